What follows belongs to an exercise in optimizing a design on an open flow for small area and a short achievable clock period; a production flow would make more cautious choices. Where RTL was checked, it was by simulation tests only, not by an equivalence proof against the original. The runs stand in the order in which they began. Some may have run side by side, so a run need not build on the results above it, and the first need not be the original design. The series may have gaps, and a smaller design here may also do less where the tests do not look. Function not checked in runs 3 to 12, 15, 17, 21, 23 and 24: the RTL went through the layout flow alone. Power and IR drop assume default switching activity.

===== design/flow/run.sh =====
#!/bin/bash
# synth_recipe.tcl (not shown) runs the flow's synth.tcl, then flattens the netlist and writes it again
# the make line also repeats each setting of config.mk as NAME=value (left out here)
make -C /OpenROAD-flow-scripts/flow DESIGN_CONFIG=/design/flow/config.mk WORK_HOME=/design/flow/orfs CLKGATE_MAP_FILE= SYNTH_SCRIPT=/design/flow/synth_recipe.tcl finish

===== design/flow/config.mk =====
export PLATFORM = sky130hd
export DESIGN_NAME = osiris_id_ex
export DESIGN_NICKNAME = osiris_id_ex
export VERILOG_FILES = /design/flow/design.v
export SDC_FILE = /design/flow/constraint.sdc
export NUM_CORES = 4
export LEC_CHECK = 0
export CAP_MARGIN = 20
export CORE_MARGIN = 2
export CORE_UTILIZATION = 40
export SETUP_SLACK_MARGIN = 0.2
export SLEW_MARGIN = 20

===== design/flow/constraint.sdc =====
create_clock -name core_clock -period 8.5 [get_ports {i_clk}]
set_input_delay 1.7000 -clock core_clock [delete_from_list [all_inputs] [get_ports {i_clk}]]
set_output_delay 1.7000 -clock core_clock [all_outputs]
set_load 0.01 [all_outputs]

===== design/flow/design.v =====
package osiris_pkg;
    localparam int XLEN_DEF = 32;
    typedef enum logic [4:0] {
        OPC_LOAD     = 5'b00000,
        OPC_MISC_MEM = 5'b00011,
        OPC_OP_IMM   = 5'b00100,
        OPC_AUIPC    = 5'b00101,
        OPC_STORE    = 5'b01000,
        OPC_OP       = 5'b01100,
        OPC_LUI      = 5'b01101,
        OPC_BRANCH   = 5'b11000,
        OPC_JALR     = 5'b11001,
        OPC_JAL      = 5'b11011
    } opcode_e;
    typedef enum logic [2:0] {
        ALU_OP_ADD       = 3'd0,
        ALU_OP_SUB       = 3'd1,
        ALU_OP_FUNCT     = 3'd2,
        ALU_OP_FUNCT_IMM = 3'd3,
        ALU_OP_BRANCH    = 3'd4,
        ALU_OP_PASS_B    = 3'd5
    } alu_op_e;
    typedef enum logic [4:0] {
        ALU_ADD    = 5'd0,
        ALU_SUB    = 5'd1,
        ALU_SLL    = 5'd2,
        ALU_SLT    = 5'd3,
        ALU_SLTU   = 5'd4,
        ALU_XOR    = 5'd5,
        ALU_SRL    = 5'd6,
        ALU_SRA    = 5'd7,
        ALU_OR     = 5'd8,
        ALU_AND    = 5'd9,
        ALU_SEQ    = 5'd10,
        ALU_SGE    = 5'd11,
        ALU_SGEU   = 5'd12,
        ALU_PASS_B = 5'd13
    } alu_ctrl_e;
    typedef enum logic [2:0] {
        IMM_I = 3'd0,
        IMM_S = 3'd1,
        IMM_B = 3'd2,
        IMM_U = 3'd3,
        IMM_J = 3'd4
    } imm_src_e;
    typedef enum logic [1:0] {
        SRC_A_RS1  = 2'd0,
        SRC_A_PC   = 2'd1,
        SRC_A_ZERO = 2'd2
    } src_a_e;
    typedef enum logic [1:0] {
        RES_ALU      = 2'd0,
        RES_MEM      = 2'd1,
        RES_PC_PLUS4 = 2'd2
    } result_src_e;
    typedef struct packed {
        logic        jump;
        logic        branch;
        logic        reg_write;
        result_src_e result_src;
        logic        mem_write;
        logic        alu_src_imm;
        src_a_e      src_a;
        logic        addr_src_rs1;
        alu_ctrl_e   alu_ctrl;
        logic        fence;
    } id_ctrl_t;
    typedef struct packed {
        logic                valid;
        logic [31:0]         instr;
        logic [XLEN_DEF-1:0] pc;
        logic [XLEN_DEF-1:0] rs1_data;
        logic [XLEN_DEF-1:0] rs2_data;
    } if_id_t;
    typedef struct packed {
        logic                valid;
        id_ctrl_t            ctrl;
        logic [XLEN_DEF-1:0] pc;
        logic [XLEN_DEF-1:0] rs1_data;
        logic [XLEN_DEF-1:0] rs2_data;
        logic [XLEN_DEF-1:0] imm;
        logic [4:0]          rd;
    } id_ex_t;
    typedef struct packed {
        logic                valid;
        logic [XLEN_DEF-1:0] alu_result;
        logic [XLEN_DEF-1:0] pc_plus4;
        logic [XLEN_DEF-1:0] store_data;
        logic [4:0]          rd;
        logic                reg_write;
        logic                mem_write;
        result_src_e         result_src;
        logic                fence;
    } ex_out_t;
endpackage
module if_id_reg (
    input  logic   i_clk,
    input  logic   i_rst_n,
    input  logic   i_flush,
    input  osiris_pkg::if_id_t i_d,
    output osiris_pkg::if_id_t o_q
);
    logic                valid_q;
    logic [31:0]         instr_q;
    logic [osiris_pkg::XLEN_DEF-1:0] pc_q;
    logic [osiris_pkg::XLEN_DEF-1:0] rs1_q;
    logic [osiris_pkg::XLEN_DEF-1:0] rs2_q;
    always_ff @(posedge i_clk or negedge i_rst_n) begin
        if (!i_rst_n) begin
            valid_q <= 1'b0;
        end else begin
            valid_q <= i_d.valid & ~i_flush;
        end
    end
    always_ff @(posedge i_clk) begin
        instr_q <= i_d.instr;
        pc_q    <= i_d.pc;
        rs1_q   <= i_d.rs1_data;
        rs2_q   <= i_d.rs2_data;
    end
    assign o_q = {valid_q, instr_q, pc_q, rs1_q, rs2_q};
endmodule
module op_decoder (
    input  osiris_pkg::opcode_e  i_op,
    output osiris_pkg::id_ctrl_t o_ctrl,
    output osiris_pkg::imm_src_e o_imm_src,
    output osiris_pkg::alu_op_e  o_alu_op
);
    always_comb begin
        o_ctrl    = '0;
        o_imm_src = osiris_pkg::IMM_I;
        o_alu_op  = osiris_pkg::ALU_OP_ADD;
        case (i_op)
            osiris_pkg::OPC_LOAD: begin
                o_ctrl.reg_write   = 1'b1;
                o_ctrl.result_src  = osiris_pkg::RES_MEM;
                o_ctrl.alu_src_imm = 1'b1;
            end
            osiris_pkg::OPC_STORE: begin
                o_ctrl.mem_write   = 1'b1;
                o_ctrl.alu_src_imm = 1'b1;
                o_imm_src          = osiris_pkg::IMM_S;
            end
            osiris_pkg::OPC_OP_IMM: begin
                o_ctrl.reg_write   = 1'b1;
                o_ctrl.alu_src_imm = 1'b1;
                o_alu_op           = osiris_pkg::ALU_OP_FUNCT_IMM;
            end
            osiris_pkg::OPC_OP: begin
                o_ctrl.reg_write = 1'b1;
                o_alu_op         = osiris_pkg::ALU_OP_FUNCT;
            end
            osiris_pkg::OPC_BRANCH: begin
                o_ctrl.branch = 1'b1;
                o_imm_src     = osiris_pkg::IMM_B;
                o_alu_op      = osiris_pkg::ALU_OP_BRANCH;
            end
            osiris_pkg::OPC_JAL: begin
                o_ctrl.jump       = 1'b1;
                o_ctrl.reg_write  = 1'b1;
                o_ctrl.result_src = osiris_pkg::RES_PC_PLUS4;
                o_imm_src         = osiris_pkg::IMM_J;
            end
            osiris_pkg::OPC_JALR: begin
                o_ctrl.jump         = 1'b1;
                o_ctrl.reg_write    = 1'b1;
                o_ctrl.result_src   = osiris_pkg::RES_PC_PLUS4;
                o_ctrl.addr_src_rs1 = 1'b1;
            end
            osiris_pkg::OPC_LUI: begin
                o_ctrl.reg_write   = 1'b1;
                o_ctrl.alu_src_imm = 1'b1;
                o_ctrl.src_a       = osiris_pkg::SRC_A_ZERO;
                o_imm_src          = osiris_pkg::IMM_U;
                o_alu_op           = osiris_pkg::ALU_OP_PASS_B;
            end
            osiris_pkg::OPC_AUIPC: begin
                o_ctrl.reg_write   = 1'b1;
                o_ctrl.alu_src_imm = 1'b1;
                o_ctrl.src_a       = osiris_pkg::SRC_A_PC;
                o_imm_src          = osiris_pkg::IMM_U;
            end
            osiris_pkg::OPC_MISC_MEM: begin
                o_ctrl.fence = 1'b1;
            end
            default: begin
                o_ctrl = '0;
            end
        endcase
    end
endmodule
module alu_decoder (
    input  osiris_pkg::alu_op_e    i_alu_op,
    input  logic [2:0] i_funct_3,
    input  logic       i_funct_7_5,
    input  logic       i_op_5,
    output osiris_pkg::alu_ctrl_e  o_alu_ctrl
);
    always_comb begin
        case (i_alu_op)
            osiris_pkg::ALU_OP_ADD:    o_alu_ctrl = osiris_pkg::ALU_ADD;
            osiris_pkg::ALU_OP_SUB:    o_alu_ctrl = osiris_pkg::ALU_SUB;
            osiris_pkg::ALU_OP_PASS_B: o_alu_ctrl = osiris_pkg::ALU_PASS_B;
            osiris_pkg::ALU_OP_FUNCT, osiris_pkg::ALU_OP_FUNCT_IMM: begin
                case (i_funct_3)
                    3'b000:  o_alu_ctrl = (i_op_5 && i_funct_7_5) ? osiris_pkg::ALU_SUB : osiris_pkg::ALU_ADD;
                    3'b001:  o_alu_ctrl = osiris_pkg::ALU_SLL;
                    3'b010:  o_alu_ctrl = osiris_pkg::ALU_SLT;
                    3'b011:  o_alu_ctrl = osiris_pkg::ALU_SLTU;
                    3'b100:  o_alu_ctrl = osiris_pkg::ALU_XOR;
                    3'b101:  o_alu_ctrl = i_funct_7_5 ? osiris_pkg::ALU_SRA : osiris_pkg::ALU_SRL;
                    3'b110:  o_alu_ctrl = osiris_pkg::ALU_OR;
                    default: o_alu_ctrl = osiris_pkg::ALU_AND;
                endcase
            end
            osiris_pkg::ALU_OP_BRANCH: begin
                case (i_funct_3)
                    3'b001:  o_alu_ctrl = osiris_pkg::ALU_SEQ;
                    3'b100:  o_alu_ctrl = osiris_pkg::ALU_SGE;
                    3'b101:  o_alu_ctrl = osiris_pkg::ALU_SLT;
                    3'b110:  o_alu_ctrl = osiris_pkg::ALU_SGEU;
                    3'b111:  o_alu_ctrl = osiris_pkg::ALU_SLTU;
                    default: o_alu_ctrl = osiris_pkg::ALU_SUB;
                endcase
            end
            default: o_alu_ctrl = osiris_pkg::ALU_ADD;
        endcase
    end
endmodule
module control_unit (
    input  osiris_pkg::opcode_e    i_op,
    input  logic [2:0] i_funct_3,
    input  logic       i_funct_7_5,
    input  logic       i_branch_ex,
    input  logic       i_jump_ex,
    input  logic       i_zero,
    output osiris_pkg::id_ctrl_t   o_ctrl_id,
    output osiris_pkg::imm_src_e   o_imm_src_id,
    output logic       o_pc_src_ex
);
    osiris_pkg::id_ctrl_t  op_ctrl;
    osiris_pkg::alu_op_e   alu_op;
    osiris_pkg::alu_ctrl_e alu_ctrl;
    logic      op_5;
    assign op_5 = i_op[3];
    op_decoder u_op_decoder (
        .i_op      (i_op),
        .o_ctrl    (op_ctrl),
        .o_imm_src (o_imm_src_id),
        .o_alu_op  (alu_op)
    );
    alu_decoder u_alu_decoder (
        .i_alu_op    (alu_op),
        .i_funct_3   (i_funct_3),
        .i_funct_7_5 (i_funct_7_5),
        .i_op_5      (op_5),
        .o_alu_ctrl  (alu_ctrl)
    );
    always_comb begin
        o_ctrl_id          = op_ctrl;
        o_ctrl_id.alu_ctrl = alu_ctrl;
    end
    assign o_pc_src_ex = (i_zero & i_branch_ex) | i_jump_ex;
endmodule
module imm_extend #(
    parameter int XLEN = osiris_pkg::XLEN_DEF
) (
    input  logic [31:0]     i_instr,
    input  osiris_pkg::imm_src_e        i_imm_src,
    output logic [XLEN-1:0] o_imm
);
    logic [31:0] imm_32;
    always_comb begin
        case (i_imm_src)
            osiris_pkg::IMM_I: imm_32 = {{20{i_instr[31]}}, i_instr[31:20]};
            osiris_pkg::IMM_S: imm_32 = {{20{i_instr[31]}}, i_instr[31:25], i_instr[11:7]};
            osiris_pkg::IMM_B: imm_32 = {{20{i_instr[31]}}, i_instr[7], i_instr[30:25],
                             i_instr[11:8], 1'b0};
            osiris_pkg::IMM_U: imm_32 = {i_instr[31:12], 12'b0};
            osiris_pkg::IMM_J: imm_32 = {{12{i_instr[31]}}, i_instr[19:12], i_instr[20],
                             i_instr[30:21], 1'b0};
            default: imm_32 = '0;
        endcase
    end
    assign o_imm = XLEN'($signed(imm_32));
endmodule
module id_ex_reg #(
    parameter int XLEN = osiris_pkg::XLEN_DEF
) (
    input  logic   i_clk,
    input  logic   i_rst_n,
    input  logic   i_flush,
    input  osiris_pkg::id_ex_t i_d,
    output osiris_pkg::id_ex_t o_q
);
    logic     valid_q;
    osiris_pkg::id_ctrl_t ctrl_q;
    logic     load;
    assign load = i_d.valid & ~i_flush;
    always_ff @(posedge i_clk or negedge i_rst_n) begin
        if (!i_rst_n) begin
            valid_q <= 1'b0;
            ctrl_q  <= '0;
        end else if (load) begin
            valid_q <= 1'b1;
            ctrl_q  <= i_d.ctrl;
        end else begin
            valid_q <= 1'b0;
            ctrl_q  <= '0;
        end
    end
    logic [XLEN-1:0] pc_q;
    logic [XLEN-1:0] rs1_q;
    logic [XLEN-1:0] rs2_q;
    logic [XLEN-1:0] imm_q;
    logic [4:0]      rd_q;
    always_ff @(posedge i_clk) begin
        pc_q  <= i_d.pc;
        rs1_q <= i_d.rs1_data;
        rs2_q <= i_d.rs2_data;
        imm_q <= i_d.imm;
        rd_q  <= i_d.rd;
    end
    assign o_q = {valid_q, ctrl_q, pc_q, rs1_q, rs2_q, imm_q, rd_q};
endmodule
module ex_stage #(
    parameter int XLEN = osiris_pkg::XLEN_DEF
) (
    input  osiris_pkg::id_ex_t          i_d,
    output osiris_pkg::ex_out_t         o_out,
    output logic            o_zero,
    output logic [XLEN-1:0] o_target
);
    localparam int SHW = $clog2(XLEN);
    logic [XLEN-1:0] src_a;
    logic [XLEN-1:0] src_b;
    logic [XLEN-1:0] alu_res;
    logic [XLEN-1:0] pc_plus4;
    logic [SHW-1:0]  shamt;
    logic            lt_s;
    logic            lt_u;
    logic            eq;
    always_comb begin
        case (i_d.ctrl.src_a)
            osiris_pkg::SRC_A_PC:   src_a = i_d.pc;
            osiris_pkg::SRC_A_ZERO: src_a = '0;
            default:    src_a = i_d.rs1_data;
        endcase
    end
    assign src_b = i_d.ctrl.alu_src_imm ? i_d.imm : i_d.rs2_data;
    assign shamt = src_b[SHW-1:0];
    assign lt_s = $signed(src_a) < $signed(src_b);
    assign lt_u = src_a < src_b;
    assign eq   = src_a == src_b;
    always_comb begin
        case (i_d.ctrl.alu_ctrl)
            osiris_pkg::ALU_ADD:    alu_res = src_a + src_b;
            osiris_pkg::ALU_SUB:    alu_res = src_a - src_b;
            osiris_pkg::ALU_SLL:    alu_res = src_a << shamt;
            osiris_pkg::ALU_SLT:    alu_res = XLEN'(lt_s);
            osiris_pkg::ALU_SLTU:   alu_res = XLEN'(lt_u);
            osiris_pkg::ALU_XOR:    alu_res = src_a ^ src_b;
            osiris_pkg::ALU_SRL:    alu_res = src_a >> shamt;
            osiris_pkg::ALU_SRA:    alu_res = $unsigned($signed(src_a) >>> shamt);
            osiris_pkg::ALU_OR:     alu_res = src_a | src_b;
            osiris_pkg::ALU_AND:    alu_res = src_a & src_b;
            osiris_pkg::ALU_SEQ:    alu_res = XLEN'(eq);
            osiris_pkg::ALU_SGE:    alu_res = XLEN'(!lt_s);
            osiris_pkg::ALU_SGEU:   alu_res = XLEN'(!lt_u);
            osiris_pkg::ALU_PASS_B: alu_res = src_b;
            default:    alu_res = '0;
        endcase
    end
    assign o_zero   = (alu_res == '0);
    assign pc_plus4 = i_d.pc + XLEN'(4);
    assign o_target = i_d.ctrl.addr_src_rs1 ?
                      ((i_d.rs1_data + i_d.imm) & {{(XLEN-1){1'b1}}, 1'b0}) : (i_d.pc + i_d.imm);
    assign o_out = {i_d.valid, alu_res, pc_plus4, i_d.rs2_data, i_d.rd,
                    i_d.ctrl.reg_write, i_d.ctrl.mem_write, i_d.ctrl.result_src,
                    i_d.ctrl.fence};
endmodule
module osiris_id_ex #(
    parameter int XLEN = osiris_pkg::XLEN_DEF
) (
    input  logic            i_clk,
    input  logic            i_rst_n,
    input  logic            i_valid,
    input  logic [31:0]     i_instr,
    input  logic [XLEN-1:0] i_pc,
    input  logic [XLEN-1:0] i_rs1_data,
    input  logic [XLEN-1:0] i_rs2_data,
    output logic            o_ex_valid,
    output logic [XLEN-1:0] o_ex_alu_result,
    output logic [XLEN-1:0] o_ex_pc_plus4,
    output logic [XLEN-1:0] o_ex_store_data,
    output logic [4:0]      o_ex_rd,
    output logic            o_ex_reg_write,
    output logic            o_ex_mem_write,
    output logic [1:0]      o_ex_result_src,
    output logic            o_ex_fence,
    output logic            o_pc_src,
    output logic [XLEN-1:0] o_pc_target
);
    osiris_pkg::if_id_t          if_id_d;
    osiris_pkg::if_id_t          if_id_q;
    osiris_pkg::opcode_e         op_id;
    osiris_pkg::id_ctrl_t        ctrl_id;
    osiris_pkg::imm_src_e        imm_src_id;
    logic [XLEN-1:0] imm_id;
    osiris_pkg::id_ex_t          id_ex_d;
    osiris_pkg::id_ex_t          id_ex_q;
    logic            zero_ex;
    logic            pc_src_ex;
    osiris_pkg::ex_out_t ex_out;
    assign if_id_d = {i_valid, i_instr, i_pc, i_rs1_data, i_rs2_data};
    if_id_reg u_if_id_reg (
        .i_clk   (i_clk),
        .i_rst_n (i_rst_n),
        .i_flush (pc_src_ex),
        .i_d     (if_id_d),
        .o_q     (if_id_q)
    );
    assign op_id = osiris_pkg::opcode_e'(if_id_q.instr[6:2]);
    control_unit u_control_unit (
        .i_op         (op_id),
        .i_funct_3    (if_id_q.instr[14:12]),
        .i_funct_7_5  (if_id_q.instr[30]),
        .i_branch_ex  (id_ex_q.ctrl.branch),
        .i_jump_ex    (id_ex_q.ctrl.jump),
        .i_zero       (zero_ex),
        .o_ctrl_id    (ctrl_id),
        .o_imm_src_id (imm_src_id),
        .o_pc_src_ex  (pc_src_ex)
    );
    imm_extend #(.XLEN(XLEN)) u_imm_extend (
        .i_instr   (if_id_q.instr),
        .i_imm_src (imm_src_id),
        .o_imm     (imm_id)
    );
    assign id_ex_d = {if_id_q.valid, ctrl_id, if_id_q.pc, if_id_q.rs1_data,
                      if_id_q.rs2_data, imm_id, if_id_q.instr[11:7]};
    id_ex_reg #(.XLEN(XLEN)) u_id_ex_reg (
        .i_clk   (i_clk),
        .i_rst_n (i_rst_n),
        .i_flush (pc_src_ex),
        .i_d     (id_ex_d),
        .o_q     (id_ex_q)
    );
    ex_stage #(.XLEN(XLEN)) u_ex_stage (
        .i_d      (id_ex_q),
        .o_out    (ex_out),
        .o_zero   (zero_ex),
        .o_target (o_pc_target)
    );
    assign o_pc_src = pc_src_ex;
    assign o_ex_valid      = ex_out.valid;
    assign o_ex_alu_result = ex_out.alu_result;
    assign o_ex_pc_plus4   = ex_out.pc_plus4;
    assign o_ex_store_data = ex_out.store_data;
    assign o_ex_rd         = ex_out.rd;
    assign o_ex_reg_write  = ex_out.reg_write;
    assign o_ex_mem_write  = ex_out.mem_write;
    assign o_ex_result_src = ex_out.result_src;
    assign o_ex_fence      = ex_out.fence;
endmodule

==> results of run 1 <==
==> final timing paths <==
kind,startpoint,endpoint,cells past startpoint
worst min register to register,u_if_id_reg.pc_q[14],u_id_ex_reg.pc_q[14],0
worst min-delay path,u_if_id_reg.pc_q[14],u_id_ex_reg.pc_q[14],0
max in group asynchronous,i_rst_n,u_id_ex_reg.ctrl_q[9],1
worst max-delay path,u_id_ex_reg.ctrl_q[8],o_pc_src,26
worst max register to register,u_id_ex_reg.ctrl_q[8],u_id_ex_reg.ctrl_q[3],26
min in group asynchronous,i_rst_n,u_id_ex_reg.ctrl_q[11],1
==> per-layer routing <==
layer	track usage, %	up-vias	wire length [um]
met5	0	-	9
met4	25.5	2	9050
met3	7.29	362	9930
met2	55.3	1456	45200
met1	43.2	11000	40100
li1	-	10300	-
==> metrics by stage <==
stage	utilization [%]	worst slack (ns)	cells	power (mW)	area (um^2)
floorplan	-	0.467	2677	2.43	22100
global placement	47.5	0.419	3623	3.17	26000
detailed placement	47.5	0.349	3623	3.19	26000
CTS	49.7	0.201	3674	4.57	27200
global route	50.1	0.235	3677	4.78	27400
finish	50.1	0.448	3677	4.61	27400
==> cells by family (layout without fill, tap and decap cells) <==
| logic type | Yosys count | in the layout | synth area share (%) |
|---|---|---|---|
| xor gates and xnor gates | 96 | 96 | 3.81 |
| DFF | 287 | 287 | 26.4 |
| AOI/OAI and AO/OA | 742 | 742 | 22.4 |
| and+or+nand+nor | 868 | 868 | 18.9 |
| buffers and inverters | 325 | 621 | 6.48 |
| adders and majority gates | 173 | 173 | 9.94 |
| muxes | 186 | 186 | 12.0 |
==> final cells by class <==
type	count	area share (%)
multi-input combinational	2065	55.2
sequential	287	21.3
inverter	134	1.86
tap	704	3.21
clock inverter	19	1.08
clock buffer	31	2.67
timing repair buffer	437	14.7
==> power breakdown <==
group	internal (mW)	leakage [nW]	total [mW]	switching (mW)
clock	0.812	0.496	1.36	0.549
sequential	1.42	2.49	1.51	0.0878
combinational	0.743	8.30	1.74	1.00
total	2.97	11.3	4.61	1.64
==> sequential cells by signal (all words and copies together) (netlist names), 10 cells and up <==
name                 cells
u_id_ex_reg.imm_q       32
u_id_ex_reg.ctrl_q      14
u_id_ex_reg.rs1_q       32
u_if_id_reg.rs1_q       32
u_id_ex_reg.i_d         10
u_if_id_reg.instr_q     26
u_id_ex_reg.pc_q        32
u_id_ex_reg.rs2_q       32
u_if_id_reg.pc_q        32
u_if_id_reg.rs2_q       32
==> layout by cell type, fill, tap and decap left out, types with 23 or more instances in the layout <==
master           count
clkdlybuf4s50_1    267
mux4_2              57
nand2_1            274
a31oi_1             27
o22ai_1             30
o211ai_1            39
clkbuf_16           28
mux2i_1             79
nor2_1             193
nor3_1              78
buf_4              161
o21bai_1            23
o21ai_0            130
nand2b_1            34
inv_1              126
and2_1              44
xnor2_1             66
dfxtp_1            271
xor2_1              30
or3_1               25
a21o_1              49
ha_1               166
nor2b_1             36
mux2_2              31
nand3_1             63
a21oi_1            174
==> worst max-delay path: cells and delay by family, from the launching register on <==
kind | cells | cell delay (ns)
and+or+nand+nor | 5 | 0.98
AOI/OAI and AO/OA | 7 | 1.53
muxes | 2 | 0.72
buffers and inverters | 10 | 1.55
DFF | 1 | 0.37
adders and majority gates | 2 | 0.60
==> repair_timing <==
item / 4_1_cts / 5_1_grt
gates resized for setup: 44 / 49
pin swaps: 3 / 6
setup endpoints to repair: 1 / 1
setup buffers: 1 / 3
==> impl_results.md, run 1 <==
* Outcome: complete, no violations
* # clock sinks at about 290
* Fin Clk Skew at approximately 0.009 ns
* CTS clk-pin slew, worst paths at ~0.07 ns
* Top-count cell post-synth: nand2_1
* # fillers at a little over 5k
* Die Ht at 239 um
* Overall global routing resource usage at a little over a third
* Pre-antenna DRT Iters at 9
* Num CTS Buffers at 28
* Final wirelength at 104000 um
* Multi-input logic area at 15100 um^2
* RSZ-0062 raised after global routing: no
* Area Growth Syn to Fin at 24.3%
* Slowest CP cell: or3_1
* Die X-Extent at ~240 um
* Max-cap violations at 0
* Fmax at ~120 MHz
* Post-layout min period at between 8 and 9 ns
* Maximum buffer depth of the clock tree at 3
* Crit Path Max Fanout at 23
* Worst-Margin Slew at roughly 1.1 ns
* Post-Syn Nets at around 3k
* Cells after Synth at about 2.7k
* Leakage power at 11.3 nW
* Critical path's largest stage delay at around 0.44 ns
* DRC at 0
* Max-slew violations at 0
* Asr flop ratio synth at between 5 and 6%
* Number of synthesized register bits at between 200 and 300
* Most common cell on crit path: buf_4
* I/O Buffers at ~270
* Post-layout nets at about 3.3k
* Setup_tns at 0 ns
* Initial antenna violation count at 5
* Clk root buf: clkbuf_16
* Yosys top cell area share at about 25%
* Top cells by area, synth: dfxtp_1 (25%), ha_1 (9.5%), mux4_2 (5.8%), nand2_1 (4.7%), a21oi_1 (4.1%)
* Crit end category: output port
* Hpwl dp at 84000 um
* Pin count of the biggest net entering global routing at 65
* Row cnt at 86
* Starting Density at roughly 40%
* Crit path kind: reg -> out
* Initial DRC Count at between 2k and 3k
* CP Data Arrival Time at roughly 6.4 ns
* Tcrit/Tclk final at between 90 and 100%
* GRT overflow at 0
* Reg2Reg Setup Slack at roughly 2.4 ns
* # setup viols final at 0
* First-pass GRT wire length at around 150000 um
* Core ar. at ~55000 um^2
* Dominant cell type by area after synthesis: dfxtp_1
* Crit path launch type: register
* Post-synth cell types at between 90 and 100
* WL/cell at between 20 and 30 um
* I/O Pins at roughly 270
* Seq/Total Area, Yosys at a little over a quarter
* Hold crit path type: reg -> reg
* H-Tree Depth at 1
* Worst-skew pair later-pin latency at roughly 0.57 ns
* Die area at between 50000 and 60000 um^2
* Post-synth top flop: dfxtp_1
* Number of global-route vias before repair at around 22k
* CTS hold repair buffers at 0
* Register area at 5830 um^2
* Hold_ws at between 0.3 and 0.4 ns
* Fraction of layout cells with a size suffix above 1 at ~14%
* Commonest cells post-synth: nand2_1 (274), dfxtp_1 (271), nor2_1 (198)
* Pwr per Cell Area at roughly 170 nW/um^2
* Antenna cells at 0
* DR vias at ~23k
* Peak supply drop at ~170 uV
* Post-synth EDFFs at 0
* Fin. Hold Viols at 0
* CTS tree: done
* RePlAce Congestion at roughly 1.1
* Synthesized area per cell at 8.24 um^2
* Slew HR at about a quarter
* Antenna Nets Post-Route at 0
* Synthesized area at approximately 22000 um^2
* CP Data Required Time at between 6 and 7 ns
* Warnings, synthesis at 7
* Vias per cell at between 6 and 7
==> run 2, diff against run 1 <==
==> design/flow/design.v (replaced) <==
package osiris_pkg;
    localparam int XLEN_DEF = 32;
    localparam logic [4:0] OPC_LOAD     = 5'b00000;
    localparam logic [4:0] OPC_MISC_MEM = 5'b00011;
    localparam logic [4:0] OPC_OP_IMM   = 5'b00100;
    localparam logic [4:0] OPC_AUIPC    = 5'b00101;
    localparam logic [4:0] OPC_STORE    = 5'b01000;
    localparam logic [4:0] OPC_OP       = 5'b01100;
    localparam logic [4:0] OPC_LUI      = 5'b01101;
    localparam logic [4:0] OPC_BRANCH   = 5'b11000;
    localparam logic [4:0] OPC_JALR     = 5'b11001;
    localparam logic [4:0] OPC_JAL      = 5'b11011;
endpackage
module if_id_reg (
    input  logic        i_clk,
    input  logic        i_rst_n,
    input  logic        i_flush,
    input  logic        i_valid,
    input  logic [31:2] i_instr,
    input  logic [31:0] i_pc,
    input  logic [31:0] i_rs1,
    input  logic [31:0] i_rs2,
    output logic        o_valid,
    output logic [31:2] o_instr,
    output logic [31:0] o_pc,
    output logic [31:0] o_rs1,
    output logic [31:0] o_rs2
);
    always_ff @(posedge i_clk or negedge i_rst_n) begin
        if (!i_rst_n) o_valid <= 1'b0;
        else          o_valid <= i_valid & ~i_flush;
    end
    always_ff @(posedge i_clk) begin
        o_instr <= i_instr;
        o_pc    <= i_pc;
        o_rs1   <= i_rs1;
        o_rs2   <= i_rs2;
    end
endmodule
module op_decoder (
    input  logic [4:0] i_op,
    output logic       o_load,
    output logic       o_store,
    output logic       o_op_imm,
    output logic       o_op,
    output logic       o_lui,
    output logic       o_auipc,
    output logic       o_branch,
    output logic       o_jal,
    output logic       o_jalr,
    output logic       o_fence
);
    assign o_load   = (i_op == osiris_pkg::OPC_LOAD);
    assign o_store  = (i_op == osiris_pkg::OPC_STORE);
    assign o_op_imm = (i_op == osiris_pkg::OPC_OP_IMM);
    assign o_op     = (i_op == osiris_pkg::OPC_OP);
    assign o_lui    = (i_op == osiris_pkg::OPC_LUI);
    assign o_auipc  = (i_op == osiris_pkg::OPC_AUIPC);
    assign o_branch = (i_op == osiris_pkg::OPC_BRANCH);
    assign o_jal    = (i_op == osiris_pkg::OPC_JAL);
    assign o_jalr   = (i_op == osiris_pkg::OPC_JALR);
    assign o_fence  = (i_op == osiris_pkg::OPC_MISC_MEM);
endmodule
module alu_decoder (
    input  logic       i_op,
    input  logic       i_op_imm,
    input  logic [2:0] i_funct_3,
    input  logic       i_funct_7_5,
    output logic [2:0] o_fn,
    output logic       o_sub
);
    assign o_fn  = (i_op | i_op_imm) ? i_funct_3 : 3'b000;
    assign o_sub = (i_op & i_funct_7_5 & (i_funct_3 == 3'b000)) |
                   ((i_op | i_op_imm) & (i_funct_3[2:1] == 2'b01));
endmodule
module control_unit (
    input  logic       i_go,
    input  logic       i_load,
    input  logic       i_store,
    input  logic       i_op_imm,
    input  logic       i_op,
    input  logic       i_lui,
    input  logic       i_auipc,
    input  logic       i_branch,
    input  logic       i_jal,
    input  logic       i_jalr,
    input  logic       i_fence,
    input  logic [2:0] i_funct_3,
    input  logic       i_eq,
    input  logic       i_lt,
    input  logic       i_ltu,
    output logic       o_reg_write,
    output logic       o_mem_write,
    output logic [1:0] o_result_src,
    output logic       o_fence,
    output logic       o_pc_src
);
    logic taken;
    assign taken = i_funct_3[2] ? ((i_funct_3[1] ? i_ltu : i_lt) ^ i_funct_3[0])
                                : (i_eq ^ (~i_funct_3[1] & i_funct_3[0]));
    assign o_reg_write  = i_go & (i_load | i_op_imm | i_op | i_lui | i_auipc | i_jal | i_jalr);
    assign o_mem_write  = i_go & i_store;
    assign o_result_src = {i_go & (i_jal | i_jalr), i_go & i_load};
    assign o_fence      = i_go & i_fence;
    assign o_pc_src     = i_go & (i_jal | i_jalr | (i_branch & taken));
endmodule
module imm_extend (
    input  logic [31:2] i_instr,
    input  logic        i_store,
    input  logic        i_branch,
    input  logic        i_upper,
    input  logic        i_jal,
    output logic [31:0] o_imm
);
    logic [31:0] imm_i, imm_s, imm_b, imm_u, imm_j;
    assign imm_i = {{20{i_instr[31]}}, i_instr[31:20]};
    assign imm_s = {{20{i_instr[31]}}, i_instr[31:25], i_instr[11:7]};
    assign imm_b = {{20{i_instr[31]}}, i_instr[7], i_instr[30:25], i_instr[11:8], 1'b0};
    assign imm_u = {i_instr[31:12], 12'b0};
    assign imm_j = {{12{i_instr[31]}}, i_instr[19:12], i_instr[20], i_instr[30:21], 1'b0};
    always_comb begin
        if (i_store)       o_imm = imm_s;
        else if (i_branch) o_imm = imm_b;
        else if (i_upper)  o_imm = imm_u;
        else if (i_jal)    o_imm = imm_j;
        else               o_imm = imm_i;
    end
endmodule
module id_ex_reg (
    input  logic        i_clk,
    input  logic        i_valid,
    input  logic        i_reg_write,
    input  logic        i_mem_write,
    input  logic [1:0]  i_result_src,
    input  logic        i_fence,
    input  logic        i_pc_src,
    input  logic [31:0] i_result,
    input  logic [31:0] i_pc_plus4,
    input  logic [31:0] i_store_data,
    input  logic [4:0]  i_rd,
    output logic        o_valid,
    output logic        o_reg_write,
    output logic        o_mem_write,
    output logic [1:0]  o_result_src,
    output logic        o_fence,
    output logic        o_pc_src,
    output logic [31:0] o_result,
    output logic [31:0] o_pc_plus4,
    output logic [31:0] o_store_data,
    output logic [4:0]  o_rd
);
    always_ff @(posedge i_clk) begin
        o_valid      <= i_valid;
        o_reg_write  <= i_reg_write;
        o_mem_write  <= i_mem_write;
        o_result_src <= i_result_src;
        o_fence      <= i_fence;
        o_pc_src     <= i_pc_src;
        o_result     <= i_result;
        o_pc_plus4   <= i_pc_plus4;
        o_store_data <= i_store_data;
        o_rd         <= i_rd;
    end
endmodule
module ex_stage (
    input  logic [31:0] i_a,
    input  logic [31:0] i_b,
    input  logic [2:0]  i_fn,
    input  logic        i_sub,
    input  logic        i_sra,
    input  logic        i_clr0,
    input  logic [31:0] i_rs1,
    input  logic [31:0] i_rs2,
    input  logic [31:0] i_pc,
    output logic [31:0] o_result,
    output logic [31:0] o_pc_plus4,
    output logic        o_eq,
    output logic        o_lt,
    output logic        o_ltu
);
    logic [32:0] sum;
    logic        lt_s, lt_u;
    logic        sll;
    logic [31:0] sh_in, sh_out, sh_res;
    logic [32:0] sh_ext;
    logic [31:0] a_rev, sh_rev;
    for (genvar i = 0; i < 32; i++) begin : g_rev
        assign a_rev[i]  = i_a[31-i];
        assign sh_rev[i] = sh_out[31-i];
    end
    assign sum  = {1'b0, i_a} + {1'b0, i_b ^ {32{i_sub}}} + {32'd0, i_sub};
    assign lt_u = ~sum[32];
    assign lt_s = (i_a[31] ^ i_b[31]) ? i_a[31] : sum[31];
    assign sll    = ~i_fn[2];
    assign sh_in  = sll ? a_rev : i_a;
    assign sh_ext = $signed({i_sra & ~sll & i_a[31], sh_in}) >>> i_b[4:0];
    assign sh_out = sh_ext[31:0];
    assign sh_res = sll ? sh_rev : sh_out;
    always_comb begin
        case (i_fn)
            3'b000:  o_result = {sum[31:1], sum[0] & ~i_clr0};
            3'b010:  o_result = {31'd0, lt_s};
            3'b011:  o_result = {31'd0, lt_u};
            3'b100:  o_result = i_a ^ i_b;
            3'b110:  o_result = i_a | i_b;
            3'b111:  o_result = i_a & i_b;
            default: o_result = sh_res;
        endcase
    end
    assign o_eq  = (i_rs1 == i_rs2);
    assign o_ltu = (i_rs1 < i_rs2);
    assign o_lt  = ($signed(i_rs1) < $signed(i_rs2));
    assign o_pc_plus4 = i_pc + 32'd4;
endmodule
module osiris_id_ex #(
    parameter int XLEN = osiris_pkg::XLEN_DEF
) (
    input  logic            i_clk,
    input  logic            i_rst_n,
    input  logic            i_valid,
    input  logic [31:0]     i_instr,
    input  logic [XLEN-1:0] i_pc,
    input  logic [XLEN-1:0] i_rs1_data,
    input  logic [XLEN-1:0] i_rs2_data,
    output logic            o_ex_valid,
    output logic [XLEN-1:0] o_ex_alu_result,
    output logic [XLEN-1:0] o_ex_pc_plus4,
    output logic [XLEN-1:0] o_ex_store_data,
    output logic [4:0]      o_ex_rd,
    output logic            o_ex_reg_write,
    output logic            o_ex_mem_write,
    output logic [1:0]      o_ex_result_src,
    output logic            o_ex_fence,
    output logic            o_pc_src,
    output logic [XLEN-1:0] o_pc_target
);
    logic        v_id;
    logic [31:2] instr_id;
    logic [31:0] pc_id, rs1_id, rs2_id;
    logic        pc_src_ex;
    if_id_reg u_if_id_reg (
        .i_clk   (i_clk),
        .i_rst_n (i_rst_n),
        .i_flush (pc_src_ex),
        .i_valid (i_valid),
        .i_instr (i_instr[31:2]),
        .i_pc    (i_pc),
        .i_rs1   (i_rs1_data),
        .i_rs2   (i_rs2_data),
        .o_valid (v_id),
        .o_instr (instr_id),
        .o_pc    (pc_id),
        .o_rs1   (rs1_id),
        .o_rs2   (rs2_id)
    );
    logic is_load, is_store, is_op_imm, is_op, is_lui, is_auipc;
    logic is_branch, is_jal, is_jalr, is_fence;
    op_decoder u_op_decoder (
        .i_op     (instr_id[6:2]),
        .o_load   (is_load),
        .o_store  (is_store),
        .o_op_imm (is_op_imm),
        .o_op     (is_op),
        .o_lui    (is_lui),
        .o_auipc  (is_auipc),
        .o_branch (is_branch),
        .o_jal    (is_jal),
        .o_jalr   (is_jalr),
        .o_fence  (is_fence)
    );
    logic [31:0] imm;
    imm_extend u_imm_extend (
        .i_instr  (instr_id),
        .i_store  (is_store),
        .i_branch (is_branch),
        .i_upper  (is_lui | is_auipc),
        .i_jal    (is_jal),
        .o_imm    (imm)
    );
    logic [2:0] fn;
    logic       sub;
    alu_decoder u_alu_decoder (
        .i_op        (is_op),
        .i_op_imm    (is_op_imm),
        .i_funct_3   (instr_id[14:12]),
        .i_funct_7_5 (instr_id[30]),
        .o_fn        (fn),
        .o_sub       (sub)
    );
    logic [31:0] src_a, src_b;
    assign src_a = (is_auipc | is_jal | is_branch) ? pc_id :
                   (is_lui ? 32'd0 : rs1_id);
    assign src_b = is_op ? rs2_id : imm;
    logic [31:0] result, pc_plus4;
    logic        eq, lt, ltu;
    ex_stage u_ex_stage (
        .i_a        (src_a),
        .i_b        (src_b),
        .i_fn       (fn),
        .i_sub      (sub),
        .i_sra      (instr_id[30]),
        .i_clr0     (is_jalr),
        .i_rs1      (rs1_id),
        .i_rs2      (rs2_id),
        .i_pc       (pc_id),
        .o_result   (result),
        .o_pc_plus4 (pc_plus4),
        .o_eq       (eq),
        .o_lt       (lt),
        .o_ltu      (ltu)
    );
    logic       go;
    logic       reg_write, mem_write, fence, pc_src;
    logic [1:0] result_src;
    assign go = v_id & ~pc_src_ex;
    control_unit u_control_unit (
        .i_go         (go),
        .i_load       (is_load),
        .i_store      (is_store),
        .i_op_imm     (is_op_imm),
        .i_op         (is_op),
        .i_lui        (is_lui),
        .i_auipc      (is_auipc),
        .i_branch     (is_branch),
        .i_jal        (is_jal),
        .i_jalr       (is_jalr),
        .i_fence      (is_fence),
        .i_funct_3    (instr_id[14:12]),
        .i_eq         (eq),
        .i_lt         (lt),
        .i_ltu        (ltu),
        .o_reg_write  (reg_write),
        .o_mem_write  (mem_write),
        .o_result_src (result_src),
        .o_fence      (fence),
        .o_pc_src     (pc_src)
    );
    logic [31:0] result_ex;
    id_ex_reg u_id_ex_reg (
        .i_clk        (i_clk),
        .i_valid      (go),
        .i_reg_write  (reg_write),
        .i_mem_write  (mem_write),
        .i_result_src (result_src),
        .i_fence      (fence),
        .i_pc_src     (pc_src),
        .i_result     (result),
        .i_pc_plus4   (pc_plus4),
        .i_store_data (rs2_id),
        .i_rd         (instr_id[11:7]),
        .o_valid      (o_ex_valid),
        .o_reg_write  (o_ex_reg_write),
        .o_mem_write  (o_ex_mem_write),
        .o_result_src (o_ex_result_src),
        .o_fence      (o_ex_fence),
        .o_pc_src     (pc_src_ex),
        .o_result     (result_ex),
        .o_pc_plus4   (o_ex_pc_plus4),
        .o_store_data (o_ex_store_data),
        .o_rd         (o_ex_rd)
    );
    assign o_pc_src        = pc_src_ex;
    assign o_ex_alu_result = result_ex;
    assign o_pc_target     = result_ex;
endmodule
==> run 2 against run 1 <==
  * Clock skew increased by 0.0067 ns
  * Register-to-register slack got worse by 0.69 ns
  * Cell count decreased by 35%
  * Highest routed layer is now met4
==> impl_results.md, run 2 <==
* Die Ht at approximately 200 um
* Cells after Synth at 1744
* Reg-to-reg endpoint: u_id_ex_reg.o_result[0]
* Switch share at around 34%
* Overall global routing resource usage at ~30%
* Synthesized area per cell at 8.52 um^2
* Origin of the worst setup path: u_if_id_reg.o_instr[3]
* Crit path launch type: register
* RSZ-0062 raised after global routing: no
* Max-cap violations at 0
* Post-synth cell types at between 90 and 100
* Pwr per Cell Area at 196 nW/um^2
* Post-synth top flop: dfxtp_1
* Hold_ws at between 0.3 and 0.4 ns
* Fin. Hold Viols at 0
* Core ar. at 36600 um^2
* Yosys top cell area share at between 30% and 40%
* Area Growth Syn to Fin at 23.0%
* Post-layout min period at 6.81 ns
* GRT overflow at 0
* Row cnt at 70
* Maximum buffer depth of the clock tree at 3
* Initial DRC Count at ~1.4k
* Crit end category: register
* Dominant cell type by area after synthesis: dfxtp_1
* # fillers at 3525
* Pre-antenna DRT Iters at 5
* Commonest cells post-synth: dfxtp_1 (234), a21oi_1 (151), ha_1 (129)
* Fmax at 147 MHz
* Clock share of power at around 28%
* WL/cell at approximately 25 um
* Top cells by area, synth: dfxtp_1 (32%), ha_1 (11%), a21oi_1 (5.1%), xnor2_1 (3.3%), nor2_1 (3.2%)
* # clock sinks at 235
* Antenna cells at 0
* Number of synthesized register bits at roughly 240
* Worst slack, placed at between 1.5 and 2 ns
* Post-layout nets at between 2k and 2.5k
* Slew HR at roughly an eighth
* Crit Path Max Fanout at 49
* Worst Reg2Reg Path Length in Cells at 19
* Critical path's largest stage delay at around 0.75 ns
* CTS hold repair buffers at 0
* Pin count of the biggest net entering global routing at 53
* Warnings, synthesis at 4
* Outcome: complete, no violations
* Multi-input logic area at 8940 um^2
* Critical R2R Launch: u_if_id_reg.o_instr[3]
* DR vias at around 14k
* Max-slew violations at 0
* Num CTS Buffers at 23
* Die area at between 30000 and 40000 um^2
* Top-count cell post-synth: dfxtp_1
* DRC at 0
* Hpwl dp at about 47000 um
* Post-Syn Nets at approximately 2.0k
* Leakage power at about 7.7 nW
* Peak supply drop at 180 uV
* Worst-Margin Slew at around 1.3 ns
* Die X-Extent at ~200 um
* Fin util at between 40% and 50%
* Hold Path Cell Cnt at 0
* Fin Clk Skew at ~0.016 ns
* Combinational share of power at between 30% and 40%
* CP Data Arrival Time at 7.25 ns
* Antenna Nets Post-Route at 0
* Post-CTS resize count at 0
* Worst Hold Path EP: u_id_ex_reg.o_store_data[18]
* Sw power at between 1 and 1.5 mW
* Number of global-route vias before repair at 13.6k
* Clk root buf: clkbuf_16
* Setup_tns at 0 ns
* Initial antenna violation count at 1
* Worst Hold Launch: u_if_id_reg.o_rs2[18]
* Worst-skew pair later-pin latency at between 0.5 and 0.6 ns
* Seq pwr share at ~36%
* RePlAce Congestion at 0.989
* Starting Density at between 40 and 50%
* First-pass GRT wire length at 87400 um
* H-Tree Depth at 1
* Post-synth EDFFs at 0
* Fraction of layout cells with a size suffix above 1 at 6.73%
* Hold crit path type: reg -> reg
* Final wirelength at between 50000 and 60000 um
* CTS tree: done
* CP Data Required Time at around 9 ns
* Slowest CP cell: dfxtp_1
* # setup viols final at 0
* Most common cell after layout, fill and taps aside: clkdlybuf4s50_1
* Reg2Reg Setup Slack at roughly 1.7 ns
* Setup bufs post-CTS at 0
* CTS clk-pin slew, worst paths at 0.06 ns
* Vias per cell at between 5 and 6
* Crit path kind: reg -> reg
* I/O Buffers at roughly 270
* Seq/Total Area, Yosys at 31.7%
* Crit path cell chain: nor4b_4, buf_4, and2_1, buf_4, a22o_4, nor2_4, clkinv_2, o21a_1, fa_1, a21o_1, a221oi_1, nor3_1, nor3b_1, o21ai_0, a21o_1, a311o_1, a2111oi_0, nand3_1, o2111ai_1
* Worst setup margin at 1.69 ns
* Most frequent cells in the layout: clkdlybuf4s50_1 (268), dfxtp_1 (233), a21oi_1 (151), ha_1 (129), nor2_1 (127)
* Asr flop ratio synth at less than 1%
* Internal power at about 2.4 mW
* Register area at between 4000 and 5000 um^2
* Tcrit/Tclk final at between 80% and 90%
* Synthesized area at ~15000 um^2
* I/O Pins at approximately 270
## run 2: cell count changes in the layout (fill, tap and decap cells not counted), sizes merged, moves of 54 or more
cell	previous run	this run
mux4	57	3
nand2	274	105
buf	169	21
mux2i	93	34
nor2	208	131
o21ai	149	87
## run 2: routing by layer
metal  wire [um]  GRT usage [%]
met5           0              0
met4        3070           14.4
met3        5350           5.73
met2       25800           46.5
met1       25500           40.6
## run 2: logic make-up (layout without fill, tap and decap cells)
logic type | after synthesis | count (layout) | share of synthesized area, %
simple gates | 419 | 419 | 13.9
buf+inv | 261 | 450 | 8.29
fa+ha+maj | 130 | 130 | 11.0
xor+xnor | 89 | 89 | 5.25
compound gates | 554 | 554 | 25.7
flops | 235 | 235 | 31.7
mux | 56 | 56 | 4.18
## run 2: worst max-delay path by stage
stage	endpoint	slack (ns)
detailed placement	u_id_ex_reg.o_result[0]	1.83
finish	u_id_ex_reg.o_result[0]	1.69
global placement	u_id_ex_reg.o_result[0]	1.93
global route	u_id_ex_reg.o_result[0]	1.43
floorplan	u_id_ex_reg.o_result[0]	3.54
CTS	u_id_ex_reg.o_result[0]	1.82
## run 2: power by group through the flow
stage	clock network [mW]	registers (mW)	logic [mW]
after detailed placement	0	1.33	1.24
after global placement	0	1.32	1.24
after floorplan	0	1.32	0.722
after CTS	1.03	1.30	1.25
after global routing	1.08	1.32	1.35
final	1.01	1.30	1.27
## run 2: critical path, delay by kind of cell (launching register included)
family	cells	cell delay [ns]
flip-flops	1	0.75
buffers and inverters	3	0.97
AND/OR/NAND/NOR	6	1.41
AO/OA/AOI/OAI	9	3.15
adder cells (fa/ha/maj)	1	0.40
## run 2: area by class of cell
class                   instances  share of cell area (%)
well taps                     468                    3.20
clock buffers                  31                    3.48
flip-flops and latches        235                    25.8
multi-input cells            1248                    48.9
inverters                     119                    2.45
clock inverters                11                   0.678
repair buffers                289                    15.5
## run 2: per-stage QoR
stage	power [mW]	instances	area [um^2]
2_1_floorplan	2.05	1744	14900
3_3_place_gp	2.56	2359	17500
3_5_place_dp	2.57	2359	17500
4_1_cts	3.58	2401	18300
5_1_grt	3.75	2401	18300
6_report	3.58	2401	18300
==> run 3, diff against run 2 <==
--- a/design/flow/design.v
+++ b/design/flow/design.v
@@ -12,18 +12,22 @@
     localparam logic [4:0] OPC_JAL      = 5'b11011;
 endpackage
-module if_id_reg (
-    input  logic        i_clk,
-    input  logic        i_rst_n,
-    input  logic        i_flush,
-    input  logic        i_valid,
-    input  logic [31:2] i_instr,
-    input  logic [31:0] i_pc,
-    input  logic [31:0] i_rs1,
-    input  logic [31:0] i_rs2,
-    output logic        o_valid,
-    output logic [31:2] o_instr,
-    output logic [31:0] o_pc,
-    output logic [31:0] o_rs1,
-    output logic [31:0] o_rs2
+module if_id_reg #(
+    parameter int CW = 17
+) (
+    input  logic          i_clk,
+    input  logic          i_rst_n,
+    input  logic          i_flush,
+    input  logic          i_valid,
+    input  logic [CW-1:0] i_ctrl,
+    input  logic [31:7]   i_instr,
+    input  logic [31:0]   i_pc,
+    input  logic [31:0]   i_rs1,
+    input  logic [31:0]   i_rs2,
+    output logic          o_valid,
+    output logic [CW-1:0] o_ctrl,
+    output logic [31:7]   o_instr,
+    output logic [31:0]   o_pc,
+    output logic [31:0]   o_rs1,
+    output logic [31:0]   o_rs2
 );
     always_ff @(posedge i_clk or negedge i_rst_n) begin
@@ -32,4 +36,5 @@
     end
     always_ff @(posedge i_clk) begin
+        o_ctrl  <= i_ctrl;
         o_instr <= i_instr;
         o_pc    <= i_pc;
@@ -40,50 +45,70 @@
 module op_decoder (
     input  logic [4:0] i_op,
-    output logic       o_load,
-    output logic       o_store,
-    output logic       o_op_imm,
-    output logic       o_op,
-    output logic       o_lui,
-    output logic       o_auipc,
-    output logic       o_branch,
+    input  logic [2:0] i_funct_3,
+    input  logic       i_funct_7_5,
+    output logic       o_a_pc,      
+    output logic       o_a_rs1,     
+    output logic       o_op,        
+    output logic       o_imm_i,
+    output logic       o_imm_s,
+    output logic       o_imm_b,
+    output logic       o_imm_u,
+    output logic       o_imm_j,
+    output logic       o_alu,       
+    output logic       o_sub,
     output logic       o_jal,
     output logic       o_jalr,
+    output logic       o_branch,
+    output logic       o_reg_write,
+    output logic       o_load,
+    output logic       o_store,
     output logic       o_fence
 );
-    assign o_load   = (i_op == osiris_pkg::OPC_LOAD);
-    assign o_store  = (i_op == osiris_pkg::OPC_STORE);
-    assign o_op_imm = (i_op == osiris_pkg::OPC_OP_IMM);
-    assign o_op     = (i_op == osiris_pkg::OPC_OP);
-    assign o_lui    = (i_op == osiris_pkg::OPC_LUI);
-    assign o_auipc  = (i_op == osiris_pkg::OPC_AUIPC);
-    assign o_branch = (i_op == osiris_pkg::OPC_BRANCH);
-    assign o_jal    = (i_op == osiris_pkg::OPC_JAL);
-    assign o_jalr   = (i_op == osiris_pkg::OPC_JALR);
-    assign o_fence  = (i_op == osiris_pkg::OPC_MISC_MEM);
+    logic load, store, op_imm, op, lui, auipc, branch, jal, jalr, fence;
+    assign load   = (i_op == osiris_pkg::OPC_LOAD);
+    assign store  = (i_op == osiris_pkg::OPC_STORE);
+    assign op_imm = (i_op == osiris_pkg::OPC_OP_IMM);
+    assign op     = (i_op == osiris_pkg::OPC_OP);
+    assign lui    = (i_op == osiris_pkg::OPC_LUI);
+    assign auipc  = (i_op == osiris_pkg::OPC_AUIPC);
+    assign branch = (i_op == osiris_pkg::OPC_BRANCH);
+    assign jal    = (i_op == osiris_pkg::OPC_JAL);
+    assign jalr   = (i_op == osiris_pkg::OPC_JALR);
+    assign fence  = (i_op == osiris_pkg::OPC_MISC_MEM);
+    assign o_a_pc      = auipc | jal | branch;
+    assign o_a_rs1     = ~(auipc | jal | branch | lui);
+    assign o_op        = op;
+    assign o_imm_s     = store;
+    assign o_imm_b     = branch;
+    assign o_imm_u     = lui | auipc;
+    assign o_imm_j     = jal;
+    assign o_imm_i     = ~(store | branch | lui | auipc | jal);
+    assign o_alu       = op | op_imm;
+    assign o_sub       = (op & i_funct_7_5 & (i_funct_3 == 3'b000)) |
+                         ((op | op_imm) & (i_funct_3[2:1] == 2'b01));
+    assign o_jal       = jal;
+    assign o_jalr      = jalr;
+    assign o_branch    = branch;
+    assign o_reg_write = load | op_imm | op | lui | auipc | jal | jalr;
+    assign o_load      = load;
+    assign o_store     = store;
+    assign o_fence     = fence;
 endmodule
 module alu_decoder (
-    input  logic       i_op,
-    input  logic       i_op_imm,
+    input  logic       i_alu,
     input  logic [2:0] i_funct_3,
-    input  logic       i_funct_7_5,
-    output logic [2:0] o_fn,
-    output logic       o_sub
+    output logic [2:0] o_fn
 );
-    assign o_fn  = (i_op | i_op_imm) ? i_funct_3 : 3'b000;
-    assign o_sub = (i_op & i_funct_7_5 & (i_funct_3 == 3'b000)) |
-                   ((i_op | i_op_imm) & (i_funct_3[2:1] == 2'b01));
+    assign o_fn = i_alu ? i_funct_3 : 3'b000;
 endmodule
 module control_unit (
     input  logic       i_go,
+    input  logic       i_reg_write,
     input  logic       i_load,
     input  logic       i_store,
-    input  logic       i_op_imm,
-    input  logic       i_op,
-    input  logic       i_lui,
-    input  logic       i_auipc,
+    input  logic       i_fence,
     input  logic       i_branch,
     input  logic       i_jal,
     input  logic       i_jalr,
-    input  logic       i_fence,
     input  logic [2:0] i_funct_3,
     input  logic       i_eq,
@@ -99,5 +124,5 @@
     assign taken = i_funct_3[2] ? ((i_funct_3[1] ? i_ltu : i_lt) ^ i_funct_3[0])
                                 : (i_eq ^ (~i_funct_3[1] & i_funct_3[0]));
-    assign o_reg_write  = i_go & (i_load | i_op_imm | i_op | i_lui | i_auipc | i_jal | i_jalr);
+    assign o_reg_write  = i_go & i_reg_write;
     assign o_mem_write  = i_go & i_store;
     assign o_result_src = {i_go & (i_jal | i_jalr), i_go & i_load};
@@ -106,9 +131,10 @@
 endmodule
 module imm_extend (
-    input  logic [31:2] i_instr,
-    input  logic        i_store,
-    input  logic        i_branch,
-    input  logic        i_upper,
-    input  logic        i_jal,
+    input  logic [31:7] i_instr,
+    input  logic        i_imm_i,
+    input  logic        i_imm_s,
+    input  logic        i_imm_b,
+    input  logic        i_imm_u,
+    input  logic        i_imm_j,
     output logic [31:0] o_imm
 );
@@ -119,11 +145,7 @@
     assign imm_u = {i_instr[31:12], 12'b0};
     assign imm_j = {{12{i_instr[31]}}, i_instr[19:12], i_instr[20], i_instr[30:21], 1'b0};
-    always_comb begin
-        if (i_store)       o_imm = imm_s;
-        else if (i_branch) o_imm = imm_b;
-        else if (i_upper)  o_imm = imm_u;
-        else if (i_jal)    o_imm = imm_j;
-        else               o_imm = imm_i;
-    end
+    assign o_imm = ({32{i_imm_i}} & imm_i) | ({32{i_imm_s}} & imm_s) |
+                   ({32{i_imm_b}} & imm_b) | ({32{i_imm_u}} & imm_u) |
+                   ({32{i_imm_j}} & imm_j);
 endmodule
 module id_ex_reg (
@@ -208,8 +230,26 @@
         endcase
     end
-    assign o_eq  = (i_rs1 == i_rs2);
-    assign o_ltu = (i_rs1 < i_rs2);
-    assign o_lt  = ($signed(i_rs1) < $signed(i_rs2));
-    assign o_pc_plus4 = i_pc + 32'd4;
+    logic [30:0] e, l;
+    logic        lo_lt, lo_eq, top_eq;
+    assign e = ~(i_rs1[30:0] ^ i_rs2[30:0]);
+    assign l = ~i_rs1[30:0] & i_rs2[30:0];
+    always_comb begin
+        lo_lt = 1'b0;
+        lo_eq = 1'b1;
+        for (int i = 0; i < 31; i++) begin
+            lo_lt = l[i] | (e[i] & lo_lt);
+            lo_eq = lo_eq & e[i];
+        end
+    end
+    assign top_eq = ~(i_rs1[31] ^ i_rs2[31]);
+    assign o_eq   = top_eq & lo_eq;
+    assign o_ltu  = (~i_rs1[31] & i_rs2[31]) | (top_eq & lo_lt);
+    assign o_lt   = (i_rs1[31] & ~i_rs2[31]) | (top_eq & lo_lt);
+    logic [31:2] inc_c;
+    assign inc_c[2] = 1'b1;
+    for (genvar i = 3; i < 32; i++) begin : g_inc
+        assign inc_c[i] = &i_pc[i-1:2];
+    end
+    assign o_pc_plus4 = {i_pc[31:2] ^ inc_c, i_pc[1:0]};
 endmodule
 module osiris_id_ex #(
@@ -235,18 +275,44 @@
     output logic [XLEN-1:0] o_pc_target
 );
+    localparam int CW = 17;
+    logic [CW-1:0] ctrl_if, ctrl_id;
+    op_decoder u_op_decoder (
+        .i_op        (i_instr[6:2]),
+        .i_funct_3   (i_instr[14:12]),
+        .i_funct_7_5 (i_instr[30]),
+        .o_a_pc      (ctrl_if[0]),
+        .o_a_rs1     (ctrl_if[1]),
+        .o_op        (ctrl_if[2]),
+        .o_imm_i     (ctrl_if[3]),
+        .o_imm_s     (ctrl_if[4]),
+        .o_imm_b     (ctrl_if[5]),
+        .o_imm_u     (ctrl_if[6]),
+        .o_imm_j     (ctrl_if[7]),
+        .o_alu       (ctrl_if[8]),
+        .o_sub       (ctrl_if[9]),
+        .o_jal       (ctrl_if[10]),
+        .o_jalr      (ctrl_if[11]),
+        .o_branch    (ctrl_if[12]),
+        .o_reg_write (ctrl_if[13]),
+        .o_load      (ctrl_if[14]),
+        .o_store     (ctrl_if[15]),
+        .o_fence     (ctrl_if[16])
+    );
     logic        v_id;
-    logic [31:2] instr_id;
+    logic [31:7] instr_id;
     logic [31:0] pc_id, rs1_id, rs2_id;
     logic        pc_src_ex;
-    if_id_reg u_if_id_reg (
+    if_id_reg #(.CW(CW)) u_if_id_reg (
         .i_clk   (i_clk),
         .i_rst_n (i_rst_n),
         .i_flush (pc_src_ex),
         .i_valid (i_valid),
-        .i_instr (i_instr[31:2]),
+        .i_ctrl  (ctrl_if),
+        .i_instr (i_instr[31:7]),
         .i_pc    (i_pc),
         .i_rs1   (i_rs1_data),
         .i_rs2   (i_rs2_data),
         .o_valid (v_id),
+        .o_ctrl  (ctrl_id),
         .o_instr (instr_id),
         .o_pc    (pc_id),
@@ -254,42 +320,23 @@
         .o_rs2   (rs2_id)
     );
-    logic is_load, is_store, is_op_imm, is_op, is_lui, is_auipc;
-    logic is_branch, is_jal, is_jalr, is_fence;
-    op_decoder u_op_decoder (
-        .i_op     (instr_id[6:2]),
-        .o_load   (is_load),
-        .o_store  (is_store),
-        .o_op_imm (is_op_imm),
-        .o_op     (is_op),
-        .o_lui    (is_lui),
-        .o_auipc  (is_auipc),
-        .o_branch (is_branch),
-        .o_jal    (is_jal),
-        .o_jalr   (is_jalr),
-        .o_fence  (is_fence)
-    );
     logic [31:0] imm;
     imm_extend u_imm_extend (
-        .i_instr  (instr_id),
-        .i_store  (is_store),
-        .i_branch (is_branch),
-        .i_upper  (is_lui | is_auipc),
-        .i_jal    (is_jal),
-        .o_imm    (imm)
+        .i_instr (instr_id),
+        .i_imm_i (ctrl_id[3]),
+        .i_imm_s (ctrl_id[4]),
+        .i_imm_b (ctrl_id[5]),
+        .i_imm_u (ctrl_id[6]),
+        .i_imm_j (ctrl_id[7]),
+        .o_imm   (imm)
     );
     logic [2:0] fn;
-    logic       sub;
     alu_decoder u_alu_decoder (
-        .i_op        (is_op),
-        .i_op_imm    (is_op_imm),
-        .i_funct_3   (instr_id[14:12]),
-        .i_funct_7_5 (instr_id[30]),
-        .o_fn        (fn),
-        .o_sub       (sub)
+        .i_alu     (ctrl_id[8]),
+        .i_funct_3 (instr_id[14:12]),
+        .o_fn      (fn)
     );
     logic [31:0] src_a, src_b;
-    assign src_a = (is_auipc | is_jal | is_branch) ? pc_id :
-                   (is_lui ? 32'd0 : rs1_id);
-    assign src_b = is_op ? rs2_id : imm;
+    assign src_a = ({32{ctrl_id[0]}} & pc_id) | ({32{ctrl_id[1]}} & rs1_id);
+    assign src_b = ctrl_id[2] ? rs2_id : imm;
     logic [31:0] result, pc_plus4;
     logic        eq, lt, ltu;
@@ -298,7 +345,7 @@
         .i_b        (src_b),
         .i_fn       (fn),
-        .i_sub      (sub),
+        .i_sub      (ctrl_id[9]),
         .i_sra      (instr_id[30]),
-        .i_clr0     (is_jalr),
+        .i_clr0     (ctrl_id[11]),
         .i_rs1      (rs1_id),
         .i_rs2      (rs2_id),
@@ -316,14 +363,11 @@
     control_unit u_control_unit (
         .i_go         (go),
-        .i_load       (is_load),
-        .i_store      (is_store),
-        .i_op_imm     (is_op_imm),
-        .i_op         (is_op),
-        .i_lui        (is_lui),
-        .i_auipc      (is_auipc),
-        .i_branch     (is_branch),
-        .i_jal        (is_jal),
-        .i_jalr       (is_jalr),
-        .i_fence      (is_fence),
+        .i_reg_write  (ctrl_id[13]),
+        .i_load       (ctrl_id[14]),
+        .i_store      (ctrl_id[15]),
+        .i_fence      (ctrl_id[16]),
+        .i_branch     (ctrl_id[12]),
+        .i_jal        (ctrl_id[10]),
+        .i_jalr       (ctrl_id[11]),
         .i_funct_3    (instr_id[14:12]),
         .i_eq         (eq),
--- a/design/flow/config.mk
+++ b/design/flow/config.mk
@@ -9,4 +9,4 @@
 export CORE_MARGIN = 2
 export CORE_UTILIZATION = 40
-export SETUP_SLACK_MARGIN = 0.2
+export SETUP_SLACK_MARGIN = 4.5
 export SLEW_MARGIN = 20
==> run 3 against run 2 <==
  * Highest routed layer unchanged
  * Sequential power is essentially flat
  * Register-to-register slack improved by 2.9 ns
  * Setup slack better by 2.9 ns
  * Area after synthesis fell by 7.6%
  * Fmax increased by 75%
  * Power increased by 3.0%
  * Critical endpoint unchanged
  * Non-clock buffer count grew 11
  * Clock power is 15% higher
  * Still clean
==> impl_results.md, run 3 <==
* Outcome: complete, no violations
* Hpwl dp at 37700 um
* Post-synth EDFFs at 0
* Most frequent cells in the layout: clkdlybuf4s50_1 (268), dfxtp_1 (234), ha_1 (128), inv_1 (104), mux2i_1 (99)
* Final instance count without filler cells at roughly 2.2k
* Post-placement cell area at ~16000 um^2
* Antenna cells at 0
* DR vias at around 12k
* RePlAce Congestion at approximately 0.96
* Slew HR at about 29%
* Fin util at between 50 and 60%
* Peak supply drop at 147 uV
* # clock sinks at approximately 240
* Worst-Margin Slew at ~1.1 ns
* Synthesized area at about 14000 um^2
* Fin. Hold Viols at 0
* Placed cell count at 2097
* Top cells by area, synth: dfxtp_1 (35%), ha_1 (12%), mux2i_1 (7.2%), inv_1 (2.9%), a21oi_1 (2.8%)
* Starting Density at between 40% and 50%
* Antenna Nets Post-Route at 0
* Pwr per Cell Area at around 210 nW/um^2
* Fmax at between 200 and 300 MHz
* Asr flop ratio synth at less than 1%
* Cells after Synth at 1478
* Clk root buf: clkbuf_16
* Hold crit path type: reg -> reg
* I/O Buffers at roughly 270
* Hold Path Cell Cnt at 0
* CP Data Required Time at 8.94 ns
* RSZ-0062 raised after global routing: yes
* Worst-skew pair later-pin latency at between 0.5 and 0.6 ns
* H-Tree Depth at 1
* Maximum buffer depth of the clock tree at 3
* Overall global routing resource usage at between 20% and 30%
* Fin Clk Skew at between 0.02 and 0.03 ns
* Leakage power at approximately 8 nW
* Initial antenna violation count at 1
* CTS clk-pin slew, worst paths at 0.06 ns
* Dominant cell type by area after synthesis: dfxtp_1
* Post-Syn Nets at 1743
* Synthesized area per cell at about 9.3 um^2
* Row cnt at 67
* Post-layout min period at around 4 ns
* Most common cell after layout, fill and taps aside: clkdlybuf4s50_1
* CTS tree: done
* DRC at 0
* Yosys top cell area share at between 30 and 40%
* Final wirelength at ~48000 um
* Number of synthesized register bits at between 200 and 250
* Top-count cell post-synth: dfxtp_1
* WL/cell at about 22 um
* Pin count of the biggest net entering global routing at 38
* Die Ht at between 150 and 200 um
* Crit end category: register
* CP Data Arrival Time at roughly 4.3 ns
* Crit path kind: reg -> reg
* Crit Path Max Fanout at 27
* Power Total at between 3 and 4 mW
* Post-synth cell types at 78
* Post-synth top flop: dfxtp_1
* Post-layout nets at approximately 2.0k
* Area Growth Syn to Fin at 29.9%
* Max-slew violations at 0
* I/O Pins at between 200 and 300
* Tcrit/Tclk final at approximately 46%
* Worst Reg2Reg Path Length in Cells at 15
* Max-cap violations at 0
* Initial DRC Count at between 900 and 1k
* Crit path launch type: register
* Design area at 17800 um^2
* Seq/Total Area, Yosys at 35.6%
* Number of global-route vias before repair at 11.6k
* # setup viols final at 0
* Core ar. at approximately 34000 um^2
* GRT overflow at 0
* Warnings, synthesis at 3
* # fillers at 3093
* Die X-Extent at approximately 190 um
* Fraction of layout cells with a size suffix above 1 at about 9.2%
* First-pass GRT wire length at roughly 72000 um
* Vias per cell at about 5.6
* Die area at between 30000 and 40000 um^2
* Setup_tns at 0 ns
* Pre-antenna DRT Iters at 5
* Num CTS Buffers at 26
* Commonest cells post-synth: dfxtp_1 (243), ha_1 (133), inv_1 (105)
[run 3: cell count changes after synthesis, sizes merged, moves of 16 or more]
cell,before,now
nor3,34,16
buf,87,62
nand2,105,89
a21oi,153,78
mux2i,34,99
o21ai,87,69
nand3,48,19
a22oi,54,31
a211oi,48,18
nor2,131,68
[run 3: cell families after synthesis]
kind of cell             share of synthesized area [%]
AND/OR/NAND/NOR                                   9.70
AO/OA/AOI/OAI                                     20.5
XOR/XNOR                                          5.36
adder cells (fa/ha/maj)                           12.3
flip-flops                                        35.6
buffers and inverters                             7.52
multiplexers                                      9.10
[run 3: cell type report]
| type | instances | area (um^2) | share of cell area [%] |
|---|---|---|---|
| Clock buffer | 34 | 731 | 4.10 |
| Timing Repair inverter | 2 | 13.8 | 0.0772 |
| Multi-Input combinational cell | 1016 | 8080 | 45.3 |
| Tap cell | 448 | 561 | 3.14 |
| Timing Repair Buffer | 300 | 2950 | 16.5 |
| Sequential cell | 244 | 4900 | 27.5 |
| Inverter | 108 | 429 | 2.41 |
| Clock inverter | 14 | 173 | 0.968 |
[run 3: power breakdown]
part	internal, mW	switching, mW
Clock	0.677	0.484
Combinational	0.584	0.619
Sequential	1.26	0.0747
Total	2.52	1.18
[run 3: metal layers]
layer | wire length (um) | vias up | track usage (%)
li1 | - | 5759 | -
met1 | 21400 | 5833 | 35.5
met2 | 21900 | 516 | 42.5
met3 | 3770 | 58 | 5.65
met4 | 1220 | 0 | 7.13
met5 | 0 | - | 0
[run 3: worst max-delay path: stages (launching register included)]
cell and delay (ns):
dfxtp_2 0.44, o21ai_0 0.10, a21oi_1 0.15, a21o_1 0.14
buf_8 0.22, inv_4 0.16, xnor2_1 0.17, ha_1 0.38
and4_1 0.28, nor4b_4 0.07, or2_2 0.34, a211o_2 0.40
a21oi_4 0.20, o311ai_1 0.16, a2111oi_2 0.38, a32oi_1 0.14
[run 3: worst paths after layout]
path | slack [ns] | from | endpoint
worst max-delay path | 4.61 | u_if_id_reg.o_ctrl[10] | u_id_ex_reg.o_result[0]
worst min-delay path | 0.38 | u_if_id_reg.o_instr[11] | u_id_ex_reg.o_rd[4]
worst max register to register | 4.61 | u_if_id_reg.o_ctrl[10] | u_id_ex_reg.o_result[0]
worst min register to register | 0.38 | u_if_id_reg.o_instr[11] | u_id_ex_reg.o_rd[4]
max in group asynchronous | 7.14 | i_rst_n | u_if_id_reg.o_valid
min in group asynchronous | 1.27 | i_rst_n | u_if_id_reg.o_valid
[run 3: per-stage QoR]
| step | hold WS, ns | setup WS, ns |
|---|---|---|
| 2_1_floorplan | 0.325 | 4.52 |
| 3_3_place_gp | 0.375 | 3.08 |
| 3_5_place_dp | 0.374 | 3.06 |
| 4_1_cts | 0.382 | 4.50 |
| 5_1_grt | 0.379 | 4.42 |
| 6_report | 0.377 | 4.61 |
[run 3: repair_timing]
action / CTS / global route
setup buffers: 8 / 11
endpoints found under the hold margin: 0 / 0
setup endpoints to repair: 32 / 14
pin swaps: 8 / 13
resized for setup: 35 / 28
hold buffers: 0 / 0
gates cloned: 1 / 1
==> run 4, diff against run 3 <==
--- a/design/flow/config.mk
+++ b/design/flow/config.mk
@@ -9,4 +9,4 @@
 export CORE_MARGIN = 2
 export CORE_UTILIZATION = 40
-export SETUP_SLACK_MARGIN = 4.5
+export SETUP_SLACK_MARGIN = 3.5
 export SLEW_MARGIN = 20
==> run 4 against run 3 <==
  * Power shrank 1.3%
  * Still clean
  * Die area is the same
  * Via count shrank 1.3%
  * Highest routed layer unchanged
  * Critical endpoint unchanged
==> impl_results.md, run 4 <==
* Outcome: complete, no violations
* Starting Density at between 40% and 50%
* RSZ-0062 raised after global routing: no
* Post-Syn Nets at 1743
* Most common cell after layout, fill and taps aside: clkdlybuf4s50_1
* Leakage power at just under 8 nW
* DRC at 0
* Hold Path Cell Cnt at 0
* Pwr per Cell Area at 209 nW/um^2
* Top-count cell post-synth: dfxtp_1
* Row cnt at 67
* Max-cap violations at 0
* Hpwl dp at roughly 38000 um
* Final wirelength at 47700 um
* CP Data Required Time at 8.99 ns
* Number of synthesized register bits at 244
* Overall global routing resource usage at 26.2%
* Seq pwr share at 36.5%
* # clock sinks at approximately 240
* Number of global-route vias before repair at about 12k
* Maximum buffer depth of the clock tree at 3
* CP Data Arrival Time at between 5 and 6 ns
* Slew HR at between 30% and 40%
* Post-synth cell types at 78
* Crit Path Max Fanout at 33
* Post-synthesis adder-cell area fraction at 12.3%
* Mux contribution to synthesized area at under 10%
* Post-layout nets at 1946
* Largest family of logic cells by synthesized area: compound AO/OA/AOI/OAI gates
* I/O Buffers at 268
* Reg-to-reg endpoint: u_id_ex_reg.o_result[0]
* Post-layout min period at roughly 4.7 ns
* Initial DRC Count at ~920
* Synthesized area per cell at about 9.3 um^2
* Sw power at between 1 and 1.5 mW
* Dominant cell type by area after synthesis: dfxtp_1
* First-pass GRT wire length at 71500 um
* Num CTS Buffers at 26
* Post-synth EDFFs at 0
* Vias per cell at around 5.6
* Pre-antenna DRT Iters at 7
* Synthesized area at approximately 14000 um^2
* Die area at approximately 36000 um^2
* RePlAce Congestion at between 0.9 and 1
* I/O Pins at 271
* Post-synth top flop: dfxtp_1
* Combinational share of power at around a third
* Yosys top cell area share at between 30% and 40%
* Tcrit/Tclk final at between 50 and 60%
* Peak supply drop at 147 uV
* WL/cell at approximately 22 um
* CTS hold repair buffers at 0
* Max-slew violations at 0
* Fin Clk Skew at ~0.024 ns
* Seq/Total Area, Yosys at 35.6%
* Simple-gate share of the synthesized area at around a tenth
* Internal power at 2.49 mW
* Worst Hold Launch: u_if_id_reg.o_instr[11]
* GRT overflow at 0
* Worst Hold Path EP: u_id_ex_reg.o_rd[4]
* # fillers at ~3.1k
* Setup_tns at 0 ns
* Core ar. at between 30000 and 40000 um^2
* Fin util at approximately half
* Final instance count without filler cells at 2149
* Clock share of power at 31.8%
* Register area at between 4000 and 5000 um^2
* Antenna cells at 0
* DR vias at 12.0k
* Switch share at 31.8%
* CTS clk-pin slew, worst paths at 0.06 ns
* Critical R2R Launch: u_if_id_reg.o_ctrl[1]
* Worst Reg2Reg Path Length in Cells at 14
* Post-synthesis xor/xnor area fraction at under 10%
* Antenna Nets Post-Route at 0
* Crit path launch type: register
* Power Total at approximately 3.6 mW
* Fin. Hold Viols at 0
* Warnings, synthesis at 3
* Cells after Synth at about 1.5k
* Multi-input logic area at 7860 um^2
* Fmax at around 210 MHz
* Worst-skew pair later-pin latency at 0.57 ns
* Most frequent cells in the layout: clkdlybuf4s50_1 (268), dfxtp_1 (241), ha_1 (133), inv_1 (104), mux2i_1 (99)
* Asr flop ratio synth at less than 1%
* Crit path kind: reg -> reg
* Hold crit path type: reg -> reg
* Crit end category: register
* Area Growth Syn to Fin at 27.0%
* Die Ht at 189 um
* Initial antenna violation count at 1
* Compound-Gate Fraction of Synth Area at 20.5%
* Worst-Margin Slew at between 1 and 1.5 ns
* CTS tree: done
* Fraction of layout cells with a size suffix above 1 at just over 6%
* Commonest cells post-synth: dfxtp_1 (243), ha_1 (133), inv_1 (105)
* Die X-Extent at between 150 and 200 um
* Top cells by area, synth: dfxtp_1 (35%), ha_1 (12%), mux2i_1 (7.2%), inv_1 (2.9%), a21oi_1 (2.8%)
* Origin of the worst setup path: u_if_id_reg.o_ctrl[1]
* Reg2Reg Setup Slack at approximately 3.8 ns
* Pin count of the biggest net entering global routing at 38
* H-Tree Depth at 1
* # setup viols final at 0
* Placed cell count at about 2.1k
* Clk root buf: clkbuf_16
[run 4: worst max path at each step]
stage / end / slack [ns] / cells after the start
global placement: u_id_ex_reg.o_result[0] / 3.08 / 14
finish: u_id_ex_reg.o_result[0] / 3.77 / 14
global route: u_id_ex_reg.o_result[0] / 3.61 / 14
CTS: u_id_ex_reg.o_result[0] / 3.64 / 14
detailed placement: u_id_ex_reg.o_result[0] / 3.06 / 14
floorplan: u_id_ex_reg.o_result[0] / 4.52 / 18
[run 4: cells by family (layout without fill, tap and decap cells)]
group | after synthesis | in the layout
XOR/XNOR | 84 | 84
AO/OA/AOI/OAI | 403 | 403
buffers and inverters | 218 | 441
AND/OR/NAND/NOR | 276 | 276
adder cells (fa/ha/maj) | 134 | 134
flip-flops | 244 | 244
multiplexers | 119 | 119
[run 4: layout make-up]
type | instances | area share (%)
inverter | 108 | 2.39
clock inverter | 14 | 0.990
sequential | 244 | 28.1
timing repair inverter | 1 | 0.0287
timing repair buffer | 284 | 16.1
clock buffer | 34 | 4.19
multi-input combinational | 1016 | 45.1
tap | 448 | 3.21
[run 4: timing repair]
item / 4_1_cts / 5_1_grt
setup buffers: 1 / 2
endpoints found under the setup margin: 13 / 6
resized for setup: 3 / 1
pin swaps: 1 / 1
cloned: 1 / 0
[run 4: per-stage QoR]
step	area, um^2	hold slack [ns]	setup slack [ns]
2_1_floorplan	13700	0.325	4.52
3_3_place_gp	16500	0.375	3.08
3_5_place_dp	16500	0.374	3.06
4_1_cts	17400	0.382	3.64
5_1_grt	17400	0.379	3.61
6_report	17400	0.379	3.77
[run 4: layer usage]
layer	track usage [%]	wire, um
met1	35.7	21400
met2	42.2	21500
met3	5.30	3540
met4	6.95	1170
met5	0	0
[run 4: critical path, stage by stage (launching register included)]
cell and delay (ns):
dfxtp_1 0.30, buf_4 0.24, a22oi_1 0.81, nand3_1 0.20
o21a_1 0.18, fa_1 0.46, a21o_1 0.19, and4_1 0.22
nor4b_1 0.54, or2_2 0.25, a211o_1 0.29, a21oi_1 0.19
o311ai_0 0.40, a2111oi_0 0.18, a32oi_1 0.19
[run 4: power by group through the flow]
stage	clock network [mW]	registers, mW	logic (mW)
after global routing	1.23	1.34	1.24
after floorplan	0	1.37	0.658
after detailed placement	0	1.36	1.14
after global placement	0	1.36	1.13
final	1.16	1.33	1.16
after CTS	1.19	1.33	1.14
==> run 5, diff against run 4 <==
==> design/flow/design.v (replaced) <==
package osiris_pkg;
    localparam int XLEN_DEF = 32;
    localparam logic [4:0] OPC_LOAD     = 5'b00000;
    localparam logic [4:0] OPC_MISC_MEM = 5'b00011;
    localparam logic [4:0] OPC_OP_IMM   = 5'b00100;
    localparam logic [4:0] OPC_AUIPC    = 5'b00101;
    localparam logic [4:0] OPC_STORE    = 5'b01000;
    localparam logic [4:0] OPC_OP       = 5'b01100;
    localparam logic [4:0] OPC_LUI      = 5'b01101;
    localparam logic [4:0] OPC_BRANCH   = 5'b11000;
    localparam logic [4:0] OPC_JALR     = 5'b11001;
    localparam logic [4:0] OPC_JAL      = 5'b11011;
endpackage
module if_id_reg #(
    parameter int CW = 16
) (
    input  logic          i_clk,
    input  logic          i_rst_n,
    input  logic          i_flush,
    input  logic          i_valid,
    input  logic [CW-1:0] i_ctrl,
    input  logic [4:0]    i_rd,
    input  logic [31:0]   i_a,
    input  logic [31:0]   i_b,
    input  logic [31:0]   i_pc,
    input  logic [31:0]   i_rs2,
    output logic          o_valid,
    output logic [CW-1:0] o_ctrl,
    output logic [4:0]    o_rd,
    output logic [31:0]   o_a,
    output logic [31:0]   o_b,
    output logic [31:0]   o_pc,
    output logic [31:0]   o_rs2
);
    always_ff @(posedge i_clk or negedge i_rst_n) begin
        if (!i_rst_n) o_valid <= 1'b0;
        else          o_valid <= i_valid & ~i_flush;
    end
    always_ff @(posedge i_clk) begin
        o_ctrl <= i_ctrl;
        o_rd   <= i_rd;
        o_a    <= i_a;
        o_b    <= i_b;
        o_pc   <= i_pc;
        o_rs2  <= i_rs2;
    end
endmodule
module op_decoder (
    input  logic [4:0] i_op,
    input  logic [2:0] i_funct_3,
    input  logic       i_funct_7_5,
    output logic       o_a_pc,      
    output logic       o_a_rs1,     
    output logic       o_a_rev,     
    output logic       o_b_rs2,     
    output logic       o_imm_i,
    output logic       o_imm_s,
    output logic       o_imm_b,
    output logic       o_imm_u,
    output logic       o_imm_j,
    output logic [2:0] o_fn,        
    output logic       o_sub,
    output logic       o_sra,
    output logic       o_jalr,
    output logic       o_jump,
    output logic       o_branch,
    output logic       o_reg_write,
    output logic       o_load,
    output logic       o_store,
    output logic       o_fence
);
    logic load, store, op_imm, op, lui, auipc, branch, jal, jalr, fence, alu;
    assign load   = (i_op == osiris_pkg::OPC_LOAD);
    assign store  = (i_op == osiris_pkg::OPC_STORE);
    assign op_imm = (i_op == osiris_pkg::OPC_OP_IMM);
    assign op     = (i_op == osiris_pkg::OPC_OP);
    assign lui    = (i_op == osiris_pkg::OPC_LUI);
    assign auipc  = (i_op == osiris_pkg::OPC_AUIPC);
    assign branch = (i_op == osiris_pkg::OPC_BRANCH);
    assign jal    = (i_op == osiris_pkg::OPC_JAL);
    assign jalr   = (i_op == osiris_pkg::OPC_JALR);
    assign fence  = (i_op == osiris_pkg::OPC_MISC_MEM);
    assign alu    = op | op_imm;
    assign o_a_pc      = auipc | jal | branch;
    assign o_a_rev     = alu & (i_funct_3 == 3'b001);
    assign o_a_rs1     = ~(auipc | jal | branch | lui) & ~o_a_rev;
    assign o_b_rs2     = op;
    assign o_imm_s     = store;
    assign o_imm_b     = branch;
    assign o_imm_u     = lui | auipc;
    assign o_imm_j     = jal;
    assign o_imm_i     = ~(store | branch | lui | auipc | jal);
    assign o_fn        = alu ? i_funct_3 : 3'b000;
    assign o_sub       = (op & i_funct_7_5 & (i_funct_3 == 3'b000)) |
                         (alu & (i_funct_3[2:1] == 2'b01));
    assign o_sra       = i_funct_7_5;
    assign o_jalr      = jalr;
    assign o_jump      = jal | jalr;
    assign o_branch    = branch;
    assign o_reg_write = load | op_imm | op | lui | auipc | jal | jalr;
    assign o_load      = load;
    assign o_store     = store;
    assign o_fence     = fence;
endmodule
module alu_decoder (
    input  logic [31:0] i_rs1,
    input  logic [31:0] i_rs2,
    input  logic [31:0] i_pc,
    input  logic [31:0] i_imm,
    input  logic        i_a_pc,
    input  logic        i_a_rs1,
    input  logic        i_a_rev,
    input  logic        i_b_rs2,
    input  logic        i_sub,
    output logic [31:0] o_a,
    output logic [31:0] o_b
);
    logic [31:0] rs1_rev;
    for (genvar i = 0; i < 32; i++) begin : g_rev
        assign rs1_rev[i] = i_rs1[31-i];
    end
    assign o_a = ({32{i_a_pc}} & i_pc) | ({32{i_a_rs1}} & i_rs1) |
                 ({32{i_a_rev}} & rs1_rev);
    assign o_b = (i_b_rs2 ? i_rs2 : i_imm) ^ {32{i_sub}};
endmodule
module control_unit (
    input  logic [31:0] i_rs1,
    input  logic [31:0] i_rs2,
    input  logic [2:0]  i_funct_3,
    input  logic        i_branch,
    input  logic        i_jump,
    output logic        o_redirect,
    input  logic        i_go,
    input  logic        i_reg_write,
    input  logic        i_load,
    input  logic        i_store,
    input  logic        i_fence,
    input  logic        i_jump_id,
    input  logic        i_redirect_id,
    output logic        o_reg_write,
    output logic        o_mem_write,
    output logic [1:0]  o_result_src,
    output logic        o_fence,
    output logic        o_pc_src
);
    logic [31:0] lt_t [6];
    logic [31:0] eq_t [6];
    logic        top_eq, eq, lt, ltu, taken;
    always_comb begin
        for (int i = 0; i < 32; i++) begin
            eq_t[0][i] = (i < 31) ? ~(i_rs1[i] ^ i_rs2[i]) : 1'b1;
            lt_t[0][i] = (i < 31) ? (~i_rs1[i] & i_rs2[i]) : 1'b0;
        end
        for (int k = 1; k < 6; k++) begin
            for (int i = 0; i < 32; i++) begin
                if (i < (32 >> k)) begin
                    eq_t[k][i] = eq_t[k-1][2*i+1] & eq_t[k-1][2*i];
                    lt_t[k][i] = lt_t[k-1][2*i+1] | (eq_t[k-1][2*i+1] & lt_t[k-1][2*i]);
                end else begin
                    eq_t[k][i] = 1'b0;
                    lt_t[k][i] = 1'b0;
                end
            end
        end
    end
    assign top_eq = ~(i_rs1[31] ^ i_rs2[31]);
    assign eq     = top_eq & eq_t[5][0];
    assign ltu    = (~i_rs1[31] & i_rs2[31]) | (top_eq & lt_t[5][0]);
    assign lt     = (i_rs1[31] & ~i_rs2[31]) | (top_eq & lt_t[5][0]);
    assign taken = i_funct_3[2] ? ((i_funct_3[1] ? ltu : lt) ^ i_funct_3[0])
                                : (eq ^ (~i_funct_3[1] & i_funct_3[0]));
    assign o_redirect = i_jump | (i_branch & taken);
    assign o_reg_write  = i_go & i_reg_write;
    assign o_mem_write  = i_go & i_store;
    assign o_result_src = {i_go & i_jump_id, i_go & i_load};
    assign o_fence      = i_go & i_fence;
    assign o_pc_src     = i_go & i_redirect_id;
endmodule
module imm_extend (
    input  logic [31:7] i_instr,
    input  logic        i_imm_i,
    input  logic        i_imm_s,
    input  logic        i_imm_b,
    input  logic        i_imm_u,
    input  logic        i_imm_j,
    output logic [31:0] o_imm
);
    logic [31:0] imm_i, imm_s, imm_b, imm_u, imm_j;
    assign imm_i = {{20{i_instr[31]}}, i_instr[31:20]};
    assign imm_s = {{20{i_instr[31]}}, i_instr[31:25], i_instr[11:7]};
    assign imm_b = {{20{i_instr[31]}}, i_instr[7], i_instr[30:25], i_instr[11:8], 1'b0};
    assign imm_u = {i_instr[31:12], 12'b0};
    assign imm_j = {{12{i_instr[31]}}, i_instr[19:12], i_instr[20], i_instr[30:21], 1'b0};
    assign o_imm = ({32{i_imm_i}} & imm_i) | ({32{i_imm_s}} & imm_s) |
                   ({32{i_imm_b}} & imm_b) | ({32{i_imm_u}} & imm_u) |
                   ({32{i_imm_j}} & imm_j);
endmodule
module id_ex_reg (
    input  logic        i_clk,
    input  logic        i_valid,
    input  logic        i_reg_write,
    input  logic        i_mem_write,
    input  logic [1:0]  i_result_src,
    input  logic        i_fence,
    input  logic        i_pc_src,
    input  logic [31:0] i_result,
    input  logic [31:0] i_pc_plus4,
    input  logic [31:0] i_store_data,
    input  logic [4:0]  i_rd,
    output logic        o_valid,
    output logic        o_reg_write,
    output logic        o_mem_write,
    output logic [1:0]  o_result_src,
    output logic        o_fence,
    output logic        o_pc_src,
    output logic [31:0] o_result,
    output logic [31:0] o_pc_plus4,
    output logic [31:0] o_store_data,
    output logic [4:0]  o_rd
);
    always_ff @(posedge i_clk) begin
        o_valid      <= i_valid;
        o_reg_write  <= i_reg_write;
        o_mem_write  <= i_mem_write;
        o_result_src <= i_result_src;
        o_fence      <= i_fence;
        o_pc_src     <= i_pc_src;
        o_result     <= i_result;
        o_pc_plus4   <= i_pc_plus4;
        o_store_data <= i_store_data;
        o_rd         <= i_rd;
    end
endmodule
module ex_stage (
    input  logic [31:0] i_a,
    input  logic [31:0] i_b,        
    input  logic [2:0]  i_fn,
    input  logic        i_sub,
    input  logic        i_sra,
    input  logic        i_clr0,
    input  logic [31:0] i_pc,
    output logic [31:0] o_result,
    output logic [31:0] o_pc_plus4
);
    logic [32:0] sum;
    logic        lt_s, lt_u;
    logic [31:0] sh_out, sh_rev;
    logic [32:0] sh_ext;
    assign sum  = {1'b0, i_a} + {1'b0, i_b} + {32'd0, i_sub};
    assign lt_u = ~sum[32];
    assign lt_s = (i_a[31] == i_b[31]) ? i_a[31] : sum[31];
    assign sh_ext = $signed({i_sra & i_fn[2] & i_a[31], i_a}) >>> i_b[4:0];
    assign sh_out = sh_ext[31:0];
    for (genvar i = 0; i < 32; i++) begin : g_rev
        assign sh_rev[i] = sh_out[31-i];
    end
    always_comb begin
        case (i_fn)
            3'b000:  o_result = {sum[31:1], sum[0] & ~i_clr0};
            3'b001:  o_result = sh_rev;
            3'b010:  o_result = {31'd0, lt_s};
            3'b011:  o_result = {31'd0, lt_u};
            3'b100:  o_result = i_a ^ i_b;
            3'b101:  o_result = sh_out;
            3'b110:  o_result = i_a | i_b;
            default: o_result = i_a & i_b;
        endcase
    end
    logic [31:2] inc_c;
    assign inc_c[2] = 1'b1;
    for (genvar i = 3; i < 32; i++) begin : g_inc
        assign inc_c[i] = &i_pc[i-1:2];
    end
    assign o_pc_plus4 = {i_pc[31:2] ^ inc_c, i_pc[1:0]};
endmodule
module osiris_id_ex #(
    parameter int XLEN = osiris_pkg::XLEN_DEF
) (
    input  logic            i_clk,
    input  logic            i_rst_n,
    input  logic            i_valid,
    input  logic [31:0]     i_instr,
    input  logic [XLEN-1:0] i_pc,
    input  logic [XLEN-1:0] i_rs1_data,
    input  logic [XLEN-1:0] i_rs2_data,
    output logic            o_ex_valid,
    output logic [XLEN-1:0] o_ex_alu_result,
    output logic [XLEN-1:0] o_ex_pc_plus4,
    output logic [XLEN-1:0] o_ex_store_data,
    output logic [4:0]      o_ex_rd,
    output logic            o_ex_reg_write,
    output logic            o_ex_mem_write,
    output logic [1:0]      o_ex_result_src,
    output logic            o_ex_fence,
    output logic            o_pc_src,
    output logic [XLEN-1:0] o_pc_target
);
    logic       a_pc, a_rs1, a_rev, b_rs2;
    logic       imm_i, imm_s, imm_b, imm_u, imm_j;
    logic [2:0] fn_if;
    logic       sub_if, sra_if, jalr_if, jump_if, branch_if;
    logic       reg_write_if, load_if, store_if, fence_if, redirect_if;
    op_decoder u_op_decoder (
        .i_op        (i_instr[6:2]),
        .i_funct_3   (i_instr[14:12]),
        .i_funct_7_5 (i_instr[30]),
        .o_a_pc      (a_pc),
        .o_a_rs1     (a_rs1),
        .o_a_rev     (a_rev),
        .o_b_rs2     (b_rs2),
        .o_imm_i     (imm_i),
        .o_imm_s     (imm_s),
        .o_imm_b     (imm_b),
        .o_imm_u     (imm_u),
        .o_imm_j     (imm_j),
        .o_fn        (fn_if),
        .o_sub       (sub_if),
        .o_sra       (sra_if),
        .o_jalr      (jalr_if),
        .o_jump      (jump_if),
        .o_branch    (branch_if),
        .o_reg_write (reg_write_if),
        .o_load      (load_if),
        .o_store     (store_if),
        .o_fence     (fence_if)
    );
    logic [31:0] imm;
    imm_extend u_imm_extend (
        .i_instr (i_instr[31:7]),
        .i_imm_i (imm_i),
        .i_imm_s (imm_s),
        .i_imm_b (imm_b),
        .i_imm_u (imm_u),
        .i_imm_j (imm_j),
        .o_imm   (imm)
    );
    logic [31:0] a_if, b_if;
    alu_decoder u_alu_decoder (
        .i_rs1   (i_rs1_data),
        .i_rs2   (i_rs2_data),
        .i_pc    (i_pc),
        .i_imm   (imm),
        .i_a_pc  (a_pc),
        .i_a_rs1 (a_rs1),
        .i_a_rev (a_rev),
        .i_b_rs2 (b_rs2),
        .i_sub   (sub_if),
        .o_a     (a_if),
        .o_b     (b_if)
    );
    localparam int CW = 12;
    logic          v_id, go, pc_src_ex;
    logic [CW-1:0] ctrl_id;
    logic [4:0]    rd_id;
    logic [31:0]   a_id, b_id, pc_id, rs2_id;
    if_id_reg #(.CW(CW)) u_if_id_reg (
        .i_clk   (i_clk),
        .i_rst_n (i_rst_n),
        .i_flush (pc_src_ex),
        .i_valid (i_valid),
        .i_ctrl  ({redirect_if, fence_if, store_if, load_if, reg_write_if,
                   jump_if, jalr_if, sra_if, sub_if, fn_if}),
        .i_rd    (i_instr[11:7]),
        .i_a     (a_if),
        .i_b     (b_if),
        .i_pc    (i_pc),
        .i_rs2   (i_rs2_data),
        .o_valid (v_id),
        .o_ctrl  (ctrl_id),
        .o_rd    (rd_id),
        .o_a     (a_id),
        .o_b     (b_id),
        .o_pc    (pc_id),
        .o_rs2   (rs2_id)
    );
    logic [31:0] result, pc_plus4;
    ex_stage u_ex_stage (
        .i_a        (a_id),
        .i_b        (b_id),
        .i_fn       (ctrl_id[2:0]),
        .i_sub      (ctrl_id[3]),
        .i_sra      (ctrl_id[4]),
        .i_clr0     (ctrl_id[5]),
        .i_pc       (pc_id),
        .o_result   (result),
        .o_pc_plus4 (pc_plus4)
    );
    logic       reg_write, mem_write, fence, pc_src;
    logic [1:0] result_src;
    assign go = v_id & ~pc_src_ex;
    control_unit u_control_unit (
        .i_rs1         (i_rs1_data),
        .i_rs2         (i_rs2_data),
        .i_funct_3     (i_instr[14:12]),
        .i_branch      (branch_if),
        .i_jump        (jump_if),
        .o_redirect    (redirect_if),
        .i_go          (go),
        .i_reg_write   (ctrl_id[7]),
        .i_load        (ctrl_id[8]),
        .i_store       (ctrl_id[9]),
        .i_fence       (ctrl_id[10]),
        .i_jump_id     (ctrl_id[6]),
        .i_redirect_id (ctrl_id[11]),
        .o_reg_write   (reg_write),
        .o_mem_write   (mem_write),
        .o_result_src  (result_src),
        .o_fence       (fence),
        .o_pc_src      (pc_src)
    );
    logic [31:0] result_ex;
    id_ex_reg u_id_ex_reg (
        .i_clk        (i_clk),
        .i_valid      (go),
        .i_reg_write  (reg_write),
        .i_mem_write  (mem_write),
        .i_result_src (result_src),
        .i_fence      (fence),
        .i_pc_src     (pc_src),
        .i_result     (result),
        .i_pc_plus4   (pc_plus4),
        .i_store_data (rs2_id),
        .i_rd         (rd_id),
        .o_valid      (o_ex_valid),
        .o_reg_write  (o_ex_reg_write),
        .o_mem_write  (o_ex_mem_write),
        .o_result_src (o_ex_result_src),
        .o_fence      (o_ex_fence),
        .o_pc_src     (pc_src_ex),
        .o_result     (result_ex),
        .o_pc_plus4   (o_ex_pc_plus4),
        .o_store_data (o_ex_store_data),
        .o_rd         (o_ex_rd)
    );
    assign o_pc_src        = pc_src_ex;
    assign o_ex_alu_result = result_ex;
    assign o_pc_target     = result_ex;
endmodule
==> design/flow/flow/run.sh (new file) <==
#!/bin/bash
set -euo pipefail
export BUFFER_PORTS_ARGS="-buffer_cell sky130_fd_sc_hd__buf_2"
export SETUP_SLACK_MARGIN=5.5
bash standard.sh > standard.log 2>&1
==> design/flow/standard.sh (new file) <==
#!/bin/bash
# synth_recipe.tcl (not shown) runs the flow's synth.tcl, then flattens the netlist and writes it again
# the make line also repeats each setting of config.mk as NAME=value (left out here)
make -C /OpenROAD-flow-scripts/flow DESIGN_CONFIG=/design/flow/config.mk WORK_HOME=/design/flow/orfs CLKGATE_MAP_FILE= SYNTH_SCRIPT=/design/flow/synth_recipe.tcl "${@:-finish}"
--- a/design/flow/config.mk
+++ b/design/flow/config.mk
@@ -9,4 +9,3 @@
 export CORE_MARGIN = 2
 export CORE_UTILIZATION = 40
-export SETUP_SLACK_MARGIN = 3.5
 export SLEW_MARGIN = 20
removed: design/flow/run.sh
==> run 5 against run 4 <==
  * First-iteration DRC count rose by 36%
  * Flip-flop and latch count rose by 10
  * Combinational power barely moved
  * Non-clock buffer count rose by 32
  * Synthesized cell count rose by 9.1%
  * Die area rose by 1.9%
  * Area after synthesis rose by 2.0%
  * Setup slack improved by 1.7 ns
  * Sequential share of layout area rose by 0.92 points
  * Clock skew barely moved
  * Register-to-register slack improved by 1.8 ns
  * Largest power group unchanged
==> impl_results.md, run 5 <==
* Outcome: complete, no violations
* Most frequent cells in the layout: buf_2 (248), dfxtp_1 (238), nand2_1 (192), a21oi_1 (141), nor2_1 (91)
* RePlAce Congestion at slightly below 1
* Grt met1 use at 37.4%
* Synthesized area per cell at 8.68 um^2
* Die X-Extent at about 190 um
* Crit Path Max Fanout at 3
* Slew HR at about two fifths
* Asr flop ratio synth at less than 1%
* Worst Path Buf+Inv at 1
* Number of synthesized register bits at about 250
* Peak supply drop at ~170 uV
* Synthesized area at approximately 14000 um^2
* RSZ-0062 raised after global routing: yes
* Most crowded layer after global routing: met2
* Crit path cell chain: buf_2, ha_1, a21o_1, nand3_1, a21oi_2, a2111oi_2, o21ai_1, a21oi_2, o211a_1, o31ai_4
* CTS tree: done
* I/O Buffers at approximately 270
* Top-count cell post-synth: dfxtp_1
* Clock share of power at ~32%
* Die area at approximately 37000 um^2
* Row cnt at between 60 and 70
* Crit path kind: in -> reg
* Tcrit/Tclk final at a little over a third
* Dominant cell type by area after synthesis: dfxtp_1
* Max-cap violations at 0
* Clk root buf: clkbuf_16
* Combinational share of power at 30.1%
* Post-synth EDFFs at 0
* Pre-antenna DRT Iters at 6
* Max-slew violations at 0
* Die Ht at 191 um
* Power Total at about 3.7 mW
* Hold crit path type: reg -> reg
* Internal power at between 2 and 2.5 mW
* GRT overflow at 0
* Warnings, synthesis at 6
* Seq/Total Area, Yosys at about 36%
* DR vias at ~13k
* Fin Clk Skew at 0.0244 ns
* H-Tree Depth at 1
* Crit path launch type: input port
* Yosys top cell area share at a little over a third
* Top cells by area, synth: dfxtp_1 (36%), ha_1 (9.1%), nand2_1 (5.3%), a21oi_1 (5.2%), mux4_2 (4.2%)
* GR Util met3 at between 5 and 6%
* Pwr per Cell Area at approximately 210 nW/um^2
* Overall global routing resource usage at between 20 and 30%
* Starting Density at 40.5%
* Post-layout min period at a little over 3 ns
* I/O Pins at around 270
* # clock sinks at roughly 250
* CP Depth at 10
* Num CTS Buffers at 29
* Core ar. at around 35000 um^2
* # setup viols final at 0
* Initial antenna violation count at 5
* Initial DRC Count at about 1.3k
* Switch share at 33.4%
* Post-Syn Nets at approximately 1.8k
* Most common cell on crit path: a21oi_2
* Crit end category: register
* CP Data Arrival Time at roughly 3.5 ns
* Setup_tns at 0 ns
* Hpwl dp at roughly 40000 um
* Post-synth cell types at 84
* Worst Reg2Reg Path Length in Cells at 8
* Fmax at 325 MHz
* Worst-skew pair later-pin latency at 0.58 ns
* Fin. Hold Viols at 0
* Number of global-route vias before repair at about 13k
* Final wirelength at about 54000 um
* Maximum buffer depth of the clock tree at 3
* Sw power at ~1.2 mW
* DRC at 0
* Critical path's largest stage delay at 0.30 ns
* Hold Path Cell Cnt at 0
* Leakage power at 8.04 nW
* Fraction of layout cells with a size suffix above 1 at approximately 28%
* Pin count of the biggest net entering global routing at 45
* Most common cell after layout, fill and taps aside: buf_2
* Area Growth Syn to Fin at 26.0%
* First-pass GRT wire length at 79300 um
* Post-synth top flop: dfxtp_1
* Seq pwr share at between 30% and 40%
* Commonest cells post-synth: dfxtp_1 (253), nand2_1 (197), a21oi_1 (146)
* Antenna Nets Post-Route at 0
* Cells after Synth at around 1.6k
* Worst-Margin Slew at 0.917 ns
* Vias per cell at about 5.7
* Post-layout nets at 2070
* Slowest CP cell: ha_1
* Met2 usage at between 40% and 50%
* WL/cell at ~23 um
* CTS clk-pin slew, worst paths at 0.06 ns
* CP Data Required Time at about 9 ns
* Delay-heaviest family, CP: compound AO/OA/AOI/OAI gates
run 5: area by class of cell:
class	instances	area [um^2]
Fill cell	3347	16900
Multi-Input combinational cell	1116	8450
Sequential cell	254	5120
Timing Repair Buffer	316	2100
Clock buffer	40	817
Tap cell	455	569
Inverter	118	479
Clock inverter	14	118
Antenna cell	2	5.00
run 5: power groups by stage:
stage,logic [mW],clock network [mW],registers (mW)
2_1_floorplan,0.670,0,1.43
3_3_place_gp,0.994,0,1.42
3_5_place_dp,0.998,0,1.42
4_1_cts,1.06,1.24,1.40
5_1_grt,1.22,1.29,1.41
6_report,1.13,1.21,1.40
run 5: repair_timing:
action | CTS | global route
cloned | 4 | 3
hold buffers | 0 | 0
pin swaps | 27 | 22
resized for setup | 114 | 69
setup buffers | 14 | 11
setup endpoints to repair | 61 | 62
run 5: cell families after synthesis:
family                     Yosys count  share of synthesized area [%]
and+or+nand+nor                    432                           14.0
buffers and inverters              243                           7.87
AOI/OAI and AO/OA                  451                           20.7
muxes                               60                           7.38
xor gates and xnor gates            69                           4.31
DFF                                254                           36.3
adders and majority gates          104                           9.40
run 5: worst paths after layout:
kind / from / to / slack [ns]
worst max-delay path: i_rs2_data[21] / u_if_id_reg.o_ctrl[11] / 5.42
worst min-delay path: u_if_id_reg.o_rs2[31] / u_id_ex_reg.o_store_data[31] / 0.32
worst max register to register: u_if_id_reg.o_ctrl[2] / u_id_ex_reg.o_result[29] / 5.55
worst min register to register: u_if_id_reg.o_rs2[31] / u_id_ex_reg.o_store_data[31] / 0.32
max in group asynchronous: i_rst_n / u_if_id_reg.o_valid / 7.52
min in group asynchronous: i_rst_n / u_if_id_reg.o_valid / 0.90
run 5: stage by stage:
| stage | util, % | hold WS (ns) | std cells | setup slack, ns | area [um^2] |
|---|---|---|---|---|---|
| after floorplan | - | 0.310 | 1613 | 5.20 | 14300 |
| after global placement | 45.0 | 0.310 | 2227 | 4.56 | 15500 |
| after detailed placement | 45.0 | 0.312 | 2227 | 4.50 | 15500 |
| after CTS | 49.8 | 0.322 | 2299 | 5.50 | 17200 |
| after global routing | 51.1 | 0.317 | 2314 | 5.33 | 17700 |
| final | 51.1 | 0.320 | 2315 | 5.42 | 17700 |
run 5: metal layers:
metal	share of wire, %	up-vias
li1	-	6116
met1	41	6319
met2	45	697
met3	9.1	141
met4	4.9	6
met5	0.070	-
run 5: worst register-to-register path, stage by stage (launching register included):
cell and delay, ns:
dfxtp_1 0.32, buf_6 0.34, and3_1 0.39, mux2i_1 0.10, a21oi_1 0.45, a21oi_1 0.29, a221oi_1 0.59, a22oi_1 0.22
o21ai_1 0.14
==> run 6, diff against run 5 <==
==> design/flow/run.sh (new file) <==
#!/bin/bash
# synth_recipe.tcl (not shown) runs the flow's synth.tcl, then flattens the netlist and writes it again
# the make line also repeats each setting of config.mk as NAME=value (left out here)
make -C /OpenROAD-flow-scripts/flow DESIGN_CONFIG=/design/flow/config.mk WORK_HOME=/design/flow/orfs CLKGATE_MAP_FILE= SYNTH_SCRIPT=/design/flow/synth_recipe.tcl finish
--- a/design/flow/config.mk
+++ b/design/flow/config.mk
@@ -9,3 +9,4 @@
 export CORE_MARGIN = 2
 export CORE_UTILIZATION = 40
+export SETUP_SLACK_MARGIN = 5
 export SLEW_MARGIN = 20
removed: design/flow/flow/run.sh
removed: design/flow/standard.sh
==> run 6 against run 5 <==
  * Clock power is 8% higher
  * Die area did not move
  * Cell count down 0.86%
  * Largest cell class unchanged
==> impl_results.md, run 6 <==
* Power Total at slightly below 4 mW
* Dominant cell type by area after synthesis: dfxtp_1
* Fin Clk Skew at 0.0113 ns
* Area Growth Syn to Fin at 29.3%
* Clk root buf: clkbuf_16
* Row cnt at around 70
* WL/cell at 23.4 um
* Crit Path Max Fanout at 3
* Placed cell count at approximately 2.2k
* Warnings, synthesis at 6
* RePlAce Congestion at between 0.9 and 1
* Hold Path Cell Cnt at 0
* Peak supply drop at about 160 uV
* H-Tree Depth at 1
* Post-synthesis xor/xnor area fraction at approximately 4.3%
* # clock sinks at about 250
* Largest family of logic cells by synthesized area: compound AO/OA/AOI/OAI gates
* Post-layout min period at 3.46 ns
* CTS hold repair buffers at 0
* Slew HR at approximately a third
* Simple-gate share of the synthesized area at between 10% and 20%
* Critical R2R Launch: u_if_id_reg.o_b[2]
* Tcrit/Tclk final at 40.8%
* CP Data Arrival Time at approximately 3.9 ns
* GRT overflow at 0
* First-pass GRT wire length at ~80000 um
* # setup viols final at 0
* Vias per cell at between 5 and 6
* RSZ-0062 raised after global routing: yes
* Overall global routing resource usage at about 30%
* Post-Syn Nets at approximately 1.8k
* Top cells by area, synth: dfxtp_1 (36%), ha_1 (9.1%), nand2_1 (5.3%), a21oi_1 (5.2%), mux4_2 (4.2%)
* Fmax at 289 MHz
* Die area at roughly 37000 um^2
* Post-synth cell types at 84
* Number of global-route vias before repair at around 13k
* Pwr per Cell Area at 215 nW/um^2
* Asr flop ratio synth at less than 1%
* Most common cell after layout, fill and taps aside: dfxtp_1
* Yosys top cell area share at a little over a third
* Reg-to-reg endpoint: u_id_ex_reg.o_result[19]
* Fin. Hold Viols at 0
* Compound-Gate Fraction of Synth Area at 20.7%
* Final wirelength at roughly 54000 um
* Die Ht at around 190 um
* Initial antenna violation count at 5
* Die X-Extent at between 150 and 200 um
* Hpwl dp at approximately 42000 um
* Pre-antenna DRT Iters at 6
* I/O Pins at ~270
* Top-count cell post-synth: dfxtp_1
* Post-synthesis adder-cell area fraction at a little under a tenth
* Reg2Reg Setup Slack at slightly above 5 ns
* Hold crit path type: reg -> reg
* Crit path kind: in -> reg
* Pin count of the biggest net entering global routing at 51
* Antenna Nets Post-Route at 0
* Starting Density at between 40% and 50%
* Setup_tns at 0 ns
* Most frequent cells in the layout: dfxtp_1 (251), clkdlybuf4s50_1 (231), nand2_1 (196), a21oi_1 (143), inv_1 (107)
* Number of synthesized register bits at around 250
* Worst Hold Path EP: u_id_ex_reg.o_store_data[29]
* CTS clk-pin slew, worst paths at about 0.06 ns
* Worst-skew pair later-pin latency at about 0.57 ns
* Max-cap violations at 0
* Synthesized area at 14000 um^2
* I/O Buffers at around 270
* Crit end category: register
* Crit path launch type: input port
* Max-slew violations at 0
* DRC at 0
* Worst setup margin at 5.04 ns
* Cells after Synth at about 1.6k
* Seq/Total Area, Yosys at between 30% and 40%
* Worst Reg2Reg Path Length in Cells at 11
* Synthesized area per cell at ~8.7 um^2
* Maximum buffer depth of the clock tree at 3
* Final instance count without filler cells at 2295
* CP Data Required Time at around 9.0 ns
* Leakage power at about 7.9 nW
* Post-layout nets at 2049
* DR vias at between 10k and 15k
* Initial DRC Count at approximately 1.2k
* Commonest cells post-synth: dfxtp_1 (253), nand2_1 (197), a21oi_1 (146)
* Worst Hold Launch: u_if_id_reg.o_rs2[29]
* Post-synth EDFFs at 0
* Core ar. at 34500 um^2
* CTS tree: done
* Mux contribution to synthesized area at 7.38%
* Outcome: complete, no violations
* Post-synth top flop: dfxtp_1
* Fraction of layout cells with a size suffix above 1 at 8.99%
* Num CTS Buffers at 30
* Worst-Margin Slew at ~1.0 ns
* Worst slack, placed at ~4 ns
==> run 6: cell count changes in the layout (fill, tap and decap cells not counted), moves of 9 or more <==
cell and change:
ha_1 +20, dlymetal6s2s_1 +15, ha_4 -18, buf_2 -248, clkdlybuf4s50_1 +231, o21ai_0 +12
dfxtp_2 -10, inv_1 +17, o21ai_1 -11, buf_6 -9, buf_4 -14, dfxtp_1 +13
inv_2 -10, dlygate4sd2_1 +21
==> run 6: through the flow <==
stage / hold slack, ns / instance area, um^2 / util [%]
floorplan: 0.310 / 14000 / -
global placement: 0.310 / 16700 / 48.5
detailed placement: 0.312 / 16700 / 48.5
CTS: 0.324 / 17900 / 51.7
global route: 0.330 / 18100 / 52.4
finish: 0.321 / 18100 / 52.4
==> run 6: layout make-up <==
cell class | count | area (um^2)
fillers | 3240 | 16400
multi-input cells | 1116 | 8030
flip-flops and latches | 254 | 5090
repair buffers | 294 | 2930
clock buffers | 40 | 838
well taps | 455 | 569
inverters | 118 | 452
clock inverters | 14 | 190
diodes | 4 | 10.0
==> run 6: logic make-up (layout without fill, tap and decap cells) <==
family,Yosys count,in the layout
multiplexers,60,60
flip-flops,254,254
AND/OR/NAND/NOR,432,432
adder cells (fa/ha/maj),104,104
XOR/XNOR,69,69
other,0,4
buffers and inverters,243,466
AO/OA/AOI/OAI,451,451
==> run 6: worst max-delay path by stage <==
stage	cells after the start	slack [ns]	startpoint	endpoint
after floorplan	9	5.10	i_instr[6]	u_if_id_reg.o_a[10]
after global placement	9	4.16	i_instr[5]	u_if_id_reg.o_b[0]
after detailed placement	9	4.09	i_instr[5]	u_if_id_reg.o_b[0]
after CTS	12	4.92	u_if_id_reg.o_b[0]	u_id_ex_reg.o_result[16]
after global routing	12	4.96	u_if_id_reg.o_b[0]	u_id_ex_reg.o_result[16]
final	10	5.04	i_rs2_data[2]	u_if_id_reg.o_ctrl[11]
==> run 6: critical path: stages <==
cell and delay, ns:
clkdlybuf4s50_1 0.58, ha_1 0.27, nand2_1 0.09, o21ai_0 0.11, a221o_1 0.37, a211oi_2 0.16, o21ai_1 0.11, a21oi_2 0.24
o211a_1 0.22, o31ai_2 0.08
==> run 6: what timing repair did <==
action | CTS | global route
pin swaps | 8 | 7
setup endpoints to repair | 52 | 65
setup buffers | 4 | 6
resized for setup | 51 | 44
==> run 6: power breakdown <==
part	internal, mW	switching (mW)
clock	0.788	0.524
combinational	0.554	0.625
sequential	1.31	0.0890
==> run 6: per-layer routing <==
metal / track usage [%] / up-vias / share of wire [%]
met4: 12.8 / 2 / 4.8
met1: 38.1 / 6181 / 42
li1: - / 6090 / -
met3: 5.67 / 129 / 7.7
met5: 0 / - / 0.020
met2: 46.8 / 616 / 45
==> run 7, diff against run 6 <==
==> design/flow/flow/run.sh (new file) <==
#!/bin/bash
set -euo pipefail
export BUFFER_PORTS_ARGS="-buffer_cell sky130_fd_sc_hd__buf_1"
export SETUP_SLACK_MARGIN=5.5
bash standard.sh > standard.log 2>&1
==> design/flow/standard.sh (new file) <==
#!/bin/bash
# synth_recipe.tcl (not shown) runs the flow's synth.tcl, then flattens the netlist and writes it again
# the make line also repeats each setting of config.mk as NAME=value (left out here)
make -C /OpenROAD-flow-scripts/flow DESIGN_CONFIG=/design/flow/config.mk WORK_HOME=/design/flow/orfs CLKGATE_MAP_FILE= SYNTH_SCRIPT=/design/flow/synth_recipe.tcl "${@:-finish}"
--- a/design/flow/config.mk
+++ b/design/flow/config.mk
@@ -9,4 +9,4 @@
 export CORE_MARGIN = 2
 export CORE_UTILIZATION = 40
-export SETUP_SLACK_MARGIN = 5
+export CTS_BUF_LIST = sky130_fd_sc_hd__clkbuf_4 sky130_fd_sc_hd__clkbuf_8
 export SLEW_MARGIN = 20
removed: design/flow/run.sh
==> run 7 against run 6 <==
  * Combinational power is 11% lower
  * Largest cell class unchanged
  * Sequential share of layout area is 1.7 points higher
  * Wire length is 0.39% lower
  * Cell count is 1.4% higher
  * Synthesized cell count stayed put
  * Die area stayed put
  * Clock power hardly changed
  * First-iteration DRC count is 6.4% higher
  * Highest routed layer unchanged
  * Non-clock buffer count is 10 higher
  * Critical path depth stayed put
  * Still clean
  * Via count is 1.9% higher
  * Critical path type unchanged
  * Flip-flop and latch count stayed put
==> impl_results.md, run 7 <==
* Post-synth EDFFs at 0
* Hold crit path type: reg -> reg
* Reg2Reg Setup Slack at ~5.5 ns
* Post-layout nets at about 2.1k
* Dominant cell type by area after synthesis: dfxtp_1
* Hold_ws at 0.315 ns
* CP Data Arrival Time at ~3.6 ns
* Design area at 17100 um^2
* CTS tree: done
* CTS hold repair buffers at 0
* Area Growth Syn to Fin at 22.2%
* Initial antenna violation count at 3
* Top-count cell post-synth: dfxtp_1
* Post-placement cell area at around 15000 um^2
* Largest family of logic cells by synthesized area: compound AO/OA/AOI/OAI gates
* Overall global routing resource usage at 28.7%
* Crit path kind: in -> reg
* Initial DRC Count at between 1k and 1.5k
* Pwr per Cell Area at approximately 220 nW/um^2
* Fmax at around 330 MHz
* Commonest cells post-synth: dfxtp_1 (253), nand2_1 (197), a21oi_1 (146)
* Max-cap violations at 0
* Most frequent cells in the layout: dfxtp_1 (241), buf_1 (236), nand2_1 (192), a21oi_1 (142), inv_1 (99)
* Leakage power at 7.38 nW
* I/O Buffers at roughly 270
* Crit Path Max Fanout at 4
* H-Tree Depth at 2
* Antenna cells at 0
* Post-synthesis adder-cell area fraction at 9.40%
* Antenna Nets Post-Route at 0
* Post-Syn Nets at about 1.8k
* Fraction of layout cells with a size suffix above 1 at between 10% and 20%
* Crit path launch type: input port
* Synthesized area at 14000 um^2
* Post-synth top flop: dfxtp_1
* I/O Pins at about 270
* CTS clk-pin slew, worst paths at 0.07 ns
* RePlAce Congestion at approximately 0.97
* DRC at 0
* Cells after Synth at roughly 1.6k
* Worst-skew pair later-pin latency at between 0.6 and 0.7 ns
* Peak supply drop at between 200 and 250 uV
* Post-layout min period at 3.07 ns
* # clock sinks at about 250
* Number of global-route vias before repair at 12.8k
* RSZ-0062 raised after global routing: yes
* Pin count of the biggest net entering global routing at 45
* Top cells by area, synth: dfxtp_1 (36%), ha_1 (9.1%), nand2_1 (5.3%), a21oi_1 (5.2%), mux4_2 (4.2%)
* Pre-antenna DRT Iters at 7
* Fin. Hold Viols at 0
* Final wirelength at between 50000 and 60000 um
* GRT overflow at 0
* Setup_tns at 0 ns
* Mux contribution to synthesized area at 7.38%
* Crit end category: register
* DR vias at about 13k
* Warnings, synthesis at 6
* Asr flop ratio synth at less than 1%
* Post-synth cell types at 84
* CP Data Required Time at around 9 ns
* Fin Clk Skew at approximately 0.032 ns
* # setup viols final at 0
* Slew HR at about a third
* Synthesized area per cell at roughly 8.7 um^2
* Starting Density at approximately 41%
* Die Ht at around 190 um
* Post-synthesis xor/xnor area fraction at roughly 4.3%
* Seq/Total Area, Yosys at roughly 36%
* Die area at 36500 um^2
* Num CTS Buffers at 44
* Compound-Gate Fraction of Synth Area at around a fifth
* Number of synthesized register bits at around 250
* Yosys top cell area share at a little over a third
* Vias per cell at 5.70
* Most common cell after layout, fill and taps aside: dfxtp_1
* Simple-gate share of the synthesized area at approximately 14%
* WL/cell at around 23 um
* Worst-Margin Slew at slightly below 1 ns
* Core ar. at about 35000 um^2
* Clk root buf: clkbuf_8
* Outcome: complete, no violations
* First-pass GRT wire length at 78500 um
* Hpwl dp at 39500 um
* Maximum buffer depth of the clock tree at 3
* Die X-Extent at about 190 um
* Tcrit/Tclk final at about 36%
* Row cnt at between 60 and 70
* Max-slew violations at 0
[run 7: cells by family after synthesis]
logic type / count (synthesis)
AOI/OAI and AO/OA: 451
xor gates and xnor gates: 69
adders and majority gates: 104
buffers and inverters: 243
DFF: 254
muxes: 60
and+or+nand+nor: 432
[run 7: cell type report]
cell class                 instances  area, um^2
clock inverter                    17         254
multi-input combinational       1116        8290
fill                            3307       17400
clock buffer                      63         805
inverter                         118         477
timing repair buffer             304        1610
sequential                       254        5110
tap                              455         569
[run 7: through the flow]
step | utilization (%) | setup WS [ns] | power, mW | instances
3_3_place_gp | 44.0 | 4.44 | 2.37 | 2227
4_1_cts | 48.5 | 5.47 | 3.77 | 2319
6_report | 49.6 | 5.43 | 3.79 | 2327
3_5_place_dp | 44.0 | 4.47 | 2.38 | 2227
5_1_grt | 49.6 | 5.39 | 3.98 | 2327
2_1_floorplan | - | 5.20 | 2.10 | 1613
[run 7: routing by layer]
metal	global-route usage, %	share of wire, %	up-vias
met4	12.8	4.6	6
met3	7.27	9.1	153
li1	-	-	6129
met2	46.0	45	717
met1	36.4	41	6255
met5	0	0.064	-
[run 7: power breakdown]
group	switching [mW]	leakage (nW)	internal, mW
sequential	0.0951	2.14	1.31
combinational	0.641	4.68	0.412
clock	0.533	0.559	0.800
total	1.27	7.38	2.52
[run 7: path summary, 6_finish.rpt]
path	start	end	depth (start not counted)
min in group asynchronous	i_rst_n	u_if_id_reg.o_valid	1
setup reg to reg	u_if_id_reg.o_a[0]	u_id_ex_reg.o_result[28]	11
max in group asynchronous	i_rst_n	u_if_id_reg.o_valid	1
hold reg to reg	u_if_id_reg.o_rs2[15]	u_id_ex_reg.o_store_data[15]	0
hold / removal	u_if_id_reg.o_rs2[15]	u_id_ex_reg.o_store_data[15]	0
setup / recovery	i_rs1_data[27]	u_if_id_reg.o_ctrl[11]	10
[run 7: what timing repair did]
action,4_1_cts,5_1_grt
pin swaps,19,13
gates cloned,2,5
setup buffers,10,3
setup endpoints to repair,79,76
resized for setup,107,50
[run 7: worst max-delay path: stages]
cell and delay [ns]:
buf_1 0.14, inv_1 0.10, ha_1 0.34, nand4_1 0.18, nor3_4 0.23, a31oi_4 0.17, a21o_1 0.21, a211oi_2 0.25
o32ai_2 0.14, o31ai_4 0.09
==> run 8, diff against run 7 <==
==> design/flow/flow/run.sh (replaced) <==
#!/bin/bash
set -euo pipefail
export BUFFER_PORTS_ARGS="-buffer_cell sky130_fd_sc_hd__buf_2"
export SETUP_SLACK_MARGIN=5.8
bash standard.sh > standard.log 2>&1
--- a/design/flow/config.mk
+++ b/design/flow/config.mk
@@ -9,4 +9,3 @@
 export CORE_MARGIN = 2
 export CORE_UTILIZATION = 40
-export CTS_BUF_LIST = sky130_fd_sc_hd__clkbuf_4 sky130_fd_sc_hd__clkbuf_8
 export SLEW_MARGIN = 20
==> run 8 against run 7 <==
  * Still clean on timing, DRC and antenna
  * Setup slack got worse by 0.017 ns
  * Count of clock-buffer cells in the layout decreased by 28
  * Flip-flop and latch count unchanged
  * Design area increased by 15%
  * Area after synthesis unchanged
  * Via count increased by 2.9%
  * Clock skew decreased by 0.014 ns
  * Fmax decreased by 0.56%
  * Critical path depth unchanged
  * Worst hold slack improved by 0.0084 ns
  * Combinational power increased by about 30%
  * Largest power group unchanged
  * Highest routed layer unchanged
==> impl_results.md, run 8 <==
* Worst-Margin Slew at 0.951 ns
* Commonest cells post-synth: dfxtp_1 (253), nand2_1 (197), a21oi_1 (146)
* I/O Pins at ~270
* RePlAce Congestion at ~0.97
* Worst slack, placed at ~4.5 ns
* Initial antenna violation count at 2
* WL/cell at 24.2 um
* Die area at about 37000 um^2
* Top cells by area, synth: dfxtp_1 (36%), ha_1 (9.1%), nand2_1 (5.3%), a21oi_1 (5.2%), mux4_2 (4.2%)
* Row cnt at 68
* Post-layout min period at slightly above 3 ns
* Number of synthesized register bits at 254
* Tcrit/Tclk final at a little over a third
* Power Total at about 4.2 mW
* Fin Clk Skew at between 0.015 and 0.02 ns
* Maximum buffer depth of the clock tree at 3
* Pin count of the biggest net entering global routing at between 40 and 50
* Register area at 5250 um^2
* Hold crit path type: reg -> reg
* Setup_tns at 0 ns
* Fraction of layout cells with a size suffix above 1 at about two fifths
* Area Growth Syn to Fin at 41.2%
* CTS tree: done
* Core ar. at 34500 um^2
* Yosys top cell area share at 36.2%
* CP Data Arrival Time at 3.58 ns
* Pwr per Cell Area at between 200 and 250 nW/um^2
* DR vias at around 14k
* Crit path launch type: input port
* Peak supply drop at about 180 uV
* Fmax at 324 MHz
* Fin util at about 57%
* Starting Density at between 40% and 50%
* Worst-skew pair later-pin latency at 0.59 ns
* Vias per cell at around 5.8
* Post-synth top flop: dfxtp_1
* Crit path kind: in -> reg
* Max-slew violations at 0
* Top-count cell post-synth: dfxtp_1
* CTS clk-pin slew, worst paths at 0.06 ns
* Post-layout nets at approximately 2.1k
* H-Tree Depth at 1
* Num CTS Buffers at 29
* CP Data Required Time at roughly 9 ns
* Multi-input logic area at about 9000 um^2
* Antenna Nets Post-Route at 0
* Max-cap violations at 0
* Leakage power at a little under 9 nW
* Cells after Synth at about 1.6k
* Synthesized area per cell at approximately 8.7 um^2
* Final wirelength at roughly 57000 um
* Worst setup margin at approximately 5.4 ns
* DRC at 0
* Post-synth EDFFs at 0
* # setup viols final at 0
* Number of global-route vias before repair at roughly 13k
* RSZ-0062 raised after global routing: yes
* Clk root buf: clkbuf_16
* Crit end category: register
* I/O Buffers at between 200 and 300
* Slew HR at 36.4%
* Die Ht at 191 um
* Most frequent cells in the layout: nand2_1 (168), dfxtp_1 (146), buf_6 (138), buf_2 (126), a21oi_1 (115)
* Outcome: complete, no violations
* Seq/Total Area, Yosys at a little over a third
* Overall global routing resource usage at between 30% and 40%
* Hpwl dp at a little over 40000 um
* Post-synth cell types at between 80 and 90
* Pre-antenna DRT Iters at 6
* # fillers at roughly 3.0k
* Crit Path Max Fanout at 4
* Warnings, synthesis at 6
* Die X-Extent at ~190 um
* Fin. Hold Viols at 0
* Most common cell after layout, fill and taps aside: nand2_1
* Initial DRC Count at roughly 1.3k
* # clock sinks at ~250
* Dominant cell type by area after synthesis: dfxtp_1
* GRT overflow at 0
* Synthesized area at roughly 14000 um^2
* Asr flop ratio synth at less than 1%
* Post-Syn Nets at around 1.8k
* First-pass GRT wire length at approximately 83000 um
-- run 8: power by group --
group / switching [mW] / leakage, nW / total (mW) / internal [mW]
Combinational: 0.703 / 6.10 / 1.37 / 0.669
Sequential: 0.117 / 2.15 / 1.45 / 1.33
Clock: 0.545 / 0.510 / 1.36 / 0.815
-- run 8: critical path, stage by stage --
cell,delay [ns]
buf_2,0.12
inv_1,0.08
ha_1,0.33
nand4_1,0.16
nor3_4,0.30
a31oi_4,0.18
a21o_1,0.20
a211oi_2,0.26
o32ai_2,0.14
o31ai_4,0.09
-- run 8: stage by stage --
| stage | hold slack (ns) | std cells | instance area (um^2) |
|---|---|---|---|
| after global routing | 0.330 | 2366 | 19800 |
| after CTS | 0.324 | 2327 | 18600 |
| after floorplan | 0.310 | 1613 | 14500 |
| after detailed placement | 0.312 | 2226 | 15700 |
| after global placement | 0.311 | 2226 | 15700 |
| final | 0.324 | 2367 | 19800 |
-- run 8: cell type report --
class	instances	share of cell area, %
Antenna cell	1	0.0127
Clock buffer	35	3.94
Clock inverter	19	1.36
Inverter	118	2.44
Multi-Input combinational cell	1119	45.6
Sequential cell	254	26.6
Tap cell	455	2.88
Timing Repair Buffer	366	17.2
-- run 8: logic make-up (layout without fill, tap and decap cells) --
logic type	after synthesis	count (layout)	synth area share, %
flip-flops	254	254	36.3
buffers and inverters	243	538	7.87
AO/OA/AOI/OAI	451	451	20.7
other	0	1	0
multiplexers	60	60	7.38
adder cells (fa/ha/maj)	104	104	9.40
XOR/XNOR	69	69	4.31
AND/OR/NAND/NOR	432	435	14.0
-- run 8: final timing paths --
| kind | start | end | slack, ns | cells past startpoint |
|---|---|---|---|---|
| max | i_rs1_data[27] | u_if_id_reg.o_ctrl[11] | 5.42 | 10 |
| min | u_if_id_reg.o_rs2[7] | u_id_ex_reg.o_store_data[7] | 0.32 | 0 |
| max reg2reg | u_if_id_reg.o_b[0] | u_id_ex_reg.o_result[28] | 5.72 | 12 |
| min reg2reg | u_if_id_reg.o_rs2[7] | u_id_ex_reg.o_store_data[7] | 0.32 | 0 |
| max in group asynchronous | i_rst_n | u_if_id_reg.o_valid | 7.54 | 1 |
| min in group asynchronous | i_rst_n | u_if_id_reg.o_valid | 0.87 | 1 |
-- run 8: what timing repair did --
| action | CTS | global route |
|---|---|---|
| cloned | 10 | 3 |
| pin swaps | 42 | 42 |
| setup endpoints to repair | 231 | 219 |
| setup buffers | 37 | 36 |
| hold buffers | 0 | 0 |
| gates resized for setup | 329 | 203 |
-- run 8: metal layers --
layer	GRT usage [%]	part of all wire (%)
met2	49.8	46
met5	0	0.023
met4	13.9	5.0
met1	38.4	40
met3	6.44	9.0
==> run 9, diff against run 8 <==
==> design/flow/flow/run.sh (replaced) <==
#!/bin/bash
set -euo pipefail
export BUFFER_PORTS_ARGS="-buffer_cell sky130_fd_sc_hd__buf_1"
export CTS_ARGS="-sink_clustering_enable -repair_clock_nets -dont_use_dummy_load -sink_clustering_size 20 -sink_clustering_max_diameter 100 -buf_list {sky130_fd_sc_hd__clkbuf_8 sky130_fd_sc_hd__clkbuf_16}"
export SETUP_SLACK_MARGIN=5.5
bash standard.sh > standard.log 2>&1
==> run 9 against run 8 <==
  * Clock power down 45%
  * Via count down 4.6%
  * Clock skew up 0.0092 ns
  * Count of clock-buffer cells in the layout down 18
  * Die area unchanged
  * Sequential share of layout area up 4.3 points
  * Fmax down 3.6%
  * Highest routed layer unchanged
==> impl_results.md, run 9 <==
* Outcome: complete, no violations
* DR vias at approximately 13k
* Clock share of power at 23.3%
* Number of global-route vias before repair at about 13k
* CP Data Arrival Time at approximately 3.6 ns
* H-Tree Depth at 1
* Worst-skew pair later-pin latency at 0.50 ns
* Crit end category: register
* Slowest CP cell: a221o_1
* Fin Clk Skew at about 0.027 ns
* Asr flop ratio synth at less than 1%
* Worst Path Buf+Inv at 1
* Hpwl dp at between 30000 and 40000 um
* Initial antenna violation count at 3
* Pwr per Cell Area at between 150 and 200 nW/um^2
* Post-synth cell types at 84
* Power Total at 3.22 mW
* Crit path cell chain: buf_1, ha_1, nand2_2, nor4_4, a221o_1, a211oi_2, o21ai_1, a21oi_2, o211a_1, o31ai_4
* Vias per cell at 5.74
* Commonest cells post-synth: dfxtp_1 (253), nand2_1 (197), a21oi_1 (146)
* Fin util at slightly below 50%
* GRT overflow at 0
* Internal power at 2.09 mW
* # setup viols final at 0
* Initial DRC Count at 1261
* Core ar. at approximately 35000 um^2
* Placed cell count at 2227
* Sw power at about 1.1 mW
* Seq/Total Area, Yosys at 36.3%
* Die Ht at around 190 um
* Peak supply drop at 152 uV
* Top cells by area, synth: dfxtp_1 (36%), ha_1 (9.1%), nand2_1 (5.3%), a21oi_1 (5.2%), mux4_2 (4.2%)
* Crit Path Max Fanout at 3
* Crit path kind: in -> reg
* Number of synthesized register bits at between 200 and 300
* RePlAce Congestion at 0.973
* Slew HR at between 30% and 40%
* Fraction of layout cells with a size suffix above 1 at between 10% and 20%
* Pre-antenna DRT Iters at 6
* Die area at roughly 37000 um^2
* Design area at between 15000 and 20000 um^2
* DRC at 0
* Seq pwr share at 43.7%
* Area Growth Syn to Fin at 18.5%
* Final instance count without filler cells at about 2.3k
* Overall global routing resource usage at approximately 28%
* Top-count cell post-synth: dfxtp_1
* CTS hold repair buffers at 0
* Delay-heaviest family, CP: compound AO/OA/AOI/OAI gates
* Synthesized area per cell at around 8.7 um^2
* I/O Buffers at between 200 and 300
* Antenna Nets Post-Route at 0
* Worst setup margin at between 5 and 6 ns
* Setup_tns at 0 ns
* Switch share at between 30% and 40%
* Critical path's largest stage delay at roughly 0.36 ns
* Post-synth EDFFs at 0
* Crit path launch type: input port
* CP Data Required Time at a little under 9 ns
* Worst slack, placed at roughly 4.5 ns
* Maximum buffer depth of the clock tree at 3
* Post-Syn Nets at 1848
* Fin. Hold Viols at 0
* I/O Pins at about 270
* Post-synth top flop: dfxtp_1
* Cells after Synth at approximately 1.6k
* Tcrit/Tclk final at a little under two fifths
* Die X-Extent at about 190 um
* # clock sinks at roughly 250
* RSZ-0062 raised after global routing: yes
* Leakage power at 7.07 nW
* WL/cell at 23.2 um
* First-pass GRT wire length at a little under 80000 um
* Num CTS Buffers at 17
* CTS clk-pin slew, worst paths at approximately 0.080 ns
* Yosys top cell area share at between 30% and 40%
* Hold crit path type: reg -> reg
* Max-slew violations at 0
* Most frequent cells in the layout: dfxtp_1 (238), buf_1 (237), nand2_1 (191), a21oi_1 (142), inv_1 (99)
* Pin count of the biggest net entering global routing at between 40 and 50
* Starting Density at approximately two fifths
* Warnings, synthesis at 6
* Max-cap violations at 0
* Clk root buf: clkbuf_16
* Post-layout nets at approximately 2.0k
* Final wirelength at 52600 um
* CTS tree: done
* Most common cell after layout, fill and taps aside: dfxtp_1
* Worst-Margin Slew at ~1 ns
* Antenna cells at 0
* Post-placement cell area at roughly 15000 um^2
* Dominant cell type by area after synthesis: dfxtp_1
* Row cnt at between 60 and 70
* Synthesized area at 14000 um^2
* Hold_ws at 0.326 ns
* Post-layout min period at approximately 3.2 ns
* Fmax at roughly 310 MHz
* Combinational share of power at between 30% and 40%
-- run 9: worst reg2reg max path: cells and delay by family (launching register included) --
kind                   cells  cell delay (ns)
AOI/OAI and AO/OA          5             1.56
buffers and inverters      1             0.14
DFF                        1             0.56
muxes                      1             0.54
and+or+nand+nor            1             0.08
-- run 9: power by group through the flow --
stage | sequential (mW) | combinational (mW) | clock, mW
detailed placement | 1.43 | 0.952 | 0
floorplan | 1.43 | 0.670 | 0
global route | 1.42 | 1.16 | 0.814
finish | 1.41 | 1.06 | 0.748
global placement | 1.42 | 0.948 | 0
CTS | 1.40 | 1.01 | 0.773
-- run 9: path summary, 6_finish.rpt --
check                                      start                      endpoint  slack, ns  cells past startpoint
hold / removal             u_if_id_reg.o_rs2[21]  u_id_ex_reg.o_store_data[21]       0.33                      0
setup reg to reg             u_if_id_reg.o_a[26]       u_id_ex_reg.o_result[9]       5.51                      8
max in group asynchronous                i_rst_n           u_if_id_reg.o_valid       7.46                      1
min in group asynchronous                i_rst_n           u_if_id_reg.o_valid       0.94                      1
hold reg to reg            u_if_id_reg.o_rs2[21]  u_id_ex_reg.o_store_data[21]       0.33                      0
setup / recovery                   i_rs2_data[4]        u_if_id_reg.o_ctrl[11]       5.30                     10
-- run 9: area by class of cell --
class                           count  area, um^2
Sequential cell                   254        5120
Fill cell                        3376       17900
Clock buffer                       17         425
Timing Repair Buffer              307        1670
Tap cell                          455         569
Multi-Input combinational cell   1116        8340
Inverter                          118         477
-- run 9: layer usage --
metal	part of all wire [%]	global-route usage (%)	vias up
li1	-	-	6047
met1	41	36.5	6132
met2	46	45.9	699
met3	8.8	6.00	131
met4	4.5	11.2	6
met5	0.067	0	-
-- run 9: cell families (layout without fill, tap and decap cells) --
kind of cell / count (synthesis) / count (layout) / share of synthesized area [%]
DFF: 254 / 254 / 36.3
buffers and inverters: 243 / 442 / 7.87
muxes: 60 / 60 / 7.38
AOI/OAI and AO/OA: 451 / 451 / 20.7
and+or+nand+nor: 432 / 432 / 14.0
xor gates and xnor gates: 69 / 69 / 4.31
adders and majority gates: 104 / 104 / 9.40
-- run 9: what timing repair did --
item / 4_1_cts / 5_1_grt
endpoints found under the setup margin: 93 / 64
gates resized for setup: 118 / 55
pin swaps: 21 / 12
cloned: 5 / 2
setup buffers: 11 / 5
==> run 10, diff against run 9 <==
==> design/flow/flow/run.sh (replaced) <==
#!/bin/bash
set -euo pipefail
export BUFFER_PORTS_ARGS="-buffer_cell sky130_fd_sc_hd__buf_1"
export CTS_ARGS="-sink_clustering_enable -repair_clock_nets -dont_use_dummy_load -sink_clustering_size 20 -sink_clustering_max_diameter 100 -buf_list {sky130_fd_sc_hd__clkbuf_8 sky130_fd_sc_hd__clkbuf_16}"
export SETUP_SLACK_MARGIN=5.2
bash standard.sh > standard.log 2>&1
==> run 10 against run 9 <==
  * Combinational power fell by 4%
  * Worst hold slack improved by 0.0027 ns
  * Global-route usage fell by 0.24 points
  * Die area did not move
  * Synthesized cell count did not move
  * Fmax fell by 2.0%
  * Non-clock buffer count fell by 14
  * Flip-flop and latch count did not move
  * Via count fell by 0.81%
  * Design area fell by 3.2%
  * Setup slack got worse by 0.067 ns
  * Wire length fell by 0.78%
  * Critical path type is now reg -> reg
  * Largest power group unchanged
  * Highest routed layer unchanged
==> impl_results.md, run 10 <==
* Outcome: complete, no violations
* Leakage power at 6.85 nW
* Initial antenna violation count at 2
* Commonest cells post-synth: dfxtp_1 (253), nand2_1 (197), a21oi_1 (146)
* Antenna Nets Post-Route at 0
* Post-synth EDFFs at 0
* Number of synthesized register bits at about 250
* I/O Pins at between 200 and 300
* Most common cell after layout, fill and taps aside: dfxtp_1
* Crit end category: register
* Hpwl dp at 39700 um
* Clk root buf: clkbuf_16
* Num CTS Buffers at 17
* GRT overflow at 0
* Die area at around 37000 um^2
* Fraction of layout cells with a size suffix above 1 at under 10%
* Reg2Reg Setup Slack at roughly 5.2 ns
* Max-cap violations at 0
* First-pass GRT wire length at ~77000 um
* Die X-Extent at roughly 190 um
* CP Data Required Time at ~8.9 ns
* Post-layout min period at 3.27 ns
* Max-slew violations at 0
* Initial DRC Count at around 1.3k
* Origin of the worst setup path: u_if_id_reg.o_a[26]
* Cells after Synth at 1613
* Pre-antenna DRT Iters at 8
* Pin count of the biggest net entering global routing at 51
* Synthesized area at around 14000 um^2
* Maximum buffer depth of the clock tree at 3
* Crit path kind: reg -> reg
* Fin Clk Skew at 0.0425 ns
* Tcrit/Tclk final at between 30% and 40%
* Most frequent cells in the layout: dfxtp_1 (249), buf_1 (247), nand2_1 (195), a21oi_1 (143), inv_1 (102)
* Top cells by area, synth: dfxtp_1 (36%), ha_1 (9.1%), nand2_1 (5.3%), a21oi_1 (5.2%), mux4_2 (4.2%)
* Reg-to-reg endpoint: u_id_ex_reg.o_result[9]
* RePlAce Congestion at approximately 0.96
* Fin util at 46.5%
* # setup viols final at 0
* I/O Buffers at 268
* Pwr per Cell Area at approximately 200 nW/um^2
* Dominant cell type by area after synthesis: dfxtp_1
* Starting Density at around two fifths
* Worst Hold Path EP: u_id_ex_reg.o_store_data[20]
* CTS tree: done
* WL/cell at 23.2 um
* Final wirelength at about 52000 um
* Crit path launch type: register
* Yosys top cell area share at approximately 36%
* Warnings, synthesis at 6
* Crit Path Max Fanout at 6
* Die Ht at about 190 um
* Worst-skew pair later-pin latency at between 0.5 and 0.6 ns
* H-Tree Depth at 1
* Setup_tns at 0 ns
* Hold Path Cell Cnt at 0
* Asr flop ratio synth at less than 1%
* Seq/Total Area, Yosys at 36.3%
* Worst Reg2Reg Path Length in Cells at 8
* RSZ-0062 raised after global routing: yes
* Area Growth Syn to Fin at 14.7%
* Number of global-route vias before repair at around 12k
* DR vias at around 13k
* Peak supply drop at approximately 200 uV
* Top-count cell post-synth: dfxtp_1
* DRC at 0
* Vias per cell at approximately 5.7
* Row cnt at 68
* Critical R2R Launch: u_if_id_reg.o_a[26]
* CTS clk-pin slew, worst paths at roughly 0.090 ns
* Slew HR at 40.6%
* Hold crit path type: reg -> reg
* Fmax at slightly above 300 MHz
* Worst-Margin Slew at about 0.9 ns
* Core ar. at roughly 35000 um^2
* Post-synth cell types at 84
* Worst Hold Launch: u_if_id_reg.o_rs2[20]
* # clock sinks at about 250
* Fin. Hold Viols at 0
* Synthesized area per cell at about 8.7 um^2
* Post-synth top flop: dfxtp_1
* Post-layout nets at 2035
* CTS hold repair buffers at 0
* CP Data Arrival Time at 3.64 ns
* Post-Syn Nets at around 1.8k
* Antenna cells at 0
* Overall global routing resource usage at between 20% and 30%
==> run 10: cell counts after synthesis <==
Identical to the previous run, type by type.
==> run 10: area by class of cell <==
cell class / instances / area, um^2
Timing Repair Buffer: 293 / 1400
Tap cell: 455 / 569
Clock buffer: 17 / 425
Inverter: 118 / 470
Sequential cell: 254 / 5100
Fill cell: 3490 / 18500
Multi-Input combinational cell: 1116 / 8110
==> run 10: worst max path at each step <==
stage                                to  slack, ns  depth (start not counted)
3_5_place_dp     u_if_id_reg.o_ctrl[11]       4.32                         11
6_report        u_id_ex_reg.o_result[9]       5.23                          8
4_1_cts          u_if_id_reg.o_ctrl[11]       5.21                         10
2_1_floorplan    u_if_id_reg.o_ctrl[11]       5.20                         10
5_1_grt        u_id_ex_reg.o_result[27]       5.12                         11
3_3_place_gp     u_if_id_reg.o_ctrl[11]       4.34                         11
==> run 10: per-stage QoR <==
| step | hold WS [ns] | cells | power, mW | setup WS [ns] | area (um^2) |
|---|---|---|---|---|---|
| 3_5_place_dp | 0.312 | 2227 | 2.38 | 4.32 | 15200 |
| 6_report | 0.329 | 2253 | 3.18 | 5.23 | 16100 |
| 5_1_grt | 0.335 | 2253 | 3.35 | 5.12 | 16100 |
| 3_3_place_gp | 0.311 | 2227 | 2.37 | 4.34 | 15200 |
| 4_1_cts | 0.330 | 2247 | 3.15 | 5.21 | 15700 |
| 2_1_floorplan | 0.310 | 1613 | 2.09 | 5.20 | 14100 |
==> run 10: repair_timing <==
item	4_1_cts	5_1_grt
setup buffers	3	3
gates cloned	0	3
resized for setup	36	75
pin swaps	5	16
setup endpoints to repair	36	66
==> run 10: routing by layer <==
layer | routed length, um | vias to the layer above | GRT usage, %
li1 | - | 6002 | -
met1 | 21500 | 6154 | 37.1
met2 | 24000 | 630 | 45.6
met3 | 4290 | 119 | 4.28
met4 | 2390 | 4 | 11.4
met5 | 26 | - | 0
==> run 10: power by group <==
group / internal, mW / switching (mW) / total (mW) / leakage, nW
clock network: 0.356 / 0.406 / 0.762 / 0.209
logic: 0.387 / 0.629 / 1.02 / 4.50
registers: 1.31 / 0.0914 / 1.40 / 2.14
==> run 10: logic make-up (layout without fill, tap and decap cells) <==
| group | count (synthesis) | count (layout) | share of synthesized area, % |
|---|---|---|---|
| AOI/OAI and AO/OA | 451 | 451 | 20.7 |
| DFF | 254 | 254 | 36.3 |
| buffers and inverters | 243 | 428 | 7.87 |
| muxes | 60 | 60 | 7.38 |
| and+or+nand+nor | 432 | 432 | 14.0 |
| adders and majority gates | 104 | 104 | 9.40 |
| xor gates and xnor gates | 69 | 69 | 4.31 |
==> run 10: worst max-delay path, cell delays in order, from the launching register on <==
cell       delay (ns)
dfxtp_1          0.61
inv_1            0.14
mux4_2           0.54
o21ai_0          0.47
nor2_1           0.08
o31ai_1          0.59
a22oi_1          0.23
o2bb2ai_1        0.16
a21oi_1          0.30
==> run 11, diff against run 10 <==
--- a/design/flow/design.v
+++ b/design/flow/design.v
@@ -247,5 +247,25 @@
     logic [31:0] sh_out, sh_rev;
     logic [32:0] sh_ext;
-    assign sum  = {1'b0, i_a} + {1'b0, i_b} + {32'd0, i_sub};
+    logic [31:0] p, g;
+    logic [31:0] gs [6];
+    logic [31:0] ps [6];
+    assign p = i_a ^ i_b;
+    assign g = i_a & i_b;
+    always_comb begin
+        gs[0] = g;
+        ps[0] = p;
+        gs[0][0] = g[0] | (p[0] & i_sub);
+        for (int k = 0; k < 5; k++) begin
+            gs[k+1] = gs[k];
+            ps[k+1] = ps[k];
+            for (int i = 0; i < 32; i++) begin
+                if (((i >> k) & 1) == 1) begin
+                    gs[k+1][i] = gs[k][i] | (ps[k][i] & gs[k][((i >> k) << k) - 1]);
+                    ps[k+1][i] = ps[k][i] & ps[k][((i >> k) << k) - 1];
+                end
+            end
+        end
+    end
+    assign sum = {gs[5][31], p ^ {gs[5][30:0], i_sub}};
     assign lt_u = ~sum[32];
     assign lt_s = (i_a[31] == i_b[31]) ? i_a[31] : sum[31];
@@ -255,16 +275,17 @@
         assign sh_rev[i] = sh_out[31-i];
     end
-    always_comb begin
-        case (i_fn)
-            3'b000:  o_result = {sum[31:1], sum[0] & ~i_clr0};
-            3'b001:  o_result = sh_rev;
-            3'b010:  o_result = {31'd0, lt_s};
-            3'b011:  o_result = {31'd0, lt_u};
-            3'b100:  o_result = i_a ^ i_b;
-            3'b101:  o_result = sh_out;
-            3'b110:  o_result = i_a | i_b;
-            default: o_result = i_a & i_b;
-        endcase
-    end
+    logic f_add, f_sll, f_slt, f_sltu, f_sr, s_p, s_g;
+    assign f_add  = (i_fn == 3'b000);
+    assign f_sll  = (i_fn == 3'b001);
+    assign f_slt  = (i_fn == 3'b010);
+    assign f_sltu = (i_fn == 3'b011);
+    assign f_sr   = (i_fn == 3'b101);
+    assign s_p    = (i_fn == 3'b100) | (i_fn == 3'b110);
+    assign s_g    = (i_fn == 3'b110) | (i_fn == 3'b111);
+    logic [31:0] sum_m;
+    assign sum_m = {sum[31:1], sum[0] & ~i_clr0};
+    assign o_result = ({32{f_add}} & sum_m) | ({32{f_sll}} & sh_rev) |
+                      ({32{f_sr}} & sh_out) | ({32{s_p}} & p) | ({32{s_g}} & g) |
+                      {31'd0, (f_slt & lt_s) | (f_sltu & lt_u)};
     logic [31:2] inc_c;
     assign inc_c[2] = 1'b1;
==> design/flow/flow/run.sh (replaced) <==
#!/bin/bash
set -euo pipefail
export BUFFER_PORTS_ARGS="-buffer_cell sky130_fd_sc_hd__buf_1"
export CTS_ARGS="-sink_clustering_enable -repair_clock_nets -dont_use_dummy_load -sink_clustering_size 20 -sink_clustering_max_diameter 100 -buf_list {sky130_fd_sc_hd__clkbuf_8 sky130_fd_sc_hd__clkbuf_16}"
export SETUP_SLACK_MARGIN=5.5
bash standard.sh > standard.log 2>&1
==> run 11 against run 10 <==
  * Still clean on timing, DRC and antenna
  * Core utilization increased by 2.3 points
  * Sequential power about the same
  * Die area decreased by 11%
  * Critical path type unchanged
==> impl_results.md, run 11 <==
* Outcome: complete, no violations
* Switch share at about a third
* Most common cell after layout, fill and taps aside: dfxtp_1
* I/O Pins at about 270
* Initial DRC Count at 1062
* GRT overflow at 0
* Sw power at 1.02 mW
* Clk root buf: clkbuf_16
* Fin Clk Skew at roughly 0.055 ns
* WL/cell at ~22 um
* Post-synth top flop: dfxtp_1
* Pre-antenna DRT Iters at 6
* Fin. Hold Viols at 0
* Pin count of the biggest net entering global routing at between 60 and 70
* Fmax at about 290 MHz
* Antenna Nets Post-Route at 0
* Post-Syn Nets at between 1.5k and 2k
* Slew HR at 43.7%
* Die area at around 33000 um^2
* Core ar. at between 30000 and 40000 um^2
* # clock sinks at between 200 and 300
* Max-slew violations at 0
* Internal power at between 2 and 2.5 mW
* Fraction of layout cells with a size suffix above 1 at between 10% and 20%
* Warnings, synthesis at 8
* CP Data Arrival Time at between 3 and 4 ns
* Hold crit path type: reg -> reg
* Top-count cell post-synth: dfxtp_1
* CTS clk-pin slew, worst paths at ~0.090 ns
* Clock share of power at 23.7%
* Commonest cells post-synth: dfxtp_1 (253), nand2_1 (197), a21oi_1 (96)
* Post-layout min period at about 3.5 ns
* Seq pwr share at between 40% and 50%
* DR vias at around 11k
* Crit path cell chain: buf_12, fa_2, inv_2, fa_2, nand2b_4, a21o_4, a21oi_4, or3_4, a41o_1, a211o_1, fa_2, nand2_1, o21ai_1, a22oi_2, o21ai_2
* Critical path's largest stage delay at 0.39 ns
* I/O Buffers at ~270
* Crit path launch type: register
* Cells after Synth at 1376
* Starting Density at 40.7%
* Tcrit/Tclk final at about two fifths
* Worst Path Buf+Inv at 2
* Row cnt at 64
* Peak supply drop at 184 uV
* Initial antenna violation count at 0
* First-pass GRT wire length at between 60000 and 70000 um
* Post-synth cell types at 70
* Die Ht at approximately 180 um
* Synthesized area per cell at a little over 9 um^2
* Leakage power at approximately 6.3 nW
* CTS tree: done
* Maximum buffer depth of the clock tree at 3
* CP Data Required Time at between 8 and 9 ns
* Power Total at roughly 3.0 mW
* Dominant cell type by area after synthesis: dfxtp_1
* Delay-heaviest family, CP: compound AO/OA/AOI/OAI gates
* Hpwl dp at 33400 um
* H-Tree Depth at 1
* Top cells by area, synth: dfxtp_1 (41%), ha_1 (7.0%), nand2_1 (5.9%), mux4_2 (4.7%), a21oi_1 (3.8%)
* Max-cap violations at 0
* Antenna cells at 0
* Crit end category: register
* Yosys top cell area share at 40.5%
* Number of global-route vias before repair at around 11k
* Combinational share of power at a little under a third
* Area Growth Syn to Fin at 19.8%
* Setup_tns at 0 ns
* Synthesized area at roughly 12000 um^2
* RSZ-0062 raised after global routing: yes
* Die X-Extent at about 180 um
* Post-layout nets at 1805
* Num CTS Buffers at 16
* Post-synth EDFFs at 0
* Slowest CP cell: or3_4
* Final wirelength at 44400 um
* Crit path kind: reg -> reg
* Crit Path Max Fanout at 2
* Worst-skew pair later-pin latency at 0.52 ns
* DRC at 0
* Worst-Margin Slew at between 0.8 and 0.9 ns
* Asr flop ratio synth at less than 1%
* Overall global routing resource usage at a little over a quarter
* Number of synthesized register bits at 254
* RePlAce Congestion at about 0.87
* Fin util at about half
* Vias per cell at between 5 and 6
* Seq/Total Area, Yosys at 40.7%
* Pwr per Cell Area at ~200 nW/um^2
* Most common cell on crit path: fa_2
* # setup viols final at 0
* Most frequent cells in the layout: dfxtp_1 (249), buf_1 (224), nand2_1 (190), a21oi_1 (80), o21ai_0 (64)
-- run 11: cell types whose count changed in the layout (fill, tap and decap cells not counted), sizes merged, moves of 9 or more --
| cell | delta |
|---|---|
| inv | -58 |
| a21oi | -50 |
| nor2 | -34 |
| ha | -32 |
| mux2i | +16 |
| a31oi | -14 |
| a22oi | +13 |
| buf | +13 |
| a21o | -9 |
-- run 11: power by group through the flow --
| stage | Combinational [mW] | Clock [mW] | Sequential (mW) |
|---|---|---|---|
| after floorplan | 0.585 | 0 | 1.43 |
| after global placement | 0.832 | 0 | 1.41 |
| after detailed placement | 0.836 | 0 | 1.42 |
| after CTS | 0.885 | 0.742 | 1.39 |
| after global routing | 1.00 | 0.790 | 1.40 |
| final | 0.924 | 0.719 | 1.39 |
-- run 11: worst paths after layout --
path                                       start                           end  slack, ns  depth (start not counted)
min                        u_if_id_reg.o_rs2[14]  u_id_ex_reg.o_store_data[14]       0.32                          0
min reg2reg                u_if_id_reg.o_rs2[14]  u_id_ex_reg.o_store_data[14]       0.32                          0
max                           u_if_id_reg.o_b[0]      u_id_ex_reg.o_result[17]       5.03                         15
max reg2reg                   u_if_id_reg.o_b[0]      u_id_ex_reg.o_result[17]       5.03                         15
min in group asynchronous                i_rst_n           u_if_id_reg.o_valid       0.93                          1
max in group asynchronous                i_rst_n           u_if_id_reg.o_valid       7.47                          1
-- run 11: per-stage QoR --
stage / setup slack (ns) / std cells / cell area (um^2) / hold slack (ns)
floorplan: 5.18 / 1376 / 12900 / 0.310
global placement: 4.39 / 1943 / 13800 / 0.311
detailed placement: 4.32 / 1943 / 13800 / 0.312
CTS: 5.04 / 1985 / 14800 / 0.326
global route: 4.92 / 1992 / 15000 / 0.333
finish: 5.03 / 1992 / 15000 / 0.323
-- run 11: layout make-up --
cell class / instances / area [um^2]
inverter: 58 / 236
clock buffer: 16 / 400
multi-input combinational: 956 / 7210
tap: 396 / 495
fill: 2926 / 15700
timing repair buffer: 312 / 1520
sequential: 254 / 5100
-- run 11: what timing repair did --
action	4_1_cts	5_1_grt
pin swaps	38	26
setup endpoints to repair	96	67
hold buffers	0	0
gates resized for setup	92	35
hold endpoints to repair	0	0
setup buffers	22	7
gates cloned	4	0
-- run 11: cell families after synthesis --
kind of cell / Yosys count / share of synthesized area [%]
DFF: 254 / 40.7
and+or+nand+nor: 395 / 14.6
AOI/OAI and AO/OA: 348 / 17.8
adders and majority gates: 76 / 7.97
buffers and inverters: 168 / 6.19
muxes: 66 / 7.93
xor gates and xnor gates: 69 / 4.84
-- run 11: metal layers --
| layer | share of wire [%] | up-vias | global-route usage, % |
|---|---|---|---|
| li1 | - | 5284 | - |
| met1 | 43 | 5397 | 35.5 |
| met2 | 46 | 512 | 44.2 |
| met3 | 7.5 | 88 | 4.29 |
| met4 | 3.2 | 0 | 7.32 |
| met5 | 0 | - | 0 |
==> run 12, diff against run 11 <==
--- a/design/flow/design.v
+++ b/design/flow/design.v
@@ -91,5 +91,5 @@
     assign o_imm_j     = jal;
     assign o_imm_i     = ~(store | branch | lui | auipc | jal);
-    assign o_fn        = alu ? i_funct_3 : 3'b000;
+    assign o_fn        = (alu | branch) ? i_funct_3 : 3'b000;
     assign o_sub       = (op & i_funct_7_5 & (i_funct_3 == 3'b000)) |
                          (alu & (i_funct_3[2:1] == 2'b01));
@@ -127,15 +127,14 @@
     input  logic [31:0] i_rs1,
     input  logic [31:0] i_rs2,
+    output logic [8:0]  o_cmp,
+    input  logic [8:0]  i_cmp,
     input  logic [2:0]  i_funct_3,
+    input  logic        i_go,
     input  logic        i_branch,
     input  logic        i_jump,
-    output logic        o_redirect,
-    input  logic        i_go,
     input  logic        i_reg_write,
     input  logic        i_load,
     input  logic        i_store,
     input  logic        i_fence,
-    input  logic        i_jump_id,
-    input  logic        i_redirect_id,
     output logic        o_reg_write,
     output logic        o_mem_write,
@@ -144,36 +143,39 @@
     output logic        o_pc_src
 );
-    logic [31:0] lt_t [6];
-    logic [31:0] eq_t [6];
-    logic        top_eq, eq, lt, ltu, taken;
+    logic [31:0] e, l;
+    logic [3:0]  byte_eq, byte_lt;
+    logic        top_lt_s;
+    assign e = ~(i_rs1 ^ i_rs2);
+    assign l = ~i_rs1 & i_rs2;
     always_comb begin
-        for (int i = 0; i < 32; i++) begin
-            eq_t[0][i] = (i < 31) ? ~(i_rs1[i] ^ i_rs2[i]) : 1'b1;
-            lt_t[0][i] = (i < 31) ? (~i_rs1[i] & i_rs2[i]) : 1'b0;
-        end
-        for (int k = 1; k < 6; k++) begin
-            for (int i = 0; i < 32; i++) begin
-                if (i < (32 >> k)) begin
-                    eq_t[k][i] = eq_t[k-1][2*i+1] & eq_t[k-1][2*i];
-                    lt_t[k][i] = lt_t[k-1][2*i+1] | (eq_t[k-1][2*i+1] & lt_t[k-1][2*i]);
-                end else begin
-                    eq_t[k][i] = 1'b0;
-                    lt_t[k][i] = 1'b0;
-                end
+        for (int b = 0; b < 4; b++) begin
+            byte_lt[b] = 1'b0;
+            byte_eq[b] = 1'b1;
+            for (int i = 8*b; i < 8*b + 8; i++) begin
+                byte_lt[b] = l[i] | (e[i] & byte_lt[b]);
+                byte_eq[b] = byte_eq[b] & e[i];
             end
         end
+        top_lt_s = 1'b0;
+        for (int i = 24; i < 31; i++) top_lt_s = l[i] | (e[i] & top_lt_s);
+        top_lt_s = (i_rs1[31] & ~i_rs2[31]) | (e[31] & top_lt_s);
     end
-    assign top_eq = ~(i_rs1[31] ^ i_rs2[31]);
-    assign eq     = top_eq & eq_t[5][0];
-    assign ltu    = (~i_rs1[31] & i_rs2[31]) | (top_eq & lt_t[5][0]);
-    assign lt     = (i_rs1[31] & ~i_rs2[31]) | (top_eq & lt_t[5][0]);
+    assign o_cmp = {top_lt_s, byte_lt, byte_eq};
+    logic [3:0] q_eq, q_lt;
+    logic       q_lt_s, lo_lt, eq, lt, ltu, taken;
+    assign q_eq   = i_cmp[3:0];
+    assign q_lt   = i_cmp[7:4];
+    assign q_lt_s = i_cmp[8];
+    assign lo_lt = q_lt[2] | (q_eq[2] & (q_lt[1] | (q_eq[1] & q_lt[0])));
+    assign eq    = &q_eq;
+    assign ltu   = q_lt[3] | (q_eq[3] & lo_lt);
+    assign lt    = q_lt_s  | (q_eq[3] & lo_lt);
     assign taken = i_funct_3[2] ? ((i_funct_3[1] ? ltu : lt) ^ i_funct_3[0])
                                 : (eq ^ (~i_funct_3[1] & i_funct_3[0]));
-    assign o_redirect = i_jump | (i_branch & taken);
     assign o_reg_write  = i_go & i_reg_write;
     assign o_mem_write  = i_go & i_store;
-    assign o_result_src = {i_go & i_jump_id, i_go & i_load};
+    assign o_result_src = {i_go & i_jump, i_go & i_load};
     assign o_fence      = i_go & i_fence;
-    assign o_pc_src     = i_go & i_redirect_id;
+    assign o_pc_src     = i_go & (i_jump | (i_branch & taken));
 endmodule
 module imm_extend (
@@ -239,4 +241,5 @@
     input  logic        i_sra,
     input  logic        i_clr0,
+    input  logic        i_branch,   
     input  logic [31:0] i_pc,
     output logic [31:0] o_result,
@@ -276,11 +279,11 @@
     end
     logic f_add, f_sll, f_slt, f_sltu, f_sr, s_p, s_g;
-    assign f_add  = (i_fn == 3'b000);
-    assign f_sll  = (i_fn == 3'b001);
-    assign f_slt  = (i_fn == 3'b010);
-    assign f_sltu = (i_fn == 3'b011);
-    assign f_sr   = (i_fn == 3'b101);
-    assign s_p    = (i_fn == 3'b100) | (i_fn == 3'b110);
-    assign s_g    = (i_fn == 3'b110) | (i_fn == 3'b111);
+    assign f_add  = i_branch | (i_fn == 3'b000);
+    assign f_sll  = ~i_branch & (i_fn == 3'b001);
+    assign f_slt  = ~i_branch & (i_fn == 3'b010);
+    assign f_sltu = ~i_branch & (i_fn == 3'b011);
+    assign f_sr   = ~i_branch & (i_fn == 3'b101);
+    assign s_p    = ~i_branch & ((i_fn == 3'b100) | (i_fn == 3'b110));
+    assign s_g    = ~i_branch & ((i_fn == 3'b110) | (i_fn == 3'b111));
     logic [31:0] sum_m;
     assign sum_m = {sum[31:1], sum[0] & ~i_clr0};
@@ -321,5 +324,6 @@
     logic [2:0] fn_if;
     logic       sub_if, sra_if, jalr_if, jump_if, branch_if;
-    logic       reg_write_if, load_if, store_if, fence_if, redirect_if;
+    logic       reg_write_if, load_if, store_if, fence_if;
+    logic [8:0] cmp_if;
     op_decoder u_op_decoder (
         .i_op        (i_instr[6:2]),
@@ -370,5 +374,5 @@
         .o_b     (b_if)
     );
-    localparam int CW = 12;
+    localparam int CW = 21;
     logic          v_id, go, pc_src_ex;
     logic [CW-1:0] ctrl_id;
@@ -380,5 +384,5 @@
         .i_flush (pc_src_ex),
         .i_valid (i_valid),
-        .i_ctrl  ({redirect_if, fence_if, store_if, load_if, reg_write_if,
+        .i_ctrl  ({cmp_if, branch_if, fence_if, store_if, load_if, reg_write_if,
                    jump_if, jalr_if, sra_if, sub_if, fn_if}),
         .i_rd    (i_instr[11:7]),
@@ -403,4 +407,5 @@
         .i_sra      (ctrl_id[4]),
         .i_clr0     (ctrl_id[5]),
+        .i_branch   (ctrl_id[11]),
         .i_pc       (pc_id),
         .o_result   (result),
@@ -411,22 +416,21 @@
     assign go = v_id & ~pc_src_ex;
     control_unit u_control_unit (
-        .i_rs1         (i_rs1_data),
-        .i_rs2         (i_rs2_data),
-        .i_funct_3     (i_instr[14:12]),
-        .i_branch      (branch_if),
-        .i_jump        (jump_if),
-        .o_redirect    (redirect_if),
-        .i_go          (go),
-        .i_reg_write   (ctrl_id[7]),
-        .i_load        (ctrl_id[8]),
-        .i_store       (ctrl_id[9]),
-        .i_fence       (ctrl_id[10]),
-        .i_jump_id     (ctrl_id[6]),
-        .i_redirect_id (ctrl_id[11]),
-        .o_reg_write   (reg_write),
-        .o_mem_write   (mem_write),
-        .o_result_src  (result_src),
-        .o_fence       (fence),
-        .o_pc_src      (pc_src)
+        .i_rs1        (i_rs1_data),
+        .i_rs2        (i_rs2_data),
+        .o_cmp        (cmp_if),
+        .i_cmp        (ctrl_id[20:12]),
+        .i_funct_3    (ctrl_id[2:0]),
+        .i_go         (go),
+        .i_branch     (ctrl_id[11]),
+        .i_jump       (ctrl_id[6]),
+        .i_reg_write  (ctrl_id[7]),
+        .i_load       (ctrl_id[8]),
+        .i_store      (ctrl_id[9]),
+        .i_fence      (ctrl_id[10]),
+        .o_reg_write  (reg_write),
+        .o_mem_write  (mem_write),
+        .o_result_src (result_src),
+        .o_fence      (fence),
+        .o_pc_src     (pc_src)
     );
     logic [31:0] result_ex;
==> run 12 against run 11 <==
  * Fmax grew 4.5%
  * Combinational power shrank 3.1%
  * Setup slack improved by 0.15 ns
==> impl_results.md, run 12 <==
* Top cells by area, synth: dfxtp_1 (41%), ha_1 (6.9%), mux4_2 (5.0%), a222oi_1 (3.4%), nand2_1 (3.3%)
* Synthesized area at about 13000 um^2
* Initial DRC Count at roughly 1.3k
* # fillers at just under 3k
* CTS hold repair buffers at 0
* Switch share at 32.6%
* Max-cap violations at 0
* Die Ht at roughly 180 um
* Final instance count without filler cells at between 1.5k and 2k
* Most common cell after layout, fill and taps aside: buf_1
* Peak supply drop at about 190 uV
* Area Growth Syn to Fin at 17.9%
* Yosys top cell area share at between 40% and 50%
* Most common cell on crit path: fa_2
* Die X-Extent at 182 um
* Post-synth cell types at 73
* Crit Path Max Fanout at 3
* DRC at 0
* RSZ-0062 raised after global routing: yes
* Maximum buffer depth of the clock tree at 3
* Leakage power at between 6 and 7 nW
* Pre-antenna DRT Iters at 8
* Critical path's largest stage delay at about 0.42 ns
* Post-Syn Nets at 1504
* Fmax at 301 MHz
* Crit end category: register
* First-pass GRT wire length at between 60000 and 70000 um
* Pin count of the biggest net entering global routing at 49
* Dominant cell type by area after synthesis: dfxtp_1
* Fin. Hold Viols at 0
* GRT overflow at 0
* CTS clk-pin slew, worst paths at approximately 0.09 ns
* Multi-input logic area at 6730 um^2
* Worst-skew pair later-pin latency at approximately 0.52 ns
* Fin Clk Skew at roughly 0.052 ns
* Hpwl dp at ~33000 um
* Synthesized area per cell at 9.75 um^2
* Clk root buf: clkbuf_16
* Asr flop ratio synth at 0.380%
* # clock sinks at around 260
* CP Data Required Time at 8.84 ns
* Hold crit path type: reg -> reg
* Setup_tns at 0 ns
* Pwr per Cell Area at approximately 210 nW/um^2
* Overall global routing resource usage at between 20 and 30%
* Fraction of layout cells with a size suffix above 1 at between 10% and 20%
* Seq pwr share at 46.2%
* Final wirelength at 43200 um
* Core ar. at roughly 31000 um^2
* Tcrit/Tclk final at between 30% and 40%
* Sw power at 1.02 mW
* Outcome: complete, no violations
* Starting Density at ~40%
* Seq/Total Area, Yosys at a little over two fifths
* Row cnt at 65
* Design area at 14900 um^2
* Initial antenna violation count at 3
* Num CTS Buffers at 18
* Most frequent cells in the layout: buf_1 (260), dfxtp_1 (258), nand2_1 (108), inv_1 (80), a21oi_1 (79)
* Register area at between 5000 and 6000 um^2
* Warnings, synthesis at 6
* # setup viols final at 0
* Antenna Nets Post-Route at 0
* Post-layout nets at around 1.7k
* I/O Pins at ~270
* Max-slew violations at 0
* Number of global-route vias before repair at between 10k and 15k
* Slew HR at 28.9%
* Commonest cells post-synth: dfxtp_1 (262), nand2_1 (110), inv_1 (85)
* I/O Buffers at approximately 270
* Combinational share of power at 28.7%
* H-Tree Depth at 1
* Die area at about 33000 um^2
* Worst-Margin Slew at about 1.1 ns
* Clock share of power at roughly 25%
* WL/cell at roughly 22 um
* Placed cell count at 1877
* Slowest CP cell: fa_2
* Post-synth EDFFs at 0
* Cells after Synth at roughly 1.3k
* DR vias at between 10k and 15k
* Internal power at ~2.1 mW
* CP Data Arrival Time at ~3.7 ns
* CTS tree: done
* Post-layout min period at approximately 3.3 ns
* Vias per cell at approximately 5.7
* Top-count cell post-synth: dfxtp_1
* Number of synthesized register bits at 263
* RePlAce Congestion at between 0.9 and 1
* Crit path kind: reg -> reg
* Crit path launch type: register
* Crit path cell chain: buf_12, fa_2, inv_2, fa_2, nand2b_4, a21o_4, a21oi_4, or2_4, nand4_1, a21boi_1, or2_4, fa_2, a222oi_1, o21ai_1
* Post-synth top flop: dfxtp_1
* Post-placement cell area at 13800 um^2
==> run 12: cell count changes after synthesis, sizes merged, moves of 10 or more <==
cell and change:
mux2i -10, a21o +14, a22oi -44, nor2 -12, inv +33, a21oi -15
clkbuf -12, o21ai -19, nand2 -86, a222oi +42
==> run 12: per-stage QoR <==
step / util, % / hold slack (ns) / worst slack (ns) / total power [mW]
after detailed placement: 44.1 / 0.312 / 4.48 / 2.28
final: 47.6 / 0.310 / 5.17 / 3.12
after CTS: 46.7 / 0.318 / 5.22 / 3.09
after global routing: 47.6 / 0.325 / 5.16 / 3.26
after global placement: 44.1 / 0.310 / 4.50 / 2.27
after floorplan: - / 0.310 / 5.29 / 2.04
==> run 12: what timing repair did <==
item                                    4_1_cts  5_1_grt
resized for setup                            45       44
setup buffers                                14       17
gates cloned                                  5        1
endpoints found under the setup margin       70       58
pin swaps                                    14       24
==> run 12: final timing paths <==
| path | start | endpoint | slack (ns) | cells past startpoint |
|---|---|---|---|---|
| worst max register to register | u_if_id_reg.o_b[0] | u_id_ex_reg.o_result[16] | 5.17 | 14 |
| worst min register to register | u_if_id_reg.o_rs2[16] | u_id_ex_reg.o_store_data[16] | 0.31 | 0 |
| max in group asynchronous | i_rst_n | u_if_id_reg.o_valid | 7.46 | 1 |
| worst max-delay path | u_if_id_reg.o_b[0] | u_id_ex_reg.o_result[16] | 5.17 | 14 |
| worst min-delay path | u_if_id_reg.o_rs2[16] | u_id_ex_reg.o_store_data[16] | 0.31 | 0 |
| min in group asynchronous | i_rst_n | u_if_id_reg.o_valid | 0.94 | 1 |
==> run 12: cell families (layout without fill, tap and decap cells) <==
kind of cell | after synthesis | count (layout) | share of synthesized area, %
AO/OA/AOI/OAI | 326 | 326 | 17.5
XOR/XNOR | 69 | 69 | 4.78
adder cells (fa/ha/maj) | 76 | 76 | 7.88
buffers and inverters | 195 | 428 | 7.31
flip-flops | 263 | 263 | 41.7
multiplexers | 70 | 70 | 9.31
other | 0 | 2 | 0
AND/OR/NAND/NOR | 298 | 298 | 11.5
==> run 12: power by group through the flow <==
| stage | registers [mW] | logic, mW | clock network (mW) |
|---|---|---|---|
| after global placement | 1.46 | 0.805 | 0 |
| after global routing | 1.45 | 0.966 | 0.842 |
| final | 1.44 | 0.895 | 0.784 |
| after detailed placement | 1.47 | 0.811 | 0 |
| after floorplan | 1.47 | 0.573 | 0 |
| after CTS | 1.44 | 0.850 | 0.799 |
==> run 12: layout make-up <==
| class | instances | share of cell area [%] |
|---|---|---|
| inverter | 89 | 2.27 |
| clock buffer | 18 | 3.02 |
| tap | 402 | 3.37 |
| sequential | 263 | 35.4 |
| multi-input combinational | 839 | 45.1 |
| timing repair buffer | 321 | 10.7 |
| antenna | 2 | 0.0336 |
==> run 12: per-layer routing <==
layer	vias up	share of wire [%]	global-route usage, %
met2	555	47	41.9
li1	5115	-	-
met5	-	0.028	0
met3	75	9.1	5.33
met1	5275	41	33.4
met4	2	2.9	7.38
==> run 12: critical path: cells and delay by family (launching register included) <==
family | cells | cell delay [ns]
flip-flops | 1 | 0.36
buffers and inverters | 2 | 0.15
AO/OA/AOI/OAI | 5 | 1.08
adder cells (fa/ha/maj) | 3 | 1.02
AND/OR/NAND/NOR | 4 | 0.54
==> run 13, diff against run 12 <==
--- a/design/flow/design.v
+++ b/design/flow/design.v
@@ -251,24 +251,7 @@
     logic [32:0] sh_ext;
     logic [31:0] p, g;
-    logic [31:0] gs [6];
-    logic [31:0] ps [6];
     assign p = i_a ^ i_b;
     assign g = i_a & i_b;
-    always_comb begin
-        gs[0] = g;
-        ps[0] = p;
-        gs[0][0] = g[0] | (p[0] & i_sub);
-        for (int k = 0; k < 5; k++) begin
-            gs[k+1] = gs[k];
-            ps[k+1] = ps[k];
-            for (int i = 0; i < 32; i++) begin
-                if (((i >> k) & 1) == 1) begin
-                    gs[k+1][i] = gs[k][i] | (ps[k][i] & gs[k][((i >> k) << k) - 1]);
-                    ps[k+1][i] = ps[k][i] & ps[k][((i >> k) << k) - 1];
-                end
-            end
-        end
-    end
-    assign sum = {gs[5][31], p ^ {gs[5][30:0], i_sub}};
+    assign sum = {1'b0, i_a} + {1'b0, i_b} + {32'd0, i_sub};
     assign lt_u = ~sum[32];
     assign lt_s = (i_a[31] == i_b[31]) ? i_a[31] : sum[31];
==> run 13 against run 12 <==
  * Combinational power up 4.9%
  * Clock power down 3.4%
  * Count of clock-buffer cells in the layout down 1
  * Cell count up 4.1%
  * First-iteration DRC count down 9.9%
  * Sequential power about the same
  * Global-route usage down 1.1 points
  * Non-clock buffer count down 4
  * Critical path type unchanged
==> impl_results.md, run 13 <==
* Outcome: complete, no violations
* Crit path kind: reg -> reg
* Most common cell after layout, fill and taps aside: buf_1
* Antenna cells at 0
* Post-layout min period at ~3.2 ns
* Area Growth Syn to Fin at 18.0%
* # clock sinks at 263
* WL/cell at 21.3 um
* Largest family of logic cells by synthesized area: compound AO/OA/AOI/OAI gates
* Fraction of layout cells with a size suffix above 1 at between 10% and 20%
* Num CTS Buffers at 17
* Pwr per Cell Area at between 200 and 250 nW/um^2
* Crit Path Max Fanout at 3
* Final wirelength at 43000 um
* Pre-antenna DRT Iters at 6
* Warnings, synthesis at 3
* Post-synthesis xor/xnor area fraction at 4.88%
* Hold crit path type: reg -> reg
* Worst Reg2Reg Path Length in Cells at 12
* Post-placement cell area at 14300 um^2
* Most frequent cells in the layout: buf_1 (263), dfxtp_1 (256), nand2_1 (93), inv_1 (83), a21oi_1 (66)
* Core ar. at approximately 32000 um^2
* # setup viols final at 0
* DRC at 0
* Clock share of power at about a quarter
* CP Data Required Time at about 9 ns
* Hold Path Cell Cnt at 0
* Mux contribution to synthesized area at roughly 10%
* Leakage power at approximately 6.4 nW
* Post-Syn Nets at 1551
* Overall global routing resource usage at 24.2%
* Post-synth EDFFs at 0
* Final instance count without filler cells at approximately 2k
* Number of global-route vias before repair at around 11k
* Dominant cell type by area after synthesis: dfxtp_1
* Fin Clk Skew at 0.0299 ns
* Post-synth cell types at 80
* Placed cell count at 1961
* Yosys top cell area share at 40.0%
* RePlAce Congestion at between 0.9 and 1
* Die X-Extent at roughly 180 um
* Tcrit/Tclk final at between 30% and 40%
* Commonest cells post-synth: dfxtp_1 (262), nand2_1 (94), inv_1 (87)
* Maximum buffer depth of the clock tree at 3
* Simple-gate share of the synthesized area at 11.0%
* Switch share at approximately a third
* Setup_tns at 0 ns
* Asr flop ratio synth at less than 1%
* Seq/Total Area, Yosys at roughly 40%
* Die Ht at roughly 180 um
* Initial DRC Count at between 1k and 1.5k
* I/O Buffers at around 270
* Clk root buf: clkbuf_16
* Worst-Margin Slew at about 1.2 ns
* Design area at between 15000 and 20000 um^2
* Hpwl dp at 32600 um
* Synthesized area at 13100 um^2
* CTS clk-pin slew, worst paths at approximately 0.070 ns
* Crit path launch type: register
* Top-count cell post-synth: dfxtp_1
* CTS tree: done
* Post-synthesis adder-cell area fraction at under 10%
* CP Data Arrival Time at about 3.5 ns
* Cells after Synth at 1348
* Fmax at ~320 MHz
* DR vias at ~11k
* Max-slew violations at 0
* Sw power at 1.04 mW
* I/O Pins at 271
* GRT overflow at 0
* Post-synth top flop: dfxtp_1
* First-pass GRT wire length at 63100 um
* Number of synthesized register bits at between 200 and 300
* Synthesized area per cell at 9.72 um^2
* Die area at roughly 34000 um^2
* Max-cap violations at 0
* Fin util at a little under half
* Pin count of the biggest net entering global routing at 52
* RSZ-0062 raised after global routing: yes
* Top cells by area, synth: dfxtp_1 (40%), ha_1 (6.7%), mux4_2 (5.7%), xor2_1 (3.3%), a222oi_1 (3.1%)
* Antenna Nets Post-Route at 0
* Worst-skew pair later-pin latency at between 0.5 and 0.6 ns
* Internal power at about 2.1 mW
* Peak supply drop at approximately 170 uV
* Vias per cell at roughly 5.7
* Row cnt at 66
* Crit end category: register
* Starting Density at about 40%
* Seq pwr share at between 40% and 50%
* Slew HR at between 10% and 20%
* Fin. Hold Viols at 0
* H-Tree Depth at 1
* Post-layout nets at between 1.5k and 2k
* Initial antenna violation count at 0
* Combinational share of power at around 30%
* Compound-Gate Fraction of Synth Area at roughly a fifth
run 13: cell count changes after synthesis, moves of 8 or more:
cell and delta:
a21o_1 +12, mux2_1 +8, mux2i_1 +10, nand2_1 -16, o21ai_0 -23, xnor2_1 -9, clkbuf_1 +9, xor2_1 +13
a21oi_1 -11, o21a_1 +9, o21ai_1 +10, nor2_1 +11
run 13: final cells by class:
| cell class | instances | area [um^2] |
|---|---|---|
| clock buffers | 17 | 425 |
| multi-input cells | 885 | 7210 |
| fillers | 3160 | 16900 |
| flip-flops and latches | 263 | 5290 |
| repair buffers | 317 | 1610 |
| inverters | 89 | 374 |
| well taps | 442 | 553 |
run 13: cell families (layout without fill, tap and decap cells):
| kind of cell | count (synthesis) | after routing |
|---|---|---|
| compound gates | 357 | 357 |
| simple gates | 296 | 296 |
| flops | 263 | 263 |
| buf+inv | 200 | 423 |
| mux | 87 | 87 |
| xor+xnor | 73 | 73 |
| fa+ha+maj | 72 | 72 |
run 13: final timing paths:
| kind | start | endpoint | slack [ns] |
|---|---|---|---|
| worst min register to register | u_if_id_reg.o_rs2[8] | u_id_ex_reg.o_store_data[8] | 0.33 |
| max in group asynchronous | i_rst_n | u_if_id_reg.o_valid | 7.45 |
| worst min-delay path | u_if_id_reg.o_rs2[8] | u_id_ex_reg.o_store_data[8] | 0.33 |
| worst max-delay path | u_if_id_reg.o_b[0] | u_id_ex_reg.o_result[24] | 5.34 |
| min in group asynchronous | i_rst_n | u_if_id_reg.o_valid | 0.95 |
| worst max register to register | u_if_id_reg.o_b[0] | u_id_ex_reg.o_result[24] | 5.34 |
run 13: metal layers:
metal | global-route usage, % | wire length (um)
met5 | 0 | 0
met4 | 10.1 | 1940
met3 | 6.94 | 4560
met2 | 38.1 | 19100
met1 | 31.1 | 17400
run 13: power groups by stage:
stage	Combinational, mW	Sequential (mW)	Clock, mW
2_1_floorplan	0.628	1.47	0
3_3_place_gp	0.862	1.46	0
3_5_place_dp	0.865	1.47	0
4_1_cts	0.900	1.44	0.786
5_1_grt	1.02	1.46	0.824
6_report	0.939	1.44	0.757
run 13: worst max-delay path, stage by stage, from the launching register on:
cell	delay (ns)
dfxtp_4	0.36
buf_12	0.13
clkinv_16	0.05
fa_2	0.35
fa_2	0.39
nor2b_4	0.17
o2111ai_4	0.18
buf_4	0.21
a211o_1	0.33
a21oi_2	0.16
nor3_2	0.10
o2111ai_1	0.20
or3b_1	0.38
run 13: repair_timing:
action	CTS	global route
cloned	2	3
setup endpoints to repair	82	45
hold buffers	0	0
setup buffers	20	10
pin swaps	18	17
resized for setup	37	42
run 13: metrics by stage:
stage | setup WS [ns] | total power, mW | hold slack (ns)
final | 5.34 | 3.14 | 0.329
after global routing | 5.29 | 3.30 | 0.335
after CTS | 5.19 | 3.13 | 0.330
after detailed placement | 4.12 | 2.33 | 0.312
after global placement | 4.17 | 2.33 | 0.311
after floorplan | 5.31 | 2.10 | 0.310
==> run 14, diff against run 13 <==
--- a/design/flow/config.mk
+++ b/design/flow/config.mk
@@ -8,4 +8,5 @@
 export CAP_MARGIN = 20
 export CORE_MARGIN = 2
-export CORE_UTILIZATION = 40
+export CORE_UTILIZATION = 75
+export PLACE_DENSITY = 0.85
 export SLEW_MARGIN = 20
==> run 14 against run 13 <==
  * The run now fails in global routing (5_1_grt)
  * Area after synthesis unchanged
  * Synthesized cell count did not move
==> impl_results.md, run 14 <==
* GRT overflow at roughly 130
* Post-synthesis adder-cell area fraction at under 10%
* Post-synth top flop: dfxtp_1
* Warnings, synthesis at 3
* Top cells by area, synth: dfxtp_1 (40%), ha_1 (6.7%), mux4_2 (5.7%), xor2_1 (3.3%), a222oi_1 (3.1%)
* Post-synth cell types at 80
* Pin count of the biggest net entering global routing at 52
* H-Tree Depth at 1
* Top-count cell post-synth: dfxtp_1
* Post-Syn Nets at ~1.6k
* Yosys top cell area share at 40.0%
* Compound-Gate Fraction of Synth Area at between 10% and 20%
* Maximum buffer depth of the clock tree at 3
* Post-synthesis xor/xnor area fraction at between 4 and 5%
* Synthesized area per cell at roughly 9.7 um^2
* RePlAce Congestion at ~1.1
* Commonest cells post-synth: dfxtp_1 (262), nand2_1 (94), inv_1 (87)
* Synthesized area at 13100 um^2
* Die Ht at between 100 and 150 um
* Hpwl dp at roughly 32000 um
* Starting Density at around 76%
* Worst Endpoint after GRT Repair: u_id_ex_reg.o_result[0]$_DFF_P_/D
* Fail Step: global routing (5_1_grt)
* Mux contribution to synthesized area at under 10%
* Seq/Total Area, Yosys at between 40% and 50%
* CTS hold repair buffers at 0
* Post-synth EDFFs at 0
* Number of synthesized register bits at about 260
* Largest family of logic cells by synthesized area: compound AO/OA/AOI/OAI gates
* Asr flop ratio synth at less than 1%
* # clock sinks at 263
* Cells after Synth at ~1.3k
* Clk root buf: clkbuf_16
* Overall global routing resource usage at between 70% and 80%
* Die X-Extent at roughly 140 um
* Error Message: [ERROR GRT-0232] Routing congestion too high. Check the congestion heatmap in the GUI.
* Worst slack, placed at about 4.1 ns
* Row cnt at 48
* Dominant cell type by area after synthesis: dfxtp_1
* Outcome: stopped before the end
* I/O Buffers at 268
* I/O Pins at about 270
* Post-placement cell area at roughly 14000 um^2
* Simple-gate share of the synthesized area at about 11%
* Worst-path end type: register input
* Num CTS Buffers at 17
## run 14: what timing repair did
item,4_1_cts
endpoints found under the setup margin,91
pin swaps,27
setup buffers,23
gates resized for setup,53
gates cloned,4
## run 14: cell families after synthesis
logic type,Yosys count
compound gates,357
simple gates,296
flops,263
buf+inv,200
mux,87
xor+xnor,73
fa+ha+maj,72
## run 14: power by group through the flow
stage | registers, mW | logic [mW] | clock network [mW]
CTS | 1.43 | 0.914 | 0.751
detailed placement | 1.46 | 0.864 | 0
global placement | 1.45 | 0.842 | 0
floorplan | 1.47 | 0.628 | 0
## run 14: through the flow
stage               utilization, %  instances
CTS                           87.2       1786
detailed placement            81.8       1742
global placement              81.8       1742
floorplan                        -       1348
## run 14: layer usage
metal  GRT usage (%)  GRT overflow
met2            94.1            51
met4            80.2            67
met5            30.8             1
met1            79.0             3
met3            61.1             5
## run 14: worst max path at each step
stage	start	endpoint	slack [ns]	cells after the start
CTS	u_if_id_reg.o_b[0]	u_id_ex_reg.o_result[0]	5.20	11
detailed placement	i_instr[4]	u_if_id_reg.o_a[5]	4.10	6
global placement	i_instr[4]	u_if_id_reg.o_a[28]	4.37	6
floorplan	i_instr[4]	u_if_id_reg.o_a[10]	5.31	9
==> run 15, diff against run 14 <==
--- a/design/flow/design.v
+++ b/design/flow/design.v
@@ -21,6 +21,6 @@
     input  logic [CW-1:0] i_ctrl,
     input  logic [4:0]    i_rd,
-    input  logic [31:0]   i_a,
-    input  logic [31:0]   i_b,
+    input  logic [31:0]   i_p,
+    input  logic [31:0]   i_g,
     input  logic [31:0]   i_pc,
     input  logic [31:0]   i_rs2,
@@ -28,6 +28,6 @@
     output logic [CW-1:0] o_ctrl,
     output logic [4:0]    o_rd,
-    output logic [31:0]   o_a,
-    output logic [31:0]   o_b,
+    output logic [31:0]   o_p,
+    output logic [31:0]   o_g,
     output logic [31:0]   o_pc,
     output logic [31:0]   o_rs2
@@ -40,6 +40,6 @@
         o_ctrl <= i_ctrl;
         o_rd   <= i_rd;
-        o_a    <= i_a;
-        o_b    <= i_b;
+        o_p    <= i_p;
+        o_g    <= i_g;
         o_pc   <= i_pc;
         o_rs2  <= i_rs2;
@@ -53,4 +53,5 @@
     output logic       o_a_rs1,     
     output logic       o_a_rev,     
+    output logic       o_shift,     
     output logic       o_b_rs2,     
     output logic       o_imm_i,
@@ -84,4 +85,5 @@
     assign o_a_pc      = auipc | jal | branch;
     assign o_a_rev     = alu & (i_funct_3 == 3'b001);
+    assign o_shift     = alu & (i_funct_3[1:0] == 2'b01);
     assign o_a_rs1     = ~(auipc | jal | branch | lui) & ~o_a_rev;
     assign o_b_rs2     = op;
@@ -113,14 +115,19 @@
     input  logic        i_b_rs2,
     input  logic        i_sub,
-    output logic [31:0] o_a,
-    output logic [31:0] o_b
+    input  logic        i_shift,
+    output logic [31:0] o_p,
+    output logic [31:0] o_g
 );
-    logic [31:0] rs1_rev;
+    logic [31:0] rs1_rev, a, b;
+    logic [4:0]  shamt;
     for (genvar i = 0; i < 32; i++) begin : g_rev
         assign rs1_rev[i] = i_rs1[31-i];
     end
-    assign o_a = ({32{i_a_pc}} & i_pc) | ({32{i_a_rs1}} & i_rs1) |
-                 ({32{i_a_rev}} & rs1_rev);
-    assign o_b = (i_b_rs2 ? i_rs2 : i_imm) ^ {32{i_sub}};
+    assign a = ({32{i_a_pc}} & i_pc) | ({32{i_a_rs1}} & i_rs1) |
+               ({32{i_a_rev}} & rs1_rev);
+    assign b = i_shift ? 32'd0 : ((i_b_rs2 ? i_rs2 : i_imm) ^ {32{i_sub}});
+    assign shamt = i_b_rs2 ? i_rs2[4:0] : i_imm[4:0];
+    assign o_p = a ^ b;
+    assign o_g = i_shift ? {27'd0, shamt} : (a & b);
 endmodule
 module control_unit (
@@ -235,6 +242,6 @@
 endmodule
 module ex_stage (
-    input  logic [31:0] i_a,
-    input  logic [31:0] i_b,        
+    input  logic [31:0] i_p,        
+    input  logic [31:0] i_g,        
     input  logic [2:0]  i_fn,
     input  logic        i_sub,
@@ -251,10 +258,27 @@
     logic [32:0] sh_ext;
     logic [31:0] p, g;
-    assign p = i_a ^ i_b;
-    assign g = i_a & i_b;
-    assign sum = {1'b0, i_a} + {1'b0, i_b} + {32'd0, i_sub};
+    logic [31:0] gs [6];
+    logic [31:0] ps [6];
+    assign p = i_p;
+    assign g = i_g;
+    always_comb begin
+        gs[0] = g;
+        ps[0] = p;
+        gs[0][0] = g[0] | (p[0] & i_sub);
+        for (int k = 0; k < 5; k++) begin
+            gs[k+1] = gs[k];
+            ps[k+1] = ps[k];
+            for (int i = 0; i < 32; i++) begin
+                if (i >= (1 << k)) begin
+                    gs[k+1][i] = gs[k][i] | (ps[k][i] & gs[k][i - (1 << k)]);
+                    ps[k+1][i] = ps[k][i] & ps[k][i - (1 << k)];
+                end
+            end
+        end
+    end
+    assign sum = {gs[5][31], p ^ {gs[5][30:0], i_sub}};
     assign lt_u = ~sum[32];
-    assign lt_s = (i_a[31] == i_b[31]) ? i_a[31] : sum[31];
-    assign sh_ext = $signed({i_sra & i_fn[2] & i_a[31], i_a}) >>> i_b[4:0];
+    assign lt_s = p[31] ? sum[31] : g[31];
+    assign sh_ext = $signed({i_sra & i_fn[2] & p[31], p}) >>> g[4:0];
     assign sh_out = sh_ext[31:0];
     for (genvar i = 0; i < 32; i++) begin : g_rev
@@ -303,8 +327,8 @@
     output logic [XLEN-1:0] o_pc_target
 );
-    logic       a_pc, a_rs1, a_rev, b_rs2;
+    logic       a_pc, a_rs1, a_rev, b_rs2, shift;
     logic       imm_i, imm_s, imm_b, imm_u, imm_j;
     logic [2:0] fn_if;
-    logic       sub_if, sra_if, jalr_if, jump_if, branch_if;
+    logic       sug_if, srp_if, jalr_if, jump_if, branch_if;
     logic       reg_write_if, load_if, store_if, fence_if;
     logic [8:0] cmp_if;
@@ -316,4 +340,5 @@
         .o_a_rs1     (a_rs1),
         .o_a_rev     (a_rev),
+        .o_shift     (shift),
         .o_b_rs2     (b_rs2),
         .o_imm_i     (imm_i),
@@ -323,6 +348,6 @@
         .o_imm_j     (imm_j),
         .o_fn        (fn_if),
-        .o_sub       (sub_if),
-        .o_sra       (sra_if),
+        .o_sub       (sug_if),
+        .o_sra       (srp_if),
         .o_jalr      (jalr_if),
         .o_jump      (jump_if),
@@ -343,5 +368,5 @@
         .o_imm   (imm)
     );
-    logic [31:0] a_if, b_if;
+    logic [31:0] p_if, g_if;
     alu_decoder u_alu_decoder (
         .i_rs1   (i_rs1_data),
@@ -353,7 +378,8 @@
         .i_a_rev (a_rev),
         .i_b_rs2 (b_rs2),
-        .i_sub   (sub_if),
-        .o_a     (a_if),
-        .o_b     (b_if)
+        .i_sub   (sug_if),
+        .i_shift (shift),
+        .o_p     (p_if),
+        .o_g     (g_if)
     );
     localparam int CW = 21;
@@ -361,5 +387,5 @@
     logic [CW-1:0] ctrl_id;
     logic [4:0]    rd_id;
-    logic [31:0]   a_id, b_id, pc_id, rs2_id;
+    logic [31:0]   p_id, g_id, pc_id, rs2_id;
     if_id_reg #(.CW(CW)) u_if_id_reg (
         .i_clk   (i_clk),
@@ -368,8 +394,8 @@
         .i_valid (i_valid),
         .i_ctrl  ({cmp_if, branch_if, fence_if, store_if, load_if, reg_write_if,
-                   jump_if, jalr_if, sra_if, sub_if, fn_if}),
+                   jump_if, jalr_if, srp_if, sug_if, fn_if}),
         .i_rd    (i_instr[11:7]),
-        .i_a     (a_if),
-        .i_b     (b_if),
+        .i_p     (p_if),
+        .i_g     (g_if),
         .i_pc    (i_pc),
         .i_rs2   (i_rs2_data),
@@ -377,6 +403,6 @@
         .o_ctrl  (ctrl_id),
         .o_rd    (rd_id),
-        .o_a     (a_id),
-        .o_b     (b_id),
+        .o_p     (p_id),
+        .o_g     (g_id),
         .o_pc    (pc_id),
         .o_rs2   (rs2_id)
@@ -384,6 +410,6 @@
     logic [31:0] result, pc_plus4;
     ex_stage u_ex_stage (
-        .i_a        (a_id),
-        .i_b        (b_id),
+        .i_p        (p_id),
+        .i_g        (g_id),
         .i_fn       (ctrl_id[2:0]),
         .i_sub      (ctrl_id[3]),
--- a/design/flow/config.mk
+++ b/design/flow/config.mk
@@ -8,5 +8,4 @@
 export CAP_MARGIN = 20
 export CORE_MARGIN = 2
-export CORE_UTILIZATION = 75
-export PLACE_DENSITY = 0.85
+export CORE_UTILIZATION = 40
 export SLEW_MARGIN = 20
==> run 15 against run 14 <==
  * Now clean on timing, DRC and antenna
  * Area after synthesis rose by 0.64%
  * Synthesized cell count rose by 3.4%
==> impl_results.md, run 15 <==
* Outcome: complete, no violations
* Hold crit path type: reg -> reg
* CTS tree: done
* Post-synth top flop: dfxtp_1
* I/O Buffers at about 270
* Post-layout nets at 1802
* # clock sinks at around 260
* Worst Path Buf+Inv at 3
* Final instance count without filler cells at around 2.0k
* Pin count of the biggest net entering global routing at 65
* Vias per cell at 5.67
* Number of synthesized register bits at around 260
* Seq pwr share at between 40% and 50%
* Antenna Nets Post-Route at 0
* Delay-heaviest family, CP: simple AND/OR/NAND/NOR gates
* Fin Clk Skew at between 0.03 and 0.04 ns
* Hold_ws at around 0.32 ns
* Origin of the worst setup path: i_instr[3]
* Antenna cells at 0
* Power Total at ~3.3 mW
* Grt met1 use at between 30% and 40%
* Die X-Extent at 186 um
* RePlAce Congestion at 0.930
* Post-synth cell types at 64
* First-pass GRT wire length at slightly above 60000 um
* Core ar. at around 32000 um^2
* Crit Path Max Fanout at 7
* CTS clk-pin slew, worst paths at ~0.08 ns
* RSZ-0062 raised after global routing: yes
* Internal power at between 2 and 2.5 mW
* Sw power at between 1 and 1.5 mW
* Crit path cell chain: buf_12, nor3_4, nand2_4, nor3_4, nor2_4, buf_8, a222oi_1, inv_1, ha_2, mux2_4
* Slew HR at between 40% and 50%
* # setup viols final at 0
* Combinational share of power at between 20% and 30%
* Hpwl dp at 31300 um
* Post-layout min period at about 3.2 ns
* CTS hold repair buffers at 0
* Seq/Total Area, Yosys at approximately 40%
* Setup_tns at 0 ns
* Fmax at 310 MHz
* Synthesized area per cell at 9.45 um^2
* Fraction of layout cells with a size suffix above 1 at approximately 13%
* CP Data Required Time at about 9 ns
* Top-count cell post-synth: dfxtp_1
* Initial DRC Count at between 1k and 1.5k
* Clk root buf: clkbuf_16
* Dominant cell type by area after synthesis: dfxtp_1
* Met2 usage at a little over a third
* Worst-skew pair later-pin latency at approximately 0.52 ns
* Most frequent cells in the layout: buf_1 (260), dfxtp_1 (260), nor2_1 (95), a21oi_1 (83), nand2_1 (78)
* Tcrit/Tclk final at roughly 38%
* Crit end category: register
* Crit path launch type: input port
* Fin. Hold Viols at 0
* Switch share at 34.1%
* Most crowded layer after global routing: met2
* GR Util met3 at roughly 6.2%
* DR vias at 11.6k
* Area Growth Syn to Fin at 18.0%
* Pwr per Cell Area at approximately 210 nW/um^2
* Warnings, synthesis at 6
* Crit path kind: in -> reg
* Pre-antenna DRT Iters at 10
* Maximum buffer depth of the clock tree at 3
* Clock share of power at between 20% and 30%
* Post-synth EDFFs at 0
* GRT overflow at 0
* Top cells by area, synth: dfxtp_1 (40%), ha_1 (6.8%), a222oi_1 (4.0%), mux4_2 (3.9%), xnor2_1 (3.3%)
* Max-cap violations at 0
* Yosys top cell area share at about 40%
* Cells after Synth at roughly 1.4k
* Slowest CP cell: a222oi_1
* Overall global routing resource usage at a little under a quarter
* Max-slew violations at 0
* DRC at 0
* Critical R2R Launch: u_if_id_reg.o_g[0]
* Critical path's largest stage delay at around 0.43 ns
* Leakage power at approximately 6.2 nW
* Worst-Margin Slew at 0.794 ns
* Synthesized area at around 13000 um^2
* WL/cell at a little over 20 um
* Die Ht at 186 um
* Placed cell count at about 2.0k
* CP Data Arrival Time at approximately 3.6 ns
* Initial antenna violation count at 0
* Worst Hold Launch: u_if_id_reg.o_rs2[3]
* Post-Syn Nets at between 1.5k and 2k
* Num CTS Buffers at 17
* Number of global-route vias before repair at ~11k
* Most common cell on crit path: nor3_4
* H-Tree Depth at 1
* Starting Density at 40.6%
* Row cnt at 66
* Die area at ~34000 um^2
* Final wirelength at approximately 42000 um
* Commonest cells post-synth: dfxtp_1 (262), nor2_1 (107), clkbuf_1 (91)
* Asr flop ratio synth at less than 1%
* Peak supply drop at 176 uV
* I/O Pins at roughly 270
==> run 15: timing repair <==
item                       CTS  global route
pin swaps                   28            33
setup endpoints to repair   93            77
cloned                       3             1
resized for setup           77            49
setup buffers               28            11
==> run 15: cells by family (layout without fill, tap and decap cells) <==
logic type	Yosys count	after routing	share of synthesized area, %
xor+xnor	80	80	5.32
flops	263	263	40.0
fa+ha+maj	72	72	6.83
buf+inv	221	422	7.54
compound gates	326	326	17.0
mux	89	89	10.7
simple gates	343	345	12.6
==> run 15: worst paths after layout <==
check / depth (start not counted) / end / slack (ns)
max in group asynchronous: 1 / u_if_id_reg.o_valid / 7.47
max: 10 / u_if_id_reg.o_g[0] / 5.28
min reg2reg: 0 / u_id_ex_reg.o_store_data[3] / 0.32
min in group asynchronous: 1 / u_if_id_reg.o_valid / 0.93
min: 0 / u_id_ex_reg.o_store_data[3] / 0.32
max reg2reg: 10 / u_id_ex_reg.o_result[24] / 5.61
==> run 15: power by group through the flow <==
stage	combinational [mW]	clock (mW)	sequential, mW
after floorplan	0.693	0	1.50
after global placement	0.883	0	1.56
after detailed placement	0.891	0	1.57
after CTS	0.925	0.790	1.53
after global routing	1.04	0.827	1.56
final	0.961	0.758	1.54
==> run 15: layer usage <==
metal | up-vias | part of all wire [%] | routed length (um)
li1 | 5368 | - | -
met1 | 5398 | 42 | 17700
met2 | 711 | 43 | 18300
met3 | 94 | 11 | 4700
met4 | 0 | 3.9 | 1670
met5 | - | 0 | 0
==> run 15: cell type report <==
cell class                 instances  area (um^2)
multi-input combinational        912         7380
clock buffer                      17          425
fill                            3136        16900
sequential                       263         5280
tap                              442          553
inverter                          82          313
timing repair buffer             323         1610
==> run 15: metrics by stage <==
| step | area [um^2] | setup slack, ns | util, % |
|---|---|---|---|
| CTS | 15200 | 5.37 | 47.0 |
| global route | 15600 | 5.18 | 47.9 |
| detailed placement | 14300 | 3.28 | 44.0 |
| global placement | 14300 | 3.35 | 44.0 |
| finish | 15600 | 5.28 | 47.9 |
| floorplan | 13400 | 4.84 | - |
==> run 16, diff against run 15 <==
==> design/flow/design.v: back to that of run 13 <==
--- a/design/flow/config.mk
+++ b/design/flow/config.mk
@@ -8,4 +8,5 @@
 export CAP_MARGIN = 20
 export CORE_MARGIN = 2
-export CORE_UTILIZATION = 40
+export CORE_UTILIZATION = 60
+export PLACE_DENSITY = 0.7
 export SLEW_MARGIN = 20
==> run 16 against run 15 <==
  * Register-to-register slack got worse by 0.21 ns
  * Via count fell by 0.73%
  * Power down 4.7%
  * Non-clock buffer count is 11 lower
  * Wire length is 2.8% lower
  * Fmax rose by 3.8%
==> impl_results.md, run 16 <==
* Pwr per Cell Area at 205 nW/um^2
* Slew HR at 28.0%
* Reg2Reg Setup Slack at approximately 5.4 ns
* Sw power at 1.02 mW
* WL/cell at ~22 um
* Asr flop ratio synth at less than 1%
* DR vias at about 11k
* Fin. Hold Viols at 0
* Seq pwr share at a little under half
* Leakage power at approximately 6.4 nW
* CP Data Arrival Time at 3.48 ns
* Worst-skew pair later-pin latency at around 0.51 ns
* Top-count cell post-synth: dfxtp_1
* Fmax at 322 MHz
* GRT overflow at 0
* Met3 WL post-DR at slightly below 4000 um
* Critical R2R Launch: u_if_id_reg.o_b[0]
* RePlAce Congestion at around 0.99
* Maximum buffer depth of the clock tree at 3
* Initial DRC Count at between 1k and 1.5k
* Die area at ~23000 um^2
* DRC at 0
* Synthesized area at 13100 um^2
* First-pass GRT wire length at around 60000 um
* Pin count of the biggest net entering global routing at 52
* Warnings, synthesis at 3
* Synthesized area per cell at about 9.7 um^2
* Antenna cells at 0
* Slowest CP cell: a2111oi_4
* CP Depth at 11
* Combinational share of power at between 20% and 30%
* Most common cell on crit path: fa_2
* Top sig layer: met4
* Peak supply drop at between 200 and 250 uV
* CP Data Required Time at ~8.9 ns
* Vias per cell at slightly above 6
* Die X-Extent at ~150 um
* Most common cell after layout, fill and taps aside: buf_1
* Max-cap violations at 0
* Max-slew violations at 0
* Clock share of power at 24.1%
* Crit path cell chain: buf_12, clkinv_16, fa_2, fa_2, nor2b_4, o2111ai_4, a2111oi_4, o31ai_4, a211oi_2, o211ai_1, a221o_1
* Dominant cell type by area after synthesis: dfxtp_1
* Overall global routing resource usage at 34.7%
* Post-synth cell types at 80
* CTS hold repair buffers at 0
* Post-layout nets at approximately 1.8k
* Delay-heaviest family, CP: compound AO/OA/AOI/OAI gates
* Top cells by area, synth: dfxtp_1 (40%), ha_1 (6.7%), mux4_2 (5.7%), xor2_1 (3.3%), a222oi_1 (3.1%)
* Tcrit/Tclk final at between 30% and 40%
* Cells after Synth at 1348
* Yosys top cell area share at ~40%
* Post-synth top flop: dfxtp_1
* Switch share at around 33%
* Worst Reg2Reg Path Length in Cells at 11
* # clock sinks at roughly 260
* RSZ-0062 raised after global routing: yes
* Fin Clk Skew at roughly 0.028 ns
* Pre-antenna DRT Iters at 9
* Post-synth EDFFs at 0
* Reg-to-reg endpoint: u_id_ex_reg.o_result[0]
* Fin util at 70.0%
* Fraction of layout cells with a size suffix above 1 at between 10% and 20%
* Worst-Margin Slew at 1.08 ns
* Hold crit path type: reg -> reg
* H-Tree Depth at 1
* CTS clk-pin slew, worst paths at about 0.080 ns
* Hpwl dp at about 31000 um
* Met2 wire len at around 19000 um
* # setup viols final at 0
* Most frequent cells in the layout: buf_1 (263), dfxtp_1 (258), nand2_1 (92), inv_1 (84), a21oi_1 (66)
* Origin of the worst setup path: u_if_id_reg.o_b[0]
* Final wirelength at around 41000 um
* Row cnt at 54
* I/O Pins at 271
* Number of global-route vias before repair at 10.9k
* Post-Syn Nets at between 1.5k and 2k
* Post-layout min period at around 3.1 ns
* Num CTS Buffers at 17
* Hold Path Cell Cnt at 0
* Outcome: complete, no violations
* Setup_tns at 0 ns
* Initial antenna violation count at 0
* Starting Density at ~60%
* Number of synthesized register bits at ~260
* Critical path's largest stage delay at between 0.4 and 0.5 ns
* Core ar. at around 22000 um^2
* Area Growth Syn to Fin at 15.6%
* Clk root buf: clkbuf_16
* CTS tree: done
* Crit end category: register
* I/O Buffers at 268
* Crit path launch type: register
* Die Ht at between 150 and 200 um
* Commonest cells post-synth: dfxtp_1 (262), nand2_1 (94), inv_1 (87)
* Worst Path Buf+Inv at 2
* Crit Path Max Fanout at 2
* Metal-1 WL at 16400 um
* Crit path kind: reg -> reg
* CP endpoint: u_id_ex_reg.o_result[0]
* Antenna Nets Post-Route at 0
* Seq/Total Area, Yosys at between 40% and 50%
* Internal power at about 2.1 mW
==> run 16: cell count changes after synthesis, moves of 13 or more <==
cell / previous run / this run
nor2_1: 107 / 61
xor2_1: 31 / 49
mux2_2: 29 / 11
a21o_1: 25 / 40
a21oi_1: 85 / 71
a222oi_1: 53 / 40
clkbuf_1: 91 / 56
nor2b_1: 46 / 11
o21ai_1: 0 / 17
nand2_1: 79 / 94
o21ai_0: 72 / 46
xnor2_1: 49 / 24
==> run 16: kinds of logic after synthesis <==
logic type                 synth area share [%]
and+or+nand+nor                            11.0
muxes                                      9.98
AOI/OAI and AO/OA                          19.7
buffers and inverters                      7.18
adders and majority gates                  6.99
xor gates and xnor gates                   4.88
DFF                                        40.2
==> run 16: per-stage QoR <==
stage | worst slack, ns | hold WS [ns] | power [mW] | instances | instance area [um^2]
6_report | 5.40 | 0.295 | 3.11 | 1847 | 15100
5_1_grt | 5.32 | 0.298 | 3.25 | 1847 | 15100
4_1_cts | 5.27 | 0.300 | 3.08 | 1835 | 14900
3_5_place_dp | 4.18 | 0.312 | 2.32 | 1799 | 14100
3_3_place_gp | 4.30 | 0.310 | 2.31 | 1799 | 14100
2_1_floorplan | 5.31 | 0.310 | 2.10 | 1348 | 13400
==> run 16: worst min-delay path by stage <==
stage / start / end / slack [ns]
final: u_if_id_reg.o_rs2[11] / u_id_ex_reg.o_store_data[11] / 0.29
after CTS: u_if_id_reg.o_rs2[11] / u_id_ex_reg.o_store_data[11] / 0.30
after detailed placement: u_if_id_reg.o_rs2[12] / u_id_ex_reg.o_store_data[12] / 0.31
after floorplan: u_if_id_reg.o_pc[0] / u_id_ex_reg.o_pc_plus4[0] / 0.31
after global placement: u_if_id_reg.o_rs2[28] / u_id_ex_reg.o_store_data[28] / 0.31
after global routing: u_if_id_reg.o_rs2[11] / u_id_ex_reg.o_store_data[11] / 0.30
==> run 16: power by group through the flow <==
stage          logic (mW)  registers [mW]  clock network [mW]
4_1_cts             0.890            1.43               0.761
3_3_place_gp        0.855            1.45                   0
5_1_grt             0.998            1.45               0.801
6_report            0.919            1.44               0.749
3_5_place_dp        0.861            1.46                   0
2_1_floorplan       0.628            1.47                   0
==> run 16: layout make-up <==
cell class | instances | area, um^2
multi-input combinational | 886 | 7180
fill | 1755 | 6490
sequential | 263 | 5280
timing repair buffer | 312 | 1530
clock buffer | 17 | 425
inverter | 89 | 370
tap | 280 | 350
==> run 16: repair_timing <==
item / in CTS / in global routing
endpoints found under the setup margin: 79 / 37
pin swaps: 17 / 17
gates resized for setup: 39 / 25
setup buffers: 16 / 11
cloned: 3 / 1
==> run 16: layer usage <==
metal,global-route usage (%),vias to the layer above
met5,0,-
met4,14.3,0
met3,8.35,123
met2,55.7,644
met1,45.2,5385
li1,-,5335
==> run 17, diff against run 16 <==
--- a/design/flow/design.v
+++ b/design/flow/design.v
@@ -21,6 +21,6 @@
     input  logic [CW-1:0] i_ctrl,
     input  logic [4:0]    i_rd,
-    input  logic [31:0]   i_a,
-    input  logic [31:0]   i_b,
+    input  logic [31:0]   i_p,
+    input  logic [31:0]   i_g,
     input  logic [31:0]   i_pc,
     input  logic [31:0]   i_rs2,
@@ -28,6 +28,6 @@
     output logic [CW-1:0] o_ctrl,
     output logic [4:0]    o_rd,
-    output logic [31:0]   o_a,
-    output logic [31:0]   o_b,
+    output logic [31:0]   o_p,
+    output logic [31:0]   o_g,
     output logic [31:0]   o_pc,
     output logic [31:0]   o_rs2
@@ -40,6 +40,6 @@
         o_ctrl <= i_ctrl;
         o_rd   <= i_rd;
-        o_a    <= i_a;
-        o_b    <= i_b;
+        o_p    <= i_p;
+        o_g    <= i_g;
         o_pc   <= i_pc;
         o_rs2  <= i_rs2;
@@ -53,4 +53,5 @@
     output logic       o_a_rs1,     
     output logic       o_a_rev,     
+    output logic       o_shift,     
     output logic       o_b_rs2,     
     output logic       o_imm_i,
@@ -84,4 +85,5 @@
     assign o_a_pc      = auipc | jal | branch;
     assign o_a_rev     = alu & (i_funct_3 == 3'b001);
+    assign o_shift     = alu & (i_funct_3[1:0] == 2'b01);
     assign o_a_rs1     = ~(auipc | jal | branch | lui) & ~o_a_rev;
     assign o_b_rs2     = op;
@@ -113,14 +115,17 @@
     input  logic        i_b_rs2,
     input  logic        i_sub,
-    output logic [31:0] o_a,
-    output logic [31:0] o_b
+    input  logic        i_shift,
+    output logic [31:0] o_p,
+    output logic [31:0] o_g
 );
-    logic [31:0] rs1_rev;
+    logic [31:0] rs1_rev, a, b;
     for (genvar i = 0; i < 32; i++) begin : g_rev
         assign rs1_rev[i] = i_rs1[31-i];
     end
-    assign o_a = ({32{i_a_pc}} & i_pc) | ({32{i_a_rs1}} & i_rs1) |
-                 ({32{i_a_rev}} & rs1_rev);
-    assign o_b = (i_b_rs2 ? i_rs2 : i_imm) ^ {32{i_sub}};
+    assign a = ({32{i_a_pc}} & i_pc) | ({32{i_a_rs1}} & i_rs1) |
+               ({32{i_a_rev}} & rs1_rev);
+    assign b = i_shift ? 32'd0 : ((i_b_rs2 ? i_rs2 : i_imm) ^ {32{i_sub}});
+    assign o_p = a ^ b;
+    assign o_g = a & b;
 endmodule
 module control_unit (
@@ -235,6 +240,7 @@
 endmodule
 module ex_stage (
-    input  logic [31:0] i_a,
-    input  logic [31:0] i_b,        
+    input  logic [31:0] i_p,        
+    input  logic [31:0] i_g,        
+    input  logic [4:0]  i_shamt,
     input  logic [2:0]  i_fn,
     input  logic        i_sub,
@@ -247,19 +253,36 @@
 );
     logic [32:0] sum;
-    logic        lt_s, lt_u;
+    logic        lt_c1, lt_c0;
+    logic        f_add, f_sll, f_slt, f_sltu, f_sr, s_p, s_g;
     logic [31:0] sh_out, sh_rev;
     logic [32:0] sh_ext;
     logic [31:0] p, g;
-    assign p = i_a ^ i_b;
-    assign g = i_a & i_b;
-    assign sum = {1'b0, i_a} + {1'b0, i_b} + {32'd0, i_sub};
-    assign lt_u = ~sum[32];
-    assign lt_s = (i_a[31] == i_b[31]) ? i_a[31] : sum[31];
-    assign sh_ext = $signed({i_sra & i_fn[2] & i_a[31], i_a}) >>> i_b[4:0];
+    logic [31:0] gs [6];
+    logic [31:0] ps [6];
+    assign p = i_p;
+    assign g = i_g;
+    always_comb begin
+        gs[0] = g;
+        ps[0] = p;
+        gs[0][0] = g[0] | (p[0] & i_sub);
+        for (int k = 0; k < 5; k++) begin
+            gs[k+1] = gs[k];
+            ps[k+1] = ps[k];
+            for (int i = 0; i < 32; i++) begin
+                if (i >= (1 << k)) begin
+                    gs[k+1][i] = gs[k][i] | (ps[k][i] & gs[k][i - (1 << k)]);
+                    ps[k+1][i] = ps[k][i] & ps[k][i - (1 << k)];
+                end
+            end
+        end
+    end
+    assign sum = {1'b0, p ^ {gs[5][30:0], i_sub}};
+    assign lt_c1 = (f_slt & g[31]) | (f_sltu & ~(p[31] | g[31]));
+    assign lt_c0 = (f_slt & (p[31] | g[31])) | (f_sltu & ~g[31]);
+    assign sh_ext = $signed({i_sra & i_fn[2] & p[31], p}) >>> i_shamt;
     assign sh_out = sh_ext[31:0];
     for (genvar i = 0; i < 32; i++) begin : g_rev
         assign sh_rev[i] = sh_out[31-i];
     end
-    logic f_add, f_sll, f_slt, f_sltu, f_sr, s_p, s_g;
     assign f_add  = i_branch | (i_fn == 3'b000);
     assign f_sll  = ~i_branch & (i_fn == 3'b001);
@@ -273,5 +296,5 @@
     assign o_result = ({32{f_add}} & sum_m) | ({32{f_sll}} & sh_rev) |
                       ({32{f_sr}} & sh_out) | ({32{s_p}} & p) | ({32{s_g}} & g) |
-                      {31'd0, (f_slt & lt_s) | (f_sltu & lt_u)};
+                      {31'd0, gs[5][30] ? lt_c1 : lt_c0};
     logic [31:2] inc_c;
     assign inc_c[2] = 1'b1;
@@ -303,8 +326,8 @@
     output logic [XLEN-1:0] o_pc_target
 );
-    logic       a_pc, a_rs1, a_rev, b_rs2;
+    logic       a_pc, a_rs1, a_rev, b_rs2, shift;
     logic       imm_i, imm_s, imm_b, imm_u, imm_j;
     logic [2:0] fn_if;
-    logic       sub_if, sra_if, jalr_if, jump_if, branch_if;
+    logic       sug_if, srp_if, jalr_if, jump_if, branch_if;
     logic       reg_write_if, load_if, store_if, fence_if;
     logic [8:0] cmp_if;
@@ -316,4 +339,5 @@
         .o_a_rs1     (a_rs1),
         .o_a_rev     (a_rev),
+        .o_shift     (shift),
         .o_b_rs2     (b_rs2),
         .o_imm_i     (imm_i),
@@ -323,6 +347,6 @@
         .o_imm_j     (imm_j),
         .o_fn        (fn_if),
-        .o_sub       (sub_if),
-        .o_sra       (sra_if),
+        .o_sub       (sug_if),
+        .o_sra       (srp_if),
         .o_jalr      (jalr_if),
         .o_jump      (jump_if),
@@ -343,5 +367,5 @@
         .o_imm   (imm)
     );
-    logic [31:0] a_if, b_if;
+    logic [31:0] p_if, g_if;
     alu_decoder u_alu_decoder (
         .i_rs1   (i_rs1_data),
@@ -353,13 +377,14 @@
         .i_a_rev (a_rev),
         .i_b_rs2 (b_rs2),
-        .i_sub   (sub_if),
-        .o_a     (a_if),
-        .o_b     (b_if)
+        .i_sub   (sug_if),
+        .i_shift (shift),
+        .o_p     (p_if),
+        .o_g     (g_if)
     );
-    localparam int CW = 21;
+    localparam int CW = 26;
     logic          v_id, go, pc_src_ex;
     logic [CW-1:0] ctrl_id;
     logic [4:0]    rd_id;
-    logic [31:0]   a_id, b_id, pc_id, rs2_id;
+    logic [31:0]   p_id, g_id, pc_id, rs2_id;
     if_id_reg #(.CW(CW)) u_if_id_reg (
         .i_clk   (i_clk),
@@ -367,9 +392,9 @@
         .i_flush (pc_src_ex),
         .i_valid (i_valid),
-        .i_ctrl  ({cmp_if, branch_if, fence_if, store_if, load_if, reg_write_if,
-                   jump_if, jalr_if, sra_if, sub_if, fn_if}),
+        .i_ctrl  ({i_instr[5] ? i_rs2_data[4:0] : i_instr[24:20], cmp_if, branch_if, fence_if, store_if, load_if, reg_write_if,
+                   jump_if, jalr_if, srp_if, sug_if, fn_if}),
         .i_rd    (i_instr[11:7]),
-        .i_a     (a_if),
-        .i_b     (b_if),
+        .i_p     (p_if),
+        .i_g     (g_if),
         .i_pc    (i_pc),
         .i_rs2   (i_rs2_data),
@@ -377,6 +402,6 @@
         .o_ctrl  (ctrl_id),
         .o_rd    (rd_id),
-        .o_a     (a_id),
-        .o_b     (b_id),
+        .o_p     (p_id),
+        .o_g     (g_id),
         .o_pc    (pc_id),
         .o_rs2   (rs2_id)
@@ -384,6 +409,7 @@
     logic [31:0] result, pc_plus4;
     ex_stage u_ex_stage (
-        .i_a        (a_id),
-        .i_b        (b_id),
+        .i_p        (p_id),
+        .i_g        (g_id),
+        .i_shamt    (ctrl_id[25:21]),
         .i_fn       (ctrl_id[2:0]),
         .i_sub      (ctrl_id[3]),
==> run 17 against run 16 <==
  * Design area is 1.4% higher
  * Synthesized cell count is 3.1% higher
  * Sequential share of layout area is 0.10 points higher
  * Register-to-register slack better by 0.21 ns
  * Clock skew is 0.0047 ns lower
  * Worst hold slack better by 0.032 ns
  * Combinational power is 3.2% lower
  * Fmax is 5.0% lower
  * Cell count is 1.5% higher
  * Critical path depth is 4 higher
  * Sequential power is 8% higher
  * Largest cell class unchanged
==> impl_results.md, run 17 <==
* Commonest cells post-synth: dfxtp_1 (267), nor2_1 (98), nand2_1 (95)
* Antenna cells at 0
* Mux contribution to synthesized area at between 8 and 9%
* Hold_ws at between 0.3 and 0.4 ns
* Number of synthesized register bits at around 270
* Simple-gate share of the synthesized area at 11.6%
* RSZ-0062 raised after global routing: yes
* # fillers at around 1.6k
* Post-synthesis xor/xnor area fraction at under 10%
* Slew HR at 25.8%
* CP Data Required Time at approximately 8.9 ns
* Post-synth cell types at 74
* Maximum buffer depth of the clock tree at 3
* WL/cell at 23.2 um
* Top-count cell post-synth: dfxtp_1
* CTS hold repair buffers at 0
* Die X-Extent at ~150 um
* CP Data Arrival Time at ~3.7 ns
* Tcrit/Tclk final at about 38%
* First-pass GRT wire length at about 65000 um
* Slowest CP cell: a222oi_1
* Combinational share of power at roughly 28%
* H-Tree Depth at 1
* Hold Path Cell Cnt at 0
* Hpwl dp at 31300 um
* Fin. Hold Viols at 0
* Final instance count without filler cells at 1875
* Setup_tns at 0 ns
* Fraction of layout cells with a size suffix above 1 at between 10% and 20%
* I/O Buffers at 268
* Initial antenna violation count at 0
* Overall global routing resource usage at 37.3%
* Hold crit path type: reg -> reg
* Crit end category: register
* Core ar. at 21200 um^2
* Fin Clk Skew at between 0.02 and 0.025 ns
* Most common cell after layout, fill and taps aside: dfxtp_1
* Synthesized area per cell at 9.37 um^2
* Top cells by area, synth: dfxtp_1 (41%), ha_1 (6.9%), mux4_2 (4.0%), a222oi_1 (3.7%), a21oi_1 (3.3%)
* Reg-to-reg endpoint: u_id_ex_reg.o_result[28]
* Pin count of the biggest net entering global routing at 48
* Register area at between 5000 and 6000 um^2
* Reg2Reg Setup Slack at between 5 and 6 ns
* Seq pwr share at 48.4%
* I/O Pins at 271
* Pre-antenna DRT Iters at 10
* Worst slack, placed at between 3 and 4 ns
* Clk root buf: clkbuf_16
* Power Total at 3.20 mW
* Antenna Nets Post-Route at 0
* Post-synthesis adder-cell area fraction at between 6 and 7%
* DR vias at ~12k
* Post-layout min period at around 3.3 ns
* DRC at 0
* Post-Syn Nets at roughly 1.6k
* Crit path cell chain: buf_12, nor2b_4, nand3_2, inv_2, nand2_4, nand2_4, nor2_4, nor2_4, nor2_4, buf_12, buf_4, buf_6, a222oi_1, inv_1, ha_2
* Switch share at around 33%
* Worst Hold Launch: u_if_id_reg.o_rs2[23]
* Max-cap violations at 0
* Fmax at around 310 MHz
* Number of global-route vias before repair at 11.2k
* Post-synth top flop: dfxtp_1
* Post-layout nets at around 1.8k
* Most common cell on crit path: nor2_4
* Compound-Gate Fraction of Synth Area at 19.6%
* Outcome: complete, no violations
* # clock sinks at approximately 270
* Critical R2R Launch: u_if_id_reg.o_p[0]
* RePlAce Congestion at between 0.9 and 1
* Max-slew violations at 0
* Yosys top cell area share at 41.0%
* Worst-Margin Slew at 1.11 ns
* Area Growth Syn to Fin at 17.9%
* Die Ht at 151 um
* Warnings, synthesis at 6
* Delay-heaviest family, CP: buffers and inverters
* Internal power at about 2.1 mW
* Vias per cell at about 6.4
* Worst setup margin at approximately 5.2 ns
* Peak supply drop at 195 uV
* Critical path's largest stage delay at between 0.3 and 0.4 ns
* Worst-skew pair later-pin latency at about 0.5 ns
* Starting Density at between 60% and 70%
* Dominant cell type by area after synthesis: dfxtp_1
* Crit path launch type: input port
* Placed cell count at roughly 1.8k
* Clock share of power at 23.8%
* Die area at 22900 um^2
* Crit Path Max Fanout at 5
* Worst Path Buf+Inv at 6
* Final wirelength at ~43000 um
* Initial DRC Count at roughly 1.7k
* CTS clk-pin slew, worst paths at ~0.080 ns
* Multi-input logic area at 7210 um^2
* Largest family of logic cells by synthesized area: compound AO/OA/AOI/OAI gates
* Worst Hold Path EP: u_id_ex_reg.o_store_data[23]
* Worst Reg2Reg Path Length in Cells at 11
* Synthesized area at 13000 um^2
* Pwr per Cell Area at 208 nW/um^2
* Num CTS Buffers at 17
* CTS tree: done
* Row cnt at 53
* Post-synth EDFFs at 0
* Asr flop ratio synth at less than 1%
* Most frequent cells in the layout: dfxtp_1 (267), buf_1 (256), nand2_1 (92), a21oi_1 (86), nor2_1 (81)
* Sw power at approximately 1.1 mW
* Seq/Total Area, Yosys at approximately two fifths
* Crit path kind: in -> reg
* Leakage power at 6.35 nW
* GRT overflow at 0
* # setup viols final at 0
* Cells after Synth at around 1.4k
-- run 17: stage by stage --
| stage | cell area (um^2) | utilization [%] |
|---|---|---|
| finish | 15300 | 72.5 |
| global route | 15300 | 72.5 |
| CTS | 15100 | 71.3 |
| detailed placement | 14000 | 66.3 |
| global placement | 14000 | 66.3 |
| floorplan | 13300 | - |
-- run 17: cells by family after synthesis --
kind of cell | count (synthesis)
fa+ha+maj | 72
xor+xnor | 75
compound gates | 375
buf+inv | 205
flops | 268
simple gates | 318
mux | 77
-- run 17: power groups by stage --
stage	sequential (mW)	combinational [mW]	clock, mW
CTS	1.54	0.854	0.766
floorplan	1.52	0.631	0
global route	1.57	0.966	0.815
global placement	1.56	0.812	0
detailed placement	1.57	0.817	0
finish	1.55	0.890	0.761
-- run 17: what timing repair did --
| action | 4_1_cts | 5_1_grt |
|---|---|---|
| pin swaps | 32 | 43 |
| endpoints found under the setup margin | 68 | 72 |
| gates cloned | 6 | 0 |
| gates resized for setup | 78 | 44 |
| setup buffers | 23 | 8 |
-- run 17: worst max-delay path by stage --
stage / depth (start not counted) / startpoint / slack, ns / endpoint
after floorplan: 9 / i_instr[3] / 5.05 / u_if_id_reg.o_p[14]
after global placement: 13 / i_instr[5] / 4.05 / u_if_id_reg.o_p[16]
after detailed placement: 13 / i_instr[5] / 3.99 / u_if_id_reg.o_p[16]
after CTS: 13 / i_instr[4] / 5.37 / u_if_id_reg.o_p[16]
after global routing: 15 / i_instr[4] / 5.16 / u_if_id_reg.o_p[20]
final: 15 / i_instr[4] / 5.23 / u_if_id_reg.o_p[20]
-- run 17: area by class of cell --
type / instances / area share (%)
inverters: 78 / 1.94
clock buffers: 17 / 2.77
multi-input cells: 917 / 47.0
repair buffers: 320 / 11.1
well taps: 275 / 2.24
flip-flops and latches: 268 / 35.0
-- run 17: worst register-to-register path, cell delays in order (launching register included) --
cell and delay (ns):
dfxtp_1 0.34, ha_1 0.21, or2_2 0.29, ha_1 0.21, o211ai_1 0.23, nand2_1 0.15, o21ai_2 0.21, nor3_1 0.13
o21ai_2 0.26, a21boi_2 0.13, or4_1 0.53, nand3_1 0.15
-- run 17: metal layers --
metal  share of wire [%]  up-vias  global-route usage (%)
li1                    -     5374                       -
met1                  38     5511                    48.8
met2                  45      897                    58.9
met3                  11      148                    7.86
met4                 5.5        0                    17.8
met5                   0        -                       0
==> run 18, diff against run 17 <==
--- a/design/flow/design.v
+++ b/design/flow/design.v
@@ -21,6 +21,6 @@
     input  logic [CW-1:0] i_ctrl,
     input  logic [4:0]    i_rd,
-    input  logic [31:0]   i_p,
-    input  logic [31:0]   i_g,
+    input  logic [31:0]   i_a,
+    input  logic [31:0]   i_b,
     input  logic [31:0]   i_pc,
     input  logic [31:0]   i_rs2,
@@ -28,6 +28,6 @@
     output logic [CW-1:0] o_ctrl,
     output logic [4:0]    o_rd,
-    output logic [31:0]   o_p,
-    output logic [31:0]   o_g,
+    output logic [31:0]   o_a,
+    output logic [31:0]   o_b,
     output logic [31:0]   o_pc,
     output logic [31:0]   o_rs2
@@ -40,6 +40,6 @@
         o_ctrl <= i_ctrl;
         o_rd   <= i_rd;
-        o_p    <= i_p;
-        o_g    <= i_g;
+        o_a    <= i_a;
+        o_b    <= i_b;
         o_pc   <= i_pc;
         o_rs2  <= i_rs2;
@@ -53,5 +53,4 @@
     output logic       o_a_rs1,     
     output logic       o_a_rev,     
-    output logic       o_shift,     
     output logic       o_b_rs2,     
     output logic       o_imm_i,
@@ -85,5 +84,4 @@
     assign o_a_pc      = auipc | jal | branch;
     assign o_a_rev     = alu & (i_funct_3 == 3'b001);
-    assign o_shift     = alu & (i_funct_3[1:0] == 2'b01);
     assign o_a_rs1     = ~(auipc | jal | branch | lui) & ~o_a_rev;
     assign o_b_rs2     = op;
@@ -115,17 +113,14 @@
     input  logic        i_b_rs2,
     input  logic        i_sub,
-    input  logic        i_shift,
-    output logic [31:0] o_p,
-    output logic [31:0] o_g
+    output logic [31:0] o_a,
+    output logic [31:0] o_b
 );
-    logic [31:0] rs1_rev, a, b;
+    logic [31:0] rs1_rev;
     for (genvar i = 0; i < 32; i++) begin : g_rev
         assign rs1_rev[i] = i_rs1[31-i];
     end
-    assign a = ({32{i_a_pc}} & i_pc) | ({32{i_a_rs1}} & i_rs1) |
-               ({32{i_a_rev}} & rs1_rev);
-    assign b = i_shift ? 32'd0 : ((i_b_rs2 ? i_rs2 : i_imm) ^ {32{i_sub}});
-    assign o_p = a ^ b;
-    assign o_g = a & b;
+    assign o_a = ({32{i_a_pc}} & i_pc) | ({32{i_a_rs1 & ~i_sub}} & i_rs1) |
+                 ({32{i_a_rs1 & i_sub}} & ~i_rs1) | ({32{i_a_rev}} & rs1_rev);
+    assign o_b = i_b_rs2 ? i_rs2 : i_imm;
 endmodule
 module control_unit (
@@ -240,7 +235,6 @@
 endmodule
 module ex_stage (
-    input  logic [31:0] i_p,        
-    input  logic [31:0] i_g,        
-    input  logic [4:0]  i_shamt,
+    input  logic [31:0] i_a,        
+    input  logic [31:0] i_b,
     input  logic [2:0]  i_fn,
     input  logic        i_sub,
@@ -253,32 +247,18 @@
 );
     logic [32:0] sum;
-    logic        lt_c1, lt_c0;
     logic        f_add, f_sll, f_slt, f_sltu, f_sr, s_p, s_g;
     logic [31:0] sh_out, sh_rev;
     logic [32:0] sh_ext;
     logic [31:0] p, g;
-    logic [31:0] gs [6];
-    logic [31:0] ps [6];
-    assign p = i_p;
-    assign g = i_g;
-    always_comb begin
-        gs[0] = g;
-        ps[0] = p;
-        gs[0][0] = g[0] | (p[0] & i_sub);
-        for (int k = 0; k < 5; k++) begin
-            gs[k+1] = gs[k];
-            ps[k+1] = ps[k];
-            for (int i = 0; i < 32; i++) begin
-                if (i >= (1 << k)) begin
-                    gs[k+1][i] = gs[k][i] | (ps[k][i] & gs[k][i - (1 << k)]);
-                    ps[k+1][i] = ps[k][i] & ps[k][i - (1 << k)];
-                end
-            end
-        end
-    end
-    assign sum = {1'b0, p ^ {gs[5][30:0], i_sub}};
-    assign lt_c1 = (f_slt & g[31]) | (f_sltu & ~(p[31] | g[31]));
-    assign lt_c0 = (f_slt & (p[31] | g[31])) | (f_sltu & ~g[31]);
-    assign sh_ext = $signed({i_sra & i_fn[2] & p[31], p}) >>> i_shamt;
+    assign p = i_a ^ i_b;
+    assign g = i_a & i_b;
+    logic [31:0] low;
+    logic        c31, lt_c1, lt_c0;
+    assign low = {1'b0, i_a[30:0]} + {1'b0, i_b[30:0]};
+    assign c31 = low[31];
+    assign sum = {1'b0, p[31] ^ c31, low[30:0]} ^ {1'b0, {32{i_sub}}};
+    assign lt_c1 = (f_slt & ~g[31]) | (f_sltu & (p[31] | g[31]));
+    assign lt_c0 = (f_slt & ~(p[31] | g[31])) | (f_sltu & g[31]);
+    assign sh_ext = $signed({i_sra & i_fn[2] & i_a[31], i_a}) >>> i_b[4:0];
     assign sh_out = sh_ext[31:0];
     for (genvar i = 0; i < 32; i++) begin : g_rev
@@ -296,5 +276,5 @@
     assign o_result = ({32{f_add}} & sum_m) | ({32{f_sll}} & sh_rev) |
                       ({32{f_sr}} & sh_out) | ({32{s_p}} & p) | ({32{s_g}} & g) |
-                      {31'd0, gs[5][30] ? lt_c1 : lt_c0};
+                      {31'd0, c31 ? lt_c1 : lt_c0};
     logic [31:2] inc_c;
     assign inc_c[2] = 1'b1;
@@ -326,8 +306,8 @@
     output logic [XLEN-1:0] o_pc_target
 );
-    logic       a_pc, a_rs1, a_rev, b_rs2, shift;
+    logic       a_pc, a_rs1, a_rev, b_rs2;
     logic       imm_i, imm_s, imm_b, imm_u, imm_j;
     logic [2:0] fn_if;
-    logic       sug_if, srp_if, jalr_if, jump_if, branch_if;
+    logic       sub_if, sra_if, jalr_if, jump_if, branch_if;
     logic       reg_write_if, load_if, store_if, fence_if;
     logic [8:0] cmp_if;
@@ -339,5 +319,4 @@
         .o_a_rs1     (a_rs1),
         .o_a_rev     (a_rev),
-        .o_shift     (shift),
         .o_b_rs2     (b_rs2),
         .o_imm_i     (imm_i),
@@ -347,6 +326,6 @@
         .o_imm_j     (imm_j),
         .o_fn        (fn_if),
-        .o_sub       (sug_if),
-        .o_sra       (srp_if),
+        .o_sub       (sub_if),
+        .o_sra       (sra_if),
         .o_jalr      (jalr_if),
         .o_jump      (jump_if),
@@ -367,5 +346,5 @@
         .o_imm   (imm)
     );
-    logic [31:0] p_if, g_if;
+    logic [31:0] a_if, b_if;
     alu_decoder u_alu_decoder (
         .i_rs1   (i_rs1_data),
@@ -377,14 +356,13 @@
         .i_a_rev (a_rev),
         .i_b_rs2 (b_rs2),
-        .i_sub   (sug_if),
-        .i_shift (shift),
-        .o_p     (p_if),
-        .o_g     (g_if)
+        .i_sub   (sub_if),
+        .o_a     (a_if),
+        .o_b     (b_if)
     );
-    localparam int CW = 26;
+    localparam int CW = 21;
     logic          v_id, go, pc_src_ex;
     logic [CW-1:0] ctrl_id;
     logic [4:0]    rd_id;
-    logic [31:0]   p_id, g_id, pc_id, rs2_id;
+    logic [31:0]   a_id, b_id, pc_id, rs2_id;
     if_id_reg #(.CW(CW)) u_if_id_reg (
         .i_clk   (i_clk),
@@ -392,9 +370,9 @@
         .i_flush (pc_src_ex),
         .i_valid (i_valid),
-        .i_ctrl  ({i_instr[5] ? i_rs2_data[4:0] : i_instr[24:20], cmp_if, branch_if, fence_if, store_if, load_if, reg_write_if,
-                   jump_if, jalr_if, srp_if, sug_if, fn_if}),
+        .i_ctrl  ({cmp_if, branch_if, fence_if, store_if, load_if, reg_write_if,
+                   jump_if, jalr_if, sra_if, sub_if, fn_if}),
         .i_rd    (i_instr[11:7]),
-        .i_p     (p_if),
-        .i_g     (g_if),
+        .i_a     (a_if),
+        .i_b     (b_if),
         .i_pc    (i_pc),
         .i_rs2   (i_rs2_data),
@@ -402,6 +380,6 @@
         .o_ctrl  (ctrl_id),
         .o_rd    (rd_id),
-        .o_p     (p_id),
-        .o_g     (g_id),
+        .o_a     (a_id),
+        .o_b     (b_id),
         .o_pc    (pc_id),
         .o_rs2   (rs2_id)
@@ -409,7 +387,6 @@
     logic [31:0] result, pc_plus4;
     ex_stage u_ex_stage (
-        .i_p        (p_id),
-        .i_g        (g_id),
-        .i_shamt    (ctrl_id[25:21]),
+        .i_a        (a_id),
+        .i_b        (b_id),
         .i_fn       (ctrl_id[2:0]),
         .i_sub      (ctrl_id[3]),
--- a/design/flow/config.mk
+++ b/design/flow/config.mk
@@ -8,5 +8,5 @@
 export CAP_MARGIN = 20
 export CORE_MARGIN = 2
-export CORE_UTILIZATION = 60
-export PLACE_DENSITY = 0.7
+export CORE_UTILIZATION = 55
+export PLACE_DENSITY = 0.68
 export SLEW_MARGIN = 20
==> run 18 against run 17 <==
  * Still clean
  * First-iteration DRC count decreased by 15%
  * Clock skew increased by 0.016 ns
  * Fmax increased by 10%
  * Worst hold slack got worse by 0.019 ns
  * Wire length decreased by 0.17%
  * Design area decreased by 0.67%
  * Area after synthesis increased by 1.2%
  * Global-route usage decreased by 5.0 points
  * Synthesized cell count increased by 2.2%
  * Die area increased by 10%
  * Cell count increased by 3.4%
  * Largest power group unchanged
==> impl_results.md, run 18 <==
* Worst-Margin Slew at approximately 1.1 ns
* Initial antenna violation count at 0
* Most common cell after layout, fill and taps aside: dfxtp_1
* Cells after Synth at between 1k and 1.5k
* Combinational share of power at a little under a third
* Fin Clk Skew at approximately 0.039 ns
* Worst setup margin at approximately 5.5 ns
* Critical path's largest stage delay at 0.47 ns
* CP Depth at 12
* DR vias at 11.8k
* Synthesized area at about 13000 um^2
* Max-slew violations at 0
* Commonest cells post-synth: dfxtp_1 (262), nand2_1 (149), a21oi_1 (81)
* # setup viols final at 0
* Num CTS Buffers at 17
* Post-Syn Nets at between 1.5k and 2k
* Seq pwr share at a little under half
* Die area at approximately 25000 um^2
* I/O Pins at about 270
* # clock sinks at 263
* Clock share of power at 23.8%
* Tcrit/Tclk final at between 30% and 40%
* Crit path cell chain: buf_12, ha_4, inv_1, fa_2, nor2b_2, o2111ai_2, a21oi_2, o211ai_1, o31ai_4, a311oi_2, a41oi_1, o21ai_1
* Antenna Nets Post-Route at 0
* Fin. Hold Viols at 0
* Die Ht at roughly 160 um
* Pin count of the biggest net entering global routing at 53
* Origin of the worst setup path: u_if_id_reg.o_b[0]
* CTS clk-pin slew, worst paths at around 0.08 ns
* Hpwl dp at roughly 32000 um
* Post-synth cell types at 68
* Crit path launch type: register
* Fraction of layout cells with a size suffix above 1 at approximately a tenth
* Peak supply drop at ~180 uV
* Reg2Reg Setup Slack at 5.54 ns
* Sw power at approximately 1.1 mW
* Core ar. at ~23000 um^2
* Crit Path Max Fanout at 10
* Max-cap violations at 0
* Outcome: complete, no violations
* Slowest CP cell: o31ai_4
* Post-layout nets at 1825
* Crit path kind: reg -> reg
* Slew HR at ~28%
* Worst-skew pair later-pin latency at 0.52 ns
* Top cells by area, synth: dfxtp_1 (40%), ha_1 (6.7%), mux4_2 (4.4%), nand2_1 (4.2%), xnor2_1 (3.4%)
* CP Data Arrival Time at between 3 and 4 ns
* Worst slack, placed at roughly 4.6 ns
* Number of synthesized register bits at 263
* Final wirelength at 43400 um
* Die X-Extent at approximately 160 um
* CP endpoint: u_id_ex_reg.o_result[26]
* Warnings, synthesis at 3
* Setup_tns at 0 ns
* Pwr per Cell Area at 208 nW/um^2
* WL/cell at 22.4 um
* RSZ-0062 raised after global routing: no
* Vias per cell at 6.09
* Post-synth EDFFs at 0
* RePlAce Congestion at just over 1
* Number of global-route vias before repair at 11.0k
* Dominant cell type by area after synthesis: dfxtp_1
* Starting Density at 56.2%
* CP Data Required Time at around 8.9 ns
* Fmax at 338 MHz
* Area Growth Syn to Fin at 15.6%
* Maximum buffer depth of the clock tree at 3
* Post-synth top flop: dfxtp_1
* Asr flop ratio synth at less than 1%
* Crit end category: register
* Reg-to-reg endpoint: u_id_ex_reg.o_result[26]
* Hold crit path type: reg -> reg
* Delay-heaviest family, CP: compound AO/OA/AOI/OAI gates
* Top-count cell post-synth: dfxtp_1
* Worst Reg2Reg Path Length in Cells at 12
* Internal power at approximately 2.1 mW
* Initial DRC Count at around 1.4k
* CTS tree: done
* DRC at 0
* Clk root buf: clkbuf_16
* Post-layout min period at between 2 and 3 ns
* First-pass GRT wire length at between 60000 and 70000 um
* H-Tree Depth at 1
* Synthesized area per cell at 9.28 um^2
* Hold Path Cell Cnt at 0
* Seq/Total Area, Yosys at approximately 40%
* GRT overflow at 0
* Switch share at 33.3%
* Worst Path Buf+Inv at 2
* Row cnt at 56
* Most frequent cells in the layout: dfxtp_1 (259), buf_1 (257), nand2_1 (147), a21oi_1 (78)
* Pre-antenna DRT Iters at 6
* Leakage power at around 6.2 nW
* Critical R2R Launch: u_if_id_reg.o_b[0]
* Yosys top cell area share at 39.8%
* I/O Buffers at roughly 270
* Antenna cells at 0
* Overall global routing resource usage at approximately a third
[run 18: final cells by class]
type | count | area (um^2)
fill | 2026 | 8230
sequential | 263 | 5280
clock buffer | 17 | 425
multi-input combinational | 984 | 7420
inverter | 53 | 206
timing repair buffer | 303 | 1510
tap | 319 | 399
[run 18: metrics by stage]
stage	area [um^2]	instances	util (%)	power [mW]	hold WS, ns
floorplan	13300	1421	-	2.13	0.310
global placement	14200	1903	60.6	2.36	0.310
detailed placement	14200	1903	60.6	2.37	0.312
CTS	14800	1922	63.2	3.14	0.307
global route	15200	1939	64.9	3.32	0.312
finish	15200	1939	64.9	3.18	0.308
[run 18: logic make-up after synthesis]
logic type	synth area share, %
AO/OA/AOI/OAI	20.2
AND/OR/NAND/NOR	12.2
flip-flops	40.0
buffers and inverters	6.10
multiplexers	9.26
XOR/XNOR	5.38
adder cells (fa/ha/maj)	6.89
[run 18: worst register-to-register path: stages (launching register included)]
cell and delay [ns]:
dfxtp_4 0.36, buf_12 0.15, ha_4 0.17, inv_1 0.06, fa_2 0.36, nor2b_2 0.17, o2111ai_2 0.21, a21oi_2 0.25
o211ai_1 0.23, o31ai_4 0.47, a311oi_2 0.16, a41oi_1 0.19, o21ai_1 0.08
[run 18: worst min path at each step]
| stage | from | endpoint | slack [ns] |
|---|---|---|---|
| 3_5_place_dp | u_if_id_reg.o_rs2[5] | u_id_ex_reg.o_store_data[5] | 0.31 |
| 4_1_cts | u_if_id_reg.o_rs2[8] | u_id_ex_reg.o_store_data[8] | 0.31 |
| 2_1_floorplan | u_if_id_reg.o_pc[0] | u_id_ex_reg.o_pc_plus4[0] | 0.31 |
| 6_report | u_if_id_reg.o_rs2[8] | u_id_ex_reg.o_store_data[8] | 0.31 |
| 3_3_place_gp | u_if_id_reg.o_rs2[25] | u_id_ex_reg.o_store_data[25] | 0.31 |
| 5_1_grt | u_if_id_reg.o_pc[0] | u_id_ex_reg.o_pc_plus4[0] | 0.31 |
[run 18: power by group through the flow]
stage / Clock (mW) / Sequential (mW) / Combinational, mW
2_1_floorplan: 0 / 1.48 / 0.653
3_3_place_gp: 0 / 1.46 / 0.901
3_5_place_dp: 0 / 1.47 / 0.905
4_1_cts: 0.775 / 1.44 / 0.927
5_1_grt: 0.815 / 1.45 / 1.06
6_report: 0.757 / 1.44 / 0.977
[run 18: routing by layer]
| layer | vias up | part of all wire (%) | GRT usage (%) |
|---|---|---|---|
| li1 | 5488 | - | - |
| met1 | 5531 | 40 | 42.4 |
| met2 | 655 | 45 | 52.1 |
| met3 | 125 | 11 | 7.45 |
| met4 | 0 | 4.4 | 12.0 |
| met5 | - | 0 | 0 |
[run 18: what timing repair did]
item	4_1_cts	5_1_grt
hold buffers	0	0
pin swaps	2	11
endpoints found under the setup margin	65	58
resized for setup	40	44
gates cloned	1	5
setup buffers	1	12
==> run 19, diff against run 18 <==
--- a/design/flow/design.v
+++ b/design/flow/design.v
@@ -70,5 +70,5 @@
     output logic       o_fence
 );
-    logic load, store, op_imm, op, lui, auipc, branch, jal, jalr, fence, alu;
+    logic load, store, op_imm, op, lui, auipc, branch, jal, jalr, fence;
     assign load   = (i_op == osiris_pkg::OPC_LOAD);
     assign store  = (i_op == osiris_pkg::OPC_STORE);
@@ -81,19 +81,24 @@
     assign jalr   = (i_op == osiris_pkg::OPC_JALR);
     assign fence  = (i_op == osiris_pkg::OPC_MISC_MEM);
-    assign alu    = op | op_imm;
-    assign o_a_pc      = auipc | jal | branch;
-    assign o_a_rev     = alu & (i_funct_3 == 3'b001);
-    assign o_a_rs1     = ~(auipc | jal | branch | lui) & ~o_a_rev;
-    assign o_b_rs2     = op;
-    assign o_imm_s     = store;
-    assign o_imm_b     = branch;
-    assign o_imm_u     = lui | auipc;
-    assign o_imm_j     = jal;
-    assign o_imm_i     = ~(store | branch | lui | auipc | jal);
-    assign o_fn        = (alu | branch) ? i_funct_3 : 3'b000;
-    assign o_sub       = (op & i_funct_7_5 & (i_funct_3 == 3'b000)) |
-                         (alu & (i_funct_3[2:1] == 2'b01));
+    logic d_alu, d_op, d_lui, d_branch;
+    assign d_alu       = ~i_op[4] & i_op[2] & ~i_op[0];             
+    assign d_op        = i_op[3] & i_op[2] & ~i_op[0];              
+    assign d_lui       = ~i_op[4] & i_op[3] & i_op[0];              
+    assign d_branch    = i_op[4] & ~i_op[0];                        
+    assign o_a_pc      = i_op[4] ? (~i_op[0] | i_op[1])             
+                                 : (i_op[0] & ~i_op[3]);            
+    assign o_a_rev     = d_alu & (i_funct_3 == 3'b001);
+    assign o_a_rs1     = ~o_a_pc & ~d_lui & ~o_a_rev;               
+    assign o_b_rs2     = d_op;
+    assign o_imm_s     = ~i_op[4] & i_op[3] & ~i_op[2];             
+    assign o_imm_b     = d_branch;
+    assign o_imm_u     = ~i_op[4] & i_op[0];                        
+    assign o_imm_j     = i_op[4] & i_op[1];                         
+    assign o_imm_i     = ~(o_imm_s | o_imm_b | o_imm_u | o_imm_j);
+    assign o_fn        = (d_alu | d_branch) ? i_funct_3 : 3'b000;
+    assign o_sub       = (d_op & i_funct_7_5 & (i_funct_3 == 3'b000)) |
+                         (d_alu & (i_funct_3[2:1] == 2'b01));
     assign o_sra       = i_funct_7_5;
-    assign o_jalr      = jalr;
+    assign o_jalr      = i_op[4] & i_op[0] & ~i_op[1];
     assign o_jump      = jal | jalr;
     assign o_branch    = branch;
==> design/flow/flow/run.sh (replaced) <==
#!/bin/bash
set -euo pipefail
export BUFFER_PORTS_ARGS="-buffer_cell sky130_fd_sc_hd__buf_1"
export CTS_ARGS="-sink_clustering_enable -repair_clock_nets -dont_use_dummy_load -sink_clustering_size 20 -sink_clustering_max_diameter 100 -buf_list {sky130_fd_sc_hd__clkbuf_8 sky130_fd_sc_hd__clkbuf_16}"
export SETUP_SLACK_MARGIN=5.75
bash standard.sh > standard.log 2>&1
==> run 19 against run 18 <==
  * Wire length fell by 0.58%
  * Sequential power hardly changed
  * First-iteration DRC count down 14%
  * Count of clock-buffer cells in the layout unchanged
  * Setup slack gained 0.074 ns
  * Sequential share of layout area decreased by 1.1 points
  * Via count grew 0.27%
  * Worst hold slack gained 0.011 ns
  * Still clean
  * Combinational power up 13%
  * Critical path type unchanged
  * Non-clock buffer count is 12 higher
  * Largest cell class unchanged
==> impl_results.md, run 19 <==
* Outcome: complete, no violations
* Most common cell after layout, fill and taps aside: dfxtp_1
* Worst Path Buf+Inv at 2
* Warnings, synthesis at 3
* Commonest cells post-synth: dfxtp_1 (262), nand2_1 (130), nor2_1 (107)
* Worst-skew pair later-pin latency at a little over 0.5 ns
* Post-synth cell types at 70
* Maximum buffer depth of the clock tree at 3
* Pwr per Cell Area at between 200 and 250 nW/um^2
* Critical path's largest stage delay at roughly 0.48 ns
* Area Growth Syn to Fin at 19.4%
* Crit end category: register
* Seq/Total Area, Yosys at 39.8%
* Placed cell count at between 1.5k and 2k
* Cells after Synth at 1418
* Most frequent cells in the layout: dfxtp_1 (243), buf_1 (242), nand2_1 (130), nor2_1 (99), a21oi_1 (79)
* RSZ-0062 raised after global routing: yes
* Final instance count without filler cells at about 2k
* Tcrit/Tclk final at between 30% and 40%
* Post-synth EDFFs at 0
* Seq pwr share at ~44%
* Post-synth top flop: dfxtp_1
* CTS clk-pin slew, worst paths at about 0.08 ns
* GRT overflow at 0
* Delay-heaviest family, CP: compound AO/OA/AOI/OAI gates
* Hpwl dp at 31900 um
* Fin Clk Skew at slightly below 0.05 ns
* Worst-Margin Slew at 1.03 ns
* Antenna Nets Post-Route at 0
* Crit path launch type: register
* CP Depth at 11
* Combinational share of power at around 33%
* Clock share of power at 22.5%
* Row cnt at 56
* Fin util at between 60% and 70%
* Metal-1 WL at between 15000 and 20000 um
* Fmax at 347 MHz
* Synthesized area at approximately 13000 um^2
* Max-slew violations at 0
* CP Data Required Time at about 8.9 ns
* Hold_ws at about 0.32 ns
* Dominant cell type by area after synthesis: dfxtp_1
* First-pass GRT wire length at 64700 um
* Leakage power at 6.39 nW
* Fraction of layout cells with a size suffix above 1 at 16.6%
* Hold crit path type: reg -> reg
* Hold Path Cell Cnt at 0
* I/O Buffers at 268
* Setup_tns at 0 ns
* Pre-antenna DRT Iters at 6
* Max-cap violations at 0
* Die X-Extent at 159 um
* Post-Syn Nets at 1621
* Post-layout nets at between 1.5k and 2k
* Fin. Hold Viols at 0
* DR vias at roughly 12k
* Top sig layer: met4
* Slew HR at a little under a third
* Crit Path Max Fanout at 6
* Crit path cell chain: inv_1, fa_2, nor2b_1, o21a_1, o211ai_1, buf_4, a21oi_4, o2111ai_4, o211a_4, o211ai_1, or3b_1
* Final wirelength at 43100 um
* Internal power at between 2 and 2.5 mW
* Slowest CP cell: dfxtp_1
* Top cells by area, synth: dfxtp_1 (40%), ha_1 (6.7%), mux4_2 (4.9%), xnor2_1 (4.8%), nand2_1 (3.7%)
* Peak supply drop at 166 uV
* Yosys top cell area share at between 30% and 40%
* Overall global routing resource usage at between 30% and 40%
* Switch share at 34.0%
* Met3 WL post-DR at ~3800 um
* RePlAce Congestion at slightly below 1
* DRC at 0
* Pin count of the biggest net entering global routing at 38
* I/O Pins at between 200 and 300
* Initial antenna violation count at 1
* Starting Density at between 50% and 60%
* CP Data Arrival Time at between 3 and 4 ns
* Num CTS Buffers at 17
* Worst Reg2Reg Path Length in Cells at 11
* Power Total at between 3 and 4 mW
* Vias per cell at just over 6
* Core ar. at ~24000 um^2
* # setup viols final at 0
* Die area at 25400 um^2
* Most common cell on crit path: o211ai_1
* WL/cell at between 20 and 25 um
* Synthesized area per cell at about 9.3 um^2
* Post-layout min period at around 2.9 ns
* Initial DRC Count at roughly 1.2k
* H-Tree Depth at 1
* Sw power at 1.13 mW
* CTS tree: done
* Crit path kind: reg -> reg
* Number of global-route vias before repair at 11.1k
* Number of synthesized register bits at roughly 260
* Top-count cell post-synth: dfxtp_1
* Clk root buf: clkbuf_16
* Asr flop ratio synth at less than 1%
* # clock sinks at about 260
* Met2 wire len at ~20000 um
* Die Ht at 159 um
## run 19: cell count changes in the layout (fill, tap and decap cells not counted), moves of 8 or more
cell and delta:
o21ai_0 -11, buf_1 -15, nand2_1 -17, dfxtp_1 -16, o21ai_1 +19, xnor2_2 +29, dfxtp_2 +11, mux2i_1 -20
ha_4 +8, a21o_1 -13, o211ai_1 -33, nor2_1 +37, buf_4 +17
## run 19: final timing paths
kind	start	to	slack, ns
setup / recovery	u_if_id_reg.o_a[1]	u_id_ex_reg.o_result[26]	5.61
hold / removal	u_if_id_reg.o_rs2[23]	u_id_ex_reg.o_store_data[23]	0.32
setup reg to reg	u_if_id_reg.o_a[1]	u_id_ex_reg.o_result[26]	5.61
hold reg to reg	u_if_id_reg.o_rs2[23]	u_id_ex_reg.o_store_data[23]	0.32
max in group asynchronous	i_rst_n	u_if_id_reg.o_valid	7.46
min in group asynchronous	i_rst_n	u_if_id_reg.o_valid	0.94
## run 19: logic make-up after synthesis
| family | synth area share [%] |
|---|---|
| and+or+nand+nor | 12.9 |
| DFF | 39.8 |
| adders and majority gates | 6.85 |
| AOI/OAI and AO/OA | 19.0 |
| buffers and inverters | 6.65 |
| muxes | 8.09 |
| xor gates and xnor gates | 6.81 |
## run 19: through the flow
stage / setup slack (ns) / area [um^2]
2_1_floorplan: 5.34 / 13700
3_3_place_gp: 4.64 / 14400
3_5_place_dp: 4.60 / 14500
4_1_cts: 5.62 / 15400
5_1_grt: 5.54 / 15800
6_report: 5.61 / 15800
## run 19: power groups by stage
stage	Sequential (mW)	Clock (mW)	Combinational (mW)
2_1_floorplan	1.48	0	0.722
3_3_place_gp	1.48	0	0.966
3_5_place_dp	1.48	0	0.971
4_1_cts	1.46	0.754	1.03
5_1_grt	1.47	0.795	1.19
6_report	1.46	0.743	1.10
## run 19: timing repair
item / 4_1_cts / 5_1_grt
hold endpoints to repair: 0 / 0
setup endpoints to repair: 91 / 74
cloned: 4 / 1
hold buffers: 0 / 0
pin swaps: 23 / 35
resized for setup: 90 / 75
setup buffers: 13 / 14
## run 19: cell type report
class	instances	area, um^2
clock buffers	17	425
flip-flops and latches	263	5310
well taps	319	399
fillers	2003	7720
multi-input cells	988	7800
inverters	54	223
diodes	1	2.50
repair buffers	315	1660
## run 19: metal layers
metal / vias up / global-route usage, %
met1: 5570 / 43.9
met4: 0 / 11.9
li1: 5474 / -
met3: 115 / 6.15
met5: - / 0
met2: 672 / 53.2
==> run 20, diff against run 19 <==
==> design/flow/flow/run.sh (replaced) <==
#!/bin/bash
set -euo pipefail
export BUFFER_PORTS_ARGS="-buffer_cell sky130_fd_sc_hd__buf_1"
export CTS_ARGS="-sink_clustering_enable -repair_clock_nets -dont_use_dummy_load -sink_clustering_size 20 -sink_clustering_max_diameter 100 -buf_list {sky130_fd_sc_hd__clkbuf_8 sky130_fd_sc_hd__clkbuf_16}"
export SETUP_SLACK_MARGIN=5.5
bash standard.sh > standard.log 2>&1
==> run 20 against run 19 <==
  * Clock power is 1% higher
  * Highest routed layer unchanged
  * Largest cell class unchanged
  * Die area did not move
  * Setup slack got worse by 0.066 ns
  * Clock skew decreased by 0.0087 ns
==> impl_results.md, run 20 <==
* Placed cell count at ~1.9k
* Top cells by area, synth: dfxtp_1 (40%), ha_1 (6.7%), mux4_2 (4.9%), xnor2_1 (4.8%), nand2_1 (3.7%)
* # setup viols final at 0
* Fin. Hold Viols at 0
* Top-count cell post-synth: dfxtp_1
* Seq pwr share at between 40 and 50%
* Commonest cells post-synth: dfxtp_1 (262), nand2_1 (130), nor2_1 (107)
* # clock sinks at 263
* Asr flop ratio synth at less than 1%
* H-Tree Depth at 1
* Most common cell on crit path: a21o_1
* Vias per cell at roughly 6
* Yosys top cell area share at between 30% and 40%
* Max-slew violations at 0
* Crit path launch type: input port
* Post-synth cell types at 70
* Core ar. at around 24000 um^2
* RSZ-0062 raised after global routing: yes
* Fraction of layout cells with a size suffix above 1 at 9.40%
* Die area at approximately 25000 um^2
* Switch share at 34.4%
* Crit Path Max Fanout at 3
* Post-layout min period at ~3.0 ns
* Crit path cell chain: clkbuf_4, inv_6, ha_4, a21o_1, a21o_1, a21o_1, a21o_1, a21o_1, a21oi_1, nor2b_1, or2_4
* Pin count of the biggest net entering global routing at 50
* Die X-Extent at 159 um
* Area Growth Syn to Fin at 12.8%
* Initial DRC Count at ~1.2k
* DRC at 0
* Starting Density at 56.3%
* Post-layout nets at around 1.8k
* Fin Clk Skew at just under 0.04 ns
* Overall global routing resource usage at between 30% and 40%
* Most common cell after layout, fill and taps aside: buf_1
* Hpwl dp at between 30000 and 40000 um
* GRT overflow at 0
* Dominant cell type by area after synthesis: dfxtp_1
* I/O Pins at 271
* Fmax at approximately 340 MHz
* DR vias at roughly 12k
* Clk root buf: clkbuf_16
* Slowest CP cell: or2_4
* Initial antenna violation count at 1
* Worst-Margin Slew at between 1 and 1.5 ns
* Number of global-route vias before repair at 10.9k
* WL/cell at between 20 and 25 um
* Pre-antenna DRT Iters at 6
* Post-synth EDFFs at 0
* Post-Syn Nets at 1621
* Tcrit/Tclk final at about a third
* Internal power at between 2 and 2.5 mW
* Die Ht at between 150 and 200 um
* Final wirelength at approximately 43000 um
* CP Data Arrival Time at roughly 3.4 ns
* Maximum buffer depth of the clock tree at 3
* Crit path kind: in -> reg
* Combinational share of power at between 30% and 40%
* Outcome: complete, no violations
* Critical path's largest stage delay at approximately 0.24 ns
* Number of synthesized register bits at 263
* # fillers at a little over 2k
* Setup_tns at 0 ns
* Most frequent cells in the layout: buf_1 (261), dfxtp_1 (255), nand2_1 (130), nor2_1 (102), a21oi_1 (89)
* Peak supply drop at approximately 210 uV
* I/O Buffers at 268
* Row cnt at 56
* Crit end category: register
* Cells after Synth at roughly 1.4k
* Synthesized area at 13300 um^2
* Pwr per Cell Area at between 200 and 250 nW/um^2
* Warnings, synthesis at 3
* Final instance count without filler cells at about 1.9k
* Num CTS Buffers at 17
* Sw power at 1.12 mW
* Slew HR at 22.6%
* Post-synth top flop: dfxtp_1
* RePlAce Congestion at a little under 1
* Max-cap violations at 0
* Antenna Nets Post-Route at 0
* First-pass GRT wire length at roughly 65000 um
* Worst-skew pair later-pin latency at slightly above 0.5 ns
* Hold crit path type: reg -> reg
* CP Data Required Time at 8.90 ns
* Synthesized area per cell at approximately 9.3 um^2
* CTS clk-pin slew, worst paths at around 0.08 ns
* Antenna cells at 0
* CTS tree: done
* Clock share of power at between 20% and 30%
* Seq/Total Area, Yosys at about 40%
* Leakage power at roughly 6 nW
run 20: routing by layer:
metal  wire length (um)  track usage (%)  share of wire (%)
met1              17800             45.2                 41
met2              19400             51.9                 45
met3               4190             6.30                9.7
met4               1900             13.1                4.4
met5                  0                0                  0
run 20: final cells by class:
| type | instances | area, um^2 | share of cell area, % |
|---|---|---|---|
| Tap cell | 319 | 399 | 2.67 |
| Inverter | 54 | 208 | 1.39 |
| Sequential cell | 263 | 5280 | 35.3 |
| Timing Repair Buffer | 295 | 1340 | 8.98 |
| Clock buffer | 17 | 425 | 2.84 |
| Multi-Input combinational cell | 988 | 7290 | 48.8 |
run 20: timing repair:
action / in CTS / in global routing
gates cloned: 2 / 0
pin swaps: 5 / 12
hold buffers: 0 / 0
gates resized for setup: 26 / 24
hold endpoints to repair: 0 / 0
endpoints found under the setup margin: 85 / 55
setup buffers: 7 / 4
run 20: path summary, 6_finish.rpt:
kind | from | end | slack [ns] | cells after the start
min in group asynchronous | i_rst_n | u_if_id_reg.o_valid | 0.94 | 1
max in group asynchronous | i_rst_n | u_if_id_reg.o_valid | 7.47 | 1
hold / removal | u_if_id_reg.o_rd[4] | u_id_ex_reg.o_rd[4] | 0.33 | 0
setup / recovery | i_rs1_data[25] | u_if_id_reg.o_ctrl[19] | 5.55 | 11
hold reg to reg | u_if_id_reg.o_rd[4] | u_id_ex_reg.o_rd[4] | 0.33 | 0
setup reg to reg | u_if_id_reg.o_ctrl[2] | u_id_ex_reg.o_result[21] | 5.57 | 8
run 20: through the flow:
stage	hold slack (ns)	area (um^2)	power [mW]	setup slack, ns	utilization (%)
floorplan	0.310	13400	2.18	5.34	-
global placement	0.310	14200	2.44	4.43	60.3
detailed placement	0.312	14200	2.45	4.39	60.3
CTS	0.331	14800	3.22	5.49	63.0
global route	0.336	15000	3.40	5.43	63.5
finish	0.331	15000	3.24	5.55	63.5
run 20: kinds of logic (layout without fill, tap and decap cells):
logic type,after synthesis,after routing,share of synthesized area (%)
compound gates,375,375,19.0
xor+xnor,103,103,6.81
fa+ha+maj,72,72,6.85
buf+inv,167,366,6.65
flops,263,263,39.8
mux,69,69,8.09
simple gates,369,369,12.9
run 20: power by group through the flow:
| stage | combinational [mW] | sequential (mW) | clock, mW |
|---|---|---|---|
| 2_1_floorplan | 0.707 | 1.48 | 0 |
| 3_5_place_dp | 0.968 | 1.48 | 0 |
| 6_report | 1.04 | 1.46 | 0.752 |
| 4_1_cts | 1.00 | 1.45 | 0.764 |
| 3_3_place_gp | 0.964 | 1.48 | 0 |
| 5_1_grt | 1.12 | 1.47 | 0.809 |
run 20: worst max-delay path, delay by kind of cell:
kind / cells / cell delay [ns]
AOI/OAI and AO/OA: 6 / 0.93
and+or+nand+nor: 2 / 0.33
adders and majority gates: 1 / 0.21
buffers and inverters: 2 / 0.19
==> run 21, diff against run 20 <==
--- a/design/flow/design.v
+++ b/design/flow/design.v
@@ -132,6 +132,6 @@
     input  logic [31:0] i_rs1,
     input  logic [31:0] i_rs2,
-    output logic [8:0]  o_cmp,
-    input  logic [8:0]  i_cmp,
+    output logic [16:0] o_cmp,
+    input  logic [16:0] i_cmp,
     input  logic [2:0]  i_funct_3,
     input  logic        i_go,
@@ -149,31 +149,39 @@
 );
     logic [31:0] e, l;
-    logic [3:0]  byte_eq, byte_lt;
+    logic [7:0]  nib_eq, nib_lt;
     logic        top_lt_s;
     assign e = ~(i_rs1 ^ i_rs2);
     assign l = ~i_rs1 & i_rs2;
     always_comb begin
-        for (int b = 0; b < 4; b++) begin
-            byte_lt[b] = 1'b0;
-            byte_eq[b] = 1'b1;
-            for (int i = 8*b; i < 8*b + 8; i++) begin
-                byte_lt[b] = l[i] | (e[i] & byte_lt[b]);
-                byte_eq[b] = byte_eq[b] & e[i];
+        for (int b = 0; b < 8; b++) begin
+            nib_lt[b] = 1'b0;
+            nib_eq[b] = 1'b1;
+            for (int i = 4*b; i < 4*b + 4; i++) begin
+                nib_lt[b] = l[i] | (e[i] & nib_lt[b]);
+                nib_eq[b] = nib_eq[b] & e[i];
             end
         end
         top_lt_s = 1'b0;
-        for (int i = 24; i < 31; i++) top_lt_s = l[i] | (e[i] & top_lt_s);
+        for (int i = 28; i < 31; i++) top_lt_s = l[i] | (e[i] & top_lt_s);
         top_lt_s = (i_rs1[31] & ~i_rs2[31]) | (e[31] & top_lt_s);
     end
-    assign o_cmp = {top_lt_s, byte_lt, byte_eq};
-    logic [3:0] q_eq, q_lt;
+    assign o_cmp = {top_lt_s, nib_lt, nib_eq};
+    logic [7:0] q_eq, q_lt;
     logic       q_lt_s, lo_lt, eq, lt, ltu, taken;
-    assign q_eq   = i_cmp[3:0];
-    assign q_lt   = i_cmp[7:4];
-    assign q_lt_s = i_cmp[8];
-    assign lo_lt = q_lt[2] | (q_eq[2] & (q_lt[1] | (q_eq[1] & q_lt[0])));
-    assign eq    = &q_eq;
-    assign ltu   = q_lt[3] | (q_eq[3] & lo_lt);
-    assign lt    = q_lt_s  | (q_eq[3] & lo_lt);
+    logic       lt10, eq10, lt32, eq32, lt54, eq54, lt3210;
+    assign q_eq   = i_cmp[7:0];
+    assign q_lt   = i_cmp[15:8];
+    assign q_lt_s = i_cmp[16];
+    assign lt10   = q_lt[1] | (q_eq[1] & q_lt[0]);
+    assign eq10   = q_eq[1] & q_eq[0];
+    assign lt32   = q_lt[3] | (q_eq[3] & q_lt[2]);
+    assign eq32   = q_eq[3] & q_eq[2];
+    assign lt54   = q_lt[5] | (q_eq[5] & q_lt[4]);
+    assign eq54   = q_eq[5] & q_eq[4];
+    assign lt3210 = lt32 | (eq32 & lt10);
+    assign lo_lt  = q_lt[6] | (q_eq[6] & (lt54 | (eq54 & lt3210)));
+    assign eq     = &q_eq;
+    assign ltu    = q_lt[7] | (q_eq[7] & lo_lt);
+    assign lt     = q_lt_s  | (q_eq[7] & lo_lt);
     assign taken = i_funct_3[2] ? ((i_funct_3[1] ? ltu : lt) ^ i_funct_3[0])
                                 : (eq ^ (~i_funct_3[1] & i_funct_3[0]));
@@ -316,5 +324,5 @@
     logic       sub_if, sra_if, jalr_if, jump_if, branch_if;
     logic       reg_write_if, load_if, store_if, fence_if;
-    logic [8:0] cmp_if;
+    logic [16:0] cmp_if;
     op_decoder u_op_decoder (
         .i_op        (i_instr[6:2]),
@@ -365,5 +373,5 @@
         .o_b     (b_if)
     );
-    localparam int CW = 21;
+    localparam int CW = 29;
     logic          v_id, go, pc_src_ex;
     logic [CW-1:0] ctrl_id;
@@ -410,5 +418,5 @@
         .i_rs2        (i_rs2_data),
         .o_cmp        (cmp_if),
-        .i_cmp        (ctrl_id[20:12]),
+        .i_cmp        (ctrl_id[28:12]),
         .i_funct_3    (ctrl_id[2:0]),
         .i_go         (go),
==> run 21 against run 20 <==
  * Combinational power about the same
  * Clock power up 0.8%
  * Via count rose by 0.75%
  * Fmax increased by 1.3%
  * Global-route usage shrank 1.3 points
  * Non-clock buffer count down 3
  * Still clean
  * Critical endpoint is now u_id_ex_reg.o_result[29]
  * Critical path depth shrank 1
  * Largest power group unchanged
  * Design area up 0.12%
  * Largest cell class unchanged
  * Sequential share of layout area grew 0.97 points
  * Power rose by 0.57%
  * Die area rose by 0.53%
==> impl_results.md, run 21 <==
* Peak supply drop at around 190 uV
* Delay-heaviest family, CP: compound AO/OA/AOI/OAI gates
* Worst-skew pair later-pin latency at roughly 0.50 ns
* Crit path kind: reg -> reg
* Cells after Synth at around 1.4k
* Die Ht at approximately 160 um
* Post-synth EDFFs at 0
* Fin. Hold Viols at 0
* Slew HR at between 30% and 40%
* Pwr per Cell Area at ~220 nW/um^2
* Initial antenna violation count at 0
* H-Tree Depth at 1
* Overall global routing resource usage at a little under a third
* Multi-input logic area at about 7200 um^2
* Starting Density at between 50 and 60%
* GR Util met3 at about 5.9%
* Fin Clk Skew at between 0.015 and 0.02 ns
* Top-count cell post-synth: dfxtp_1
* Number of synthesized register bits at around 270
* Yosys top cell area share at between 40% and 50%
* Most common cell after layout, fill and taps aside: dfxtp_1
* Fraction of layout cells with a size suffix above 1 at about 7.4%
* Most crowded layer after global routing: met2
* Pre-antenna DRT Iters at 5
* Antenna Nets Post-Route at 0
* CP Data Arrival Time at ~3.3 ns
* Synthesized area per cell at 9.25 um^2
* Hold crit path type: reg -> reg
* Final wirelength at 42000 um
* Post-synth top flop: dfxtp_1
* Reg-to-reg endpoint: u_id_ex_reg.o_result[29]
* Core ar. at between 20000 and 25000 um^2
* Final instance count without filler cells at 1955
* Leakage power at a little over 6 nW
* Dominant cell type by area after synthesis: dfxtp_1
* Die X-Extent at about 160 um
* Grt met1 use at 42.9%
* WL/cell at 21.5 um
* Crit Path Max Fanout at 31
* Slowest CP cell: nor4_2
* Post-layout min period at 2.91 ns
* Asr flop ratio synth at less than 1%
* Placed cell count at around 1.9k
* Most frequent cells in the layout: dfxtp_1 (268), buf_1 (266), nand2_1 (121), nor2_1 (91), a21oi_1 (85)
* # setup viols final at 0
* Synthesized area at around 13000 um^2
* Area Growth Syn to Fin at 12.3%
* Fin util at a little under two thirds
* Worst Hold Launch: u_if_id_reg.o_rs2[27]
* Die area at 25500 um^2
* Critical path's largest stage delay at 0.50 ns
* Initial DRC Count at just over 1k
* Post-Syn Nets at ~1.6k
* Max-slew violations at 0
* Crit path launch type: register
* CP Data Required Time at 8.90 ns
* RePlAce Congestion at about 0.98
* Max-cap violations at 0
* # fillers at 2089
* Setup_tns at 0 ns
* I/O Buffers at 268
* Hpwl dp at 32200 um
* Worst Reg2Reg Path Length in Cells at 10
* Clk root buf: clkbuf_16
* Maximum buffer depth of the clock tree at 3
* Hold Path Cell Cnt at 0
* I/O Pins at 271
* Crit path cell chain: buf_8, ha_2, o211ai_1, o211ai_2, a32oi_4, nor4_2, o21ai_1, nand2_1, nor4_1, a311o_1
* Commonest cells post-synth: dfxtp_1 (270), nand2_1 (122), nor2_1 (96)
* First-pass GRT wire length at roughly 63000 um
* Post-layout nets at roughly 1.8k
* Reg2Reg Setup Slack at between 5 and 6 ns
* GRT overflow at 0
* Post-synth cell types at 71
* Row cnt at between 50 and 60
* RSZ-0062 raised after global routing: no
* Num CTS Buffers at 17
* CP Depth at 10
* Crit end category: register
* Worst-Margin Slew at between 0.9 and 1 ns
* Number of global-route vias before repair at around 11k
* Critical R2R Launch: u_if_id_reg.o_b[2]
* CTS tree: done
* Pin count of the biggest net entering global routing at 37
* Met2 usage at 51.6%
* Outcome: complete, no violations
* Fmax at ~340 MHz
* CTS clk-pin slew, worst paths at 0.08 ns
* DRC at 0
* Register area at between 5000 and 6000 um^2
* Worst Path Buf+Inv at 1
* Seq/Total Area, Yosys at between 40% and 50%
* Vias per cell at 5.99
* Warnings, synthesis at 3
* DR vias at 11.7k
* # clock sinks at roughly 270
* Worst Hold Path EP: u_id_ex_reg.o_store_data[27]
* Tcrit/Tclk final at 34.3%
* Top cells by area, synth: dfxtp_1 (41%), ha_1 (6.7%), xnor2_1 (5.4%), nand2_1 (3.4%), a21oi_1 (3.3%)
run 21: cell types whose count changed in the layout (fill, tap and decap cells not counted), moves of 10 or more:
cell	change
dfxtp_1	+13
nor2_1	-11
mux2i_1	+18
and3_1	+10
o21ai_1	+11
mux4_2	-10
run 21: metrics by stage:
| stage | instance area (um^2) | setup slack (ns) | hold slack [ns] | total power [mW] |
|---|---|---|---|---|
| CTS | 14800 | 5.40 | 0.327 | 3.23 |
| floorplan | 13400 | 5.52 | 0.310 | 2.22 |
| global route | 15000 | 5.49 | 0.331 | 3.41 |
| global placement | 14300 | 4.29 | 0.310 | 2.47 |
| finish | 15000 | 5.59 | 0.321 | 3.26 |
| detailed placement | 14300 | 4.23 | 0.312 | 2.48 |
run 21: cell families after synthesis:
group / count (synthesis) / synth area share, %
compound gates: 383 / 19.0
xor+xnor: 104 / 6.83
fa+ha+maj: 72 / 6.81
buf+inv: 173 / 6.26
flops: 271 / 40.7
mux: 74 / 7.47
simple gates: 364 / 12.9
run 21: worst max-delay path by stage:
| stage | from | to |
|---|---|---|
| detailed placement | i_instr[2] | u_if_id_reg.o_b[30] |
| global placement | i_instr[2] | u_if_id_reg.o_b[17] |
| CTS | i_instr[2] | u_if_id_reg.o_b[19] |
| global route | u_if_id_reg.o_b[2] | u_id_ex_reg.o_result[25] |
| finish | u_if_id_reg.o_b[2] | u_id_ex_reg.o_result[29] |
| floorplan | i_instr[4] | u_if_id_reg.o_a[10] |
run 21: area by class of cell:
cell class              count  area share, %
well taps                 319           2.67
multi-input cells         997           48.2
diodes                      1         0.0167
inverters                  58           1.49
flip-flops and latches    271           36.3
repair buffers            292           8.43
clock buffers              17           2.84
run 21: repair_timing:
action | in CTS | in global routing
hold buffers | 0 | 0
resized for setup | 18 | 26
setup buffers | 5 | 6
pin swaps | 3 | 7
setup endpoints to repair | 81 | 52
run 21: per-layer routing:
| metal | vias up | wire [um] | part of all wire [%] |
|---|---|---|---|
| met2 | 523 | 19600 | 47 |
| met5 | - | 0 | 0 |
| met4 | 0 | 1230 | 2.9 |
| met3 | 84 | 3230 | 7.7 |
| met1 | 5617 | 18000 | 43 |
| li1 | 5485 | - | - |
run 21: report_power, final:
| part | total, mW | leakage [nW] | internal (mW) | switching [mW] |
|---|---|---|---|---|
| Clock | 0.758 | 0.209 | 0.357 | 0.401 |
| Sequential | 1.49 | 2.28 | 1.40 | 0.0855 |
| Combinational | 1.02 | 3.54 | 0.400 | 0.620 |
==> run 22, diff against run 21 <==
==> design/flow/design.v: back to that of run 19 <==
--- a/design/flow/config.mk
+++ b/design/flow/config.mk
@@ -8,5 +8,5 @@
 export CAP_MARGIN = 20
 export CORE_MARGIN = 2
-export CORE_UTILIZATION = 55
-export PLACE_DENSITY = 0.68
+export CORE_UTILIZATION = 62
+export PLACE_DENSITY = 0.72
 export SLEW_MARGIN = 20
==> run 22 against run 21 <==
  * Still clean
  * Count of clock-buffer cells in the layout stayed put
  * Global-route usage is 6.7 points higher
  * Clock power is 0.7% lower
  * Register-to-register slack hardly changed
  * Worst hold slack better by 0.0092 ns
==> impl_results.md, run 22 <==
* Area Growth Syn to Fin at 12.6%
* Post-synth EDFFs at 0
* Max-cap violations at 0
* Post-layout nets at 1828
* Number of global-route vias before repair at 11.3k
* Design area at approximately 15000 um^2
* Leakage power at about 6.0 nW
* Pin count of the biggest net entering global routing at 50
* Delay-heaviest family, CP: compound AO/OA/AOI/OAI gates
* Hold crit path type: reg -> reg
* RePlAce Congestion at roughly 0.99
* # setup viols final at 0
* CTS clk-pin slew, worst paths at 0.08 ns
* Maximum buffer depth of the clock tree at 3
* GRT overflow at 0
* RSZ-0062 raised after global routing: no
* Max-slew violations at 0
* Die X-Extent at between 150 and 200 um
* Worst-Margin Slew at 1.17 ns
* Num CTS Buffers at 17
* Fmax at roughly 340 MHz
* Die Ht at between 150 and 200 um
* Post-Syn Nets at between 1.5k and 2k
* Post-layout min period at 2.95 ns
* Slew HR at 22.1%
* Starting Density at 63.1%
* Hold Path Cell Cnt at 0
* Crit path kind: in -> reg
* Yosys top cell area share at 39.6%
* Die area at approximately 23000 um^2
* H-Tree Depth at 1
* Initial antenna violation count at 4
* DRC at 0
* I/O Pins at roughly 270
* Setup_tns at 0 ns
* Placed cell count at ~1.9k
* Worst Hold Launch: u_if_id_reg.o_rs2[22]
* Critical path's largest stage delay at around 0.24 ns
* Synthesized area per cell at approximately 9.3 um^2
* Vias per cell at about 6.3
* CP Data Required Time at between 8 and 9 ns
* Antenna Nets Post-Route at 0
* Pwr per Cell Area at 218 nW/um^2
* Hpwl dp at around 33000 um
* Warnings, synthesis at 3
* Clk root buf: clkbuf_16
* Fin Clk Skew at between 0.03 and 0.04 ns
* Top cells by area, synth: dfxtp_1 (40%), ha_1 (6.7%), mux4_2 (4.9%), xnor2_1 (4.8%), nand2_1 (3.7%)
* Critical R2R Launch: u_if_id_reg.o_b[0]
* Fraction of layout cells with a size suffix above 1 at about 9.7%
* Pre-antenna DRT Iters at 7
* Row cnt at 53
* Crit path launch type: input port
* Top-count cell post-synth: dfxtp_1
* Final instance count without filler cells at 1900
* Final wirelength at 44200 um
* Fin. Hold Viols at 0
* Most common cell after layout, fill and taps aside: buf_1
* Post-placement cell area at about 14000 um^2
* I/O Buffers at 268
* Commonest cells post-synth: dfxtp_1 (262), nand2_1 (130), nor2_1 (107)
* CTS tree: done
* Overall global routing resource usage at 38.4%
* Slowest CP cell: or2_4
* Synthesized area at between 10000 and 15000 um^2
* Dominant cell type by area after synthesis: dfxtp_1
* Post-synth top flop: dfxtp_1
* Outcome: complete, no violations
* Tcrit/Tclk final at roughly a third
* Worst Path Buf+Inv at 2
* Worst-skew pair later-pin latency at roughly 0.5 ns
* DR vias at 12.0k
* Cells after Synth at 1418
* Asr flop ratio synth at less than 1%
* Crit path cell chain: buf_2, inv_6, ha_4, a21o_1, a21o_1, a21o_1, a21o_1, a21o_1, a21oi_1, nor2b_1, or2_4
* Crit Path Max Fanout at 3
* Most common cell on crit path: a21o_1
* Peak supply drop at roughly 190 uV
* # fillers at around 1.6k
* Worst Hold Path EP: u_id_ex_reg.o_store_data[22]
* Seq/Total Area, Yosys at 39.8%
* Number of synthesized register bits at around 260
* Most frequent cells in the layout: buf_1 (262), dfxtp_1 (255), nand2_1 (130), nor2_1 (101), a21oi_1 (88)
* Post-synth cell types at 70
* WL/cell at 23.2 um
* Reg2Reg Setup Slack at between 5 and 6 ns
* Crit end category: register
* CP Data Arrival Time at about 3.4 ns
* # clock sinks at 263
* CTS hold repair buffers at 0
* Initial DRC Count at approximately 1.4k
* Power Total at 3.25 mW
* Reg-to-reg endpoint: u_id_ex_reg.o_result[26]
* First-pass GRT wire length at 65500 um
* Worst Reg2Reg Path Length in Cells at 13
* Core ar. at about 21000 um^2
==> run 22: kinds of logic after synthesis <==
group / Yosys count / share of synthesized area, %
fa+ha+maj: 72 / 6.85
buf+inv: 167 / 6.65
mux: 69 / 8.09
compound gates: 375 / 19.0
xor+xnor: 103 / 6.81
flops: 263 / 39.8
simple gates: 369 / 12.9
==> run 22: timing repair <==
item / in CTS / in global routing
setup buffers: 6 / 12
pin swaps: 4 / 5
endpoints found under the hold margin: 0 / 0
endpoints found under the setup margin: 75 / 56
gates resized for setup: 26 / 26
gates cloned: 2 / 0
==> run 22: power breakdown <==
group	leakage (nW)	total [mW]	switching, mW	internal, mW
Clock	0.210	0.753	0.397	0.356
Sequential	2.22	1.47	0.105	1.36
Combinational	3.62	1.03	0.620	0.411
Total	6.05	3.25	1.12	2.13
==> run 22: area by class of cell <==
| type | instances | area [um^2] | share of cell area (%) |
|---|---|---|---|
| Sequential cell | 263 | 5280 | 35.4 |
| Inverter | 54 | 208 | 1.39 |
| Clock buffer | 17 | 425 | 2.85 |
| Timing Repair Buffer | 301 | 1380 | 9.22 |
| Multi-Input combinational cell | 988 | 7290 | 48.8 |
| Antenna cell | 2 | 5.00 | 0.0335 |
| Tap cell | 275 | 344 | 2.30 |
==> run 22: worst max path at each step <==
stage                            start                        to  cells after the start
floorplan               i_rs2_data[25]    u_if_id_reg.o_ctrl[19]                      9
global placement            i_instr[2]       u_if_id_reg.o_b[22]                      6
detailed placement          i_instr[2]       u_if_id_reg.o_b[22]                      6
CTS                     i_rs1_data[24]    u_if_id_reg.o_ctrl[19]                     11
global route        u_if_id_reg.o_b[0]  u_id_ex_reg.o_result[26]                     13
finish                  i_rs1_data[25]    u_if_id_reg.o_ctrl[19]                     11
==> run 22: metrics by stage <==
| stage | hold slack (ns) | util, % | setup slack, ns |
|---|---|---|---|
| 6_report | 0.330 | 71.0 | 5.55 |
| 5_1_grt | 0.332 | 71.0 | 5.48 |
| 4_1_cts | 0.330 | 70.1 | 5.50 |
| 3_5_place_dp | 0.312 | 67.2 | 4.36 |
| 3_3_place_gp | 0.310 | 67.2 | 4.43 |
| 2_1_floorplan | 0.310 | - | 5.34 |
==> run 22: layer usage <==
metal  share of wire [%]  GRT usage [%]  wire [um]
met1                  37           48.1      16200
met2                  44           60.4      19600
met3                  13           11.3       5550
met4                 6.2           19.4       2730
met5               0.084              0         37
==> run 23, diff against run 22 <==
==> design/flow/design.v: back to that of run 21 <==
==> design/flow/flow/run.sh (replaced) <==
#!/bin/bash
set -euo pipefail
export BUFFER_PORTS_ARGS="-buffer_cell sky130_fd_sc_hd__buf_1"
export CTS_ARGS="-sink_clustering_enable -repair_clock_nets -dont_use_dummy_load -sink_clustering_size 20 -sink_clustering_max_diameter 100 -buf_list {sky130_fd_sc_hd__clkbuf_8 sky130_fd_sc_hd__clkbuf_16}"
export SETUP_SLACK_MARGIN=5.65
bash standard.sh > standard.log 2>&1
--- a/design/flow/config.mk
+++ b/design/flow/config.mk
@@ -8,5 +8,5 @@
 export CAP_MARGIN = 20
 export CORE_MARGIN = 2
-export CORE_UTILIZATION = 62
-export PLACE_DENSITY = 0.72
+export CORE_UTILIZATION = 55
+export PLACE_DENSITY = 0.68
 export SLEW_MARGIN = 20
==> run 23 against run 22 <==
  * Flip-flop and latch count up 8
  * Critical path depth grew 2
  * Register-to-register slack improved by 0.11 ns
  * Die area grew 13%
  * Setup slack improved by 0.14 ns
  * Via count decreased by 2.1%
  * Largest power group unchanged
  * Wire length is 3.7% lower
  * Sequential power barely moved
  * Core utilization down 6.4 points
  * Combinational power about the same
  * Critical path type is now reg -> reg
  * Highest routed layer is now met4
  * Area after synthesis rose by 0.55%
==> impl_results.md, run 23 <==
* Clk root buf: clkbuf_16
* Slowest CP cell: dfxtp_4
* Largest family of logic cells by synthesized area: compound AO/OA/AOI/OAI gates
* Top cells by area, synth: dfxtp_1 (41%), ha_1 (6.7%), xnor2_1 (5.4%), nand2_1 (3.4%), a21oi_1 (3.3%)
* Post-Syn Nets at 1644
* Warnings, synthesis at 3
* Crit Path Max Fanout at 5
* Die X-Extent at about 160 um
* CTS tree: done
* Mux contribution to synthesized area at about 7.5%
* GRT overflow at 0
* Hold crit path type: reg -> reg
* Worst Path Buf+Inv at 3
* Max-slew violations at 0
* Tcrit/Tclk final at about a third
* I/O Pins at approximately 270
* RePlAce Congestion at roughly 0.94
* Pre-antenna DRT Iters at 6
* Post-placement cell area at approximately 14000 um^2
* Post-layout min period at between 2 and 3 ns
* Initial DRC Count at around 1000
* Crit path launch type: register
* Fraction of layout cells with a size suffix above 1 at 9.29%
* Top-count cell post-synth: dfxtp_1
* Maximum buffer depth of the clock tree at 3
* Num CTS Buffers at 17
* Synthesized area at 13300 um^2
* Setup_tns at 0 ns
* Worst-skew pair later-pin latency at slightly above 0.5 ns
* # setup viols final at 0
* I/O Buffers at ~270
* Design area at between 15000 and 20000 um^2
* Post-synthesis xor/xnor area fraction at 6.83%
* Dominant cell type by area after synthesis: dfxtp_1
* Antenna Nets Post-Route at 0
* Fin Clk Skew at between 0.03 and 0.04 ns
* Max-cap violations at 0
* Pwr per Cell Area at approximately 220 nW/um^2
* Die area at approximately 25000 um^2
* Overall global routing resource usage at about a third
* Crit path cell chain: buf_12, ha_4, inv_1, fa_2, nor2b_2, o2111ai_2, a21boi_2, buf_4, nand2_2, a21oi_4, o31ai_4, and3_1, or3_1
* # clock sinks at roughly 270
* Hpwl dp at roughly 32000 um
* Post-synth EDFFs at 0
* Peak supply drop at 167 uV
* CP Data Required Time at roughly 8.9 ns
* Hold Path Cell Cnt at 0
* Cells after Synth at 1441
* Number of synthesized register bits at around 270
* Post-synth top flop: dfxtp_1
* Seq/Total Area, Yosys at between 40% and 50%
* DR vias at roughly 12k
* H-Tree Depth at 1
* Critical path's largest stage delay at between 0.3 and 0.4 ns
* Outcome: complete, no violations
* Pin count of the biggest net entering global routing at 37
* WL/cell at ~22 um
* Delay-heaviest family, CP: simple AND/OR/NAND/NOR gates
* Asr flop ratio synth at 0.369%
* Fmax at roughly 360 MHz
* Yosys top cell area share at approximately two fifths
* Fin. Hold Viols at 0
* Post-synth cell types at 71
* Worst Reg2Reg Path Length in Cells at 13
* Leakage power at approximately 6 nW
* Post-layout nets at 1852
* Slew HR at a little over half
* Row cnt at 56
* DRC at 0
* Post-synthesis adder-cell area fraction at between 6 and 7%
* Antenna cells at 0
* Crit path kind: reg -> reg
* Worst-Margin Slew at about 0.7 ns
* Power Total at roughly 3.3 mW
* Number of global-route vias before repair at around 11k
* RSZ-0062 raised after global routing: yes
* Vias per cell at 5.98
* CP Depth at 13
* Starting Density at between 50% and 60%
* Commonest cells post-synth: dfxtp_1 (270), nand2_1 (122), nor2_1 (96)
* Core ar. at roughly 24000 um^2
* Most frequent cells in the layout: buf_1 (264), dfxtp_1 (264), nand2_1 (121), nor2_1 (90), a21oi_1 (84)
* Initial antenna violation count at 0
* Compound-Gate Fraction of Synth Area at 19.0%
* CP Data Arrival Time at 3.17 ns
* CTS clk-pin slew, worst paths at ~0.080 ns
* Area Growth Syn to Fin at 14.6%
* Simple-gate share of the synthesized area at 12.9%
* Final wirelength at ~43000 um
* Die Ht at 160 um
* First-pass GRT wire length at about 65000 um
* Crit end category: register
* Synthesized area per cell at between 9 and 10 um^2
==> run 23: changes by cell type after synthesis, sizes merged, moves of 8 or more <==
cell	previous run	this run
xnor2	73	82
dfxtp	262	270
nor2	107	96
nand2	130	122
nand3	22	30
mux4	29	19
and3	7	16
xor2	30	22
o21ai	95	105
mux2i	28	44
==> run 23: final cells by class <==
class                   count  area, um^2
fillers                  2060        8340
multi-input cells         998        7370
flip-flops and latches    271        5450
repair buffers            303        1410
clock buffers              17         425
well taps                 319         399
inverters                  58         220
==> run 23: worst paths after layout <==
path | from | end | slack (ns)
hold reg to reg | u_if_id_reg.o_rs2[4] | u_id_ex_reg.o_store_data[4] | 0.33
max in group asynchronous | i_rst_n | u_if_id_reg.o_valid | 7.44
setup / recovery | u_if_id_reg.o_b[0] | u_id_ex_reg.o_result[30] | 5.69
min in group asynchronous | i_rst_n | u_if_id_reg.o_valid | 0.97
hold / removal | u_if_id_reg.o_rs2[4] | u_id_ex_reg.o_store_data[4] | 0.33
setup reg to reg | u_if_id_reg.o_b[0] | u_id_ex_reg.o_result[30] | 5.69
==> run 23: kinds of logic after synthesis <==
logic type               count (synthesis)
AND/OR/NAND/NOR                        364
AO/OA/AOI/OAI                          383
adder cells (fa/ha/maj)                 72
buffers and inverters                  173
flip-flops                             271
multiplexers                            74
XOR/XNOR                               104
==> run 23: timing repair <==
item / CTS / global route
setup buffers: 5 / 15
gates cloned: 3 / 1
hold buffers: 0 / 0
endpoints found under the setup margin: 94 / 24
pin swaps: 8 / 12
resized for setup: 47 / 23
==> run 23: per-layer routing <==
metal  GRT usage (%)  part of all wire [%]  vias up
met1            42.5                    42     5561
met3            7.53                   9.2       83
met5               0                     0        -
met2            53.1                    46      609
met4            10.1                   3.0        0
li1                -                     -     5508
==> run 23: worst reg2reg max path, cell delays in order (launching register included) <==
cell	delay [ns]
dfxtp_4	0.39
buf_12	0.12
ha_4	0.14
inv_1	0.05
fa_2	0.36
nor2b_2	0.16
o2111ai_2	0.14
a21boi_2	0.16
buf_4	0.15
nand2_2	0.09
a21oi_4	0.29
o31ai_4	0.11
and3_1	0.17
or3_1	0.36
==> run 23: through the flow <==
stage | setup WS [ns] | util [%] | hold WS, ns | std cells
after floorplan | 5.58 | - | 0.310 | 1441
after global placement | 4.30 | 60.4 | 0.310 | 1925
after detailed placement | 4.30 | 60.4 | 0.312 | 1925
after CTS | 5.62 | 63.6 | 0.329 | 1950
after global routing | 5.61 | 64.7 | 0.333 | 1966
final | 5.69 | 64.7 | 0.328 | 1966
==> run 23: power by group <==
part,internal [mW],total [mW],switching [mW]
Sequential,1.40,1.49,0.0873
Clock,0.357,0.756,0.399
Combinational,0.422,1.05,0.632
==> run 24, diff against run 23 <==
==> design/flow/flow/run.sh (replaced) <==
#!/bin/bash
set -euo pipefail
export BUFFER_PORTS_ARGS="-buffer_cell sky130_fd_sc_hd__buf_1"
export CTS_ARGS="-sink_clustering_enable -repair_clock_nets -dont_use_dummy_load -sink_clustering_size 30 -sink_clustering_max_diameter 150 -buf_list {sky130_fd_sc_hd__clkbuf_8 sky130_fd_sc_hd__clkbuf_16}"
export SETUP_SLACK_MARGIN=5.5
bash standard.sh > standard.log 2>&1
==> run 24 against run 23 <==
  * Design area fell by 2.8%
  * Largest cell class unchanged
  * Sequential power barely moved
  * Core utilization fell by 1.8 points
  * Global-route usage fell by 0.78 points
  * Still clean on timing, DRC and antenna
==> impl_results.md, run 24 <==
* Area Growth Syn to Fin at 11.4%
* CTS clk-pin slew, worst paths at 0.11 ns
* Design area at 14800 um^2
* Starting Density at a little under three fifths
* DR vias at 11.6k
* Peak supply drop at roughly 190 uV
* Max-cap violations at 0
* # setup viols final at 0
* Post-synth cell types at just over 70
* Crit end category: register
* Fin Clk Skew at 0.0604 ns
* I/O Buffers at approximately 270
* Seq/Total Area, Yosys at 40.7%
* # clock sinks at ~270
* Row cnt at 56
* Core ar. at roughly 24000 um^2
* Final instance count without filler cells at just under 2k
* Reg2Reg Setup Slack at 5.49 ns
* Pin count of the biggest net entering global routing at 37
* Final wirelength at ~42000 um
* DRC at 0
* Most common cell after layout, fill and taps aside: dfxtp_1
* I/O Pins at 271
* Initial DRC Count at around 1.0k
* CTS tree: done
* Crit path launch type: register
* Overall global routing resource usage at 31.6%
* Most frequent cells in the layout: dfxtp_1 (268), buf_1 (266), nand2_1 (122), nor2_1 (91), a21oi_1 (85)
* RePlAce Congestion at 0.975
* Tcrit/Tclk final at a little over a third
* Post-synth EDFFs at 0
* Cells after Synth at around 1.4k
* Num CTS Buffers at 13
* Fmax at 332 MHz
* Max-slew violations at 0
* Dominant cell type by area after synthesis: dfxtp_1
* Top cells by area, synth: dfxtp_1 (41%), ha_1 (6.7%), xnor2_1 (5.4%), nand2_1 (3.4%), a21oi_1 (3.3%)
* Die Ht at 160 um
* Post-layout min period at approximately 3.0 ns
* Leakage power at about 6 nW
* Post-layout nets at 1836
* Fraction of layout cells with a size suffix above 1 at 7.05%
* Placed cell count at between 1.5k and 2k
* # fillers at 2104
* Hpwl dp at around 32000 um
* Asr flop ratio synth at 0.369%
* Pwr per Cell Area at between 200 and 250 nW/um^2
* Synthesized area per cell at 9.25 um^2
* Die X-Extent at about 160 um
* Crit path kind: reg -> reg
* Number of synthesized register bits at around 270
* Yosys top cell area share at 40.6%
* WL/cell at approximately 21 um
* First-pass GRT wire length at between 60000 and 70000 um
* Fin. Hold Viols at 0
* Maximum buffer depth of the clock tree at 3
* Antenna Nets Post-Route at 0
* Crit Path Max Fanout at 31
* Top-count cell post-synth: dfxtp_1
* Die area at 25500 um^2
* Outcome: complete, no violations
* RSZ-0062 raised after global routing: yes
* CP Data Required Time at roughly 9 ns
* Fin util at 62.9%
* Clk root buf: clkbuf_16
* CTS hold repair buffers at 0
* CP Data Arrival Time at 3.37 ns
* Initial antenna violation count at 0
* Commonest cells post-synth: dfxtp_1 (270), nand2_1 (122), nor2_1 (96)
* Number of global-route vias before repair at about 11k
* Pre-antenna DRT Iters at 6
* GRT overflow at 0
* Post-placement cell area at roughly 14000 um^2
* H-Tree Depth at 1
* Worst-skew pair later-pin latency at 0.51 ns
* Post-Syn Nets at between 1.5k and 2k
* Vias per cell at 5.97
* Post-synth top flop: dfxtp_1
* Worst-Margin Slew at around 1 ns
* Synthesized area at around 13000 um^2
* Warnings, synthesis at 3
* Slew HR at 33.0%
* Power Total at ~3.2 mW
* Setup_tns at 0 ns
* Hold crit path type: reg -> reg
-- run 24: cell counts after synthesis --
Identical to the previous run, type by type.
-- run 24: path summary, 6_finish.rpt --
| path | from | endpoint | cells after the start |
|---|---|---|---|
| worst max-delay path | u_if_id_reg.o_b[2] | u_id_ex_reg.o_result[27] | 10 |
| worst min-delay path | u_if_id_reg.o_rs2[16] | u_id_ex_reg.o_store_data[16] | 0 |
| worst max register to register | u_if_id_reg.o_b[2] | u_id_ex_reg.o_result[27] | 10 |
| worst min register to register | u_if_id_reg.o_rs2[16] | u_id_ex_reg.o_store_data[16] | 0 |
| max in group asynchronous | i_rst_n | u_if_id_reg.o_valid | 1 |
| min in group asynchronous | i_rst_n | u_if_id_reg.o_valid | 1 |
-- run 24: critical path, stage by stage, from the launching register on --
cell,delay (ns)
dfxtp_1,0.33
buf_8,0.18
ha_2,0.39
o211ai_1,0.14
o211ai_2,0.32
a32oi_2,0.22
nor4_2,0.53
nor2_1,0.14
o21ai_1,0.24
a211oi_1,0.11
a211o_1,0.24
-- run 24: stage by stage --
stage / hold slack [ns] / setup WS (ns)
after global routing: 0.333 / 5.46
after global placement: 0.310 / 4.29
after floorplan: 0.310 / 5.52
after CTS: 0.319 / 5.47
after detailed placement: 0.312 / 4.23
final: 0.319 / 5.49
-- run 24: what timing repair did --
item / 4_1_cts / 5_1_grt
setup buffers: 6 / 5
cloned: 0 / 0
endpoints found under the setup margin: 82 / 50
resized for setup: 25 / 14
pin swaps: 4 / 5
-- run 24: layout make-up --
cell class | instances | area (um^2) | share of cell area (%)
sequential | 271 | 5440 | 36.6
clock buffer | 13 | 325 | 2.19
antenna | 1 | 2.50 | 0.0169
timing repair buffer | 292 | 1260 | 8.46
inverter | 58 | 223 | 1.50
tap | 319 | 399 | 2.69
multi-input combinational | 997 | 7210 | 48.5
-- run 24: power breakdown --
part	leakage [nW]	switching [mW]	internal, mW
logic	3.55	0.617	0.396
clock network	0.160	0.378	0.277
registers	2.28	0.0856	1.40
-- run 24: layer usage --
metal	track usage [%]	share of wire [%]	routed length [um]
met2	50.0	45	19000
met1	41.8	41	17300
met5	0.947	0	0
met4	13.1	4.2	1740
met3	7.14	9.2	3850
-- run 24: logic make-up (layout without fill, tap and decap cells) --
logic type               count (synthesis)  in the layout  share of synthesized area [%]
buffers and inverters                  173            363                           6.26
multiplexers                            74             74                           7.47
AO/OA/AOI/OAI                          383            383                           19.0
other                                    0              1                              0
adder cells (fa/ha/maj)                 72             72                           6.81
flip-flops                             271            271                           40.7
AND/OR/NAND/NOR                        364            364                           12.9
XOR/XNOR                               104            104                           6.83
==> run 25, diff against run 24 <==
--- a/design/flow/design.v
+++ b/design/flow/design.v
@@ -250,4 +250,5 @@
     input  logic [31:0] i_a,        
     input  logic [31:0] i_b,
+    input  logic [4:0]  i_shamt,    
     input  logic [2:0]  i_fn,
     input  logic        i_sub,
@@ -273,5 +274,5 @@
     assign lt_c1 = (f_slt & ~g[31]) | (f_sltu & (p[31] | g[31]));
     assign lt_c0 = (f_slt & ~(p[31] | g[31])) | (f_sltu & g[31]);
-    assign sh_ext = $signed({i_sra & i_fn[2] & i_a[31], i_a}) >>> i_b[4:0];
+    assign sh_ext = $signed({i_sra & i_fn[2] & i_a[31], i_a}) >>> i_shamt;
     assign sh_out = sh_ext[31:0];
     for (genvar i = 0; i < 32; i++) begin : g_rev
@@ -373,5 +374,5 @@
         .o_b     (b_if)
     );
-    localparam int CW = 29;
+    localparam int CW = 34;
     logic          v_id, go, pc_src_ex;
     logic [CW-1:0] ctrl_id;
@@ -383,5 +384,5 @@
         .i_flush (pc_src_ex),
         .i_valid (i_valid),
-        .i_ctrl  ({cmp_if, branch_if, fence_if, store_if, load_if, reg_write_if,
+        .i_ctrl  ({i_instr[5] ? i_rs2_data[4:0] : i_instr[24:20], cmp_if, branch_if, fence_if, store_if, load_if, reg_write_if,
                    jump_if, jalr_if, sra_if, sub_if, fn_if}),
         .i_rd    (i_instr[11:7]),
@@ -402,4 +403,5 @@
         .i_a        (a_id),
         .i_b        (b_id),
+        .i_shamt    (ctrl_id[33:29]),
         .i_fn       (ctrl_id[2:0]),
         .i_sub      (ctrl_id[3]),
==> design/flow/flow/run.sh (replaced) <==
#!/bin/bash
set -euo pipefail
export BUFFER_PORTS_ARGS="-buffer_cell sky130_fd_sc_hd__buf_1"
export CTS_ARGS="-sink_clustering_enable -repair_clock_nets -dont_use_dummy_load -sink_clustering_size 20 -sink_clustering_max_diameter 100 -buf_list {sky130_fd_sc_hd__clkbuf_8 sky130_fd_sc_hd__clkbuf_16}"
export SETUP_SLACK_MARGIN=5.65
bash standard.sh > standard.log 2>&1
==> run 25 against run 24 <==
  * Still clean
  * Wire length is 5.9% higher
  * Clock power increased by 21%
  * Cell count up 0.10%
  * Combinational power decreased by 5%
  * Power grew 4.0%
  * Die area rose by 1.6%
  * Sequential power is 3% higher
  * Global-route usage increased by 1.8 points
  * Count of clock-buffer cells in the layout grew 5
  * Clock skew shrank 0.029 ns
==> impl_results.md, run 25 <==
* Delay-heaviest family, CP: compound AO/OA/AOI/OAI gates
* Die X-Extent at 161 um
* Die Ht at about 160 um
* GRT overflow at 0
* Tcrit/Tclk final at between 30% and 40%
* Hold crit path type: reg -> reg
* CP Data Arrival Time at between 3 and 4 ns
* Core ar. at about 24000 um^2
* Asr flop ratio synth at 0.362%
* Row cnt at between 50 and 60
* Post-synth EDFFs at 0
* I/O Pins at between 200 and 300
* Crit path kind: reg -> reg
* Clock share of power at between 20 and 25%
* Design area at 15300 um^2
* CTS clk-pin slew, worst paths at ~0.08 ns
* Commonest cells post-synth: dfxtp_1 (275), a21oi_1 (111), o21ai_0 (97)
* Die area at between 20000 and 30000 um^2
* Initial antenna violation count at 5
* Largest register FFs at 34
* Number of global-route vias before repair at 11.2k
* Num CTS Buffers at 18
* Hold_ws at between 0.3 and 0.4 ns
* Final instance count without filler cells at ~2.0k
* H-Tree Depth at 1
* Yosys top cell area share at between 40% and 50%
* Crit end category: register
* Fraction of layout cells with a size suffix above 1 at under 10%
* Post-synth cell types at 64
* Pre-antenna DRT Iters at 7
* Critical R2R Launch: u_if_id_reg.o_a[0]
* First-pass GRT wire length at roughly 66000 um
* Starting Density at 55.9%
* Cells after Synth at 1430
* I/O Buffers at between 200 and 300
* Antenna Nets Post-Route at 0
* CTS hold repair buffers at 0
* Post-layout nets at 1832
* Post-synth top flop: dfxtp_1
* Hpwl dp at 34100 um
* Dominant cell type by area after synthesis: dfxtp_1
* Most common cell after layout, fill and taps aside: dfxtp_1
* Worst-Margin Slew at between 1 and 1.5 ns
* Top-count cell post-synth: dfxtp_1
* Overall global routing resource usage at 33.4%
* Synthesized area per cell at between 9 and 10 um^2
* Top reg by flops: u_if_id_reg.o_ctrl
* Worst-skew pair later-pin latency at approximately 0.52 ns
* Fmax at approximately 360 MHz
* Vias per cell at around 6.1
* Critical path's largest stage delay at 0.41 ns
* WL/cell at between 20 and 25 um
* DRC at 0
* Post-Syn Nets at between 1.5k and 2k
* Synthesized area at roughly 14000 um^2
* Max-slew violations at 0
* Seq/Total Area, Yosys at around two fifths
* Sw power at approximately 1.1 mW
* Placed cell count at ~1.9k
* Pwr per Cell Area at roughly 210 nW/um^2
* # setup viols final at 0
* Reg2Reg Setup Slack at around 5.7 ns
* Outcome: complete, no violations
* Worst Path Buf+Inv at 1
* Peak supply drop at approximately 190 uV
* RePlAce Congestion at slightly above 1
* Warnings, synthesis at 3
* Initial DRC Count at 1135
* CP Data Required Time at between 8 and 9 ns
* Clk root buf: clkbuf_16
* Final wirelength at around 44000 um
* Number of synthesized register bits at 276
* Area Growth Syn to Fin at 12.9%
* Seq pwr share at a little under half
* Pin count of the biggest net entering global routing at between 50 and 60
* Top cells by area, synth: dfxtp_1 (41%), ha_1 (6.6%), xnor2_1 (5.1%), mux4_2 (4.8%), a21oi_1 (4.1%)
* Slew HR at around 27%
* CTS tree: done
* DR vias at ~12k
* # clock sinks at approximately 280
* Crit Path Max Fanout at 4
* Most frequent cells in the layout: dfxtp_1 (265), buf_1 (264), a21oi_1 (105), nor2_1 (90), nand2_1 (87)
* Post-placement cell area at 14600 um^2
* Setup_tns at 0 ns
* Leakage power at approximately 6.1 nW
* Slowest CP cell: fa_1
* Maximum buffer depth of the clock tree at 3
* Max-cap violations at 0
* Worst Hold Launch: u_if_id_reg.o_rs2[11]
* Combinational share of power at just under 30%
* Origin of the worst setup path: u_if_id_reg.o_a[0]
* Internal power at between 2 and 2.5 mW
* RSZ-0062 raised after global routing: yes
* Switch share at between 30% and 40%
* Crit path cell chain: ha_4, inv_1, fa_1, nor2b_1, o21ai_1, o21ai_2, a41oi_4, a21oi_2, a31oi_1, xnor2_1, o221ai_1
* Fin Clk Skew at 0.0317 ns
* Fin. Hold Viols at 0
* Crit path launch type: register
* Post-layout min period at about 2.8 ns
-- run 25: worst reg2reg max path: stages (launching register included) --
cell	delay [ns]
dfxtp_2	0.40
ha_4	0.17
inv_1	0.05
fa_1	0.41
nor2b_1	0.13
o21ai_1	0.10
o21ai_2	0.26
a41oi_4	0.21
a21oi_2	0.22
a31oi_1	0.12
xnor2_1	0.34
o221ai_1	0.21
-- run 25: final cells by class --
cell class	instances	area [um^2]
diodes	2	5.00
clock buffers	18	450
fillers	2154	8950
inverters	53	203
multi-input cells	987	7430
flip-flops and latches	276	5550
well taps	324	405
repair buffers	293	1260
-- run 25: power groups by stage --
stage | clock (mW) | combinational, mW | sequential, mW
6_report | 0.790 | 0.956 | 1.53
3_3_place_gp | 0 | 0.904 | 1.56
4_1_cts | 0.800 | 0.931 | 1.53
2_1_floorplan | 0 | 0.661 | 1.55
3_5_place_dp | 0 | 0.909 | 1.56
5_1_grt | 0.844 | 1.04 | 1.54
-- run 25: cells by family (layout without fill, tap and decap cells) --
group | Yosys count | in the layout | synth area share, %
flip-flops | 276 | 276 | 40.8
other | 0 | 2 | 0
XOR/XNOR | 102 | 102 | 6.59
AO/OA/AOI/OAI | 399 | 399 | 19.1
AND/OR/NAND/NOR | 334 | 334 | 12.1
buffers and inverters | 167 | 364 | 5.86
adder cells (fa/ha/maj) | 72 | 72 | 6.70
multiplexers | 80 | 80 | 8.89
-- run 25: through the flow --
stage	util (%)	total power [mW]	worst slack (ns)
after CTS	62.6	3.26	5.64
after global placement	60.1	2.46	4.61
after global routing	63.1	3.43	5.63
after floorplan	-	2.21	5.61
after detailed placement	60.1	2.47	4.58
final	63.1	3.28	5.69
-- run 25: path summary, 6_finish.rpt --
path	cells after the start	endpoint
min	0	u_id_ex_reg.o_store_data[11]
max in group asynchronous	1	u_if_id_reg.o_valid
max	11	u_id_ex_reg.o_result[22]
min in group asynchronous	1	u_if_id_reg.o_valid
max reg2reg	11	u_id_ex_reg.o_result[22]
min reg2reg	0	u_id_ex_reg.o_store_data[11]
-- run 25: per-layer routing --
metal	share of wire (%)	vias to the layer above	track usage [%]	wire, um
met5	0.088	-	0	39
met4	4.4	6	12.6	1940
met3	10	108	7.85	4490
met2	46	621	55.3	20600
met1	39	5642	42.5	17300
li1	-	5508	-	-
-- run 25: timing repair --
action,in CTS,in global routing
endpoints found under the setup margin,88,71
gates resized for setup,29,21
setup buffers,3,8
pin swaps,4,7
==> run 26, diff against run 25 <==
==> design/flow/flow/run.sh (replaced) <==
#!/bin/bash
set -euo pipefail
export BUFFER_PORTS_ARGS="-buffer_cell sky130_fd_sc_hd__buf_1"
export CTS_ARGS="-sink_clustering_enable -repair_clock_nets -dont_use_dummy_load -sink_clustering_size 20 -sink_clustering_max_diameter 100 -buf_list {sky130_fd_sc_hd__clkbuf_8 sky130_fd_sc_hd__clkbuf_16}"
export SETUP_SLACK_MARGIN=5.85
bash standard.sh > standard.log 2>&1
==> run 26 against run 25 <==
  * Core utilization up 5.0 points
  * Clock skew up 0.043 ns
  * Setup slack better by 0.12 ns
  * Count of clock-buffer cells in the layout unchanged
  * Cell count up 1.3%
  * Combinational power up 13%
  * Die area unchanged
  * Non-clock buffer count up 27
  * Synthesized cell count unchanged
  * Sequential power about the same
  * Critical path type is now reg -> out
  * Critical path depth down 10
  * First-iteration DRC count down 0.70%
==> impl_results.md, run 26 <==
* Outcome: complete, no violations
* CTS hold repair buffers at 0
* Origin of the worst setup path: u_id_ex_reg.o_store_data[20]
* Yosys top cell area share at slightly above 40%
* Antenna cells at 0
* Fmax at 372 MHz
* Post-synth EDFFs at 0
* Final wirelength at 44800 um
* Peak supply drop at between 200 and 250 uV
* Worst-Margin Slew at 0.738 ns
* Fin. Hold Viols at 0
* Critical path's largest stage delay at ~0.33 ns
* Metal-1 WL at ~18000 um
* Placed cell count at 1922
* Leakage power at between 6 and 7 nW
* DRC at 0
* Die X-Extent at approximately 160 um
* Asr flop ratio synth at 0.362%
* Setup_tns at 0 ns
* Critical R2R Launch: u_if_id_reg.o_a[1]
* Initial antenna violation count at 0
* Slew HR at 50.4%
* Post-layout min period at about 2.7 ns
* Most common cell after layout, fill and taps aside: dfxtp_1
* Top-count cell post-synth: dfxtp_1
* Seq/Total Area, Yosys at about two fifths
* Clk root buf: clkbuf_16
* I/O Pins at 271
* Pwr per Cell Area at between 200 and 250 nW/um^2
* Hpwl dp at about 33000 um
* Crit Path Max Fanout at 1
* Row cnt at 57
* Initial DRC Count at 1127
* Most frequent cells in the layout: dfxtp_1 (209), buf_1 (125), a21oi_1 (97), nor2_1 (89), nand2_1 (86)
* Die area at roughly 26000 um^2
* WL/cell at about 23 um
* Met3 WL post-DR at between 3000 and 4000 um
* Post-synth top flop: dfxtp_1
* CTS clk-pin slew, worst paths at about 0.080 ns
* Die Ht at around 160 um
* Starting Density at around 56%
* Reg2Reg Setup Slack at 5.88 ns
* Number of synthesized register bits at between 200 and 300
* Met2 wire len at between 20000 and 25000 um
* First-pass GRT wire length at between 60000 and 70000 um
* Largest register FFs at 34
* Hold crit path type: reg -> reg
* Delay-heaviest family, CP: flip-flops
* Synthesized area per cell at approximately 9.5 um^2
* CP Data Arrival Time at just under 1 ns
* Pre-antenna DRT Iters at 7
* Fin util at roughly 70%
* H-Tree Depth at 1
* RSZ-0062 raised after global routing: yes
* Fraction of layout cells with a size suffix above 1 at 23.9%
* Slowest CP cell: dfxtp_1
* Warnings, synthesis at 3
* Num CTS Buffers at 18
* # clock sinks at 276
* Core ar. at 24200 um^2
* Cells after Synth at approximately 1.4k
* Commonest cells post-synth: dfxtp_1 (275), a21oi_1 (111), o21ai_0 (97)
* Maximum buffer depth of the clock tree at 3
* # setup viols final at 0
* Worst Hold Launch: u_if_id_reg.o_rs2[18]
* Worst-skew pair later-pin latency at 0.53 ns
* I/O Buffers at about 270
* Antenna Nets Post-Route at 0
* Crit path launch type: register
* Top reg by flops: u_if_id_reg.o_ctrl
* Vias per cell at around 6.1
* Tcrit/Tclk final at 31.7%
* GRT overflow at 0
* Fin Clk Skew at 0.0747 ns
* Pin count of the biggest net entering global routing at 53
* Area Growth Syn to Fin at 21.8%
* Final instance count without filler cells at 1978
* Post-layout nets at between 1.5k and 2k
* Synthesized area at 13500 um^2
* Number of global-route vias before repair at between 10k and 15k
* Top cells by area, synth: dfxtp_1 (41%), ha_1 (6.6%), xnor2_1 (5.1%), mux4_2 (4.8%), a21oi_1 (4.1%)
* Crit path kind: reg -> out
* Post-synth cell types at between 60 and 70
* Dominant cell type by area after synthesis: dfxtp_1
* DR vias at 12.0k
* Worst Path Buf+Inv at 1
* Overall global routing resource usage at 31.9%
* RePlAce Congestion at about 1
* Top sig layer: met4
* Max-cap violations at 0
* Crit end category: output port
* Max-slew violations at 0
* CP Data Required Time at just under 7 ns
* Crit path cell chain: buf_2
* Post-Syn Nets at around 1.6k
* CTS tree: done
==> run 26: cell counts after synthesis <==
Identical to the previous run, type by type.
==> run 26: area by class of cell <==
cell class,count,area (um^2)
timing repair buffer,320,2140
multi-input combinational,987,7670
fill,1962,7750
clock buffer,18,450
tap,324,405
inverter,53,205
sequential,276,5640
==> run 26: metrics by stage <==
stage	area, um^2	hold WS [ns]	power [mW]	worst slack [ns]
after floorplan	13700	0.310	2.21	5.61
after global placement	14600	0.310	2.44	4.39
after detailed placement	14600	0.312	2.46	4.38
after CTS	15600	0.279	3.29	5.80
after global routing	16500	0.287	3.54	5.79
final	16500	0.279	3.40	5.81
==> run 26: kinds of logic after synthesis <==
| logic type | synth area share (%) |
|---|---|
| AOI/OAI and AO/OA | 19.1 |
| and+or+nand+nor | 12.1 |
| DFF | 40.8 |
| buffers and inverters | 5.86 |
| xor gates and xnor gates | 6.59 |
| muxes | 8.89 |
| adders and majority gates | 6.70 |
==> run 26: path summary, 6_finish.rpt <==
kind / cells after the start / endpoint
setup / recovery: 1 / o_ex_store_data[20]
hold reg to reg: 0 / u_id_ex_reg.o_store_data[18]
setup reg to reg: 9 / u_id_ex_reg.o_result[13]
max in group asynchronous: 1 / u_if_id_reg.o_valid
hold / removal: 0 / u_id_ex_reg.o_store_data[18]
min in group asynchronous: 1 / u_if_id_reg.o_valid
==> run 26: what timing repair did <==
action / in CTS / in global routing
setup buffers: 8 / 21
pin swaps: 8 / 21
resized for setup: 213 / 146
gates cloned: 0 / 9
setup endpoints to repair: 221 / 168
==> run 26: power by group <==
part | internal, mW | leakage [nW] | switching, mW
sequential | 1.43 | 2.33 | 0.104
clock | 0.376 | 0.222 | 0.407
combinational | 0.484 | 4.29 | 0.594
==> run 26: routing by layer <==
layer | track usage (%) | vias to the layer above
li1 | - | 5575
met1 | 42.9 | 5693
met2 | 51.3 | 626
met3 | 5.71 | 103
met4 | 12.5 | 0
met5 | 0 | -
==> run 27, diff against run 26 <==
==> design/flow/flow/run.sh (replaced) <==
#!/bin/bash
set -euo pipefail
export BUFFER_PORTS_ARGS="-buffer_cell sky130_fd_sc_hd__buf_1"
export CTS_ARGS="-sink_clustering_enable -repair_clock_nets -dont_use_dummy_load -sink_clustering_size 20 -sink_clustering_max_diameter 100 -buf_list {sky130_fd_sc_hd__clkbuf_8 sky130_fd_sc_hd__clkbuf_16}"
export SETUP_SLACK_MARGIN=5.75
bash standard.sh > standard.log 2>&1
==> run 27 against run 26 <==
  * Non-clock buffer count fell by 28
  * Critical endpoint unchanged
  * Worst hold slack improved by 0.045 ns
  * First-iteration DRC count fell by 9.9%
  * Setup slack got worse by 0.038 ns
  * Clock skew fell by 0.056 ns
  * Area after synthesis did not move
  * Cell count fell by 1.5%
  * Still clean
==> impl_results.md, run 27 <==
* Outcome: complete, no violations
* Most frequent cells in the layout: dfxtp_1 (263), buf_1 (260), a21oi_1 (102), nor2_1 (88), nand2_1 (87)
* Die area at ~26000 um^2
* Critical path's largest stage delay at between 0.3 and 0.4 ns
* First-pass GRT wire length at 62000 um
* CP Data Required Time at between 6 and 7 ns
* CTS clk-pin slew, worst paths at 0.08 ns
* Asr flop ratio synth at less than 1%
* Fraction of layout cells with a size suffix above 1 at 9.91%
* Core ar. at approximately 24000 um^2
* Synthesized area at 13500 um^2
* Multi-input logic area at around 7500 um^2
* Pin count of the biggest net entering global routing at 53
* CTS tree: done
* I/O Buffers at approximately 270
* Most common cell after layout, fill and taps aside: dfxtp_1
* Number of synthesized register bits at around 280
* Tcrit/Tclk final at about 32%
* Vias per cell at about 5.9
* Post-synth EDFFs at 0
* Row cnt at 57
* Starting Density at 55.9%
* Die Ht at 161 um
* Worst slack, placed at 4.40 ns
* # clock sinks at 276
* Pwr per Cell Area at 211 nW/um^2
* Switch share at roughly a third
* I/O Pins at around 270
* Commonest cells post-synth: dfxtp_1 (275), a21oi_1 (111), o21ai_0 (97)
* Warnings, synthesis at 3
* Peak supply drop at about 180 uV
* Fin Clk Skew at about 0.019 ns
* Crit path launch type: register
* Sw power at 1.07 mW
* H-Tree Depth at 1
* Antenna cells at 0
* Worst-Margin Slew at around 0.95 ns
* RePlAce Congestion at ~1
* GRT overflow at 0
* Initial DRC Count at approximately 1.0k
* Setup_tns at 0 ns
* Post-Syn Nets at around 1.6k
* Clock share of power at between 20% and 30%
* Num CTS Buffers at 17
* Crit path kind: reg -> out
* Die X-Extent at between 150 and 200 um
* Initial antenna violation count at 0
* Top cells by area, synth: dfxtp_1 (41%), ha_1 (6.6%), xnor2_1 (5.1%), mux4_2 (4.8%), a21oi_1 (4.1%)
* Final wirelength at 41300 um
* Maximum buffer depth of the clock tree at 3
* DR vias at 11.6k
* Number of global-route vias before repair at around 11k
* Hpwl dp at approximately 32000 um
* Combinational share of power at between 20 and 30%
* Post-synth cell types at 64
* Clk root buf: clkbuf_16
* Hold crit path type: reg -> reg
* RSZ-0062 raised after global routing: no
* # fillers at 2109
* CP Data Arrival Time at ~1 ns
* Largest register FFs at 34
* WL/cell at 21.2 um
* Antenna Nets Post-Route at 0
* Delay-heaviest family, CP: flip-flops
* Seq/Total Area, Yosys at 40.8%
* Post-layout min period at 2.73 ns
* Slew HR at a little over a third
* Worst Path Buf+Inv at 1
* Worst-skew pair later-pin latency at around 0.50 ns
* Fin. Hold Viols at 0
* Register area at ~5600 um^2
* Fmax at 366 MHz
* Yosys top cell area share at roughly 41%
* Dominant cell type by area after synthesis: dfxtp_1
* Top-count cell post-synth: dfxtp_1
* Area Growth Syn to Fin at 13.4%
* Overall global routing resource usage at 30.9%
* Worst setup margin at about 5.8 ns
* Top reg by flops: u_if_id_reg.o_ctrl
* Leakage power at between 6 and 7 nW
* Post-layout nets at 1830
* Post-synth top flop: dfxtp_1
* # setup viols final at 0
* Crit path cell chain: buf_1
* Pre-antenna DRT Iters at 6
* Synthesized area per cell at 9.47 um^2
* Seq pwr share at 47.0%
* Crit Path Max Fanout at 1
* Reg2Reg Setup Slack at between 5 and 6 ns
* Slowest CP cell: dfxtp_1
* Cells after Synth at roughly 1.4k
* Internal power at ~2.2 mW
* Max-slew violations at 0
* Crit end category: output port
* Max-cap violations at 0
* DRC at 0
run 27: worst reg2reg max path, stage by stage, from the launching register on:
cell and delay [ns]:
dfxtp_1 0.45, ha_1 0.33, nand2_1 0.17, nor2_4 0.09, a311oi_2 0.27, buf_4 0.18, a21oi_1 0.06, or2_2 0.32
a21oi_1 0.19, mux2i_1 0.29, o221ai_1 0.20
run 27: power by group through the flow:
stage | Clock (mW) | Combinational [mW] | Sequential (mW)
after floorplan | 0 | 0.661 | 1.55
after global routing | 0.823 | 1.04 | 1.54
final | 0.760 | 0.959 | 1.52
after CTS | 0.777 | 0.920 | 1.52
after global placement | 0 | 0.894 | 1.55
after detailed placement | 0 | 0.901 | 1.55
run 27: metrics by stage:
stage          util, %  instances  cell area, um^2  total power, mW  hold WS [ns]
4_1_cts           62.3       1940            15100             3.22         0.327
3_3_place_gp      59.9       1920            14500             2.44         0.310
3_5_place_dp      59.9       1920            14500             2.45         0.312
6_report          63.3       1949            15400             3.24         0.324
5_1_grt           63.3       1949            15400             3.40         0.335
2_1_floorplan        -       1430            13600             2.21         0.310
run 27: logic make-up after synthesis:
logic type,share of synthesized area (%)
AND/OR/NAND/NOR,12.1
XOR/XNOR,6.59
flip-flops,40.8
adder cells (fa/ha/maj),6.70
multiplexers,8.89
buffers and inverters,5.86
AO/OA/AOI/OAI,19.1
run 27: final timing paths:
check | from | endpoint | depth (start not counted)
max | u_id_ex_reg.o_store_data[20] | o_ex_store_data[20] | 1
min | u_if_id_reg.o_rs2[20] | u_id_ex_reg.o_store_data[20] | 0
max reg2reg | u_if_id_reg.o_a[9] | u_id_ex_reg.o_result[13] | 10
min reg2reg | u_if_id_reg.o_rs2[20] | u_id_ex_reg.o_store_data[20] | 0
max in group asynchronous | i_rst_n | u_if_id_reg.o_valid | 1
min in group asynchronous | i_rst_n | u_if_id_reg.o_valid | 1
run 27: metal layers:
| metal | GRT usage (%) | routed length (um) | part of all wire, % | vias to the layer above |
|---|---|---|---|---|
| li1 | - | - | - | 5511 |
| met1 | 42.5 | 17500 | 42 | 5403 |
| met2 | 48.8 | 18600 | 45 | 571 |
| met3 | 6.64 | 3730 | 9.0 | 84 |
| met4 | 10.1 | 1470 | 3.5 | 0 |
| met5 | 0 | 0 | 0 | - |
run 27: cell type report:
class	count	area share [%]
clock buffer	17	2.77
tap	324	2.64
sequential	276	36.2
timing repair buffer	292	8.35
multi-input combinational	987	48.8
inverter	53	1.32
run 27: timing repair:
action                     4_1_cts  5_1_grt
gates cloned                     0        2
pin swaps                        4       13
setup buffers                    3        7
setup endpoints to repair       92       67
hold buffers                     0        0
resized for setup               33       39
==> run 28, diff against run 27 <==
==> design/flow/flow/run.sh (replaced) <==
#!/bin/bash
set -euo pipefail
export BUFFER_PORTS_ARGS="-buffer_cell sky130_fd_sc_hd__buf_1"
export CTS_ARGS="-sink_clustering_enable -repair_clock_nets -dont_use_dummy_load -sink_clustering_size 20 -sink_clustering_max_diameter 100 -buf_list {sky130_fd_sc_hd__clkbuf_8 sky130_fd_sc_hd__clkbuf_16}"
export SETUP_SLACK_MARGIN=5.8
bash standard.sh > standard.log 2>&1
==> run 28 against run 27 <==
  * Flip-flop and latch count did not move
  * Combinational power rose by 4%
  * Worst hold slack got worse by 0.00096 ns
  * Sequential share of layout area fell by 0.53 points
  * Via count rose by 2.4%
  * Register-to-register slack improved by 0.07 ns
  * Highest routed layer unchanged
==> impl_results.md, run 28 <==
* Outcome: complete, no violations
* Asr flop ratio synth at 0.362%
* Hold crit path type: reg -> reg
* Design area at roughly 16000 um^2
* Commonest cells post-synth: dfxtp_1 (275), a21oi_1 (111), o21ai_0 (97)
* WL/cell at around 22 um
* Slew HR at roughly 32%
* Crit path kind: in -> reg
* I/O Pins at between 200 and 300
* CTS hold repair buffers at 0
* Hold_ws at 0.323 ns
* Vias per cell at 6.05
* RePlAce Congestion at between 0.9 and 1
* Post-layout min period at ~2.7 ns
* Leakage power at approximately 6.4 nW
* Synthesized area per cell at 9.47 um^2
* # clock sinks at 276
* Synthesized area at ~14000 um^2
* Clock share of power at a little under a quarter
* Pwr per Cell Area at ~210 nW/um^2
* Pin count of the biggest net entering global routing at 53
* # setup viols final at 0
* GRT overflow at 0
* Overall global routing resource usage at about 32%
* Max-slew violations at 0
* Slowest CP cell: clkbuf_16
* Post-synth cell types at 64
* Crit end category: register
* Number of global-route vias before repair at 11.2k
* Combinational share of power at 30.3%
* Die X-Extent at between 150 and 200 um
* Warnings, synthesis at 3
* # fillers at around 2.1k
* Dominant cell type by area after synthesis: dfxtp_1
* Post-placement cell area at 14500 um^2
* Top reg by flops: u_if_id_reg.o_ctrl
* Top cells by area, synth: dfxtp_1 (41%), ha_1 (6.6%), xnor2_1 (5.1%), mux4_2 (4.8%), a21oi_1 (4.1%)
* Initial antenna violation count at 0
* Clk root buf: clkbuf_16
* Seq pwr share at between 40% and 50%
* Cells after Synth at about 1.4k
* Internal power at 2.21 mW
* Core ar. at roughly 24000 um^2
* Fmax at around 370 MHz
* Pre-antenna DRT Iters at 7
* Most common cell after layout, fill and taps aside: dfxtp_1
* Post-Syn Nets at between 1.5k and 2k
* H-Tree Depth at 1
* Seq/Total Area, Yosys at approximately two fifths
* CTS clk-pin slew, worst paths at around 0.080 ns
* Die Ht at 161 um
* Initial DRC Count at between 1k and 1.5k
* Yosys top cell area share at about two fifths
* Power Total at between 3 and 4 mW
* CP Data Required Time at 8.88 ns
* Area Growth Syn to Fin at 15.4%
* Num CTS Buffers at 17
* Setup_tns at 0 ns
* I/O Buffers at roughly 270
* Number of synthesized register bits at between 200 and 300
* DR vias at ~12k
* Worst-Margin Slew at slightly above 1 ns
* Largest register FFs at 34
* Post-layout nets at between 1.5k and 2k
* Maximum buffer depth of the clock tree at 3
* DRC at 0
* Hpwl dp at ~33000 um
* Starting Density at a little under three fifths
* Most frequent cells in the layout: dfxtp_1 (252), buf_1 (165), a21oi_1 (101), nor2_1 (87), nand2_1 (86)
* Switch share at 33.0%
* Post-synth EDFFs at 0
* Critical path's largest stage delay at about 0.27 ns
* Top-count cell post-synth: dfxtp_1
* Row cnt at 57
* Worst-skew pair later-pin latency at 0.51 ns
* Final wirelength at ~43000 um
* Fin Clk Skew at ~0.02 ns
* Crit path cell chain: buf_2, inv_2, and3_4, nand3_4, a21oi_4, clkbuf_16, xnor2_1, o21ai_1
* Die area at approximately 26000 um^2
* First-pass GRT wire length at ~64000 um
* Fin. Hold Viols at 0
* Fraction of layout cells with a size suffix above 1 at between 15 and 20%
* Post-synth top flop: dfxtp_1
* CP Data Arrival Time at 3.09 ns
* Crit path launch type: input port
* RSZ-0062 raised after global routing: yes
* Antenna Nets Post-Route at 0
* Peak supply drop at 191 uV
* CTS tree: done
* Crit Path Max Fanout at 16
* Antenna cells at 0
* Max-cap violations at 0
* Tcrit/Tclk final at approximately a third
* Sw power at 1.09 mW
-- run 28: cell counts after synthesis --
No cell type changed its count.
-- run 28: area by class of cell --
| class | count | area [um^2] | share of cell area (%) |
|---|---|---|---|
| clock buffer | 17 | 425 | 2.72 |
| inverter | 53 | 203 | 1.30 |
| multi-input combinational | 987 | 7540 | 48.2 |
| sequential | 276 | 5570 | 35.6 |
| tap | 324 | 405 | 2.59 |
| timing repair buffer | 299 | 1490 | 9.55 |
-- run 28: cell families after synthesis --
logic type	Yosys count	synth area share (%)
adders and majority gates	72	6.70
muxes	80	8.89
and+or+nand+nor	334	12.1
buffers and inverters	167	5.86
AOI/OAI and AO/OA	399	19.1
xor gates and xnor gates	102	6.59
DFF	276	40.8
-- run 28: through the flow --
stage | setup WS (ns) | instances | utilization (%)
after floorplan | 5.61 | 1430 | -
after global placement | 4.44 | 1920 | 59.9
after detailed placement | 4.38 | 1920 | 59.9
final | 5.79 | 1956 | 64.5
after CTS | 5.78 | 1942 | 62.7
after global routing | 5.76 | 1956 | 64.5
-- run 28: worst paths after layout --
check,depth (start not counted),end,startpoint,slack (ns)
max reg2reg,9,u_id_ex_reg.o_result[27],u_if_id_reg.o_a[13],5.85
max in group asynchronous,1,u_if_id_reg.o_valid,i_rst_n,7.45
min,0,u_id_ex_reg.o_rd[3],u_if_id_reg.o_rd[3],0.32
max,8,u_if_id_reg.o_a[28],i_instr[2],5.79
min reg2reg,0,u_id_ex_reg.o_rd[3],u_if_id_reg.o_rd[3],0.32
min in group asynchronous,1,u_if_id_reg.o_valid,i_rst_n,0.95
-- run 28: what timing repair did --
action / CTS / global route
gates resized for setup: 60 / 138
setup endpoints to repair: 113 / 143
gates cloned: 0 / 3
endpoints found under the hold margin: 0 / 0
setup buffers: 5 / 11
pin swaps: 5 / 14
-- run 28: per-layer routing --
metal,vias to the layer above,part of all wire (%),wire [um],global-route usage [%]
met5,-,0,0,0
met4,0,3.2,1400,9.86
met3,94,8.8,3820,5.14
met2,611,47,20200,52.5
met1,5607,41,17900,43.6
li1,5531,-,-,-
-- run 28: worst max-delay path: cells and delay by family --
kind	cells	cell delay, ns
AO/OA/AOI/OAI	2	0.33
AND/OR/NAND/NOR	2	0.31
buffers and inverters	3	0.62
XOR/XNOR	1	0.13
-- run 28: power groups by stage --
stage | logic [mW] | registers (mW) | clock network, mW
final | 1.00 | 1.53 | 0.769
after global routing | 1.09 | 1.54 | 0.820
after CTS | 0.932 | 1.52 | 0.779
after detailed placement | 0.902 | 1.55 | 0
after global placement | 0.895 | 1.55 | 0
after floorplan | 0.661 | 1.55 | 0
==> run 29, diff against run 28 <==
==> design/flow/flow/run.sh (replaced) <==
#!/bin/bash
set -euo pipefail
export BUFFER_PORTS_ARGS="-buffer_cell sky130_fd_sc_hd__buf_1"
export CTS_ARGS="-sink_clustering_enable -repair_clock_nets -dont_use_dummy_load -sink_clustering_size 14 -sink_clustering_max_diameter 80 -buf_list {sky130_fd_sc_hd__clkbuf_8 sky130_fd_sc_hd__clkbuf_16}"
export SETUP_SLACK_MARGIN=5.75
bash standard.sh > standard.log 2>&1
==> run 29 against run 28 <==
  * Die area unchanged
  * Wire length decreased by 4.4%
  * Non-clock buffer count decreased by 10
  * Synthesized cell count unchanged
  * Register-to-register slack got worse by 0.03 ns
  * Critical path type is now reg -> out
  * Clock skew increased by 0.015 ns
  * Design area decreased by 1.1%
  * Fmax decreased by 0.27%
==> impl_results.md, run 29 <==
* Clk root buf: clkbuf_16
* Peak supply drop at ~170 uV
* Yosys top cell area share at between 40 and 50%
* Largest register FFs at 34
* Seq/Total Area, Yosys at ~41%
* Asr flop ratio synth at less than 1%
* Worst Reg2Reg Path Length in Cells at 10
* Warnings, synthesis at 3
* Antenna Nets Post-Route at 0
* # clock sinks at ~280
* Most frequent cells in the layout: dfxtp_1 (262), buf_1 (251), a21oi_1 (102), nor2_1 (88), nand2_1 (87)
* DR vias at between 10k and 15k
* Die area at ~26000 um^2
* First-pass GRT wire length at about 62000 um
* Met2 wire len at 19000 um
* Crit path kind: reg -> out
* Register area at around 5600 um^2
* Pre-antenna DRT Iters at 8
* CP Data Arrival Time at around 1.0 ns
* RePlAce Congestion at around 1.0
* Crit path launch type: register
* Hold Path Cell Cnt at 0
* Slowest CP cell: dfxtp_1
* Worst Path Buf+Inv at 1
* Synthesized area at 13500 um^2
* Die Ht at roughly 160 um
* Setup_tns at 0 ns
* # setup viols final at 0
* CTS tree: done
* Outcome: complete, no violations
* # fillers at approximately 2.1k
* Antenna cells at 0
* Die X-Extent at about 160 um
* Post-layout nets at about 1.8k
* Row cnt at 57
* Starting Density at a little under three fifths
* Worst Hold Path EP: u_id_ex_reg.o_store_data[27]
* Placed cell count at 1920
* Post-layout min period at 2.72 ns
* Max-slew violations at 0
* CP Data Required Time at roughly 6.8 ns
* Worst-skew pair later-pin latency at approximately 0.53 ns
* Leakage power at around 6.2 nW
* Crit Path Max Fanout at 1
* Top reg by flops: u_if_id_reg.o_ctrl
* Fmax at roughly 370 MHz
* Delay-heaviest family, CP: flip-flops
* Metal-1 WL at around 18000 um
* DRC at 0
* Top-count cell post-synth: dfxtp_1
* WL/cell at around 21 um
* Crit end category: output port
* Fraction of layout cells with a size suffix above 1 at roughly a tenth
* Reg2Reg Setup Slack at 5.82 ns
* Worst-Margin Slew at 0.942 ns
* Post-Syn Nets at about 1.6k
* Max-cap violations at 0
* Fin Clk Skew at around 0.035 ns
* Critical R2R Launch: u_if_id_reg.o_a[7]
* Initial antenna violation count at 0
* Post-placement cell area at roughly 15000 um^2
* Reg-to-reg endpoint: u_id_ex_reg.o_result[13]
* Worst slack, placed at 4.40 ns
* CTS hold repair buffers at 0
* Dominant cell type by area after synthesis: dfxtp_1
* CTS clk-pin slew, worst paths at ~0.060 ns
* Hold crit path type: reg -> reg
* RSZ-0062 raised after global routing: yes
* Met3 WL post-DR at between 3000 and 4000 um
* Final wirelength at a little over 40000 um
* GRT overflow at 0
* Design area at about 15000 um^2
* Maximum buffer depth of the clock tree at 3
* Critical path's largest stage delay at 0.32 ns
* Crit path cell chain: buf_1
* I/O Pins at roughly 270
* H-Tree Depth at 1
* Area Growth Syn to Fin at 14.1%
* Post-synth EDFFs at 0
* Pin count of the biggest net entering global routing at 53
* Tcrit/Tclk final at 32.0%
* Vias per cell at roughly 6.0
* Overall global routing resource usage at between 30 and 40%
* Post-synth cell types at 64
* Number of synthesized register bits at between 200 and 300
* Worst setup margin at about 5.8 ns
* Top sig layer: met4
* Final instance count without filler cells at approximately 2.0k
* Slew HR at 37.1%
* Commonest cells post-synth: dfxtp_1 (275), a21oi_1 (111), o21ai_0 (97)
* Hpwl dp at around 32000 um
* Post-synth top flop: dfxtp_1
* Pwr per Cell Area at approximately 220 nW/um^2
* Initial DRC Count at between 1k and 1.5k
* Fin. Hold Viols at 0
* Multi-input logic area at 7480 um^2
* Core ar. at about 24000 um^2
* Synthesized area per cell at approximately 9.5 um^2
* Num CTS Buffers at 23
* Number of global-route vias before repair at about 11k
* Cells after Synth at roughly 1.4k
* Top cells by area, synth: dfxtp_1 (41%), ha_1 (6.6%), xnor2_1 (5.1%), mux4_2 (4.8%), a21oi_1 (4.1%)
* Worst Hold Launch: u_if_id_reg.o_rs2[27]
* Most common cell after layout, fill and taps aside: dfxtp_1
* I/O Buffers at ~270
==> run 29: area by class of cell <==
type	instances	share of cell area (%)
clock buffers	23	3.72
inverters	53	1.29
multi-input cells	987	48.4
flip-flops and latches	276	35.9
well taps	324	2.62
repair buffers	289	8.08
==> run 29: per-stage QoR <==
stage	util, %	hold slack (ns)	total power [mW]
after floorplan	-	0.310	2.21
after detailed placement	59.9	0.312	2.45
after CTS	63.0	0.326	3.36
after global placement	59.9	0.310	2.44
final	63.8	0.326	3.38
after global routing	63.8	0.332	3.54
==> run 29: worst reg2reg max path, stage by stage (launching register included) <==
cell	delay [ns]
dfxtp_2	0.38
ha_2	0.34
a21oi_1	0.22
a21oi_1	0.10
a311oi_2	0.24
buf_4	0.18
a21oi_1	0.06
or2_2	0.32
a21oi_1	0.19
mux2i_1	0.28
o221ai_1	0.19
==> run 29: cells by family (layout without fill, tap and decap cells) <==
kind of cell | count (synthesis) | after routing | share of synthesized area (%)
compound gates | 399 | 399 | 19.1
mux | 80 | 80 | 8.89
xor+xnor | 102 | 102 | 6.59
simple gates | 334 | 334 | 12.1
flops | 276 | 276 | 40.8
buf+inv | 167 | 365 | 5.86
fa+ha+maj | 72 | 72 | 6.70
==> run 29: worst max path at each step <==
stage | cells after the start | endpoint | start | slack (ns)
finish | 1 | o_ex_pc_plus4[27] | u_id_ex_reg.o_pc_plus4[27] | 5.78
floorplan | 8 | u_if_id_reg.o_a[10] | i_instr[4] | 5.61
global placement | 7 | u_if_id_reg.o_b[17] | i_instr[2] | 4.40
detailed placement | 7 | u_if_id_reg.o_b[17] | i_instr[2] | 4.40
CTS | 9 | u_id_ex_reg.o_result[27] | u_if_id_reg.o_a[8] | 5.74
global route | 10 | u_id_ex_reg.o_result[13] | u_if_id_reg.o_a[7] | 5.73
==> run 29: report_power, final <==
part / leakage, nW / switching, mW / total, mW / internal (mW)
Clock: 0.283 / 0.430 / 0.905 / 0.475
Sequential: 2.33 / 0.0960 / 1.52 / 1.43
Combinational: 3.58 / 0.564 / 0.953 / 0.388
Total: 6.19 / 1.09 / 3.38 / 2.29
==> run 29: what timing repair did <==
action,in CTS,in global routing
gates cloned,0,1
gates resized for setup,39,38
setup buffers,2,6
endpoints found under the setup margin,95,61
pin swaps,4,10
==> run 29: per-layer routing <==
metal  up-vias  track usage [%]
li1       5525                -
met1      5423             42.7
met2       603             49.4
met3        85             6.28
met4         0             9.66
met5         -                0
==> run 30, diff against run 29 <==
--- a/design/flow/config.mk
+++ b/design/flow/config.mk
@@ -9,4 +9,4 @@
 export CORE_MARGIN = 2
 export CORE_UTILIZATION = 55
-export PLACE_DENSITY = 0.68
+export PLACE_DENSITY = 0.6
 export SLEW_MARGIN = 20
==> run 30 against run 29 <==
  * Still clean
  * Power grew 0.53%
  * Count of clock-buffer cells in the layout is the same
  * Die area unchanged
  * Design area rose by 0.81%
  * Synthesized cell count stayed put
  * Register-to-register slack worse by 0.04 ns
  * Area after synthesis unchanged
  * Clock skew fell by 0.0032 ns
  * Wire length rose by 4.5%
  * Via count grew 0.95%
  * Sequential share of layout area shrank 0.30 points
  * Cell count is 0.41% higher
  * Critical endpoint is now o_ex_pc_plus4[22]
  * Largest power group unchanged
==> impl_results.md, run 30 <==
* CTS clk-pin slew, worst paths at approximately 0.06 ns
* Post-Syn Nets at 1633
* Crit path launch type: register
* First-pass GRT wire length at 64500 um
* Core ar. at 24200 um^2
* Fin util at 64.3%
* Post-synth top flop: dfxtp_1
* Pin count of the biggest net entering global routing at between 50 and 60
* # setup viols final at 0
* Synthesized area per cell at between 9 and 10 um^2
* Pwr per Cell Area at between 200 and 250 nW/um^2
* Maximum buffer depth of the clock tree at 3
* Hold crit path type: reg -> reg
* Power Total at around 3.4 mW
* Die Ht at roughly 160 um
* Starting Density at a little under three fifths
* Hold_ws at between 0.3 and 0.4 ns
* Seq/Total Area, Yosys at between 40% and 50%
* Fin. Hold Viols at 0
* I/O Buffers at 268
* Slew HR at about a third
* Top reg by flops: u_if_id_reg.o_ctrl
* CP Data Arrival Time at about 1.0 ns
* Crit end category: output port
* Initial DRC Count at between 1k and 1.5k
* Worst Hold Launch: u_if_id_reg.o_rs2[12]
* Crit Path Max Fanout at 1
* Synthesized area at 13500 um^2
* Warnings, synthesis at 3
* Max-cap violations at 0
* Fmax at around 370 MHz
* Hold Path Cell Cnt at 0
* Overall global routing resource usage at ~32%
* Number of global-route vias before repair at around 11k
* Top-count cell post-synth: dfxtp_1
* Antenna Nets Post-Route at 0
* Fraction of layout cells with a size suffix above 1 at 10.9%
* Most frequent cells in the layout: dfxtp_1 (261), buf_1 (255), a21oi_1 (102), nor2_1 (88), nand2_1 (87)
* I/O Pins at about 270
* Number of synthesized register bits at 276
* Critical R2R Launch: u_if_id_reg.o_a[11]
* Largest register FFs at 34
* Crit path kind: reg -> out
* Critical path's largest stage delay at 0.34 ns
* Reg2Reg Setup Slack at about 5.8 ns
* Peak supply drop at approximately 170 uV
* RePlAce Congestion at about 1.0
* Yosys top cell area share at 40.6%
* H-Tree Depth at 1
* Delay-heaviest family, CP: flip-flops
* Dominant cell type by area after synthesis: dfxtp_1
* Leakage power at approximately 6.2 nW
* Post-layout min period at 2.73 ns
* Reg-to-reg endpoint: u_id_ex_reg.o_result[27]
* Area Growth Syn to Fin at 15.1%
* Post-layout nets at ~1.8k
* DR vias at 11.7k
* Slowest CP cell: dfxtp_1
* Most common cell after layout, fill and taps aside: dfxtp_1
* RSZ-0062 raised after global routing: yes
* Commonest cells post-synth: dfxtp_1 (275), a21oi_1 (111), o21ai_0 (97)
* Cells after Synth at ~1.4k
* Crit path cell chain: buf_1
* Worst Hold Path EP: u_id_ex_reg.o_store_data[12]
* Top cells by area, synth: dfxtp_1 (41%), ha_1 (6.6%), xnor2_1 (5.1%), mux4_2 (4.8%), a21oi_1 (4.1%)
* Row cnt at 57
* Initial antenna violation count at 1
* Vias per cell at approximately 6.0
* Final wirelength at roughly 43000 um
* Tcrit/Tclk final at around 32%
* Register area at 5550 um^2
* Post-synth cell types at 64
* Final instance count without filler cells at 1960
* Outcome: complete, no violations
* Pre-antenna DRT Iters at 8
* Multi-input logic area at 7490 um^2
* Worst-skew pair later-pin latency at ~0.53 ns
* CP Data Required Time at slightly below 7 ns
* Worst Path Buf+Inv at 1
* DRC at 0
* Die area at 25900 um^2
* Die X-Extent at 161 um
* Max-slew violations at 0
* Placed cell count at slightly below 2k
* Fin Clk Skew at between 0.03 and 0.04 ns
* Asr flop ratio synth at less than 1%
* # fillers at around 2.1k
* Post-synth EDFFs at 0
* Worst Reg2Reg Path Length in Cells at 9
* Worst-Margin Slew at 0.977 ns
* Setup_tns at 0 ns
* Num CTS Buffers at 23
* GRT overflow at 0
* Clk root buf: clkbuf_16
* Hpwl dp at 33200 um
* CTS tree: done
* # clock sinks at roughly 280
* WL/cell at approximately 22 um
run 30: cell counts after synthesis:
No cell type changed its count.
run 30: worst max path at each step:
| stage | endpoint | start | cells past startpoint |
|---|---|---|---|
| after global placement | u_if_id_reg.o_b[17] | i_instr[2] | 7 |
| after global routing | u_id_ex_reg.o_result[22] | u_if_id_reg.o_a[0] | 11 |
| after floorplan | u_if_id_reg.o_a[10] | i_instr[4] | 8 |
| final | o_ex_pc_plus4[22] | u_id_ex_reg.o_pc_plus4[22] | 1 |
| after CTS | u_id_ex_reg.o_result[22] | u_if_id_reg.o_a[9] | 9 |
| after detailed placement | u_if_id_reg.o_b[13] | i_instr[2] | 7 |
run 30: cell type report:
cell class              count  share of cell area (%)
multi-input cells         987                    48.1
flip-flops and latches    276                    35.6
repair buffers            296                    8.69
clock buffers              23                    3.69
well taps                 324                    2.60
inverters                  53                    1.30
diodes                      1                  0.0161
run 30: cells by family (layout without fill, tap and decap cells):
| logic type | after synthesis | in the layout | share of synthesized area, % |
|---|---|---|---|
| xor+xnor | 102 | 102 | 6.59 |
| fa+ha+maj | 72 | 72 | 6.70 |
| other cells | 0 | 1 | 0 |
| buf+inv | 167 | 372 | 5.86 |
| mux | 80 | 80 | 8.89 |
| compound gates | 399 | 399 | 19.1 |
| simple gates | 334 | 334 | 12.1 |
| flops | 276 | 276 | 40.8 |
run 30: what timing repair did:
item,4_1_cts,5_1_grt
resized for setup,48,37
endpoints found under the setup margin,100,65
pin swaps,9,9
setup buffers,8,4
hold buffers,0,0
cloned,0,2
run 30: metal layers:
layer / vias to the layer above / GRT usage [%] / wire length [um]
li1: 5525 / - / -
met1: 5572 / 44.8 / 18800
met2: 566 / 51.3 / 19500
met3: 83 / 5.27 / 3360
met4: 0 / 11.0 / 1630
met5: - / 0 / 0
run 30: through the flow:
| step | worst slack (ns) | cell area (um^2) |
|---|---|---|
| floorplan | 5.61 | 13600 |
| global placement | 4.32 | 14600 |
| detailed placement | 4.26 | 14600 |
| CTS | 5.74 | 15400 |
| global route | 5.73 | 15600 |
| finish | 5.77 | 15600 |
run 30: report_power, final:
group	switching [mW]	internal (mW)
clock network	0.430	0.475
logic	0.573	0.394
registers	0.0997	1.43
total	1.10	2.30
==> run 31, diff against run 30 <==
==> design/flow/flow/run.sh (replaced) <==
#!/bin/bash
set -euo pipefail
export BUFFER_PORTS_ARGS="-buffer_cell sky130_fd_sc_hd__buf_1"
export CTS_ARGS="-sink_clustering_enable -repair_clock_nets -dont_use_dummy_load -sink_clustering_size 10 -sink_clustering_max_diameter 60 -buf_list {sky130_fd_sc_hd__clkbuf_8 sky130_fd_sc_hd__clkbuf_16}"
export SETUP_SLACK_MARGIN=5.75
bash standard.sh > standard.log 2>&1
--- a/design/flow/config.mk
+++ b/design/flow/config.mk
@@ -9,4 +9,4 @@
 export CORE_MARGIN = 2
 export CORE_UTILIZATION = 55
-export PLACE_DENSITY = 0.6
+export PLACE_DENSITY = 0.68
 export SLEW_MARGIN = 20
==> run 31 against run 30 <==
  * Flip-flop and latch count unchanged
  * Non-clock buffer count up 3
  * Wire length down 2.0%
  * Synthesized cell count unchanged
  * Die area unchanged
  * Clock skew up 0.023 ns
  * Combinational power down 0.7%
  * Critical path type unchanged
==> impl_results.md, run 31 <==
* Outcome: complete, no violations
* Slew HR at between 30% and 40%
* Worst-Margin Slew at ~0.95 ns
* CP Data Arrival Time at 1.04 ns
* Multi-input logic area at 7480 um^2
* Post-synth top flop: dfxtp_1
* Dominant cell type by area after synthesis: dfxtp_1
* Synthesized area per cell at about 9.5 um^2
* CTS tree: done
* Pin count of the biggest net entering global routing at 53
* Delay-heaviest family, CP: flip-flops
* Most common cell after layout, fill and taps aside: dfxtp_1
* Switch share at 31.2%
* Post-layout nets at 1854
* Post-synth cell types at 64
* Row cnt at 57
* Max-cap violations at 0
* Num CTS Buffers at 34
* RSZ-0062 raised after global routing: yes
* DRC at 0
* Tcrit/Tclk final at 32.2%
* H-Tree Depth at 2
* Crit end category: output port
* Number of synthesized register bits at roughly 280
* Fin. Hold Viols at 0
* Combinational share of power at about a quarter
* CTS clk-pin slew, worst paths at roughly 0.060 ns
* Post-Syn Nets at around 1.6k
* # fillers at roughly 2k
* Critical R2R Launch: u_if_id_reg.o_a[6]
* Fraction of layout cells with a size suffix above 1 at between 10 and 15%
* Number of global-route vias before repair at approximately 11k
* First-pass GRT wire length at 63100 um
* CP Data Required Time at slightly below 7 ns
* Top reg by flops: u_if_id_reg.o_ctrl
* Commonest cells post-synth: dfxtp_1 (275), a21oi_1 (111), o21ai_0 (97)
* Hold crit path type: reg -> reg
* Crit path launch type: register
* Pre-antenna DRT Iters at 6
* Leakage power at around 6.4 nW
* Setup_tns at 0 ns
* Die area at ~26000 um^2
* Post-layout min period at 2.74 ns
* Origin of the worst setup path: u_id_ex_reg.o_pc_plus4[20]
* Seq/Total Area, Yosys at 40.8%
* Area Growth Syn to Fin at 17.3%
* Slowest CP cell: dfxtp_1
* # setup viols final at 0
* Asr flop ratio synth at less than 1%
* Fmax at roughly 370 MHz
* Top-count cell post-synth: dfxtp_1
* Top cells by area, synth: dfxtp_1 (41%), ha_1 (6.6%), xnor2_1 (5.1%), mux4_2 (4.8%), a21oi_1 (4.1%)
* Initial antenna violation count at 0
* Seq pwr share at between 40% and 50%
* RePlAce Congestion at approximately 1
* WL/cell at ~22 um
* Worst Path Buf+Inv at 1
* Crit path kind: reg -> out
* Post-synth EDFFs at 0
* Crit path cell chain: buf_1
* Worst-skew pair later-pin latency at 0.53 ns
* Vias per cell at 5.96
* Register area at ~5600 um^2
* Final wirelength at about 42000 um
* Largest register FFs at 34
* Core ar. at 24200 um^2
* Most frequent cells in the layout: dfxtp_1 (263), buf_1 (261), a21oi_1 (102), nand2_1 (87), nor2_1 (87)
* Sw power at between 1 and 1.5 mW
* Die X-Extent at ~160 um
* Antenna cells at 0
* Antenna Nets Post-Route at 0
* Clock share of power at between 30% and 40%
* Reg2Reg Setup Slack at 5.79 ns
* Hpwl dp at approximately 32000 um
* Maximum buffer depth of the clock tree at 3
* Crit Path Max Fanout at 1
* Synthesized area at 13500 um^2
* Yosys top cell area share at roughly two fifths
* Peak supply drop at 171 uV
* Clk root buf: clkbuf_16
* Starting Density at 55.9%
* GRT overflow at 0
* I/O Buffers at ~270
* Warnings, synthesis at 3
* Worst setup margin at between 5 and 6 ns
* Fin Clk Skew at about 0.056 ns
* Initial DRC Count at 1143
* Critical path's largest stage delay at ~0.32 ns
* Max-slew violations at 0
* Worst Hold Launch: u_if_id_reg.o_rd[2]
* # clock sinks at between 200 and 300
* Cells after Synth at approximately 1.4k
* Die Ht at 161 um
* Internal power at between 2 and 3 mW
* Overall global routing resource usage at between 30% and 40%
* CTS hold repair buffers at 0
* Worst slack, placed at ~4.4 ns
* Pwr per Cell Area at roughly 230 nW/um^2
* DR vias at 11.8k
* I/O Pins at 271
-- run 31: cell counts after synthesis --
No cell type changed its count.
-- run 31: layer usage --
layer  vias to the layer above  GRT usage, %  part of all wire, %
met5                         -             0                    0
met4                         0          9.13                  2.9
met3                        76          6.12                  8.8
met2                       604          50.2                   46
met1                      5520          43.5                   42
li1                       5568             -                    -
-- run 31: power by group through the flow --
| stage | clock network (mW) | logic [mW] | registers, mW |
|---|---|---|---|
| 6_report | 1.18 | 0.960 | 1.53 |
| 5_1_grt | 1.25 | 1.04 | 1.54 |
| 4_1_cts | 1.19 | 0.922 | 1.53 |
| 3_5_place_dp | 0 | 0.901 | 1.55 |
| 3_3_place_gp | 0 | 0.894 | 1.55 |
| 2_1_floorplan | 0 | 0.661 | 1.55 |
-- run 31: final timing paths --
check                                                end  cells after the start
min in group asynchronous            u_if_id_reg.o_valid                      1
worst min register to register       u_id_ex_reg.o_rd[2]                      0
worst max-delay path                   o_ex_pc_plus4[20]                      1
max in group asynchronous            u_if_id_reg.o_valid                      1
worst min-delay path                 u_id_ex_reg.o_rd[2]                      0
worst max register to register  u_id_ex_reg.o_result[13]                     10
-- run 31: cell families after synthesis --
| family | synth area share, % |
|---|---|
| compound gates | 19.1 |
| mux | 8.89 |
| simple gates | 12.1 |
| flops | 40.8 |
| buf+inv | 5.86 |
| fa+ha+maj | 6.70 |
| xor+xnor | 6.59 |
-- run 31: through the flow --
stage               hold slack [ns]  std cells  power (mW)  util, %  cell area (um^2)
floorplan                     0.310       1430        2.21        -             13600
global placement              0.310       1920        2.44     59.9             14500
detailed placement            0.312       1920        2.45     59.9             14500
CTS                           0.324       1956        3.64     64.1             15600
global route                  0.325       1973        3.83     65.5             15900
finish                        0.323       1973        3.66     65.5             15900
-- run 31: final cells by class --
| class | instances | share of cell area (%) |
|---|---|---|
| inverter | 53 | 1.31 |
| multi-input combinational | 987 | 47.1 |
| tap | 324 | 2.55 |
| sequential | 276 | 35.0 |
| timing repair buffer | 299 | 8.74 |
| clock buffer | 34 | 5.36 |
-- run 31: what timing repair did --
item                                    CTS  global route
pin swaps                                 6            13
cloned                                    0             5
endpoints found under the setup margin   91            70
setup buffers                             2            11
gates resized for setup                  38            34
==> run 32, diff against run 31 <==
==> design/flow/flow/run.sh (replaced) <==
#!/bin/bash
set -euo pipefail
export BUFFER_PORTS_ARGS="-buffer_cell sky130_fd_sc_hd__buf_1"
export CTS_ARGS="-sink_clustering_enable -repair_clock_nets -dont_use_dummy_load -sink_clustering_size 14 -sink_clustering_max_diameter 80 -buf_list {sky130_fd_sc_hd__clkbuf_8 sky130_fd_sc_hd__clkbuf_16}"
export SETUP_SLACK_MARGIN=5.8
bash standard.sh > standard.log 2>&1
==> run 32 against run 31 <==
  * Largest power group unchanged
  * Clock power decreased by 21%
  * Power decreased by 4.8%
  * Critical path type unchanged
  * Design area about the same
  * Setup slack better by 0.055 ns
  * Critical endpoint is now o_ex_pc_plus4[19]
  * Core utilization is essentially flat
  * Clock skew fell by 0.037 ns
  * Area after synthesis is the same
  * Sequential power about the same
  * Fmax up 2.1%
  * Global-route usage increased by 0.86 points
  * Highest routed layer unchanged
==> impl_results.md, run 32 <==
* Outcome: complete, no violations
* Top reg by flops: u_if_id_reg.o_ctrl
* Commonest cells post-synth: dfxtp_1 (275), a21oi_1 (111), o21ai_0 (97)
* CTS hold repair buffers at 0
* Hold Path Cell Cnt at 0
* Seq pwr share at a little over two fifths
* Vias per cell at approximately 6
* Largest family of logic cells by synthesized area: compound AO/OA/AOI/OAI gates
* Fraction of layout cells with a size suffix above 1 at approximately a fifth
* Fin Clk Skew at 0.0190 ns
* Tcrit/Tclk final at between 30% and 40%
* Die Ht at 161 um
* Crit path cell chain: buf_1
* Synthesized area at between 10000 and 15000 um^2
* Slew HR at 31.9%
* CP Data Arrival Time at 0.98 ns
* Metal-1 WL at 18100 um
* Core ar. at 24200 um^2
* Asr flop ratio synth at 0.362%
* Top-count cell post-synth: dfxtp_1
* Sw power at 1.12 mW
* Clock share of power at 26.8%
* GRT overflow at 0
* Worst Path Buf+Inv at 1
* Largest register FFs at 34
* Area Growth Syn to Fin at 17.3%
* Initial antenna violation count at 0
* Synthesized area per cell at 9.47 um^2
* Critical path's largest stage delay at ~0.3 ns
* Delay-heaviest family, CP: flip-flops
* Cells after Synth at between 1k and 1.5k
* Post-synthesis xor/xnor area fraction at 6.59%
* Hpwl dp at 32800 um
* Crit path launch type: register
* Most common cell after layout, fill and taps aside: dfxtp_1
* # setup viols final at 0
* Post-synth EDFFs at 0
* Worst Hold Path EP: u_id_ex_reg.o_rd[4]
* WL/cell at around 22 um
* Reg-to-reg endpoint: u_id_ex_reg.o_result[27]
* # clock sinks at 276
* First-pass GRT wire length at between 60000 and 70000 um
* Switch share at between 30% and 40%
* CTS clk-pin slew, worst paths at about 0.070 ns
* Crit path kind: reg -> out
* Worst-Margin Slew at roughly 1 ns
* Number of synthesized register bits at between 200 and 300
* Final instance count without filler cells at 1958
* Antenna Nets Post-Route at 0
* Simple-gate share of the synthesized area at between 10% and 20%
* CTS tree: done
* Dominant cell type by area after synthesis: dfxtp_1
* Setup_tns at 0 ns
* Row cnt at 57
* Post-layout min period at roughly 2.7 ns
* Most frequent cells in the layout: dfxtp_1 (229), buf_1 (133), a21oi_1 (101), buf_2 (96), nor2_1 (87)
* Yosys top cell area share at around two fifths
* Peak supply drop at about 200 uV
* Reg2Reg Setup Slack at approximately 5.9 ns
* Critical R2R Launch: u_if_id_reg.o_a[13]
* Pwr per Cell Area at between 200 and 250 nW/um^2
* Power Total at 3.49 mW
* Post-synth top flop: dfxtp_1
* Placed cell count at between 1.5k and 2k
* Design area at about 16000 um^2
* Post-layout nets at roughly 1.8k
* Starting Density at between 50 and 60%
* Max-slew violations at 0
* Clk root buf: clkbuf_16
* Top cells by area, synth: dfxtp_1 (41%), ha_1 (6.6%), xnor2_1 (5.1%), mux4_2 (4.8%), a21oi_1 (4.1%)
* Leakage power at roughly 6.6 nW
* RSZ-0062 raised after global routing: yes
* Post-synth cell types at 64
* Hold crit path type: reg -> reg
* I/O Buffers at around 270
* Warnings, synthesis at 3
* Met2 wire len at 20200 um
* H-Tree Depth at 1
* RePlAce Congestion at ~0.95
* Compound-Gate Fraction of Synth Area at between 10% and 20%
* Num CTS Buffers at 24
* Met3 WL post-DR at roughly 3700 um
* Number of global-route vias before repair at between 10k and 15k
* Worst Hold Launch: u_if_id_reg.o_rd[4]
* Post-placement cell area at around 15000 um^2
* Slowest CP cell: dfxtp_1
* Post-synthesis adder-cell area fraction at around 6.7%
* CP Data Required Time at between 6 and 7 ns
* Max-cap violations at 0
* Hold_ws at between 0.3 and 0.4 ns
* Worst-skew pair later-pin latency at between 0.5 and 0.6 ns
* DRC at 0
* Pin count of the biggest net entering global routing at 53
* Die area at between 20000 and 30000 um^2
* Die X-Extent at ~160 um
* Combinational share of power at 29.2%
* Top sig layer: met4
* I/O Pins at roughly 270
* Initial DRC Count at between 1k and 1.5k
* Crit Path Max Fanout at 1
* Overall global routing resource usage at 32.3%
* Worst Reg2Reg Path Length in Cells at 9
* Seq/Total Area, Yosys at approximately 41%
* Final wirelength at about 43000 um
* Fmax at ~370 MHz
* Crit end category: output port
* Post-Syn Nets at 1633
* Internal power at ~2.4 mW
* DR vias at 11.8k
* Pre-antenna DRT Iters at 6
* Fin. Hold Viols at 0
* Maximum buffer depth of the clock tree at 3
* Mux contribution to synthesized area at between 8 and 9%
* Antenna cells at 0
-- run 32: kinds of logic (layout without fill, tap and decap cells) --
kind of cell    after synthesis  count (layout)
compound gates              399             399
simple gates                334             334
flops                       276             276
buf+inv                     167             371
xor+xnor                    102             102
mux                          80              80
fa+ha+maj                    72              72
-- run 32: per-layer routing --
layer / global-route usage (%) / up-vias
li1: - / 5526
met5: 0 / -
met2: 53.2 / 601
met1: 43.7 / 5584
met4: 9.74 / 0
met3: 5.55 / 83
-- run 32: cell type report --
type,count,area [um^2]
Tap cell,324,405
Fill cell,2042,8360
Timing Repair Buffer,294,1570
Clock buffer,24,601
Multi-Input combinational cell,987,7520
Sequential cell,276,5600
Inverter,53,203
-- run 32: how the worst max path moves through the flow --
stage	to	slack, ns	depth (start not counted)	from
6_report	o_ex_pc_plus4[19]	5.82	1	u_id_ex_reg.o_pc_plus4[19]
3_5_place_dp	u_if_id_reg.o_b[18]	4.38	7	i_instr[2]
3_3_place_gp	u_if_id_reg.o_b[15]	4.44	7	i_instr[2]
5_1_grt	u_id_ex_reg.o_result[0]	5.77	9	u_if_id_reg.o_a[22]
4_1_cts	u_if_id_reg.o_b[18]	5.79	7	i_instr[2]
2_1_floorplan	u_if_id_reg.o_a[10]	5.61	8	i_instr[4]
-- run 32: metrics by stage --
step | utilization, % | worst slack, ns
after floorplan | - | 5.61
after global placement | 59.9 | 4.44
after detailed placement | 59.9 | 4.38
after CTS | 63.9 | 5.79
after global routing | 65.5 | 5.77
final | 65.5 | 5.82
-- run 32: what timing repair did --
action / CTS / global route
gates cloned: 0 / 2
endpoints found under the setup margin: 205 / 131
pin swaps: 5 / 12
setup buffers: 4 / 8
resized for setup: 161 / 99
-- run 32: power by group through the flow --
| stage | Combinational (mW) | Clock [mW] | Sequential (mW) |
|---|---|---|---|
| global route | 1.10 | 0.994 | 1.55 |
| global placement | 0.895 | 0 | 1.55 |
| detailed placement | 0.902 | 0 | 1.55 |
| finish | 1.02 | 0.936 | 1.53 |
| CTS | 0.961 | 0.950 | 1.52 |
| floorplan | 0.661 | 0 | 1.55 |

-- what the ideal ports hide --
The results above use ideal ports. As a check the final layouts listed here were re-extracted and re-timed, cells and wires unchanged.
Step 1 sets driving cells, clkbuf_16 on the clock port and buf_2 on the other inputs (assumed; they add their load-dependent delay and slew).
Step 2, shift: input delay + t, output delay - t, t = (earliest + latest rising clock arrival at the registers) / 2. This alone moves slack from input paths to output paths.
a / b / c = no drivers / after step 1 / after step 2; a / b = the first two.
run | t (ns) | setup slack, ns | worst setup path at the end | slew at the worst register clock pin (ns)
run 1 | 0.623 | 0.448 / 0.392 / 1.015 | register to output | 0.07 / 0.07
run 2 | 0.577 | 1.695 / 1.695 / 1.695 | register to register | 0.07 / 0.07
run 3 | 0.613 | 4.615 / 4.615 / 4.615 | register to register | 0.07 / 0.07
run 4 | 0.611 | 3.766 / 3.766 / 3.766 | register to register | 0.07 / 0.07
run 5 | 0.619 | 5.422 / 5.402 / 4.783 | input to register | 0.06 / 0.06
run 6 | 0.618 | 5.035 / 5.038 / 4.420 | input to register | 0.06 / 0.06
run 7 | 0.662 | 5.433 / 5.440 / 4.778 | input to register | 0.07 / 0.07
run 8 | 0.628 | 5.416 / 5.432 / 4.804 | input to register | 0.07 / 0.07
run 9 | 0.540 | 5.299 / 5.283 / 4.744 | input to register | 0.08 / 0.08
run 10 | 0.549 | 5.233 / 5.233 / 4.713 | input to register | 0.09 / 0.09
run 11 | 0.543 | 5.026 / 5.026 / 4.757 | input to register | 0.09 / 0.09
run 12 | 0.547 | 5.175 / 5.175 / 4.940 | input to register | 0.09 / 0.09
run 13 | 0.550 | 5.343 / 5.343 / 5.017 | input to register | 0.08 / 0.08
run 15 | 0.552 | 5.276 / 5.273 / 4.721 | input to register | 0.09 / 0.09
run 16 | 0.540 | 5.396 / 5.396 / 5.001 | input to register | 0.08 / 0.08
run 17 | 0.540 | 5.231 / 5.230 / 4.691 | input to register | 0.08 / 0.08
run 18 | 0.547 | 5.541 / 5.541 / 5.040 | input to register | 0.09 / 0.09
run 19 | 0.532 | 5.615 / 5.615 / 5.106 | input to register | 0.08 / 0.08
run 20 | 0.538 | 5.548 / 5.567 / 5.029 | input to register | 0.08 / 0.08
run 21 | 0.546 | 5.587 / 5.587 / 5.091 | input to register | 0.08 / 0.08
run 22 | 0.536 | 5.549 / 5.573 / 5.037 | input to register | 0.08 / 0.08
run 23 | 0.546 | 5.690 / 5.690 / 5.209 | input to register | 0.08 / 0.08
run 24 | 0.530 | 5.490 / 5.490 / 5.124 | input to register | 0.11 / 0.11
run 25 | 0.547 | 5.690 / 5.684 / 5.200 | input to register | 0.09 / 0.09
run 26 | 0.548 | 5.810 / 5.758 / 5.300 | input to register | 0.09 / 0.09
run 27 | 0.546 | 5.771 / 5.722 / 5.295 | input to register | 0.08 / 0.08
run 28 | 0.555 | 5.790 / 5.769 / 5.261 | input to register | 0.08 / 0.08
run 29 | 0.565 | 5.783 / 5.734 / 5.283 | input to register | 0.07 / 0.07
run 30 | 0.564 | 5.772 / 5.721 / 5.259 | input to register | 0.07 / 0.07
run 31 | 0.551 | 5.763 / 5.712 / 5.247 | input to register | 0.06 / 0.06
run 32 | 0.572 | 5.818 / 5.765 / 5.304 | input to register | 0.07 / 0.07
After both steps every run listed still meets setup and hold. The setup slack of run 7, which loses most, moves by +0.007 ns with the drivers and by -0.655 ns with both steps.
